What follows belongs to an exercise in optimizing a design on an open flow for small area, a short achievable clock period and few clock cycles per item; a production flow would make more cautious choices.
At most, simulation tests tie the RTL to the original design; equivalence was not proved.
Order is by start time. A run may have started before the one above it ended, and the first run may already hold edits.
The series may have gaps, and a smaller design here may also do less where the tests do not look.
Function not checked in runs 3, 7, 9, 12 and 13: the RTL went through the layout flow alone.

<file path="flow/design.v">
`default_nettype none
package dtd_pkg;
   localparam int SAMPLE_W    = 16;
   localparam int SQ_W        = 31;
   localparam int SUM_W       = 42;
   localparam int LVL_W       = 32;
   localparam int ALPHA_W     = 16;
   localparam int RATIO_W     = 16;
   localparam int SILENCE_W   = 24;
   localparam int CSR_DATA_W  = 24;
   localparam int CSR_IDX_W   = 2;
   localparam int QDEPTH      = 2;
   localparam int LEVEL_W     = $clog2(QDEPTH + 1);
   localparam int DEF_MAX_FRAME_SAMPLES = 1024;
   localparam logic [ALPHA_W-1:0]   ALPHA_RESET   = 16'd58982;
   localparam logic [RATIO_W-1:0]   RATIO_RESET   = 16'd128;
   localparam logic [SILENCE_W-1:0] SILENCE_RESET = 24'd11;
   typedef enum logic [CSR_IDX_W-1:0] {
      CSR_ALPHA   = 2'd0,
      CSR_RATIO   = 2'd1,
      CSR_SILENCE = 2'd2
   } csr_index_type;
   typedef enum logic [1:0] {
      TALK_SILENCE   = 2'd0,
      TALK_FAR_ONLY  = 2'd1,
      TALK_NEAR_ONLY = 2'd2,
      TALK_DOUBLE    = 2'd3
   } talk_state_type;
   typedef struct packed {
      logic [ALPHA_W-1:0]   alpha;
      logic [RATIO_W-1:0]   ratio_threshold;
      logic [SILENCE_W-1:0] silence_threshold;
   } cfg_type;
endpackage
`default_nettype wire
`default_nettype none
module dtd_queue #(
   parameter int DATA_W = 2 * dtd_pkg::SUM_W + 11
) (
   input  wire logic              clock,
   input  wire logic              reset,
   input  wire logic              push,
   input  wire logic [DATA_W-1:0] push_data,
   input  wire logic              pop,
   output logic                   pop_valid,
   output logic [DATA_W-1:0]      pop_data,
   output logic [dtd_pkg::LEVEL_W-1:0]     level
);
   localparam int QDEPTH = dtd_pkg::QDEPTH;
   localparam int LEVEL_W = dtd_pkg::LEVEL_W;
   localparam int PTR_W = (QDEPTH > 1) ? $clog2(QDEPTH) : 1;
   logic [DATA_W-1:0]  mem_ff [QDEPTH];
   logic [PTR_W-1:0]   wr_ptr_ff, wr_ptr_in;
   logic [PTR_W-1:0]   rd_ptr_ff, rd_ptr_in;
   logic [LEVEL_W-1:0] level_ff, level_in;
   logic               do_pop;
   assign pop_valid = (level_ff != '0);
   assign pop_data  = mem_ff[rd_ptr_ff];
   assign level     = level_ff;
   assign do_pop    = pop && pop_valid;
   always_comb begin
      wr_ptr_in = wr_ptr_ff;
      rd_ptr_in = rd_ptr_ff;
      level_in  = level_ff;
      if (push) begin
         wr_ptr_in = wr_ptr_ff + PTR_W'(1);
      end
      if (do_pop) begin
         rd_ptr_in = rd_ptr_ff + PTR_W'(1);
      end
      if (push && !do_pop) begin
         level_in = level_ff + LEVEL_W'(1);
      end else if (!push && do_pop) begin
         level_in = level_ff - LEVEL_W'(1);
      end
   end
   always_ff @(posedge clock) begin
      if (reset) begin
         wr_ptr_ff <= '0;
         rd_ptr_ff <= '0;
         level_ff  <= '0;
      end else begin
         wr_ptr_ff <= wr_ptr_in;
         rd_ptr_ff <= rd_ptr_in;
         level_ff  <= level_in;
      end
      if (push) begin
         mem_ff[wr_ptr_ff] <= push_data;
      end
   end
endmodule
`default_nettype wire
`default_nettype none
module dtd_front #(
   parameter int MAX_FRAME_SAMPLES = dtd_pkg::DEF_MAX_FRAME_SAMPLES,
   localparam int DIV_W   = $clog2(MAX_FRAME_SAMPLES + 2),
   localparam int ENTRY_W = 2 * dtd_pkg::SUM_W + DIV_W
) (
   input  wire logic         clock,
   input  wire logic         reset,
   input  wire logic         req_valid,
   output logic              req_ready,
   input  wire logic [dtd_pkg::SAMPLE_W-1:0] req_far_sample,
   input  wire logic [dtd_pkg::SAMPLE_W-1:0] req_mic_sample,
   input  wire logic         req_frame_end,
   input  wire logic [dtd_pkg::LEVEL_W-1:0] q_level,
   output logic              push,
   output logic [ENTRY_W-1:0] push_data
);
   localparam int SAMPLE_W = dtd_pkg::SAMPLE_W;
   localparam int SQ_W = dtd_pkg::SQ_W;
   localparam int SUM_W = dtd_pkg::SUM_W;
   localparam int QDEPTH = dtd_pkg::QDEPTH;
   localparam int LEVEL_W = dtd_pkg::LEVEL_W;
   localparam int CNT_W = $clog2(MAX_FRAME_SAMPLES + 1);
   localparam logic [CNT_W-1:0] CNT_LIMIT = CNT_W'(MAX_FRAME_SAMPLES - 1);
   function automatic logic [SQ_W-1:0] square_q15(input logic [SAMPLE_W-1:0] raw);
      logic [SAMPLE_W-1:0] mag;
      mag = raw[SAMPLE_W-1] ? (~raw + SAMPLE_W'(1)) : raw;
      square_q15 = SQ_W'({16'b0, mag} * {16'b0, mag});
   endfunction
   logic [CNT_W-1:0]   cnt_ff, cnt_in;
   logic               s1_valid_ff, s1_valid_in;
   logic               s1_last_ff, s1_last_in;
   logic [SQ_W-1:0]    s1_far_sq_ff, s1_far_sq_in;
   logic [SQ_W-1:0]    s1_mic_sq_ff, s1_mic_sq_in;
   logic [DIV_W-1:0]   s1_div_ff, s1_div_in;
   logic [SUM_W-1:0]   far_sum_ff, far_sum_in;
   logic [SUM_W-1:0]   mic_sum_ff, mic_sum_in;
   logic [SUM_W-1:0]   far_next, mic_next;
   logic [LEVEL_W:0]   need;
   logic               accept;
   logic               keep;
   assign need      = {1'b0, q_level} + {{LEVEL_W{1'b0}}, s1_valid_ff && s1_last_ff};
   assign req_ready = (need < (LEVEL_W + 1)'(QDEPTH));
   assign accept    = req_valid && req_ready;
   assign keep      = req_frame_end || (cnt_ff < CNT_LIMIT);
   assign far_next  = far_sum_ff + SUM_W'(s1_far_sq_ff);
   assign mic_next  = mic_sum_ff + SUM_W'(s1_mic_sq_ff);
   assign push      = s1_valid_ff && s1_last_ff;
   assign push_data = {far_next, mic_next, s1_div_ff};
   always_comb begin
      cnt_in       = cnt_ff;
      s1_valid_in  = accept && keep;
      s1_last_in   = req_frame_end;
      s1_far_sq_in = square_q15(req_far_sample);
      s1_mic_sq_in = square_q15(req_mic_sample);
      s1_div_in    = DIV_W'(cnt_ff) + DIV_W'(2);
      if (accept) begin
         if (req_frame_end) begin
            cnt_in = '0;
         end else if (keep) begin
            cnt_in = cnt_ff + CNT_W'(1);
         end
      end
      far_sum_in = far_sum_ff;
      mic_sum_in = mic_sum_ff;
      if (s1_valid_ff) begin
         far_sum_in = s1_last_ff ? '0 : far_next;
         mic_sum_in = s1_last_ff ? '0 : mic_next;
      end
   end
   always_ff @(posedge clock) begin
      if (reset) begin
         cnt_ff      <= '0;
         s1_valid_ff <= 1'b0;
         far_sum_ff  <= '0;
         mic_sum_ff  <= '0;
      end else begin
         cnt_ff      <= cnt_in;
         s1_valid_ff <= s1_valid_in;
         far_sum_ff  <= far_sum_in;
         mic_sum_ff  <= mic_sum_in;
      end
      s1_last_ff   <= s1_last_in;
      s1_far_sq_ff <= s1_far_sq_in;
      s1_mic_sq_ff <= s1_mic_sq_in;
      s1_div_ff    <= s1_div_in;
   end
endmodule
`default_nettype wire
`default_nettype none
module dtd_back #(
   parameter int MAX_FRAME_SAMPLES = dtd_pkg::DEF_MAX_FRAME_SAMPLES,
   localparam int DIV_W   = $clog2(MAX_FRAME_SAMPLES + 2),
   localparam int ENTRY_W = 2 * dtd_pkg::SUM_W + DIV_W
) (
   input  wire logic               clock,
   input  wire logic               reset,
   input  wire dtd_pkg::cfg_type            cfg,
   input  wire logic               q_valid,
   input  wire logic [ENTRY_W-1:0] q_data,
   output logic                    q_pop,
   output logic                    rsp_valid,
   input  wire logic               rsp_ready,
   output logic [1:0]              rsp_talk_state,
   output logic                    rsp_adapt_hold
);
   localparam int SUM_W = dtd_pkg::SUM_W;
   localparam int LVL_W = dtd_pkg::LVL_W;
   localparam int ALPHA_W = dtd_pkg::ALPHA_W;
   localparam int BIT_CNT_W = $clog2(SUM_W);
   localparam logic [BIT_CNT_W-1:0] BIT_LAST = BIT_CNT_W'(SUM_W - 1);
   localparam int MUL_A_W = ALPHA_W + 1;
   localparam int PROD_W  = MUL_A_W + SUM_W;
   localparam int ACC_W   = LVL_W + 16;
   typedef enum logic [2:0] {
      ST_IDLE,
      ST_DIVIDE,
      ST_FAR_OLD,
      ST_FAR_NEW,
      ST_MIC_OLD,
      ST_MIC_NEW,
      ST_RATIO,
      ST_DECIDE
   } state_type;
   state_type            state_ff, state_in;
   logic [BIT_CNT_W-1:0] bit_cnt_ff, bit_cnt_in;
   logic [SUM_W-1:0]     far_quo_ff, far_quo_in;
   logic [SUM_W-1:0]     mic_quo_ff, mic_quo_in;
   logic [DIV_W-1:0]     far_rem_ff, far_rem_in;
   logic [DIV_W-1:0]     mic_rem_ff, mic_rem_in;
   logic [DIV_W-1:0]     div_ff, div_in;
   logic [PROD_W-1:0]    prod_ff, prod_in;
   logic [ACC_W-1:0]     acc_ff, acc_in;
   logic [LVL_W-1:0]     far_lvl_ff, far_lvl_in;
   logic [LVL_W-1:0]     mic_lvl_ff, mic_lvl_in;
   logic                 out_valid_ff, out_valid_in;
   dtd_pkg::talk_state_type       talk_ff, talk_in;
   logic                 frozen_ff, frozen_in;
   logic [DIV_W:0]       far_trial, mic_trial;
   logic                 far_ge, mic_ge;
   logic [MUL_A_W-1:0]   mul_a;
   logic [SUM_W-1:0]     mul_b;
   logic [MUL_A_W-1:0]   one_minus_alpha;
   logic [ACC_W-1:0]     smooth_sum;
   logic [LVL_W-1:0]     smooth_lvl;
   logic                 far_on, mic_on, ratio_hit;
   logic                 emit;
   assign far_trial       = {far_rem_ff, far_quo_ff[SUM_W-1]};
   assign mic_trial       = {mic_rem_ff, mic_quo_ff[SUM_W-1]};
   assign far_ge          = (far_trial >= {1'b0, div_ff});
   assign mic_ge          = (mic_trial >= {1'b0, div_ff});
   assign one_minus_alpha = MUL_A_W'(1 << ALPHA_W) - {1'b0, cfg.alpha};
   assign smooth_sum      = acc_ff + prod_ff[ACC_W-1:0];
   assign smooth_lvl      = smooth_sum[ACC_W-1:16];
   assign far_on    = (far_lvl_ff > LVL_W'(cfg.silence_threshold));
   assign mic_on    = (mic_lvl_ff > LVL_W'(cfg.silence_threshold));
   assign ratio_hit = (PROD_W'({mic_lvl_ff, 8'b0}) > prod_ff);
   assign emit      = (state_ff == ST_DECIDE) && (!out_valid_ff || rsp_ready);
   assign q_pop          = (state_ff == ST_IDLE) && q_valid;
   assign rsp_valid      = out_valid_ff;
   assign rsp_talk_state = talk_ff;
   assign rsp_adapt_hold = frozen_ff;
   always_comb begin
      case (state_ff)
         ST_FAR_OLD: begin
            mul_a = {1'b0, cfg.alpha};
            mul_b = SUM_W'(far_lvl_ff);
         end
         ST_FAR_NEW: begin
            mul_a = one_minus_alpha;
            mul_b = far_quo_ff;
         end
         ST_MIC_OLD: begin
            mul_a = {1'b0, cfg.alpha};
            mul_b = SUM_W'(mic_lvl_ff);
         end
         ST_MIC_NEW: begin
            mul_a = one_minus_alpha;
            mul_b = mic_quo_ff;
         end
         ST_RATIO: begin
            mul_a = {1'b0, cfg.ratio_threshold};
            mul_b = SUM_W'(far_lvl_ff) + SUM_W'(1);
         end
         default: begin
            mul_a = '0;
            mul_b = '0;
         end
      endcase
   end
   always_comb begin
      state_in     = state_ff;
      bit_cnt_in   = bit_cnt_ff;
      far_quo_in   = far_quo_ff;
      mic_quo_in   = mic_quo_ff;
      far_rem_in   = far_rem_ff;
      mic_rem_in   = mic_rem_ff;
      div_in       = div_ff;
      prod_in      = PROD_W'(mul_a) * PROD_W'(mul_b);
      acc_in       = acc_ff;
      far_lvl_in   = far_lvl_ff;
      mic_lvl_in   = mic_lvl_ff;
      out_valid_in = out_valid_ff && !rsp_ready;
      talk_in      = talk_ff;
      frozen_in    = frozen_ff;
      case (state_ff)
         ST_IDLE: begin
            if (q_valid) begin
               far_quo_in = q_data[ENTRY_W-1 -: SUM_W];
               mic_quo_in = q_data[DIV_W +: SUM_W];
               div_in     = q_data[DIV_W-1:0];
               far_rem_in = '0;
               mic_rem_in = '0;
               bit_cnt_in = '0;
               state_in   = ST_DIVIDE;
            end
         end
         ST_DIVIDE: begin
            far_rem_in = far_ge ? DIV_W'(far_trial - {1'b0, div_ff}) : DIV_W'(far_trial);
            mic_rem_in = mic_ge ? DIV_W'(mic_trial - {1'b0, div_ff}) : DIV_W'(mic_trial);
            far_quo_in = {far_quo_ff[SUM_W-2:0], far_ge};
            mic_quo_in = {mic_quo_ff[SUM_W-2:0], mic_ge};
            bit_cnt_in = bit_cnt_ff + BIT_CNT_W'(1);
            if (bit_cnt_ff == BIT_LAST) begin
               state_in = ST_FAR_OLD;
            end
         end
         ST_FAR_OLD: begin
            state_in = ST_FAR_NEW;
         end
         ST_FAR_NEW: begin
            acc_in   = prod_ff[ACC_W-1:0];
            state_in = ST_MIC_OLD;
         end
         ST_MIC_OLD: begin
            far_lvl_in = smooth_lvl;
            state_in   = ST_MIC_NEW;
         end
         ST_MIC_NEW: begin
            acc_in   = prod_ff[ACC_W-1:0];
            state_in = ST_RATIO;
         end
         ST_RATIO: begin
            mic_lvl_in = smooth_lvl;
            state_in   = ST_DECIDE;
         end
         ST_DECIDE: begin
            prod_in = prod_ff;
            if (emit) begin
               if (far_on && mic_on) begin
                  talk_in = ratio_hit ? dtd_pkg::TALK_DOUBLE : dtd_pkg::TALK_FAR_ONLY;
               end else if (far_on) begin
                  talk_in = dtd_pkg::TALK_FAR_ONLY;
               end else if (mic_on) begin
                  talk_in = dtd_pkg::TALK_NEAR_ONLY;
               end else begin
                  talk_in = dtd_pkg::TALK_SILENCE;
               end
               frozen_in    = mic_on && (!far_on || ratio_hit);
               out_valid_in = 1'b1;
               state_in     = ST_IDLE;
            end
         end
         default: begin
            state_in = ST_IDLE;
         end
      endcase
   end
   always_ff @(posedge clock) begin
      if (reset) begin
         state_ff     <= ST_IDLE;
         far_lvl_ff   <= '0;
         mic_lvl_ff   <= '0;
         out_valid_ff <= 1'b0;
      end else begin
         state_ff     <= state_in;
         far_lvl_ff   <= far_lvl_in;
         mic_lvl_ff   <= mic_lvl_in;
         out_valid_ff <= out_valid_in;
      end
      bit_cnt_ff <= bit_cnt_in;
      far_quo_ff <= far_quo_in;
      mic_quo_ff <= mic_quo_in;
      far_rem_ff <= far_rem_in;
      mic_rem_ff <= mic_rem_in;
      div_ff     <= div_in;
      prod_ff    <= prod_in;
      acc_ff     <= acc_in;
      talk_ff    <= talk_in;
      frozen_ff  <= frozen_in;
   end
endmodule
`default_nettype wire
`default_nettype none
module double_talk_detector_unit #(
   parameter int MAX_FRAME_SAMPLES = dtd_pkg::DEF_MAX_FRAME_SAMPLES
) (
   input  wire logic                  clock,
   input  wire logic                  reset,
   input  wire logic                  req_valid,
   output logic                       req_ready,
   input  wire logic [dtd_pkg::SAMPLE_W-1:0]   req_far_sample,
   input  wire logic [dtd_pkg::SAMPLE_W-1:0]   req_mic_sample,
   input  wire logic                  req_frame_end,
   output logic                       rsp_valid,
   input  wire logic                  rsp_ready,
   output logic [1:0]                 rsp_talk_state,
   output logic                       rsp_adapt_hold,
   input  wire logic                  csr_write_enable,
   input  wire logic [dtd_pkg::CSR_IDX_W-1:0]  csr_index,
   input  wire logic [dtd_pkg::CSR_DATA_W-1:0] csr_write_data
);
   localparam int SUM_W = dtd_pkg::SUM_W;
   localparam int ALPHA_W = dtd_pkg::ALPHA_W;
   localparam int RATIO_W = dtd_pkg::RATIO_W;
   localparam int SILENCE_W = dtd_pkg::SILENCE_W;
   localparam int LEVEL_W = dtd_pkg::LEVEL_W;
   localparam int DIV_W   = $clog2(MAX_FRAME_SAMPLES + 2);
   localparam int ENTRY_W = 2 * SUM_W + DIV_W;
   dtd_pkg::cfg_type            cfg_ff, cfg_in;
   logic               push;
   logic [ENTRY_W-1:0] push_data;
   logic               pop;
   logic               pop_valid;
   logic [ENTRY_W-1:0] pop_data;
   logic [LEVEL_W-1:0] q_level;
   always_comb begin
      cfg_in = cfg_ff;
      if (csr_write_enable) begin
         case (csr_index)
            dtd_pkg::CSR_ALPHA:   cfg_in.alpha             = csr_write_data[ALPHA_W-1:0];
            dtd_pkg::CSR_RATIO:   cfg_in.ratio_threshold   = csr_write_data[RATIO_W-1:0];
            dtd_pkg::CSR_SILENCE: cfg_in.silence_threshold = csr_write_data[SILENCE_W-1:0];
            default: begin
            end
         endcase
      end
   end
   always_ff @(posedge clock) begin
      if (reset) begin
         cfg_ff.alpha             <= dtd_pkg::ALPHA_RESET;
         cfg_ff.ratio_threshold   <= dtd_pkg::RATIO_RESET;
         cfg_ff.silence_threshold <= dtd_pkg::SILENCE_RESET;
      end else begin
         cfg_ff <= cfg_in;
      end
   end
   dtd_front #(
      .MAX_FRAME_SAMPLES (MAX_FRAME_SAMPLES)
   ) u_front (
      .clock     (clock),
      .reset     (reset),
      .req_valid      (req_valid),
      .req_ready      (req_ready),
      .req_far_sample (req_far_sample),
      .req_mic_sample (req_mic_sample),
      .req_frame_end  (req_frame_end),
      .q_level   (q_level),
      .push      (push),
      .push_data (push_data)
   );
   dtd_queue #(
      .DATA_W (ENTRY_W)
   ) u_queue (
      .clock     (clock),
      .reset     (reset),
      .push      (push),
      .push_data (push_data),
      .pop       (pop),
      .pop_valid (pop_valid),
      .pop_data  (pop_data),
      .level     (q_level)
   );
   dtd_back #(
      .MAX_FRAME_SAMPLES (MAX_FRAME_SAMPLES)
   ) u_back (
      .clock   (clock),
      .reset   (reset),
      .cfg     (cfg_ff),
      .q_valid (pop_valid),
      .q_data  (pop_data),
      .q_pop   (pop),
      .rsp_valid      (rsp_valid),
      .rsp_ready      (rsp_ready),
      .rsp_talk_state (rsp_talk_state),
      .rsp_adapt_hold (rsp_adapt_hold)
   );
endmodule
`default_nettype wire
</file>
<file path="flow/run.sh">
#!/bin/bash
# synth_recipe.tcl (not shown) runs the flow's synth.tcl, then flattens the netlist and writes it again
# the make line also repeats each setting of config.mk as NAME=value (left out here)
make -C /OpenROAD-flow-scripts/flow DESIGN_CONFIG=/design/flow/config.mk WORK_HOME=/design/flow/orfs CLKGATE_MAP_FILE= SYNTH_SCRIPT=/design/flow/synth_recipe.tcl finish
</file>
<file path="flow/config.mk">
export PLATFORM = sky130hd
export DESIGN_NAME = double_talk_detector_unit
export DESIGN_NICKNAME = double_talk_detector_unit
export VERILOG_FILES = /design/flow/design.v
export SDC_FILE = /design/flow/constraint.sdc
export NUM_CORES = 4
export LEC_CHECK = 0
export CAP_MARGIN = 20
export CORE_MARGIN = 2
export CORE_UTILIZATION = 40
export PLACE_DENSITY = 0.6
export SLEW_MARGIN = 20
</file>
<file path="flow/constraint.sdc">
create_clock -name core_clock -period 10.0 [get_ports {clock}]
set_input_delay 2.0000 -clock core_clock [delete_from_list [all_inputs] [get_ports {clock}]]
set_output_delay 2.0000 -clock core_clock [all_outputs]
set_load 0.01 [all_outputs]
</file>
==> results of run 1 <==
[kinds of logic (layout without fill, tap and decap cells)]
group | Yosys count | in the layout | share of synthesized area, %
fa+ha+maj | 1470 | 1470 | 35.43
xor+xnor | 313 | 313 | 3.829
flops | 720 | 720 | 26.04
other cells | 2 | 29 | 0.01049
compound gates | 1168 | 1168 | 10.62
buf+inv | 1549 | 1645 | 8.194
mux | 114 | 114 | 1.613
simple gates | 2312 | 2312 | 14.27
[final cells by class]
| class | count | area (sq um) |
|---|---|---|
| multi-input combinational | 5401 | 47280 |
| timing repair buffer | 250 | 2121 |
| clock inverter | 43 | 541.8 |
| clock buffer | 107 | 2235 |
| sequential | 720 | 18650 |
| antenna | 5 | 12.51 |
| tap | 2355 | 2947 |
| inverter | 1245 | 4673 |
| fill | 17214 | 99760 |
[routing by layer]
layer	vias up	part of all wire, %	GRT usage [%]
li1	24997	-	-
met1	26704	43	29.48
met2	1557	48	38.59
met3	384	5.1	2.669
met4	0	4.2	8.674
met5	-	0	0
[stage by stage]
stage                     utilization [%]  hold slack (ns)  instance area (sq um)
after floorplan                         -           0.4037                  71690
after detailed placement            42.46           0.4136                  75670
after CTS                           44.01           0.4276                  78440
after global routing                44.03           0.4383                  78470
after global placement              42.45           0.4067                  75650
final                               44.03           0.4248                  78470
[state kept, by name, summed over array words and instances (netlist names), 11 cells and up, named ones only]
name / flops
cfg_ff: 56
u_queue.mem_ff: 190
u_back.far_rem_ff: 11
u_front.far_sum_ff: 42
u_front.s1_div_ff: 11
u_back.far_lvl_ff: 32
u_front.mic_sum_ff: 42
u_back.far_quo_ff: 42
u_back.mic_lvl_ff: 32
u_back.acc_ff: 48
u_back.div_ff: 11
u_front.cnt_ff: 11
u_front.s1_mic_sq_ff: 30
u_front.s1_far_sq_ff: 30
u_back.prod_ff: 59
u_back.mic_quo_ff: 42
u_back.mic_rem_ff: 11
[worst max-delay path by stage]
stage	startpoint	to	cells past startpoint
global placement	req_far_sample[1]	u_front.s1_far_sq_ff[28]	28
floorplan	u_back.state_ff[0]	u_back.bit_cnt_ff[0]	7
detailed placement	req_far_sample[1]	u_front.s1_far_sq_ff[29]	27
finish	u_back.far_lvl_ff[8]	u_back.prod_ff[55]	31
CTS	u_back.state_ff[2]	u_back.prod_ff[57]	29
global route	u_back.far_lvl_ff[8]	u_back.prod_ff[55]	30
[layout by cell type, fill, tap and decap left out, types with 67 or more instances in the layout]
cell type,Yosys,final
buf_4,0,175
ha_1,541,541
xor2_1,99,99
fa_1,929,929
xnor2_1,214,214
edfxtp_1,423,423
clkbuf_16,0,81
nand2_1,1106,1105
dfxtp_1,297,295
nor2_1,603,599
a21o_1,145,145
nand4_1,87,87
mux2i_1,103,103
o21ai_0,224,224
a21oi_1,369,368
inv_1,1231,1231
nand3_1,78,78
clkdlybuf4s50_1,0,67
nor2b_1,75,73
==> metrics.cfg, run 1 <==
[detailed_routing]
wl_per_cell_um = 20.21
detail-route-antenna-nets = 0
drtIter0Drc = 4077
via_per_inst = 5.297
totalWireLength_mm = 204.7
dr_total_vias = 53642
drcViolationCount = 0
dr.pass1.iters = 8

[place]
port_buffers = 68
hpwl_mm = 164.3
preCtsSetupSlack_ns = 0.08721
dp.cells = 9970
gp_congestion = 0.9446

[sta]
fin_ws_ns = 0.5176
finClkSkew_ns = 0.08400
clock.fmax_mhz = 105.5
period_needed_ns = 9.482
fin_tns_setup_ns = 0
relSlewSlack_pct = 24.11
slew_violations = 0
finalHoldViolCount = 0
fin_crit_sh_pct = 94.82
worst_pin_slew_ns = 1.135
setup_viol_count_final = 0
rsz0062_at_grt = no

[clock_network]
cts_resized = 0
clock_latency_ns = 0.73
cts_tree = done
path_clk_slew_ns = 0.06
hold_buffers = 0
numCtsBuffers = 80
htreeDepth = 3
cts-root-buf = clkbuf_16
clk_path_buf_depth = 3
post_cts_buffers = 0
clock-sinks = 720

[floorplan]
dieHeight_um = 427.1
die_area_sq_um = 182400
placement_rows = 155
start_util_pct = 40.17
core_area_sq_um = 178200
die_w_um = 427.1
ios = 69

[layout]
nets = 9232
area_growth_pct = 9.585
finalNonFillerCells = 10126
drive_above_1_share_pct = 5.318

[logic_synthesis]
ys_ff_latch = 720
yosysSeqAreaShare_pct = 26.04
syn_area_sq_um = 71600
yosys_warnings = 4
synthArstFlopShare_pct = 0
synth.area.top_cells = fa_1, edfxtp_1, ha_1
yosysMostFrequentCell = inv_1
synth-edff-count = 423
yosys-top-cells-count = inv_1, nand2_1, fa_1
yosys_most_used_dff = edfxtp_1
synth.distinct_cells = 103
syn_area_per_cell_sq_um = 9.362
synth_area_leader_cell = fa_1
netlist.area_leader.share_pct = 25.97
syn-instance-count = 7648

[critical_path]
r2r-end = u_back.prod_ff[55]
critPathBufInv = 4
critPathMostFrequentCell = fa_1
critPathTopFamily = simple AND/OR/NAND/NOR gates
worstPathArrival_ns = 10.04
worst_r2r_path_depth = 31
cpPeakStageDelay_ns = 0.54
r2r_slack_ns = 0.52
cp.required_ns = 10.55
critPathMaxFanout = 7
cp-start-kind = flop
slowest_stage = fa_1
end_kind = flop
r2r_start = u_back.far_lvl_ff[8]
criticalPathCategory = flop to flop

[grt]
grt_pass1_vias = 55291
grt_max_degree = 117
antenna_found_initial = 6
track_usage_pct = 22.67
overflow = 0
grt_pass1_wl_mm = 320.5

[flow_run]
drv_cap = 0

[hold_path]
hp-class = flop to flop
hold_end = u_queue.mem_ff[1][7]
whs_path_depth = 0
min_from = u_front.s1_div_ff[7]

[status]
status = complete, no violations

Testbench counts, summed over its fixed seeds: cycles 28,744, items 384.
Power of run 1 is not shown: the default activity estimate is doubtful for this run.
==> run 2, diff against run 1 <==
==> flow/design.v (replaced) <==
`default_nettype none
package dtd_pkg;
   localparam int SAMPLE_W    = 16;
   localparam int SUM_W       = 41;
   localparam int LVL_W       = 32;
   localparam int ALPHA_W     = 16;
   localparam int RATIO_W     = 16;
   localparam int SILENCE_W   = 24;
   localparam int CSR_DATA_W  = 24;
   localparam int CSR_IDX_W   = 2;
   localparam logic [ALPHA_W-1:0]   ALPHA_RESET   = 16'd58982;
   localparam logic [RATIO_W-1:0]   RATIO_RESET   = 16'd128;
   localparam logic [SILENCE_W-1:0] SILENCE_RESET = 24'd11;
endpackage
`default_nettype wire
`default_nettype none
module dtd_fa (
   input  wire logic a,
   input  wire logic b,
   input  wire logic c,
   output logic      s,
   output logic      co
);
   assign s  = a ^ b ^ c;
   assign co = (a & b) | (a & c) | (b & c);
endmodule
module dtd_ha (
   input  wire logic a,
   input  wire logic b,
   output logic      s,
   output logic      co
);
   assign s  = a ^ b;
   assign co = a & b;
endmodule
module dtd_sq_tree (
   input  wire logic [14:0] y,
   input  wire logic        s,
   input  wire logic [40:0] a,
   output logic [40:0]      r0,
   output logic [40:0]      r1
);
   wire pp_0_1 = y[0] & y[1];
   wire pp_0_2 = y[0] & y[2];
   wire pp_0_3 = y[0] & y[3];
   wire pp_0_4 = y[0] & y[4];
   wire pp_0_5 = y[0] & y[5];
   wire pp_0_6 = y[0] & y[6];
   wire pp_0_7 = y[0] & y[7];
   wire pp_0_8 = y[0] & y[8];
   wire pp_0_9 = y[0] & y[9];
   wire pp_0_10 = y[0] & y[10];
   wire pp_0_11 = y[0] & y[11];
   wire pp_0_12 = y[0] & y[12];
   wire pp_0_13 = y[0] & y[13];
   wire pp_0_14 = y[0] & y[14];
   wire pp_1_2 = y[1] & y[2];
   wire pp_1_3 = y[1] & y[3];
   wire pp_1_4 = y[1] & y[4];
   wire pp_1_5 = y[1] & y[5];
   wire pp_1_6 = y[1] & y[6];
   wire pp_1_7 = y[1] & y[7];
   wire pp_1_8 = y[1] & y[8];
   wire pp_1_9 = y[1] & y[9];
   wire pp_1_10 = y[1] & y[10];
   wire pp_1_11 = y[1] & y[11];
   wire pp_1_12 = y[1] & y[12];
   wire pp_1_13 = y[1] & y[13];
   wire pp_1_14 = y[1] & y[14];
   wire pp_2_3 = y[2] & y[3];
   wire pp_2_4 = y[2] & y[4];
   wire pp_2_5 = y[2] & y[5];
   wire pp_2_6 = y[2] & y[6];
   wire pp_2_7 = y[2] & y[7];
   wire pp_2_8 = y[2] & y[8];
   wire pp_2_9 = y[2] & y[9];
   wire pp_2_10 = y[2] & y[10];
   wire pp_2_11 = y[2] & y[11];
   wire pp_2_12 = y[2] & y[12];
   wire pp_2_13 = y[2] & y[13];
   wire pp_2_14 = y[2] & y[14];
   wire pp_3_4 = y[3] & y[4];
   wire pp_3_5 = y[3] & y[5];
   wire pp_3_6 = y[3] & y[6];
   wire pp_3_7 = y[3] & y[7];
   wire pp_3_8 = y[3] & y[8];
   wire pp_3_9 = y[3] & y[9];
   wire pp_3_10 = y[3] & y[10];
   wire pp_3_11 = y[3] & y[11];
   wire pp_3_12 = y[3] & y[12];
   wire pp_3_13 = y[3] & y[13];
   wire pp_3_14 = y[3] & y[14];
   wire pp_4_5 = y[4] & y[5];
   wire pp_4_6 = y[4] & y[6];
   wire pp_4_7 = y[4] & y[7];
   wire pp_4_8 = y[4] & y[8];
   wire pp_4_9 = y[4] & y[9];
   wire pp_4_10 = y[4] & y[10];
   wire pp_4_11 = y[4] & y[11];
   wire pp_4_12 = y[4] & y[12];
   wire pp_4_13 = y[4] & y[13];
   wire pp_4_14 = y[4] & y[14];
   wire pp_5_6 = y[5] & y[6];
   wire pp_5_7 = y[5] & y[7];
   wire pp_5_8 = y[5] & y[8];
   wire pp_5_9 = y[5] & y[9];
   wire pp_5_10 = y[5] & y[10];
   wire pp_5_11 = y[5] & y[11];
   wire pp_5_12 = y[5] & y[12];
   wire pp_5_13 = y[5] & y[13];
   wire pp_5_14 = y[5] & y[14];
   wire pp_6_7 = y[6] & y[7];
   wire pp_6_8 = y[6] & y[8];
   wire pp_6_9 = y[6] & y[9];
   wire pp_6_10 = y[6] & y[10];
   wire pp_6_11 = y[6] & y[11];
   wire pp_6_12 = y[6] & y[12];
   wire pp_6_13 = y[6] & y[13];
   wire pp_6_14 = y[6] & y[14];
   wire pp_7_8 = y[7] & y[8];
   wire pp_7_9 = y[7] & y[9];
   wire pp_7_10 = y[7] & y[10];
   wire pp_7_11 = y[7] & y[11];
   wire pp_7_12 = y[7] & y[12];
   wire pp_7_13 = y[7] & y[13];
   wire pp_7_14 = y[7] & y[14];
   wire pp_8_9 = y[8] & y[9];
   wire pp_8_10 = y[8] & y[10];
   wire pp_8_11 = y[8] & y[11];
   wire pp_8_12 = y[8] & y[12];
   wire pp_8_13 = y[8] & y[13];
   wire pp_8_14 = y[8] & y[14];
   wire pp_9_10 = y[9] & y[10];
   wire pp_9_11 = y[9] & y[11];
   wire pp_9_12 = y[9] & y[12];
   wire pp_9_13 = y[9] & y[13];
   wire pp_9_14 = y[9] & y[14];
   wire pp_10_11 = y[10] & y[11];
   wire pp_10_12 = y[10] & y[12];
   wire pp_10_13 = y[10] & y[13];
   wire pp_10_14 = y[10] & y[14];
   wire pp_11_12 = y[11] & y[12];
   wire pp_11_13 = y[11] & y[13];
   wire pp_11_14 = y[11] & y[14];
   wire pp_12_13 = y[12] & y[13];
   wire pp_12_14 = y[12] & y[14];
   wire pp_13_14 = y[13] & y[14];
   wire cr_0 = s & y[0];
   wire cr_1 = s & y[1];
   wire cr_2 = s & y[2];
   wire cr_3 = s & y[3];
   wire cr_4 = s & y[4];
   wire cr_5 = s & y[5];
   wire cr_6 = s & y[6];
   wire cr_7 = s & y[7];
   wire cr_8 = s & y[8];
   wire cr_9 = s & y[9];
   wire cr_10 = s & y[10];
   wire cr_11 = s & y[11];
   wire cr_12 = s & y[12];
   wire cr_13 = s & y[13];
   wire cr_14 = s & y[14];
   wire n1, n2;
   dtd_ha u_n1 (.a(pp_0_13), .b(pp_1_12), .s(n1), .co(n2));
   wire n3, n4;
   dtd_ha u_n3 (.a(pp_0_14), .b(pp_1_13), .s(n3), .co(n4));
   wire n5, n6;
   dtd_ha u_n5 (.a(pp_1_14), .b(pp_2_13), .s(n5), .co(n6));
   wire n7, n8;
   dtd_ha u_n7 (.a(pp_0_7), .b(pp_1_6), .s(n7), .co(n8));
   wire n9, n10;
   dtd_ha u_n9 (.a(pp_0_8), .b(pp_1_7), .s(n9), .co(n10));
   wire n11, n12;
   dtd_fa u_n11 (.a(pp_0_9), .b(pp_1_8), .c(pp_2_7), .s(n11), .co(n12));
   wire n13, n14;
   dtd_ha u_n13 (.a(pp_3_6), .b(pp_4_5), .s(n13), .co(n14));
   wire n15, n16;
   dtd_fa u_n15 (.a(pp_0_10), .b(pp_1_9), .c(pp_2_8), .s(n15), .co(n16));
   wire n17, n18;
   dtd_ha u_n17 (.a(pp_3_7), .b(pp_4_6), .s(n17), .co(n18));
   wire n19, n20;
   dtd_fa u_n19 (.a(pp_0_11), .b(pp_1_10), .c(pp_2_9), .s(n19), .co(n20));
   wire n21, n22;
   dtd_fa u_n21 (.a(pp_3_8), .b(pp_4_7), .c(pp_5_6), .s(n21), .co(n22));
   wire n23, n24;
   dtd_ha u_n23 (.a(y[6]), .b(cr_11), .s(n23), .co(n24));
   wire n25, n26;
   dtd_fa u_n25 (.a(pp_0_12), .b(pp_1_11), .c(pp_2_10), .s(n25), .co(n26));
   wire n27, n28;
   dtd_fa u_n27 (.a(pp_3_9), .b(pp_4_8), .c(pp_5_7), .s(n27), .co(n28));
   wire n29, n30;
   dtd_ha u_n29 (.a(cr_12), .b(a[13]), .s(n29), .co(n30));
   wire n31, n32;
   dtd_fa u_n31 (.a(n1), .b(pp_2_11), .c(pp_3_10), .s(n31), .co(n32));
   wire n33, n34;
   dtd_fa u_n33 (.a(pp_4_9), .b(pp_5_8), .c(pp_6_7), .s(n33), .co(n34));
   wire n35, n36;
   dtd_fa u_n35 (.a(y[7]), .b(cr_13), .c(a[14]), .s(n35), .co(n36));
   wire n37, n38;
   dtd_fa u_n37 (.a(n2), .b(n3), .c(pp_2_12), .s(n37), .co(n38));
   wire n39, n40;
   dtd_fa u_n39 (.a(pp_3_11), .b(pp_4_10), .c(pp_5_9), .s(n39), .co(n40));
   wire n41, n42;
   dtd_fa u_n41 (.a(pp_6_8), .b(cr_14), .c(a[15]), .s(n41), .co(n42));
   wire n43, n44;
   dtd_fa u_n43 (.a(n4), .b(n5), .c(pp_3_12), .s(n43), .co(n44));
   wire n45, n46;
   dtd_fa u_n45 (.a(pp_4_11), .b(pp_5_10), .c(pp_6_9), .s(n45), .co(n46));
   wire n47, n48;
   dtd_fa u_n47 (.a(pp_7_8), .b(y[8]), .c(a[16]), .s(n47), .co(n48));
   wire n49, n50;
   dtd_fa u_n49 (.a(n6), .b(pp_2_14), .c(pp_3_13), .s(n49), .co(n50));
   wire n51, n52;
   dtd_fa u_n51 (.a(pp_4_12), .b(pp_5_11), .c(pp_6_10), .s(n51), .co(n52));
   wire n53, n54;
   dtd_ha u_n53 (.a(pp_7_9), .b(a[17]), .s(n53), .co(n54));
   wire n55, n56;
   dtd_fa u_n55 (.a(pp_3_14), .b(pp_4_13), .c(pp_5_12), .s(n55), .co(n56));
   wire n57, n58;
   dtd_fa u_n57 (.a(pp_6_11), .b(pp_7_10), .c(pp_8_9), .s(n57), .co(n58));
   wire n59, n60;
   dtd_ha u_n59 (.a(y[9]), .b(a[18]), .s(n59), .co(n60));
   wire n61, n62;
   dtd_fa u_n61 (.a(pp_4_14), .b(pp_5_13), .c(pp_6_12), .s(n61), .co(n62));
   wire n63, n64;
   dtd_ha u_n63 (.a(pp_7_11), .b(pp_8_10), .s(n63), .co(n64));
   wire n65, n66;
   dtd_fa u_n65 (.a(pp_5_14), .b(pp_6_13), .c(pp_7_12), .s(n65), .co(n66));
   wire n67, n68;
   dtd_ha u_n67 (.a(pp_8_11), .b(pp_9_10), .s(n67), .co(n68));
   wire n69, n70;
   dtd_ha u_n69 (.a(pp_6_14), .b(pp_7_13), .s(n69), .co(n70));
   wire n71, n72;
   dtd_ha u_n71 (.a(pp_7_14), .b(pp_8_13), .s(n71), .co(n72));
   wire n73, n74;
   dtd_ha u_n73 (.a(pp_0_3), .b(pp_1_2), .s(n73), .co(n74));
   wire n75, n76;
   dtd_ha u_n75 (.a(pp_0_4), .b(pp_1_3), .s(n75), .co(n76));
   wire n77, n78;
   dtd_fa u_n77 (.a(pp_0_5), .b(pp_1_4), .c(pp_2_3), .s(n77), .co(n78));
   wire n79, n80;
   dtd_ha u_n79 (.a(y[3]), .b(cr_5), .s(n79), .co(n80));
   wire n81, n82;
   dtd_fa u_n81 (.a(pp_0_6), .b(pp_1_5), .c(pp_2_4), .s(n81), .co(n82));
   wire n83, n84;
   dtd_ha u_n83 (.a(cr_6), .b(a[7]), .s(n83), .co(n84));
   wire n85, n86;
   dtd_fa u_n85 (.a(n7), .b(pp_2_5), .c(pp_3_4), .s(n85), .co(n86));
   wire n87, n88;
   dtd_fa u_n87 (.a(y[4]), .b(cr_7), .c(a[8]), .s(n87), .co(n88));
   wire n89, n90;
   dtd_fa u_n89 (.a(n8), .b(n9), .c(pp_2_6), .s(n89), .co(n90));
   wire n91, n92;
   dtd_fa u_n91 (.a(pp_3_5), .b(cr_8), .c(a[9]), .s(n91), .co(n92));
   wire n93, n94;
   dtd_fa u_n93 (.a(n10), .b(n11), .c(n13), .s(n93), .co(n94));
   wire n95, n96;
   dtd_fa u_n95 (.a(y[5]), .b(cr_9), .c(a[10]), .s(n95), .co(n96));
   wire n97, n98;
   dtd_fa u_n97 (.a(n12), .b(n14), .c(n15), .s(n97), .co(n98));
   wire n99, n100;
   dtd_fa u_n99 (.a(n17), .b(cr_10), .c(a[11]), .s(n99), .co(n100));
   wire n101, n102;
   dtd_fa u_n101 (.a(n16), .b(n18), .c(n19), .s(n101), .co(n102));
   wire n103, n104;
   dtd_fa u_n103 (.a(n21), .b(n23), .c(a[12]), .s(n103), .co(n104));
   wire n105, n106;
   dtd_fa u_n105 (.a(n20), .b(n22), .c(n24), .s(n105), .co(n106));
   wire n107, n108;
   dtd_fa u_n107 (.a(n25), .b(n27), .c(n29), .s(n107), .co(n108));
   wire n109, n110;
   dtd_fa u_n109 (.a(n26), .b(n28), .c(n30), .s(n109), .co(n110));
   wire n111, n112;
   dtd_fa u_n111 (.a(n31), .b(n33), .c(n35), .s(n111), .co(n112));
   wire n113, n114;
   dtd_fa u_n113 (.a(n32), .b(n34), .c(n36), .s(n113), .co(n114));
   wire n115, n116;
   dtd_fa u_n115 (.a(n37), .b(n39), .c(n41), .s(n115), .co(n116));
   wire n117, n118;
   dtd_fa u_n117 (.a(n38), .b(n40), .c(n42), .s(n117), .co(n118));
   wire n119, n120;
   dtd_fa u_n119 (.a(n43), .b(n45), .c(n47), .s(n119), .co(n120));
   wire n121, n122;
   dtd_fa u_n121 (.a(n44), .b(n46), .c(n48), .s(n121), .co(n122));
   wire n123, n124;
   dtd_fa u_n123 (.a(n49), .b(n51), .c(n53), .s(n123), .co(n124));
   wire n125, n126;
   dtd_fa u_n125 (.a(n50), .b(n52), .c(n54), .s(n125), .co(n126));
   wire n127, n128;
   dtd_fa u_n127 (.a(n55), .b(n57), .c(n59), .s(n127), .co(n128));
   wire n129, n130;
   dtd_fa u_n129 (.a(n56), .b(n58), .c(n60), .s(n129), .co(n130));
   wire n131, n132;
   dtd_fa u_n131 (.a(n61), .b(n63), .c(a[19]), .s(n131), .co(n132));
   wire n133, n134;
   dtd_fa u_n133 (.a(n62), .b(n64), .c(n65), .s(n133), .co(n134));
   wire n135, n136;
   dtd_fa u_n135 (.a(n67), .b(y[10]), .c(a[20]), .s(n135), .co(n136));
   wire n137, n138;
   dtd_fa u_n137 (.a(n66), .b(n68), .c(n69), .s(n137), .co(n138));
   wire n139, n140;
   dtd_fa u_n139 (.a(pp_8_12), .b(pp_9_11), .c(a[21]), .s(n139), .co(n140));
   wire n141, n142;
   dtd_fa u_n141 (.a(n70), .b(n71), .c(pp_9_12), .s(n141), .co(n142));
   wire n143, n144;
   dtd_fa u_n143 (.a(pp_10_11), .b(y[11]), .c(a[22]), .s(n143), .co(n144));
   wire n145, n146;
   dtd_fa u_n145 (.a(n72), .b(pp_8_14), .c(pp_9_13), .s(n145), .co(n146));
   wire n147, n148;
   dtd_ha u_n147 (.a(pp_10_12), .b(a[23]), .s(n147), .co(n148));
   wire n149, n150;
   dtd_fa u_n149 (.a(pp_9_14), .b(pp_10_13), .c(pp_11_12), .s(n149), .co(n150));
   wire n151, n152;
   dtd_ha u_n151 (.a(y[12]), .b(a[24]), .s(n151), .co(n152));
   wire n153, n154;
   dtd_ha u_n153 (.a(pp_10_14), .b(pp_11_13), .s(n153), .co(n154));
   wire n155, n156;
   dtd_ha u_n155 (.a(pp_11_14), .b(pp_12_13), .s(n155), .co(n156));
   wire n157, n158;
   dtd_ha u_n157 (.a(pp_0_1), .b(y[1]), .s(n157), .co(n158));
   wire n159, n160;
   dtd_ha u_n159 (.a(pp_0_2), .b(cr_2), .s(n159), .co(n160));
   wire n161, n162;
   dtd_fa u_n161 (.a(n73), .b(y[2]), .c(cr_3), .s(n161), .co(n162));
   wire n163, n164;
   dtd_fa u_n163 (.a(n74), .b(n75), .c(cr_4), .s(n163), .co(n164));
   wire n165, n166;
   dtd_fa u_n165 (.a(n76), .b(n77), .c(n79), .s(n165), .co(n166));
   wire n167, n168;
   dtd_fa u_n167 (.a(n78), .b(n80), .c(n81), .s(n167), .co(n168));
   wire n169, n170;
   dtd_fa u_n169 (.a(n82), .b(n84), .c(n85), .s(n169), .co(n170));
   wire n171, n172;
   dtd_fa u_n171 (.a(n86), .b(n88), .c(n89), .s(n171), .co(n172));
   wire n173, n174;
   dtd_fa u_n173 (.a(n90), .b(n92), .c(n93), .s(n173), .co(n174));
   wire n175, n176;
   dtd_fa u_n175 (.a(n94), .b(n96), .c(n97), .s(n175), .co(n176));
   wire n177, n178;
   dtd_fa u_n177 (.a(n98), .b(n100), .c(n101), .s(n177), .co(n178));
   wire n179, n180;
   dtd_fa u_n179 (.a(n102), .b(n104), .c(n105), .s(n179), .co(n180));
   wire n181, n182;
   dtd_fa u_n181 (.a(n106), .b(n108), .c(n109), .s(n181), .co(n182));
   wire n183, n184;
   dtd_fa u_n183 (.a(n110), .b(n112), .c(n113), .s(n183), .co(n184));
   wire n185, n186;
   dtd_fa u_n185 (.a(n114), .b(n116), .c(n117), .s(n185), .co(n186));
   wire n187, n188;
   dtd_fa u_n187 (.a(n118), .b(n120), .c(n121), .s(n187), .co(n188));
   wire n189, n190;
   dtd_fa u_n189 (.a(n122), .b(n124), .c(n125), .s(n189), .co(n190));
   wire n191, n192;
   dtd_fa u_n191 (.a(n126), .b(n128), .c(n129), .s(n191), .co(n192));
   wire n193, n194;
   dtd_fa u_n193 (.a(n130), .b(n132), .c(n133), .s(n193), .co(n194));
   wire n195, n196;
   dtd_fa u_n195 (.a(n134), .b(n136), .c(n137), .s(n195), .co(n196));
   wire n197, n198;
   dtd_fa u_n197 (.a(n138), .b(n140), .c(n141), .s(n197), .co(n198));
   wire n199, n200;
   dtd_fa u_n199 (.a(n142), .b(n144), .c(n145), .s(n199), .co(n200));
   wire n201, n202;
   dtd_fa u_n201 (.a(n146), .b(n148), .c(n149), .s(n201), .co(n202));
   wire n203, n204;
   dtd_fa u_n203 (.a(n150), .b(n152), .c(n153), .s(n203), .co(n204));
   wire n205, n206;
   dtd_fa u_n205 (.a(n154), .b(n155), .c(y[13]), .s(n205), .co(n206));
   wire n207, n208;
   dtd_ha u_n207 (.a(n156), .b(pp_12_14), .s(n207), .co(n208));
   wire n209, n210;
   dtd_ha u_n209 (.a(pp_13_14), .b(y[14]), .s(n209), .co(n210));
   wire n211, n212;
   dtd_ha u_n211 (.a(y[0]), .b(s), .s(n211), .co(n212));
   wire n213, n214;
   dtd_ha u_n213 (.a(cr_0), .b(a[1]), .s(n213), .co(n214));
   wire n215, n216;
   dtd_fa u_n215 (.a(n157), .b(cr_1), .c(a[2]), .s(n215), .co(n216));
   wire n217, n218;
   dtd_fa u_n217 (.a(n158), .b(n159), .c(a[3]), .s(n217), .co(n218));
   wire n219, n220;
   dtd_fa u_n219 (.a(n160), .b(n161), .c(a[4]), .s(n219), .co(n220));
   wire n221, n222;
   dtd_fa u_n221 (.a(n162), .b(n163), .c(a[5]), .s(n221), .co(n222));
   wire n223, n224;
   dtd_fa u_n223 (.a(n164), .b(n165), .c(a[6]), .s(n223), .co(n224));
   wire n225, n226;
   dtd_fa u_n225 (.a(n166), .b(n167), .c(n83), .s(n225), .co(n226));
   wire n227, n228;
   dtd_fa u_n227 (.a(n168), .b(n169), .c(n87), .s(n227), .co(n228));
   wire n229, n230;
   dtd_fa u_n229 (.a(n170), .b(n171), .c(n91), .s(n229), .co(n230));
   wire n231, n232;
   dtd_fa u_n231 (.a(n172), .b(n173), .c(n95), .s(n231), .co(n232));
   wire n233, n234;
   dtd_fa u_n233 (.a(n174), .b(n175), .c(n99), .s(n233), .co(n234));
   wire n235, n236;
   dtd_fa u_n235 (.a(n176), .b(n177), .c(n103), .s(n235), .co(n236));
   wire n237, n238;
   dtd_fa u_n237 (.a(n178), .b(n179), .c(n107), .s(n237), .co(n238));
   wire n239, n240;
   dtd_fa u_n239 (.a(n180), .b(n181), .c(n111), .s(n239), .co(n240));
   wire n241, n242;
   dtd_fa u_n241 (.a(n182), .b(n183), .c(n115), .s(n241), .co(n242));
   wire n243, n244;
   dtd_fa u_n243 (.a(n184), .b(n185), .c(n119), .s(n243), .co(n244));
   wire n245, n246;
   dtd_fa u_n245 (.a(n186), .b(n187), .c(n123), .s(n245), .co(n246));
   wire n247, n248;
   dtd_fa u_n247 (.a(n188), .b(n189), .c(n127), .s(n247), .co(n248));
   wire n249, n250;
   dtd_fa u_n249 (.a(n190), .b(n191), .c(n131), .s(n249), .co(n250));
   wire n251, n252;
   dtd_fa u_n251 (.a(n192), .b(n193), .c(n135), .s(n251), .co(n252));
   wire n253, n254;
   dtd_fa u_n253 (.a(n194), .b(n195), .c(n139), .s(n253), .co(n254));
   wire n255, n256;
   dtd_fa u_n255 (.a(n196), .b(n197), .c(n143), .s(n255), .co(n256));
   wire n257, n258;
   dtd_fa u_n257 (.a(n198), .b(n199), .c(n147), .s(n257), .co(n258));
   wire n259, n260;
   dtd_fa u_n259 (.a(n200), .b(n201), .c(n151), .s(n259), .co(n260));
   wire n261, n262;
   dtd_fa u_n261 (.a(n202), .b(n203), .c(a[25]), .s(n261), .co(n262));
   wire n263, n264;
   dtd_fa u_n263 (.a(n204), .b(n205), .c(a[26]), .s(n263), .co(n264));
   wire n265, n266;
   dtd_fa u_n265 (.a(n206), .b(n207), .c(a[27]), .s(n265), .co(n266));
   wire n267, n268;
   dtd_fa u_n267 (.a(n208), .b(n209), .c(a[28]), .s(n267), .co(n268));
   wire n269, n270;
   dtd_ha u_n269 (.a(n210), .b(a[29]), .s(n269), .co(n270));
   assign r0 = {a[40], a[39], a[38], a[37], a[36], a[35], a[34], a[33], a[32], a[31], n270, n268, n266, n264, n262, n260, n258, n256, n254, n252, n250, n248, n246, n244, n242, n240, n238, n236, n234, n232, n230, n228, n226, n224, n222, n220, n218, n216, n214, n212, n211};
   assign r1 = {1'b0, 1'b0, 1'b0, 1'b0, 1'b0, 1'b0, 1'b0, 1'b0, 1'b0, 1'b0, a[30], n269, n267, n265, n263, n261, n259, n257, n255, n253, n251, n249, n247, n245, n243, n241, n239, n237, n235, n233, n231, n229, n227, n225, n223, n221, n219, n217, n215, n213, a[0]};
endmodule
`default_nettype wire
`default_nettype none
module dtd_div2 (
   input  wire logic [10:0] rem,
   input  wire logic [1:0]  nxt,
   input  wire logic [10:0] d,
   output logic [10:0]      rem_o,
   output logic [1:0]       q_o
);
   logic [11:0] t1, t2;
   logic [12:0] d1, d2;
   logic [10:0] r1;
   assign t1    = {rem, nxt[1]};
   assign d1    = {1'b0, t1} - {2'b0, d};
   assign q_o[1] = !d1[12];
   assign r1    = q_o[1] ? d1[10:0] : t1[10:0];
   assign t2    = {r1, nxt[0]};
   assign d2    = {1'b0, t2} - {2'b0, d};
   assign q_o[0] = !d2[12];
   assign rem_o = q_o[0] ? d2[10:0] : t2[10:0];
endmodule
`default_nettype wire
`default_nettype none
module double_talk_detector_unit (
   input  wire logic         clock,
   input  wire logic         reset,
   input  wire logic         req_valid,
   output logic              req_ready,
   input  wire logic [15:0]  req_far_sample,
   input  wire logic [15:0]  req_mic_sample,
   input  wire logic         req_frame_end,
   output logic              rsp_valid,
   input  wire logic         rsp_ready,
   output logic [1:0]        rsp_talk_state,
   output logic              rsp_adapt_hold,
   input  wire logic         csr_write_enable,
   input  wire logic [1:0]   csr_index,
   input  wire logic [23:0]  csr_write_data
);
   localparam logic [1:0] A_IDLE = 2'd0;
   localparam logic [1:0] A_DIV  = 2'd1;
   localparam logic [1:0] A_DONE = 2'd2;
   localparam logic [2:0] B_IDLE = 3'd0;
   localparam logic [2:0] B_FAR  = 3'd1;
   localparam logic [2:0] B_MIC  = 3'd2;
   localparam logic [2:0] B_RAT  = 3'd3;
   localparam logic [2:0] B_OUT  = 3'd4;
   logic [15:0] alpha_ff;
   logic [15:0] ratio_ff;
   logic [23:0] silence_ff;
   logic        ready_ff;
   logic        in_v_ff, in_last_ff;
   logic [15:0] in_far_ff, in_mic_ff;
   logic [9:0]  cnt_ff, dcnt_ff;
   logic        full_ff;
   logic        zap_ff;
   logic [40:0] fsum_ff, msum_ff;
   logic [1:0]  a_st_ff;
   logic [3:0]  a_cnt_ff;
   logic [10:0] div_ff;
   logic [10:0] frem_ff, mrem_ff;
   logic [29:0] fq_ff, mq_ff;
   logic [2:0]  b_ph_ff;
   logic [3:0]  b_j_ff;
   logic [32:0] acc_ff;
   logic [30:0] flvl_ff, mlvl_ff;
   logic        out_valid_ff;
   logic [1:0]  talk_ff;
   always_ff @(posedge clock) begin
      if (reset) begin
         alpha_ff   <= dtd_pkg::ALPHA_RESET;
         ratio_ff   <= dtd_pkg::RATIO_RESET;
         silence_ff <= dtd_pkg::SILENCE_RESET;
      end else if (csr_write_enable) begin
         case (csr_index)
            2'd0:    alpha_ff   <= csr_write_data[15:0];
            2'd1:    ratio_ff   <= csr_write_data[15:0];
            2'd2:    silence_ff <= csr_write_data;
            default: ;
         endcase
      end
   end
   logic        accept, keep, load;
   logic [15:0] gfar, gmic;
   logic [40:0] fsum_in, msum_in;
   logic [40:0] fr0, fr1, mr0, mr1;
   logic        full_in;
   assign accept = req_valid && ready_ff;
   assign keep   = in_v_ff && (in_last_ff || !(&cnt_ff));
   assign gfar   = keep ? in_far_ff : 16'd0;
   assign gmic   = keep ? in_mic_ff : 16'd0;
   assign fsum_in = (load || zap_ff) ? 41'd0 : fsum_ff;
   assign msum_in = (load || zap_ff) ? 41'd0 : msum_ff;
   dtd_sq_tree u_ftree (
      .y  (gfar[14:0] ^ {15{gfar[15]}}),
      .s  (gfar[15]),
      .a  (fsum_in),
      .r0 (fr0),
      .r1 (fr1)
   );
   dtd_sq_tree u_mtree (
      .y  (gmic[14:0] ^ {15{gmic[15]}}),
      .s  (gmic[15]),
      .a  (msum_in),
      .r0 (mr0),
      .r1 (mr1)
   );
   assign full_in = (full_ff && !load) || (in_v_ff && in_last_ff);
   always_ff @(posedge clock) begin
      in_far_ff  <= req_far_sample;
      in_mic_ff  <= req_mic_sample;
      in_last_ff <= req_frame_end;
      fsum_ff    <= fr0 + fr1;
      msum_ff    <= mr0 + mr1;
      if (in_v_ff && in_last_ff) begin
         dcnt_ff <= cnt_ff;
      end
      if (reset) begin
         in_v_ff <= 1'b0;
         cnt_ff  <= '0;
         full_ff <= 1'b0;
         zap_ff  <= 1'b1;
      end else begin
         in_v_ff <= accept;
         full_ff <= full_in;
         zap_ff  <= 1'b0;
         if (in_v_ff && in_last_ff) begin
            cnt_ff <= '0;
         end else if (keep) begin
            cnt_ff <= cnt_ff + 10'd1;
         end
      end
   end
   logic [1:0]  a_st_in;
   logic [10:0] frem_o, mrem_o;
   logic [1:0]  fq_o, mq_o;
   logic        b_fin;
   assign load = full_ff && (a_st_ff == A_IDLE);
   dtd_div2 u_fdiv (
      .rem   (frem_ff),
      .nxt   (fq_ff[29:28]),
      .d     (div_ff),
      .rem_o (frem_o),
      .q_o   (fq_o)
   );
   dtd_div2 u_mdiv (
      .rem   (mrem_ff),
      .nxt   (mq_ff[29:28]),
      .d     (div_ff),
      .rem_o (mrem_o),
      .q_o   (mq_o)
   );
   always_comb begin
      a_st_in = a_st_ff;
      case (a_st_ff)
         A_IDLE:  if (full_ff) a_st_in = A_DIV;
         A_DIV:   if (a_cnt_ff == 4'd14) a_st_in = A_DONE;
         A_DONE:  if (b_fin) a_st_in = A_IDLE;
         default: a_st_in = A_IDLE;
      endcase
   end
   always_ff @(posedge clock) begin
      if (load) begin
         frem_ff  <= fsum_ff[40:30];
         fq_ff    <= fsum_ff[29:0];
         mrem_ff  <= msum_ff[40:30];
         mq_ff    <= msum_ff[29:0];
         div_ff   <= {1'b0, dcnt_ff} + 11'd2;
         a_cnt_ff <= '0;
      end else if (a_st_ff == A_DIV) begin
         frem_ff  <= frem_o;
         fq_ff    <= {fq_ff[27:0], fq_o};
         mrem_ff  <= mrem_o;
         mq_ff    <= {mq_ff[27:0], mq_o};
         a_cnt_ff <= a_cnt_ff + 4'd1;
      end
      if (reset) begin
         a_st_ff <= A_IDLE;
      end else begin
         a_st_ff <= a_st_in;
      end
   end
   logic        rat, ch_mic;
   logic        st_df, st_f, st_init, st_sub, st_m;
   logic [3:0]  bidx;
   logic [15:0] mval;
   logic [2:0]  trip;
   logic        b_one, b_two, b_neg, use_q, x_acc, x_lvl;
   logic [30:0] cur_lvl;
   logic [29:0] cur_q;
   logic [33:0] xop, ysel, yop, sum;
   logic [2:0]  b_ph_in;
   logic [3:0]  b_j_in;
   logic        out_free;
   logic        far_on, mic_on, hit;
   logic [1:0]  talk_new;
   assign rat     = (b_ph_ff == B_RAT);
   assign st_df   = (b_ph_ff == B_FAR || b_ph_ff == B_MIC) && (b_j_ff == 4'd0);
   assign st_f    = (b_ph_ff == B_FAR || b_ph_ff == B_MIC) && (b_j_ff == 4'd10);
   assign st_init = rat && (b_j_ff == 4'd0);
   assign st_sub  = rat && (b_j_ff == 4'd5);
   assign st_m    = (b_ph_ff == B_FAR || b_ph_ff == B_MIC || rat) &&
                    !st_df && !st_f && !st_init && !st_sub;
   assign bidx    = (rat && b_j_ff > 4'd5) ? b_j_ff - 4'd2 : b_j_ff - 4'd1;
   assign ch_mic  = (b_ph_ff == B_MIC) || st_sub;
   assign cur_lvl = ch_mic ? mlvl_ff : flvl_ff;
   assign cur_q   = ch_mic ? mq_ff : fq_ff;
   assign mval    = rat ? ratio_ff : alpha_ff;
   always_comb begin
      case (bidx)
         4'd0:    trip = {mval[1],  mval[0],  1'b0};
         4'd1:    trip = mval[3:1];
         4'd2:    trip = mval[5:3];
         4'd3:    trip = mval[7:5];
         4'd4:    trip = mval[9:7];
         4'd5:    trip = mval[11:9];
         4'd6:    trip = mval[13:11];
         4'd7:    trip = mval[15:13];
         default: trip = {2'b00, mval[15]};
      endcase
      b_one = 1'b0;
      b_two = 1'b0;
      b_neg = 1'b0;
      use_q = 1'b0;
      x_acc = 1'b1;
      x_lvl = 1'b0;
      if (st_m) begin
         case (trip)
            3'b001, 3'b010: b_one = 1'b1;
            3'b011:         b_two = 1'b1;
            3'b100:         begin b_two = 1'b1; b_neg = 1'b1; end
            3'b101, 3'b110: begin b_one = 1'b1; b_neg = 1'b1; end
            default: ;
         endcase
         x_acc = !(!rat && bidx == 4'd0);
      end else if (st_df) begin
         use_q = 1'b1;
         b_neg = 1'b1;
         x_acc = 1'b0;
         x_lvl = 1'b1;
      end else if (st_f) begin
         use_q = 1'b1;
      end else if (st_sub) begin
         b_one = 1'b1;
         b_neg = 1'b1;
      end
   end
   assign xop  = x_acc ? {acc_ff[32], acc_ff} :
                 x_lvl ? {{3{cur_lvl[30]}}, cur_lvl} : 34'd0;
   assign ysel = b_one ? {{3{cur_lvl[30]}}, cur_lvl} :
                 b_two ? {{2{cur_lvl[30]}}, cur_lvl, 1'b0} :
                 use_q ? {4'd0, cur_q} : 34'd0;
   assign yop  = ysel ^ {34{b_neg}};
   assign sum  = xop + yop + {33'd0, b_neg};
   assign b_fin    = (b_ph_ff == B_MIC) && (b_j_ff == 4'd10);
   assign out_free = !out_valid_ff || rsp_ready;
   assign far_on   = (flvl_ff[29:0] > {6'd0, silence_ff});
   assign mic_on   = (mlvl_ff[29:0] > {6'd0, silence_ff});
   assign hit      = acc_ff[32];
   assign talk_new = (far_on && mic_on && hit) ? 2'd3 :
                     far_on ? 2'd1 :
                     mic_on ? 2'd2 : 2'd0;
   always_comb begin
      b_ph_in = b_ph_ff;
      b_j_in  = b_j_ff + 4'd1;
      case (b_ph_ff)
         B_IDLE: begin
            b_j_in = '0;
            if (a_st_ff == A_DONE) b_ph_in = B_FAR;
         end
         B_FAR, B_MIC, B_RAT: begin
            if (b_j_ff == 4'd10) begin
               b_j_in  = '0;
               b_ph_in = (b_ph_ff == B_FAR) ? B_MIC :
                         (b_ph_ff == B_MIC) ? B_RAT : B_OUT;
            end
         end
         B_OUT: begin
            b_j_in = '0;
            if (out_free) b_ph_in = B_IDLE;
         end
         default: begin
            b_j_in  = '0;
            b_ph_in = B_IDLE;
         end
      endcase
   end
   always_ff @(posedge clock) begin
      if (st_init) begin
         acc_ff <= {17'd0, ratio_ff};
      end else if (st_m && bidx != 4'd8) begin
         acc_ff <= {sum[33], sum[33:2]};
      end else if (st_m || st_sub) begin
         acc_ff <= sum[32:0];
      end
      if (reset) begin
         flvl_ff <= '0;
         mlvl_ff <= '0;
      end else if (st_df || st_f) begin
         if (ch_mic) mlvl_ff <= sum[30:0];
         else        flvl_ff <= sum[30:0];
      end
      if (reset) begin
         b_ph_ff      <= B_IDLE;
         b_j_ff       <= '0;
         out_valid_ff <= 1'b0;
      end else begin
         b_ph_ff <= b_ph_in;
         b_j_ff  <= b_j_in;
         if (b_ph_ff == B_OUT && out_free) begin
            out_valid_ff <= 1'b1;
            talk_ff      <= talk_new;
         end else if (rsp_ready) begin
            out_valid_ff <= 1'b0;
         end
      end
   end
   assign rsp_valid      = out_valid_ff;
   assign rsp_talk_state = talk_ff;
   assign rsp_adapt_hold = talk_ff[1];
   logic full1, idle1, full2, idle2;
   assign full1 = full_in;
   assign idle1 = (a_st_in == A_IDLE);
   assign full2 = (full1 && !idle1) || (accept && req_frame_end);
   assign idle2 = (idle1 && !full1) ||
                  (b_ph_in == B_MIC && b_j_in == 4'd10);
   always_ff @(posedge clock) begin
      if (reset) begin
         ready_ff <= 1'b1;
      end else begin
         ready_ff <= !(full2 && !idle2);
      end
   end
   assign req_ready = ready_ff;
endmodule
`default_nettype wire
--- a/flow/config.mk
+++ b/flow/config.mk
@@ -12 +12,2 @@
 export SLEW_MARGIN = 20
+export SYNTH_HIERARCHICAL = 1
==> run 2 against run 1 <==
Effect of this change:
- still clean
- design area down 53%
- count of clock-buffer cells in the layout down 38
- synthesized cell count down 52%
- clock skew down 0.050 ns
- worst setup slack better by 1.1 ns
- die area down 51%
- fmax up 14%
- sequential share of layout area up 1.2 points
- cell count down 53%
- register-to-register slack better by 1.1 ns
- via count down 53%
- largest cell class unchanged
==> metrics.cfg, run 2 <==
[layout]
area_growth_pct = 6.670
drive_above_1_share_pct = 10.99  ; +5.7 points
final_common_cell = nand2_1
final_cell_mix = nand2_1, ha_1, dfxtp_1, a21oi_1, and2_1
multi_input_area_sq_um = 22970  ; -51%
fill_cells = 8457  ; -51%
biggestRegsByFlops = fsum_ff (41), msum_ff (41), acc_ff (33)
finalNonFillerCells = 4747  ; -53%
design_area_sq_um = 36860  ; -53%
area.sequential_sq_um = 9199  ; -51%
diodes = 0  ; -5
nets = 4123  ; -55%

[detailed_routing]
wl_per_cell_um = 17.98  ; -11%
dr_total_vias = 25035  ; -53%
dr.pass1.iters = 5  ; -3
drcViolationCount = 0  ; unchanged
drtIter0Drc = 1720  ; -58%
via_per_inst = 5.274  ; -0.45%
detail-route-antenna-nets = 0  ; unchanged
totalWireLength_mm = 85.37  ; -58%

[logic_synthesis]
syn-instance-count = 3698  ; -52%
yosys_most_used_dff = dfxtp_1
syn_area_sq_um = 34550  ; -52%
synth_area_leader_cell = dfxtp_1
netlist.area_leader.share_pct = 16.11  ; -9.9 points
yosys-top-cells-count = nand2_1, ha_1, dfxtp_1
yosysSeqAreaShare_pct = 26.62  ; +0.58 points
yosysMostFrequentCell = nand2_1
ys_ff_latch = 399  ; -45%
synth.distinct_cells = 93  ; -9.7%
syn_area_per_cell_sq_um = 9.343  ; -0.20%
synth-edff-count = 121  ; -71%
synth.area.top_cells = dfxtp_1, fa_1, edfxtp_1
synthArstFlopShare_pct = 0  ; unchanged
yosys_warnings = 7  ; +3

[status]
status = complete, no violations

[grt]
grt_pass1_wl_mm = 138.0  ; -57%
antenna_found_initial = 2  ; -4
overflow = 0  ; unchanged
track_usage_pct = 19.14  ; -3.5 points
grt_pass1_vias = 24790  ; -55%
grt_max_degree = 102  ; -13%

[clock_network]
clock-sinks = 399  ; -45%
clock_latency_ns = 0.61  ; -0.12 ns
cts-root-buf = clkbuf_16
cts_resized = 0  ; unchanged
clk_path_buf_depth = 3  ; unchanged
hold_buffers = 0  ; unchanged
path_clk_slew_ns = 0.06  ; about the same
post_cts_buffers = 0  ; unchanged
numCtsBuffers = 51  ; -36%
cts_tree = done
htreeDepth = 2  ; -1

[flow_run]
drv_cap = 0  ; unchanged

[hold_path]
hp-class = flop to flop

[floorplan]
die_w_um = 297.9  ; -30%
dieHeight_um = 297.9  ; -30%
core_area_sq_um = 85410  ; -52%
start_util_pct = 40.45  ; +0.28 points
placement_rows = 107  ; -31%
ios = 69  ; unchanged
die_area_sq_um = 88750  ; -51%

[sta]
setup_viol_count_final = 0  ; unchanged
period_needed_ns = 8.341  ; -1.141 ns
rsz0062_at_grt = no
fin_tns_setup_ns = 0  ; unchanged
finalHoldViolCount = 0  ; unchanged
clock.fmax_mhz = 119.9  ; +14%
fin_ws_ns = 1.659  ; +1.141 ns
relSlewSlack_pct = 25.71  ; +1.6 points
finClkSkew_ns = 0.03416  ; -0.04983 ns
slew_violations = 0  ; unchanged
fin_crit_sh_pct = 83.41  ; -11 points
worst_pin_slew_ns = 1.110  ; -0.02478 ns

[critical_path]
cpPeakStageDelay_ns = 0.74  ; +0.20 ns
critPathBufInv = 2  ; -2
critPathTopFamily = compound AO/OA/AOI/OAI gates
cp.required_ns = 10.53  ; -0.02 ns
critPathMaxFanout = 21  ; +14
criticalPathCategory = flop to flop
slowest_stage = a31oi_4
end_kind = flop
worstPathArrival_ns = 8.87  ; -1.17 ns
cp-start-kind = flop

[place]
preCtsSetupSlack_ns = 1.759  ; +1.672 ns
dp.cells = 4652  ; -53%
gp_congestion = 0.8955  ; -5.2%
port_buffers = 68  ; unchanged
hpwl_mm = 65.31  ; -60%
dpl_cell_area_sq_um = 35040  ; -54%

==> run 2: cell count changes after synthesis, sizes merged, moves of 77 or more <==
| cell | delta |
|---|---|
| inv | -1113 |
| nand2 | -724 |
| fa | -712 |
| nor2 | -402 |
| edfxtp | -302 |
| and2 | +290 |
| ha | -261 |
| buf | +175 |
| clkbuf | -160 |
| a21oi | -106 |
| mux2 | +96 |
| o21ai | -79 |
| xnor2 | -78 |
| a21o | -77 |
==> run 2: Yosys stat by module, one instance, submodules excluded <==
module                     times used  area, sq um  cells inside  flip-flops and latches
dtd_sq_tree                         2         1602           219                       0
dtd_fa                            210        20.02             1                       0
dtd_div2                            2         1271           170                       0
double_talk_detector_unit           1        23850          2650                     399
dtd_ha                             60        12.51             1                       0
==> run 2: path summary, 6_finish.rpt <==
path | startpoint | end | slack (ns) | cells past startpoint
setup / recovery | b_j_ff[0] | acc_ff[32] | 1.66 | 28
hold / removal | dcnt_ff[0] | div_ff[0] | 0.42 | 0
setup reg to reg | b_j_ff[0] | acc_ff[32] | 1.66 | 28
hold reg to reg | dcnt_ff[0] | div_ff[0] | 0.42 | 0
==> run 2: layer usage <==
| metal | GRT usage [%] | vias to the layer above | share of wire, % | wire length, um |
|---|---|---|---|---|
| li1 | - | 12364 | - | - |
| met1 | 26.97 | 12100 | 48 | 40900 |
| met2 | 31.39 | 467 | 46 | 38930 |
| met3 | 2.013 | 104 | 4.3 | 3636 |
| met4 | 4.714 | 0 | 2.2 | 1906 |
| met5 | 0 | - | 0 | 0 |
==> run 2: stage by stage <==
step	hold WS [ns]	utilization [%]
floorplan	0.4003	-
global placement	0.4060	41.01
detailed placement	0.4106	41.03
CTS	0.4248	43.13
global route	0.4278	43.15
finish	0.4215	43.15
==> run 2: cell families (layout without fill, tap and decap cells) <==
| logic type | Yosys count | in the layout | share of synthesized area, % |
|---|---|---|---|
| and+or+nand+nor | 1184 | 1184 | 17.74 |
| AOI/OAI and AO/OA | 764 | 764 | 13.96 |
| adders and majority gates | 499 | 499 | 22.77 |
| buffers and inverters | 439 | 326 | 7.329 |
| DFF | 399 | 399 | 26.62 |
| xor gates and xnor gates | 210 | 210 | 5.345 |
| muxes | 201 | 201 | 6.210 |
| other | 2 | 20 | 0.02174 |
==> run 2: final cells by class <==
| class | count | share of cell area, % |
|---|---|---|
| Multi-Input combinational cell | 2878 | 62.32 |
| Sequential cell | 399 | 24.96 |
| Clock buffer | 69 | 3.979 |
| Tap cell | 1144 | 3.884 |
| Timing Repair Buffer | 112 | 2.736 |
| Inverter | 120 | 1.236 |
| Clock inverter | 25 | 0.8894 |
Testbench counts for the RTL of run 2, summed over its fixed seeds: cycles 29,390, items 384.
Power of run 2 is not shown: the default activity estimate is doubtful for this run.
==> run 3, diff against run 2 <==
--- a/flow/design.v
+++ b/flow/design.v
@@ -39,4 +39,5 @@
    input  wire logic [40:0] a,
-   output logic [40:0]      r0,
-   output logic [40:0]      r1
+   input  wire logic [9:0]  ci,
+   output logic [40:0]      o,
+   output logic [9:0]       co
 );
@@ -163,273 +164,386 @@
    wire n1, n2;
-   dtd_ha u_n1 (.a(pp_0_13), .b(pp_1_12), .s(n1), .co(n2));
+   dtd_ha u_n1 (.a(pp_0_11), .b(pp_1_10), .s(n1), .co(n2));
    wire n3, n4;
-   dtd_ha u_n3 (.a(pp_0_14), .b(pp_1_13), .s(n3), .co(n4));
+   dtd_ha u_n3 (.a(pp_0_13), .b(pp_1_12), .s(n3), .co(n4));
    wire n5, n6;
-   dtd_ha u_n5 (.a(pp_1_14), .b(pp_2_13), .s(n5), .co(n6));
+   dtd_ha u_n5 (.a(pp_0_14), .b(pp_1_13), .s(n5), .co(n6));
    wire n7, n8;
-   dtd_ha u_n7 (.a(pp_0_7), .b(pp_1_6), .s(n7), .co(n8));
+   dtd_fa u_n7 (.a(pp_1_14), .b(pp_2_13), .c(pp_3_12), .s(n7), .co(n8));
    wire n9, n10;
-   dtd_ha u_n9 (.a(pp_0_8), .b(pp_1_7), .s(n9), .co(n10));
+   dtd_fa u_n9 (.a(pp_0_7), .b(pp_1_6), .c(pp_2_5), .s(n9), .co(n10));
    wire n11, n12;
-   dtd_fa u_n11 (.a(pp_0_9), .b(pp_1_8), .c(pp_2_7), .s(n11), .co(n12));
+   dtd_ha u_n11 (.a(pp_0_8), .b(pp_1_7), .s(n11), .co(n12));
    wire n13, n14;
-   dtd_ha u_n13 (.a(pp_3_6), .b(pp_4_5), .s(n13), .co(n14));
+   dtd_fa u_n13 (.a(pp_0_9), .b(pp_1_8), .c(pp_2_7), .s(n13), .co(n14));
    wire n15, n16;
-   dtd_fa u_n15 (.a(pp_0_10), .b(pp_1_9), .c(pp_2_8), .s(n15), .co(n16));
+   dtd_ha u_n15 (.a(pp_3_6), .b(pp_4_5), .s(n15), .co(n16));
    wire n17, n18;
-   dtd_ha u_n17 (.a(pp_3_7), .b(pp_4_6), .s(n17), .co(n18));
+   dtd_fa u_n17 (.a(pp_0_10), .b(pp_1_9), .c(pp_2_8), .s(n17), .co(n18));
    wire n19, n20;
-   dtd_fa u_n19 (.a(pp_0_11), .b(pp_1_10), .c(pp_2_9), .s(n19), .co(n20));
+   dtd_ha u_n19 (.a(pp_3_7), .b(pp_4_6), .s(n19), .co(n20));
    wire n21, n22;
-   dtd_fa u_n21 (.a(pp_3_8), .b(pp_4_7), .c(pp_5_6), .s(n21), .co(n22));
+   dtd_fa u_n21 (.a(n1), .b(pp_2_9), .c(pp_3_8), .s(n21), .co(n22));
    wire n23, n24;
-   dtd_ha u_n23 (.a(y[6]), .b(cr_11), .s(n23), .co(n24));
+   dtd_fa u_n23 (.a(pp_4_7), .b(pp_5_6), .c(y[6]), .s(n23), .co(n24));
    wire n25, n26;
-   dtd_fa u_n25 (.a(pp_0_12), .b(pp_1_11), .c(pp_2_10), .s(n25), .co(n26));
+   dtd_ha u_n25 (.a(cr_11), .b(a[12]), .s(n25), .co(n26));
    wire n27, n28;
-   dtd_fa u_n27 (.a(pp_3_9), .b(pp_4_8), .c(pp_5_7), .s(n27), .co(n28));
+   dtd_fa u_n27 (.a(n2), .b(pp_0_12), .c(pp_1_11), .s(n27), .co(n28));
    wire n29, n30;
-   dtd_ha u_n29 (.a(cr_12), .b(a[13]), .s(n29), .co(n30));
+   dtd_fa u_n29 (.a(pp_2_10), .b(pp_3_9), .c(pp_4_8), .s(n29), .co(n30));
    wire n31, n32;
-   dtd_fa u_n31 (.a(n1), .b(pp_2_11), .c(pp_3_10), .s(n31), .co(n32));
+   dtd_fa u_n31 (.a(pp_5_7), .b(cr_12), .c(a[13]), .s(n31), .co(n32));
    wire n33, n34;
-   dtd_fa u_n33 (.a(pp_4_9), .b(pp_5_8), .c(pp_6_7), .s(n33), .co(n34));
+   dtd_fa u_n33 (.a(n3), .b(pp_2_11), .c(pp_3_10), .s(n33), .co(n34));
    wire n35, n36;
-   dtd_fa u_n35 (.a(y[7]), .b(cr_13), .c(a[14]), .s(n35), .co(n36));
+   dtd_fa u_n35 (.a(pp_4_9), .b(pp_5_8), .c(pp_6_7), .s(n35), .co(n36));
    wire n37, n38;
-   dtd_fa u_n37 (.a(n2), .b(n3), .c(pp_2_12), .s(n37), .co(n38));
+   dtd_fa u_n37 (.a(y[7]), .b(cr_13), .c(a[14]), .s(n37), .co(n38));
    wire n39, n40;
-   dtd_fa u_n39 (.a(pp_3_11), .b(pp_4_10), .c(pp_5_9), .s(n39), .co(n40));
+   dtd_fa u_n39 (.a(n4), .b(n5), .c(pp_2_12), .s(n39), .co(n40));
    wire n41, n42;
-   dtd_fa u_n41 (.a(pp_6_8), .b(cr_14), .c(a[15]), .s(n41), .co(n42));
+   dtd_fa u_n41 (.a(pp_3_11), .b(pp_4_10), .c(pp_5_9), .s(n41), .co(n42));
    wire n43, n44;
-   dtd_fa u_n43 (.a(n4), .b(n5), .c(pp_3_12), .s(n43), .co(n44));
+   dtd_fa u_n43 (.a(pp_6_8), .b(cr_14), .c(a[15]), .s(n43), .co(n44));
    wire n45, n46;
-   dtd_fa u_n45 (.a(pp_4_11), .b(pp_5_10), .c(pp_6_9), .s(n45), .co(n46));
+   dtd_fa u_n45 (.a(n6), .b(n7), .c(pp_4_11), .s(n45), .co(n46));
    wire n47, n48;
-   dtd_fa u_n47 (.a(pp_7_8), .b(y[8]), .c(a[16]), .s(n47), .co(n48));
+   dtd_fa u_n47 (.a(pp_5_10), .b(pp_6_9), .c(pp_7_8), .s(n47), .co(n48));
    wire n49, n50;
-   dtd_fa u_n49 (.a(n6), .b(pp_2_14), .c(pp_3_13), .s(n49), .co(n50));
+   dtd_fa u_n49 (.a(y[8]), .b(a[16]), .c(ci[3]), .s(n49), .co(n50));
    wire n51, n52;
-   dtd_fa u_n51 (.a(pp_4_12), .b(pp_5_11), .c(pp_6_10), .s(n51), .co(n52));
+   dtd_fa u_n51 (.a(n8), .b(pp_2_14), .c(pp_3_13), .s(n51), .co(n52));
    wire n53, n54;
-   dtd_ha u_n53 (.a(pp_7_9), .b(a[17]), .s(n53), .co(n54));
+   dtd_fa u_n53 (.a(pp_4_12), .b(pp_5_11), .c(pp_6_10), .s(n53), .co(n54));
    wire n55, n56;
-   dtd_fa u_n55 (.a(pp_3_14), .b(pp_4_13), .c(pp_5_12), .s(n55), .co(n56));
+   dtd_ha u_n55 (.a(pp_7_9), .b(a[17]), .s(n55), .co(n56));
    wire n57, n58;
-   dtd_fa u_n57 (.a(pp_6_11), .b(pp_7_10), .c(pp_8_9), .s(n57), .co(n58));
+   dtd_fa u_n57 (.a(pp_3_14), .b(pp_4_13), .c(pp_5_12), .s(n57), .co(n58));
    wire n59, n60;
-   dtd_ha u_n59 (.a(y[9]), .b(a[18]), .s(n59), .co(n60));
+   dtd_fa u_n59 (.a(pp_6_11), .b(pp_7_10), .c(pp_8_9), .s(n59), .co(n60));
    wire n61, n62;
-   dtd_fa u_n61 (.a(pp_4_14), .b(pp_5_13), .c(pp_6_12), .s(n61), .co(n62));
+   dtd_ha u_n61 (.a(y[9]), .b(a[18]), .s(n61), .co(n62));
    wire n63, n64;
-   dtd_ha u_n63 (.a(pp_7_11), .b(pp_8_10), .s(n63), .co(n64));
+   dtd_fa u_n63 (.a(pp_4_14), .b(pp_5_13), .c(pp_6_12), .s(n63), .co(n64));
    wire n65, n66;
-   dtd_fa u_n65 (.a(pp_5_14), .b(pp_6_13), .c(pp_7_12), .s(n65), .co(n66));
+   dtd_ha u_n65 (.a(pp_7_11), .b(pp_8_10), .s(n65), .co(n66));
    wire n67, n68;
-   dtd_ha u_n67 (.a(pp_8_11), .b(pp_9_10), .s(n67), .co(n68));
+   dtd_fa u_n67 (.a(pp_5_14), .b(pp_6_13), .c(pp_7_12), .s(n67), .co(n68));
    wire n69, n70;
-   dtd_ha u_n69 (.a(pp_6_14), .b(pp_7_13), .s(n69), .co(n70));
+   dtd_fa u_n69 (.a(pp_8_11), .b(pp_9_10), .c(y[10]), .s(n69), .co(n70));
    wire n71, n72;
-   dtd_ha u_n71 (.a(pp_7_14), .b(pp_8_13), .s(n71), .co(n72));
+   dtd_ha u_n71 (.a(pp_6_14), .b(pp_7_13), .s(n71), .co(n72));
    wire n73, n74;
-   dtd_ha u_n73 (.a(pp_0_3), .b(pp_1_2), .s(n73), .co(n74));
+   dtd_ha u_n73 (.a(pp_7_14), .b(pp_8_13), .s(n73), .co(n74));
    wire n75, n76;
-   dtd_ha u_n75 (.a(pp_0_4), .b(pp_1_3), .s(n75), .co(n76));
+   dtd_fa u_n75 (.a(pp_0_3), .b(pp_1_2), .c(y[2]), .s(n75), .co(n76));
    wire n77, n78;
-   dtd_fa u_n77 (.a(pp_0_5), .b(pp_1_4), .c(pp_2_3), .s(n77), .co(n78));
+   dtd_ha u_n77 (.a(pp_0_4), .b(pp_1_3), .s(n77), .co(n78));
    wire n79, n80;
-   dtd_ha u_n79 (.a(y[3]), .b(cr_5), .s(n79), .co(n80));
+   dtd_fa u_n79 (.a(pp_0_5), .b(pp_1_4), .c(pp_2_3), .s(n79), .co(n80));
    wire n81, n82;
-   dtd_fa u_n81 (.a(pp_0_6), .b(pp_1_5), .c(pp_2_4), .s(n81), .co(n82));
+   dtd_ha u_n81 (.a(y[3]), .b(cr_5), .s(n81), .co(n82));
    wire n83, n84;
-   dtd_ha u_n83 (.a(cr_6), .b(a[7]), .s(n83), .co(n84));
+   dtd_fa u_n83 (.a(pp_0_6), .b(pp_1_5), .c(pp_2_4), .s(n83), .co(n84));
    wire n85, n86;
-   dtd_fa u_n85 (.a(n7), .b(pp_2_5), .c(pp_3_4), .s(n85), .co(n86));
+   dtd_ha u_n85 (.a(cr_6), .b(a[7]), .s(n85), .co(n86));
    wire n87, n88;
-   dtd_fa u_n87 (.a(y[4]), .b(cr_7), .c(a[8]), .s(n87), .co(n88));
+   dtd_fa u_n87 (.a(n9), .b(pp_3_4), .c(y[4]), .s(n87), .co(n88));
    wire n89, n90;
-   dtd_fa u_n89 (.a(n8), .b(n9), .c(pp_2_6), .s(n89), .co(n90));
+   dtd_fa u_n89 (.a(cr_7), .b(a[8]), .c(ci[1]), .s(n89), .co(n90));
    wire n91, n92;
-   dtd_fa u_n91 (.a(pp_3_5), .b(cr_8), .c(a[9]), .s(n91), .co(n92));
+   dtd_fa u_n91 (.a(n10), .b(n11), .c(pp_2_6), .s(n91), .co(n92));
    wire n93, n94;
-   dtd_fa u_n93 (.a(n10), .b(n11), .c(n13), .s(n93), .co(n94));
+   dtd_fa u_n93 (.a(pp_3_5), .b(cr_8), .c(a[9]), .s(n93), .co(n94));
    wire n95, n96;
-   dtd_fa u_n95 (.a(y[5]), .b(cr_9), .c(a[10]), .s(n95), .co(n96));
+   dtd_fa u_n95 (.a(n12), .b(n13), .c(n15), .s(n95), .co(n96));
    wire n97, n98;
-   dtd_fa u_n97 (.a(n12), .b(n14), .c(n15), .s(n97), .co(n98));
+   dtd_fa u_n97 (.a(y[5]), .b(cr_9), .c(a[10]), .s(n97), .co(n98));
    wire n99, n100;
-   dtd_fa u_n99 (.a(n17), .b(cr_10), .c(a[11]), .s(n99), .co(n100));
+   dtd_fa u_n99 (.a(n14), .b(n16), .c(n17), .s(n99), .co(n100));
    wire n101, n102;
-   dtd_fa u_n101 (.a(n16), .b(n18), .c(n19), .s(n101), .co(n102));
+   dtd_fa u_n101 (.a(n19), .b(cr_10), .c(a[11]), .s(n101), .co(n102));
    wire n103, n104;
-   dtd_fa u_n103 (.a(n21), .b(n23), .c(a[12]), .s(n103), .co(n104));
+   dtd_fa u_n103 (.a(n18), .b(n20), .c(n21), .s(n103), .co(n104));
    wire n105, n106;
-   dtd_fa u_n105 (.a(n20), .b(n22), .c(n24), .s(n105), .co(n106));
+   dtd_fa u_n105 (.a(n23), .b(n25), .c(ci[2]), .s(n105), .co(n106));
    wire n107, n108;
-   dtd_fa u_n107 (.a(n25), .b(n27), .c(n29), .s(n107), .co(n108));
+   dtd_fa u_n107 (.a(n22), .b(n24), .c(n26), .s(n107), .co(n108));
    wire n109, n110;
-   dtd_fa u_n109 (.a(n26), .b(n28), .c(n30), .s(n109), .co(n110));
+   dtd_fa u_n109 (.a(n27), .b(n29), .c(n31), .s(n109), .co(n110));
    wire n111, n112;
-   dtd_fa u_n111 (.a(n31), .b(n33), .c(n35), .s(n111), .co(n112));
+   dtd_fa u_n111 (.a(n28), .b(n30), .c(n32), .s(n111), .co(n112));
    wire n113, n114;
-   dtd_fa u_n113 (.a(n32), .b(n34), .c(n36), .s(n113), .co(n114));
+   dtd_fa u_n113 (.a(n33), .b(n35), .c(n37), .s(n113), .co(n114));
    wire n115, n116;
-   dtd_fa u_n115 (.a(n37), .b(n39), .c(n41), .s(n115), .co(n116));
+   dtd_fa u_n115 (.a(n34), .b(n36), .c(n38), .s(n115), .co(n116));
    wire n117, n118;
-   dtd_fa u_n117 (.a(n38), .b(n40), .c(n42), .s(n117), .co(n118));
+   dtd_fa u_n117 (.a(n39), .b(n41), .c(n43), .s(n117), .co(n118));
    wire n119, n120;
-   dtd_fa u_n119 (.a(n43), .b(n45), .c(n47), .s(n119), .co(n120));
+   dtd_fa u_n119 (.a(n40), .b(n42), .c(n44), .s(n119), .co(n120));
    wire n121, n122;
-   dtd_fa u_n121 (.a(n44), .b(n46), .c(n48), .s(n121), .co(n122));
+   dtd_fa u_n121 (.a(n45), .b(n47), .c(n49), .s(n121), .co(n122));
    wire n123, n124;
-   dtd_fa u_n123 (.a(n49), .b(n51), .c(n53), .s(n123), .co(n124));
+   dtd_fa u_n123 (.a(n46), .b(n48), .c(n50), .s(n123), .co(n124));
    wire n125, n126;
-   dtd_fa u_n125 (.a(n50), .b(n52), .c(n54), .s(n125), .co(n126));
+   dtd_fa u_n125 (.a(n51), .b(n53), .c(n55), .s(n125), .co(n126));
    wire n127, n128;
-   dtd_fa u_n127 (.a(n55), .b(n57), .c(n59), .s(n127), .co(n128));
+   dtd_fa u_n127 (.a(n52), .b(n54), .c(n56), .s(n127), .co(n128));
    wire n129, n130;
-   dtd_fa u_n129 (.a(n56), .b(n58), .c(n60), .s(n129), .co(n130));
+   dtd_fa u_n129 (.a(n57), .b(n59), .c(n61), .s(n129), .co(n130));
    wire n131, n132;
-   dtd_fa u_n131 (.a(n61), .b(n63), .c(a[19]), .s(n131), .co(n132));
+   dtd_fa u_n131 (.a(n58), .b(n60), .c(n62), .s(n131), .co(n132));
    wire n133, n134;
-   dtd_fa u_n133 (.a(n62), .b(n64), .c(n65), .s(n133), .co(n134));
+   dtd_fa u_n133 (.a(n63), .b(n65), .c(a[19]), .s(n133), .co(n134));
    wire n135, n136;
-   dtd_fa u_n135 (.a(n67), .b(y[10]), .c(a[20]), .s(n135), .co(n136));
+   dtd_fa u_n135 (.a(n64), .b(n66), .c(n67), .s(n135), .co(n136));
    wire n137, n138;
-   dtd_fa u_n137 (.a(n66), .b(n68), .c(n69), .s(n137), .co(n138));
+   dtd_fa u_n137 (.a(n69), .b(a[20]), .c(ci[4]), .s(n137), .co(n138));
    wire n139, n140;
-   dtd_fa u_n139 (.a(pp_8_12), .b(pp_9_11), .c(a[21]), .s(n139), .co(n140));
+   dtd_fa u_n139 (.a(n68), .b(n70), .c(n71), .s(n139), .co(n140));
    wire n141, n142;
-   dtd_fa u_n141 (.a(n70), .b(n71), .c(pp_9_12), .s(n141), .co(n142));
+   dtd_fa u_n141 (.a(pp_8_12), .b(pp_9_11), .c(a[21]), .s(n141), .co(n142));
    wire n143, n144;
-   dtd_fa u_n143 (.a(pp_10_11), .b(y[11]), .c(a[22]), .s(n143), .co(n144));
+   dtd_fa u_n143 (.a(n72), .b(n73), .c(pp_9_12), .s(n143), .co(n144));
    wire n145, n146;
-   dtd_fa u_n145 (.a(n72), .b(pp_8_14), .c(pp_9_13), .s(n145), .co(n146));
+   dtd_fa u_n145 (.a(pp_10_11), .b(y[11]), .c(a[22]), .s(n145), .co(n146));
    wire n147, n148;
-   dtd_ha u_n147 (.a(pp_10_12), .b(a[23]), .s(n147), .co(n148));
+   dtd_fa u_n147 (.a(n74), .b(pp_8_14), .c(pp_9_13), .s(n147), .co(n148));
    wire n149, n150;
-   dtd_fa u_n149 (.a(pp_9_14), .b(pp_10_13), .c(pp_11_12), .s(n149), .co(n150));
+   dtd_ha u_n149 (.a(pp_10_12), .b(a[23]), .s(n149), .co(n150));
    wire n151, n152;
-   dtd_ha u_n151 (.a(y[12]), .b(a[24]), .s(n151), .co(n152));
+   dtd_fa u_n151 (.a(pp_9_14), .b(pp_10_13), .c(pp_11_12), .s(n151), .co(n152));
    wire n153, n154;
-   dtd_ha u_n153 (.a(pp_10_14), .b(pp_11_13), .s(n153), .co(n154));
+   dtd_fa u_n153 (.a(y[12]), .b(a[24]), .c(ci[5]), .s(n153), .co(n154));
    wire n155, n156;
-   dtd_ha u_n155 (.a(pp_11_14), .b(pp_12_13), .s(n155), .co(n156));
+   dtd_ha u_n155 (.a(pp_10_14), .b(pp_11_13), .s(n155), .co(n156));
    wire n157, n158;
-   dtd_ha u_n157 (.a(pp_0_1), .b(y[1]), .s(n157), .co(n158));
+   dtd_ha u_n157 (.a(pp_11_14), .b(pp_12_13), .s(n157), .co(n158));
    wire n159, n160;
-   dtd_ha u_n159 (.a(pp_0_2), .b(cr_2), .s(n159), .co(n160));
+   dtd_ha u_n159 (.a(pp_0_1), .b(y[1]), .s(n159), .co(n160));
    wire n161, n162;
-   dtd_fa u_n161 (.a(n73), .b(y[2]), .c(cr_3), .s(n161), .co(n162));
+   dtd_ha u_n161 (.a(pp_0_2), .b(cr_2), .s(n161), .co(n162));
    wire n163, n164;
-   dtd_fa u_n163 (.a(n74), .b(n75), .c(cr_4), .s(n163), .co(n164));
+   dtd_fa u_n163 (.a(n75), .b(cr_3), .c(a[4]), .s(n163), .co(n164));
    wire n165, n166;
-   dtd_fa u_n165 (.a(n76), .b(n77), .c(n79), .s(n165), .co(n166));
+   dtd_fa u_n165 (.a(n76), .b(n77), .c(cr_4), .s(n165), .co(n166));
    wire n167, n168;
-   dtd_fa u_n167 (.a(n78), .b(n80), .c(n81), .s(n167), .co(n168));
+   dtd_fa u_n167 (.a(n78), .b(n79), .c(n81), .s(n167), .co(n168));
    wire n169, n170;
-   dtd_fa u_n169 (.a(n82), .b(n84), .c(n85), .s(n169), .co(n170));
+   dtd_fa u_n169 (.a(n80), .b(n82), .c(n83), .s(n169), .co(n170));
    wire n171, n172;
-   dtd_fa u_n171 (.a(n86), .b(n88), .c(n89), .s(n171), .co(n172));
+   dtd_fa u_n171 (.a(n84), .b(n86), .c(n87), .s(n171), .co(n172));
    wire n173, n174;
-   dtd_fa u_n173 (.a(n90), .b(n92), .c(n93), .s(n173), .co(n174));
+   dtd_fa u_n173 (.a(n88), .b(n90), .c(n91), .s(n173), .co(n174));
    wire n175, n176;
-   dtd_fa u_n175 (.a(n94), .b(n96), .c(n97), .s(n175), .co(n176));
+   dtd_fa u_n175 (.a(n92), .b(n94), .c(n95), .s(n175), .co(n176));
    wire n177, n178;
-   dtd_fa u_n177 (.a(n98), .b(n100), .c(n101), .s(n177), .co(n178));
+   dtd_fa u_n177 (.a(n96), .b(n98), .c(n99), .s(n177), .co(n178));
    wire n179, n180;
-   dtd_fa u_n179 (.a(n102), .b(n104), .c(n105), .s(n179), .co(n180));
+   dtd_fa u_n179 (.a(n100), .b(n102), .c(n103), .s(n179), .co(n180));
    wire n181, n182;
-   dtd_fa u_n181 (.a(n106), .b(n108), .c(n109), .s(n181), .co(n182));
+   dtd_fa u_n181 (.a(n104), .b(n106), .c(n107), .s(n181), .co(n182));
    wire n183, n184;
-   dtd_fa u_n183 (.a(n110), .b(n112), .c(n113), .s(n183), .co(n184));
+   dtd_fa u_n183 (.a(n108), .b(n110), .c(n111), .s(n183), .co(n184));
    wire n185, n186;
-   dtd_fa u_n185 (.a(n114), .b(n116), .c(n117), .s(n185), .co(n186));
+   dtd_fa u_n185 (.a(n112), .b(n114), .c(n115), .s(n185), .co(n186));
    wire n187, n188;
-   dtd_fa u_n187 (.a(n118), .b(n120), .c(n121), .s(n187), .co(n188));
+   dtd_fa u_n187 (.a(n116), .b(n118), .c(n119), .s(n187), .co(n188));
    wire n189, n190;
-   dtd_fa u_n189 (.a(n122), .b(n124), .c(n125), .s(n189), .co(n190));
+   dtd_fa u_n189 (.a(n120), .b(n122), .c(n123), .s(n189), .co(n190));
    wire n191, n192;
-   dtd_fa u_n191 (.a(n126), .b(n128), .c(n129), .s(n191), .co(n192));
+   dtd_fa u_n191 (.a(n124), .b(n126), .c(n127), .s(n191), .co(n192));
    wire n193, n194;
-   dtd_fa u_n193 (.a(n130), .b(n132), .c(n133), .s(n193), .co(n194));
+   dtd_fa u_n193 (.a(n128), .b(n130), .c(n131), .s(n193), .co(n194));
    wire n195, n196;
-   dtd_fa u_n195 (.a(n134), .b(n136), .c(n137), .s(n195), .co(n196));
+   dtd_fa u_n195 (.a(n132), .b(n134), .c(n135), .s(n195), .co(n196));
    wire n197, n198;
-   dtd_fa u_n197 (.a(n138), .b(n140), .c(n141), .s(n197), .co(n198));
+   dtd_fa u_n197 (.a(n136), .b(n138), .c(n139), .s(n197), .co(n198));
    wire n199, n200;
-   dtd_fa u_n199 (.a(n142), .b(n144), .c(n145), .s(n199), .co(n200));
+   dtd_fa u_n199 (.a(n140), .b(n142), .c(n143), .s(n199), .co(n200));
    wire n201, n202;
-   dtd_fa u_n201 (.a(n146), .b(n148), .c(n149), .s(n201), .co(n202));
+   dtd_fa u_n201 (.a(n144), .b(n146), .c(n147), .s(n201), .co(n202));
    wire n203, n204;
-   dtd_fa u_n203 (.a(n150), .b(n152), .c(n153), .s(n203), .co(n204));
+   dtd_fa u_n203 (.a(n148), .b(n150), .c(n151), .s(n203), .co(n204));
    wire n205, n206;
-   dtd_fa u_n205 (.a(n154), .b(n155), .c(y[13]), .s(n205), .co(n206));
+   dtd_fa u_n205 (.a(n152), .b(n154), .c(n155), .s(n205), .co(n206));
    wire n207, n208;
-   dtd_ha u_n207 (.a(n156), .b(pp_12_14), .s(n207), .co(n208));
+   dtd_fa u_n207 (.a(n156), .b(n157), .c(y[13]), .s(n207), .co(n208));
    wire n209, n210;
-   dtd_ha u_n209 (.a(pp_13_14), .b(y[14]), .s(n209), .co(n210));
+   dtd_ha u_n209 (.a(n158), .b(pp_12_14), .s(n209), .co(n210));
    wire n211, n212;
-   dtd_ha u_n211 (.a(y[0]), .b(s), .s(n211), .co(n212));
+   dtd_fa u_n211 (.a(pp_13_14), .b(y[14]), .c(a[28]), .s(n211), .co(n212));
    wire n213, n214;
-   dtd_ha u_n213 (.a(cr_0), .b(a[1]), .s(n213), .co(n214));
+   dtd_ha u_n213 (.a(y[0]), .b(s), .s(n213), .co(n214));
    wire n215, n216;
-   dtd_fa u_n215 (.a(n157), .b(cr_1), .c(a[2]), .s(n215), .co(n216));
+   dtd_ha u_n215 (.a(cr_0), .b(a[1]), .s(n215), .co(n216));
    wire n217, n218;
-   dtd_fa u_n217 (.a(n158), .b(n159), .c(a[3]), .s(n217), .co(n218));
+   dtd_fa u_n217 (.a(n159), .b(cr_1), .c(a[2]), .s(n217), .co(n218));
    wire n219, n220;
-   dtd_fa u_n219 (.a(n160), .b(n161), .c(a[4]), .s(n219), .co(n220));
+   dtd_fa u_n219 (.a(n160), .b(n161), .c(a[3]), .s(n219), .co(n220));
    wire n221, n222;
-   dtd_fa u_n221 (.a(n162), .b(n163), .c(a[5]), .s(n221), .co(n222));
+   dtd_fa u_n221 (.a(n162), .b(n163), .c(ci[0]), .s(n221), .co(n222));
    wire n223, n224;
-   dtd_fa u_n223 (.a(n164), .b(n165), .c(a[6]), .s(n223), .co(n224));
+   dtd_fa u_n223 (.a(n164), .b(n165), .c(a[5]), .s(n223), .co(n224));
    wire n225, n226;
-   dtd_fa u_n225 (.a(n166), .b(n167), .c(n83), .s(n225), .co(n226));
+   dtd_fa u_n225 (.a(n166), .b(n167), .c(a[6]), .s(n225), .co(n226));
    wire n227, n228;
-   dtd_fa u_n227 (.a(n168), .b(n169), .c(n87), .s(n227), .co(n228));
+   dtd_fa u_n227 (.a(n168), .b(n169), .c(n85), .s(n227), .co(n228));
    wire n229, n230;
-   dtd_fa u_n229 (.a(n170), .b(n171), .c(n91), .s(n229), .co(n230));
+   dtd_fa u_n229 (.a(n170), .b(n171), .c(n89), .s(n229), .co(n230));
    wire n231, n232;
-   dtd_fa u_n231 (.a(n172), .b(n173), .c(n95), .s(n231), .co(n232));
+   dtd_fa u_n231 (.a(n172), .b(n173), .c(n93), .s(n231), .co(n232));
    wire n233, n234;
-   dtd_fa u_n233 (.a(n174), .b(n175), .c(n99), .s(n233), .co(n234));
+   dtd_fa u_n233 (.a(n174), .b(n175), .c(n97), .s(n233), .co(n234));
    wire n235, n236;
-   dtd_fa u_n235 (.a(n176), .b(n177), .c(n103), .s(n235), .co(n236));
+   dtd_fa u_n235 (.a(n176), .b(n177), .c(n101), .s(n235), .co(n236));
    wire n237, n238;
-   dtd_fa u_n237 (.a(n178), .b(n179), .c(n107), .s(n237), .co(n238));
+   dtd_fa u_n237 (.a(n178), .b(n179), .c(n105), .s(n237), .co(n238));
    wire n239, n240;
-   dtd_fa u_n239 (.a(n180), .b(n181), .c(n111), .s(n239), .co(n240));
+   dtd_fa u_n239 (.a(n180), .b(n181), .c(n109), .s(n239), .co(n240));
    wire n241, n242;
-   dtd_fa u_n241 (.a(n182), .b(n183), .c(n115), .s(n241), .co(n242));
+   dtd_fa u_n241 (.a(n182), .b(n183), .c(n113), .s(n241), .co(n242));
    wire n243, n244;
-   dtd_fa u_n243 (.a(n184), .b(n185), .c(n119), .s(n243), .co(n244));
+   dtd_fa u_n243 (.a(n184), .b(n185), .c(n117), .s(n243), .co(n244));
    wire n245, n246;
-   dtd_fa u_n245 (.a(n186), .b(n187), .c(n123), .s(n245), .co(n246));
+   dtd_fa u_n245 (.a(n186), .b(n187), .c(n121), .s(n245), .co(n246));
    wire n247, n248;
-   dtd_fa u_n247 (.a(n188), .b(n189), .c(n127), .s(n247), .co(n248));
+   dtd_fa u_n247 (.a(n188), .b(n189), .c(n125), .s(n247), .co(n248));
    wire n249, n250;
-   dtd_fa u_n249 (.a(n190), .b(n191), .c(n131), .s(n249), .co(n250));
+   dtd_fa u_n249 (.a(n190), .b(n191), .c(n129), .s(n249), .co(n250));
    wire n251, n252;
-   dtd_fa u_n251 (.a(n192), .b(n193), .c(n135), .s(n251), .co(n252));
+   dtd_fa u_n251 (.a(n192), .b(n193), .c(n133), .s(n251), .co(n252));
    wire n253, n254;
-   dtd_fa u_n253 (.a(n194), .b(n195), .c(n139), .s(n253), .co(n254));
+   dtd_fa u_n253 (.a(n194), .b(n195), .c(n137), .s(n253), .co(n254));
    wire n255, n256;
-   dtd_fa u_n255 (.a(n196), .b(n197), .c(n143), .s(n255), .co(n256));
+   dtd_fa u_n255 (.a(n196), .b(n197), .c(n141), .s(n255), .co(n256));
    wire n257, n258;
-   dtd_fa u_n257 (.a(n198), .b(n199), .c(n147), .s(n257), .co(n258));
+   dtd_fa u_n257 (.a(n198), .b(n199), .c(n145), .s(n257), .co(n258));
    wire n259, n260;
-   dtd_fa u_n259 (.a(n200), .b(n201), .c(n151), .s(n259), .co(n260));
+   dtd_fa u_n259 (.a(n200), .b(n201), .c(n149), .s(n259), .co(n260));
    wire n261, n262;
-   dtd_fa u_n261 (.a(n202), .b(n203), .c(a[25]), .s(n261), .co(n262));
+   dtd_fa u_n261 (.a(n202), .b(n203), .c(n153), .s(n261), .co(n262));
    wire n263, n264;
-   dtd_fa u_n263 (.a(n204), .b(n205), .c(a[26]), .s(n263), .co(n264));
+   dtd_fa u_n263 (.a(n204), .b(n205), .c(a[25]), .s(n263), .co(n264));
    wire n265, n266;
-   dtd_fa u_n265 (.a(n206), .b(n207), .c(a[27]), .s(n265), .co(n266));
+   dtd_fa u_n265 (.a(n206), .b(n207), .c(a[26]), .s(n265), .co(n266));
    wire n267, n268;
-   dtd_fa u_n267 (.a(n208), .b(n209), .c(a[28]), .s(n267), .co(n268));
+   dtd_fa u_n267 (.a(n208), .b(n209), .c(a[27]), .s(n267), .co(n268));
    wire n269, n270;
-   dtd_ha u_n269 (.a(n210), .b(a[29]), .s(n269), .co(n270));
-   assign r0 = {a[40], a[39], a[38], a[37], a[36], a[35], a[34], a[33], a[32], a[31], n270, n268, n266, n264, n262, n260, n258, n256, n254, n252, n250, n248, n246, n244, n242, n240, n238, n236, n234, n232, n230, n228, n226, n224, n222, n220, n218, n216, n214, n212, n211};
-   assign r1 = {1'b0, 1'b0, 1'b0, 1'b0, 1'b0, 1'b0, 1'b0, 1'b0, 1'b0, 1'b0, a[30], n269, n267, n265, n263, n261, n259, n257, n255, n253, n251, n249, n247, n245, n243, n241, n239, n237, n235, n233, n231, n229, n227, n225, n223, n221, n219, n217, n215, n213, a[0]};
+   dtd_fa u_n269 (.a(n210), .b(n211), .c(ci[6]), .s(n269), .co(n270));
+   wire n271, n272;
+   dtd_ha u_n271 (.a(n212), .b(a[29]), .s(n271), .co(n272));
+   wire n273, n274;
+   dtd_ha u_n273 (.a(n213), .b(a[0]), .s(n273), .co(n274));
+   wire n275, n276;
+   dtd_fa u_n275 (.a(n214), .b(n215), .c(n274), .s(n275), .co(n276));
+   wire n277, n278;
+   dtd_fa u_n277 (.a(n216), .b(n217), .c(n276), .s(n277), .co(n278));
+   wire n279, n280;
+   dtd_fa u_n279 (.a(n218), .b(n219), .c(n278), .s(n279), .co(n280));
+   wire n281, n282;
+   dtd_ha u_n281 (.a(n220), .b(n221), .s(n281), .co(n282));
+   wire n283, n284;
+   dtd_fa u_n283 (.a(n222), .b(n223), .c(n282), .s(n283), .co(n284));
+   wire n285, n286;
+   dtd_fa u_n285 (.a(n224), .b(n225), .c(n284), .s(n285), .co(n286));
+   wire n287, n288;
+   dtd_fa u_n287 (.a(n226), .b(n227), .c(n286), .s(n287), .co(n288));
+   wire n289, n290;
+   dtd_ha u_n289 (.a(n228), .b(n229), .s(n289), .co(n290));
+   wire n291, n292;
+   dtd_fa u_n291 (.a(n230), .b(n231), .c(n290), .s(n291), .co(n292));
+   wire n293, n294;
+   dtd_fa u_n293 (.a(n232), .b(n233), .c(n292), .s(n293), .co(n294));
+   wire n295, n296;
+   dtd_fa u_n295 (.a(n234), .b(n235), .c(n294), .s(n295), .co(n296));
+   wire n297, n298;
+   dtd_ha u_n297 (.a(n236), .b(n237), .s(n297), .co(n298));
+   wire n299, n300;
+   dtd_fa u_n299 (.a(n238), .b(n239), .c(n298), .s(n299), .co(n300));
+   wire n301, n302;
+   dtd_fa u_n301 (.a(n240), .b(n241), .c(n300), .s(n301), .co(n302));
+   wire n303, n304;
+   dtd_fa u_n303 (.a(n242), .b(n243), .c(n302), .s(n303), .co(n304));
+   wire n305, n306;
+   dtd_ha u_n305 (.a(n244), .b(n245), .s(n305), .co(n306));
+   wire n307, n308;
+   dtd_fa u_n307 (.a(n246), .b(n247), .c(n306), .s(n307), .co(n308));
+   wire n309, n310;
+   dtd_fa u_n309 (.a(n248), .b(n249), .c(n308), .s(n309), .co(n310));
+   wire n311, n312;
+   dtd_fa u_n311 (.a(n250), .b(n251), .c(n310), .s(n311), .co(n312));
+   wire n313, n314;
+   dtd_ha u_n313 (.a(n252), .b(n253), .s(n313), .co(n314));
+   wire n315, n316;
+   dtd_fa u_n315 (.a(n254), .b(n255), .c(n314), .s(n315), .co(n316));
+   wire n317, n318;
+   dtd_fa u_n317 (.a(n256), .b(n257), .c(n316), .s(n317), .co(n318));
+   wire n319, n320;
+   dtd_fa u_n319 (.a(n258), .b(n259), .c(n318), .s(n319), .co(n320));
+   wire n321, n322;
+   dtd_ha u_n321 (.a(n260), .b(n261), .s(n321), .co(n322));
+   wire n323, n324;
+   dtd_fa u_n323 (.a(n262), .b(n263), .c(n322), .s(n323), .co(n324));
+   wire n325, n326;
+   dtd_fa u_n325 (.a(n264), .b(n265), .c(n324), .s(n325), .co(n326));
+   wire n327, n328;
+   dtd_fa u_n327 (.a(n266), .b(n267), .c(n326), .s(n327), .co(n328));
+   wire n329, n330;
+   dtd_ha u_n329 (.a(n268), .b(n269), .s(n329), .co(n330));
+   wire n331, n332;
+   dtd_fa u_n331 (.a(n270), .b(n271), .c(n330), .s(n331), .co(n332));
+   wire n333, n334;
+   dtd_fa u_n333 (.a(n272), .b(a[30]), .c(n332), .s(n333), .co(n334));
+   wire n335, n336;
+   dtd_ha u_n335 (.a(a[31]), .b(n334), .s(n335), .co(n336));
+   wire n337, n338;
+   dtd_ha u_n337 (.a(a[32]), .b(ci[7]), .s(n337), .co(n338));
+   wire n339, n340;
+   dtd_ha u_n339 (.a(a[33]), .b(n338), .s(n339), .co(n340));
+   wire n341, n342;
+   dtd_ha u_n341 (.a(a[34]), .b(n340), .s(n341), .co(n342));
+   wire n343, n344;
+   dtd_ha u_n343 (.a(a[35]), .b(n342), .s(n343), .co(n344));
+   wire n345, n346;
+   dtd_ha u_n345 (.a(a[36]), .b(ci[8]), .s(n345), .co(n346));
+   wire n347, n348;
+   dtd_ha u_n347 (.a(a[37]), .b(n346), .s(n347), .co(n348));
+   wire n349, n350;
+   dtd_ha u_n349 (.a(a[38]), .b(n348), .s(n349), .co(n350));
+   wire n351, n352;
+   dtd_ha u_n351 (.a(a[39]), .b(n350), .s(n351), .co(n352));
+   wire n353, n354;
+   dtd_ha u_n353 (.a(a[40]), .b(ci[9]), .s(n353), .co(n354));
+   assign o = {n353, n351, n349, n347, n345, n343, n341, n339, n337, n335, n333, n331, n329, n327, n325, n323, n321, n319, n317, n315, n313, n311, n309, n307, n305, n303, n301, n299, n297, n295, n293, n291, n289, n287, n285, n283, n281, n279, n277, n275, n273};
+   assign co = {n352, n344, n336, n328, n320, n312, n304, n296, n288, n280};
+endmodule
+module dtd_resolve (
+   input  wire logic [40:0] a,
+   input  wire logic [9:0]  c,
+   output logic [40:0]      r
+);
+   logic [10:0] cin;
+   assign cin[0] = 1'b0;
+   assign cin[1] = c[0] | (cin[0] & (&a[3:0]));
+   assign cin[2] = c[1] | (cin[1] & (&a[7:4]));
+   assign cin[3] = c[2] | (cin[2] & (&a[11:8]));
+   assign cin[4] = c[3] | (cin[3] & (&a[15:12]));
+   assign cin[5] = c[4] | (cin[4] & (&a[19:16]));
+   assign cin[6] = c[5] | (cin[5] & (&a[23:20]));
+   assign cin[7] = c[6] | (cin[6] & (&a[27:24]));
+   assign cin[8] = c[7] | (cin[7] & (&a[31:28]));
+   assign cin[9] = c[8] | (cin[8] & (&a[35:32]));
+   assign cin[10] = c[9] | (cin[9] & (&a[39:36]));
+   assign r[3:0] = a[3:0];
+   assign r[7:4] = a[7:4] + 4'(cin[1]);
+   assign r[11:8] = a[11:8] + 4'(cin[2]);
+   assign r[15:12] = a[15:12] + 4'(cin[3]);
+   assign r[19:16] = a[19:16] + 4'(cin[4]);
+   assign r[23:20] = a[23:20] + 4'(cin[5]);
+   assign r[27:24] = a[27:24] + 4'(cin[6]);
+   assign r[31:28] = a[31:28] + 4'(cin[7]);
+   assign r[35:32] = a[35:32] + 4'(cin[8]);
+   assign r[39:36] = a[39:36] + 4'(cin[9]);
+   assign r[40:40] = a[40:40] + 1'(cin[10]);
 endmodule
@@ -492,2 +606,3 @@
    logic [40:0] fsum_ff, msum_ff;
+   logic [9:0]  fcb_ff, mcb_ff;
    logic [1:0]  a_st_ff;
@@ -517,34 +632,41 @@
    end
-   logic        accept, keep, load;
-   logic [15:0] gfar, gmic;
-   logic [40:0] fsum_in, msum_in;
-   logic [40:0] fr0, fr1, mr0, mr1;
+   logic        accept, keep_in, load;
+   logic [9:0]  cnt_in;
+   logic [40:0] fsum_in, msum_in, fsum_o, msum_o, fres, mres;
+   logic [9:0]  fcb_in, mcb_in, fcb_o, mcb_o;
    logic        full_in;
-   assign accept = req_valid && ready_ff;
-   assign keep   = in_v_ff && (in_last_ff || !(&cnt_ff));
-   assign gfar   = keep ? in_far_ff : 16'd0;
-   assign gmic   = keep ? in_mic_ff : 16'd0;
+   assign accept  = req_valid && ready_ff;
+   assign cnt_in  = (in_v_ff && in_last_ff) ? 10'd0 : cnt_ff + {9'd0, in_v_ff};
+   assign keep_in = accept && (req_frame_end || !(&cnt_in));
    assign fsum_in = (load || zap_ff) ? 41'd0 : fsum_ff;
    assign msum_in = (load || zap_ff) ? 41'd0 : msum_ff;
+   assign fcb_in  = (load || zap_ff) ? 10'd0 : fcb_ff;
+   assign mcb_in  = (load || zap_ff) ? 10'd0 : mcb_ff;
    dtd_sq_tree u_ftree (
-      .y  (gfar[14:0] ^ {15{gfar[15]}}),
-      .s  (gfar[15]),
+      .y  (in_far_ff[14:0] ^ {15{in_far_ff[15]}}),
+      .s  (in_far_ff[15]),
       .a  (fsum_in),
-      .r0 (fr0),
-      .r1 (fr1)
+      .ci (fcb_in),
+      .o  (fsum_o),
+      .co (fcb_o)
    );
    dtd_sq_tree u_mtree (
-      .y  (gmic[14:0] ^ {15{gmic[15]}}),
-      .s  (gmic[15]),
+      .y  (in_mic_ff[14:0] ^ {15{in_mic_ff[15]}}),
+      .s  (in_mic_ff[15]),
       .a  (msum_in),
-      .r0 (mr0),
-      .r1 (mr1)
+      .ci (mcb_in),
+      .o  (msum_o),
+      .co (mcb_o)
    );
+   dtd_resolve u_fres (.a(fsum_ff), .c(fcb_ff), .r(fres));
+   dtd_resolve u_mres (.a(msum_ff), .c(mcb_ff), .r(mres));
    assign full_in = (full_ff && !load) || (in_v_ff && in_last_ff);
    always_ff @(posedge clock) begin
-      in_far_ff  <= req_far_sample;
-      in_mic_ff  <= req_mic_sample;
+      in_far_ff  <= keep_in ? req_far_sample : 16'd0;
+      in_mic_ff  <= keep_in ? req_mic_sample : 16'd0;
       in_last_ff <= req_frame_end;
-      fsum_ff    <= fr0 + fr1;
-      msum_ff    <= mr0 + mr1;
+      fsum_ff    <= fsum_o;
+      msum_ff    <= msum_o;
+      fcb_ff     <= fcb_o;
+      mcb_ff     <= mcb_o;
       if (in_v_ff && in_last_ff) begin
@@ -558,10 +680,6 @@
       end else begin
-         in_v_ff <= accept;
+         in_v_ff <= keep_in;
          full_ff <= full_in;
          zap_ff  <= 1'b0;
-         if (in_v_ff && in_last_ff) begin
-            cnt_ff <= '0;
-         end else if (keep) begin
-            cnt_ff <= cnt_ff + 10'd1;
-         end
+         cnt_ff  <= cnt_in;
       end
@@ -598,6 +716,6 @@
       if (load) begin
-         frem_ff  <= fsum_ff[40:30];
-         fq_ff    <= fsum_ff[29:0];
-         mrem_ff  <= msum_ff[40:30];
-         mq_ff    <= msum_ff[29:0];
+         frem_ff  <= fres[40:30];
+         fq_ff    <= fres[29:0];
+         mrem_ff  <= mres[40:30];
+         mq_ff    <= mres[29:0];
          div_ff   <= {1'b0, dcnt_ff} + 11'd2;
@@ -758,3 +876,3 @@
    assign idle1 = (a_st_in == A_IDLE);
-   assign full2 = (full1 && !idle1) || (accept && req_frame_end);
+   assign full2 = (full1 && !idle1) || (keep_in && req_frame_end);
    assign idle2 = (idle1 && !full1) ||
--- a/flow/config.mk
+++ b/flow/config.mk
@@ -7,2 +7,3 @@
 export LEC_CHECK = 0
+export ABC_CLOCK_PERIOD_IN_PS = 5000
 export CAP_MARGIN = 20
@@ -11,2 +12,3 @@
 export PLACE_DENSITY = 0.6
+export SETUP_SLACK_MARGIN = 4
 export SLEW_MARGIN = 20
==> run 3 against run 2 <==
Effect of this change:
- cell count fell by 4.0%
- first-iteration DRC count down 14%
- sequential share of layout area is 0.64 points higher
- clock skew grew 0.0098 ns
- global-route usage increased by 0.75 points
- critical path depth increased by 2
- largest cell class unchanged
- core utilization grew 1.7 points
- register-to-register slack better by 2.2 ns
==> metrics.cfg, run 3 <==
[logic_synthesis]
ys_ff_latch = 419  ; +5.0%
synth.distinct_cells = 97  ; +4.3%
yosysSeqAreaShare_pct = 28.34  ; +1.7 points
synth-edff-count = 121  ; unchanged
synthArstFlopShare_pct = 0  ; unchanged
syn_area_sq_um = 33870  ; -2.0%
syn_area_per_cell_sq_um = 9.843  ; +5.3%
syn-instance-count = 3441  ; -6.9%
netlist.area_leader.share_pct = 17.61  ; +1.5 points
yosys_most_used_dff = dfxtp_1
yosys-top-cells-count = and2_1, nand2_1, dfxtp_1
synth.area.top_cells = dfxtp_1, fa_1, edfxtp_1
yosysMostFrequentCell = and2_1
synth_area_leader_cell = dfxtp_1
yosys_warnings = 7  ; unchanged

[clock_network]
clock_latency_ns = 0.62  ; about the same
numCtsBuffers = 51  ; unchanged
cts-root-buf = clkbuf_16
path_clk_slew_ns = 0.06  ; about the same
hold_buffers = 0  ; unchanged
htreeDepth = 2  ; unchanged
clk_path_buf_depth = 3  ; unchanged
clock-sinks = 419  ; +5.0%
cts_tree = done

[floorplan]
core_area_sq_um = 83690  ; -2.0%
placement_rows = 106  ; -0.93%
die_w_um = 295.0  ; -0.98%
start_util_pct = 40.47  ; about the same
die_area_sq_um = 87020  ; -1.9%
dieHeight_um = 295.0  ; -0.98%
ios = 69  ; unchanged

[hold_path]
hp-class = flop to flop

[critical_path]
cp.required_ns = 10.48  ; -0.05 ns
criticalPathCategory = flop to flop
critPathMaxFanout = 6  ; -71%
critPathMostFrequentCell = buf_4
cpPeakStageDelay_ns = 0.41  ; -0.33 ns
slowest_stage = or3b_4
cp-start-kind = flop
end_kind = flop
worstPathArrival_ns = 6.63  ; -2.24 ns

[layout]
diodes = 0  ; unchanged
nets = 3979  ; -3.5%
area_growth_pct = 10.85
area.sequential_sq_um = 9610  ; +4.5%
biggestRegsByFlops = fsum_ff (41), msum_ff (41), acc_ff (33)
drive_above_1_share_pct = 13.42  ; +2.4 points
final_common_cell = and2_1
final_cell_mix = and2_1, nand2_1, dfxtp_1, fa_1, ha_1
multi_input_area_sq_um = 22980  ; about the same
fill_cells = 7949  ; -6.0%

[detailed_routing]
wl_per_cell_um = 18.85  ; +4.8%
detail-route-antenna-nets = 0  ; unchanged
drcViolationCount = 0  ; unchanged
dr_total_vias = 24130  ; -3.6%
dr.pass1.iters = 5  ; unchanged
via_per_inst = 5.297  ; +0.45%
drtIter0Drc = 1473  ; -14%
totalWireLength_mm = 85.88  ; +0.60%

[sta]
rsz0062_at_grt = yes
period_needed_ns = 6.151  ; -2.190 ns
worst_pin_slew_ns = 1.040  ; -0.07067 ns
finClkSkew_ns = 0.04401  ; +0.009843 ns
fin_tns_setup_ns = 0  ; unchanged
hold_slack_ns = 0.4489  ; +0.02736 ns
clock.fmax_mhz = 162.6  ; +36%
finalHoldViolCount = 0  ; unchanged
slew_violations = 0  ; unchanged
setup_viol_count_final = 0  ; unchanged
fin_crit_sh_pct = 61.51  ; -22 points
fin_ws_ns = 3.849  ; +2.190 ns
relSlewSlack_pct = 30.54  ; +4.8 points

[grt]
grt_max_degree = 68  ; -33%
antenna_found_initial = 2  ; unchanged
grt_pass1_wl_mm = 137.4  ; -0.47%
grt_pass1_vias = 24144  ; -2.6%
track_usage_pct = 19.89  ; +0.75 points
overflow = 0  ; unchanged

[place]
port_buffers = 68  ; unchanged
preCtsSetupSlack_ns = 2.268  ; +0.5086 ns
hpwl_mm = 63.04  ; -3.5%
gp_congestion = 0.8842  ; -1.3%

[flow_run]
drv_cap = 0  ; unchanged

[status]
status = complete, no violations

==> run 3: changes by cell type in the layout (fill, tap and decap cells not counted), moves of 46 or more <==
cell	previous run	this run
a21oi_1	262	188
and2_2	102	2
o21ai_0	149	103
xnor2_1	136	58
fa_1	217	274
nor2_1	193	134
and2_1	236	382
==> run 3: final cells by class <==
| type | instances | area share (%) |
|---|---|---|
| sequential | 419 | 25.60 |
| multi-input combinational | 2643 | 61.20 |
| tap | 1134 | 3.779 |
| clock buffer | 64 | 3.662 |
| timing repair buffer | 166 | 4.019 |
| clock inverter | 31 | 0.7532 |
| inverter | 98 | 0.9931 |
==> run 3: through the flow <==
stage / std cells / util [%] / cell area, sq um
3_5_place_dp: 4414 / 41.58 / 34800
5_1_grt: 4555 / 44.86 / 37540
4_1_cts: 4539 / 44.18 / 36970
2_1_floorplan: 3441 / - / 33920
6_report: 4555 / 44.86 / 37540
3_3_place_gp: 4414 / 41.58 / 34790
==> run 3: timing repair <==
| item | CTS | global route |
|---|---|---|
| pin swaps | 23 | 52 |
| gates cloned | 1 | 0 |
| setup buffers | 29 | 15 |
| gates resized for setup | 67 | 101 |
| setup endpoints to repair | 91 | 65 |
==> run 3: metal layers <==
metal  track usage, %  wire [um]
met5                0         13
met4            5.040       1969
met3            2.278       3921
met2            31.51      38500
met1            28.84      41480
==> run 3: per-module statistics from Yosys, one instance, submodules excluded <==
| module | cells | flops+latches | area (sq um) | times used |
|---|---|---|---|---|
| double_talk_detector_unit | 2193 | 419 | 20710 | 1 |
| dtd_div2 | 176 | 0 | 1354 | 2 |
| dtd_fa | 1 | 0 | 20.02 | 270 |
| dtd_ha | 1 | 0 | 12.51 | 84 |
| dtd_resolve | 84 | 0 | 716.9 | 2 |
| dtd_sq_tree | 187 | 0 | 1280 | 2 |
==> run 3: worst paths after layout <==
check	cells past startpoint	slack [ns]	endpoint	from
worst max-delay path	30	3.85	mlvl_ff[30]	b_j_ff[0]
worst min-delay path	0	0.45	dcnt_ff[0]	cnt_ff[0]
worst max register to register	30	3.85	mlvl_ff[30]	b_j_ff[0]
worst min register to register	0	0.45	dcnt_ff[0]	cnt_ff[0]
==> run 3: cells by family (layout without fill, tap and decap cells) <==
kind of cell             Yosys count  after routing  share of synthesized area (%)
AO/OA/AOI/OAI                    603            603                          11.62
XOR/XNOR                         176            176                          4.573
adder cells (fa/ha/maj)          537            537                          25.93
buffers and inverters            379            359                          6.136
flip-flops                       419            419                          28.34
multiplexers                     186            186                          6.047
AND/OR/NAND/NOR                 1141           1141                          17.35
==> run 3: worst max-delay path, delay by kind of cell (launching register included) <==
family                     cells  cell delay, ns
AOI/OAI and AO/OA             13            2.47
adders and majority gates      3            0.78
and+or+nand+nor                5            0.72
buffers and inverters          5            0.71
muxes                          2            0.62
DFF                            1            0.37
xor gates and xnor gates       2            0.33
Power of run 3 is not shown: the default activity estimate is doubtful for this run.
==> run 4, diff against run 3 <==
==> flow/design.v (replaced) <==
`default_nettype none
package dtd_pkg;
   localparam int SAMPLE_W    = 16;
   localparam int SUM_W       = 41;
   localparam int LVL_W       = 32;
   localparam int ALPHA_W     = 16;
   localparam int RATIO_W     = 16;
   localparam int SILENCE_W   = 24;
   localparam int CSR_DATA_W  = 24;
   localparam int CSR_IDX_W   = 2;
   localparam logic [ALPHA_W-1:0]   ALPHA_RESET   = 16'd58982;
   localparam logic [RATIO_W-1:0]   RATIO_RESET   = 16'd128;
   localparam logic [SILENCE_W-1:0] SILENCE_RESET = 24'd11;
endpackage
`default_nettype wire
`default_nettype none
module dtd_fa (
   input  wire logic a,
   input  wire logic b,
   input  wire logic c,
   output logic      s,
   output logic      co
);
   assign s  = a ^ b ^ c;
   assign co = (a & b) | (a & c) | (b & c);
endmodule
module dtd_ha (
   input  wire logic a,
   input  wire logic b,
   output logic      s,
   output logic      co
);
   assign s  = a ^ b;
   assign co = a & b;
endmodule
module dtd_sq_tree (
   input  wire logic [14:0] y,
   input  wire logic        s,
   input  wire logic        v,
   input  wire logic [40:0] a,
   input  wire logic [19:0]  ci,
   output logic [40:0]      o,
   output logic [19:0]       co
);
   wire sv = s & v;
   wire dg_0 = y[0] & v;
   wire dg_1 = y[1] & v;
   wire dg_2 = y[2] & v;
   wire dg_3 = y[3] & v;
   wire dg_4 = y[4] & v;
   wire dg_5 = y[5] & v;
   wire dg_6 = y[6] & v;
   wire dg_7 = y[7] & v;
   wire dg_8 = y[8] & v;
   wire dg_9 = y[9] & v;
   wire dg_10 = y[10] & v;
   wire dg_11 = y[11] & v;
   wire dg_12 = y[12] & v;
   wire dg_13 = y[13] & v;
   wire dg_14 = y[14] & v;
   wire pp_0_1 = y[0] & y[1] & v;
   wire pp_0_2 = y[0] & y[2] & v;
   wire pp_0_3 = y[0] & y[3] & v;
   wire pp_0_4 = y[0] & y[4] & v;
   wire pp_0_5 = y[0] & y[5] & v;
   wire pp_0_6 = y[0] & y[6] & v;
   wire pp_0_7 = y[0] & y[7] & v;
   wire pp_0_8 = y[0] & y[8] & v;
   wire pp_0_9 = y[0] & y[9] & v;
   wire pp_0_10 = y[0] & y[10] & v;
   wire pp_0_11 = y[0] & y[11] & v;
   wire pp_0_12 = y[0] & y[12] & v;
   wire pp_0_13 = y[0] & y[13] & v;
   wire pp_0_14 = y[0] & y[14] & v;
   wire pp_1_2 = y[1] & y[2] & v;
   wire pp_1_3 = y[1] & y[3] & v;
   wire pp_1_4 = y[1] & y[4] & v;
   wire pp_1_5 = y[1] & y[5] & v;
   wire pp_1_6 = y[1] & y[6] & v;
   wire pp_1_7 = y[1] & y[7] & v;
   wire pp_1_8 = y[1] & y[8] & v;
   wire pp_1_9 = y[1] & y[9] & v;
   wire pp_1_10 = y[1] & y[10] & v;
   wire pp_1_11 = y[1] & y[11] & v;
   wire pp_1_12 = y[1] & y[12] & v;
   wire pp_1_13 = y[1] & y[13] & v;
   wire pp_1_14 = y[1] & y[14] & v;
   wire pp_2_3 = y[2] & y[3] & v;
   wire pp_2_4 = y[2] & y[4] & v;
   wire pp_2_5 = y[2] & y[5] & v;
   wire pp_2_6 = y[2] & y[6] & v;
   wire pp_2_7 = y[2] & y[7] & v;
   wire pp_2_8 = y[2] & y[8] & v;
   wire pp_2_9 = y[2] & y[9] & v;
   wire pp_2_10 = y[2] & y[10] & v;
   wire pp_2_11 = y[2] & y[11] & v;
   wire pp_2_12 = y[2] & y[12] & v;
   wire pp_2_13 = y[2] & y[13] & v;
   wire pp_2_14 = y[2] & y[14] & v;
   wire pp_3_4 = y[3] & y[4] & v;
   wire pp_3_5 = y[3] & y[5] & v;
   wire pp_3_6 = y[3] & y[6] & v;
   wire pp_3_7 = y[3] & y[7] & v;
   wire pp_3_8 = y[3] & y[8] & v;
   wire pp_3_9 = y[3] & y[9] & v;
   wire pp_3_10 = y[3] & y[10] & v;
   wire pp_3_11 = y[3] & y[11] & v;
   wire pp_3_12 = y[3] & y[12] & v;
   wire pp_3_13 = y[3] & y[13] & v;
   wire pp_3_14 = y[3] & y[14] & v;
   wire pp_4_5 = y[4] & y[5] & v;
   wire pp_4_6 = y[4] & y[6] & v;
   wire pp_4_7 = y[4] & y[7] & v;
   wire pp_4_8 = y[4] & y[8] & v;
   wire pp_4_9 = y[4] & y[9] & v;
   wire pp_4_10 = y[4] & y[10] & v;
   wire pp_4_11 = y[4] & y[11] & v;
   wire pp_4_12 = y[4] & y[12] & v;
   wire pp_4_13 = y[4] & y[13] & v;
   wire pp_4_14 = y[4] & y[14] & v;
   wire pp_5_6 = y[5] & y[6] & v;
   wire pp_5_7 = y[5] & y[7] & v;
   wire pp_5_8 = y[5] & y[8] & v;
   wire pp_5_9 = y[5] & y[9] & v;
   wire pp_5_10 = y[5] & y[10] & v;
   wire pp_5_11 = y[5] & y[11] & v;
   wire pp_5_12 = y[5] & y[12] & v;
   wire pp_5_13 = y[5] & y[13] & v;
   wire pp_5_14 = y[5] & y[14] & v;
   wire pp_6_7 = y[6] & y[7] & v;
   wire pp_6_8 = y[6] & y[8] & v;
   wire pp_6_9 = y[6] & y[9] & v;
   wire pp_6_10 = y[6] & y[10] & v;
   wire pp_6_11 = y[6] & y[11] & v;
   wire pp_6_12 = y[6] & y[12] & v;
   wire pp_6_13 = y[6] & y[13] & v;
   wire pp_6_14 = y[6] & y[14] & v;
   wire pp_7_8 = y[7] & y[8] & v;
   wire pp_7_9 = y[7] & y[9] & v;
   wire pp_7_10 = y[7] & y[10] & v;
   wire pp_7_11 = y[7] & y[11] & v;
   wire pp_7_12 = y[7] & y[12] & v;
   wire pp_7_13 = y[7] & y[13] & v;
   wire pp_7_14 = y[7] & y[14] & v;
   wire pp_8_9 = y[8] & y[9] & v;
   wire pp_8_10 = y[8] & y[10] & v;
   wire pp_8_11 = y[8] & y[11] & v;
   wire pp_8_12 = y[8] & y[12] & v;
   wire pp_8_13 = y[8] & y[13] & v;
   wire pp_8_14 = y[8] & y[14] & v;
   wire pp_9_10 = y[9] & y[10] & v;
   wire pp_9_11 = y[9] & y[11] & v;
   wire pp_9_12 = y[9] & y[12] & v;
   wire pp_9_13 = y[9] & y[13] & v;
   wire pp_9_14 = y[9] & y[14] & v;
   wire pp_10_11 = y[10] & y[11] & v;
   wire pp_10_12 = y[10] & y[12] & v;
   wire pp_10_13 = y[10] & y[13] & v;
   wire pp_10_14 = y[10] & y[14] & v;
   wire pp_11_12 = y[11] & y[12] & v;
   wire pp_11_13 = y[11] & y[13] & v;
   wire pp_11_14 = y[11] & y[14] & v;
   wire pp_12_13 = y[12] & y[13] & v;
   wire pp_12_14 = y[12] & y[14] & v;
   wire pp_13_14 = y[13] & y[14] & v;
   wire cr_0 = s & y[0] & v;
   wire cr_1 = s & y[1] & v;
   wire cr_2 = s & y[2] & v;
   wire cr_3 = s & y[3] & v;
   wire cr_4 = s & y[4] & v;
   wire cr_5 = s & y[5] & v;
   wire cr_6 = s & y[6] & v;
   wire cr_7 = s & y[7] & v;
   wire cr_8 = s & y[8] & v;
   wire cr_9 = s & y[9] & v;
   wire cr_10 = s & y[10] & v;
   wire cr_11 = s & y[11] & v;
   wire cr_12 = s & y[12] & v;
   wire cr_13 = s & y[13] & v;
   wire cr_14 = s & y[14] & v;
   wire n1, n2;
   dtd_ha u_n1 (.a(pp_0_11), .b(pp_1_10), .s(n1), .co(n2));
   wire n3, n4;
   dtd_fa u_n3 (.a(pp_0_13), .b(pp_1_12), .c(pp_2_11), .s(n3), .co(n4));
   wire n5, n6;
   dtd_ha u_n5 (.a(pp_0_14), .b(pp_1_13), .s(n5), .co(n6));
   wire n7, n8;
   dtd_fa u_n7 (.a(pp_1_14), .b(pp_2_13), .c(pp_3_12), .s(n7), .co(n8));
   wire n9, n10;
   dtd_ha u_n9 (.a(pp_0_5), .b(pp_1_4), .s(n9), .co(n10));
   wire n11, n12;
   dtd_fa u_n11 (.a(pp_0_7), .b(pp_1_6), .c(pp_2_5), .s(n11), .co(n12));
   wire n13, n14;
   dtd_ha u_n13 (.a(pp_0_8), .b(pp_1_7), .s(n13), .co(n14));
   wire n15, n16;
   dtd_fa u_n15 (.a(pp_0_9), .b(pp_1_8), .c(pp_2_7), .s(n15), .co(n16));
   wire n17, n18;
   dtd_fa u_n17 (.a(pp_3_6), .b(pp_4_5), .c(dg_5), .s(n17), .co(n18));
   wire n19, n20;
   dtd_fa u_n19 (.a(pp_0_10), .b(pp_1_9), .c(pp_2_8), .s(n19), .co(n20));
   wire n21, n22;
   dtd_ha u_n21 (.a(pp_3_7), .b(pp_4_6), .s(n21), .co(n22));
   wire n23, n24;
   dtd_fa u_n23 (.a(n1), .b(pp_2_9), .c(pp_3_8), .s(n23), .co(n24));
   wire n25, n26;
   dtd_fa u_n25 (.a(pp_4_7), .b(pp_5_6), .c(dg_6), .s(n25), .co(n26));
   wire n27, n28;
   dtd_ha u_n27 (.a(cr_11), .b(a[12]), .s(n27), .co(n28));
   wire n29, n30;
   dtd_fa u_n29 (.a(n2), .b(pp_0_12), .c(pp_1_11), .s(n29), .co(n30));
   wire n31, n32;
   dtd_fa u_n31 (.a(pp_2_10), .b(pp_3_9), .c(pp_4_8), .s(n31), .co(n32));
   wire n33, n34;
   dtd_fa u_n33 (.a(pp_5_7), .b(cr_12), .c(a[13]), .s(n33), .co(n34));
   wire n35, n36;
   dtd_fa u_n35 (.a(n3), .b(pp_3_10), .c(pp_4_9), .s(n35), .co(n36));
   wire n37, n38;
   dtd_fa u_n37 (.a(pp_5_8), .b(pp_6_7), .c(dg_7), .s(n37), .co(n38));
   wire n39, n40;
   dtd_fa u_n39 (.a(cr_13), .b(a[14]), .c(ci[6]), .s(n39), .co(n40));
   wire n41, n42;
   dtd_fa u_n41 (.a(n4), .b(n5), .c(pp_2_12), .s(n41), .co(n42));
   wire n43, n44;
   dtd_fa u_n43 (.a(pp_3_11), .b(pp_4_10), .c(pp_5_9), .s(n43), .co(n44));
   wire n45, n46;
   dtd_fa u_n45 (.a(pp_6_8), .b(cr_14), .c(a[15]), .s(n45), .co(n46));
   wire n47, n48;
   dtd_fa u_n47 (.a(n6), .b(n7), .c(pp_4_11), .s(n47), .co(n48));
   wire n49, n50;
   dtd_fa u_n49 (.a(pp_5_10), .b(pp_6_9), .c(pp_7_8), .s(n49), .co(n50));
   wire n51, n52;
   dtd_fa u_n51 (.a(dg_8), .b(a[16]), .c(ci[7]), .s(n51), .co(n52));
   wire n53, n54;
   dtd_fa u_n53 (.a(n8), .b(pp_2_14), .c(pp_3_13), .s(n53), .co(n54));
   wire n55, n56;
   dtd_fa u_n55 (.a(pp_4_12), .b(pp_5_11), .c(pp_6_10), .s(n55), .co(n56));
   wire n57, n58;
   dtd_ha u_n57 (.a(pp_7_9), .b(a[17]), .s(n57), .co(n58));
   wire n59, n60;
   dtd_fa u_n59 (.a(pp_3_14), .b(pp_4_13), .c(pp_5_12), .s(n59), .co(n60));
   wire n61, n62;
   dtd_fa u_n61 (.a(pp_6_11), .b(pp_7_10), .c(pp_8_9), .s(n61), .co(n62));
   wire n63, n64;
   dtd_fa u_n63 (.a(dg_9), .b(a[18]), .c(ci[8]), .s(n63), .co(n64));
   wire n65, n66;
   dtd_fa u_n65 (.a(pp_4_14), .b(pp_5_13), .c(pp_6_12), .s(n65), .co(n66));
   wire n67, n68;
   dtd_ha u_n67 (.a(pp_7_11), .b(pp_8_10), .s(n67), .co(n68));
   wire n69, n70;
   dtd_fa u_n69 (.a(pp_5_14), .b(pp_6_13), .c(pp_7_12), .s(n69), .co(n70));
   wire n71, n72;
   dtd_fa u_n71 (.a(pp_8_11), .b(pp_9_10), .c(dg_10), .s(n71), .co(n72));
   wire n73, n74;
   dtd_ha u_n73 (.a(pp_6_14), .b(pp_7_13), .s(n73), .co(n74));
   wire n75, n76;
   dtd_fa u_n75 (.a(pp_7_14), .b(pp_8_13), .c(pp_9_12), .s(n75), .co(n76));
   wire n77, n78;
   dtd_ha u_n77 (.a(pp_0_1), .b(dg_1), .s(n77), .co(n78));
   wire n79, n80;
   dtd_fa u_n79 (.a(pp_0_3), .b(pp_1_2), .c(dg_2), .s(n79), .co(n80));
   wire n81, n82;
   dtd_ha u_n81 (.a(pp_0_4), .b(pp_1_3), .s(n81), .co(n82));
   wire n83, n84;
   dtd_fa u_n83 (.a(n9), .b(pp_2_3), .c(dg_3), .s(n83), .co(n84));
   wire n85, n86;
   dtd_ha u_n85 (.a(cr_5), .b(a[6]), .s(n85), .co(n86));
   wire n87, n88;
   dtd_fa u_n87 (.a(n10), .b(pp_0_6), .c(pp_1_5), .s(n87), .co(n88));
   wire n89, n90;
   dtd_fa u_n89 (.a(pp_2_4), .b(cr_6), .c(a[7]), .s(n89), .co(n90));
   wire n91, n92;
   dtd_fa u_n91 (.a(n11), .b(pp_3_4), .c(dg_4), .s(n91), .co(n92));
   wire n93, n94;
   dtd_fa u_n93 (.a(cr_7), .b(a[8]), .c(ci[3]), .s(n93), .co(n94));
   wire n95, n96;
   dtd_fa u_n95 (.a(n12), .b(n13), .c(pp_2_6), .s(n95), .co(n96));
   wire n97, n98;
   dtd_fa u_n97 (.a(pp_3_5), .b(cr_8), .c(a[9]), .s(n97), .co(n98));
   wire n99, n100;
   dtd_fa u_n99 (.a(n14), .b(n15), .c(n17), .s(n99), .co(n100));
   wire n101, n102;
   dtd_fa u_n101 (.a(cr_9), .b(a[10]), .c(ci[4]), .s(n101), .co(n102));
   wire n103, n104;
   dtd_fa u_n103 (.a(n16), .b(n18), .c(n19), .s(n103), .co(n104));
   wire n105, n106;
   dtd_fa u_n105 (.a(n21), .b(cr_10), .c(a[11]), .s(n105), .co(n106));
   wire n107, n108;
   dtd_fa u_n107 (.a(n20), .b(n22), .c(n23), .s(n107), .co(n108));
   wire n109, n110;
   dtd_fa u_n109 (.a(n25), .b(n27), .c(ci[5]), .s(n109), .co(n110));
   wire n111, n112;
   dtd_fa u_n111 (.a(n24), .b(n26), .c(n28), .s(n111), .co(n112));
   wire n113, n114;
   dtd_fa u_n113 (.a(n29), .b(n31), .c(n33), .s(n113), .co(n114));
   wire n115, n116;
   dtd_fa u_n115 (.a(n30), .b(n32), .c(n34), .s(n115), .co(n116));
   wire n117, n118;
   dtd_fa u_n117 (.a(n35), .b(n37), .c(n39), .s(n117), .co(n118));
   wire n119, n120;
   dtd_fa u_n119 (.a(n36), .b(n38), .c(n40), .s(n119), .co(n120));
   wire n121, n122;
   dtd_fa u_n121 (.a(n41), .b(n43), .c(n45), .s(n121), .co(n122));
   wire n123, n124;
   dtd_fa u_n123 (.a(n42), .b(n44), .c(n46), .s(n123), .co(n124));
   wire n125, n126;
   dtd_fa u_n125 (.a(n47), .b(n49), .c(n51), .s(n125), .co(n126));
   wire n127, n128;
   dtd_fa u_n127 (.a(n48), .b(n50), .c(n52), .s(n127), .co(n128));
   wire n129, n130;
   dtd_fa u_n129 (.a(n53), .b(n55), .c(n57), .s(n129), .co(n130));
   wire n131, n132;
   dtd_fa u_n131 (.a(n54), .b(n56), .c(n58), .s(n131), .co(n132));
   wire n133, n134;
   dtd_fa u_n133 (.a(n59), .b(n61), .c(n63), .s(n133), .co(n134));
   wire n135, n136;
   dtd_fa u_n135 (.a(n60), .b(n62), .c(n64), .s(n135), .co(n136));
   wire n137, n138;
   dtd_fa u_n137 (.a(n65), .b(n67), .c(a[19]), .s(n137), .co(n138));
   wire n139, n140;
   dtd_fa u_n139 (.a(n66), .b(n68), .c(n69), .s(n139), .co(n140));
   wire n141, n142;
   dtd_fa u_n141 (.a(n71), .b(a[20]), .c(ci[9]), .s(n141), .co(n142));
   wire n143, n144;
   dtd_fa u_n143 (.a(n70), .b(n72), .c(n73), .s(n143), .co(n144));
   wire n145, n146;
   dtd_fa u_n145 (.a(pp_8_12), .b(pp_9_11), .c(a[21]), .s(n145), .co(n146));
   wire n147, n148;
   dtd_fa u_n147 (.a(n74), .b(n75), .c(pp_10_11), .s(n147), .co(n148));
   wire n149, n150;
   dtd_fa u_n149 (.a(dg_11), .b(a[22]), .c(ci[10]), .s(n149), .co(n150));
   wire n151, n152;
   dtd_fa u_n151 (.a(n76), .b(pp_8_14), .c(pp_9_13), .s(n151), .co(n152));
   wire n153, n154;
   dtd_ha u_n153 (.a(pp_10_12), .b(a[23]), .s(n153), .co(n154));
   wire n155, n156;
   dtd_fa u_n155 (.a(pp_9_14), .b(pp_10_13), .c(pp_11_12), .s(n155), .co(n156));
   wire n157, n158;
   dtd_fa u_n157 (.a(dg_12), .b(a[24]), .c(ci[11]), .s(n157), .co(n158));
   wire n159, n160;
   dtd_ha u_n159 (.a(pp_10_14), .b(pp_11_13), .s(n159), .co(n160));
   wire n161, n162;
   dtd_fa u_n161 (.a(pp_11_14), .b(pp_12_13), .c(dg_13), .s(n161), .co(n162));
   wire n163, n164;
   dtd_ha u_n163 (.a(n77), .b(cr_1), .s(n163), .co(n164));
   wire n165, n166;
   dtd_fa u_n165 (.a(n78), .b(pp_0_2), .c(cr_2), .s(n165), .co(n166));
   wire n167, n168;
   dtd_fa u_n167 (.a(n79), .b(cr_3), .c(a[4]), .s(n167), .co(n168));
   wire n169, n170;
   dtd_fa u_n169 (.a(n80), .b(n81), .c(cr_4), .s(n169), .co(n170));
   wire n171, n172;
   dtd_fa u_n171 (.a(n82), .b(n83), .c(n85), .s(n171), .co(n172));
   wire n173, n174;
   dtd_fa u_n173 (.a(n84), .b(n86), .c(n87), .s(n173), .co(n174));
   wire n175, n176;
   dtd_fa u_n175 (.a(n88), .b(n90), .c(n91), .s(n175), .co(n176));
   wire n177, n178;
   dtd_fa u_n177 (.a(n92), .b(n94), .c(n95), .s(n177), .co(n178));
   wire n179, n180;
   dtd_fa u_n179 (.a(n96), .b(n98), .c(n99), .s(n179), .co(n180));
   wire n181, n182;
   dtd_fa u_n181 (.a(n100), .b(n102), .c(n103), .s(n181), .co(n182));
   wire n183, n184;
   dtd_fa u_n183 (.a(n104), .b(n106), .c(n107), .s(n183), .co(n184));
   wire n185, n186;
   dtd_fa u_n185 (.a(n108), .b(n110), .c(n111), .s(n185), .co(n186));
   wire n187, n188;
   dtd_fa u_n187 (.a(n112), .b(n114), .c(n115), .s(n187), .co(n188));
   wire n189, n190;
   dtd_fa u_n189 (.a(n116), .b(n118), .c(n119), .s(n189), .co(n190));
   wire n191, n192;
   dtd_fa u_n191 (.a(n120), .b(n122), .c(n123), .s(n191), .co(n192));
   wire n193, n194;
   dtd_fa u_n193 (.a(n124), .b(n126), .c(n127), .s(n193), .co(n194));
   wire n195, n196;
   dtd_fa u_n195 (.a(n128), .b(n130), .c(n131), .s(n195), .co(n196));
   wire n197, n198;
   dtd_fa u_n197 (.a(n132), .b(n134), .c(n135), .s(n197), .co(n198));
   wire n199, n200;
   dtd_fa u_n199 (.a(n136), .b(n138), .c(n139), .s(n199), .co(n200));
   wire n201, n202;
   dtd_fa u_n201 (.a(n140), .b(n142), .c(n143), .s(n201), .co(n202));
   wire n203, n204;
   dtd_fa u_n203 (.a(n144), .b(n146), .c(n147), .s(n203), .co(n204));
   wire n205, n206;
   dtd_fa u_n205 (.a(n148), .b(n150), .c(n151), .s(n205), .co(n206));
   wire n207, n208;
   dtd_fa u_n207 (.a(n152), .b(n154), .c(n155), .s(n207), .co(n208));
   wire n209, n210;
   dtd_fa u_n209 (.a(n156), .b(n158), .c(n159), .s(n209), .co(n210));
   wire n211, n212;
   dtd_fa u_n211 (.a(n160), .b(n161), .c(a[26]), .s(n211), .co(n212));
   wire n213, n214;
   dtd_ha u_n213 (.a(n162), .b(pp_12_14), .s(n213), .co(n214));
   wire n215, n216;
   dtd_fa u_n215 (.a(pp_13_14), .b(dg_14), .c(a[28]), .s(n215), .co(n216));
   wire n217, n218;
   dtd_ha u_n217 (.a(dg_0), .b(sv), .s(n217), .co(n218));
   wire n219, n220;
   dtd_ha u_n219 (.a(cr_0), .b(a[1]), .s(n219), .co(n220));
   wire n221, n222;
   dtd_fa u_n221 (.a(n163), .b(a[2]), .c(ci[0]), .s(n221), .co(n222));
   wire n223, n224;
   dtd_fa u_n223 (.a(n164), .b(n165), .c(a[3]), .s(n223), .co(n224));
   wire n225, n226;
   dtd_fa u_n225 (.a(n166), .b(n167), .c(ci[1]), .s(n225), .co(n226));
   wire n227, n228;
   dtd_fa u_n227 (.a(n168), .b(n169), .c(a[5]), .s(n227), .co(n228));
   wire n229, n230;
   dtd_fa u_n229 (.a(n170), .b(n171), .c(ci[2]), .s(n229), .co(n230));
   wire n231, n232;
   dtd_fa u_n231 (.a(n172), .b(n173), .c(n89), .s(n231), .co(n232));
   wire n233, n234;
   dtd_fa u_n233 (.a(n174), .b(n175), .c(n93), .s(n233), .co(n234));
   wire n235, n236;
   dtd_fa u_n235 (.a(n176), .b(n177), .c(n97), .s(n235), .co(n236));
   wire n237, n238;
   dtd_fa u_n237 (.a(n178), .b(n179), .c(n101), .s(n237), .co(n238));
   wire n239, n240;
   dtd_fa u_n239 (.a(n180), .b(n181), .c(n105), .s(n239), .co(n240));
   wire n241, n242;
   dtd_fa u_n241 (.a(n182), .b(n183), .c(n109), .s(n241), .co(n242));
   wire n243, n244;
   dtd_fa u_n243 (.a(n184), .b(n185), .c(n113), .s(n243), .co(n244));
   wire n245, n246;
   dtd_fa u_n245 (.a(n186), .b(n187), .c(n117), .s(n245), .co(n246));
   wire n247, n248;
   dtd_fa u_n247 (.a(n188), .b(n189), .c(n121), .s(n247), .co(n248));
   wire n249, n250;
   dtd_fa u_n249 (.a(n190), .b(n191), .c(n125), .s(n249), .co(n250));
   wire n251, n252;
   dtd_fa u_n251 (.a(n192), .b(n193), .c(n129), .s(n251), .co(n252));
   wire n253, n254;
   dtd_fa u_n253 (.a(n194), .b(n195), .c(n133), .s(n253), .co(n254));
   wire n255, n256;
   dtd_fa u_n255 (.a(n196), .b(n197), .c(n137), .s(n255), .co(n256));
   wire n257, n258;
   dtd_fa u_n257 (.a(n198), .b(n199), .c(n141), .s(n257), .co(n258));
   wire n259, n260;
   dtd_fa u_n259 (.a(n200), .b(n201), .c(n145), .s(n259), .co(n260));
   wire n261, n262;
   dtd_fa u_n261 (.a(n202), .b(n203), .c(n149), .s(n261), .co(n262));
   wire n263, n264;
   dtd_fa u_n263 (.a(n204), .b(n205), .c(n153), .s(n263), .co(n264));
   wire n265, n266;
   dtd_fa u_n265 (.a(n206), .b(n207), .c(n157), .s(n265), .co(n266));
   wire n267, n268;
   dtd_fa u_n267 (.a(n208), .b(n209), .c(a[25]), .s(n267), .co(n268));
   wire n269, n270;
   dtd_fa u_n269 (.a(n210), .b(n211), .c(ci[12]), .s(n269), .co(n270));
   wire n271, n272;
   dtd_fa u_n271 (.a(n212), .b(n213), .c(a[27]), .s(n271), .co(n272));
   wire n273, n274;
   dtd_fa u_n273 (.a(n214), .b(n215), .c(ci[13]), .s(n273), .co(n274));
   wire n275, n276;
   dtd_ha u_n275 (.a(n216), .b(a[29]), .s(n275), .co(n276));
   wire n277, n278;
   dtd_ha u_n277 (.a(a[30]), .b(ci[14]), .s(n277), .co(n278));
   wire n279, n280;
   dtd_ha u_n279 (.a(n217), .b(a[0]), .s(n279), .co(n280));
   wire n281, n282;
   dtd_fa u_n281 (.a(n218), .b(n219), .c(n280), .s(n281), .co(n282));
   wire n283, n284;
   dtd_ha u_n283 (.a(n220), .b(n221), .s(n283), .co(n284));
   wire n285, n286;
   dtd_fa u_n285 (.a(n222), .b(n223), .c(n284), .s(n285), .co(n286));
   wire n287, n288;
   dtd_ha u_n287 (.a(n224), .b(n225), .s(n287), .co(n288));
   wire n289, n290;
   dtd_fa u_n289 (.a(n226), .b(n227), .c(n288), .s(n289), .co(n290));
   wire n291, n292;
   dtd_ha u_n291 (.a(n228), .b(n229), .s(n291), .co(n292));
   wire n293, n294;
   dtd_fa u_n293 (.a(n230), .b(n231), .c(n292), .s(n293), .co(n294));
   wire n295, n296;
   dtd_ha u_n295 (.a(n232), .b(n233), .s(n295), .co(n296));
   wire n297, n298;
   dtd_fa u_n297 (.a(n234), .b(n235), .c(n296), .s(n297), .co(n298));
   wire n299, n300;
   dtd_ha u_n299 (.a(n236), .b(n237), .s(n299), .co(n300));
   wire n301, n302;
   dtd_fa u_n301 (.a(n238), .b(n239), .c(n300), .s(n301), .co(n302));
   wire n303, n304;
   dtd_ha u_n303 (.a(n240), .b(n241), .s(n303), .co(n304));
   wire n305, n306;
   dtd_fa u_n305 (.a(n242), .b(n243), .c(n304), .s(n305), .co(n306));
   wire n307, n308;
   dtd_ha u_n307 (.a(n244), .b(n245), .s(n307), .co(n308));
   wire n309, n310;
   dtd_fa u_n309 (.a(n246), .b(n247), .c(n308), .s(n309), .co(n310));
   wire n311, n312;
   dtd_ha u_n311 (.a(n248), .b(n249), .s(n311), .co(n312));
   wire n313, n314;
   dtd_fa u_n313 (.a(n250), .b(n251), .c(n312), .s(n313), .co(n314));
   wire n315, n316;
   dtd_ha u_n315 (.a(n252), .b(n253), .s(n315), .co(n316));
   wire n317, n318;
   dtd_fa u_n317 (.a(n254), .b(n255), .c(n316), .s(n317), .co(n318));
   wire n319, n320;
   dtd_ha u_n319 (.a(n256), .b(n257), .s(n319), .co(n320));
   wire n321, n322;
   dtd_fa u_n321 (.a(n258), .b(n259), .c(n320), .s(n321), .co(n322));
   wire n323, n324;
   dtd_ha u_n323 (.a(n260), .b(n261), .s(n323), .co(n324));
   wire n325, n326;
   dtd_fa u_n325 (.a(n262), .b(n263), .c(n324), .s(n325), .co(n326));
   wire n327, n328;
   dtd_ha u_n327 (.a(n264), .b(n265), .s(n327), .co(n328));
   wire n329, n330;
   dtd_fa u_n329 (.a(n266), .b(n267), .c(n328), .s(n329), .co(n330));
   wire n331, n332;
   dtd_ha u_n331 (.a(n268), .b(n269), .s(n331), .co(n332));
   wire n333, n334;
   dtd_fa u_n333 (.a(n270), .b(n271), .c(n332), .s(n333), .co(n334));
   wire n335, n336;
   dtd_ha u_n335 (.a(n272), .b(n273), .s(n335), .co(n336));
   wire n337, n338;
   dtd_fa u_n337 (.a(n274), .b(n275), .c(n336), .s(n337), .co(n338));
   wire n339, n340;
   dtd_ha u_n339 (.a(n276), .b(n277), .s(n339), .co(n340));
   wire n341, n342;
   dtd_fa u_n341 (.a(n278), .b(a[31]), .c(n340), .s(n341), .co(n342));
   wire n343, n344;
   dtd_ha u_n343 (.a(a[32]), .b(ci[15]), .s(n343), .co(n344));
   wire n345, n346;
   dtd_ha u_n345 (.a(a[33]), .b(n344), .s(n345), .co(n346));
   wire n347, n348;
   dtd_ha u_n347 (.a(a[34]), .b(ci[16]), .s(n347), .co(n348));
   wire n349, n350;
   dtd_ha u_n349 (.a(a[35]), .b(n348), .s(n349), .co(n350));
   wire n351, n352;
   dtd_ha u_n351 (.a(a[36]), .b(ci[17]), .s(n351), .co(n352));
   wire n353, n354;
   dtd_ha u_n353 (.a(a[37]), .b(n352), .s(n353), .co(n354));
   wire n355, n356;
   dtd_ha u_n355 (.a(a[38]), .b(ci[18]), .s(n355), .co(n356));
   wire n357, n358;
   dtd_ha u_n357 (.a(a[39]), .b(n356), .s(n357), .co(n358));
   wire n359, n360;
   dtd_ha u_n359 (.a(a[40]), .b(ci[19]), .s(n359), .co(n360));
   assign o = {n359, n357, n355, n353, n351, n349, n347, n345, n343, n341, n339, n337, n335, n333, n331, n329, n327, n325, n323, n321, n319, n317, n315, n313, n311, n309, n307, n305, n303, n301, n299, n297, n295, n293, n291, n289, n287, n285, n283, n281, n279};
   assign co = {n358, n354, n350, n346, n342, n338, n334, n330, n326, n322, n318, n314, n310, n306, n302, n298, n294, n290, n286, n282};
endmodule
module dtd_resolve (
   input  wire logic [40:0] a,
   input  wire logic [19:0]  c,
   output logic [40:0]      r
);
   logic [20:0] cin;
   assign cin[0] = 1'b0;
   assign cin[1] = c[0] | (cin[0] & (&a[1:0]));
   assign cin[2] = c[1] | (cin[1] & (&a[3:2]));
   assign cin[3] = c[2] | (cin[2] & (&a[5:4]));
   assign cin[4] = c[3] | (cin[3] & (&a[7:6]));
   assign cin[5] = c[4] | (cin[4] & (&a[9:8]));
   assign cin[6] = c[5] | (cin[5] & (&a[11:10]));
   assign cin[7] = c[6] | (cin[6] & (&a[13:12]));
   assign cin[8] = c[7] | (cin[7] & (&a[15:14]));
   assign cin[9] = c[8] | (cin[8] & (&a[17:16]));
   assign cin[10] = c[9] | (cin[9] & (&a[19:18]));
   assign cin[11] = c[10] | (cin[10] & (&a[21:20]));
   assign cin[12] = c[11] | (cin[11] & (&a[23:22]));
   assign cin[13] = c[12] | (cin[12] & (&a[25:24]));
   assign cin[14] = c[13] | (cin[13] & (&a[27:26]));
   assign cin[15] = c[14] | (cin[14] & (&a[29:28]));
   assign cin[16] = c[15] | (cin[15] & (&a[31:30]));
   assign cin[17] = c[16] | (cin[16] & (&a[33:32]));
   assign cin[18] = c[17] | (cin[17] & (&a[35:34]));
   assign cin[19] = c[18] | (cin[18] & (&a[37:36]));
   assign cin[20] = c[19] | (cin[19] & (&a[39:38]));
   assign r[1:0] = a[1:0];
   assign r[3:2] = a[3:2] + 2'(cin[1]);
   assign r[5:4] = a[5:4] + 2'(cin[2]);
   assign r[7:6] = a[7:6] + 2'(cin[3]);
   assign r[9:8] = a[9:8] + 2'(cin[4]);
   assign r[11:10] = a[11:10] + 2'(cin[5]);
   assign r[13:12] = a[13:12] + 2'(cin[6]);
   assign r[15:14] = a[15:14] + 2'(cin[7]);
   assign r[17:16] = a[17:16] + 2'(cin[8]);
   assign r[19:18] = a[19:18] + 2'(cin[9]);
   assign r[21:20] = a[21:20] + 2'(cin[10]);
   assign r[23:22] = a[23:22] + 2'(cin[11]);
   assign r[25:24] = a[25:24] + 2'(cin[12]);
   assign r[27:26] = a[27:26] + 2'(cin[13]);
   assign r[29:28] = a[29:28] + 2'(cin[14]);
   assign r[31:30] = a[31:30] + 2'(cin[15]);
   assign r[33:32] = a[33:32] + 2'(cin[16]);
   assign r[35:34] = a[35:34] + 2'(cin[17]);
   assign r[37:36] = a[37:36] + 2'(cin[18]);
   assign r[39:38] = a[39:38] + 2'(cin[19]);
   assign r[40:40] = a[40:40] + 1'(cin[20]);
endmodule
`default_nettype wire
`default_nettype none
module dtd_div4 (
   input  wire logic [10:0] rem,
   input  wire logic [1:0]  nxt,
   input  wire logic [10:0] d,
   input  wire logic [12:0] d3,
   output logic [10:0]      rem_o,
   output logic [1:0]       q_o
);
   logic [12:0] t;
   logic [13:0] c1, c2, c3;
   assign t  = {rem, nxt};
   assign c1 = {1'b0, t} - {3'b0, d};
   assign c2 = {1'b0, t} - {2'b0, d, 1'b0};
   assign c3 = {1'b0, t} - {1'b0, d3};
   always_comb begin
      if (!c3[13]) begin
         q_o   = 2'd3;
         rem_o = c3[10:0];
      end else if (!c2[13]) begin
         q_o   = 2'd2;
         rem_o = c2[10:0];
      end else if (!c1[13]) begin
         q_o   = 2'd1;
         rem_o = c1[10:0];
      end else begin
         q_o   = 2'd0;
         rem_o = t[10:0];
      end
   end
endmodule
`default_nettype wire
`default_nettype none
module double_talk_detector_unit (
   input  wire logic         clock,
   input  wire logic         reset,
   input  wire logic         req_valid,
   output logic              req_ready,
   input  wire logic [15:0]  req_far_sample,
   input  wire logic [15:0]  req_mic_sample,
   input  wire logic         req_frame_end,
   output logic              rsp_valid,
   input  wire logic         rsp_ready,
   output logic [1:0]        rsp_talk_state,
   output logic              rsp_adapt_hold,
   input  wire logic         csr_write_enable,
   input  wire logic [1:0]   csr_index,
   input  wire logic [23:0]  csr_write_data
);
   localparam int NB = 20;    
   localparam logic [1:0] A_IDLE = 2'd0;
   localparam logic [1:0] A_DIV  = 2'd1;
   localparam logic [1:0] A_DONE = 2'd2;
   localparam logic [2:0] B_IDLE = 3'd0;
   localparam logic [2:0] B_FAR  = 3'd1;
   localparam logic [2:0] B_MIC  = 3'd2;
   localparam logic [2:0] B_RAT  = 3'd3;
   localparam logic [2:0] B_OUT  = 3'd4;
   logic [15:0]   alpha_ff;
   logic [15:0]   ratio_ff;
   logic [23:0]   silence_ff;
   logic          ready_ff;
   logic          in_v_ff, in_last_ff;
   logic [14:0]   in_fy_ff, in_my_ff;
   logic          in_fs_ff, in_ms_ff;
   logic [9:0]    cnt_ff, dcnt_ff;
   logic          full_ff;
   logic          zap_ff;
   logic [40:0]   fsum_ff, msum_ff;
   logic [NB-1:0] fcb_ff, mcb_ff;
   logic [1:0]    a_st_ff;
   logic [3:0]    a_cnt_ff;
   logic [10:0]   div_ff;
   logic [12:0]   div3_ff;
   logic [10:0]   frem_ff, mrem_ff;
   logic [29:0]   fq_ff, mq_ff;
   logic [2:0]    b_ph_ff;
   logic [3:0]    b_j_ff;
   logic [32:0]   acc_ff;
   logic [30:0]   flvl_ff, mlvl_ff;
   logic          out_valid_ff;
   logic [1:0]    talk_ff;
   always_ff @(posedge clock) begin
      if (reset) begin
         alpha_ff   <= dtd_pkg::ALPHA_RESET;
         ratio_ff   <= dtd_pkg::RATIO_RESET;
         silence_ff <= dtd_pkg::SILENCE_RESET;
      end else if (csr_write_enable) begin
         case (csr_index)
            2'd0:    alpha_ff   <= csr_write_data[15:0];
            2'd1:    ratio_ff   <= csr_write_data[15:0];
            2'd2:    silence_ff <= csr_write_data;
            default: ;
         endcase
      end
   end
   logic          accept, keep_in, load, clr;
   logic [9:0]    cnt_in;
   logic [40:0]   fsum_in, msum_in, fsum_o, msum_o, fres, mres;
   logic [NB-1:0] fcb_in, mcb_in, fcb_o, mcb_o;
   logic          full_in;
   assign accept  = req_valid && ready_ff;
   assign cnt_in  = (in_v_ff && in_last_ff) ? 10'd0 : cnt_ff + {9'd0, in_v_ff};
   assign keep_in = accept && (req_frame_end || !(&cnt_in));
   assign clr     = load || zap_ff;
   assign fsum_in = clr ? 41'd0 : fsum_ff;
   assign msum_in = clr ? 41'd0 : msum_ff;
   assign fcb_in  = clr ? '0 : fcb_ff;
   assign mcb_in  = clr ? '0 : mcb_ff;
   dtd_sq_tree u_ftree (
      .y  (in_fy_ff),
      .s  (in_fs_ff),
      .v  (in_v_ff),
      .a  (fsum_in),
      .ci (fcb_in),
      .o  (fsum_o),
      .co (fcb_o)
   );
   dtd_sq_tree u_mtree (
      .y  (in_my_ff),
      .s  (in_ms_ff),
      .v  (in_v_ff),
      .a  (msum_in),
      .ci (mcb_in),
      .o  (msum_o),
      .co (mcb_o)
   );
   dtd_resolve u_fres (.a(fsum_ff), .c(fcb_ff), .r(fres));
   dtd_resolve u_mres (.a(msum_ff), .c(mcb_ff), .r(mres));
   assign full_in = (full_ff && !load) || (in_v_ff && in_last_ff);
   always_ff @(posedge clock) begin
      in_fy_ff   <= req_far_sample[14:0] ^ {15{req_far_sample[15]}};
      in_fs_ff   <= req_far_sample[15];
      in_my_ff   <= req_mic_sample[14:0] ^ {15{req_mic_sample[15]}};
      in_ms_ff   <= req_mic_sample[15];
      in_last_ff <= req_frame_end;
      fsum_ff    <= fsum_o;
      msum_ff    <= msum_o;
      fcb_ff     <= fcb_o;
      mcb_ff     <= mcb_o;
      if (in_v_ff && in_last_ff) begin
         dcnt_ff <= cnt_ff;
      end
      if (reset) begin
         in_v_ff <= 1'b0;
         cnt_ff  <= '0;
         full_ff <= 1'b0;
         zap_ff  <= 1'b1;
      end else begin
         in_v_ff <= keep_in;
         full_ff <= full_in;
         zap_ff  <= 1'b0;
         cnt_ff  <= cnt_in;
      end
   end
   logic [1:0]  a_st_in;
   logic [10:0] frem_o, mrem_o;
   logic [1:0]  fq_o, mq_o;
   logic        b_fin;
   assign load = full_ff && (a_st_ff == A_IDLE);
   dtd_div4 u_fdiv (
      .rem   (frem_ff),
      .nxt   (fq_ff[29:28]),
      .d     (div_ff),
      .d3    (div3_ff),
      .rem_o (frem_o),
      .q_o   (fq_o)
   );
   dtd_div4 u_mdiv (
      .rem   (mrem_ff),
      .nxt   (mq_ff[29:28]),
      .d     (div_ff),
      .d3    (div3_ff),
      .rem_o (mrem_o),
      .q_o   (mq_o)
   );
   always_comb begin
      a_st_in = a_st_ff;
      case (a_st_ff)
         A_IDLE:  if (full_ff) a_st_in = A_DIV;
         A_DIV:   if (a_cnt_ff == 4'd14) a_st_in = A_DONE;
         A_DONE:  if (b_fin) a_st_in = A_IDLE;
         default: a_st_in = A_IDLE;
      endcase
   end
   always_ff @(posedge clock) begin
      if (load) begin
         frem_ff  <= fres[40:30];
         fq_ff    <= fres[29:0];
         mrem_ff  <= mres[40:30];
         mq_ff    <= mres[29:0];
         div_ff   <= {1'b0, dcnt_ff} + 11'd2;
         div3_ff  <= {3'b0, dcnt_ff} + {2'b0, dcnt_ff, 1'b0} + 13'd6;
         a_cnt_ff <= '0;
      end else if (a_st_ff == A_DIV) begin
         frem_ff  <= frem_o;
         fq_ff    <= {fq_ff[27:0], fq_o};
         mrem_ff  <= mrem_o;
         mq_ff    <= {mq_ff[27:0], mq_o};
         a_cnt_ff <= a_cnt_ff + 4'd1;
      end
      if (reset) begin
         a_st_ff <= A_IDLE;
      end else begin
         a_st_ff <= a_st_in;
      end
   end
   logic [2:0]  b_ph_in;
   logic [3:0]  b_j_in;
   logic        out_free;
   logic        far_on, mic_on, hit;
   logic [1:0]  talk_new;
   typedef struct packed {
      logic yf1, yf2, ym1, ym2, yfq, ymq, yneg;
      logic xacc, xf, xm;
      logic ash, ans, ainit;
      logic wf, wm;
   } ctl_type;
   ctl_type     ctl_ff, ctl_in;
   logic [3:0]  bidx_in;
   logic [15:0] mval_in;
   logic [2:0]  trip_in;
   logic        d_one, d_two, d_neg;
   always_comb begin
      b_ph_in = b_ph_ff;
      b_j_in  = b_j_ff + 4'd1;
      case (b_ph_ff)
         B_IDLE: begin
            b_j_in = '0;
            if (a_st_ff == A_DONE) b_ph_in = B_FAR;
         end
         B_FAR, B_MIC, B_RAT: begin
            if (b_j_ff == 4'd10) begin
               b_j_in  = '0;
               b_ph_in = (b_ph_ff == B_FAR) ? B_MIC :
                         (b_ph_ff == B_MIC) ? B_RAT : B_OUT;
            end
         end
         B_OUT: begin
            b_j_in = '0;
            if (out_free) b_ph_in = B_IDLE;
         end
         default: begin
            b_j_in  = '0;
            b_ph_in = B_IDLE;
         end
      endcase
   end
   always_comb begin
      mval_in = (b_ph_in == B_RAT) ? ratio_ff : alpha_ff;
      bidx_in = (b_ph_in == B_RAT && b_j_in > 4'd5) ? b_j_in - 4'd2 : b_j_in - 4'd1;
      case (bidx_in)
         4'd0:    trip_in = {mval_in[1], mval_in[0], 1'b0};
         4'd1:    trip_in = mval_in[3:1];
         4'd2:    trip_in = mval_in[5:3];
         4'd3:    trip_in = mval_in[7:5];
         4'd4:    trip_in = mval_in[9:7];
         4'd5:    trip_in = mval_in[11:9];
         4'd6:    trip_in = mval_in[13:11];
         4'd7:    trip_in = mval_in[15:13];
         default: trip_in = {2'b00, mval_in[15]};
      endcase
      d_one = (trip_in == 3'b001) || (trip_in == 3'b010) ||
              (trip_in == 3'b101) || (trip_in == 3'b110);
      d_two = (trip_in == 3'b011) || (trip_in == 3'b100);
      d_neg = trip_in[2] && (trip_in != 3'b111);
      ctl_in = '0;
      case (b_ph_in)
         B_FAR, B_MIC: begin
            if (b_j_in == 4'd0) begin
               ctl_in.yfq  = (b_ph_in == B_FAR);
               ctl_in.ymq  = (b_ph_in == B_MIC);
               ctl_in.yneg = 1'b1;
               ctl_in.xf   = (b_ph_in == B_FAR);
               ctl_in.xm   = (b_ph_in == B_MIC);
               ctl_in.wf   = (b_ph_in == B_FAR);
               ctl_in.wm   = (b_ph_in == B_MIC);
            end else if (b_j_in == 4'd10) begin
               ctl_in.yfq  = (b_ph_in == B_FAR);
               ctl_in.ymq  = (b_ph_in == B_MIC);
               ctl_in.xacc = 1'b1;
               ctl_in.wf   = (b_ph_in == B_FAR);
               ctl_in.wm   = (b_ph_in == B_MIC);
            end else begin
               ctl_in.yf1  = d_one && (b_ph_in == B_FAR);
               ctl_in.yf2  = d_two && (b_ph_in == B_FAR);
               ctl_in.ym1  = d_one && (b_ph_in == B_MIC);
               ctl_in.ym2  = d_two && (b_ph_in == B_MIC);
               ctl_in.yneg = d_neg;
               ctl_in.xacc = (b_j_in != 4'd1);
               ctl_in.ash  = (b_j_in != 4'd9);
               ctl_in.ans  = (b_j_in == 4'd9);
            end
         end
         B_RAT: begin
            if (b_j_in == 4'd0) begin
               ctl_in.ainit = 1'b1;
            end else if (b_j_in == 4'd5) begin
               ctl_in.ym1  = 1'b1;
               ctl_in.yneg = 1'b1;
               ctl_in.xacc = 1'b1;
               ctl_in.ans  = 1'b1;
            end else begin
               ctl_in.yf1  = d_one;
               ctl_in.yf2  = d_two;
               ctl_in.yneg = d_neg;
               ctl_in.xacc = 1'b1;
               ctl_in.ash  = (b_j_in != 4'd10);
               ctl_in.ans  = (b_j_in == 4'd10);
            end
         end
         default: ;
      endcase
   end
   logic [33:0] xop, ysel, yop, sum;
   assign xop  = ({34{ctl_ff.xacc}} & {acc_ff[32], acc_ff}) |
                 ({34{ctl_ff.xf}} & {{3{flvl_ff[30]}}, flvl_ff}) |
                 ({34{ctl_ff.xm}} & {{3{mlvl_ff[30]}}, mlvl_ff});
   assign ysel = ({34{ctl_ff.yf1}} & {{3{flvl_ff[30]}}, flvl_ff}) |
                 ({34{ctl_ff.yf2}} & {{2{flvl_ff[30]}}, flvl_ff, 1'b0}) |
                 ({34{ctl_ff.ym1}} & {{3{mlvl_ff[30]}}, mlvl_ff}) |
                 ({34{ctl_ff.ym2}} & {{2{mlvl_ff[30]}}, mlvl_ff, 1'b0}) |
                 ({34{ctl_ff.yfq}} & {4'd0, fq_ff}) |
                 ({34{ctl_ff.ymq}} & {4'd0, mq_ff});
   assign yop  = ysel ^ {34{ctl_ff.yneg}};
   assign sum  = xop + yop + {33'd0, ctl_ff.yneg};
   assign b_fin    = (b_ph_ff == B_MIC) && (b_j_ff == 4'd10);
   assign out_free = !out_valid_ff || rsp_ready;
   assign far_on   = (flvl_ff[29:0] > {6'd0, silence_ff});
   assign mic_on   = (mlvl_ff[29:0] > {6'd0, silence_ff});
   assign hit      = acc_ff[32];
   assign talk_new = (far_on && mic_on && hit) ? 2'd3 :
                     far_on ? 2'd1 :
                     mic_on ? 2'd2 : 2'd0;
   always_ff @(posedge clock) begin
      if (reset) begin
         ctl_ff <= '0;
      end else begin
         ctl_ff <= ctl_in;
      end
      if (ctl_ff.ainit) begin
         acc_ff <= {17'd0, ratio_ff};
      end else if (ctl_ff.ash) begin
         acc_ff <= {sum[33], sum[33:2]};
      end else if (ctl_ff.ans) begin
         acc_ff <= sum[32:0];
      end
      if (reset) begin
         flvl_ff <= '0;
         mlvl_ff <= '0;
      end else begin
         if (ctl_ff.wf) flvl_ff <= sum[30:0];
         if (ctl_ff.wm) mlvl_ff <= sum[30:0];
      end
      if (reset) begin
         b_ph_ff      <= B_IDLE;
         b_j_ff       <= '0;
         out_valid_ff <= 1'b0;
      end else begin
         b_ph_ff <= b_ph_in;
         b_j_ff  <= b_j_in;
         if (b_ph_ff == B_OUT && out_free) begin
            out_valid_ff <= 1'b1;
            talk_ff      <= talk_new;
         end else if (rsp_ready) begin
            out_valid_ff <= 1'b0;
         end
      end
   end
   assign rsp_valid      = out_valid_ff;
   assign rsp_talk_state = talk_ff;
   assign rsp_adapt_hold = talk_ff[1];
   logic full1, idle1, full2, idle2;
   assign full1 = full_in;
   assign idle1 = (a_st_in == A_IDLE);
   assign full2 = (full1 && !idle1) || (keep_in && req_frame_end);
   assign idle2 = (idle1 && !full1) ||
                  (b_ph_in == B_MIC && b_j_in == 4'd10);
   always_ff @(posedge clock) begin
      if (reset) begin
         ready_ff <= 1'b1;
      end else begin
         ready_ff <= !(full2 && !idle2);
      end
   end
   assign req_ready = ready_ff;
endmodule
`default_nettype wire
--- a/flow/config.mk
+++ b/flow/config.mk
@@ -7,3 +7,3 @@
 export LEC_CHECK = 0
-export ABC_CLOCK_PERIOD_IN_PS = 5000
+export ABC_CLOCK_PERIOD_IN_PS = 4000
 export CAP_MARGIN = 20
@@ -12,3 +12,3 @@
 export PLACE_DENSITY = 0.6
-export SETUP_SLACK_MARGIN = 4
+export SETUP_SLACK_MARGIN = 5
 export SLEW_MARGIN = 20
==> run 4 against run 3 <==
Effect of this change:
- critical path type unchanged
- sequential share of layout area grew 1.4 points
- critical path depth shrank 18
- count of clock-buffer cells in the layout grew 11
- critical endpoint is now msum_ff[17]
- via count grew 9.2%
==> metrics.cfg, run 4 <==
[sta]
finalHoldViolCount = 0  ; unchanged
period_needed_ns = 4.752  ; -1.400 ns
fin_tns_setup_ns = 0  ; unchanged
finClkSkew_ns = 0.04475  ; +0.0007398 ns
setup_viol_count_final = 0  ; unchanged
fin_ws_ns = 5.248  ; +1.400 ns
fin_crit_sh_pct = 47.52  ; -14 points
worst_pin_slew_ns = 1.018  ; -0.02135 ns
clock.fmax_mhz = 210.5  ; +29%
rsz0062_at_grt = no
relSlewSlack_pct = 31.92  ; +1.4 points
slew_violations = 0  ; unchanged

[clock_network]
htreeDepth = 2  ; unchanged
cts_tree = done
path_clk_slew_ns = 0.07  ; about the same
clock_latency_ns = 0.64  ; +0.02 ns
numCtsBuffers = 56  ; +9.8%
cts-root-buf = clkbuf_16
clk_path_buf_depth = 3  ; unchanged
clock-sinks = 463  ; +11%

[critical_path]
cp-start-kind = flop
r2r_start = full_ff
cpPeakStageDelay_ns = 0.55  ; +0.14 ns
worstPathArrival_ns = 5.26  ; -1.37 ns
crit_path_start = full_ff
crit_chain = nor3b_2 -> buf_4 -> nor2_4 -> buf_4 -> buf_6 -> and2_1 -> fa_1 -> fa_1 -> fa_1 -> fa_1 -> ha_1 -> fa_1
critPathBufInv = 3  ; -2
critPathMaxFanout = 67  ; +61
slowest_stage = fa_1
end_kind = flop
critPathTopFamily = adder cells
critPathMostFrequentCell = fa_1
r2r_slack_ns = 5.25  ; +1.40 ns
criticalPathCategory = flop to flop
cp.required_ns = 10.51  ; +0.03 ns

[layout]
biggestRegsByFlops = fsum_ff (41), msum_ff (41), acc_ff (33)
area_growth_pct = 6.645
final_common_cell = dfxtp_1
multi_input_area_sq_um = 23820  ; +3.7%
final_cell_mix = dfxtp_1, ha_1, fa_1, nand2_1, and3_1
area.sequential_sq_um = 10600  ; +10%
drive_above_1_share_pct = 8.607  ; -4.8 points
diodes = 0  ; unchanged
fill_cells = 8762  ; +10%
nets = 4192  ; +5.4%

[grt]
busiest_layer = met2
grtUsageMet1_pct = 27.58  ; -1.3 points
grt_max_degree = 219  ; +220%
grt_pass1_wl_mm = 149.7  ; +9.0%
overflow = 0  ; unchanged
track_usage_pct = 19.81  ; -0.082 points
antenna_found_initial = 0  ; -2
gr-usage-met3_pct = 2.698  ; +0.42 points
grt_use_met2_pct = 31.99  ; +0.48 points
grt_pass1_vias = 26395  ; +9.3%

[floorplan]
die_w_um = 307.5  ; +4.2%
core_area_sq_um = 91520  ; +9.4%
ios = 69  ; unchanged
placement_rows = 111  ; +4.7%
dieHeight_um = 307.5  ; +4.2%
start_util_pct = 40.26  ; -0.21 points
die_area_sq_um = 94570  ; +8.7%

[logic_synthesis]
ys_ff_latch = 463  ; +11%
synth_simple_gate_area_share_pct = 15.89  ; -1.5 points
synth_mux_area_share_pct = 5.898  ; -0.15 points
syn-instance-count = 3706  ; +7.7%
synthAdderAreaFrac_pct = 25.56  ; -0.37 points
synth_area_leader_cell = dfxtp_1
synthXorXnorAreaFrac_pct = 4.635  ; +0.061 points
netlist.area_leader.share_pct = 17.98  ; +0.37 points
synth.area.top_cells = dfxtp_1, fa_1, edfxtp_1
yosysMostFrequentCell = dfxtp_1
synth_comb_area_leader = adder cells
yosys-top-cells-count = dfxtp_1, ha_1, fa_1
syn_area_sq_um = 36850  ; +8.8%
syn_area_per_cell_sq_um = 9.944  ; +1.0%
synthArstFlopShare_pct = 0  ; unchanged
synth_compound_area_share_pct = 12.56  ; +0.93 points
synth.distinct_cells = 90  ; -7.2%
yosys_most_used_dff = dfxtp_1
yosys_warnings = 8  ; +1
synth-edff-count = 132  ; +9.1%
yosysSeqAreaShare_pct = 28.74  ; +0.40 points

[detailed_routing]
dr_total_vias = 26351  ; +9.2%
wl_per_cell_um = 19.58  ; +3.8%
drtIter0Drc = 2179  ; +48%
drcViolationCount = 0  ; unchanged
via_per_inst = 5.517  ; +4.2%
dr.pass1.iters = 8  ; +3
detail-route-antenna-nets = 0  ; unchanged
totalWireLength_mm = 93.50  ; +8.9%

[flow_run]
drv_cap = 0  ; unchanged

[place]
port_buffers = 68  ; unchanged
gp_congestion = 0.8805  ; -0.42%
preCtsSetupSlack_ns = 4.982  ; +2.714 ns
hpwl_mm = 68.97  ; +9.4%

[hold_path]
hp-class = flop to flop
min_from = cnt_ff[0]

[status]
status = complete, no violations

## run 4: cell types whose count changed after synthesis, moves of 41 or more
cell | before | now
and2_1 | 384 | 157
and3_1 | 10 | 219
nand2_1 | 363 | 238
a22oi_1 | 12 | 90
inv_1 | 93 | 164
o21ai_0 | 133 | 79
nor2_1 | 143 | 194
ha_1 | 261 | 308
a21oi_1 | 203 | 162
## run 4: cell families (layout without fill, tap and decap cells)
group,count (synthesis),after routing
AOI/OAI and AO/OA,668,668
xor gates and xnor gates,195,195
adders and majority gates,586,586
buffers and inverters,483,366
DFF,463,463
muxes,202,202
other,1,2
and+or+nand+nor,1108,1108
## run 4: layer usage
metal	routed length [um]	vias up
li1	-	12712
met1	43650	12913
met2	42990	600
met3	4275	126
met4	2586	0
met5	0	-
## run 4: repair_timing
item	CTS	global route
setup endpoints to repair	2	47
hold endpoints to repair	0	0
setup buffers	0	0
hold buffers	0	0
gates resized for setup	1	5
## run 4: path summary, 6_finish.rpt
| check | endpoint | depth (start not counted) |
|---|---|---|
| setup reg to reg | msum_ff[17] | 12 |
| setup / recovery | msum_ff[17] | 12 |
| hold / removal | dcnt_ff[0] | 0 |
| hold reg to reg | dcnt_ff[0] | 0 |
## run 4: modules after synthesis, one instance, submodules excluded
module / flops+latches / cell area, sq um / copies in the design / cells
double_talk_detector_unit: 463 / 21860 / 1 / 2160
dtd_div4: 0 / 1849 / 2 / 256
dtd_fa: 0 / 20.02 / 270 / 1
dtd_ha: 0 / 12.51 / 90 / 1
dtd_resolve: 0 / 859.6 / 2 / 109
dtd_sq_tree: 0 / 1523 / 2 / 228
## run 4: per-stage QoR
stage / area (sq um) / hold WS, ns / util (%) / std cells
2_1_floorplan: 36860 / 0.4123 / - / 3707
3_3_place_gp: 37390 / 0.4296 / 40.85 / 4670
3_5_place_dp: 37390 / 0.4367 / 40.85 / 4670
4_1_cts: 39280 / 0.4511 / 42.91 / 4776
5_1_grt: 39300 / 0.4737 / 42.94 / 4776
6_report: 39300 / 0.4481 / 42.94 / 4776
## run 4: layout make-up
type / instances / area share (%)
Sequential cell: 463 / 26.97
Multi-Input combinational cell: 2761 / 60.62
Timing Repair Buffer: 93 / 2.254
Tap cell: 1186 / 3.776
Clock buffer: 75 / 4.008
Clock inverter: 31 / 0.7800
Inverter: 167 / 1.595
Testbench counts for the RTL of run 4, summed over its fixed seeds: cycles 29,390, items 384.
Power of run 4 is not shown: the default activity estimate is doubtful for this run.
==> run 5, diff against run 4 <==
--- a/flow/design.v
+++ b/flow/design.v
@@ -38,3 +38,2 @@
    input  wire logic        s,
-   input  wire logic        v,
    input  wire logic [40:0] a,
@@ -44,138 +43,138 @@
 );
-   wire sv = s & v;
-   wire dg_0 = y[0] & v;
-   wire dg_1 = y[1] & v;
-   wire dg_2 = y[2] & v;
-   wire dg_3 = y[3] & v;
-   wire dg_4 = y[4] & v;
-   wire dg_5 = y[5] & v;
-   wire dg_6 = y[6] & v;
-   wire dg_7 = y[7] & v;
-   wire dg_8 = y[8] & v;
-   wire dg_9 = y[9] & v;
-   wire dg_10 = y[10] & v;
-   wire dg_11 = y[11] & v;
-   wire dg_12 = y[12] & v;
-   wire dg_13 = y[13] & v;
-   wire dg_14 = y[14] & v;
-   wire pp_0_1 = y[0] & y[1] & v;
-   wire pp_0_2 = y[0] & y[2] & v;
-   wire pp_0_3 = y[0] & y[3] & v;
-   wire pp_0_4 = y[0] & y[4] & v;
-   wire pp_0_5 = y[0] & y[5] & v;
-   wire pp_0_6 = y[0] & y[6] & v;
-   wire pp_0_7 = y[0] & y[7] & v;
-   wire pp_0_8 = y[0] & y[8] & v;
-   wire pp_0_9 = y[0] & y[9] & v;
-   wire pp_0_10 = y[0] & y[10] & v;
-   wire pp_0_11 = y[0] & y[11] & v;
-   wire pp_0_12 = y[0] & y[12] & v;
-   wire pp_0_13 = y[0] & y[13] & v;
-   wire pp_0_14 = y[0] & y[14] & v;
-   wire pp_1_2 = y[1] & y[2] & v;
-   wire pp_1_3 = y[1] & y[3] & v;
-   wire pp_1_4 = y[1] & y[4] & v;
-   wire pp_1_5 = y[1] & y[5] & v;
-   wire pp_1_6 = y[1] & y[6] & v;
-   wire pp_1_7 = y[1] & y[7] & v;
-   wire pp_1_8 = y[1] & y[8] & v;
-   wire pp_1_9 = y[1] & y[9] & v;
-   wire pp_1_10 = y[1] & y[10] & v;
-   wire pp_1_11 = y[1] & y[11] & v;
-   wire pp_1_12 = y[1] & y[12] & v;
-   wire pp_1_13 = y[1] & y[13] & v;
-   wire pp_1_14 = y[1] & y[14] & v;
-   wire pp_2_3 = y[2] & y[3] & v;
-   wire pp_2_4 = y[2] & y[4] & v;
-   wire pp_2_5 = y[2] & y[5] & v;
-   wire pp_2_6 = y[2] & y[6] & v;
-   wire pp_2_7 = y[2] & y[7] & v;
-   wire pp_2_8 = y[2] & y[8] & v;
-   wire pp_2_9 = y[2] & y[9] & v;
-   wire pp_2_10 = y[2] & y[10] & v;
-   wire pp_2_11 = y[2] & y[11] & v;
-   wire pp_2_12 = y[2] & y[12] & v;
-   wire pp_2_13 = y[2] & y[13] & v;
-   wire pp_2_14 = y[2] & y[14] & v;
-   wire pp_3_4 = y[3] & y[4] & v;
-   wire pp_3_5 = y[3] & y[5] & v;
-   wire pp_3_6 = y[3] & y[6] & v;
-   wire pp_3_7 = y[3] & y[7] & v;
-   wire pp_3_8 = y[3] & y[8] & v;
-   wire pp_3_9 = y[3] & y[9] & v;
-   wire pp_3_10 = y[3] & y[10] & v;
-   wire pp_3_11 = y[3] & y[11] & v;
-   wire pp_3_12 = y[3] & y[12] & v;
-   wire pp_3_13 = y[3] & y[13] & v;
-   wire pp_3_14 = y[3] & y[14] & v;
-   wire pp_4_5 = y[4] & y[5] & v;
-   wire pp_4_6 = y[4] & y[6] & v;
-   wire pp_4_7 = y[4] & y[7] & v;
-   wire pp_4_8 = y[4] & y[8] & v;
-   wire pp_4_9 = y[4] & y[9] & v;
-   wire pp_4_10 = y[4] & y[10] & v;
-   wire pp_4_11 = y[4] & y[11] & v;
-   wire pp_4_12 = y[4] & y[12] & v;
-   wire pp_4_13 = y[4] & y[13] & v;
-   wire pp_4_14 = y[4] & y[14] & v;
-   wire pp_5_6 = y[5] & y[6] & v;
-   wire pp_5_7 = y[5] & y[7] & v;
-   wire pp_5_8 = y[5] & y[8] & v;
-   wire pp_5_9 = y[5] & y[9] & v;
-   wire pp_5_10 = y[5] & y[10] & v;
-   wire pp_5_11 = y[5] & y[11] & v;
-   wire pp_5_12 = y[5] & y[12] & v;
-   wire pp_5_13 = y[5] & y[13] & v;
-   wire pp_5_14 = y[5] & y[14] & v;
-   wire pp_6_7 = y[6] & y[7] & v;
-   wire pp_6_8 = y[6] & y[8] & v;
-   wire pp_6_9 = y[6] & y[9] & v;
-   wire pp_6_10 = y[6] & y[10] & v;
-   wire pp_6_11 = y[6] & y[11] & v;
-   wire pp_6_12 = y[6] & y[12] & v;
-   wire pp_6_13 = y[6] & y[13] & v;
-   wire pp_6_14 = y[6] & y[14] & v;
-   wire pp_7_8 = y[7] & y[8] & v;
-   wire pp_7_9 = y[7] & y[9] & v;
-   wire pp_7_10 = y[7] & y[10] & v;
-   wire pp_7_11 = y[7] & y[11] & v;
-   wire pp_7_12 = y[7] & y[12] & v;
-   wire pp_7_13 = y[7] & y[13] & v;
-   wire pp_7_14 = y[7] & y[14] & v;
-   wire pp_8_9 = y[8] & y[9] & v;
-   wire pp_8_10 = y[8] & y[10] & v;
-   wire pp_8_11 = y[8] & y[11] & v;
-   wire pp_8_12 = y[8] & y[12] & v;
-   wire pp_8_13 = y[8] & y[13] & v;
-   wire pp_8_14 = y[8] & y[14] & v;
-   wire pp_9_10 = y[9] & y[10] & v;
-   wire pp_9_11 = y[9] & y[11] & v;
-   wire pp_9_12 = y[9] & y[12] & v;
-   wire pp_9_13 = y[9] & y[13] & v;
-   wire pp_9_14 = y[9] & y[14] & v;
-   wire pp_10_11 = y[10] & y[11] & v;
-   wire pp_10_12 = y[10] & y[12] & v;
-   wire pp_10_13 = y[10] & y[13] & v;
-   wire pp_10_14 = y[10] & y[14] & v;
-   wire pp_11_12 = y[11] & y[12] & v;
-   wire pp_11_13 = y[11] & y[13] & v;
-   wire pp_11_14 = y[11] & y[14] & v;
-   wire pp_12_13 = y[12] & y[13] & v;
-   wire pp_12_14 = y[12] & y[14] & v;
-   wire pp_13_14 = y[13] & y[14] & v;
-   wire cr_0 = s & y[0] & v;
-   wire cr_1 = s & y[1] & v;
-   wire cr_2 = s & y[2] & v;
-   wire cr_3 = s & y[3] & v;
-   wire cr_4 = s & y[4] & v;
-   wire cr_5 = s & y[5] & v;
-   wire cr_6 = s & y[6] & v;
-   wire cr_7 = s & y[7] & v;
-   wire cr_8 = s & y[8] & v;
-   wire cr_9 = s & y[9] & v;
-   wire cr_10 = s & y[10] & v;
-   wire cr_11 = s & y[11] & v;
-   wire cr_12 = s & y[12] & v;
-   wire cr_13 = s & y[13] & v;
-   wire cr_14 = s & y[14] & v;
+   wire sv = s;
+   wire dg_0 = y[0];
+   wire dg_1 = y[1];
+   wire dg_2 = y[2];
+   wire dg_3 = y[3];
+   wire dg_4 = y[4];
+   wire dg_5 = y[5];
+   wire dg_6 = y[6];
+   wire dg_7 = y[7];
+   wire dg_8 = y[8];
+   wire dg_9 = y[9];
+   wire dg_10 = y[10];
+   wire dg_11 = y[11];
+   wire dg_12 = y[12];
+   wire dg_13 = y[13];
+   wire dg_14 = y[14];
+   wire pp_0_1 = y[0] & y[1];
+   wire pp_0_2 = y[0] & y[2];
+   wire pp_0_3 = y[0] & y[3];
+   wire pp_0_4 = y[0] & y[4];
+   wire pp_0_5 = y[0] & y[5];
+   wire pp_0_6 = y[0] & y[6];
+   wire pp_0_7 = y[0] & y[7];
+   wire pp_0_8 = y[0] & y[8];
+   wire pp_0_9 = y[0] & y[9];
+   wire pp_0_10 = y[0] & y[10];
+   wire pp_0_11 = y[0] & y[11];
+   wire pp_0_12 = y[0] & y[12];
+   wire pp_0_13 = y[0] & y[13];
+   wire pp_0_14 = y[0] & y[14];
+   wire pp_1_2 = y[1] & y[2];
+   wire pp_1_3 = y[1] & y[3];
+   wire pp_1_4 = y[1] & y[4];
+   wire pp_1_5 = y[1] & y[5];
+   wire pp_1_6 = y[1] & y[6];
+   wire pp_1_7 = y[1] & y[7];
+   wire pp_1_8 = y[1] & y[8];
+   wire pp_1_9 = y[1] & y[9];
+   wire pp_1_10 = y[1] & y[10];
+   wire pp_1_11 = y[1] & y[11];
+   wire pp_1_12 = y[1] & y[12];
+   wire pp_1_13 = y[1] & y[13];
+   wire pp_1_14 = y[1] & y[14];
+   wire pp_2_3 = y[2] & y[3];
+   wire pp_2_4 = y[2] & y[4];
+   wire pp_2_5 = y[2] & y[5];
+   wire pp_2_6 = y[2] & y[6];
+   wire pp_2_7 = y[2] & y[7];
+   wire pp_2_8 = y[2] & y[8];
+   wire pp_2_9 = y[2] & y[9];
+   wire pp_2_10 = y[2] & y[10];
+   wire pp_2_11 = y[2] & y[11];
+   wire pp_2_12 = y[2] & y[12];
+   wire pp_2_13 = y[2] & y[13];
+   wire pp_2_14 = y[2] & y[14];
+   wire pp_3_4 = y[3] & y[4];
+   wire pp_3_5 = y[3] & y[5];
+   wire pp_3_6 = y[3] & y[6];
+   wire pp_3_7 = y[3] & y[7];
+   wire pp_3_8 = y[3] & y[8];
+   wire pp_3_9 = y[3] & y[9];
+   wire pp_3_10 = y[3] & y[10];
+   wire pp_3_11 = y[3] & y[11];
+   wire pp_3_12 = y[3] & y[12];
+   wire pp_3_13 = y[3] & y[13];
+   wire pp_3_14 = y[3] & y[14];
+   wire pp_4_5 = y[4] & y[5];
+   wire pp_4_6 = y[4] & y[6];
+   wire pp_4_7 = y[4] & y[7];
+   wire pp_4_8 = y[4] & y[8];
+   wire pp_4_9 = y[4] & y[9];
+   wire pp_4_10 = y[4] & y[10];
+   wire pp_4_11 = y[4] & y[11];
+   wire pp_4_12 = y[4] & y[12];
+   wire pp_4_13 = y[4] & y[13];
+   wire pp_4_14 = y[4] & y[14];
+   wire pp_5_6 = y[5] & y[6];
+   wire pp_5_7 = y[5] & y[7];
+   wire pp_5_8 = y[5] & y[8];
+   wire pp_5_9 = y[5] & y[9];
+   wire pp_5_10 = y[5] & y[10];
+   wire pp_5_11 = y[5] & y[11];
+   wire pp_5_12 = y[5] & y[12];
+   wire pp_5_13 = y[5] & y[13];
+   wire pp_5_14 = y[5] & y[14];
+   wire pp_6_7 = y[6] & y[7];
+   wire pp_6_8 = y[6] & y[8];
+   wire pp_6_9 = y[6] & y[9];
+   wire pp_6_10 = y[6] & y[10];
+   wire pp_6_11 = y[6] & y[11];
+   wire pp_6_12 = y[6] & y[12];
+   wire pp_6_13 = y[6] & y[13];
+   wire pp_6_14 = y[6] & y[14];
+   wire pp_7_8 = y[7] & y[8];
+   wire pp_7_9 = y[7] & y[9];
+   wire pp_7_10 = y[7] & y[10];
+   wire pp_7_11 = y[7] & y[11];
+   wire pp_7_12 = y[7] & y[12];
+   wire pp_7_13 = y[7] & y[13];
+   wire pp_7_14 = y[7] & y[14];
+   wire pp_8_9 = y[8] & y[9];
+   wire pp_8_10 = y[8] & y[10];
+   wire pp_8_11 = y[8] & y[11];
+   wire pp_8_12 = y[8] & y[12];
+   wire pp_8_13 = y[8] & y[13];
+   wire pp_8_14 = y[8] & y[14];
+   wire pp_9_10 = y[9] & y[10];
+   wire pp_9_11 = y[9] & y[11];
+   wire pp_9_12 = y[9] & y[12];
+   wire pp_9_13 = y[9] & y[13];
+   wire pp_9_14 = y[9] & y[14];
+   wire pp_10_11 = y[10] & y[11];
+   wire pp_10_12 = y[10] & y[12];
+   wire pp_10_13 = y[10] & y[13];
+   wire pp_10_14 = y[10] & y[14];
+   wire pp_11_12 = y[11] & y[12];
+   wire pp_11_13 = y[11] & y[13];
+   wire pp_11_14 = y[11] & y[14];
+   wire pp_12_13 = y[12] & y[13];
+   wire pp_12_14 = y[12] & y[14];
+   wire pp_13_14 = y[13] & y[14];
+   wire cr_0 = s & y[0];
+   wire cr_1 = s & y[1];
+   wire cr_2 = s & y[2];
+   wire cr_3 = s & y[3];
+   wire cr_4 = s & y[4];
+   wire cr_5 = s & y[5];
+   wire cr_6 = s & y[6];
+   wire cr_7 = s & y[7];
+   wire cr_8 = s & y[8];
+   wire cr_9 = s & y[9];
+   wire cr_10 = s & y[10];
+   wire cr_11 = s & y[11];
+   wire cr_12 = s & y[12];
+   wire cr_13 = s & y[13];
+   wire cr_14 = s & y[14];
    wire n1, n2;
@@ -705,3 +704,2 @@
       .s  (in_fs_ff),
-      .v  (in_v_ff),
       .a  (fsum_in),
@@ -714,3 +712,2 @@
       .s  (in_ms_ff),
-      .v  (in_v_ff),
       .a  (msum_in),
@@ -724,6 +721,6 @@
    always_ff @(posedge clock) begin
-      in_fy_ff   <= req_far_sample[14:0] ^ {15{req_far_sample[15]}};
-      in_fs_ff   <= req_far_sample[15];
-      in_my_ff   <= req_mic_sample[14:0] ^ {15{req_mic_sample[15]}};
-      in_ms_ff   <= req_mic_sample[15];
+      in_fy_ff   <= {15{keep_in}} & (req_far_sample[14:0] ^ {15{req_far_sample[15]}});
+      in_fs_ff   <= keep_in & req_far_sample[15];
+      in_my_ff   <= {15{keep_in}} & (req_mic_sample[14:0] ^ {15{req_mic_sample[15]}});
+      in_ms_ff   <= keep_in & req_mic_sample[15];
       in_last_ff <= req_frame_end;
==> run 5 against run 4 <==
Effect of this change:
- worst setup slack improved by 0.25 ns
- wire length rose by 3.8%
- non-clock buffer count did not move
==> metrics.cfg, run 5 <==
[logic_synthesis]
ys_ff_latch = 463  ; unchanged
synthArstFlopShare_pct = 0  ; unchanged
syn_area_per_cell_sq_um = 9.835  ; -1.1%
syn-instance-count = 3813  ; +2.9%
yosysSeqAreaShare_pct = 28.24  ; -0.50 points
netlist.area_leader.share_pct = 17.67  ; -0.31 points
synth-edff-count = 132  ; unchanged
yosys_most_used_dff = dfxtp_1
syn_area_sq_um = 37500  ; +1.8%
yosys_warnings = 8  ; unchanged
yosysMostFrequentCell = and2_1
synth.area.top_cells = dfxtp_1, fa_1, edfxtp_1
yosys-top-cells-count = and2_1, dfxtp_1, ha_1
synth.distinct_cells = 97  ; +7.8%
synth_area_leader_cell = dfxtp_1

[detailed_routing]
drtIter0Drc = 2027  ; -7.0%
detail-route-antenna-nets = 0  ; unchanged
via_per_inst = 5.481  ; -0.66%
dr.pass1.iters = 9  ; +1
dr_total_vias = 27202  ; +3.2%
drcViolationCount = 0  ; unchanged
totalWireLength_mm = 97.07  ; +3.8%
wl_per_cell_um = 19.56  ; about the same

[critical_path]
criticalPathCategory = flop to flop
slowest_stage = dfxtp_2
critPathTopFamily = compound AO/OA/AOI/OAI gates
worstPathArrival_ns = 5.04  ; -0.22 ns
critPathBufInv = 1  ; -2
cp-start-kind = flop
r2r_slack_ns = 5.49  ; +0.25 ns
r2r_start = ctl_ff[1]
worstSetupEndpoint = acc_ff[30]
r2r-end = acc_ff[30]
crit_chain = buf_4 -> a22oi_1 -> nand3_1 -> xnor2_1 -> ha_1 -> a21o_1 -> o21a_1 -> a311oi_1 -> o21a_1 -> a21oi_1 -> o21ai_0 -> o21ai_0 -> xnor2_1 -> a211oi_1
end_kind = flop
worst_r2r_path_depth = 14  ; +2
crit_path_start = ctl_ff[1]
critPathMaxFanout = 44  ; -34%
cp.required_ns = 10.53  ; +0.02 ns
cpPeakStageDelay_ns = 0.86  ; +0.31 ns
worst-path-stages = 14  ; +2

[grt]
grt_pass1_vias = 27598  ; +4.6%
grt_max_degree = 95  ; -57%
grt_pass1_wl_mm = 156.2  ; +4.3%
antenna_found_initial = 5  ; +5
track_usage_pct = 20.45  ; +0.65 points
overflow = 0  ; unchanged

[sta]
fin_crit_sh_pct = 45.05  ; -2.5 points
rsz0062_at_grt = no
worst_pin_slew_ns = 1.032  ; +0.01345 ns
finClkSkew_ns = 0.03163  ; -0.01311 ns
clock.fmax_mhz = 222.0  ; +5.5%
fin_tns_setup_ns = 0  ; unchanged
setup_viol_count_final = 0  ; unchanged
slew_violations = 0  ; unchanged
relSlewSlack_pct = 31.06  ; -0.86 points
period_needed_ns = 4.505  ; -0.2463 ns
finalHoldViolCount = 0  ; unchanged

[floorplan]
dieHeight_um = 310.2  ; +0.86%
die_w_um = 310.2  ; +0.86%
ios = 69  ; unchanged
core_area_sq_um = 93050  ; +1.7%
die_area_sq_um = 96210  ; +1.7%
placement_rows = 112  ; +0.90%
start_util_pct = 40.30  ; about the same

[layout]
final_cell_mix = and2_1, dfxtp_1, ha_1, fa_1, nand2_1
multi_input_area_sq_um = 24390  ; +2.4%
fill_cells = 9096  ; +3.8%
area.sequential_sq_um = 10590  ; about the same
final_common_cell = and2_1
biggestRegsByFlops = fsum_ff (41), msum_ff (41), acc_ff (33)
diodes = 0  ; unchanged
nets = 4312  ; +2.9%
drive_above_1_share_pct = 8.520  ; -0.087 points
area_growth_pct = 6.500

[clock_network]
numCtsBuffers = 56  ; unchanged
clock-sinks = 463  ; unchanged
cts_tree = done
cts-root-buf = clkbuf_16
path_clk_slew_ns = 0.06  ; about the same
htreeDepth = 2  ; unchanged
clk_path_buf_depth = 3  ; unchanged
clock_latency_ns = 0.63  ; about the same
hold_buffers = 0  ; unchanged
post_cts_buffers = 0  ; unchanged
cts_resized = 0  ; -1

[hold_path]
hp-class = flop to flop

[status]
status = complete, no violations

[flow_run]
drv_cap = 0  ; unchanged

[place]
port_buffers = 68  ; unchanged
hpwl_mm = 72.34  ; +4.9%
gp_congestion = 0.9265  ; +5.2%

==> run 5: cell types whose count changed after synthesis, sizes merged, moves of 25 or more <==
cell / delta
nor2: +25
xor2: -28
mux2i: -34
and3: -232
a21o: +29
nand2: +25
and2: +217
==> run 5: worst register-to-register path: cells and delay by family, from the launching register on <==
family	cells	cell delay [ns]
AOI/OAI and AO/OA	9	2.17
DFF	1	0.86
buffers and inverters	1	0.62
adders and majority gates	1	0.38
xor gates and xnor gates	2	0.25
and+or+nand+nor	1	0.12
==> run 5: routing by layer <==
layer | routed length (um) | global-route usage, % | vias to the layer above
met5 | 11 | 0 | -
met4 | 2405 | 5.527 | 2
met3 | 4437 | 2.166 | 130
met2 | 46370 | 34.47 | 653
met1 | 43850 | 27.91 | 13399
li1 | - | - | 13018
==> run 5: cell type report <==
type,instances,share of cell area (%)
Clock buffer,88,4.267
Inverter,170,1.601
Tap cell,1254,3.929
Sequential cell,463,26.52
Clock inverter,17,0.4417
Multi-Input combinational cell,2878,61.07
Timing Repair Buffer,93,2.168
==> run 5: logic make-up (layout without fill, tap and decap cells) <==
family | after synthesis | count (layout) | share of synthesized area (%)
buffers and inverters | 473 | 368 | 6.810
muxes | 155 | 155 | 4.521
and+or+nand+nor | 1195 | 1195 | 16.77
DFF | 463 | 463 | 28.24
other | 1 | 2 | 0.01000
xor gates and xnor gates | 182 | 182 | 4.271
AOI/OAI and AO/OA | 758 | 758 | 14.26
adders and majority gates | 586 | 586 | 25.12
==> run 5: how the worst min path moves through the flow <==
stage                  startpoint            end  slack (ns)  cells past startpoint
CTS                   alpha_ff[3]    alpha_ff[3]        0.45                      2
global route        silence_ff[9]  silence_ff[9]        0.47                      2
floorplan               cnt_ff[8]     dcnt_ff[8]        0.41                      0
finish                  cnt_ff[0]     dcnt_ff[0]        0.45                      0
global placement        cnt_ff[0]     dcnt_ff[0]        0.44                      0
detailed placement      cnt_ff[0]     dcnt_ff[0]        0.44                      0
==> run 5: through the flow <==
step                std cells  hold WS [ns]  setup slack (ns)  instance area (sq um)  utilization [%]
floorplan                3814        0.4082             5.965                  37500                -
global placement         4858        0.4396             5.642                  38060            40.90
detailed placement       4858        0.4405             5.595                  38060            40.90
CTS                      4963        0.4530             5.575                  39940            42.92
global route             4963        0.4734             5.266                  39940            42.92
finish                   4963        0.4519             5.495                  39940            42.92
==> run 5: Yosys stat by module, one instance, submodules excluded <==
module / flip-flops and latches / cell area (sq um) / cells inside
dtd_div4: 0 / 2046 / 280
dtd_sq_tree: 0 / 1413 / 197
double_talk_detector_unit: 463 / 22330 / 2281
dtd_ha: 0 / 12.51 / 1
dtd_resolve: 0 / 859.6 / 109
dtd_fa: 0 / 20.02 / 1
Testbench counts for the RTL of run 5, summed over its fixed seeds: cycles 29,390, items 384.
Power of run 5 is not shown: the default activity estimate is doubtful for this run.
==> run 6, diff against run 5 <==
--- a/flow/config.mk
+++ b/flow/config.mk
@@ -10,4 +10,4 @@
 export CORE_MARGIN = 2
-export CORE_UTILIZATION = 40
-export PLACE_DENSITY = 0.6
+export CORE_UTILIZATION = 65
+export PLACE_DENSITY = 0.75
 export SETUP_SLACK_MARGIN = 5
==> run 6 against run 5 <==
Effect of this change:
- still clean on timing, DRC and antenna
- non-clock buffer count decreased by 3
- hold slack about the same
- cell count decreased by 10%
- clock skew decreased by 0.011 ns
- sequential cell count unchanged
- wire length decreased by 0.50%
- register-to-register slack got worse by 0.14 ns
- critical path type unchanged
- highest routed layer is now met4
==> metrics.cfg, run 6 <==
[status]
status = complete, no violations

[grt]
grt_pass1_vias = 28562  ; +3.5%
antenna_found_initial = 2  ; -3
grt_pass1_wl_mm = 155.7  ; -0.30%
overflow = 0  ; unchanged
grt_max_degree = 106  ; +12%
track_usage_pct = 32.77  ; +12 points

[logic_synthesis]
yosysSeqAreaShare_pct = 28.24  ; unchanged
syn_area_sq_um = 37500  ; unchanged
synth-edff-count = 132  ; unchanged
ys_ff_latch = 463  ; unchanged
synth.distinct_cells = 97  ; unchanged
syn-instance-count = 3813  ; unchanged
synthArstFlopShare_pct = 0  ; unchanged
yosys_warnings = 8  ; unchanged
synth_area_leader_cell = dfxtp_1
netlist.area_leader.share_pct = 17.67  ; unchanged
yosysMostFrequentCell = and2_1
synth.area.top_cells = dfxtp_1, fa_1, edfxtp_1
syn_area_per_cell_sq_um = 9.835  ; unchanged
yosys-top-cells-count = and2_1, dfxtp_1, ha_1
yosys_most_used_dff = dfxtp_1

[detailed_routing]
dr.pass1.iters = 11  ; +2
detail-route-antenna-nets = 0  ; unchanged
via_per_inst = 6.270  ; +14%
dr_total_vias = 27972  ; +2.8%
wl_per_cell_um = 21.65  ; +11%
drtIter0Drc = 2500  ; +23%
totalWireLength_mm = 96.59  ; -0.50%
drcViolationCount = 0  ; unchanged

[flow_run]
drv_cap = 0  ; unchanged

[clock_network]
clock-sinks = 463  ; unchanged
clock_latency_ns = 0.60  ; -0.03 ns
cts_resized = 0  ; unchanged
path_clk_slew_ns = 0.06  ; about the same
post_cts_buffers = 0  ; unchanged
htreeDepth = 2  ; unchanged
numCtsBuffers = 50  ; -11%
clk_path_buf_depth = 3  ; unchanged
hold_buffers = 0  ; unchanged
cts_tree = done
cts-root-buf = clkbuf_16

[floorplan]
dieHeight_um = 244.2  ; -21%
ios = 69  ; unchanged
core_area_sq_um = 57370  ; -38%
placement_rows = 88  ; -21%
die_w_um = 244.2  ; -21%
die_area_sq_um = 59630  ; -38%
start_util_pct = 65.37  ; +25 points

[sta]
setup_viol_count_final = 0  ; unchanged
slew_violations = 0  ; unchanged
finalHoldViolCount = 0  ; unchanged
finClkSkew_ns = 0.02075  ; -0.01088 ns
worst_pin_slew_ns = 1.131  ; +0.09903 ns
clock.fmax_mhz = 215.5  ; -2.9%
rsz0062_at_grt = no
fin_tns_setup_ns = 0  ; unchanged
period_needed_ns = 4.641  ; +0.1354 ns
relSlewSlack_pct = 24.62  ; -6.4 points
fin_crit_sh_pct = 46.41  ; +1.4 points

[critical_path]
cp.required_ns = 10.52  ; about the same
cp-start-kind = flop
worstPathArrival_ns = 5.16  ; +0.12 ns
criticalPathCategory = flop to flop
end_kind = flop
critPathMaxFanout = 66  ; +50%

[layout]
final_common_cell = and2_1
area_growth_pct = 4.221
final_util_pct = 68.13  ; +25 points
drive_above_1_share_pct = 8.200  ; -0.32 points
final_cell_mix = and2_1, dfxtp_1, ha_1, fa_1, nand2_1
nets = 4303  ; -0.21%
biggestRegsByFlops = fsum_ff (41), msum_ff (41), acc_ff (33)

[place]
hpwl_mm = 72.31  ; about the same
gp_congestion = 0.9929  ; +7.2%
port_buffers = 68  ; unchanged

[hold_path]
hp-class = flop to flop

## run 6: changes by cell type in the layout (fill, tap and decap cells not counted), moves of 5 or more
cell,before,now
clkbuf_8,14,3
clkbuf_1,16,9
clkbuf_16,58,51
clkinv_1,0,6
buf_4,26,21
## run 6: Yosys stat by module, one instance, submodules excluded
module / cell area (sq um) / copies in the design / cells / flip-flops and latches
dtd_resolve: 859.6 / 2 / 109 / 0
dtd_fa: 20.02 / 270 / 1 / 0
dtd_ha: 12.51 / 90 / 1 / 0
dtd_sq_tree: 1413 / 2 / 197 / 0
double_talk_detector_unit: 22330 / 1 / 2281 / 463
dtd_div4: 2046 / 2 / 280 / 0
## run 6: kinds of logic after synthesis
logic type | synth area share, %
flops | 28.24
other cells | 0.01000
buf+inv | 6.810
mux | 4.521
compound gates | 14.26
simple gates | 16.77
xor+xnor | 4.271
fa+ha+maj | 25.12
## run 6: cell type report
class                      count  area [sq um]
clock buffer                  63          1351
inverter                     170         639.4
fill                        4467         18280
timing repair buffer          90         850.8
sequential                   463         10590
multi-input combinational   2878         24400
tap                          765         957.2
clock inverter                31         290.3
antenna                        1         2.502
## run 6: path summary, 6_finish.rpt
path,endpoint,slack [ns],cells past startpoint,startpoint
worst max-delay path,acc_ff[18],5.36,14,ctl_ff[9]
worst min-delay path,div3_ff[0],0.45,0,dcnt_ff[0]
worst max register to register,acc_ff[18],5.36,14,ctl_ff[9]
worst min register to register,div3_ff[0],0.45,0,dcnt_ff[0]
## run 6: per-layer routing
metal  vias up  part of all wire, %  global-route usage [%]
li1      12959                    -                       -
met1     13745                   42                   44.48
met2      1052                   46                   52.47
met3       216                  7.1                   5.191
met4         0                  4.1                   13.58
met5         -                    0                       0
## run 6: through the flow
step / hold WS (ns) / std cells / cell area [sq um] / setup WS, ns
after global placement: 0.4366 / 4366 / 37420 / 5.452
after detailed placement: 0.4406 / 4366 / 37420 / 5.271
after floorplan: 0.4082 / 3814 / 37500 / 5.965
final: 0.4521 / 4461 / 39080 / 5.359
after global routing: 0.4607 / 4460 / 39080 / 5.083
after CTS: 0.4526 / 4460 / 39060 / 5.263
## run 6: worst max-delay path: stages, from the launching register on
cell and delay, ns:
dfxtp_2 0.44, buf_4 0.72, a22oi_1 0.27, a21boi_1 0.28, a31oi_1 0.11, fa_1 0.46, a21oi_1 0.21, nand4b_1 0.17
a21oi_1 0.12, o21ai_0 0.57, nor3_1 0.15, o41ai_1 0.39, xnor2_1 0.27, mux2i_1 0.13, a211oi_1 0.24
Power of run 6 is not shown: the default activity estimate is doubtful for this run.
==> run 7, diff against run 6 <==
--- a/flow/design.v
+++ b/flow/design.v
@@ -39,5 +39,5 @@
    input  wire logic [40:0] a,
-   input  wire logic [19:0]  ci,
+   input  wire logic [40:0]  ci,
    output logic [40:0]      o,
-   output logic [19:0]       co
+   output logic [40:0]       co
 );
@@ -182,361 +182,353 @@
    wire n3, n4;
-   dtd_fa u_n3 (.a(pp_0_13), .b(pp_1_12), .c(pp_2_11), .s(n3), .co(n4));
+   dtd_ha u_n3 (.a(pp_0_12), .b(pp_1_11), .s(n3), .co(n4));
    wire n5, n6;
-   dtd_ha u_n5 (.a(pp_0_14), .b(pp_1_13), .s(n5), .co(n6));
+   dtd_fa u_n5 (.a(pp_0_13), .b(pp_1_12), .c(pp_2_11), .s(n5), .co(n6));
    wire n7, n8;
-   dtd_fa u_n7 (.a(pp_1_14), .b(pp_2_13), .c(pp_3_12), .s(n7), .co(n8));
+   dtd_ha u_n7 (.a(pp_3_10), .b(pp_4_9), .s(n7), .co(n8));
    wire n9, n10;
-   dtd_ha u_n9 (.a(pp_0_5), .b(pp_1_4), .s(n9), .co(n10));
+   dtd_fa u_n9 (.a(pp_0_14), .b(pp_1_13), .c(pp_2_12), .s(n9), .co(n10));
    wire n11, n12;
-   dtd_fa u_n11 (.a(pp_0_7), .b(pp_1_6), .c(pp_2_5), .s(n11), .co(n12));
+   dtd_ha u_n11 (.a(pp_3_11), .b(pp_4_10), .s(n11), .co(n12));
    wire n13, n14;
-   dtd_ha u_n13 (.a(pp_0_8), .b(pp_1_7), .s(n13), .co(n14));
+   dtd_fa u_n13 (.a(pp_1_14), .b(pp_2_13), .c(pp_3_12), .s(n13), .co(n14));
    wire n15, n16;
-   dtd_fa u_n15 (.a(pp_0_9), .b(pp_1_8), .c(pp_2_7), .s(n15), .co(n16));
+   dtd_ha u_n15 (.a(pp_4_11), .b(pp_5_10), .s(n15), .co(n16));
    wire n17, n18;
-   dtd_fa u_n17 (.a(pp_3_6), .b(pp_4_5), .c(dg_5), .s(n17), .co(n18));
+   dtd_ha u_n17 (.a(pp_2_14), .b(pp_3_13), .s(n17), .co(n18));
    wire n19, n20;
-   dtd_fa u_n19 (.a(pp_0_10), .b(pp_1_9), .c(pp_2_8), .s(n19), .co(n20));
+   dtd_ha u_n19 (.a(pp_3_14), .b(pp_4_13), .s(n19), .co(n20));
    wire n21, n22;
-   dtd_ha u_n21 (.a(pp_3_7), .b(pp_4_6), .s(n21), .co(n22));
+   dtd_ha u_n21 (.a(pp_0_5), .b(pp_1_4), .s(n21), .co(n22));
    wire n23, n24;
-   dtd_fa u_n23 (.a(n1), .b(pp_2_9), .c(pp_3_8), .s(n23), .co(n24));
+   dtd_ha u_n23 (.a(pp_0_6), .b(pp_1_5), .s(n23), .co(n24));
    wire n25, n26;
-   dtd_fa u_n25 (.a(pp_4_7), .b(pp_5_6), .c(dg_6), .s(n25), .co(n26));
+   dtd_fa u_n25 (.a(pp_0_7), .b(pp_1_6), .c(pp_2_5), .s(n25), .co(n26));
    wire n27, n28;
-   dtd_ha u_n27 (.a(cr_11), .b(a[12]), .s(n27), .co(n28));
+   dtd_ha u_n27 (.a(pp_3_4), .b(dg_4), .s(n27), .co(n28));
    wire n29, n30;
-   dtd_fa u_n29 (.a(n2), .b(pp_0_12), .c(pp_1_11), .s(n29), .co(n30));
+   dtd_fa u_n29 (.a(pp_0_8), .b(pp_1_7), .c(pp_2_6), .s(n29), .co(n30));
    wire n31, n32;
-   dtd_fa u_n31 (.a(pp_2_10), .b(pp_3_9), .c(pp_4_8), .s(n31), .co(n32));
+   dtd_ha u_n31 (.a(pp_3_5), .b(cr_8), .s(n31), .co(n32));
    wire n33, n34;
-   dtd_fa u_n33 (.a(pp_5_7), .b(cr_12), .c(a[13]), .s(n33), .co(n34));
+   dtd_fa u_n33 (.a(pp_0_9), .b(pp_1_8), .c(pp_2_7), .s(n33), .co(n34));
    wire n35, n36;
-   dtd_fa u_n35 (.a(n3), .b(pp_3_10), .c(pp_4_9), .s(n35), .co(n36));
+   dtd_fa u_n35 (.a(pp_3_6), .b(pp_4_5), .c(dg_5), .s(n35), .co(n36));
    wire n37, n38;
-   dtd_fa u_n37 (.a(pp_5_8), .b(pp_6_7), .c(dg_7), .s(n37), .co(n38));
+   dtd_ha u_n37 (.a(cr_9), .b(a[10]), .s(n37), .co(n38));
    wire n39, n40;
-   dtd_fa u_n39 (.a(cr_13), .b(a[14]), .c(ci[6]), .s(n39), .co(n40));
+   dtd_fa u_n39 (.a(pp_0_10), .b(pp_1_9), .c(pp_2_8), .s(n39), .co(n40));
    wire n41, n42;
-   dtd_fa u_n41 (.a(n4), .b(n5), .c(pp_2_12), .s(n41), .co(n42));
+   dtd_fa u_n41 (.a(pp_3_7), .b(pp_4_6), .c(cr_10), .s(n41), .co(n42));
    wire n43, n44;
-   dtd_fa u_n43 (.a(pp_3_11), .b(pp_4_10), .c(pp_5_9), .s(n43), .co(n44));
+   dtd_ha u_n43 (.a(a[11]), .b(ci[11]), .s(n43), .co(n44));
    wire n45, n46;
-   dtd_fa u_n45 (.a(pp_6_8), .b(cr_14), .c(a[15]), .s(n45), .co(n46));
+   dtd_fa u_n45 (.a(n1), .b(pp_2_9), .c(pp_3_8), .s(n45), .co(n46));
    wire n47, n48;
-   dtd_fa u_n47 (.a(n6), .b(n7), .c(pp_4_11), .s(n47), .co(n48));
+   dtd_fa u_n47 (.a(pp_4_7), .b(pp_5_6), .c(dg_6), .s(n47), .co(n48));
    wire n49, n50;
-   dtd_fa u_n49 (.a(pp_5_10), .b(pp_6_9), .c(pp_7_8), .s(n49), .co(n50));
+   dtd_fa u_n49 (.a(cr_11), .b(a[12]), .c(ci[12]), .s(n49), .co(n50));
    wire n51, n52;
-   dtd_fa u_n51 (.a(dg_8), .b(a[16]), .c(ci[7]), .s(n51), .co(n52));
+   dtd_fa u_n51 (.a(n2), .b(n3), .c(pp_2_10), .s(n51), .co(n52));
    wire n53, n54;
-   dtd_fa u_n53 (.a(n8), .b(pp_2_14), .c(pp_3_13), .s(n53), .co(n54));
+   dtd_fa u_n53 (.a(pp_3_9), .b(pp_4_8), .c(pp_5_7), .s(n53), .co(n54));
    wire n55, n56;
-   dtd_fa u_n55 (.a(pp_4_12), .b(pp_5_11), .c(pp_6_10), .s(n55), .co(n56));
+   dtd_fa u_n55 (.a(cr_12), .b(a[13]), .c(ci[13]), .s(n55), .co(n56));
    wire n57, n58;
-   dtd_ha u_n57 (.a(pp_7_9), .b(a[17]), .s(n57), .co(n58));
+   dtd_fa u_n57 (.a(n4), .b(n5), .c(n7), .s(n57), .co(n58));
    wire n59, n60;
-   dtd_fa u_n59 (.a(pp_3_14), .b(pp_4_13), .c(pp_5_12), .s(n59), .co(n60));
+   dtd_fa u_n59 (.a(pp_5_8), .b(pp_6_7), .c(dg_7), .s(n59), .co(n60));
    wire n61, n62;
-   dtd_fa u_n61 (.a(pp_6_11), .b(pp_7_10), .c(pp_8_9), .s(n61), .co(n62));
+   dtd_fa u_n61 (.a(cr_13), .b(a[14]), .c(ci[14]), .s(n61), .co(n62));
    wire n63, n64;
-   dtd_fa u_n63 (.a(dg_9), .b(a[18]), .c(ci[8]), .s(n63), .co(n64));
+   dtd_fa u_n63 (.a(n6), .b(n8), .c(n9), .s(n63), .co(n64));
    wire n65, n66;
-   dtd_fa u_n65 (.a(pp_4_14), .b(pp_5_13), .c(pp_6_12), .s(n65), .co(n66));
+   dtd_fa u_n65 (.a(n11), .b(pp_5_9), .c(pp_6_8), .s(n65), .co(n66));
    wire n67, n68;
-   dtd_ha u_n67 (.a(pp_7_11), .b(pp_8_10), .s(n67), .co(n68));
+   dtd_fa u_n67 (.a(cr_14), .b(a[15]), .c(ci[15]), .s(n67), .co(n68));
    wire n69, n70;
-   dtd_fa u_n69 (.a(pp_5_14), .b(pp_6_13), .c(pp_7_12), .s(n69), .co(n70));
+   dtd_fa u_n69 (.a(n10), .b(n12), .c(n13), .s(n69), .co(n70));
    wire n71, n72;
-   dtd_fa u_n71 (.a(pp_8_11), .b(pp_9_10), .c(dg_10), .s(n71), .co(n72));
+   dtd_fa u_n71 (.a(n15), .b(pp_6_9), .c(pp_7_8), .s(n71), .co(n72));
    wire n73, n74;
-   dtd_ha u_n73 (.a(pp_6_14), .b(pp_7_13), .s(n73), .co(n74));
+   dtd_fa u_n73 (.a(dg_8), .b(a[16]), .c(ci[16]), .s(n73), .co(n74));
    wire n75, n76;
-   dtd_fa u_n75 (.a(pp_7_14), .b(pp_8_13), .c(pp_9_12), .s(n75), .co(n76));
+   dtd_fa u_n75 (.a(n14), .b(n16), .c(n17), .s(n75), .co(n76));
    wire n77, n78;
-   dtd_ha u_n77 (.a(pp_0_1), .b(dg_1), .s(n77), .co(n78));
+   dtd_fa u_n77 (.a(pp_4_12), .b(pp_5_11), .c(pp_6_10), .s(n77), .co(n78));
    wire n79, n80;
-   dtd_fa u_n79 (.a(pp_0_3), .b(pp_1_2), .c(dg_2), .s(n79), .co(n80));
+   dtd_fa u_n79 (.a(pp_7_9), .b(a[17]), .c(ci[17]), .s(n79), .co(n80));
    wire n81, n82;
-   dtd_ha u_n81 (.a(pp_0_4), .b(pp_1_3), .s(n81), .co(n82));
+   dtd_fa u_n81 (.a(n18), .b(n19), .c(pp_5_12), .s(n81), .co(n82));
    wire n83, n84;
-   dtd_fa u_n83 (.a(n9), .b(pp_2_3), .c(dg_3), .s(n83), .co(n84));
+   dtd_fa u_n83 (.a(pp_6_11), .b(pp_7_10), .c(pp_8_9), .s(n83), .co(n84));
    wire n85, n86;
-   dtd_ha u_n85 (.a(cr_5), .b(a[6]), .s(n85), .co(n86));
+   dtd_fa u_n85 (.a(dg_9), .b(a[18]), .c(ci[18]), .s(n85), .co(n86));
    wire n87, n88;
-   dtd_fa u_n87 (.a(n10), .b(pp_0_6), .c(pp_1_5), .s(n87), .co(n88));
+   dtd_fa u_n87 (.a(n20), .b(pp_4_14), .c(pp_5_13), .s(n87), .co(n88));
    wire n89, n90;
-   dtd_fa u_n89 (.a(pp_2_4), .b(cr_6), .c(a[7]), .s(n89), .co(n90));
+   dtd_fa u_n89 (.a(pp_6_12), .b(pp_7_11), .c(pp_8_10), .s(n89), .co(n90));
    wire n91, n92;
-   dtd_fa u_n91 (.a(n11), .b(pp_3_4), .c(dg_4), .s(n91), .co(n92));
+   dtd_ha u_n91 (.a(a[19]), .b(ci[19]), .s(n91), .co(n92));
    wire n93, n94;
-   dtd_fa u_n93 (.a(cr_7), .b(a[8]), .c(ci[3]), .s(n93), .co(n94));
+   dtd_fa u_n93 (.a(pp_5_14), .b(pp_6_13), .c(pp_7_12), .s(n93), .co(n94));
    wire n95, n96;
-   dtd_fa u_n95 (.a(n12), .b(n13), .c(pp_2_6), .s(n95), .co(n96));
+   dtd_fa u_n95 (.a(pp_8_11), .b(pp_9_10), .c(dg_10), .s(n95), .co(n96));
    wire n97, n98;
-   dtd_fa u_n97 (.a(pp_3_5), .b(cr_8), .c(a[9]), .s(n97), .co(n98));
+   dtd_ha u_n97 (.a(a[20]), .b(ci[20]), .s(n97), .co(n98));
    wire n99, n100;
-   dtd_fa u_n99 (.a(n14), .b(n15), .c(n17), .s(n99), .co(n100));
+   dtd_fa u_n99 (.a(pp_6_14), .b(pp_7_13), .c(pp_8_12), .s(n99), .co(n100));
    wire n101, n102;
-   dtd_fa u_n101 (.a(cr_9), .b(a[10]), .c(ci[4]), .s(n101), .co(n102));
+   dtd_ha u_n101 (.a(pp_9_11), .b(a[21]), .s(n101), .co(n102));
    wire n103, n104;
-   dtd_fa u_n103 (.a(n16), .b(n18), .c(n19), .s(n103), .co(n104));
+   dtd_fa u_n103 (.a(pp_7_14), .b(pp_8_13), .c(pp_9_12), .s(n103), .co(n104));
    wire n105, n106;
-   dtd_fa u_n105 (.a(n21), .b(cr_10), .c(a[11]), .s(n105), .co(n106));
+   dtd_ha u_n105 (.a(pp_10_11), .b(dg_11), .s(n105), .co(n106));
    wire n107, n108;
-   dtd_fa u_n107 (.a(n20), .b(n22), .c(n23), .s(n107), .co(n108));
+   dtd_ha u_n107 (.a(pp_8_14), .b(pp_9_13), .s(n107), .co(n108));
    wire n109, n110;
-   dtd_fa u_n109 (.a(n25), .b(n27), .c(ci[5]), .s(n109), .co(n110));
+   dtd_ha u_n109 (.a(pp_9_14), .b(pp_10_13), .s(n109), .co(n110));
    wire n111, n112;
-   dtd_fa u_n111 (.a(n24), .b(n26), .c(n28), .s(n111), .co(n112));
+   dtd_ha u_n111 (.a(pp_0_1), .b(dg_1), .s(n111), .co(n112));
    wire n113, n114;
-   dtd_fa u_n113 (.a(n29), .b(n31), .c(n33), .s(n113), .co(n114));
+   dtd_ha u_n113 (.a(pp_0_2), .b(cr_2), .s(n113), .co(n114));
    wire n115, n116;
-   dtd_fa u_n115 (.a(n30), .b(n32), .c(n34), .s(n115), .co(n116));
+   dtd_fa u_n115 (.a(pp_0_3), .b(pp_1_2), .c(dg_2), .s(n115), .co(n116));
    wire n117, n118;
-   dtd_fa u_n117 (.a(n35), .b(n37), .c(n39), .s(n117), .co(n118));
+   dtd_ha u_n117 (.a(cr_3), .b(a[4]), .s(n117), .co(n118));
    wire n119, n120;
-   dtd_fa u_n119 (.a(n36), .b(n38), .c(n40), .s(n119), .co(n120));
+   dtd_fa u_n119 (.a(pp_0_4), .b(pp_1_3), .c(cr_4), .s(n119), .co(n120));
    wire n121, n122;
-   dtd_fa u_n121 (.a(n41), .b(n43), .c(n45), .s(n121), .co(n122));
+   dtd_ha u_n121 (.a(a[5]), .b(ci[5]), .s(n121), .co(n122));
    wire n123, n124;
-   dtd_fa u_n123 (.a(n42), .b(n44), .c(n46), .s(n123), .co(n124));
+   dtd_fa u_n123 (.a(n21), .b(pp_2_3), .c(dg_3), .s(n123), .co(n124));
    wire n125, n126;
-   dtd_fa u_n125 (.a(n47), .b(n49), .c(n51), .s(n125), .co(n126));
+   dtd_fa u_n125 (.a(cr_5), .b(a[6]), .c(ci[6]), .s(n125), .co(n126));
    wire n127, n128;
-   dtd_fa u_n127 (.a(n48), .b(n50), .c(n52), .s(n127), .co(n128));
+   dtd_fa u_n127 (.a(n22), .b(n23), .c(pp_2_4), .s(n127), .co(n128));
    wire n129, n130;
-   dtd_fa u_n129 (.a(n53), .b(n55), .c(n57), .s(n129), .co(n130));
+   dtd_fa u_n129 (.a(cr_6), .b(a[7]), .c(ci[7]), .s(n129), .co(n130));
    wire n131, n132;
-   dtd_fa u_n131 (.a(n54), .b(n56), .c(n58), .s(n131), .co(n132));
+   dtd_fa u_n131 (.a(n24), .b(n25), .c(n27), .s(n131), .co(n132));
    wire n133, n134;
-   dtd_fa u_n133 (.a(n59), .b(n61), .c(n63), .s(n133), .co(n134));
+   dtd_fa u_n133 (.a(cr_7), .b(a[8]), .c(ci[8]), .s(n133), .co(n134));
    wire n135, n136;
-   dtd_fa u_n135 (.a(n60), .b(n62), .c(n64), .s(n135), .co(n136));
+   dtd_fa u_n135 (.a(n26), .b(n28), .c(n29), .s(n135), .co(n136));
    wire n137, n138;
-   dtd_fa u_n137 (.a(n65), .b(n67), .c(a[19]), .s(n137), .co(n138));
+   dtd_fa u_n137 (.a(n31), .b(a[9]), .c(ci[9]), .s(n137), .co(n138));
    wire n139, n140;
-   dtd_fa u_n139 (.a(n66), .b(n68), .c(n69), .s(n139), .co(n140));
+   dtd_fa u_n139 (.a(n30), .b(n32), .c(n33), .s(n139), .co(n140));
    wire n141, n142;
-   dtd_fa u_n141 (.a(n71), .b(a[20]), .c(ci[9]), .s(n141), .co(n142));
+   dtd_fa u_n141 (.a(n35), .b(n37), .c(ci[10]), .s(n141), .co(n142));
    wire n143, n144;
-   dtd_fa u_n143 (.a(n70), .b(n72), .c(n73), .s(n143), .co(n144));
+   dtd_fa u_n143 (.a(n34), .b(n36), .c(n38), .s(n143), .co(n144));
    wire n145, n146;
-   dtd_fa u_n145 (.a(pp_8_12), .b(pp_9_11), .c(a[21]), .s(n145), .co(n146));
+   dtd_fa u_n145 (.a(n39), .b(n41), .c(n43), .s(n145), .co(n146));
    wire n147, n148;
-   dtd_fa u_n147 (.a(n74), .b(n75), .c(pp_10_11), .s(n147), .co(n148));
+   dtd_fa u_n147 (.a(n40), .b(n42), .c(n44), .s(n147), .co(n148));
    wire n149, n150;
-   dtd_fa u_n149 (.a(dg_11), .b(a[22]), .c(ci[10]), .s(n149), .co(n150));
+   dtd_fa u_n149 (.a(n45), .b(n47), .c(n49), .s(n149), .co(n150));
    wire n151, n152;
-   dtd_fa u_n151 (.a(n76), .b(pp_8_14), .c(pp_9_13), .s(n151), .co(n152));
+   dtd_fa u_n151 (.a(n46), .b(n48), .c(n50), .s(n151), .co(n152));
    wire n153, n154;
-   dtd_ha u_n153 (.a(pp_10_12), .b(a[23]), .s(n153), .co(n154));
+   dtd_fa u_n153 (.a(n51), .b(n53), .c(n55), .s(n153), .co(n154));
    wire n155, n156;
-   dtd_fa u_n155 (.a(pp_9_14), .b(pp_10_13), .c(pp_11_12), .s(n155), .co(n156));
+   dtd_fa u_n155 (.a(n52), .b(n54), .c(n56), .s(n155), .co(n156));
    wire n157, n158;
-   dtd_fa u_n157 (.a(dg_12), .b(a[24]), .c(ci[11]), .s(n157), .co(n158));
+   dtd_fa u_n157 (.a(n57), .b(n59), .c(n61), .s(n157), .co(n158));
    wire n159, n160;
-   dtd_ha u_n159 (.a(pp_10_14), .b(pp_11_13), .s(n159), .co(n160));
+   dtd_fa u_n159 (.a(n58), .b(n60), .c(n62), .s(n159), .co(n160));
    wire n161, n162;
-   dtd_fa u_n161 (.a(pp_11_14), .b(pp_12_13), .c(dg_13), .s(n161), .co(n162));
+   dtd_fa u_n161 (.a(n63), .b(n65), .c(n67), .s(n161), .co(n162));
    wire n163, n164;
-   dtd_ha u_n163 (.a(n77), .b(cr_1), .s(n163), .co(n164));
+   dtd_fa u_n163 (.a(n64), .b(n66), .c(n68), .s(n163), .co(n164));
    wire n165, n166;
-   dtd_fa u_n165 (.a(n78), .b(pp_0_2), .c(cr_2), .s(n165), .co(n166));
+   dtd_fa u_n165 (.a(n69), .b(n71), .c(n73), .s(n165), .co(n166));
    wire n167, n168;
-   dtd_fa u_n167 (.a(n79), .b(cr_3), .c(a[4]), .s(n167), .co(n168));
+   dtd_fa u_n167 (.a(n70), .b(n72), .c(n74), .s(n167), .co(n168));
    wire n169, n170;
-   dtd_fa u_n169 (.a(n80), .b(n81), .c(cr_4), .s(n169), .co(n170));
+   dtd_fa u_n169 (.a(n75), .b(n77), .c(n79), .s(n169), .co(n170));
    wire n171, n172;
-   dtd_fa u_n171 (.a(n82), .b(n83), .c(n85), .s(n171), .co(n172));
+   dtd_fa u_n171 (.a(n76), .b(n78), .c(n80), .s(n171), .co(n172));
    wire n173, n174;
-   dtd_fa u_n173 (.a(n84), .b(n86), .c(n87), .s(n173), .co(n174));
+   dtd_fa u_n173 (.a(n81), .b(n83), .c(n85), .s(n173), .co(n174));
    wire n175, n176;
-   dtd_fa u_n175 (.a(n88), .b(n90), .c(n91), .s(n175), .co(n176));
+   dtd_fa u_n175 (.a(n82), .b(n84), .c(n86), .s(n175), .co(n176));
    wire n177, n178;
-   dtd_fa u_n177 (.a(n92), .b(n94), .c(n95), .s(n177), .co(n178));
+   dtd_fa u_n177 (.a(n87), .b(n89), .c(n91), .s(n177), .co(n178));
    wire n179, n180;
-   dtd_fa u_n179 (.a(n96), .b(n98), .c(n99), .s(n179), .co(n180));
+   dtd_fa u_n179 (.a(n88), .b(n90), .c(n92), .s(n179), .co(n180));
    wire n181, n182;
-   dtd_fa u_n181 (.a(n100), .b(n102), .c(n103), .s(n181), .co(n182));
+   dtd_fa u_n181 (.a(n93), .b(n95), .c(n97), .s(n181), .co(n182));
    wire n183, n184;
-   dtd_fa u_n183 (.a(n104), .b(n106), .c(n107), .s(n183), .co(n184));
+   dtd_fa u_n183 (.a(n94), .b(n96), .c(n98), .s(n183), .co(n184));
    wire n185, n186;
-   dtd_fa u_n185 (.a(n108), .b(n110), .c(n111), .s(n185), .co(n186));
+   dtd_fa u_n185 (.a(n99), .b(n101), .c(ci[21]), .s(n185), .co(n186));
    wire n187, n188;
-   dtd_fa u_n187 (.a(n112), .b(n114), .c(n115), .s(n187), .co(n188));
+   dtd_fa u_n187 (.a(n100), .b(n102), .c(n103), .s(n187), .co(n188));
    wire n189, n190;
-   dtd_fa u_n189 (.a(n116), .b(n118), .c(n119), .s(n189), .co(n190));
+   dtd_fa u_n189 (.a(n105), .b(a[22]), .c(ci[22]), .s(n189), .co(n190));
    wire n191, n192;
-   dtd_fa u_n191 (.a(n120), .b(n122), .c(n123), .s(n191), .co(n192));
+   dtd_fa u_n191 (.a(n104), .b(n106), .c(n107), .s(n191), .co(n192));
    wire n193, n194;
-   dtd_fa u_n193 (.a(n124), .b(n126), .c(n127), .s(n193), .co(n194));
+   dtd_fa u_n193 (.a(pp_10_12), .b(a[23]), .c(ci[23]), .s(n193), .co(n194));
    wire n195, n196;
-   dtd_fa u_n195 (.a(n128), .b(n130), .c(n131), .s(n195), .co(n196));
+   dtd_fa u_n195 (.a(n108), .b(n109), .c(pp_11_12), .s(n195), .co(n196));
    wire n197, n198;
-   dtd_fa u_n197 (.a(n132), .b(n134), .c(n135), .s(n197), .co(n198));
+   dtd_fa u_n197 (.a(dg_12), .b(a[24]), .c(ci[24]), .s(n197), .co(n198));
    wire n199, n200;
-   dtd_fa u_n199 (.a(n136), .b(n138), .c(n139), .s(n199), .co(n200));
+   dtd_fa u_n199 (.a(n110), .b(pp_10_14), .c(pp_11_13), .s(n199), .co(n200));
    wire n201, n202;
-   dtd_fa u_n201 (.a(n140), .b(n142), .c(n143), .s(n201), .co(n202));
+   dtd_ha u_n201 (.a(a[25]), .b(ci[25]), .s(n201), .co(n202));
    wire n203, n204;
-   dtd_fa u_n203 (.a(n144), .b(n146), .c(n147), .s(n203), .co(n204));
+   dtd_fa u_n203 (.a(pp_11_14), .b(pp_12_13), .c(dg_13), .s(n203), .co(n204));
    wire n205, n206;
-   dtd_fa u_n205 (.a(n148), .b(n150), .c(n151), .s(n205), .co(n206));
+   dtd_ha u_n205 (.a(a[26]), .b(ci[26]), .s(n205), .co(n206));
    wire n207, n208;
-   dtd_fa u_n207 (.a(n152), .b(n154), .c(n155), .s(n207), .co(n208));
+   dtd_ha u_n207 (.a(pp_12_14), .b(a[27]), .s(n207), .co(n208));
    wire n209, n210;
-   dtd_fa u_n209 (.a(n156), .b(n158), .c(n159), .s(n209), .co(n210));
+   dtd_ha u_n209 (.a(pp_13_14), .b(dg_14), .s(n209), .co(n210));
    wire n211, n212;
-   dtd_fa u_n211 (.a(n160), .b(n161), .c(a[26]), .s(n211), .co(n212));
+   dtd_ha u_n211 (.a(dg_0), .b(sv), .s(n211), .co(n212));
    wire n213, n214;
-   dtd_ha u_n213 (.a(n162), .b(pp_12_14), .s(n213), .co(n214));
+   dtd_ha u_n213 (.a(cr_0), .b(a[1]), .s(n213), .co(n214));
    wire n215, n216;
-   dtd_fa u_n215 (.a(pp_13_14), .b(dg_14), .c(a[28]), .s(n215), .co(n216));
+   dtd_fa u_n215 (.a(n111), .b(cr_1), .c(a[2]), .s(n215), .co(n216));
    wire n217, n218;
-   dtd_ha u_n217 (.a(dg_0), .b(sv), .s(n217), .co(n218));
+   dtd_fa u_n217 (.a(n112), .b(n113), .c(a[3]), .s(n217), .co(n218));
    wire n219, n220;
-   dtd_ha u_n219 (.a(cr_0), .b(a[1]), .s(n219), .co(n220));
+   dtd_fa u_n219 (.a(n114), .b(n115), .c(n117), .s(n219), .co(n220));
    wire n221, n222;
-   dtd_fa u_n221 (.a(n163), .b(a[2]), .c(ci[0]), .s(n221), .co(n222));
+   dtd_fa u_n221 (.a(n116), .b(n118), .c(n119), .s(n221), .co(n222));
    wire n223, n224;
-   dtd_fa u_n223 (.a(n164), .b(n165), .c(a[3]), .s(n223), .co(n224));
+   dtd_fa u_n223 (.a(n120), .b(n122), .c(n123), .s(n223), .co(n224));
    wire n225, n226;
-   dtd_fa u_n225 (.a(n166), .b(n167), .c(ci[1]), .s(n225), .co(n226));
+   dtd_fa u_n225 (.a(n124), .b(n126), .c(n127), .s(n225), .co(n226));
    wire n227, n228;
-   dtd_fa u_n227 (.a(n168), .b(n169), .c(a[5]), .s(n227), .co(n228));
+   dtd_fa u_n227 (.a(n128), .b(n130), .c(n131), .s(n227), .co(n228));
    wire n229, n230;
-   dtd_fa u_n229 (.a(n170), .b(n171), .c(ci[2]), .s(n229), .co(n230));
+   dtd_fa u_n229 (.a(n132), .b(n134), .c(n135), .s(n229), .co(n230));
    wire n231, n232;
-   dtd_fa u_n231 (.a(n172), .b(n173), .c(n89), .s(n231), .co(n232));
+   dtd_fa u_n231 (.a(n136), .b(n138), .c(n139), .s(n231), .co(n232));
    wire n233, n234;
-   dtd_fa u_n233 (.a(n174), .b(n175), .c(n93), .s(n233), .co(n234));
+   dtd_fa u_n233 (.a(n140), .b(n142), .c(n143), .s(n233), .co(n234));
    wire n235, n236;
-   dtd_fa u_n235 (.a(n176), .b(n177), .c(n97), .s(n235), .co(n236));
+   dtd_fa u_n235 (.a(n144), .b(n146), .c(n147), .s(n235), .co(n236));
    wire n237, n238;
-   dtd_fa u_n237 (.a(n178), .b(n179), .c(n101), .s(n237), .co(n238));
+   dtd_fa u_n237 (.a(n148), .b(n150), .c(n151), .s(n237), .co(n238));
    wire n239, n240;
-   dtd_fa u_n239 (.a(n180), .b(n181), .c(n105), .s(n239), .co(n240));
+   dtd_fa u_n239 (.a(n152), .b(n154), .c(n155), .s(n239), .co(n240));
    wire n241, n242;
-   dtd_fa u_n241 (.a(n182), .b(n183), .c(n109), .s(n241), .co(n242));
+   dtd_fa u_n241 (.a(n156), .b(n158), .c(n159), .s(n241), .co(n242));
    wire n243, n244;
-   dtd_fa u_n243 (.a(n184), .b(n185), .c(n113), .s(n243), .co(n244));
+   dtd_fa u_n243 (.a(n160), .b(n162), .c(n163), .s(n243), .co(n244));
    wire n245, n246;
-   dtd_fa u_n245 (.a(n186), .b(n187), .c(n117), .s(n245), .co(n246));
+   dtd_fa u_n245 (.a(n164), .b(n166), .c(n167), .s(n245), .co(n246));
    wire n247, n248;
-   dtd_fa u_n247 (.a(n188), .b(n189), .c(n121), .s(n247), .co(n248));
+   dtd_fa u_n247 (.a(n168), .b(n170), .c(n171), .s(n247), .co(n248));
    wire n249, n250;
-   dtd_fa u_n249 (.a(n190), .b(n191), .c(n125), .s(n249), .co(n250));
+   dtd_fa u_n249 (.a(n172), .b(n174), .c(n175), .s(n249), .co(n250));
    wire n251, n252;
-   dtd_fa u_n251 (.a(n192), .b(n193), .c(n129), .s(n251), .co(n252));
+   dtd_fa u_n251 (.a(n176), .b(n178), .c(n179), .s(n251), .co(n252));
    wire n253, n254;
-   dtd_fa u_n253 (.a(n194), .b(n195), .c(n133), .s(n253), .co(n254));
+   dtd_fa u_n253 (.a(n180), .b(n182), .c(n183), .s(n253), .co(n254));
    wire n255, n256;
-   dtd_fa u_n255 (.a(n196), .b(n197), .c(n137), .s(n255), .co(n256));
+   dtd_fa u_n255 (.a(n184), .b(n186), .c(n187), .s(n255), .co(n256));
    wire n257, n258;
-   dtd_fa u_n257 (.a(n198), .b(n199), .c(n141), .s(n257), .co(n258));
+   dtd_fa u_n257 (.a(n188), .b(n190), .c(n191), .s(n257), .co(n258));
    wire n259, n260;
-   dtd_fa u_n259 (.a(n200), .b(n201), .c(n145), .s(n259), .co(n260));
+   dtd_fa u_n259 (.a(n192), .b(n194), .c(n195), .s(n259), .co(n260));
    wire n261, n262;
-   dtd_fa u_n261 (.a(n202), .b(n203), .c(n149), .s(n261), .co(n262));
+   dtd_fa u_n261 (.a(n196), .b(n198), .c(n199), .s(n261), .co(n262));
    wire n263, n264;
-   dtd_fa u_n263 (.a(n204), .b(n205), .c(n153), .s(n263), .co(n264));
+   dtd_fa u_n263 (.a(n200), .b(n202), .c(n203), .s(n263), .co(n264));
    wire n265, n266;
-   dtd_fa u_n265 (.a(n206), .b(n207), .c(n157), .s(n265), .co(n266));
+   dtd_fa u_n265 (.a(n204), .b(n206), .c(n207), .s(n265), .co(n266));
    wire n267, n268;
-   dtd_fa u_n267 (.a(n208), .b(n209), .c(a[25]), .s(n267), .co(n268));
+   dtd_fa u_n267 (.a(n208), .b(n209), .c(a[28]), .s(n267), .co(n268));
    wire n269, n270;
-   dtd_fa u_n269 (.a(n210), .b(n211), .c(ci[12]), .s(n269), .co(n270));
+   dtd_ha u_n269 (.a(n210), .b(a[29]), .s(n269), .co(n270));
    wire n271, n272;
-   dtd_fa u_n271 (.a(n212), .b(n213), .c(a[27]), .s(n271), .co(n272));
+   dtd_ha u_n271 (.a(n211), .b(a[0]), .s(n271), .co(n272));
    wire n273, n274;
-   dtd_fa u_n273 (.a(n214), .b(n215), .c(ci[13]), .s(n273), .co(n274));
+   dtd_fa u_n273 (.a(n212), .b(n213), .c(ci[1]), .s(n273), .co(n274));
    wire n275, n276;
-   dtd_ha u_n275 (.a(n216), .b(a[29]), .s(n275), .co(n276));
+   dtd_fa u_n275 (.a(n214), .b(n215), .c(ci[2]), .s(n275), .co(n276));
    wire n277, n278;
-   dtd_ha u_n277 (.a(a[30]), .b(ci[14]), .s(n277), .co(n278));
+   dtd_fa u_n277 (.a(n216), .b(n217), .c(ci[3]), .s(n277), .co(n278));
    wire n279, n280;
-   dtd_ha u_n279 (.a(n217), .b(a[0]), .s(n279), .co(n280));
+   dtd_fa u_n279 (.a(n218), .b(n219), .c(ci[4]), .s(n279), .co(n280));
    wire n281, n282;
-   dtd_fa u_n281 (.a(n218), .b(n219), .c(n280), .s(n281), .co(n282));
+   dtd_fa u_n281 (.a(n220), .b(n221), .c(n121), .s(n281), .co(n282));
    wire n283, n284;
-   dtd_ha u_n283 (.a(n220), .b(n221), .s(n283), .co(n284));
+   dtd_fa u_n283 (.a(n222), .b(n223), .c(n125), .s(n283), .co(n284));
    wire n285, n286;
-   dtd_fa u_n285 (.a(n222), .b(n223), .c(n284), .s(n285), .co(n286));
+   dtd_fa u_n285 (.a(n224), .b(n225), .c(n129), .s(n285), .co(n286));
    wire n287, n288;
-   dtd_ha u_n287 (.a(n224), .b(n225), .s(n287), .co(n288));
+   dtd_fa u_n287 (.a(n226), .b(n227), .c(n133), .s(n287), .co(n288));
    wire n289, n290;
-   dtd_fa u_n289 (.a(n226), .b(n227), .c(n288), .s(n289), .co(n290));
+   dtd_fa u_n289 (.a(n228), .b(n229), .c(n137), .s(n289), .co(n290));
    wire n291, n292;
-   dtd_ha u_n291 (.a(n228), .b(n229), .s(n291), .co(n292));
+   dtd_fa u_n291 (.a(n230), .b(n231), .c(n141), .s(n291), .co(n292));
    wire n293, n294;
-   dtd_fa u_n293 (.a(n230), .b(n231), .c(n292), .s(n293), .co(n294));
+   dtd_fa u_n293 (.a(n232), .b(n233), .c(n145), .s(n293), .co(n294));
    wire n295, n296;
-   dtd_ha u_n295 (.a(n232), .b(n233), .s(n295), .co(n296));
+   dtd_fa u_n295 (.a(n234), .b(n235), .c(n149), .s(n295), .co(n296));
    wire n297, n298;
-   dtd_fa u_n297 (.a(n234), .b(n235), .c(n296), .s(n297), .co(n298));
+   dtd_fa u_n297 (.a(n236), .b(n237), .c(n153), .s(n297), .co(n298));
    wire n299, n300;
-   dtd_ha u_n299 (.a(n236), .b(n237), .s(n299), .co(n300));
+   dtd_fa u_n299 (.a(n238), .b(n239), .c(n157), .s(n299), .co(n300));
    wire n301, n302;
-   dtd_fa u_n301 (.a(n238), .b(n239), .c(n300), .s(n301), .co(n302));
+   dtd_fa u_n301 (.a(n240), .b(n241), .c(n161), .s(n301), .co(n302));
    wire n303, n304;
-   dtd_ha u_n303 (.a(n240), .b(n241), .s(n303), .co(n304));
+   dtd_fa u_n303 (.a(n242), .b(n243), .c(n165), .s(n303), .co(n304));
    wire n305, n306;
-   dtd_fa u_n305 (.a(n242), .b(n243), .c(n304), .s(n305), .co(n306));
+   dtd_fa u_n305 (.a(n244), .b(n245), .c(n169), .s(n305), .co(n306));
    wire n307, n308;
-   dtd_ha u_n307 (.a(n244), .b(n245), .s(n307), .co(n308));
+   dtd_fa u_n307 (.a(n246), .b(n247), .c(n173), .s(n307), .co(n308));
    wire n309, n310;
-   dtd_fa u_n309 (.a(n246), .b(n247), .c(n308), .s(n309), .co(n310));
+   dtd_fa u_n309 (.a(n248), .b(n249), .c(n177), .s(n309), .co(n310));
    wire n311, n312;
-   dtd_ha u_n311 (.a(n248), .b(n249), .s(n311), .co(n312));
+   dtd_fa u_n311 (.a(n250), .b(n251), .c(n181), .s(n311), .co(n312));
    wire n313, n314;
-   dtd_fa u_n313 (.a(n250), .b(n251), .c(n312), .s(n313), .co(n314));
+   dtd_fa u_n313 (.a(n252), .b(n253), .c(n185), .s(n313), .co(n314));
    wire n315, n316;
-   dtd_ha u_n315 (.a(n252), .b(n253), .s(n315), .co(n316));
+   dtd_fa u_n315 (.a(n254), .b(n255), .c(n189), .s(n315), .co(n316));
    wire n317, n318;
-   dtd_fa u_n317 (.a(n254), .b(n255), .c(n316), .s(n317), .co(n318));
+   dtd_fa u_n317 (.a(n256), .b(n257), .c(n193), .s(n317), .co(n318));
    wire n319, n320;
-   dtd_ha u_n319 (.a(n256), .b(n257), .s(n319), .co(n320));
+   dtd_fa u_n319 (.a(n258), .b(n259), .c(n197), .s(n319), .co(n320));
    wire n321, n322;
-   dtd_fa u_n321 (.a(n258), .b(n259), .c(n320), .s(n321), .co(n322));
+   dtd_fa u_n321 (.a(n260), .b(n261), .c(n201), .s(n321), .co(n322));
    wire n323, n324;
-   dtd_ha u_n323 (.a(n260), .b(n261), .s(n323), .co(n324));
+   dtd_fa u_n323 (.a(n262), .b(n263), .c(n205), .s(n323), .co(n324));
    wire n325, n326;
-   dtd_fa u_n325 (.a(n262), .b(n263), .c(n324), .s(n325), .co(n326));
+   dtd_fa u_n325 (.a(n264), .b(n265), .c(ci[27]), .s(n325), .co(n326));
    wire n327, n328;
-   dtd_ha u_n327 (.a(n264), .b(n265), .s(n327), .co(n328));
+   dtd_fa u_n327 (.a(n266), .b(n267), .c(ci[28]), .s(n327), .co(n328));
    wire n329, n330;
-   dtd_fa u_n329 (.a(n266), .b(n267), .c(n328), .s(n329), .co(n330));
+   dtd_fa u_n329 (.a(n268), .b(n269), .c(ci[29]), .s(n329), .co(n330));
    wire n331, n332;
-   dtd_ha u_n331 (.a(n268), .b(n269), .s(n331), .co(n332));
+   dtd_fa u_n331 (.a(n270), .b(a[30]), .c(ci[30]), .s(n331), .co(n332));
    wire n333, n334;
-   dtd_fa u_n333 (.a(n270), .b(n271), .c(n332), .s(n333), .co(n334));
+   dtd_ha u_n333 (.a(a[31]), .b(ci[31]), .s(n333), .co(n334));
    wire n335, n336;
-   dtd_ha u_n335 (.a(n272), .b(n273), .s(n335), .co(n336));
+   dtd_ha u_n335 (.a(a[32]), .b(ci[32]), .s(n335), .co(n336));
    wire n337, n338;
-   dtd_fa u_n337 (.a(n274), .b(n275), .c(n336), .s(n337), .co(n338));
+   dtd_ha u_n337 (.a(a[33]), .b(ci[33]), .s(n337), .co(n338));
    wire n339, n340;
-   dtd_ha u_n339 (.a(n276), .b(n277), .s(n339), .co(n340));
+   dtd_ha u_n339 (.a(a[34]), .b(ci[34]), .s(n339), .co(n340));
    wire n341, n342;
-   dtd_fa u_n341 (.a(n278), .b(a[31]), .c(n340), .s(n341), .co(n342));
+   dtd_ha u_n341 (.a(a[35]), .b(ci[35]), .s(n341), .co(n342));
    wire n343, n344;
-   dtd_ha u_n343 (.a(a[32]), .b(ci[15]), .s(n343), .co(n344));
+   dtd_ha u_n343 (.a(a[36]), .b(ci[36]), .s(n343), .co(n344));
    wire n345, n346;
-   dtd_ha u_n345 (.a(a[33]), .b(n344), .s(n345), .co(n346));
+   dtd_ha u_n345 (.a(a[37]), .b(ci[37]), .s(n345), .co(n346));
    wire n347, n348;
-   dtd_ha u_n347 (.a(a[34]), .b(ci[16]), .s(n347), .co(n348));
+   dtd_ha u_n347 (.a(a[38]), .b(ci[38]), .s(n347), .co(n348));
    wire n349, n350;
-   dtd_ha u_n349 (.a(a[35]), .b(n348), .s(n349), .co(n350));
+   dtd_ha u_n349 (.a(a[39]), .b(ci[39]), .s(n349), .co(n350));
    wire n351, n352;
-   dtd_ha u_n351 (.a(a[36]), .b(ci[17]), .s(n351), .co(n352));
-   wire n353, n354;
-   dtd_ha u_n353 (.a(a[37]), .b(n352), .s(n353), .co(n354));
-   wire n355, n356;
-   dtd_ha u_n355 (.a(a[38]), .b(ci[18]), .s(n355), .co(n356));
-   wire n357, n358;
-   dtd_ha u_n357 (.a(a[39]), .b(n356), .s(n357), .co(n358));
-   wire n359, n360;
-   dtd_ha u_n359 (.a(a[40]), .b(ci[19]), .s(n359), .co(n360));
-   assign o = {n359, n357, n355, n353, n351, n349, n347, n345, n343, n341, n339, n337, n335, n333, n331, n329, n327, n325, n323, n321, n319, n317, n315, n313, n311, n309, n307, n305, n303, n301, n299, n297, n295, n293, n291, n289, n287, n285, n283, n281, n279};
-   assign co = {n358, n354, n350, n346, n342, n338, n334, n330, n326, n322, n318, n314, n310, n306, n302, n298, n294, n290, n286, n282};
+   dtd_ha u_n351 (.a(a[40]), .b(ci[40]), .s(n351), .co(n352));
+   assign o = {n350, n348, n346, n344, n342, n340, n338, n336, n334, n332, n330, n328, n326, n324, n322, n320, n318, n316, n314, n312, n310, n308, n306, n304, n302, n300, n298, n296, n294, n292, n290, n288, n286, n284, n282, n280, n278, n276, n274, n272, n271};
+   assign co = {n351, n349, n347, n345, n343, n341, n339, n337, n335, n333, n331, n329, n327, n325, n323, n321, n319, n317, n315, n313, n311, n309, n307, n305, n303, n301, n299, n297, n295, n293, n291, n289, n287, n285, n283, n281, n279, n277, n275, n273, ci[0]};
 endmodule
@@ -544,48 +536,6 @@
    input  wire logic [40:0] a,
-   input  wire logic [19:0]  c,
+   input  wire logic [40:0] c,
    output logic [40:0]      r
 );
-   logic [20:0] cin;
-   assign cin[0] = 1'b0;
-   assign cin[1] = c[0] | (cin[0] & (&a[1:0]));
-   assign cin[2] = c[1] | (cin[1] & (&a[3:2]));
-   assign cin[3] = c[2] | (cin[2] & (&a[5:4]));
-   assign cin[4] = c[3] | (cin[3] & (&a[7:6]));
-   assign cin[5] = c[4] | (cin[4] & (&a[9:8]));
-   assign cin[6] = c[5] | (cin[5] & (&a[11:10]));
-   assign cin[7] = c[6] | (cin[6] & (&a[13:12]));
-   assign cin[8] = c[7] | (cin[7] & (&a[15:14]));
-   assign cin[9] = c[8] | (cin[8] & (&a[17:16]));
-   assign cin[10] = c[9] | (cin[9] & (&a[19:18]));
-   assign cin[11] = c[10] | (cin[10] & (&a[21:20]));
-   assign cin[12] = c[11] | (cin[11] & (&a[23:22]));
-   assign cin[13] = c[12] | (cin[12] & (&a[25:24]));
-   assign cin[14] = c[13] | (cin[13] & (&a[27:26]));
-   assign cin[15] = c[14] | (cin[14] & (&a[29:28]));
-   assign cin[16] = c[15] | (cin[15] & (&a[31:30]));
-   assign cin[17] = c[16] | (cin[16] & (&a[33:32]));
-   assign cin[18] = c[17] | (cin[17] & (&a[35:34]));
-   assign cin[19] = c[18] | (cin[18] & (&a[37:36]));
-   assign cin[20] = c[19] | (cin[19] & (&a[39:38]));
-   assign r[1:0] = a[1:0];
-   assign r[3:2] = a[3:2] + 2'(cin[1]);
-   assign r[5:4] = a[5:4] + 2'(cin[2]);
-   assign r[7:6] = a[7:6] + 2'(cin[3]);
-   assign r[9:8] = a[9:8] + 2'(cin[4]);
-   assign r[11:10] = a[11:10] + 2'(cin[5]);
-   assign r[13:12] = a[13:12] + 2'(cin[6]);
-   assign r[15:14] = a[15:14] + 2'(cin[7]);
-   assign r[17:16] = a[17:16] + 2'(cin[8]);
-   assign r[19:18] = a[19:18] + 2'(cin[9]);
-   assign r[21:20] = a[21:20] + 2'(cin[10]);
-   assign r[23:22] = a[23:22] + 2'(cin[11]);
-   assign r[25:24] = a[25:24] + 2'(cin[12]);
-   assign r[27:26] = a[27:26] + 2'(cin[13]);
-   assign r[29:28] = a[29:28] + 2'(cin[14]);
-   assign r[31:30] = a[31:30] + 2'(cin[15]);
-   assign r[33:32] = a[33:32] + 2'(cin[16]);
-   assign r[35:34] = a[35:34] + 2'(cin[17]);
-   assign r[37:36] = a[37:36] + 2'(cin[18]);
-   assign r[39:38] = a[39:38] + 2'(cin[19]);
-   assign r[40:40] = a[40:40] + 1'(cin[20]);
+   assign r = a + c;
 endmodule
@@ -641,3 +591,3 @@
 );
-   localparam int NB = 20;    
+   localparam int NB = 41;    
    localparam logic [1:0] A_IDLE = 2'd0;
==> flow/flow/run.sh (new file) <==
#!/bin/bash
# The standard layout, with timing repair aiming below the clock period:
# repair_timing works to a setup slack of MARGIN ns at the design's clock.
set -euo pipefail
MARGIN=${MARGIN:-7}
bash standard.sh finish SETUP_SLACK_MARGIN=$MARGIN > flow.log 2>&1
==> flow/standard.sh (new file) <==
#!/bin/bash
# synth_recipe.tcl (not shown) runs the flow's synth.tcl, then flattens the netlist and writes it again
# the make line also repeats each setting of config.mk as NAME=value (left out here)
make -C /OpenROAD-flow-scripts/flow DESIGN_CONFIG=/design/flow/config.mk WORK_HOME=/design/flow/orfs CLKGATE_MAP_FILE= SYNTH_SCRIPT=/design/flow/synth_recipe.tcl "${@:-finish}"
--- a/flow/config.mk
+++ b/flow/config.mk
@@ -7,8 +7,7 @@
 export LEC_CHECK = 0
-export ABC_CLOCK_PERIOD_IN_PS = 4000
+export ABC_CLOCK_PERIOD_IN_PS = 3000
 export CAP_MARGIN = 20
 export CORE_MARGIN = 2
-export CORE_UTILIZATION = 65
-export PLACE_DENSITY = 0.75
-export SETUP_SLACK_MARGIN = 5
+export CORE_UTILIZATION = 40
+export PLACE_DENSITY = 0.6
 export SLEW_MARGIN = 20
removed: flow/run.sh
==> run 7 against run 6 <==
Effect of this change:
- core utilization down 21 points
- via count up 12%
- fmax up 22%
- synthesized cell count up 12%
- non-clock buffer count up 188
- still clean on timing, DRC and antenna
- first-iteration DRC count up 8.0%
- design area up 24%
- hold slack better by 0.0022 ns
==> metrics.cfg, run 7 <==
[status]
status = complete, no violations

[layout]
nets = 4938  ; +15%
final_common_cell = dfxtp_1
drive_above_1_share_pct = 23.19  ; +15 points
area_growth_pct = 16.38
fill_cells = 9467  ; +110%
final_cell_mix = dfxtp_1, and2_1, ha_1, nand2_1, nor2_1

[critical_path]
critPathMaxFanout = 4  ; -94%
worst_r2r_path_depth = 15  ; +1
r2r-end = acc_ff[30]
worstPathArrival_ns = 4.37  ; -0.79 ns
r2r_start = ctl_ff[6]
cp-start-kind = flop
criticalPathCategory = flop to flop
end_kind = flop
cp.required_ns = 10.57  ; +0.05 ns
r2r_slack_ns = 6.20  ; +0.84 ns

[floorplan]
core_area_sq_um = 103200  ; +80%
placement_rows = 118  ; +34%
die_w_um = 326.3  ; +34%
ios = 69  ; unchanged
dieHeight_um = 326.3  ; +34%
die_area_sq_um = 106400  ; +79%
start_util_pct = 40.25  ; -25 points

[detailed_routing]
dr_total_vias = 31346  ; +12%
detail-route-antenna-nets = 0  ; unchanged
totalWireLength_mm = 118.2  ; +22%
drcViolationCount = 0  ; unchanged
dr.pass1.iters = 11  ; unchanged
via_per_inst = 5.518  ; -12%
drtIter0Drc = 2700  ; +8.0%
wl_per_cell_um = 20.81  ; -3.9%

[logic_synthesis]
yosys_most_used_dff = dfxtp_1
synth_comb_area_leader = adder cells
yosys-top-cells-count = and2_1, dfxtp_1, ha_1
syn_area_sq_um = 41540  ; +11%
synthAdderAreaFrac_pct = 23.80  ; -1.3 points
synthArstFlopShare_pct = 0  ; unchanged
synth_simple_gate_area_share_pct = 16.29  ; -0.48 points
synth_area_leader_cell = dfxtp_1
synth_mux_area_share_pct = 5.151  ; +0.63 points
syn_area_per_cell_sq_um = 9.723  ; -1.1%
netlist.area_leader.share_pct = 17.98  ; +0.31 points
syn-instance-count = 4272  ; +12%
ys_ff_latch = 505  ; +9.1%
synth.area.top_cells = dfxtp_1, fa_1, ha_1
synth-edff-count = 132  ; unchanged
yosysMostFrequentCell = and2_1
synthXorXnorAreaFrac_pct = 5.018  ; +0.75 points
synth.distinct_cells = 109  ; +12%
synth_compound_area_share_pct = 15.01  ; +0.75 points
yosysSeqAreaShare_pct = 27.52  ; -0.72 points
yosys_warnings = 8  ; unchanged

[place]
gp_congestion = 0.8914  ; -10%
port_buffers = 68  ; unchanged
hpwl_mm = 79.42  ; +9.8%

[grt]
gr-usage-met3_pct = 3.006  ; -2.2 points
antenna_found_initial = 5  ; +3
grt_pass1_wl_mm = 180.4  ; +16%
busiest_layer = met2
track_usage_pct = 21.21  ; -12 points
grtUsageMet1_pct = 29.48  ; -15 points
grt_use_met2_pct = 33.86  ; -19 points
overflow = 0  ; unchanged
grt_max_degree = 83  ; -22%
grt_pass1_vias = 31082  ; +8.8%

[clock_network]
clock-sinks = 505  ; +9.1%
numCtsBuffers = 57  ; +14%
hold_buffers = 0  ; unchanged
cts_tree = done
cts-root-buf = clkbuf_16
clock_latency_ns = 0.67  ; +0.07 ns
clk_path_buf_depth = 3  ; unchanged
htreeDepth = 2  ; unchanged
path_clk_slew_ns = 0.06  ; about the same

[sta]
fin_tns_setup_ns = 0  ; unchanged
finalHoldViolCount = 0  ; unchanged
clock.fmax_mhz = 263.3  ; +22%
period_needed_ns = 3.798  ; -0.8429 ns
setup_viol_count_final = 0  ; unchanged
worst_pin_slew_ns = 0.9774  ; -0.1533 ns
slew_violations = 0  ; unchanged
finClkSkew_ns = 0.03271  ; +0.01196 ns
relSlewSlack_pct = 34.75  ; +10 points
fin_crit_sh_pct = 37.98  ; -8.4 points
rsz0062_at_grt = yes

[flow_run]
drv_cap = 0  ; unchanged

[hold_path]
hold_end = alpha_ff[8]
hp-class = flop to flop
whs_path_depth = 2  ; +2
min_from = alpha_ff[8]

## run 7: cell count changes after synthesis, moves of 15 or more
cell and delta:
nor2_1 +15, o21ai_0 +19, o21a_1 +17, xor2_1 +23, ha_1 +34, o21ai_1 +15
nand2_1 +16, a21oi_1 +69, buf_4 +42, xnor2_1 +34, and2_1 +43, dfxtp_1 +42
mux2i_1 +23, o22ai_1 +16
## run 7: worst max path at each step
stage / start / to / slack, ns / depth (start not counted)
3_5_place_dp: ctl_ff[9] / acc_ff[30] / 5.45 / 15
3_3_place_gp: ctl_ff[9] / acc_ff[30] / 5.49 / 15
6_report: ctl_ff[6] / acc_ff[30] / 6.20 / 15
5_1_grt: ctl_ff[6] / acc_ff[30] / 6.00 / 15
2_1_floorplan: b_j_ff[0] / ctl_ff[12] / 6.28 / 18
4_1_cts: ctl_ff[6] / acc_ff[18] / 6.17 / 16
## run 7: per-layer routing
layer  vias up  routed length [um]
met2      1015               53580
met4         4                4278
li1      14836                   -
met5         -                  25
met1     15293               52870
met3       198                7468
## run 7: per-stage QoR
step           setup WS (ns)  instance area (sq um)  utilization [%]  std cells  hold slack [ns]
2_1_floorplan          6.283                  42320                -       4273           0.4123
3_3_place_gp           5.491                  42320            41.01       5382           0.4432
3_5_place_dp           5.445                  42330            41.02       5383           0.4446
4_1_cts                6.168                  46720            45.27       5602           0.4556
5_1_grt                6.002                  48340            46.84       5680           0.4730
6_report               6.202                  48340            46.84       5681           0.4543
## run 7: Yosys stat by module, one instance, submodules excluded
module,cells inside,flops+latches,area (sq um)
dtd_resolve,340,0,2505
dtd_sq_tree,218,0,1570
dtd_div4,254,0,1851
double_talk_detector_unit,2296,505,23260
dtd_fa,1,0,20.02
dtd_ha,1,0,12.51
## run 7: layout make-up
type	instances	area (sq um)	share of cell area [%]
multi-input combinational	3238	29370	60.75
sequential	505	11550	23.88
tap	1380	1727	3.572
antenna	1	2.502	0.005176
clock inverter	19	192.7	0.3986
clock buffer	88	1745	3.610
timing repair buffer	278	3110	6.434
inverter	172	649.4	1.343
## run 7: worst max-delay path: stages, from the launching register on
cell	delay (ns)
dfxtp_4	0.36
buf_12	0.13
a222oi_1	0.40
a21bo_2	0.29
and2_4	0.16
fa_2	0.37
a211oi_4	0.24
o21ai_2	0.13
a2111oi_4	0.31
nor2_2	0.10
a21oi_2	0.23
o2111ai_2	0.19
a21oi_2	0.20
xnor2_2	0.16
nand2_1	0.12
a221oi_2	0.32
## run 7: cells by family after synthesis
kind of cell             after synthesis
AND/OR/NAND/NOR                     1280
other                                  1
buffers and inverters                533
XOR/XNOR                             238
multiplexers                         195
flip-flops                           505
AO/OA/AOI/OAI                        898
adder cells (fa/ha/maj)              622
## run 7: repair_timing
item,in CTS,in global routing
endpoints found under the setup margin,272,263
setup buffers,95,68
resized for setup,322,217
pin swaps,150,157
gates cloned,17,9
Power of run 7 is not shown: the default activity estimate is doubtful for this run.
==> run 8, diff against run 7 <==
==> flow/design.v: back to that of run 5 <==
--- a/flow/flow/run.sh
+++ b/flow/flow/run.sh
@@ -4,3 +4,3 @@
 set -euo pipefail
-MARGIN=${MARGIN:-7}
+MARGIN=${MARGIN:-6.5}
 bash standard.sh finish SETUP_SLACK_MARGIN=$MARGIN > flow.log 2>&1
--- a/flow/config.mk
+++ b/flow/config.mk
@@ -7,3 +7,3 @@
 export LEC_CHECK = 0
-export ABC_CLOCK_PERIOD_IN_PS = 3000
+export ABC_CLOCK_PERIOD_IN_PS = 3500
 export CAP_MARGIN = 20
==> run 8 against run 7 <==
Effect of this change:
- clock skew fell by 0.00065 ns
- still clean on timing, DRC and antenna
- die area fell by 9.6%
- synthesized area fell by 9.7%
- critical endpoint is now msum_ff[19]
- count of clock-buffer cells in the layout fell by 10
- hold slack got worse by 0.013 ns
- worst setup slack got worse by 0.0034 ns
- non-clock buffer count fell by 60
- first-iteration DRC count fell by 14%
- core utilization fell by 0.58 points
- cell count fell by 10%
- register-to-register slack barely moved
==> metrics.cfg, run 8 <==
[sta]
finalHoldViolCount = 0  ; unchanged
relSlewSlack_pct = 21.65  ; -13 points
fin_ws_ns = 6.199  ; -0.003370 ns
fin_tns_setup_ns = 0  ; unchanged
clock.fmax_mhz = 263.1  ; about the same
setup_viol_count_final = 0  ; unchanged
rsz0062_at_grt = yes
slew_violations = 0  ; unchanged
finClkSkew_ns = 0.03206  ; -0.0006505 ns
period_needed_ns = 3.801  ; +0.003370 ns
worst_pin_slew_ns = 1.172  ; +0.1950 ns
fin_crit_sh_pct = 38.01  ; about the same

[critical_path]
r2r_slack_ns = 6.20  ; about the same
end_kind = flop
critPathBufInv = 4  ; +3
criticalPathCategory = flop to flop
critPathTopFamily = adder cells
critPathMaxFanout = 7  ; +3
slowest_stage = fa_2
critPathMostFrequentCell = fa_2
cpPeakStageDelay_ns = 0.54  ; +0.14 ns
worstPathArrival_ns = 4.37  ; about the same
cp.required_ns = 10.57  ; about the same
crit_chain = nor3b_4 -> buf_12 -> nor2_4 -> buf_12 -> buf_12 -> buf_16 -> and2_4 -> fa_2 -> fa_2 -> fa_2 -> fa_2 -> ha_2 -> fa_2
cp-start-kind = flop

[grt]
grt_pass1_wl_mm = 159.8  ; -11%
grt_pass1_vias = 27526  ; -11%
track_usage_pct = 21.16  ; -0.049 points
grt_max_degree = 82  ; -1.2%
antenna_found_initial = 0  ; -5
overflow = 0  ; unchanged

[floorplan]
ios = 69  ; unchanged
start_util_pct = 40.30  ; +0.051 points
die_w_um = 310.2  ; -4.9%
core_area_sq_um = 93050  ; -9.8%
placement_rows = 112  ; -5.1%
dieHeight_um = 310.2  ; -4.9%
die_area_sq_um = 96210  ; -9.6%

[detailed_routing]
via_per_inst = 5.560  ; +0.76%
drcViolationCount = 0  ; unchanged
detail-route-antenna-nets = 0  ; unchanged
wl_per_cell_um = 20.47  ; -1.6%
drtIter0Drc = 2313  ; -14%
totalWireLength_mm = 104.2  ; -12%
dr.pass1.iters = 7  ; -4
dr_total_vias = 28293  ; -9.7%

[clock_network]
cts_tree = done
numCtsBuffers = 56  ; -1.8%
clk_path_buf_depth = 3  ; unchanged
htreeDepth = 2  ; unchanged
cts-root-buf = clkbuf_16
clock_latency_ns = 0.64  ; -0.03 ns
path_clk_slew_ns = 0.06  ; about the same
clock-sinks = 463  ; -8.3%

[logic_synthesis]
yosysSeqAreaShare_pct = 28.24  ; +0.72 points
yosys-top-cells-count = and2_1, dfxtp_1, ha_1
yosysMostFrequentCell = and2_1
synth-edff-count = 132  ; unchanged
syn_area_sq_um = 37500  ; -9.7%
yosys_warnings = 8  ; unchanged
synth.area.top_cells = dfxtp_1, fa_1, edfxtp_1
yosys_most_used_dff = dfxtp_1
synthArstFlopShare_pct = 0  ; unchanged
syn-instance-count = 3813  ; -11%
ys_ff_latch = 463  ; -8.3%
synth.distinct_cells = 97  ; -11%
syn_area_per_cell_sq_um = 9.835  ; +1.1%
synth_area_leader_cell = dfxtp_1
netlist.area_leader.share_pct = 17.67  ; -0.31 points

[layout]
design_area_sq_um = 43050  ; -11%
drive_above_1_share_pct = 20.70  ; -2.5 points
nets = 4437  ; -10%
area_growth_pct = 14.80
final_common_cell = and2_1
final_cell_mix = and2_1, dfxtp_1, ha_1, nand2_1, nor2_1
biggestRegsByFlops = fsum_ff (41), msum_ff (41), acc_ff (33)
diodes = 0  ; -1

[status]
status = complete, no violations

[place]
port_buffers = 68  ; unchanged
gp_congestion = 0.8877  ; -0.42%
preCtsSetupSlack_ns = 5.286  ; -0.1596 ns
hpwl_mm = 72.83  ; -8.3%
dpl_cell_area_sq_um = 38360  ; -9.4%

[flow_run]
drv_cap = 0  ; unchanged

[hold_path]
hp-class = flop to flop

[run 8: per-layer routing]
metal	track usage [%]	up-vias	share of wire [%]
met4	4.910	0	2.4
li1	-	13277	-
met3	2.282	168	5.1
met5	0	-	0
met1	29.65	13996	45
met2	35.07	852	47
[run 8: through the flow]
| step | hold WS [ns] | utilization, % | std cells |
|---|---|---|---|
| after detailed placement | 0.4467 | 41.23 | 4858 |
| final | 0.4415 | 46.27 | 5089 |
| after global routing | 0.4598 | 46.27 | 5089 |
| after floorplan | 0.4082 | - | 3814 |
| after CTS | 0.4558 | 44.58 | 5024 |
| after global placement | 0.4393 | 41.23 | 4858 |
[run 8: what timing repair did]
item / in CTS / in global routing
hold buffers: 0 / 0
pin swaps: 77 / 134
cloned: 10 / 8
endpoints found under the setup margin: 172 / 110
resized for setup: 194 / 218
setup buffers: 50 / 57
[run 8: final cells by class]
type	count	area, sq um
Fill cell	8794	50000
Multi-Input combinational cell	2878	25810
Sequential cell	463	10720
Timing Repair Buffer	218	2474
Clock buffer	78	1590
Tap cell	1254	1569
Inverter	170	646.9
Clock inverter	28	240.2
[run 8: worst paths after layout]
path                       to  cells after the start       start
setup / recovery  msum_ff[19]                     13  a_st_ff[0]
hold / removal     dcnt_ff[8]                      0   cnt_ff[8]
setup reg to reg  msum_ff[19]                     13  a_st_ff[0]
hold reg to reg    dcnt_ff[8]                      0   cnt_ff[8]
[run 8: logic make-up after synthesis]
logic type	share of synthesized area [%]
adders and majority gates	25.12
other	0.01000
and+or+nand+nor	16.77
buffers and inverters	6.810
xor gates and xnor gates	4.271
DFF	28.24
muxes	4.521
AOI/OAI and AO/OA	14.26
[run 8: Yosys stat by module, one instance, submodules excluded]
module,copies in the design,cell area [sq um]
double_talk_detector_unit,1,22330
dtd_div4,2,2046
dtd_sq_tree,2,1413
dtd_resolve,2,859.6
dtd_fa,270,20.02
dtd_ha,90,12.51
Testbench counts for the RTL of run 8, summed over its fixed seeds: cycles 29,390, items 384.
Power of run 8 is not shown: the default activity estimate is doubtful for this run.
==> run 9, diff against run 8 <==
--- a/flow/design.v
+++ b/flow/design.v
@@ -659,3 +659,3 @@
    logic          full_ff;
-   logic          zap_ff;
+   logic          clr_ff;
    logic [40:0]   fsum_ff, msum_ff;
@@ -696,3 +696,3 @@
    assign keep_in = accept && (req_frame_end || !(&cnt_in));
-   assign clr     = load || zap_ff;
+   assign clr     = clr_ff;
    assign fsum_in = clr ? 41'd0 : fsum_ff;
@@ -737,3 +737,3 @@
          full_ff <= 1'b0;
-         zap_ff  <= 1'b1;
+         clr_ff  <= 1'b1;
       end else begin
@@ -741,3 +741,3 @@
          full_ff <= full_in;
-         zap_ff  <= 1'b0;
+         clr_ff  <= full_in && (a_st_in == A_IDLE);
          cnt_ff  <= cnt_in;
@@ -839,4 +839,4 @@
    always_comb begin
-      mval_in = (b_ph_in == B_RAT) ? ratio_ff : alpha_ff;
-      bidx_in = (b_ph_in == B_RAT && b_j_in > 4'd5) ? b_j_in - 4'd2 : b_j_in - 4'd1;
+      mval_in = (b_ph_ff == B_RAT) ? ratio_ff : alpha_ff;
+      bidx_in = (b_ph_ff == B_RAT && b_j_ff >= 4'd5) ? b_j_ff - 4'd1 : b_j_ff;
       case (bidx_in)
--- a/flow/flow/run.sh
+++ b/flow/flow/run.sh
@@ -4,3 +4,3 @@
 set -euo pipefail
-MARGIN=${MARGIN:-6.5}
+MARGIN=${MARGIN:-7}
 bash standard.sh finish SETUP_SLACK_MARGIN=$MARGIN > flow.log 2>&1
==> run 9 against run 8 <==
Effect of this change:
- worst setup slack got worse by 0.18 ns
- design area rose by 1.7%
- synthesized area is 0.76% lower
- die area shrank 0.75%
- highest routed layer is now met5
==> metrics.cfg, run 9 <==
[floorplan]
die_w_um = 309.0  ; -0.37%
placement_rows = 111  ; -0.89%
start_util_pct = 40.48  ; +0.18 points
die_area_sq_um = 95500  ; -0.75%
ios = 69  ; unchanged
core_area_sq_um = 91940  ; -1.2%
dieHeight_um = 309.0  ; -0.37%

[critical_path]
worstPathArrival_ns = 4.53  ; +0.16 ns
end_kind = flop
cp.required_ns = 10.55  ; -0.02 ns
criticalPathCategory = flop to flop
cpPeakStageDelay_ns = 0.38  ; -0.16 ns
crit_chain = buf_12 -> a222oi_1 -> buf_4 -> a21bo_4 -> and2_4 -> fa_2 -> a21o_1 -> a221oi_2 -> nand4b_1 -> a211oi_2 -> nand4b_1 -> buf_4 -> a31oi_4 -> o21bai_4 -> xnor2_2 -> nor2_1 -> a211oi_1
critPathMaxFanout = 4  ; -3
r2r_slack_ns = 6.02  ; -0.18 ns
critPathTopFamily = compound AO/OA/AOI/OAI gates
slowest_stage = fa_2
cp-start-kind = flop
critPathBufInv = 3  ; -1

[sta]
relSlewSlack_pct = 36.31  ; +15 points
finClkSkew_ns = 0.04113  ; +0.009070 ns
slew_violations = 0  ; unchanged
clock.fmax_mhz = 251.4  ; -4.4%
setup_viol_count_final = 0  ; unchanged
rsz0062_at_grt = yes
fin_tns_setup_ns = 0  ; unchanged
fin_crit_sh_pct = 39.78  ; +1.8 points
period_needed_ns = 3.978  ; +0.1764 ns
hold_slack_ns = 0.4347  ; -0.006817 ns
finalHoldViolCount = 0  ; unchanged
worst_pin_slew_ns = 0.9553  ; -0.2171 ns

[logic_synthesis]
yosysSeqAreaShare_pct = 28.46  ; +0.22 points
syn-instance-count = 3721  ; -2.4%
syn_area_sq_um = 37220  ; -0.76%
synth.area.top_cells = dfxtp_1, fa_1, edfxtp_1
yosysMostFrequentCell = dfxtp_1
synthArstFlopShare_pct = 0  ; unchanged
yosys-top-cells-count = dfxtp_1, ha_1, fa_1
synth_area_leader_cell = dfxtp_1
netlist.area_leader.share_pct = 17.81  ; +0.13 points
yosys_most_used_dff = dfxtp_1
synth.distinct_cells = 108  ; +11%
synth-edff-count = 132  ; unchanged
ys_ff_latch = 463  ; unchanged
syn_area_per_cell_sq_um = 10.00  ; +1.7%
yosys_warnings = 8  ; unchanged

[detailed_routing]
drtIter0Drc = 2159  ; -6.7%
totalWireLength_mm = 103.3  ; -0.79%
detail-route-antenna-nets = 0  ; unchanged
drcViolationCount = 0  ; unchanged
dr.pass1.iters = 7  ; unchanged
wl_per_cell_um = 20.49  ; +0.11%
dr_total_vias = 27639  ; -2.3%
via_per_inst = 5.481  ; -1.4%

[clock_network]
cts-root-buf = clkbuf_16
hold_buffers = 0  ; unchanged
path_clk_slew_ns = 0.07  ; about the same
numCtsBuffers = 55  ; -1.8%
cts_tree = done
htreeDepth = 2  ; unchanged
clock-sinks = 463  ; unchanged
clock_latency_ns = 0.64  ; about the same
clk_path_buf_depth = 3  ; unchanged

[layout]
final_cell_mix = dfxtp_1, ha_1, nand2_1, nor2_1, and2_1
area_growth_pct = 17.66
finalNonFillerCells = 5043  ; -0.90%
diodes = 0  ; unchanged
final_common_cell = dfxtp_1
nets = 4401  ; -0.81%
biggestRegsByFlops = fsum_ff (41), msum_ff (41), acc_ff (33)
drive_above_1_share_pct = 24.32  ; +3.6 points

[place]
dp.cells = 4760  ; -2.0%
port_buffers = 68  ; unchanged
hpwl_mm = 70.92  ; -2.6%
gp_congestion = 0.8774  ; -1.2%

[flow_run]
drv_cap = 0  ; unchanged

[grt]
antenna_found_initial = 1  ; +1
overflow = 0  ; unchanged
grt_pass1_wl_mm = 158.8  ; -0.60%
grt_pass1_vias = 27316  ; -0.76%
track_usage_pct = 21.16  ; about the same
grt_max_degree = 91  ; +11%

[status]
status = complete, no violations

[hold_path]
hp-class = flop to flop

run 9: cell types whose count changed after synthesis, moves of 15 or more:
| cell | delta |
|---|---|
| a211oi_1 | -20 |
| xor2_1 | +27 |
| o21ai_0 | -15 |
| mux2i_1 | +16 |
| nand3_1 | -19 |
| nor2b_1 | +117 |
| xnor2_1 | -23 |
| and2_1 | -115 |
run 9: worst paths after layout:
| check | end | start | cells after the start |
|---|---|---|---|
| worst min register to register | dcnt_ff[8] | cnt_ff[8] | 0 |
| worst max register to register | acc_ff[24] | ctl_ff[6] | 17 |
| worst min-delay path | dcnt_ff[8] | cnt_ff[8] | 0 |
| worst max-delay path | acc_ff[24] | ctl_ff[6] | 17 |
run 9: per-stage QoR:
step	util (%)	setup WS (ns)	instance area, sq um
6_report	47.63	6.022	43790
5_1_grt	47.63	5.850	43790
4_1_cts	46.04	6.156	42330
3_5_place_dp	41.69	5.270	38330
2_1_floorplan	-	6.400	38030
3_3_place_gp	41.69	5.277	38330
run 9: kinds of logic (layout without fill, tap and decap cells):
logic type	after synthesis	count (layout)	share of synthesized area [%]
buf+inv	456	529	6.687
flops	463	463	28.46
xor+xnor	187	187	4.472
other cells	1	2	0.01008
fa+ha+maj	583	583	25.21
mux	173	173	4.956
compound gates	720	722	14.08
simple gates	1138	1141	16.13
run 9: worst reg2reg max path, cell delays in order (launching register included):
cell and delay (ns):
dfxtp_4 0.35, buf_12 0.14, a222oi_1 0.31, buf_4 0.18, a21bo_4 0.23, and2_4 0.16, fa_2 0.38, a21o_1 0.22
a221oi_2 0.30, nand4b_1 0.26, a211oi_2 0.13, nand4b_1 0.31, buf_4 0.22, a31oi_4 0.15, o21bai_4 0.08, xnor2_2 0.24
nor2_1 0.06, a211oi_1 0.18
run 9: area by class of cell:
type / instances / area (sq um)
inverter: 161 / 610.6
clock inverter: 25 / 241.5
sequential: 463 / 10750
clock buffer: 78 / 1575
tap: 1243 / 1555
fill: 8505 / 48150
timing repair buffer: 265 / 2895
multi-input combinational: 2808 / 26160
run 9: repair_timing:
action / in CTS / in global routing
gates resized for setup: 294 / 226
setup buffers: 107 / 59
cloned: 9 / 5
pin swaps: 119 / 129
setup endpoints to repair: 360 / 290
run 9: modules after synthesis (local to each module, per instance):
module / cell area, sq um / flip-flops and latches
double_talk_detector_unit: 22000 / 463
dtd_sq_tree: 1413 / 0
dtd_div4: 2046 / 0
dtd_ha: 12.51 / 0
dtd_fa: 20.02 / 0
dtd_resolve: 885.8 / 0
run 9: metal layers:
layer	track usage, %	vias up	wire length (um)	part of all wire [%]
met5	0	-	13	0.013
met4	5.724	2	2750	2.7
met3	3.186	163	5957	5.8
met2	33.73	741	47310	46
met1	29.84	13682	47310	46
li1	-	13051	-	-
Power of run 9 is not shown: the default activity estimate is doubtful for this run.
==> run 10, diff against run 9 <==
--- a/flow/design.v
+++ b/flow/design.v
@@ -671,2 +671,3 @@
    logic [32:0]   acc_ff;
+   logic          hit_ff;
    logic [30:0]   flvl_ff, mlvl_ff;
@@ -805,3 +806,3 @@
       logic xacc, xf, xm;
-      logic ash, ans, ainit;
+      logic ash, xr, hcap;
       logic wf, wm;
@@ -881,3 +882,2 @@
                ctl_in.ash  = (b_j_in != 4'd9);
-               ctl_in.ans  = (b_j_in == 4'd9);
             end
@@ -886,3 +886,3 @@
             if (b_j_in == 4'd0) begin
-               ctl_in.ainit = 1'b1;
+               ctl_in.xr   = 1'b1;
             end else if (b_j_in == 4'd5) begin
@@ -891,3 +891,2 @@
                ctl_in.xacc = 1'b1;
-               ctl_in.ans  = 1'b1;
             end else begin
@@ -898,3 +897,3 @@
                ctl_in.ash  = (b_j_in != 4'd10);
-               ctl_in.ans  = (b_j_in == 4'd10);
+               ctl_in.hcap = (b_j_in == 4'd10);
             end
@@ -907,3 +906,4 @@
                  ({34{ctl_ff.xf}} & {{3{flvl_ff[30]}}, flvl_ff}) |
-                 ({34{ctl_ff.xm}} & {{3{mlvl_ff[30]}}, mlvl_ff});
+                 ({34{ctl_ff.xm}} & {{3{mlvl_ff[30]}}, mlvl_ff}) |
+                 ({34{ctl_ff.xr}} & {18'd0, ratio_ff});
    assign ysel = ({34{ctl_ff.yf1}} & {{3{flvl_ff[30]}}, flvl_ff}) |
@@ -920,3 +920,3 @@
    assign mic_on   = (mlvl_ff[29:0] > {6'd0, silence_ff});
-   assign hit      = acc_ff[32];
+   assign hit      = hit_ff;
    assign talk_new = (far_on && mic_on && hit) ? 2'd3 :
@@ -930,9 +930,10 @@
       end
-      if (ctl_ff.ainit) begin
-         acc_ff <= {17'd0, ratio_ff};
-      end else if (ctl_ff.ash) begin
+      if (ctl_ff.ash) begin
          acc_ff <= {sum[33], sum[33:2]};
-      end else if (ctl_ff.ans) begin
+      end else begin
          acc_ff <= sum[32:0];
       end
+      if (ctl_ff.hcap) begin
+         hit_ff <= sum[32];
+      end
       if (reset) begin
==> run 10 against run 9 <==
Effect of this change:
- cell count grew 1.2%
- synthesized cell count is essentially flat
- design area grew 1.4%
- via count grew 0.75%
- highest routed layer unchanged
- wire length grew 0.33%
- first-iteration DRC count shrank 1.5%
- sequential share of layout area shrank 0.61 points
- fmax grew 13%
- worst setup slack gained 0.46 ns
- non-clock buffer count grew 69
- global-route usage shrank 0.16 points
- die area shrank 0.31%
==> metrics.cfg, run 10 <==
[status]
status = complete, no violations

[floorplan]
start_util_pct = 40.41  ; -0.064 points
die_w_um = 308.6  ; -0.15%
die_area_sq_um = 95200  ; -0.31%
ios = 69  ; unchanged
placement_rows = 111  ; unchanged
core_area_sq_um = 91800  ; -0.15%
dieHeight_um = 308.6  ; -0.15%

[sta]
finClkSkew_ns = 0.03688  ; -0.004257 ns
period_needed_ns = 3.517  ; -0.4609 ns
fin_crit_sh_pct = 35.17  ; -4.6 points
rsz0062_at_grt = yes
slew_violations = 0  ; unchanged
setup_viol_count_final = 0  ; unchanged
fin_tns_setup_ns = 0  ; unchanged
clock.fmax_mhz = 284.4  ; +13%
relSlewSlack_pct = 33.72  ; -2.6 points
worst_pin_slew_ns = 0.9942  ; +0.03882 ns
finalHoldViolCount = 0  ; unchanged

[critical_path]
cp.required_ns = 10.57  ; +0.02 ns
end_kind = flop
worstPathArrival_ns = 4.09  ; -0.44 ns
cp-start-kind = flop
crit_chain = and2_4 -> fa_2 -> fa_2 -> fa_2 -> fa_2 -> fa_1 -> ha_4 -> fa_2
criticalPathCategory = flop to flop
critPathBufInv = 0  ; -3
critPathMostFrequentCell = fa_2
cpPeakStageDelay_ns = 0.55  ; +0.17 ns
r2r-end = fsum_ff[19]
worst_r2r_path_depth = 8  ; -9
critPathMaxFanout = 4  ; unchanged
critPathTopFamily = adder cells
r2r_start = in_fy_ff[12]
r2r_slack_ns = 6.48  ; +0.46 ns
slowest_stage = fa_2

[layout]
final_common_cell = dfxtp_1
fill_cells = 8380  ; -1.5%
nets = 4461  ; +1.4%
biggestRegsByFlops = fsum_ff (41), msum_ff (41), acc_ff (33)
final_cell_mix = dfxtp_1, ha_1, nand2_1, nor2_1, and2_1
area_growth_pct = 19.64
drive_above_1_share_pct = 25.92  ; +1.6 points
final_util_pct = 48.35  ; +0.73 points

[clock_network]
cts-root-buf = clkbuf_16
htreeDepth = 2  ; unchanged
numCtsBuffers = 53  ; -3.6%
clk_path_buf_depth = 3  ; unchanged
hold_buffers = 0  ; unchanged
path_clk_slew_ns = 0.06  ; about the same
clock_latency_ns = 0.64  ; about the same
cts_tree = done
clock-sinks = 464  ; +0.22%

[logic_synthesis]
ys_ff_latch = 464  ; +0.22%
syn-instance-count = 3722  ; +0.027%
yosys_warnings = 8  ; unchanged
synthArstFlopShare_pct = 0  ; unchanged
yosys_most_used_dff = dfxtp_1
syn_area_sq_um = 37100  ; -0.31%
synth-edff-count = 117  ; -11%
synth.area.top_cells = dfxtp_1, fa_1, ha_1
synth.distinct_cells = 107  ; -0.93%
syn_area_per_cell_sq_um = 9.968  ; -0.34%
yosysSeqAreaShare_pct = 28.19  ; -0.26 points
yosys-top-cells-count = dfxtp_1, ha_1, fa_1
synth_area_leader_cell = dfxtp_1
yosysMostFrequentCell = dfxtp_1
netlist.area_leader.share_pct = 18.72  ; +0.92 points

[grt]
antenna_found_initial = 2  ; +1
grt_pass1_wl_mm = 158.5  ; -0.20%
grt_max_degree = 81  ; -11%
overflow = 0  ; unchanged
track_usage_pct = 20.99  ; -0.16 points
grt_pass1_vias = 27686  ; +1.4%

[flow_run]
drv_cap = 0  ; unchanged

[detailed_routing]
dr.pass1.iters = 6  ; -1
totalWireLength_mm = 103.7  ; +0.33%
dr_total_vias = 27845  ; +0.75%
drcViolationCount = 0  ; unchanged
detail-route-antenna-nets = 0  ; unchanged
wl_per_cell_um = 20.32  ; -0.83%
via_per_inst = 5.458  ; -0.42%
drtIter0Drc = 2126  ; -1.5%

[hold_path]
hold_end = alpha_ff[0]
hp-class = flop to flop
min_from = alpha_ff[0]
whs_path_depth = 2  ; +2

[place]
hpwl_mm = 69.33  ; -2.3%
gp_congestion = 0.8767  ; about the same
port_buffers = 68  ; unchanged

run 10: worst max-delay path by stage:
stage | start | endpoint | slack (ns) | cells after the start
floorplan | in_fy_ff[12] | fsum_ff[19] | 6.40 | 10
global placement | ctl_ff[1] | mlvl_ff[26] | 5.60 | 15
detailed placement | ctl_ff[1] | mlvl_ff[30] | 5.60 | 14
CTS | ctl_ff[9] | acc_ff[32] | 6.50 | 16
global route | ctl_ff[14] | flvl_ff[15] | 6.38 | 19
finish | in_fy_ff[12] | fsum_ff[19] | 6.48 | 8
run 10: worst min-delay path, stage by stage (launching register included):
cell	delay [ns]
dfxtp_1	0.31
nand2_1	0.05
a21oi_1	0.05
run 10: per-module statistics from Yosys (local to each module, per instance):
| module | flops+latches | copies in the design | cells |
|---|---|---|---|
| dtd_ha | 0 | 90 | 1 |
| dtd_fa | 0 | 270 | 1 |
| dtd_div4 | 0 | 2 | 280 |
| dtd_resolve | 0 | 2 | 108 |
| dtd_sq_tree | 0 | 2 | 197 |
| double_talk_detector_unit | 464 | 1 | 2192 |
run 10: cell type report:
cell class	instances	area, sq um	share of cell area [%]
Antenna cell	1	2.502	0.005638
Clock buffer	74	1560	3.515
Clock inverter	25	271.5	0.6117
Inverter	145	548.0	1.235
Multi-Input combinational cell	2816	26200	59.02
Sequential cell	464	10620	23.93
Tap cell	1243	1555	3.504
Timing Repair Buffer	334	3633	8.186
run 10: metrics by stage:
stage               hold slack [ns]  setup slack (ns)  area, sq um  std cells
floorplan                    0.4095             6.400        37860       3723
global placement             0.4410             5.598        38160       4759
detailed placement           0.4368             5.597        38170       4760
CTS                          0.4540             6.501        42780       5006
global route                 0.4713             6.378        44390       5101
finish                       0.4533             6.483        44390       5102
run 10: per-layer routing:
layer / track usage (%) / up-vias / routed length [um] / share of wire [%]
li1: - / 13162 / - / -
met1: 28.54 / 13721 / 46440 / 45
met2: 34.29 / 770 / 47680 / 46
met3: 2.651 / 190 / 5326 / 5.1
met4: 7.589 / 2 / 4229 / 4.1
met5: 0 / - / 11 / 0.011
run 10: kinds of logic after synthesis:
family / after synthesis / share of synthesized area, %
and+or+nand+nor: 1156 / 16.68
AOI/OAI and AO/OA: 725 / 14.07
adders and majority gates: 583 / 25.29
DFF: 464 / 28.19
buffers and inverters: 444 / 6.664
xor gates and xnor gates: 191 / 4.509
muxes: 158 / 4.583
other: 1 / 0.01011
run 10: timing repair:
item / CTS / global route
cloned: 14 / 8
setup endpoints to repair: 266 / 249
pin swaps: 156 / 139
resized for setup: 342 / 192
setup buffers: 133 / 87
Testbench counts for the RTL of run 10, summed over its fixed seeds: cycles 29,390, items 384.
Power of run 10 is not shown: the default activity estimate is doubtful for this run.
==> run 11, diff against run 10 <==
--- a/flow/flow/run.sh
+++ b/flow/flow/run.sh
@@ -4,3 +4,3 @@
 set -euo pipefail
-MARGIN=${MARGIN:-7}
+MARGIN=${MARGIN:-6.5}
 bash standard.sh finish SETUP_SLACK_MARGIN=$MARGIN > flow.log 2>&1
==> run 11 against run 10 <==
Effect of this change:
- synthesized cell count unchanged
- critical path type unchanged
- non-clock buffer count down 174
- global-route usage down 0.93 points
- register-to-register slack better by 0.03 ns
- wire length down 7.9%
- highest routed layer unchanged
- critical endpoint unchanged
- sequential share of layout area up 2.0 points
- still clean
- worst setup slack better by 0.027 ns
- critical path depth unchanged
- count of clock-buffer cells in the layout up 4
==> metrics.cfg, run 11 <==
[status]
status = complete, no violations

[logic_synthesis]
synth.area.top_cells = dfxtp_1, fa_1, ha_1
synthXorXnorAreaFrac_pct = 4.509  ; unchanged
synth-edff-count = 117  ; unchanged
synth_comb_area_leader = adder cells
yosys_warnings = 8  ; unchanged
ys_ff_latch = 464  ; unchanged
syn_area_per_cell_sq_um = 9.968  ; unchanged
syn_area_sq_um = 37100  ; unchanged
yosys-top-cells-count = dfxtp_1, ha_1, fa_1
synth.distinct_cells = 107  ; unchanged
yosys_most_used_dff = dfxtp_1
yosysSeqAreaShare_pct = 28.19  ; unchanged
yosysMostFrequentCell = dfxtp_1
synth_mux_area_share_pct = 4.583  ; unchanged
synth_area_leader_cell = dfxtp_1
synthArstFlopShare_pct = 0  ; unchanged
synth_simple_gate_area_share_pct = 16.68  ; unchanged
syn-instance-count = 3722  ; unchanged
synth_compound_area_share_pct = 14.07  ; unchanged
synthAdderAreaFrac_pct = 25.29  ; unchanged
netlist.area_leader.share_pct = 18.72  ; unchanged

[floorplan]
dieHeight_um = 308.6  ; unchanged
start_util_pct = 40.41  ; unchanged
ios = 69  ; unchanged
placement_rows = 111  ; unchanged
core_area_sq_um = 91800  ; unchanged
die_w_um = 308.6  ; unchanged
die_area_sq_um = 95200  ; unchanged

[critical_path]
criticalPathCategory = flop to flop
end_kind = flop
critPathMaxFanout = 4  ; unchanged
cp.required_ns = 10.57  ; about the same
cpPeakStageDelay_ns = 0.54  ; about the same
critPathMostFrequentCell = fa_2
slowest_stage = fa_2
worstPathArrival_ns = 4.06  ; -0.03 ns
cp-start-kind = flop
crit_chain = and2_4 -> fa_2 -> fa_2 -> fa_1 -> fa_2 -> fa_1 -> ha_2 -> fa_2
critPathBufInv = 0  ; unchanged
critPathTopFamily = adder cells

[sta]
finClkSkew_ns = 0.02414  ; -0.01274 ns
rsz0062_at_grt = yes
worst_pin_slew_ns = 1.030  ; +0.03537 ns
fin_crit_sh_pct = 34.90  ; -0.27 points
relSlewSlack_pct = 31.27  ; -2.5 points
setup_viol_count_final = 0  ; unchanged
fin_tns_setup_ns = 0  ; unchanged
finalHoldViolCount = 0  ; unchanged
slew_violations = 0  ; unchanged
clock.fmax_mhz = 286.5  ; +0.76%
period_needed_ns = 3.490  ; -0.02661 ns

[clock_network]
path_clk_slew_ns = 0.06  ; about the same
cts_tree = done
hold_buffers = 0  ; unchanged
clk_path_buf_depth = 3  ; unchanged
numCtsBuffers = 55  ; +3.8%
clock-sinks = 464  ; unchanged
cts-root-buf = clkbuf_16
clock_latency_ns = 0.63  ; about the same
htreeDepth = 2  ; unchanged

[layout]
drive_above_1_share_pct = 14.94  ; -11 points
area_growth_pct = 9.962
diodes = 0  ; -1
finalNonFillerCells = 4931  ; -3.4%
biggestRegsByFlops = fsum_ff (41), msum_ff (41), acc_ff (33)
nets = 4288  ; -3.9%
final_util_pct = 44.44  ; -3.9 points
fill_cells = 8790  ; +4.9%
final_common_cell = dfxtp_1
final_cell_mix = dfxtp_1, ha_1, nand2_1, fa_1, and2_1

[grt]
grt_pass1_vias = 26627  ; -3.8%
antenna_found_initial = 2  ; unchanged
grt_pass1_wl_mm = 151.2  ; -4.6%
track_usage_pct = 20.06  ; -0.93 points
overflow = 0  ; unchanged
grt_max_degree = 79  ; -2.5%

[place]
port_buffers = 68  ; unchanged
hpwl_mm = 68.18  ; -1.7%
gp_congestion = 0.9213  ; +5.1%
dp.cells = 4760  ; unchanged

[hold_path]
hp-class = flop to flop

[detailed_routing]
via_per_inst = 5.402  ; -1.0%
wl_per_cell_um = 19.37  ; -4.7%
drcViolationCount = 0  ; unchanged
drtIter0Drc = 2070  ; -2.6%
totalWireLength_mm = 95.54  ; -7.9%
dr_total_vias = 26639  ; -4.3%
dr.pass1.iters = 6  ; unchanged
detail-route-antenna-nets = 0  ; unchanged

[flow_run]
drv_cap = 0  ; unchanged

[run 11: path summary, 6_finish.rpt]
check / startpoint / to / slack, ns / cells after the start
hold reg to reg: ctl_ff[2] / hit_ff / 0.45 / 0
setup reg to reg: in_fy_ff[12] / fsum_ff[19] / 6.51 / 8
hold / removal: ctl_ff[2] / hit_ff / 0.45 / 0
setup / recovery: in_fy_ff[12] / fsum_ff[19] / 6.51 / 8
[run 11: worst reg2reg max path, delay by kind of cell, from the launching register on]
| family | cells | cell delay, ns |
|---|---|---|
| adder cells (fa/ha/maj) | 7 | 2.90 |
| flip-flops | 1 | 0.37 |
| AND/OR/NAND/NOR | 1 | 0.16 |
[run 11: area by class of cell]
class	count	area (sq um)	area share [%]
clock inverter	26	282.8	0.6931
clock buffer	78	1605	3.935
tap	1243	1555	3.812
timing repair buffer	160	1589	3.895
inverter	145	548.0	1.343
sequential	464	10580	25.94
multi-input combinational	2815	24630	60.38
[run 11: through the flow]
step	hold WS, ns	instance area [sq um]	setup WS [ns]
floorplan	0.4095	37290	6.400
global placement	0.4367	37780	5.675
detailed placement	0.4232	37790	5.656
CTS	0.4479	40290	6.481
global route	0.4530	40800	6.335
finish	0.4456	40800	6.510
[run 11: logic make-up (layout without fill, tap and decap cells)]
kind of cell             count (synthesis)  after routing
buffers and inverters                  444            409
flip-flops                             464            464
adder cells (fa/ha/maj)                583            583
multiplexers                           158            158
AO/OA/AOI/OAI                          725            725
XOR/XNOR                               191            191
AND/OR/NAND/NOR                       1156           1156
other                                    1              2
[run 11: metal layers]
layer	vias up	part of all wire, %	GRT usage, %
met5	-	0.012	0
met4	2	3.8	7.192
met3	162	5.5	2.939
met2	700	46	32.77
met1	12987	45	27.02
li1	12788	-	-
[run 11: what timing repair did]
action / in CTS / in global routing
pin swaps: 9 / 52
gates cloned: 1 / 2
setup buffers: 42 / 22
resized for setup: 84 / 69
setup endpoints to repair: 148 / 109
[run 11: Yosys stat by module (local to each module, per instance)]
| module | cells inside | copies in the design | area (sq um) |
|---|---|---|---|
| dtd_ha | 1 | 90 | 12.51 |
| double_talk_detector_unit | 2192 | 1 | 21880 |
| dtd_resolve | 108 | 2 | 884.6 |
| dtd_sq_tree | 197 | 2 | 1413 |
| dtd_div4 | 280 | 2 | 2046 |
| dtd_fa | 1 | 270 | 20.02 |
Power of run 11 is not shown: the default activity estimate is doubtful for this run.
==> run 12, diff against run 11 <==
--- a/flow/design.v
+++ b/flow/design.v
@@ -594,30 +594,16 @@
 module dtd_div4 (
-   input  wire logic [10:0] rem,
+   input  wire logic [11:0] rem,
    input  wire logic [1:0]  nxt,
    input  wire logic [10:0] d,
-   input  wire logic [12:0] d3,
-   output logic [10:0]      rem_o,
+   output logic [11:0]      rem_o,
    output logic [1:0]       q_o
 );
-   logic [12:0] t;
-   logic [13:0] c1, c2, c3;
-   assign t  = {rem, nxt};
-   assign c1 = {1'b0, t} - {3'b0, d};
-   assign c2 = {1'b0, t} - {2'b0, d, 1'b0};
-   assign c3 = {1'b0, t} - {1'b0, d3};
-   always_comb begin
-      if (!c3[13]) begin
-         q_o   = 2'd3;
-         rem_o = c3[10:0];
-      end else if (!c2[13]) begin
-         q_o   = 2'd2;
-         rem_o = c2[10:0];
-      end else if (!c1[13]) begin
-         q_o   = 2'd1;
-         rem_o = c1[10:0];
-      end else begin
-         q_o   = 2'd0;
-         rem_o = t[10:0];
-      end
-   end
+   logic [12:0] t1, t2, r1, r2;
+   assign t1     = {rem, nxt[1]};
+   assign r1     = rem[11] ? t1 + {2'b0, d} : t1 - {2'b0, d};
+   assign q_o[1] = !r1[12];
+   assign t2     = {r1[11:0], nxt[0]};
+   assign r2     = r1[12] ? t2 + {2'b0, d} : t2 - {2'b0, d};
+   assign q_o[0] = !r2[12];
+   assign rem_o  = r2[11:0];
 endmodule
@@ -665,4 +651,3 @@
    logic [10:0]   div_ff;
-   logic [12:0]   div3_ff;
-   logic [10:0]   frem_ff, mrem_ff;
+   logic [11:0]   frem_ff, mrem_ff;
    logic [29:0]   fq_ff, mq_ff;
@@ -747,3 +732,3 @@
    logic [1:0]  a_st_in;
-   logic [10:0] frem_o, mrem_o;
+   logic [11:0] frem_o, mrem_o;
    logic [1:0]  fq_o, mq_o;
@@ -755,3 +740,2 @@
       .d     (div_ff),
-      .d3    (div3_ff),
       .rem_o (frem_o),
@@ -763,3 +747,2 @@
       .d     (div_ff),
-      .d3    (div3_ff),
       .rem_o (mrem_o),
@@ -778,8 +761,7 @@
       if (load) begin
-         frem_ff  <= fres[40:30];
+         frem_ff  <= {1'b0, fres[40:30]};
          fq_ff    <= fres[29:0];
-         mrem_ff  <= mres[40:30];
+         mrem_ff  <= {1'b0, mres[40:30]};
          mq_ff    <= mres[29:0];
          div_ff   <= {1'b0, dcnt_ff} + 11'd2;
-         div3_ff  <= {3'b0, dcnt_ff} + {2'b0, dcnt_ff, 1'b0} + 13'd6;
          a_cnt_ff <= '0;
==> run 12 against run 11 <==
Effect of this change:
- still clean
- clock skew grew 0.0016 ns
- worst setup slack lost 1.5 ns
- fmax shrank 30%
- synthesized area shrank 4.4%
- cell count shrank 2.6%
- via count shrank 2.7%
- count of clock-buffer cells in the layout grew 2
- critical endpoint is now mrem_ff[10]
==> metrics.cfg, run 12 <==
[grt]
grt_pass1_vias = 26194  ; -1.6%
grt_pass1_wl_mm = 146.9  ; -2.8%
overflow = 0  ; unchanged
track_usage_pct = 20.34  ; +0.28 points
antenna_found_initial = 2  ; unchanged
grt_max_degree = 89  ; +13%

[logic_synthesis]
yosys_warnings = 7  ; -1
synth.area.top_cells = dfxtp_1, fa_1, ha_1
syn-instance-count = 3561  ; -4.3%
synthAdderAreaFrac_pct = 25.09  ; -0.20 points
synth-edff-count = 106  ; -9.4%
synth.distinct_cells = 93  ; -13%
synth_simple_gate_area_share_pct = 17.38  ; +0.70 points
yosysMostFrequentCell = dfxtp_1
yosys-top-cells-count = dfxtp_1, fa_1, ha_1
synth_mux_area_share_pct = 5.050  ; +0.47 points
synth_area_leader_cell = dfxtp_1
synthArstFlopShare_pct = 0  ; unchanged
yosys_most_used_dff = dfxtp_1
ys_ff_latch = 455  ; -1.9%
syn_area_sq_um = 35460  ; -4.4%
yosysSeqAreaShare_pct = 28.68  ; +0.49 points
synth_comb_area_leader = adder cells
synth_compound_area_share_pct = 11.93  ; -2.1 points
synthXorXnorAreaFrac_pct = 5.501  ; +0.99 points
syn_area_per_cell_sq_um = 9.957  ; -0.11%
netlist.area_leader.share_pct = 19.70  ; +0.98 points

[detailed_routing]
detail-route-antenna-nets = 0  ; unchanged
dr.pass1.iters = 8  ; +2
via_per_inst = 5.396  ; -0.11%
totalWireLength_mm = 95.06  ; -0.50%
wl_per_cell_um = 19.80  ; +2.2%
drcViolationCount = 0  ; unchanged
drtIter0Drc = 1880  ; -9.2%
dr_total_vias = 25908  ; -2.7%

[place]
dpl_cell_area_sq_um = 36340  ; -3.8%
port_buffers = 68  ; unchanged
preCtsSetupSlack_ns = 4.494  ; -1.162 ns
hpwl_mm = 63.83  ; -6.4%
gp_congestion = 0.8752  ; -5.0%

[layout]
final_common_cell = dfxtp_1
biggestRegsByFlops = fsum_ff (41), msum_ff (41), acc_ff (33)
design_area_sq_um = 40900  ; +0.26%
drive_above_1_share_pct = 20.96  ; +6.0 points
final_cell_mix = dfxtp_1, nand2_1, ha_1, nor2_1, fa_1
diodes = 0  ; unchanged
nets = 4201  ; -2.0%
area_growth_pct = 15.36

[sta]
finClkSkew_ns = 0.02573  ; +0.001591 ns
period_needed_ns = 5.010  ; +1.519 ns
setup_viol_count_final = 0  ; unchanged
rsz0062_at_grt = yes
fin_tns_setup_ns = 0  ; unchanged
hold_slack_ns = 0.4382  ; -0.007338 ns
finalHoldViolCount = 0  ; unchanged
fin_ws_ns = 4.990  ; -1.519 ns
worst_pin_slew_ns = 0.8988  ; -0.1307 ns
fin_crit_sh_pct = 50.10  ; +15 points
relSlewSlack_pct = 40.08  ; +8.8 points
clock.fmax_mhz = 199.6  ; -30%
slew_violations = 0  ; unchanged

[floorplan]
start_util_pct = 40.25  ; -0.17 points
die_w_um = 301.7  ; -2.2%
core_area_sq_um = 88100  ; -4.0%
placement_rows = 109  ; -1.8%
ios = 69  ; unchanged
dieHeight_um = 301.7  ; -2.2%
die_area_sq_um = 91040  ; -4.4%

[clock_network]
cts-root-buf = clkbuf_16
path_clk_slew_ns = 0.06  ; about the same
clock-sinks = 455  ; -1.9%
cts_tree = done
numCtsBuffers = 54  ; -1.8%
clk_path_buf_depth = 3  ; unchanged
clock_latency_ns = 0.62  ; about the same
htreeDepth = 2  ; unchanged

[critical_path]
cp-start-kind = flop
cpPeakStageDelay_ns = 0.48  ; -0.06 ns
end_kind = flop
critPathTopFamily = compound AO/OA/AOI/OAI gates
worst-path-stages = 21  ; +13
criticalPathCategory = flop to flop
cp.required_ns = 10.37  ; -0.20 ns
critPathBufInv = 3  ; +3
slowest_stage = edfxtp_1
worstPathArrival_ns = 5.38  ; +1.32 ns
crit_chain = buf_4 -> or3_4 -> nor3_2 -> nor2_1 -> xor2_1 -> ha_1 -> a21o_1 -> a2111oi_4 -> a211oi_4 -> o31ai_4 -> buf_6 -> buf_6 -> nor2_1 -> xor2_1 -> ha_1 -> or3_4 -> o211a_1 -> o21a_1 -> mux2i_1 -> nand2_1 -> mux2_2
critPathMaxFanout = 6  ; +2
worst_r2r_path_depth = 21  ; +13

[hold_path]
hp-class = flop to flop
whs_path_depth = 0  ; unchanged

[status]
status = complete, no violations

[flow_run]
drv_cap = 0  ; unchanged

-- run 12: logic make-up after synthesis --
family | Yosys count
simple gates | 1179
compound gates | 591
fa+ha+maj | 546
flops | 455
buf+inv | 403
xor+xnor | 221
mux | 166
-- run 12: cell type report --
class | count | area (sq um)
Fill cell | 8340 | 47200
Multi-Input combinational cell | 2704 | 24260
Sequential cell | 455 | 10310
Timing Repair Buffer | 263 | 2623
Clock buffer | 80 | 1620
Tap cell | 1165 | 1458
Inverter | 113 | 429.2
Clock inverter | 21 | 211.5
-- run 12: final timing paths --
check | startpoint | end | slack (ns)
setup / recovery | div_ff[1] | mrem_ff[10] | 4.99
hold / removal | ctl_ff[2] | hit_ff | 0.44
setup reg to reg | div_ff[1] | mrem_ff[10] | 4.99
hold reg to reg | ctl_ff[2] | hit_ff | 0.44
-- run 12: modules after synthesis (local to each module, per instance) --
module                     copies in the design  cell area [sq um]
double_talk_detector_unit                     1              20890
dtd_ha                                       90              12.51
dtd_fa                                      270              20.02
dtd_resolve                                   2              850.8
dtd_div4                                      2               1753
dtd_sq_tree                                   2               1413
-- run 12: routing by layer --
metal	vias to the layer above	global-route usage [%]	wire, um
met1	12717	28.02	42180
met5	-	0	0
met4	0	8.274	4243
met2	745	32.07	42480
met3	170	3.038	6153
li1	12276	-	-
-- run 12: repair_timing --
| action | 4_1_cts | 5_1_grt |
|---|---|---|
| resized for setup | 129 | 152 |
| hold buffers | 0 | 0 |
| setup endpoints to repair | 199 | 131 |
| cloned | 3 | 7 |
| pin swaps | 61 | 124 |
| setup buffers | 105 | 59 |
-- run 12: per-stage QoR --
step / instances / util (%)
floorplan: 3561 / -
global placement: 4525 / 41.24
detailed placement: 4526 / 41.25
CTS: 4735 / 44.96
global route: 4801 / 46.43
finish: 4801 / 46.43
-- run 12: worst reg2reg max path, cell delays in order (launching register included) --
cell and delay, ns:
edfxtp_1 0.48, buf_4 0.21, or3_4 0.41, nor3_2 0.18, nor2_1 0.07, xor2_1 0.17, ha_1 0.32, a21o_1 0.21
a2111oi_4 0.44, a211oi_4 0.12, o31ai_4 0.19, buf_6 0.16, buf_6 0.11, nor2_1 0.04, xor2_1 0.14, ha_1 0.22
or3_4 0.39, o211a_1 0.25, o21a_1 0.20, mux2i_1 0.14, nand2_1 0.07, mux2_2 0.26
Power of run 12 is not shown: the default activity estimate is doubtful for this run.
==> run 13, diff against run 12 <==
--- a/flow/design.v
+++ b/flow/design.v
@@ -601,7 +601,10 @@
    logic [12:0] t1, t2, r1, r2;
+   logic        s1, s2;
+   assign s1     = !rem[11];
    assign t1     = {rem, nxt[1]};
-   assign r1     = rem[11] ? t1 + {2'b0, d} : t1 - {2'b0, d};
+   assign r1     = t1 + ({13{s1}} ^ {2'b0, d}) + {12'd0, s1};
    assign q_o[1] = !r1[12];
+   assign s2     = !r1[12];
    assign t2     = {r1[11:0], nxt[0]};
-   assign r2     = r1[12] ? t2 + {2'b0, d} : t2 - {2'b0, d};
+   assign r2     = t2 + ({13{s2}} ^ {2'b0, d}) + {12'd0, s2};
    assign q_o[0] = !r2[12];
==> run 13 against run 12 <==
Effect of this change:
- global-route usage fell by 0.44 points
- via count fell by 4.3%
- register-to-register slack improved by 1.0 ns
- first-iteration DRC count fell by 5.1%
- non-clock buffer count fell by 35
- core utilization fell by 0.80 points
- clock skew rose by 0.0049 ns
- fmax rose by 26%
- synthesized area fell by 1.6%
- die area fell by 1.6%
- cell count fell by 3.6%
- critical path type unchanged
- largest cell class unchanged
- highest routed layer unchanged
==> metrics.cfg, run 13 <==
[logic_synthesis]
ys_ff_latch = 455  ; unchanged
yosys_warnings = 7  ; unchanged
synth.area.top_cells = dfxtp_1, fa_1, ha_1
yosysSeqAreaShare_pct = 29.16  ; +0.47 points
syn-instance-count = 3435  ; -3.5%
syn_area_per_cell_sq_um = 10.15  ; +2.0%
syn_area_sq_um = 34880  ; -1.6%
synthArstFlopShare_pct = 0  ; unchanged
yosys_most_used_dff = dfxtp_1
yosysMostFrequentCell = dfxtp_1
synth-edff-count = 106  ; unchanged
netlist.area_leader.share_pct = 20.03  ; +0.33 points
yosys-top-cells-count = dfxtp_1, fa_1, ha_1
synth.distinct_cells = 88  ; -5.4%
synth_area_leader_cell = dfxtp_1

[critical_path]
end_kind = flop
crit_chain = buf_6 -> nand2b_4 -> and2_4 -> fa_2 -> a211oi_4 -> nor3_4 -> nor2_4 -> o21ai_4 -> mux2_4 -> fa_2 -> a211oi_4 -> o21ai_2 -> a31oi_4 -> o21bai_2 -> xnor2_2 -> xnor2_1 -> mux2_2
r2r_slack_ns = 6.03  ; +1.04 ns
critPathMaxFanout = 5  ; -1
cp-start-kind = flop
criticalPathCategory = flop to flop
slowest_stage = edfxtp_1
worstPathArrival_ns = 4.34  ; -1.04 ns
critPathTopFamily = compound AO/OA/AOI/OAI gates
cpPeakStageDelay_ns = 0.45  ; -0.03 ns
critPathBufInv = 1  ; -2
cp.required_ns = 10.37  ; about the same

[layout]
fill_cells = 8077  ; -3.2%
nets = 4027  ; -4.1%
final_common_cell = dfxtp_1
diodes = 0  ; unchanged
multi_input_area_sq_um = 23380  ; -3.6%
area_growth_pct = 13.30
area.sequential_sq_um = 10300  ; about the same
biggestRegsByFlops = fsum_ff (41), msum_ff (41), acc_ff (33)
drive_above_1_share_pct = 19.91  ; -1.0 points
final_cell_mix = dfxtp_1, ha_1, nand2_1, fa_1, and2_1

[floorplan]
placement_rows = 108  ; -0.92%
die_area_sq_um = 89580  ; -1.6%
ios = 69  ; unchanged
dieHeight_um = 299.3  ; -0.81%
core_area_sq_um = 86620  ; -1.7%
start_util_pct = 40.27  ; about the same
die_w_um = 299.3  ; -0.81%

[clock_network]
hold_buffers = 0  ; unchanged
numCtsBuffers = 54  ; unchanged
htreeDepth = 2  ; unchanged
clock-sinks = 455  ; unchanged
path_clk_slew_ns = 0.06  ; about the same
clock_latency_ns = 0.62  ; about the same
cts-root-buf = clkbuf_16
cts_tree = done
clk_path_buf_depth = 3  ; unchanged

[detailed_routing]
drcViolationCount = 0  ; unchanged
wl_per_cell_um = 19.83  ; +0.16%
via_per_inst = 5.360  ; -0.68%
totalWireLength_mm = 91.75  ; -3.5%
drtIter0Drc = 1785  ; -5.1%
dr.pass1.iters = 8  ; unchanged
dr_total_vias = 24795  ; -4.3%
detail-route-antenna-nets = 0  ; unchanged

[grt]
track_usage_pct = 19.90  ; -0.44 points
overflow = 0  ; unchanged
grt_pass1_wl_mm = 142.0  ; -3.4%
grt_max_degree = 106  ; +19%
antenna_found_initial = 2  ; unchanged
grt_pass1_vias = 24829  ; -5.2%

[sta]
finClkSkew_ns = 0.03058  ; +0.004852 ns
slew_violations = 0  ; unchanged
rsz0062_at_grt = yes
worst_pin_slew_ns = 0.9836  ; +0.08479 ns
finalHoldViolCount = 0  ; unchanged
fin_tns_setup_ns = 0  ; unchanged
fin_crit_sh_pct = 39.66  ; -10 points
period_needed_ns = 3.966  ; -1.044 ns
setup_viol_count_final = 0  ; unchanged
fin_ws_ns = 6.034  ; +1.044 ns
clock.fmax_mhz = 252.2  ; +26%
relSlewSlack_pct = 34.29  ; -5.8 points

[place]
port_buffers = 68  ; unchanged
gp_congestion = 0.8804  ; +0.59%
preCtsSetupSlack_ns = 5.237  ; +0.7434 ns
hpwl_mm = 63.16  ; -1.0%

[flow_run]
drv_cap = 0  ; unchanged

[status]
status = complete, no violations

[hold_path]
hp-class = flop to flop

[run 13: cell count changes in the layout (fill, tap and decap cells not counted), sizes merged, moves of 19 or more]
cell   delta
nor2     -55
nor3     -19
a21o     +24
inv      -25
nand3    -23
buf      -32
nand2    -28
[run 13: layout make-up]
class / count / share of cell area, %
well taps: 1155 / 3.657
repair buffers: 228 / 5.566
flip-flops and latches: 455 / 26.07
multi-input cells: 2599 / 59.17
clock inverters: 26 / 0.7566
inverters: 87 / 0.8263
clock buffers: 76 / 3.960
[run 13: modules after synthesis, one instance, submodules excluded]
module	copies in the design	flops+latches	cell area (sq um)	cells inside
double_talk_detector_unit	1	455	20950	2103
dtd_div4	2	0	1440	182
dtd_fa	270	0	20.02	1
dtd_ha	90	0	12.51	1
dtd_resolve	2	0	848.3	107
dtd_sq_tree	2	0	1413	197
[run 13: cells by family (layout without fill, tap and decap cells)]
group	count (synthesis)	count (layout)	synth area share [%]
adder cells (fa/ha/maj)	538	538	25.22
flip-flops	455	455	29.16
XOR/XNOR	233	233	5.894
multiplexers	161	161	4.979
AO/OA/AOI/OAI	616	617	12.47
buffers and inverters	383	417	6.295
AND/OR/NAND/NOR	1049	1050	15.99
[run 13: worst paths after layout]
kind | from | to | cells past startpoint
worst max-delay path | div_ff[0] | fq_ff[0] | 17
worst min register to register | cnt_ff[0] | dcnt_ff[0] | 0
worst max register to register | div_ff[0] | fq_ff[0] | 17
worst min-delay path | cnt_ff[0] | dcnt_ff[0] | 0
[run 13: per-layer routing]
metal	vias to the layer above	part of all wire (%)	track usage, %
met5	-	0	0
li1	11818	-	-
met4	0	2.5	5.476
met3	97	5.7	2.247
met1	12280	46	28.38
met2	600	46	31.96
[run 13: repair_timing]
action / 4_1_cts / 5_1_grt
gates cloned: 6 / 2
endpoints found under the setup margin: 188 / 128
resized for setup: 126 / 125
setup buffers: 105 / 30
pin swaps: 61 / 77
[run 13: worst register-to-register path, cell delays in order (launching register included)]
cell and delay, ns:
edfxtp_1 0.45, buf_6 0.14, nand2b_4 0.05, and2_4 0.16, fa_2 0.38, a211oi_4 0.31, nor3_4 0.09, nor2_4 0.13
o21ai_4 0.10, mux2_4 0.31, fa_2 0.42, a211oi_4 0.25, o21ai_2 0.10, a31oi_4 0.21, o21bai_2 0.11, xnor2_2 0.14
xnor2_1 0.12, mux2_2 0.26
[run 13: stage by stage]
| stage | util [%] | cell area (sq um) | hold WS [ns] | std cells |
|---|---|---|---|---|
| floorplan | - | 35150 | 0.4003 | 3435 |
| global placement | 41.04 | 35550 | 0.4269 | 4381 |
| detailed placement | 41.04 | 35550 | 0.4117 | 4381 |
| CTS | 44.75 | 38760 | 0.4487 | 4594 |
| global route | 45.63 | 39520 | 0.4672 | 4626 |
| finish | 45.63 | 39520 | 0.4445 | 4626 |
Power of run 13 is not shown: the default activity estimate is doubtful for this run.
==> run 14, diff against run 13 <==
--- a/flow/design.v
+++ b/flow/design.v
@@ -594,19 +594,30 @@
 module dtd_div4 (
-   input  wire logic [11:0] rem,
+   input  wire logic [10:0] rem,
    input  wire logic [1:0]  nxt,
    input  wire logic [10:0] d,
-   output logic [11:0]      rem_o,
+   input  wire logic [12:0] d3,
+   output logic [10:0]      rem_o,
    output logic [1:0]       q_o
 );
-   logic [12:0] t1, t2, r1, r2;
-   logic        s1, s2;
-   assign s1     = !rem[11];
-   assign t1     = {rem, nxt[1]};
-   assign r1     = t1 + ({13{s1}} ^ {2'b0, d}) + {12'd0, s1};
-   assign q_o[1] = !r1[12];
-   assign s2     = !r1[12];
-   assign t2     = {r1[11:0], nxt[0]};
-   assign r2     = t2 + ({13{s2}} ^ {2'b0, d}) + {12'd0, s2};
-   assign q_o[0] = !r2[12];
-   assign rem_o  = r2[11:0];
+   logic [12:0] t;
+   logic [13:0] c1, c2, c3;
+   assign t  = {rem, nxt};
+   assign c1 = {1'b0, t} - {3'b0, d};
+   assign c2 = {1'b0, t} - {2'b0, d, 1'b0};
+   assign c3 = {1'b0, t} - {1'b0, d3};
+   always_comb begin
+      if (!c3[13]) begin
+         q_o   = 2'd3;
+         rem_o = c3[10:0];
+      end else if (!c2[13]) begin
+         q_o   = 2'd2;
+         rem_o = c2[10:0];
+      end else if (!c1[13]) begin
+         q_o   = 2'd1;
+         rem_o = c1[10:0];
+      end else begin
+         q_o   = 2'd0;
+         rem_o = t[10:0];
+      end
+   end
 endmodule
@@ -654,3 +665,4 @@
    logic [10:0]   div_ff;
-   logic [11:0]   frem_ff, mrem_ff;
+   logic [12:0]   div3_ff;
+   logic [10:0]   frem_ff, mrem_ff;
    logic [29:0]   fq_ff, mq_ff;
@@ -735,3 +747,3 @@
    logic [1:0]  a_st_in;
-   logic [11:0] frem_o, mrem_o;
+   logic [10:0] frem_o, mrem_o;
    logic [1:0]  fq_o, mq_o;
@@ -743,2 +755,3 @@
       .d     (div_ff),
+      .d3    (div3_ff),
       .rem_o (frem_o),
@@ -750,2 +763,3 @@
       .d     (div_ff),
+      .d3    (div3_ff),
       .rem_o (mrem_o),
@@ -764,7 +778,8 @@
       if (load) begin
-         frem_ff  <= {1'b0, fres[40:30]};
+         frem_ff  <= fres[40:30];
          fq_ff    <= fres[29:0];
-         mrem_ff  <= {1'b0, mres[40:30]};
+         mrem_ff  <= mres[40:30];
          mq_ff    <= mres[29:0];
          div_ff   <= {1'b0, dcnt_ff} + 11'd2;
+         div3_ff  <= {3'b0, dcnt_ff} + {2'b0, dcnt_ff, 1'b0} + 13'd6;
          a_cnt_ff <= '0;
--- a/flow/config.mk
+++ b/flow/config.mk
@@ -7,3 +7,3 @@
 export LEC_CHECK = 0
-export ABC_CLOCK_PERIOD_IN_PS = 3500
+export ABC_CLOCK_PERIOD_IN_PS = 6000
 export CAP_MARGIN = 20
==> run 14 against run 13 <==
Effect of this change:
- still clean on timing, DRC and antenna
- first-iteration DRC count grew 16%
- register-to-register slack gained 0.48 ns
- via count grew 7.4%
- global-route usage grew 0.15 points
- die area grew 6.3%
- critical path depth shrank 9
- synthesized cell count grew 8.4%
- wire length grew 4.1%
- clock skew shrank 0.0064 ns
- largest cell class unchanged
==> metrics.cfg, run 14 <==
[status]
status = complete, no violations

[critical_path]
end_kind = flop
worst_r2r_path_depth = 8  ; -9
critPathMaxFanout = 4  ; -1
cp-start-kind = flop
r2r_start = in_fy_ff[12]
r2r-end = fsum_ff[19]
r2r_slack_ns = 6.51  ; +0.48 ns
criticalPathCategory = flop to flop
cp.required_ns = 10.57  ; +0.20 ns
worstPathArrival_ns = 4.06  ; -0.28 ns

[floorplan]
die_w_um = 308.6  ; +3.1%
die_area_sq_um = 95200  ; +6.3%
placement_rows = 111  ; +2.8%
ios = 69  ; unchanged
dieHeight_um = 308.6  ; +3.1%
core_area_sq_um = 91800  ; +6.0%
start_util_pct = 40.41  ; +0.14 points

[clock_network]
clock-sinks = 464  ; +2.0%
clock_latency_ns = 0.63  ; about the same
htreeDepth = 2  ; unchanged
path_clk_slew_ns = 0.06  ; about the same
cts-root-buf = clkbuf_16
numCtsBuffers = 55  ; +1.9%
cts_tree = done
clk_path_buf_depth = 3  ; unchanged
hold_buffers = 0  ; unchanged

[layout]
multi_input_area_sq_um = 24630  ; +5.3%
area.sequential_sq_um = 10580  ; +2.7%
area_growth_pct = 9.962
diodes = 0  ; unchanged
drive_above_1_share_pct = 14.94  ; -5.0 points
biggestRegsByFlops = fsum_ff (41), msum_ff (41), acc_ff (33)
final_cell_mix = dfxtp_1, ha_1, nand2_1, fa_1, and2_1
fill_cells = 8790  ; +8.8%
final_common_cell = dfxtp_1
nets = 4288  ; +6.5%

[logic_synthesis]
syn-instance-count = 3722  ; +8.4%
yosysMostFrequentCell = dfxtp_1
syn_area_per_cell_sq_um = 9.968  ; -1.8%
synth.distinct_cells = 107  ; +22%
synth.area.top_cells = dfxtp_1, fa_1, ha_1
netlist.area_leader.share_pct = 18.72  ; -1.3 points
yosys-top-cells-count = dfxtp_1, ha_1, fa_1
synth-edff-count = 117  ; +10%
syn_area_sq_um = 37100  ; +6.4%
synthArstFlopShare_pct = 0  ; unchanged
yosys_most_used_dff = dfxtp_1
ys_ff_latch = 464  ; +2.0%
yosysSeqAreaShare_pct = 28.19  ; -0.96 points
synth_area_leader_cell = dfxtp_1
yosys_warnings = 8  ; +1

[sta]
fin_tns_setup_ns = 0  ; unchanged
worst_pin_slew_ns = 1.030  ; +0.04592 ns
slew_violations = 0  ; unchanged
rsz0062_at_grt = yes
fin_crit_sh_pct = 34.90  ; -4.8 points
setup_viol_count_final = 0  ; unchanged
finalHoldViolCount = 0  ; unchanged
clock.fmax_mhz = 286.5  ; +14%
finClkSkew_ns = 0.02414  ; -0.006442 ns
relSlewSlack_pct = 31.27  ; -3.0 points
period_needed_ns = 3.490  ; -0.4757 ns

[detailed_routing]
totalWireLength_mm = 95.54  ; +4.1%
drcViolationCount = 0  ; unchanged
via_per_inst = 5.402  ; +0.79%
dr.pass1.iters = 6  ; -2
drtIter0Drc = 2070  ; +16%
detail-route-antenna-nets = 0  ; unchanged
dr_total_vias = 26639  ; +7.4%
wl_per_cell_um = 19.37  ; -2.3%

[place]
hpwl_mm = 68.18  ; +8.0%
port_buffers = 68  ; unchanged
gp_congestion = 0.9213  ; +4.6%

[grt]
grt_pass1_vias = 26627  ; +7.2%
antenna_found_initial = 2  ; unchanged
grt_pass1_wl_mm = 151.2  ; +6.5%
overflow = 0  ; unchanged
grt_max_degree = 79  ; -25%
track_usage_pct = 20.06  ; +0.15 points

[hold_path]
min_from = ctl_ff[2]
hold_end = hit_ff
hp-class = flop to flop
whs_path_depth = 0  ; unchanged

[flow_run]
drv_cap = 0  ; unchanged

-- run 14: cell types whose count changed after synthesis, sizes merged, moves of 12 or more --
| cell | change |
|---|---|
| a31oi | +12 |
| inv | +58 |
| xnor2 | -12 |
| a21o | -14 |
| ha | +42 |
| xor2 | -30 |
| nand2 | +49 |
| nand3b | +14 |
| nor2b | +13 |
| o21a | +15 |
| o211ai | +16 |
-- run 14: layer usage --
layer	part of all wire [%]	global-route usage, %	vias to the layer above
met5	0.012	0	-
met4	3.8	7.192	2
met3	5.5	2.939	162
met2	46	32.77	700
met1	45	27.02	12987
li1	-	-	12788
-- run 14: worst max path at each step --
| stage | startpoint | to | slack [ns] | cells past startpoint |
|---|---|---|---|---|
| global route | ctl_ff[14] | acc_ff[32] | 6.33 | 14 |
| detailed placement | reset | mlvl_ff[30] | 5.66 | 5 |
| finish | in_fy_ff[12] | fsum_ff[19] | 6.51 | 8 |
| floorplan | in_fy_ff[12] | fsum_ff[19] | 6.40 | 10 |
| CTS | ctl_ff[9] | acc_ff[30] | 6.48 | 16 |
| global placement | reset | mlvl_ff[30] | 5.67 | 5 |
-- run 14: repair_timing --
| item | 4_1_cts | 5_1_grt |
|---|---|---|
| setup endpoints to repair | 148 | 109 |
| setup buffers | 42 | 22 |
| pin swaps | 9 | 52 |
| gates resized for setup | 84 | 69 |
| gates cloned | 1 | 2 |
-- run 14: Yosys stat by module, one instance, submodules excluded --
module	area, sq um	times used	flops+latches
dtd_resolve	884.6	2	0
dtd_sq_tree	1413	2	0
dtd_fa	20.02	270	0
double_talk_detector_unit	21880	1	464
dtd_div4	2046	2	0
dtd_ha	12.51	90	0
-- run 14: layout make-up --
| class | count | share of cell area [%] |
|---|---|---|
| inverters | 145 | 1.343 |
| clock inverters | 26 | 0.6931 |
| repair buffers | 160 | 3.895 |
| multi-input cells | 2815 | 60.38 |
| flip-flops and latches | 464 | 25.94 |
| clock buffers | 78 | 3.935 |
| well taps | 1243 | 3.812 |
-- run 14: stage by stage --
stage	cell area [sq um]	hold slack, ns	setup WS (ns)	util, %	cells
finish	40800	0.4456	6.510	44.44	4931
global route	40800	0.4530	6.335	44.44	4931
CTS	40290	0.4479	6.481	43.88	4907
detailed placement	37790	0.4232	5.656	41.16	4760
global placement	37780	0.4367	5.675	41.15	4759
floorplan	37290	0.4095	6.400	-	3723
-- run 14: logic make-up (layout without fill, tap and decap cells) --
logic type               count (synthesis)  after routing  synth area share [%]
XOR/XNOR                               191            191                 4.509
AO/OA/AOI/OAI                          725            725                 14.07
other                                    1              2               0.01011
multiplexers                           158            158                 4.583
buffers and inverters                  444            409                 6.664
flip-flops                             464            464                 28.19
adder cells (fa/ha/maj)                583            583                 25.29
AND/OR/NAND/NOR                       1156           1156                 16.68
-- run 14: worst max-delay path, cell delays in order, from the launching register on --
cell and delay [ns]:
dfxtp_4 0.37, and2_4 0.16, fa_2 0.39, fa_2 0.37, fa_1 0.48, fa_2 0.54, fa_1 0.42, ha_2 0.19
fa_2 0.51
Testbench counts for the RTL of run 14, summed over its fixed seeds: cycles 29,390, items 384.
Power of run 14 is not shown: the default activity estimate is doubtful for this run.
==> run 15, diff against run 14 <==
--- a/flow/flow/run.sh
+++ b/flow/flow/run.sh
@@ -4,3 +4,3 @@
 set -euo pipefail
-MARGIN=${MARGIN:-6.5}
+MARGIN=${MARGIN:-6.25}
 bash standard.sh finish SETUP_SLACK_MARGIN=$MARGIN > flow.log 2>&1
--- a/flow/config.mk
+++ b/flow/config.mk
@@ -7,3 +7,3 @@
 export LEC_CHECK = 0
-export ABC_CLOCK_PERIOD_IN_PS = 6000
+export ABC_CLOCK_PERIOD_IN_PS = 3500
 export CAP_MARGIN = 20
==> run 15 against run 14 <==
Effect of this change:
- die area unchanged
- synthesized area did not move
- sequential share of layout area is 0.24 points higher
- register-to-register slack got worse by 0.16 ns
- global-route usage shrank 0.48 points
- fmax decreased by 4.4%
- cell count fell by 0.53%
==> metrics.cfg, run 15 <==
[status]
status = complete, no violations

[place]
gp_congestion = 0.8908  ; -3.3%
preCtsSetupSlack_ns = 5.630  ; -0.02659 ns
port_buffers = 68  ; unchanged
hpwl_mm = 67.76  ; -0.62%

[floorplan]
die_w_um = 308.6  ; unchanged
ios = 69  ; unchanged
dieHeight_um = 308.6  ; unchanged
die_area_sq_um = 95200  ; unchanged
start_util_pct = 40.41  ; unchanged
placement_rows = 111  ; unchanged
core_area_sq_um = 91800  ; unchanged

[layout]
final_common_cell = dfxtp_1
area_growth_pct = 8.543
final_cell_mix = dfxtp_1, ha_1, nand2_1, fa_1, and2_1
multi_input_area_sq_um = 24350  ; -1.1%
drive_above_1_share_pct = 12.15  ; -2.8 points
diodes = 0  ; unchanged
fill_cells = 8758  ; -0.36%
area.sequential_sq_um = 10540  ; -0.38%
biggestRegsByFlops = fsum_ff (41), msum_ff (41), acc_ff (33)
nets = 4261  ; -0.63%

[sta]
fin_ws_ns = 6.349  ; -0.1607 ns
slew_violations = 0  ; unchanged
clock.fmax_mhz = 273.9  ; -4.4%
finClkSkew_ns = 0.02616  ; +0.002020 ns
rsz0062_at_grt = no
period_needed_ns = 3.651  ; +0.1607 ns
relSlewSlack_pct = 33.52  ; +2.3 points
finalHoldViolCount = 0  ; unchanged
fin_tns_setup_ns = 0  ; unchanged
worst_pin_slew_ns = 0.9972  ; -0.03239 ns
setup_viol_count_final = 0  ; unchanged
fin_crit_sh_pct = 36.51  ; +1.6 points

[logic_synthesis]
synthArstFlopShare_pct = 0  ; unchanged
ys_ff_latch = 464  ; unchanged
yosys-top-cells-count = dfxtp_1, ha_1, fa_1
yosys_most_used_dff = dfxtp_1
syn_area_sq_um = 37100  ; unchanged
yosysSeqAreaShare_pct = 28.19  ; unchanged
yosys_warnings = 8  ; unchanged
synth_area_leader_cell = dfxtp_1
synth-edff-count = 117  ; unchanged
synth.area.top_cells = dfxtp_1, fa_1, ha_1
netlist.area_leader.share_pct = 18.72  ; unchanged
yosysMostFrequentCell = dfxtp_1
syn-instance-count = 3722  ; unchanged
syn_area_per_cell_sq_um = 9.968  ; unchanged
synth.distinct_cells = 107  ; unchanged

[detailed_routing]
totalWireLength_mm = 92.70  ; -3.0%
via_per_inst = 5.388  ; -0.27%
dr_total_vias = 26427  ; -0.80%
dr.pass1.iters = 6  ; unchanged
drtIter0Drc = 1971  ; -4.8%
wl_per_cell_um = 18.90  ; -2.5%
drcViolationCount = 0  ; unchanged
detail-route-antenna-nets = 0  ; unchanged

[critical_path]
critPathMaxFanout = 16  ; +12
worstPathArrival_ns = 4.15  ; +0.09 ns
criticalPathCategory = flop to flop
end_kind = flop
cp.required_ns = 10.50  ; -0.07 ns
crit_chain = and2_1 -> fa_1 -> fa_2 -> fa_2 -> fa_2 -> fa_1 -> ha_1 -> fa_1
cpPeakStageDelay_ns = 0.58  ; +0.04 ns
cp-start-kind = flop
slowest_stage = fa_2

[grt]
track_usage_pct = 19.58  ; -0.48 points
overflow = 0  ; unchanged
antenna_found_initial = 2  ; unchanged
grt_pass1_wl_mm = 149.1  ; -1.4%
grt_pass1_vias = 26205  ; -1.6%
grt_max_degree = 86  ; +8.9%

[clock_network]
clock_latency_ns = 0.63  ; about the same
hold_buffers = 0  ; unchanged
clock-sinks = 464  ; unchanged
clk_path_buf_depth = 3  ; unchanged
cts-root-buf = clkbuf_16
path_clk_slew_ns = 0.06  ; about the same
htreeDepth = 2  ; unchanged
numCtsBuffers = 56  ; +1.8%
cts_tree = done

[hold_path]
hp-class = flop to flop

[flow_run]
drv_cap = 0  ; unchanged

## run 15: cells by family (layout without fill, tap and decap cells)
logic type / Yosys count / in the layout / synth area share, %
simple gates: 1156 / 1156 / 16.68
compound gates: 725 / 725 / 14.07
fa+ha+maj: 583 / 583 / 25.29
flops: 464 / 464 / 28.19
buf+inv: 444 / 383 / 6.664
xor+xnor: 191 / 191 / 4.509
mux: 158 / 158 / 4.583
other cells: 1 / 2 / 0.01011
## run 15: critical path, delay by kind of cell (launching register included)
kind / cells / cell delay, ns
flops: 1 / 0.41
fa+ha+maj: 7 / 2.95
simple gates: 1 / 0.18
## run 15: path summary, 6_finish.rpt
kind           startpoint     endpoint  slack, ns  cells after the start
max          in_my_ff[13]  msum_ff[17]       6.35                      8
max reg2reg  in_my_ff[13]  msum_ff[17]       6.35                      8
min             cnt_ff[0]   dcnt_ff[0]       0.45                      0
min reg2reg     cnt_ff[0]   dcnt_ff[0]       0.45                      0
## run 15: timing repair
action,CTS,global route
resized for setup,26,57
setup endpoints to repair,103,78
hold endpoints to repair,0,0
pin swaps,1,9
setup buffers,4,32
## run 15: per-stage QoR
stage	cells	hold WS, ns	instance area [sq um]	utilization (%)
2_1_floorplan	3723	0.4095	37160	-
3_3_place_gp	4761	0.4388	37680	41.04
3_5_place_dp	4762	0.4282	37680	41.05
4_1_cts	4872	0.4540	39810	43.37
5_1_grt	4905	0.4685	40270	43.87
6_report	4905	0.4466	40270	43.87
## run 15: per-module statistics from Yosys, one instance, submodules excluded
module	flip-flops and latches	cells inside
double_talk_detector_unit	464	2192
dtd_div4	0	280
dtd_fa	0	1
dtd_ha	0	1
dtd_resolve	0	108
dtd_sq_tree	0	197
## run 15: per-layer routing
layer	global-route usage, %	vias up	routed length [um]
met2	31.85	620	43180
met1	27.21	12930	42390
li1	-	12737	-
met4	6.012	0	2837
met3	2.364	140	4295
met5	0	-	0
## run 15: final cells by class
cell class                      count  share of cell area (%)
Tap cell                         1243                   3.862
Clock inverter                     32                   1.047
Multi-Input combinational cell   2815                   60.48
Sequential cell                   464                   26.18
Inverter                          145                   1.352
Timing Repair Buffer              132                   3.154
Clock buffer                       74                   3.930
Power of run 15 is not shown: the default activity estimate is doubtful for this run.
==> run 16, diff against run 15 <==
--- a/flow/flow/run.sh
+++ b/flow/flow/run.sh
@@ -4,3 +4,3 @@
 set -euo pipefail
-MARGIN=${MARGIN:-6.25}
+MARGIN=${MARGIN:-6.75}
 bash standard.sh finish SETUP_SLACK_MARGIN=$MARGIN > flow.log 2>&1
==> run 16 against run 15 <==
Effect of this change:
- still clean
- first-iteration DRC count fell by 7.2%
- hold slack better by 0.0026 ns
- non-clock buffer count rose by 107
- critical path depth is 8 higher
- critical path type unchanged
==> metrics.cfg, run 16 <==
[sta]
clock.fmax_mhz = 286.8  ; +4.7%
rsz0062_at_grt = yes
fin_crit_sh_pct = 34.87  ; -1.6 points
fin_ws_ns = 6.513  ; +0.1640 ns
finalHoldViolCount = 0  ; unchanged
worst_pin_slew_ns = 1.058  ; +0.06069 ns
fin_tns_setup_ns = 0  ; unchanged
finClkSkew_ns = 0.02756  ; +0.001399 ns
setup_viol_count_final = 0  ; unchanged
slew_violations = 0  ; unchanged
relSlewSlack_pct = 29.05  ; -4.5 points
period_needed_ns = 3.487  ; -0.1640 ns

[detailed_routing]
dr.pass1.iters = 6  ; unchanged
via_per_inst = 5.438  ; +0.94%
drcViolationCount = 0  ; unchanged
drtIter0Drc = 1830  ; -7.2%
wl_per_cell_um = 19.83  ; +4.9%
detail-route-antenna-nets = 0  ; unchanged
totalWireLength_mm = 99.37  ; +7.2%
dr_total_vias = 27257  ; +3.1%

[flow_run]
drv_cap = 0  ; unchanged

[clock_network]
clock-sinks = 464  ; unchanged
clock_latency_ns = 0.63  ; about the same
numCtsBuffers = 55  ; -1.8%
htreeDepth = 2  ; unchanged
cts-root-buf = clkbuf_16
clk_path_buf_depth = 3  ; unchanged
cts_tree = done
path_clk_slew_ns = 0.06  ; about the same

[logic_synthesis]
synth_mux_area_share_pct = 4.583  ; unchanged
netlist.area_leader.share_pct = 18.72  ; unchanged
yosys-top-cells-count = dfxtp_1, ha_1, fa_1
synthArstFlopShare_pct = 0  ; unchanged
synth.area.top_cells = dfxtp_1, fa_1, ha_1
synth_compound_area_share_pct = 14.07  ; unchanged
yosys_most_used_dff = dfxtp_1
synth_comb_area_leader = adder cells
yosysMostFrequentCell = dfxtp_1
syn-instance-count = 3722  ; unchanged
syn_area_per_cell_sq_um = 9.968  ; unchanged
synth-edff-count = 117  ; unchanged
ys_ff_latch = 464  ; unchanged
synth_simple_gate_area_share_pct = 16.68  ; unchanged
synth.distinct_cells = 107  ; unchanged
synth_area_leader_cell = dfxtp_1
yosys_warnings = 8  ; unchanged
yosysSeqAreaShare_pct = 28.19  ; unchanged
syn_area_sq_um = 37100  ; unchanged
synthXorXnorAreaFrac_pct = 4.509  ; unchanged
synthAdderAreaFrac_pct = 25.29  ; unchanged

[layout]
drive_above_1_share_pct = 20.65  ; +8.5 points
biggestRegsByFlops = fsum_ff (41), msum_ff (41), acc_ff (33)
final_common_cell = dfxtp_1
area_growth_pct = 14.28
final_cell_mix = dfxtp_1, ha_1, nand2_1, nor2_1, and2_1
nets = 4368  ; +2.5%

[place]
hpwl_mm = 69.06  ; +1.9%
preCtsSetupSlack_ns = 5.896  ; +0.2659 ns
port_buffers = 68  ; unchanged
gp_congestion = 0.8836  ; -0.81%

[grt]
track_usage_pct = 20.78  ; +1.2 points
grt_pass1_vias = 27425  ; +4.7%
grt_max_degree = 93  ; +8.1%
antenna_found_initial = 1  ; -1
overflow = 0  ; unchanged
grt_pass1_wl_mm = 156.8  ; +5.1%

[floorplan]
die_area_sq_um = 95200  ; unchanged
placement_rows = 111  ; unchanged
ios = 69  ; unchanged
dieHeight_um = 308.6  ; unchanged
die_w_um = 308.6  ; unchanged
start_util_pct = 40.41  ; unchanged
core_area_sq_um = 91800  ; unchanged

[critical_path]
end_kind = flop
critPathMaxFanout = 31  ; +15
cp.required_ns = 10.50  ; about the same
cp-start-kind = flop
worstPathArrival_ns = 3.99  ; -0.16 ns
criticalPathCategory = flop to flop

[hold_path]
hp-class = flop to flop

[status]
status = complete, no violations

-- run 16: cell types whose count changed in the layout (fill, tap and decap cells not counted), sizes merged, moves of 3 or more --
cell and delta:
bufbuf +3, buf +104, clkinv +4, bufinv -4, clkdlybuf4s50 -5
-- run 16: timing repair --
| action | CTS | global route |
|---|---|---|
| pin swaps | 128 | 83 |
| gates resized for setup | 247 | 111 |
| setup endpoints to repair | 229 | 188 |
| gates cloned | 11 | 3 |
| setup buffers | 113 | 21 |
| hold buffers | 0 | 0 |
-- run 16: routing by layer --
metal	track usage, %	part of all wire, %	vias to the layer above
li1	-	-	12945
met1	28.21	45	13352
met2	33.74	46	788
met3	2.706	5.1	172
met4	7.896	4.1	0
met5	0	0	-
-- run 16: modules after synthesis, one instance, submodules excluded --
module	area, sq um	times used	flip-flops and latches
double_talk_detector_unit	21880	1	464
dtd_div4	2046	2	0
dtd_fa	20.02	270	0
dtd_ha	12.51	90	0
dtd_resolve	884.6	2	0
dtd_sq_tree	1413	2	0
-- run 16: worst max-delay path: stages (launching register included) --
cell and delay, ns:
dfxtp_1 0.32, buf_6 0.21, a22oi_1 0.21, nand3_1 0.12, xnor2_1 0.15, ha_1 0.37
a21oi_2 0.16, nor2_1 0.06, a211oi_2 0.33, o211ai_2 0.17, a31oi_4 0.34, buf_4 0.17
buf_6 0.12, o21ai_2 0.08, xnor2_2 0.15, buf_4 0.15, mux2_4 0.25
-- run 16: per-stage QoR --
step | cell area, sq um | utilization [%] | std cells | hold WS [ns]
after global placement | 37890 | 41.27 | 4759 | 0.4422
after global routing | 42390 | 46.18 | 5011 | 0.4782
after CTS | 41660 | 45.38 | 4987 | 0.4510
final | 42400 | 46.18 | 5012 | 0.4492
after floorplan | 37430 | - | 3723 | 0.4095
after detailed placement | 37890 | 41.27 | 4759 | 0.4463
-- run 16: cell families (layout without fill, tap and decap cells) --
group                      Yosys count  count (layout)
AOI/OAI and AO/OA                  725             725
xor gates and xnor gates           191             191
adders and majority gates          583             583
buffers and inverters              444             488
DFF                                464             464
muxes                              158             158
other                                1               3
and+or+nand+nor                   1156            1157
-- run 16: worst paths after layout --
path	start	end	slack, ns	cells after the start
hold / removal	cnt_ff[0]	dcnt_ff[0]	0.45	0
setup / recovery	ctl_ff[13]	acc_ff[19]	6.51	16
setup reg to reg	ctl_ff[13]	acc_ff[19]	6.51	16
hold reg to reg	cnt_ff[0]	dcnt_ff[0]	0.45	0
-- run 16: cell type report --
type / instances / area, sq um
fillers: 8604 / 49400
multi-input cells: 2816 / 25380
flip-flops and latches: 464 / 10600
repair buffers: 239 / 2536
well taps: 1243 / 1555
clock buffers: 73 / 1505
inverters: 145 / 544.3
clock inverters: 31 / 270.3
diodes: 1 / 2.502
Power of run 16 is not shown: the default activity estimate is doubtful for this run.
==> run 17, diff against run 16 <==
==> flow/run.sh (new file) <==
#!/bin/bash
# synth_recipe.tcl (not shown) runs the flow's synth.tcl, then flattens the netlist and writes it again
# the make line also repeats each setting of config.mk as NAME=value (left out here)
make -C /OpenROAD-flow-scripts/flow DESIGN_CONFIG=/design/flow/config.mk WORK_HOME=/design/flow/orfs CLKGATE_MAP_FILE= SYNTH_SCRIPT=/design/flow/synth_recipe.tcl finish
--- a/flow/config.mk
+++ b/flow/config.mk
@@ -12,2 +12,3 @@
 export PLACE_DENSITY = 0.6
+export SETUP_SLACK_MARGIN = 5
 export SLEW_MARGIN = 20
removed: flow/flow/run.sh
removed: flow/standard.sh
==> run 17 against run 16 <==
Effect of this change:
- non-clock buffer count fell by 146
- clock skew up 0.0092 ns
- synthesized area unchanged
- worst setup slack worse by 0.98 ns
- core utilization down 3.2 points
- register-to-register slack lost 0.98 ns
- sequential cell count unchanged
- cell count fell by 3.0%
- synthesized cell count unchanged
- first-iteration DRC count is 5.4% higher
- hold slack improved by 0.0042 ns
- die area stayed put
- critical path type unchanged
==> metrics.cfg, run 17 <==
[detailed_routing]
drtIter0Drc = 1928  ; +5.4%
drcViolationCount = 0  ; unchanged
dr.pass1.iters = 9  ; +3
via_per_inst = 5.392  ; -0.86%
wl_per_cell_um = 18.94  ; -4.5%
totalWireLength_mm = 92.07  ; -7.3%
detail-route-antenna-nets = 0  ; unchanged
dr_total_vias = 26215  ; -3.8%

[sta]
slew_violations = 0  ; unchanged
fin_crit_sh_pct = 44.67  ; +9.8 points
finClkSkew_ns = 0.03674  ; +0.009185 ns
worst_pin_slew_ns = 1.201  ; +0.1435 ns
fin_tns_setup_ns = 0  ; unchanged
setup_viol_count_final = 0  ; unchanged
rsz0062_at_grt = no
hold_slack_ns = 0.4534  ; +0.004204 ns
period_needed_ns = 4.467  ; +0.9796 ns
clock.fmax_mhz = 223.9  ; -22%
finalHoldViolCount = 0  ; unchanged
relSlewSlack_pct = 19.43  ; -9.6 points

[layout]
nets = 4220  ; -3.4%
multi_input_area_sq_um = 24190  ; -4.7%
area.sequential_sq_um = 10470  ; -1.3%
drive_above_1_share_pct = 9.232  ; -11 points
final_cell_mix = dfxtp_1, ha_1, fa_1, nand2_1, and2_1
final_common_cell = dfxtp_1
area_growth_pct = 6.408
biggestRegsByFlops = fsum_ff (41), msum_ff (41), acc_ff (33)
fill_cells = 8832  ; +2.6%
final_util_pct = 43.00  ; -3.2 points
design_area_sq_um = 39480  ; -6.9%

[logic_synthesis]
syn_area_per_cell_sq_um = 9.968  ; unchanged
synth-edff-count = 117  ; unchanged
synth_compound_area_share_pct = 14.07  ; unchanged
netlist.area_leader.share_pct = 18.72  ; unchanged
synth_comb_area_leader = adder cells
synth.area.top_cells = dfxtp_1, fa_1, ha_1
yosysMostFrequentCell = dfxtp_1
yosys-top-cells-count = dfxtp_1, ha_1, fa_1
synth_simple_gate_area_share_pct = 16.68  ; unchanged
yosysSeqAreaShare_pct = 28.19  ; unchanged
syn-instance-count = 3722  ; unchanged
synthArstFlopShare_pct = 0  ; unchanged
ys_ff_latch = 464  ; unchanged
yosys_warnings = 8  ; unchanged
synthAdderAreaFrac_pct = 25.29  ; unchanged
synth.distinct_cells = 107  ; unchanged
synth_mux_area_share_pct = 4.583  ; unchanged
yosys_most_used_dff = dfxtp_1
synthXorXnorAreaFrac_pct = 4.509  ; unchanged
synth_area_leader_cell = dfxtp_1
syn_area_sq_um = 37100  ; unchanged

[critical_path]
cp-start-kind = flop
cp.required_ns = 10.51  ; about the same
critPathMaxFanout = 37  ; +19%
end_kind = flop
criticalPathCategory = flop to flop
worstPathArrival_ns = 4.98  ; +0.99 ns

[grt]
overflow = 0  ; unchanged
grt_pass1_vias = 26495  ; -3.4%
antenna_found_initial = 1  ; unchanged
track_usage_pct = 19.50  ; -1.3 points
grt_max_degree = 66  ; -29%
grt_pass1_wl_mm = 148.3  ; -5.4%

[flow_run]
drv_cap = 0  ; unchanged

[clock_network]
path_clk_slew_ns = 0.07  ; about the same
post_cts_buffers = 0  ; -100%
cts_resized = 0  ; -100%
clk_path_buf_depth = 3  ; unchanged
clock_latency_ns = 0.63  ; about the same
numCtsBuffers = 54  ; -1.8%
hold_buffers = 0  ; unchanged
htreeDepth = 2  ; unchanged
cts-root-buf = clkbuf_16
clock-sinks = 464  ; unchanged
cts_tree = done

[floorplan]
core_area_sq_um = 91800  ; unchanged
die_w_um = 308.6  ; unchanged
ios = 69  ; unchanged
start_util_pct = 40.41  ; unchanged
die_area_sq_um = 95200  ; unchanged
dieHeight_um = 308.6  ; unchanged
placement_rows = 111  ; unchanged

[place]
dpl_cell_area_sq_um = 37610  ; -0.71%
port_buffers = 68  ; unchanged
gp_congestion = 0.9002  ; +1.9%
hpwl_mm = 68.58  ; -0.71%

[status]
status = complete, no violations

[hold_path]
hp-class = flop to flop

[run 17: kinds of logic after synthesis]
family | Yosys count
compound gates | 725
xor+xnor | 191
fa+ha+maj | 583
buf+inv | 444
flops | 464
mux | 158
other cells | 1
simple gates | 1156
[run 17: final timing paths]
check | from | to | slack [ns] | cells after the start
min reg2reg | silence_ff[9] | silence_ff[9] | 0.45 | 2
min | silence_ff[9] | silence_ff[9] | 0.45 | 2
max reg2reg | ctl_ff[9] | mlvl_ff[18] | 5.53 | 14
max | ctl_ff[9] | mlvl_ff[18] | 5.53 | 14
[run 17: layout make-up]
class	instances	area share, %
multi-input combinational	2815	61.27
sequential	464	26.51
clock buffer	77	4.085
tap	1243	3.940
timing repair buffer	93	2.203
inverter	145	1.379
clock inverter	24	0.6053
antenna	1	0.006339
[run 17: metrics by stage]
stage / std cells / setup WS, ns
floorplan: 3723 / 6.144
global placement: 4759 / 5.600
detailed placement: 4760 / 5.575
CTS: 4861 / 5.588
global route: 4861 / 5.190
finish: 4862 / 5.533
[run 17: worst max-delay path: stages (launching register included)]
cell and delay [ns]:
dfxtp_2 0.86, buf_4 0.54, a22oi_1 0.19, a31oi_1 0.26, inv_1 0.08, fa_1 0.40
a21o_1 0.20, a31oi_1 0.26, o2111ai_1 0.27, nand2_1 0.20, o211ai_1 0.12, a21oi_1 0.23
o21ai_1 0.18, nor4bb_1 0.18, or3_1 0.38
[run 17: modules after synthesis, one instance, submodules excluded]
| module | cell area [sq um] | cells | flops+latches | times used |
|---|---|---|---|---|
| dtd_fa | 20.02 | 1 | 0 | 270 |
| dtd_ha | 12.51 | 1 | 0 | 90 |
| dtd_sq_tree | 1413 | 197 | 0 | 2 |
| dtd_resolve | 884.6 | 108 | 0 | 2 |
| dtd_div4 | 2046 | 280 | 0 | 2 |
| double_talk_detector_unit | 21880 | 2192 | 464 | 1 |
[run 17: layer usage]
metal  GRT usage [%]  wire length [um]  vias to the layer above
met3           2.823              4710                      162
met5               0                 0                        -
met2           31.06             41500                      599
met1           26.82             42230                    12786
li1                -                 -                    12668
met4           7.351              3629                        0
Power of run 17 is not shown: the default activity estimate is doubtful for this run.
==> run 18, diff against run 17 <==
--- a/flow/design.v
+++ b/flow/design.v
@@ -643,4 +643,5 @@
    localparam logic [1:0] A_IDLE = 2'd0;
-   localparam logic [1:0] A_DIV  = 2'd1;
+   localparam logic [1:0] A_DIVF = 2'd1;
    localparam logic [1:0] A_DONE = 2'd2;
+   localparam logic [1:0] A_DIVM = 2'd3;
    localparam logic [2:0] B_IDLE = 3'd0;
@@ -650,2 +651,3 @@
    localparam logic [2:0] B_OUT  = 3'd4;
+   localparam logic [2:0] B_MW   = 3'd5;
    logic [15:0]   alpha_ff;
@@ -747,21 +749,15 @@
    logic [1:0]  a_st_in;
-   logic [10:0] frem_o, mrem_o;
-   logic [1:0]  fq_o, mq_o;
+   logic [1:0]  dq_o;
+   logic [10:0] drem_o;
+   logic        a_mic;
    logic        b_fin;
    assign load = full_ff && (a_st_ff == A_IDLE);
-   dtd_div4 u_fdiv (
-      .rem   (frem_ff),
-      .nxt   (fq_ff[29:28]),
+   assign a_mic = (a_st_ff == A_DIVM);
+   dtd_div4 u_div (
+      .rem   (a_mic ? mrem_ff : frem_ff),
+      .nxt   (a_mic ? mq_ff[29:28] : fq_ff[29:28]),
       .d     (div_ff),
       .d3    (div3_ff),
-      .rem_o (frem_o),
-      .q_o   (fq_o)
-   );
-   dtd_div4 u_mdiv (
-      .rem   (mrem_ff),
-      .nxt   (mq_ff[29:28]),
-      .d     (div_ff),
-      .d3    (div3_ff),
-      .rem_o (mrem_o),
-      .q_o   (mq_o)
+      .rem_o (drem_o),
+      .q_o   (dq_o)
    );
@@ -770,4 +766,5 @@
       case (a_st_ff)
-         A_IDLE:  if (full_ff) a_st_in = A_DIV;
-         A_DIV:   if (a_cnt_ff == 4'd14) a_st_in = A_DONE;
+         A_IDLE:  if (full_ff) a_st_in = A_DIVF;
+         A_DIVF:  if (a_cnt_ff == 4'd14) a_st_in = A_DIVM;
+         A_DIVM:  if (a_cnt_ff == 4'd14) a_st_in = A_DONE;
          A_DONE:  if (b_fin) a_st_in = A_IDLE;
@@ -785,8 +782,12 @@
          a_cnt_ff <= '0;
-      end else if (a_st_ff == A_DIV) begin
-         frem_ff  <= frem_o;
-         fq_ff    <= {fq_ff[27:0], fq_o};
-         mrem_ff  <= mrem_o;
-         mq_ff    <= {mq_ff[27:0], mq_o};
-         a_cnt_ff <= a_cnt_ff + 4'd1;
+      end else begin
+         if (a_st_ff == A_DIVF) begin
+            frem_ff <= drem_o;
+            fq_ff   <= {fq_ff[27:0], dq_o};
+         end
+         if (a_st_ff == A_DIVM) begin
+            mrem_ff <= drem_o;
+            mq_ff   <= {mq_ff[27:0], dq_o};
+         end
+         a_cnt_ff <= (a_cnt_ff == 4'd14) ? 4'd0 : a_cnt_ff + 4'd1;
       end
@@ -820,3 +821,3 @@
             b_j_in = '0;
-            if (a_st_ff == A_DONE) b_ph_in = B_FAR;
+            if (a_st_ff == A_DIVM || a_st_ff == A_DONE) b_ph_in = B_FAR;
          end
@@ -825,3 +826,3 @@
                b_j_in  = '0;
-               b_ph_in = (b_ph_ff == B_FAR) ? B_MIC :
+               b_ph_in = (b_ph_ff == B_FAR) ? ((a_st_ff == A_DONE) ? B_MIC : B_MW) :
                          (b_ph_ff == B_MIC) ? B_RAT : B_OUT;
@@ -829,2 +830,6 @@
          end
+         B_MW: begin
+            b_j_in = '0;
+            if (a_st_ff == A_DONE) b_ph_in = B_MIC;
+         end
          B_OUT: begin
==> flow/flow/run.sh (new file) <==
#!/bin/bash
# The standard layout, with timing repair aiming below the clock period:
# repair_timing works to a setup slack of MARGIN ns at the design's clock.
set -euo pipefail
MARGIN=${MARGIN:-6.5}
bash standard.sh finish SETUP_SLACK_MARGIN=$MARGIN > flow.log 2>&1
==> flow/standard.sh (new file) <==
#!/bin/bash
# synth_recipe.tcl (not shown) runs the flow's synth.tcl, then flattens the netlist and writes it again
# the make line also repeats each setting of config.mk as NAME=value (left out here)
make -C /OpenROAD-flow-scripts/flow DESIGN_CONFIG=/design/flow/config.mk WORK_HOME=/design/flow/orfs CLKGATE_MAP_FILE= SYNTH_SCRIPT=/design/flow/synth_recipe.tcl "${@:-finish}"
--- a/flow/config.mk
+++ b/flow/config.mk
@@ -12,3 +12,2 @@
 export PLACE_DENSITY = 0.6
-export SETUP_SLACK_MARGIN = 5
 export SLEW_MARGIN = 20
removed: flow/run.sh
==> run 18 against run 17 <==
Effect of this change:
- still clean
- wire length up 3.9%
- count of clock-buffer cells in the layout is 6 higher
- via count fell by 1.4%
- synthesized cell count fell by 2.3%
- critical path depth unchanged
- synthesized area fell by 5.0%
- worst setup slack better by 0.90 ns
- cell count is 1.6% lower
- first-iteration DRC count is 5.4% higher
- fmax grew 25%
- die area shrank 4.9%
- largest cell class unchanged
- highest routed layer unchanged
==> metrics.cfg, run 18 <==
[layout]
multi_input_area_sq_um = 23300  ; -3.7%
drive_above_1_share_pct = 15.49  ; +6.3 points
final_util_pct = 45.64  ; +2.6 points
area_growth_pct = 12.64
biggestRegsByFlops = fsum_ff (41), msum_ff (41), acc_ff (33)
diodes = 0  ; -1
design_area_sq_um = 39720  ; +0.60%
area.sequential_sq_um = 10610  ; +1.4%
final_common_cell = nand2_1
fill_cells = 8289  ; -6.1%
nets = 4191  ; -0.69%
final_cell_mix = nand2_1, dfxtp_1, ha_1, fa_1, and2_1

[logic_synthesis]
yosys-top-cells-count = nand2_1, dfxtp_1, fa_1
yosys_most_used_dff = dfxtp_1
synthArstFlopShare_pct = 0  ; unchanged
yosysSeqAreaShare_pct = 29.67  ; +1.5 points
syn-instance-count = 3637  ; -2.3%
yosysMostFrequentCell = nand2_1
yosys_warnings = 8  ; unchanged
synth.distinct_cells = 111  ; +3.7%
synth.area.top_cells = dfxtp_1, fa_1, edfxtp_1
syn_area_sq_um = 35260  ; -5.0%
ys_ff_latch = 464  ; unchanged
synth-edff-count = 117  ; unchanged
syn_area_per_cell_sq_um = 9.695  ; -2.7%
synth_area_leader_cell = dfxtp_1
netlist.area_leader.share_pct = 19.70  ; +0.98 points

[clock_network]
numCtsBuffers = 56  ; +3.7%
path_clk_slew_ns = 0.06  ; about the same
htreeDepth = 2  ; unchanged
cts_tree = done
clk_path_buf_depth = 3  ; unchanged
clock_latency_ns = 0.67  ; +0.04 ns
cts-root-buf = clkbuf_16
clock-sinks = 464  ; unchanged

[detailed_routing]
totalWireLength_mm = 95.68  ; +3.9%
dr_total_vias = 25860  ; -1.4%
detail-route-antenna-nets = 0  ; unchanged
wl_per_cell_um = 20.00  ; +5.6%
drtIter0Drc = 2032  ; +5.4%
drcViolationCount = 0  ; unchanged
via_per_inst = 5.406  ; +0.25%
dr.pass1.iters = 7  ; -2

[grt]
grt_pass1_wl_mm = 148.9  ; +0.46%
grt_pass1_vias = 25959  ; -2.0%
track_usage_pct = 20.80  ; +1.3 points
grt_max_degree = 89  ; +35%
antenna_found_initial = 0  ; -1
overflow = 0  ; unchanged

[floorplan]
ios = 69  ; unchanged
die_w_um = 300.9  ; -2.5%
start_util_pct = 40.52  ; +0.10 points
core_area_sq_um = 87020  ; -5.2%
die_area_sq_um = 90540  ; -4.9%
dieHeight_um = 300.9  ; -2.5%
placement_rows = 108  ; -2.7%

[critical_path]
criticalPathCategory = flop to flop
worstPathArrival_ns = 4.06  ; -0.92 ns
end_kind = flop
critPathMaxFanout = 8  ; -78%
cp-start-kind = flop
cp.required_ns = 10.50  ; about the same

[place]
hpwl_mm = 66.47  ; -3.1%
preCtsSetupSlack_ns = 5.370  ; -0.2048 ns
port_buffers = 68  ; unchanged
gp_congestion = 0.9336  ; +3.7%
dpl_cell_area_sq_um = 35810  ; -4.8%

[hold_path]
hp-class = flop to flop

[status]
status = complete, no violations

[sta]
fin_tns_setup_ns = 0  ; unchanged
finClkSkew_ns = 0.08066  ; +0.04392 ns
slew_violations = 0  ; unchanged
fin_ws_ns = 6.437  ; +0.9032 ns
finalHoldViolCount = 0  ; unchanged
worst_pin_slew_ns = 1.051  ; -0.1501 ns
setup_viol_count_final = 0  ; unchanged
clock.fmax_mhz = 280.6  ; +25%
rsz0062_at_grt = yes
fin_crit_sh_pct = 35.63  ; -9.0 points
relSlewSlack_pct = 29.71  ; +10 points
period_needed_ns = 3.563  ; -0.9032 ns

[flow_run]
drv_cap = 0  ; unchanged

## run 18: routing by layer
metal,track usage [%],part of all wire [%]
met1,28.81,46
met2,33.73,46
met3,3.131,5.7
met4,5.804,2.7
met5,0,0
## run 18: repair_timing
action                     CTS  global route
resized for setup          127           127
pin swaps                   26            72
hold buffers                 0             0
setup endpoints to repair  163           109
setup buffers               74            21
cloned                       5             6
## run 18: Yosys stat by module, one instance, submodules excluded
module	cells	cell area (sq um)
dtd_ha	1	12.51
dtd_div4	280	2046
dtd_resolve	102	808.3
double_talk_detector_unit	2399	22240
dtd_sq_tree	197	1413
dtd_fa	1	20.02
## run 18: path summary, 6_finish.rpt
kind                  to       start  slack [ns]  cells after the start
max          mlvl_ff[28]  ctl_ff[11]        6.44                     14
min reg2reg   dcnt_ff[0]   cnt_ff[0]        0.44                      0
max reg2reg  mlvl_ff[28]  ctl_ff[11]        6.44                     14
min           dcnt_ff[0]   cnt_ff[0]        0.44                      0
## run 18: kinds of logic (layout without fill, tap and decap cells)
group                      after synthesis  after routing  synth area share, %
and+or+nand+nor                       1320           1320                18.95
AOI/OAI and AO/OA                      618            618                12.33
adders and majority gates              546            546                25.22
DFF                                    464            464                29.67
buffers and inverters                  420            412                6.639
xor gates and xnor gates               172            172                4.315
muxes                                   96             96                2.860
other                                    1              1              0.01064
## run 18: area by class of cell
class,count,area share (%)
Tap cell,1155,3.639
Sequential cell,464,26.72
Timing Repair Buffer,194,5.255
Clock inverter,22,0.4064
Inverter,113,1.081
Multi-Input combinational cell,2753,58.68
Clock buffer,83,4.218
## run 18: through the flow
step | cells | hold slack, ns
3_3_place_gp | 4573 | 0.4209
2_1_floorplan | 3637 | 0.4082
4_1_cts | 4757 | 0.4379
6_report | 4784 | 0.4355
3_5_place_dp | 4573 | 0.4240
5_1_grt | 4784 | 0.4574
## run 18: critical path, stage by stage, from the launching register on
cell	delay, ns
dfxtp_4	0.40
buf_12	0.17
a22oi_2	0.18
nand3_2	0.11
xor2_2	0.17
fa_2	0.42
a21o_1	0.21
a221oi_4	0.36
or3_4	0.21
a31o_4	0.18
a21boi_4	0.08
a221o_1	0.37
a21oi_2	0.18
xor2_2	0.24
o22ai_1	0.10
Testbench counts for the RTL of run 18, summed over its fixed seeds: cycles 29,747, items 384.
Power of run 18 is not shown: the default activity estimate is doubtful for this run.
==> run 19, diff against run 18 <==
--- a/flow/design.v
+++ b/flow/design.v
@@ -821,3 +821,3 @@
             b_j_in = '0;
-            if (a_st_ff == A_DIVM || a_st_ff == A_DONE) b_ph_in = B_FAR;
+            if (a_st_in == A_DIVM || a_st_in == A_DONE) b_ph_in = B_FAR;
          end
@@ -826,3 +826,3 @@
                b_j_in  = '0;
-               b_ph_in = (b_ph_ff == B_FAR) ? ((a_st_ff == A_DONE) ? B_MIC : B_MW) :
+               b_ph_in = (b_ph_ff == B_FAR) ? ((a_st_in == A_DONE) ? B_MIC : B_MW) :
                          (b_ph_ff == B_MIC) ? B_RAT : B_OUT;
@@ -832,3 +832,3 @@
             b_j_in = '0;
-            if (a_st_ff == A_DONE) b_ph_in = B_MIC;
+            if (a_st_in == A_DONE) b_ph_in = B_MIC;
          end
==> run 19 against run 18 <==
Effect of this change:
- still clean
- global-route usage shrank 0.59 points
- non-clock buffer count shrank 24
- worst setup slack gained 0.021 ns
- synthesized area shrank 0.42%
- critical path type unchanged
==> metrics.cfg, run 19 <==
[status]
status = complete, no violations

[critical_path]
crit_chain = buf_12 -> a22o_1 -> a221oi_4 -> mux2i_2 -> fa_2 -> a21o_1 -> a221oi_4 -> o21ai_2 -> buf_4 -> o311a_4 -> o21ai_2 -> a21oi_2 -> or3_4 -> nand3_1 -> o21ai_0
crit_path_start = ctl_ff[6]
worst-path-stages = 15  ; +1
worstPathArrival_ns = 4.03  ; -0.03 ns
critPathTopFamily = compound AO/OA/AOI/OAI gates
end_kind = flop
slowest_stage = or3_4
r2r_start = ctl_ff[6]
critPathMaxFanout = 4  ; -4
critPathBufInv = 2  ; +1
cp-start-kind = flop
r2r-end = acc_ff[22]
cpPeakStageDelay_ns = 0.38  ; -0.04 ns
cp.required_ns = 10.49  ; about the same
criticalPathCategory = flop to flop
worstSetupEndpoint = acc_ff[22]
r2r_slack_ns = 6.46  ; +0.02 ns
worst_r2r_path_depth = 15  ; +1

[grt]
antenna_found_initial = 0  ; unchanged
grt_pass1_vias = 25739  ; -0.85%
overflow = 0  ; unchanged
track_usage_pct = 20.21  ; -0.59 points
grt_max_degree = 72  ; -19%
grt_pass1_wl_mm = 145.3  ; -2.4%

[logic_synthesis]
syn_area_sq_um = 35110  ; -0.42%
synth-edff-count = 117  ; unchanged
yosysSeqAreaShare_pct = 29.79  ; +0.12 points
synth.area.top_cells = dfxtp_1, fa_1, edfxtp_1
yosys-top-cells-count = nand2_1, dfxtp_1, fa_1
synth.distinct_cells = 100  ; -9.9%
syn-instance-count = 3637  ; unchanged
yosys_most_used_dff = dfxtp_1
yosysMostFrequentCell = nand2_1
synth_area_leader_cell = dfxtp_1
ys_ff_latch = 464  ; unchanged
yosys_warnings = 8  ; unchanged
netlist.area_leader.share_pct = 19.78  ; +0.083 points
synthArstFlopShare_pct = 0  ; unchanged
syn_area_per_cell_sq_um = 9.654  ; -0.42%

[place]
port_buffers = 68  ; unchanged
gp_congestion = 0.9119  ; -2.3%
hpwl_mm = 64.80  ; -2.5%

[detailed_routing]
drcViolationCount = 0  ; unchanged
via_per_inst = 5.356  ; -0.92%
met3_length_mm = 5.014  ; -8.2%
dr.pass1.iters = 7  ; unchanged
wl_met2_mm = 41.39  ; -5.0%
totalWireLength_mm = 91.21  ; -4.7%
dr_total_vias = 25525  ; -1.3%
top_layer = met4
met1_length_mm = 43.12  ; -2.1%
drtIter0Drc = 1724  ; -15%
wl_per_cell_um = 19.14  ; -4.3%
detail-route-antenna-nets = 0  ; unchanged

[floorplan]
die_area_sq_um = 90170  ; -0.41%
dieHeight_um = 300.3  ; -0.21%
core_area_sq_um = 86890  ; -0.16%
ios = 69  ; unchanged
placement_rows = 108  ; unchanged
die_w_um = 300.3  ; -0.21%
start_util_pct = 40.41  ; -0.11 points

[layout]
final_cell_mix = nand2_1, dfxtp_1, ha_1, fa_1, and2_1
area_growth_pct = 11.44
drive_above_1_share_pct = 13.46  ; -2.0 points
final_common_cell = nand2_1
final_util_pct = 45.03  ; -0.60 points
nets = 4174  ; -0.41%
diodes = 0  ; unchanged
biggestRegsByFlops = fsum_ff (41), msum_ff (41), acc_ff (33)

[sta]
clock.fmax_mhz = 282.3  ; +0.58%
rsz0062_at_grt = yes
worst_pin_slew_ns = 1.007  ; -0.04442 ns
setup_viol_count_final = 0  ; unchanged
fin_tns_setup_ns = 0  ; unchanged
fin_crit_sh_pct = 35.43  ; -0.21 points
relSlewSlack_pct = 32.64  ; +2.9 points
finClkSkew_ns = 0.04940  ; -0.03126 ns
finalHoldViolCount = 0  ; unchanged
period_needed_ns = 3.543  ; -0.02069 ns
slew_violations = 0  ; unchanged

[flow_run]
drv_cap = 0  ; unchanged

[clock_network]
path_clk_slew_ns = 0.06  ; about the same
hold_buffers = 0  ; unchanged
cts_tree = done
clock-sinks = 464  ; unchanged
clk_path_buf_depth = 3  ; unchanged
numCtsBuffers = 56  ; unchanged
clock_latency_ns = 0.66  ; about the same
htreeDepth = 2  ; unchanged
cts-root-buf = clkbuf_16

[hold_path]
hp-class = flop to flop
whs_path_depth = 0  ; unchanged

## run 19: cell types whose count changed in the layout (fill, tap and decap cells not counted), moves of 9 or more
cell and delta:
a31oi_1 +9, buf_4 -16, clkbuf_8 -11, mux2i_1 -10, nand2_1 -17, nand3_1 +18
nand4_1 +10, nor2_1 -14, nor3_1 +9, o21ai_0 +16, xnor2_1 +16, xor2_1 -21
## run 19: routing by layer
metal | vias up | track usage, %
li1 | 12304 | -
met1 | 12453 | 28.97
met2 | 657 | 32.30
met3 | 111 | 2.818
met4 | 0 | 4.512
met5 | - | 0
## run 19: cells by family (layout without fill, tap and decap cells)
kind of cell / count (synthesis) / after routing / synth area share, %
XOR/XNOR: 167 / 167 / 4.166
other: 1 / 1 / 0.01068
flip-flops: 464 / 464 / 29.79
buffers and inverters: 419 / 392 / 6.696
multiplexers: 79 / 79 / 2.330
AO/OA/AOI/OAI: 636 / 636 / 12.53
AND/OR/NAND/NOR: 1325 / 1326 / 19.15
adder cells (fa/ha/maj): 546 / 546 / 25.33
## run 19: worst min path at each step
stage,slack (ns),endpoint,start
after detailed placement,0.42,dcnt_ff[0],cnt_ff[0]
after CTS,0.44,dcnt_ff[0],cnt_ff[0]
final,0.44,dcnt_ff[0],cnt_ff[0]
after global routing,0.47,dcnt_ff[0],cnt_ff[0]
after global placement,0.43,dcnt_ff[0],cnt_ff[0]
after floorplan,0.41,dcnt_ff[0],cnt_ff[0]
## run 19: modules after synthesis (local to each module, per instance)
module,times used,area [sq um],flops+latches
double_talk_detector_unit,1,22100,464
dtd_resolve,2,804.5,0
dtd_div4,1,2046,0
dtd_sq_tree,2,1413,0
dtd_fa,270,20.02,0
dtd_ha,90,12.51,0
## run 19: repair_timing
item / in CTS / in global routing
pin swaps: 30 / 46
setup buffers: 56 / 18
gates resized for setup: 106 / 118
gates cloned: 8 / 0
endpoints found under the setup margin: 198 / 117
## run 19: metrics by stage
| stage | cell area, sq um | setup slack, ns | hold slack [ns] | std cells |
|---|---|---|---|---|
| floorplan | 35290 | 6.400 | 0.4123 | 3637 |
| global placement | 35670 | 5.389 | 0.4299 | 4580 |
| detailed placement | 35670 | 5.363 | 0.4250 | 4580 |
| CTS | 38460 | 6.453 | 0.4393 | 4748 |
| global route | 39130 | 6.336 | 0.4674 | 4766 |
| finish | 39130 | 6.457 | 0.4356 | 4766 |
## run 19: layout make-up
type | instances | area [sq um]
inverters | 118 | 447.9
flip-flops and latches | 464 | 10610
well taps | 1155 | 1445
repair buffers | 170 | 1779
clock buffers | 72 | 1481
multi-input cells | 2755 | 23020
clock inverters | 32 | 340.3
fillers | 8227 | 47760
## run 19: worst reg2reg max path, cell delays in order (launching register included)
cell and delay (ns):
dfxtp_4 0.35, buf_12 0.11, a22o_1 0.22, a221oi_4 0.25
mux2i_2 0.15, fa_2 0.37, a21o_1 0.23, a221oi_4 0.29
o21ai_2 0.10, buf_4 0.14, o311a_4 0.33, o21ai_2 0.17
a21oi_2 0.09, or3_4 0.38, nand3_1 0.08, o21ai_0 0.09
Testbench counts for the RTL of run 19, summed over its fixed seeds: cycles 29,652, items 384.
Power of run 19 is not shown: the default activity estimate is doubtful for this run.

[port drivers added, routing unchanged]
The flow's constraints put no driver on any port. The routed layouts listed below were extracted and timed again, unchanged, in two steps.
Step 1 assumes that a clkbuf_16 drives the clock port and a buf_2 every other input.
Step 2 moves the port delays by t, midway between the first and last clock arrival at a register: inputs arrive t later, outputs are due t later. That takes back most of the time a late clock gives input paths.
a / b / c = no drivers / after step 1 / after step 2; a / b = the first two.
run | shift t [ns] | setup WS [ns] | clock arrival spread, ns | slew at the worst register clock pin (ns) | worst slew at a driven data input, ns
run 1 | 0.766 | 0.518 / 0.518 / 0.158 | 0.088 / 0.088 | 0.07 / 0.07 | 0.21
run 2 | 0.651 | 1.659 / 1.659 / 1.659 | 0.035 / 0.035 | 0.06 / 0.06 | 0.04
run 3 | 0.667 | 3.849 / 3.849 / 3.849 | 0.049 / 0.049 | 0.07 / 0.07 | 0.10
run 4 | 0.680 | 5.248 / 5.248 / 5.248 | 0.047 / 0.047 | 0.07 / 0.07 | 0.05
run 5 | 0.690 | 5.495 / 5.495 / 5.495 | 0.032 / 0.032 | 0.07 / 0.07 | 0.10
run 6 | 0.661 | 5.359 / 5.359 / 5.359 | 0.022 / 0.023 | 0.07 / 0.07 | 0.12
run 7 | 0.718 | 6.202 / 6.202 / 6.202 | 0.039 / 0.039 | 0.07 / 0.07 | 0.10
run 8 | 0.698 | 6.199 / 6.199 / 6.121 | 0.032 / 0.032 | 0.07 / 0.07 | 0.07
run 9 | 0.682 | 6.022 / 6.022 / 6.022 | 0.042 / 0.042 | 0.07 / 0.07 | 0.06
run 10 | 0.692 | 6.483 / 6.483 / 6.283 | 0.042 / 0.042 | 0.07 / 0.07 | 0.07
run 11 | 0.684 | 6.510 / 6.510 / 5.979 | 0.026 / 0.026 | 0.07 / 0.07 | 0.05
run 12 | 0.670 | 4.990 / 4.990 / 4.990 | 0.026 / 0.026 | 0.06 / 0.06 | 0.06
run 13 | 0.674 | 6.034 / 6.034 / 5.924 | 0.039 / 0.040 | 0.07 / 0.07 | 0.04
run 14 | 0.684 | 6.510 / 6.510 / 5.979 | 0.026 / 0.026 | 0.07 / 0.07 | 0.05
run 15 | 0.693 | 6.349 / 6.308 / 5.705 | 0.029 / 0.029 | 0.07 / 0.07 | 0.05
run 16 | 0.684 | 6.513 / 6.513 / 6.128 | 0.029 / 0.029 | 0.07 / 0.07 | 0.06
run 17 | 0.679 | 5.533 / 5.533 / 5.533 | 0.040 / 0.040 | 0.07 / 0.07 | 0.05
run 18 | 0.686 | 6.437 / 6.437 / 5.985 | 0.086 / 0.086 | 0.06 / 0.06 | 0.06
run 19 | 0.706 | 6.457 / 6.457 / 5.909 | 0.054 / 0.053 | 0.06 / 0.06 | 0.06
After both steps every run listed still meets setup and hold. The setup slack of run 15, which loses most, moves by -0.041 ns with the drivers and by -0.644 ns with both steps.
